Context: an optimization exercise on an open-source flow, tuned for small area, a short achievable clock period and few clock cycles per item. The choices shown serve that exercise and are no tape-out recipe. At most, simulation tests tie the RTL to the original design; equivalence was not proved. Order is by start time. A run may have started before the one above it ended, and the first run may already hold edits. Some runs may be left out. An edit can pass the tests and still lose a function that they never use. Function not checked in runs 1 to 10, 12, 25 and 33: the RTL went through the layout flow alone. Power and IR drop assume default switching activity.

File: flow/design.v
package fshl_pkg;
	localparam int TEMP_W      = 10;
	localparam int LEVEL_W     = 3;
	localparam int RPM_W       = 16;
	localparam int CFG_IDX_W   = 3;
	localparam int CFG_DATA_W  = 64;
	localparam int NUM_REGS    = 7;
	localparam int LEVELS_DEF  = 7;
	localparam int BYTE_W      = 8;
	localparam int RPM_LSB     = 48;
	localparam int ON_CPU_LSB  = 0;
	localparam int ON_REG_LSB  = 8;
	localparam int ON_CHG_LSB  = 16;
	localparam int OFF_CPU_LSB = 24;
	localparam int OFF_REG_LSB = 32;
	localparam int OFF_CHG_LSB = 40;
	typedef logic signed [TEMP_W-1:0] temp_t;
	typedef logic [CFG_DATA_W-1:0]    level_word_t;
	typedef logic [RPM_W-1:0]         rpm_t;
	typedef struct packed {
		logic fell;
		logic rose;
	} walk_ctl_t;
	function automatic temp_t sbyte_ext(input logic [BYTE_W-1:0] b);
		sbyte_ext = {{(TEMP_W - BYTE_W){b[BYTE_W-1]}}, b};
	endfunction
endpackage
module fshl_lane (
	input  fshl_pkg::temp_t       t_cpu,
	input  fshl_pkg::temp_t       t_reg,
	input  fshl_pkg::temp_t       t_chg,
	input  fshl_pkg::level_word_t level_word,
	output logic                  go_up,
	output logic                  go_down
);
	fshl_pkg::temp_t on_cpu, on_reg, on_chg;
	fshl_pkg::temp_t off_cpu, off_reg, off_chg;
	assign on_cpu  = fshl_pkg::sbyte_ext(level_word[fshl_pkg::ON_CPU_LSB  +: fshl_pkg::BYTE_W]);
	assign on_reg  = fshl_pkg::sbyte_ext(level_word[fshl_pkg::ON_REG_LSB  +: fshl_pkg::BYTE_W]);
	assign on_chg  = fshl_pkg::sbyte_ext(level_word[fshl_pkg::ON_CHG_LSB  +: fshl_pkg::BYTE_W]);
	assign off_cpu = fshl_pkg::sbyte_ext(level_word[fshl_pkg::OFF_CPU_LSB +: fshl_pkg::BYTE_W]);
	assign off_reg = fshl_pkg::sbyte_ext(level_word[fshl_pkg::OFF_REG_LSB +: fshl_pkg::BYTE_W]);
	assign off_chg = fshl_pkg::sbyte_ext(level_word[fshl_pkg::OFF_CHG_LSB +: fshl_pkg::BYTE_W]);
	assign go_up   = (t_cpu > on_cpu) || ((t_reg > on_reg) && (t_chg > on_chg));
	assign go_down = (t_cpu < off_cpu) && (t_reg < off_reg) && (t_chg < off_chg);
endmodule
module fshl_merge #(
	parameter int LEVELS = fshl_pkg::LEVELS_DEF,
	parameter int LW     = $clog2(LEVELS)
) (
	input  logic [LW-1:0]       lv_now,
	input  fshl_pkg::walk_ctl_t ctl,
	input  logic [LEVELS-1:0]   up_vec,
	input  logic [LEVELS-1:0]   dn_vec,
	output logic [LW-1:0]       lv_next
);
	logic [LW-1:0] lv_up;
	logic [LW-1:0] lv_dn;
	always_comb begin
		lv_up = LW'(LEVELS - 1);
		for (int j = LEVELS - 1; j >= 0; j--) begin
			if ((LW'(j) >= lv_now) && !up_vec[j]) begin
				lv_up = LW'(j);
			end
		end
	end
	always_comb begin
		lv_dn = '0;
		for (int j = 0; j < LEVELS; j++) begin
			if ((LW'(j) <= lv_now) && ((j == 0) || !dn_vec[j])) begin
				lv_dn = LW'(j);
			end
		end
	end
	always_comb begin
		priority if (ctl.fell) begin
			lv_next = lv_dn;
		end else if (ctl.rose) begin
			lv_next = lv_up;
		end else begin
			lv_next = lv_now;
		end
	end
endmodule
module fan_step_hysteresis_level #(
	parameter int LEVELS = fshl_pkg::LEVELS_DEF
) (
	input  logic                           clk,
	input  logic                           arst_n,
	input  logic                           in_valid,
	output logic                           in_stall,
	input  fshl_pkg::temp_t                cpu_temp,
	input  fshl_pkg::temp_t                temp_regulator,
	input  fshl_pkg::temp_t                charger_temp,
	input  logic                           powered,
	output logic                           out_valid,
	input  logic                           out_stall,
	output logic [fshl_pkg::RPM_W-1:0]     target_rpm,
	output logic [fshl_pkg::LEVEL_W-1:0]   fan_level,
	input  logic                           cfg_valid,
	output logic                           cfg_ready,
	input  logic [fshl_pkg::CFG_IDX_W-1:0] cfg_index,
	input  logic [fshl_pkg::CFG_DATA_W-1:0] cfg_data
);
	localparam int LW = $clog2(LEVELS);
	fshl_pkg::level_word_t   level_reg_q [LEVELS];
	logic [LW-1:0] level_now_q;
	fshl_pkg::temp_t         last_cpu_q, last_reg_q, last_chg_q;
	logic          s1_valid_q;
	fshl_pkg::temp_t         t_cpu_s1, t_reg_s1, t_chg_s1;
	logic          out_valid_q;
	fshl_pkg::rpm_t          rpm_q;
	logic [LW-1:0] fan_level_q;
	logic              in_acc;
	logic              s1_done;
	fshl_pkg::walk_ctl_t         ctl;
	logic [LEVELS-1:0] up_vec;
	logic [LEVELS-1:0] dn_vec;
	logic [LW-1:0]     lv_next;
	assign cfg_ready = 1'b1;
	assign in_stall  = s1_valid_q;
	assign in_acc    = in_valid && !in_stall;
	assign s1_done = s1_valid_q && (!out_valid_q || !out_stall);
	always_ff @(posedge clk or negedge arst_n) begin
		if (!arst_n) begin
			for (int i = 0; i < LEVELS; i++) begin
				level_reg_q[i] <= '0;
			end
		end else if (cfg_valid && cfg_ready) begin
			for (int i = 0; i < LEVELS; i++) begin
				if ((i < fshl_pkg::NUM_REGS) && (int'(cfg_index) == i)) begin
					level_reg_q[i] <= cfg_data;
				end
			end
		end
	end
	always_ff @(posedge clk or negedge arst_n) begin
		if (!arst_n) begin
			s1_valid_q <= 1'b0;
		end else if (in_acc && powered) begin
			s1_valid_q <= 1'b1;
		end else if (s1_done) begin
			s1_valid_q <= 1'b0;
		end
	end
	always_ff @(posedge clk) begin
		if (in_acc && powered) begin
			t_cpu_s1 <= cpu_temp;
			t_reg_s1 <= temp_regulator;
			t_chg_s1 <= charger_temp;
		end
	end
	assign ctl.fell = (t_cpu_s1 < last_cpu_q) || (t_reg_s1 < last_reg_q) ||
	                  (t_chg_s1 < last_chg_q);
	assign ctl.rose = (t_cpu_s1 > last_cpu_q) || (t_reg_s1 > last_reg_q) ||
	                  (t_chg_s1 > last_chg_q);
	for (genvar g = 0; g < LEVELS; g++) begin : g_lane
		fshl_lane u_lane (
			.t_cpu      (t_cpu_s1),
			.t_reg      (t_reg_s1),
			.t_chg      (t_chg_s1),
			.level_word (level_reg_q[g]),
			.go_up      (up_vec[g]),
			.go_down    (dn_vec[g])
		);
	end
	fshl_merge #(
		.LEVELS (LEVELS),
		.LW     (LW)
	) u_merge (
		.lv_now  (level_now_q),
		.ctl     (ctl),
		.up_vec  (up_vec),
		.dn_vec  (dn_vec),
		.lv_next (lv_next)
	);
	always_ff @(posedge clk or negedge arst_n) begin
		if (!arst_n) begin
			level_now_q <= '0;
			last_cpu_q  <= '0;
			last_reg_q  <= '0;
			last_chg_q  <= '0;
		end else if (s1_done) begin
			level_now_q <= lv_next;
			last_cpu_q  <= t_cpu_s1;
			last_reg_q  <= t_reg_s1;
			last_chg_q  <= t_chg_s1;
		end
	end
	always_ff @(posedge clk or negedge arst_n) begin
		if (!arst_n) begin
			out_valid_q <= 1'b0;
		end else if (s1_done) begin
			out_valid_q <= 1'b1;
		end else if (!out_stall) begin
			out_valid_q <= 1'b0;
		end
	end
	always_ff @(posedge clk) begin
		if (s1_done) begin
			rpm_q       <= level_reg_q[lv_next][fshl_pkg::RPM_LSB +: fshl_pkg::RPM_W];
			fan_level_q <= lv_next;
		end
	end
	assign out_valid  = out_valid_q;
	assign target_rpm = rpm_q;
	assign fan_level  = fshl_pkg::LEVEL_W'(fan_level_q);
endmodule
File: flow/run.sh
#!/bin/bash
# synth_recipe.tcl (not shown) runs the flow's synth.tcl, then flattens the netlist and writes it again
# the make line also repeats each setting of config.mk as NAME=value (left out here)
make -C /OpenROAD-flow-scripts/flow DESIGN_CONFIG=/design/flow/config.mk WORK_HOME=/design/flow/orfs CLKGATE_MAP_FILE= SYNTH_SCRIPT=/design/flow/synth_recipe.tcl finish
File: flow/config.mk
export PLATFORM = sky130hd
export DESIGN_NAME = fan_step_hysteresis_level
export DESIGN_NICKNAME = fan_step_hysteresis_level
export VERILOG_FILES = /design/flow/design.v
export SDC_FILE = /design/flow/constraint.sdc
export NUM_CORES = 4
export LEC_CHECK = 0
export CAP_MARGIN = 20
export CORE_MARGIN = 2
export CORE_UTILIZATION = 40
export SLEW_MARGIN = 20
File: flow/constraint.sdc
create_clock -name core_clock -period 5.0 [get_ports {clk}]
set_input_delay 1.0000 -clock core_clock [delete_from_list [all_inputs] [get_ports {clk}]]
set_output_delay 1.0000 -clock core_clock [all_outputs]
set_load 0.01 [all_outputs]
==> impl_metrics.json, run 1 <==
{
  "avgSynthCellArea_sq_um": 10.73,
  "reg2reg_slack_ns": 0.25,
  "path_buf_inv": 2,
  "clock-sinks": 484,
  "worstSetupStartpoint": "t_chg_s1[5]$_DFFE_PP_",
  "dp_cells": 3545,
  "reg2reg_to": "rpm_q[8]$_DFFE_PP_",
  "endpoint_kind": "flop",
  "fin_crit_ns": 4.749,
  "io_pins": 125,
  "finalNonFillerCells": 3659,
  "grt_pass1_wl_um": 119300,
  "grt_pass1_vias": 20900,
  "setup-violations-final": 0,
  "min_period_over_period_pct": 94.98,
  "via_count": 19930,
  "hpwl_um": 53130,
  "slowest_stage": "edfxtp_1",
  "fin_setup_tns_ns": 0,
  "path_cells": "ha_1, nand4_1, nor3_1, a211oi_1, o211ai_1, o311ai_0, buf_4, nand3b_1, o31ai_1, nand2_4, buf_4, mux2_2, a221oi_1, o2bb2ai_1",
  "place_congestion": 0.8684,
  "max-slew-margin-rel_pct": 26.04,
  "min_path_type": "in2async",
  "synth-simple-area-share_pct": 7.750,
  "path_delay_family": "compound AO/OA/AOI/OAI gates",
  "worstRegToRegCells": 14,
  "drt-initial-drc-count": 1241,
  "rows": 96,
  "synthArstFlopShare_pct": 89.88,
  "finClkSkew_ns": 0.01358,
  "path_class": "reg2reg",
  "synth.distinct_cells": 76,
  "antenna_found_initial": 4,
  "routedWlPerCell_um": 20.73,
  "yosysSeqAreaShare_pct": 44.73,
  "synth_top_area_share_pct": 39.41,
  "wirelength_um": 75870,
  "p_per_area_mw_per_mm2": 462.0,
  "n_antenna_cell": 0,
  "synth_edf_count": 49,
  "max-clock-path-buffers": 3,
  "maxCapViolations": 0,
  "dr.pass1.iters": 5,
  "synth_area_leaders": "dfrtp_1, ha_1, mux2_2, edfxtp_1, inv_1",
  "arrival_ns": 5.11,
  "insertion_delay_ns": 0.62,
  "grt_setup_unrepaired": "no",
  "cts_made_buffers": 55,
  "hold_violations": 0,
  "start_util_pct": 40.35,
  "maxSlewViolCount": 0,
  "synth_mux_area_share_pct": 11.81,
  "worst_pin_slew_ns": 1.107,
  "dieWidth_um": 266.8,
  "leakage_nw": 14.72,
  "yosysWarnings": 5,
  "synth_compound_area_share_pct": 12.91,
  "drive_gt1_share_pct": 16.42,
  "crit_fanout": 19,
  "crit_cells": 14,
  "synth-xor-area-share_pct": 0,
  "path_clk_slew_ns": 0.06,
  "grt_max_degree": 116,
  "antenna_left": 0,
  "drcViolationCount": 0,
  "cp.required_ns": 5.36,
  "start_kind": "flop",
  "synth_comb_area_leader": "adder cells",
  "viasPerCell": 5.445,
  "cts_hold_buf": 0,
  "area_growth_syn_to_layout_pct": 16.48,
  "synthAdderAreaFrac_pct": 16.85,
  "path_common_cell": "buf_4",
  "crit_end": "rpm_q[8]$_DFFE_PP_",
  "finalNetCount": 3206,
  "synth-main-ff-cell": "dfrtp_1",
  "outcome": "complete, no violations",
  "synth_largest_area_cell": "dfrtp_1",
  "synth-seq-cells": 484,
  "synth_nets": 3049,
  "port_buffers": 123,
  "ctsHtreeMaxLevel": 2,
  "coreArea_sq_mm": 0.06847,
  "clock.fmax_mhz": 210.6,
  "synthCells": 2574,
  "synthesis.area_sq_mm": 0.02762,
  "track_usage_pct": 21.58,
  "dieArea_sq_mm": 0.07118,
  "grt-ovfl-total": 0,
  "cts_tree": "done",
  "root_buffer": "clkbuf_16",
  "r2r_start": "t_chg_s1[5]$_DFFE_PP_",
  "cpPeakStageDelay_ns": 0.81,
  "irDropWorstVdd_mv": 0.3496,
  "die_h_um": 266.8
}
[flip-flops by register name (all words and copies together), names as in the netlist, 10 cells and up]
| name | count |
|---|---|
| last_reg_q | 10 |
| t_cpu_s1 | 10 |
| last_cpu_q | 10 |
| level_reg_q | 400 |
| rpm_q | 16 |
| t_reg_s1 | 10 |
| t_chg_s1 | 10 |
| last_chg_q | 10 |
[cell usage after synthesis (5+ instances only)]
library cell and instances:
a2111oi_0 17, a211o_1 9, a211oi_1 23, a21o_1 35, a21oi_1 79, a221o_1 5, a221oi_1 35, a31oi_1 10
buf_1 5, buf_6 5, clkbuf_1 63, dfrtp_1 435, edfxtp_1 49, ha_1 372, inv_1 337, mux2_2 285
nand2_1 237, nand2b_1 25, nand3_1 23, nand3b_1 5, nand4_1 37, nor2_1 35, nor2b_1 16, nor3_1 23
nor3b_1 8, nor4_1 9, o2111ai_1 9, o211ai_1 11, o21a_1 18, o21ai_0 236, o21ai_1 5, o221ai_1 6
o2bb2ai_1 16, o31ai_1 7, or3_1 8
[power breakdown]
part	internal, mW	total, mW	switching, mW
combinational	2.23	5.03	2.80
sequential	4.93	5.38	0.452
clock	2.74	4.46	1.72
[per-stage QoR]
step | hold WS (ns) | power [mW] | instance area [sq um] | setup WS (ns) | util (%)
6_report | 0.4746 | 14.86 | 32180 | 0.2511 | 47.00
2_1_floorplan | 0.4563 | 8.754 | 27620 | 1.482 | -
4_1_cts | 0.4977 | 14.98 | 32080 | 0.1832 | 46.86
5_1_grt | 0.5108 | 15.74 | 32180 | 0.07201 | 47.00
3_3_place_gp | 0.4738 | 10.22 | 30080 | 0.2131 | 43.94
3_5_place_dp | 0.4837 | 10.45 | 30080 | 0.2215 | 43.94
[worst min-delay path by stage]
stage	startpoint	to	slack [ns]	cells past startpoint
5_1_grt	level_reg_q[3][15]$_DFFE_PN0P_	level_reg_q[3][15]$_DFFE_PN0P_	0.51	1
6_report	arst_n	level_reg_q[5][0]$_DFFE_PN0P_	0.47	1
4_1_cts	last_reg_q[0]$_DFFE_PN0P_	last_reg_q[0]$_DFFE_PN0P_	0.50	2
2_1_floorplan	last_chg_q[0]$_DFFE_PN0P_	last_chg_q[0]$_DFFE_PN0P_	0.46	2
3_5_place_dp	last_reg_q[0]$_DFFE_PN0P_	last_reg_q[0]$_DFFE_PN0P_	0.48	2
3_3_place_gp	last_cpu_q[0]$_DFFE_PN0P_	last_cpu_q[0]$_DFFE_PN0P_	0.47	2
[placed cells by master, fill, tap and decap left out, types with 7 or more instances in the layout]
master and count:
mux2_2 285, o2111ai_1 9, a221oi_1 35, o21a_1 18, nand4_1 37, nand3_1 23, dfrtp_1 435, bufinv_16 11
inv_1 337, a21o_1 35, nor3_1 21, ha_1 372, nor2b_1 16, clkinv_2 10, o31ai_1 7, buf_12 8
nand2_1 237, clkbuf_8 8, nor4_1 9, a211oi_1 23, edfxtp_1 49, o21ai_0 236, clkdlybuf4s50_1 122, clkbuf_16 56
a211o_1 9, nand2b_1 25, clkbuf_1 9, a31oi_1 10, o2bb2ai_1 16, nor2_1 34, a2111oi_0 17, or3_1 8
buf_4 47, a21oi_1 79, o211ai_1 11
[layer usage]
metal / share of wire, % / global-route usage (%) / wire length, um
met1: 46 / 28.57 / 34540
met2: 48 / 36.80 / 36310
met3: 3.6 / 2.795 / 2767
met4: 2.9 / 6.514 / 2192
met5: 0.075 / 0 / 57
[cell families after synthesis]
logic type	after synthesis
fa+ha+maj	372
flops	484
mux	289
compound gates	560
buf+inv	419
simple gates	449
other cells	1
[cell type report]
class,count,area [sq um]
repair buffers,179,1760
fillers,6187,36290
clock buffers,73,1545
inverters,340,1292
flip-flops and latches,484,12360
clock inverters,30,456.7
multi-input cells,1671,13660
well taps,882,1104
[repair_timing]
action	CTS	global route
gates resized for setup	0	1
setup buffers	0	11
setup endpoints to repair	0	10
==> inputs of run 2 (changes only) <==
==> flow/design.v (replaced) <==
package fshl_pkg;
	localparam int TEMP_W      = 10;
	localparam int LEVEL_W     = 3;
	localparam int RPM_W       = 16;
	localparam int CFG_IDX_W   = 3;
	localparam int CFG_DATA_W  = 64;
	localparam int NUM_REGS    = 7;
	localparam int LEVELS_DEF  = 7;
	localparam int BYTE_W      = 8;
	localparam int RPM_LSB     = 48;
	localparam int ON_CPU_LSB  = 0;
	localparam int ON_REG_LSB  = 8;
	localparam int ON_CHG_LSB  = 16;
	localparam int OFF_CPU_LSB = 24;
	localparam int OFF_REG_LSB = 32;
	localparam int OFF_CHG_LSB = 40;
	typedef logic signed [TEMP_W-1:0] temp_t;
	typedef logic [CFG_DATA_W-1:0]    level_word_t;
	typedef logic [RPM_W-1:0]         rpm_t;
	function automatic temp_t sbyte_ext(input logic [BYTE_W-1:0] b);
		sbyte_ext = {{(TEMP_W - BYTE_W){b[BYTE_W-1]}}, b};
	endfunction
	function automatic logic gt_b(input temp_t t, input logic [BYTE_W-1:0] b);
		gt_b = t > sbyte_ext(b);
	endfunction
	function automatic logic lt_b(input temp_t t, input logic [BYTE_W-1:0] b);
		lt_b = t < sbyte_ext(b);
	endfunction
endpackage
module fshl_lane #(
	parameter bit DOWN = 1'b0
) (
	input  fshl_pkg::temp_t       t_cpu,
	input  fshl_pkg::temp_t       t_reg,
	input  fshl_pkg::temp_t       t_chg,
	input  logic [23:0]           pts,
	input  logic                  valid,
	input  logic                  zero_hit,
	output logic                  hit
);
	logic hit_pts;
	if (DOWN) begin : g_dn
		assign hit_pts = fshl_pkg::lt_b(t_cpu, pts[7:0]) && fshl_pkg::lt_b(t_reg, pts[15:8]) &&
		                 fshl_pkg::lt_b(t_chg, pts[23:16]);
	end else begin : g_up
		assign hit_pts = fshl_pkg::gt_b(t_cpu, pts[7:0]) ||
		                 (fshl_pkg::gt_b(t_reg, pts[15:8]) && fshl_pkg::gt_b(t_chg, pts[23:16]));
	end
	assign hit = valid ? hit_pts : zero_hit;
endmodule
module fshl_merge #(
	parameter int LEVELS = fshl_pkg::LEVELS_DEF,
	parameter int LW     = $clog2(LEVELS)
) (
	input  logic [LW-1:0]       lv_now,
	input  logic                dir,
	input  logic [LEVELS-2:0]   vec,
	output logic [LW-1:0]       lv_next
);
	logic [LW-1:0] lv_up;
	logic [LW-1:0] lv_dn;
	always_comb begin
		lv_up = LW'(LEVELS - 1);
		for (int j = LEVELS - 2; j >= 0; j--) begin
			if ((LW'(j) >= lv_now) && !vec[j]) begin
				lv_up = LW'(j);
			end
		end
	end
	always_comb begin
		lv_dn = '0;
		for (int j = 1; j < LEVELS; j++) begin
			if ((LW'(j) <= lv_now) && !vec[j-1]) begin
				lv_dn = LW'(j);
			end
		end
	end
	assign lv_next = dir ? lv_dn : lv_up;
endmodule
module fan_step_hysteresis_level #(
	parameter int LEVELS = fshl_pkg::LEVELS_DEF
) (
	input  logic                           clk,
	input  logic                           arst_n,
	input  logic                           in_valid,
	output logic                           in_stall,
	input  fshl_pkg::temp_t                cpu_temp,
	input  fshl_pkg::temp_t                temp_regulator,
	input  fshl_pkg::temp_t                charger_temp,
	input  logic                           powered,
	output logic                           out_valid,
	input  logic                           out_stall,
	output logic [fshl_pkg::RPM_W-1:0]     target_rpm,
	output logic [fshl_pkg::LEVEL_W-1:0]   fan_level,
	input  logic                           cfg_valid,
	output logic                           cfg_ready,
	input  logic [fshl_pkg::CFG_IDX_W-1:0] cfg_index,
	input  logic [fshl_pkg::CFG_DATA_W-1:0] cfg_data
);
	localparam int LW = $clog2(LEVELS);
	localparam int VW = LEVELS - 1;
	fshl_pkg::level_word_t level_reg_q [LEVELS];
	logic [LEVELS-1:0]     level_ok_q;
	fshl_pkg::temp_t last_cpu_q, last_reg_q, last_chg_q;
	logic            last_ok_q;
	logic          a0_v_q, a1_v_q;
	logic [VW:0]   a0_q, a1_q;
	logic          in_stall_q;
	logic [LW-1:0]        level_now_q;
	logic                 out_valid_q;
	fshl_pkg::rpm_t       rpm_q;
	logic          in_acc, push, pop;
	logic          fell, rose, fell_l, rose_l, fell_0, rose_0;
	logic          up_zero, dn_zero;
	logic [LEVELS-1:0] up_vec, dn_vec;
	logic [VW:0]   in_ent;
	logic [LW-1:0] lv_next;
	fshl_pkg::rpm_t rpm_next;
	assign cfg_ready = 1'b1;
	assign in_stall  = in_stall_q;
	assign in_acc    = in_valid && !in_stall_q;
	assign push      = in_acc && powered;
	assign pop       = a0_v_q && (!out_valid_q || !out_stall);
	for (genvar i = 0; i < LEVELS; i++) begin : g_tbl
		always_ff @(posedge clk) begin
			if (cfg_valid && (int'(cfg_index) == i)) begin
				level_reg_q[i] <= cfg_data;
			end
		end
	end
	always_ff @(posedge clk or negedge arst_n) begin
		if (!arst_n) begin
			level_ok_q <= '0;
		end else if (cfg_valid) begin
			for (int i = 0; i < LEVELS; i++) begin
				if (int'(cfg_index) == i) begin
					level_ok_q[i] <= 1'b1;
				end
			end
		end
	end
	always_ff @(posedge clk) begin
		if (push) begin
			last_cpu_q <= cpu_temp;
			last_reg_q <= temp_regulator;
			last_chg_q <= charger_temp;
		end
	end
	always_ff @(posedge clk or negedge arst_n) begin
		if (!arst_n) begin
			last_ok_q <= 1'b0;
		end else if (push) begin
			last_ok_q <= 1'b1;
		end
	end
	assign fell_l = (cpu_temp < last_cpu_q) || (temp_regulator < last_reg_q) ||
	                (charger_temp < last_chg_q);
	assign rose_l = (cpu_temp > last_cpu_q) || (temp_regulator > last_reg_q) ||
	                (charger_temp > last_chg_q);
	assign fell_0 = cpu_temp[9] || temp_regulator[9] || charger_temp[9];
	assign rose_0 = (cpu_temp > 0) || (temp_regulator > 0) || (charger_temp > 0);
	assign fell   = last_ok_q ? fell_l : fell_0;
	assign rose   = last_ok_q ? rose_l : rose_0;
	assign up_zero = (cpu_temp > 0) || ((temp_regulator > 0) && (charger_temp > 0));
	assign dn_zero = cpu_temp[9] && temp_regulator[9] && charger_temp[9];
	for (genvar g = 0; g < LEVELS; g++) begin : g_lane
		if (g < LEVELS - 1) begin : g_up
			fshl_lane #(.DOWN(1'b0)) u_up (
				.t_cpu    (cpu_temp),
				.t_reg    (temp_regulator),
				.t_chg    (charger_temp),
				.pts      (level_reg_q[g][23:0]),
				.valid    (level_ok_q[g]),
				.zero_hit (up_zero),
				.hit      (up_vec[g])
			);
		end else begin : g_up_none
			assign up_vec[g] = 1'b0;
		end
		if (g > 0) begin : g_dn
			fshl_lane #(.DOWN(1'b1)) u_dn (
				.t_cpu    (cpu_temp),
				.t_reg    (temp_regulator),
				.t_chg    (charger_temp),
				.pts      (level_reg_q[g][47:24]),
				.valid    (level_ok_q[g]),
				.zero_hit (dn_zero),
				.hit      (dn_vec[g])
			);
		end else begin : g_dn_none
			assign dn_vec[g] = 1'b0;
		end
	end
	assign in_ent = fell ? {1'b1, dn_vec[LEVELS-1:1]} :
	                rose ? {1'b0, up_vec[LEVELS-2:0]} : {1'b1, {VW{1'b0}}};
	always_ff @(posedge clk or negedge arst_n) begin
		if (!arst_n) begin
			a0_v_q     <= 1'b0;
			a1_v_q     <= 1'b0;
			in_stall_q <= 1'b0;
		end else begin
			if (pop) begin
				a0_v_q <= a1_v_q || push;
				a1_v_q <= 1'b0;
			end else if (!a0_v_q) begin
				a0_v_q <= push;
			end else if (push) begin
				a1_v_q <= 1'b1;
			end
			in_stall_q <= a0_v_q && (a1_v_q || push) && !pop;
		end
	end
	always_ff @(posedge clk) begin
		if (pop || !a0_v_q) begin
			a0_q <= a1_v_q ? a1_q : in_ent;
		end
		if (!a1_v_q) begin
			a1_q <= in_ent;
		end
	end
	fshl_merge #(
		.LEVELS (LEVELS),
		.LW     (LW)
	) u_merge (
		.lv_now  (level_now_q),
		.dir     (a0_q[VW]),
		.vec     (a0_q[VW-1:0]),
		.lv_next (lv_next)
	);
	always_comb begin
		rpm_next = '0;
		for (int i = 0; i < LEVELS; i++) begin
			if ((LW'(i) == lv_next) && level_ok_q[i]) begin
				rpm_next = level_reg_q[i][fshl_pkg::RPM_LSB +: fshl_pkg::RPM_W];
			end
		end
	end
	always_ff @(posedge clk or negedge arst_n) begin
		if (!arst_n) begin
			level_now_q <= '0;
			out_valid_q <= 1'b0;
		end else begin
			if (pop) begin
				level_now_q <= lv_next;
			end
			out_valid_q <= pop || (out_valid_q && out_stall);
		end
	end
	always_ff @(posedge clk) begin
		if (pop) begin
			rpm_q <= rpm_next;
		end
	end
	assign out_valid  = out_valid_q;
	assign target_rpm = rpm_q;
	assign fan_level  = fshl_pkg::LEVEL_W'(level_now_q);
endmodule
==> impl_metrics.json, run 2 <==
{
  "outcome": "complete, no violations",
  "crit_fanout": 13,
  "io_pins": 125,
  "path_clk_slew_ns": 0.06,
  "dr.pass1.iters": 5,
  "grt_max_degree": 64,
  "synth.distinct_cells": 78,
  "grt_pass1_wl_um": 100300,
  "netlist_top_cells_count": "edfxtp_1, ha_1, inv_1",
  "min_period_over_period_pct": 75.07,
  "coreArea_sq_mm": 0.06285,
  "insertion_delay_ns": 0.63,
  "n_antenna_cell": 0,
  "cts_hold_buf": 0,
  "hpwl_um": 45460,
  "via_count": 16960,
  "antenna_left": 0,
  "irDropWorstVdd_mv": 0.3406,
  "dieWidth_um": 255.7,
  "synthCells": 2066,
  "fin_crit_ns": 3.754,
  "synthesis.area_sq_mm": 0.02535,
  "grt_setup_unrepaired": "no",
  "regMostFlops": "level_reg_q",
  "hold_violations": 0,
  "viasPerCell": 5.370,
  "use_met1_pct": 26.35,
  "grt_use_met3_pct": 2.862,
  "synth_edf_count": 453,
  "clock-sinks": 475,
  "grt_most_used_layer": "met2",
  "rows": 92,
  "clock.fmax_mhz": 266.4,
  "dieArea_sq_mm": 0.06539,
  "yosysSeqAreaShare_pct": 55.70,
  "antenna_found_initial": 1,
  "drcViolationCount": 0,
  "final_common_cell": "edfxtp_1",
  "root_buffer": "clkbuf_16",
  "synth_top_area_share_pct": 53.67,
  "wirelength_um": 64820,
  "max-slew-margin-rel_pct": 35.68,
  "post-route-util_pct": 47.22,
  "final_cell_mix": "edfxtp_1, ha_1, inv_1, clkdlybuf4s50_1, nand2_1",
  "die_h_um": 255.7,
  "finClkSkew_ns": 0.04536,
  "fin_setup_tns_ns": 0,
  "yosysWarnings": 6,
  "ctsHtreeMaxLevel": 2,
  "synthArstFlopShare_pct": 3.158,
  "synth_largest_area_cell": "edfxtp_1",
  "grt_pass1_vias": 17330,
  "holdWs_ns": 0.4580,
  "start_util_pct": 40.33,
  "cts_setup_buffers": 0,
  "routedWlPerCell_um": 20.52,
  "leakage_nw": 12.17,
  "final_area_sq_mm": 0.02968,
  "min_path_type": "reg2reg",
  "worst_pin_slew_ns": 0.9528,
  "finalNetCount": 2747,
  "worst_slack_ns": 1.247,
  "arrival_ns": 4.10,
  "track_usage_pct": 19.81,
  "cts_resized": 0,
  "cts_tree": "done",
  "dp_slack_ns": 0.7330,
  "largest_reg_flops": 400,
  "path_class": "in2reg",
  "place_area_sq_mm": 0.02796,
  "synth_nets": 2541,
  "cts_made_buffers": 51,
  "use_met2_pct": 33.13,
  "max-clock-path-buffers": 3,
  "synth-main-ff-cell": "edfxtp_1",
  "avgSynthCellArea_sq_um": 12.27,
  "maxCapViolations": 0,
  "yosysMostFrequentCell": "edfxtp_1",
  "place_congestion": 0.8846,
  "synth-seq-cells": 475,
  "p_per_area_mw_per_mm2": 363.5,
  "maxSlewViolCount": 0,
  "start_kind": "input port",
  "drive_gt1_share_pct": 7.742,
  "top_regs": "level_reg_q: 400 flops, rpm_q: 16 flops",
  "cp.required_ns": 5.34,
  "grt-ovfl-total": 0,
  "drt-initial-drc-count": 1091,
  "endpoint_kind": "flop",
  "area_growth_syn_to_layout_pct": 17.09,
  "synth_area_leaders": "edfxtp_1, ha_1, inv_1, a21oi_1, dfrtp_1",
  "port_buffers": 123,
  "setup-violations-final": 0
}
run 2: cell count changes in the layout (fill, tap and decap cells not counted), moves of 60 or more:
cell,change
mux2_2,-283
dfrtp_1,-420
nor2_1,+60
o21ai_0,-170
nand2_1,-140
edfxtp_1,+404
run 2: power breakdown:
part | switching, mW | total, mW | internal, mW
Combinational | 1.34 | 2.18 | 0.839
Clock | 1.64 | 3.83 | 2.19
Sequential | 0.137 | 4.78 | 4.65
Total | 3.11 | 10.8 | 7.67
run 2: worst paths after layout:
kind | depth (start not counted) | slack (ns) | startpoint | endpoint
hold reg to reg | 1 | 0.46 | a1_q[6]$_DFF_P_ | a1_q[6]$_DFF_P_
hold / removal | 1 | 0.46 | a1_q[6]$_DFF_P_ | a1_q[6]$_DFF_P_
setup reg to reg | 7 | 1.71 | level_now_q[2]$_DFFE_PN0P_ | rpm_q[7]$_DFFE_PP_
max in group asynchronous | 1 | 3.61 | arst_n | level_ok_q[4]$_DFFE_PN0P_
min in group asynchronous | 1 | 0.84 | arst_n | out_valid_q$_DFF_PN0_
setup / recovery | 8 | 1.25 | temp_regulator[1] | a0_q[5]$_DFFE_PP_
run 2: area by class of cell:
| cell class | count | area [sq um] |
|---|---|---|
| tap | 846 | 1059 |
| timing repair buffer | 178 | 1689 |
| fill | 5577 | 33170 |
| multi-input combinational | 1235 | 9877 |
| inverter | 331 | 1242 |
| clock buffer | 52 | 1280 |
| clock inverter | 41 | 411.6 |
| sequential | 475 | 14120 |
run 2: per-layer routing:
metal  vias up  routed length, um
met5         -                 23
met4         2               2013
met3       122               3071
met2       408              30600
met1      8310              29110
li1       8118                  -
run 2: worst max-delay path, cell delays in order:
cell	delay, ns
clkdlybuf4s50_1	0.79
ha_1	0.50
a2111oi_0	0.10
o31a_1	0.35
o311ai_0	0.84
a31oi_1	0.13
o2111ai_1	0.24
o211ai_1	0.14
run 2: cells by family after synthesis:
logic type      after synthesis  share of synthesized area (%)
other cells                   1                        0.01480
compound gates              409                          11.10
mux                           4                         0.1678
simple gates                449                          8.990
flops                       475                          55.70
buf+inv                     356                          5.662
fa+ha+maj                   372                          18.36
run 2: per-stage QoR:
| stage | total power, mW | instances |
|---|---|---|
| 6_report | 10.79 | 3158 |
| 3_5_place_dp | 7.040 | 3064 |
| 3_3_place_gp | 6.990 | 3064 |
| 5_1_grt | 11.26 | 3158 |
| 4_1_cts | 10.87 | 3157 |
| 2_1_floorplan | 6.263 | 2066 |
==> inputs of run 3 (changes only) <==
--- a/flow/config.mk
+++ b/flow/config.mk
@@ -10,2 +10,3 @@
 export CORE_UTILIZATION = 40
+export SETUP_SLACK_MARGIN = 3.0
 export SLEW_MARGIN = 20
==> impl_metrics.json, run 3 <==
{
  "outcome": "complete, no violations",
  "min_path_type": "reg2reg",
  "path_delay_family": "compound AO/OA/AOI/OAI gates",
  "synth_edf_count": 453,
  "dr.pass1.iters": 5,
  "grt_setup_unrepaired": "yes",
  "viasPerCell": 5.382,
  "wirelength_um": 69770,
  "root_buffer": "clkbuf_16",
  "use_met1_pct": 28.20,
  "path_buf_inv": 1,
  "leakage_nw": 12.86,
  "min_period_over_period_pct": 52.53,
  "finClkSkew_ns": 0.05089,
  "place_area_sq_mm": 0.02807,
  "hpwl_um": 44940,
  "start_util_pct": 40.33,
  "yosysSeqAreaShare_pct": 55.70,
  "max-clock-path-buffers": 3,
  "grt_pass1_vias": 17840,
  "grt_most_used_layer": "met2",
  "via_count": 17470,
  "largest_reg_flops": 400,
  "synth-seq-cells": 475,
  "yosysWarnings": 6,
  "track_usage_pct": 21.11,
  "grt_max_degree": 66,
  "drive_gt1_share_pct": 17.42,
  "cpPeakStageDelay_ns": 0.43,
  "synth.distinct_cells": 78,
  "synth_nets": 2541,
  "synthArstFlopShare_pct": 3.158,
  "netlist_top_cells_count": "edfxtp_1, ha_1, inv_1",
  "dp_cells": 3059,
  "clock.fmax_mhz": 380.7,
  "final_common_cell": "edfxtp_1",
  "fin_crit_ns": 2.627,
  "synth_top_area_share_pct": 53.67,
  "path_clk_slew_ns": 0.06,
  "p_per_area_mw_per_mm2": 368.7,
  "maxSlewViolCount": 0,
  "antenna_left": 0,
  "drt-initial-drc-count": 1164,
  "n_fill_cell": 5511,
  "start_kind": "input port",
  "coreArea_sq_mm": 0.06285,
  "synthesis.area_sq_mm": 0.02535,
  "synth_comb_area_leader": "adder cells",
  "area_growth_syn_to_layout_pct": 24.20,
  "n_antenna_cell": 0,
  "io_pins": 125,
  "maxCapViolations": 0,
  "finalNetCount": 2833,
  "setup-violations-final": 0,
  "final_cell_mix": "edfxtp_1, ha_1, inv_1, nor2_1, nand2_1",
  "arrival_ns": 3.06,
  "clock-sinks": 475,
  "yosysMostFrequentCell": "edfxtp_1",
  "crit_fanout": 8,
  "synth_largest_area_cell": "edfxtp_1",
  "worst_pin_slew_ns": 0.9843,
  "path_cells": "clkbuf_4, ha_1, nand4_1, a221oi_2, a21oi_1, nand2_2, a41oi_4, a311o_2, o311ai_4",
  "fin_setup_tns_ns": 0,
  "insertion_delay_ns": 0.63,
  "port_buffers": 123,
  "routedWlPerCell_um": 21.50,
  "cts_tree": "done",
  "synth-xor-area-share_pct": 0,
  "synthAdderAreaFrac_pct": 18.36,
  "irDropWorstVdd_mv": 0.2999,
  "synth_compound_area_share_pct": 11.10,
  "antenna_found_initial": 1,
  "die_h_um": 255.7,
  "path_class": "in2reg",
  "dieArea_sq_mm": 0.06539,
  "grt_pass1_wl_um": 105900,
  "grt-ovfl-total": 0,
  "synthCells": 2066,
  "dieWidth_um": 255.7,
  "rows": 92,
  "hold_violations": 0,
  "avgSynthCellArea_sq_um": 12.27,
  "endpoint_kind": "flop",
  "synth_mux_area_share_pct": 0.1678,
  "holdWs_ns": 0.4522,
  "cp.required_ns": 5.44,
  "ctsHtreeMaxLevel": 2,
  "slowest_stage": "a311o_2",
  "max-slew-margin-rel_pct": 34.18,
  "final_area_sq_mm": 0.03148,
  "cts_made_buffers": 51,
  "synth-main-ff-cell": "edfxtp_1",
  "drcViolationCount": 0,
  "synth_area_leaders": "edfxtp_1, ha_1, inv_1, a21oi_1, dfrtp_1",
  "place_congestion": 0.8874,
  "use_met2_pct": 34.84,
  "regMostFlops": "level_reg_q",
  "finalNonFillerCells": 3246,
  "top_regs": "level_reg_q: 400 flops, rpm_q: 16 flops",
  "synth-simple-area-share_pct": 8.989,
  "cts_hold_buf": 0,
  "grt_use_met3_pct": 3.773
}
[run 3: cell counts after synthesis]
Identical to the previous run, type by type.
[run 3: where the power goes]
| part | internal, mW | leakage, nW | switching [mW] | total (mW) |
|---|---|---|---|---|
| sequential | 4.65 | 4.35 | 0.114 | 4.76 |
| combinational | 1.28 | 7.68 | 1.69 | 2.98 |
| clock | 2.21 | 0.820 | 1.66 | 3.87 |
| total | 8.14 | 12.9 | 3.47 | 11.6 |
[run 3: final cells by class]
cell class	count	area [sq um]	area share [%]
sequential	475	14120	44.87
inverter	331	1254	3.983
clock buffer	61	1314	4.173
multi-input combinational	1240	10790	34.26
timing repair buffer	259	2556	8.120
tap	846	1059	3.363
clock inverter	34	386.6	1.228
[run 3: final timing paths]
check,end,cells past startpoint,slack (ns),start
setup / recovery,a0_q[2]$_DFFE_PP_,9,2.37,temp_regulator[4]
hold / removal,a1_q[6]$_DFF_P_,1,0.45,a1_q[6]$_DFF_P_
max in group asynchronous,level_now_q[1]$_DFFE_PN0P_,1,3.42,arst_n
min in group asynchronous,a1_v_q$_DFFE_PN0P_,1,0.91,arst_n
hold reg to reg,a1_q[6]$_DFF_P_,1,0.45,a1_q[6]$_DFF_P_
setup reg to reg,a0_q[2]$_DFFE_PP_,10,2.57,last_cpu_q[1]$_DFFE_PP_
[run 3: metrics by stage]
| step | utilization [%] | setup WS, ns | power (mW) |
|---|---|---|---|
| final | 50.09 | 2.374 | 11.61 |
| after global routing | 50.09 | 2.330 | 12.07 |
| after CTS | 49.28 | 2.437 | 11.50 |
| after detailed placement | 44.67 | 0.7276 | 7.101 |
| after global placement | 44.67 | 0.8656 | 7.056 |
| after floorplan | - | 1.946 | 6.319 |
[run 3: cell families after synthesis]
group	after synthesis
flip-flops	475
other	1
multiplexers	4
buffers and inverters	356
adder cells (fa/ha/maj)	372
AND/OR/NAND/NOR	449
AO/OA/AOI/OAI	409
[run 3: worst reg2reg max path: stages, from the launching register on]
cell and delay [ns]:
edfxtp_1 0.33, inv_1 0.07, ha_4 0.28, nand2b_4 0.05, a21oi_2 0.15, a2111oi_2 0.05, o31ai_1 0.19, buf_4 0.22
o31ai_4 0.14, a311o_2 0.49, o311ai_4 0.30
[run 3: per-layer routing]
layer,vias to the layer above,share of wire (%)
met5,-,0.023
met4,2,2.8
met3,109,5.6
met2,500,47
met1,8554,44
li1,8304,-
[run 3: what timing repair did]
action                     CTS  global route
gates cloned                 7             1
setup buffers               64            20
pin swaps                   61            48
resized for setup          394            66
setup endpoints to repair  483           124
==> inputs of run 4 (changes only) <==
--- a/flow/design.v
+++ b/flow/design.v
@@ -22,7 +22,27 @@
 	endfunction
+	function automatic logic ugt(input logic [TEMP_W-1:0] a, input logic [TEMP_W-1:0] b,
+	                             input int n);
+		logic g;
+		g = 1'b0;
+		for (int i = 0; i < TEMP_W; i++) begin
+			if (i < n) begin
+				g = (a[i] & ~b[i]) | ((a[i] | ~b[i]) & g);
+			end
+		end
+		ugt = g;
+	endfunction
+	function automatic logic sgt(input temp_t a, input temp_t b);
+		sgt = ugt({~a[TEMP_W-1], a[TEMP_W-2:0]}, {~b[TEMP_W-1], b[TEMP_W-2:0]}, TEMP_W);
+	endfunction
+	function automatic logic t_hi(input temp_t t);
+		t_hi = ~t[9] & (t[8] | t[7]);
+	endfunction
+	function automatic logic t_lo(input temp_t t);
+		t_lo = t[9] & ~(t[8] & t[7]);
+	endfunction
 	function automatic logic gt_b(input temp_t t, input logic [BYTE_W-1:0] b);
-		gt_b = t > sbyte_ext(b);
+		gt_b = t_hi(t) | (~t_lo(t) & ugt({2'b00, ~t[7], t[6:0]}, {2'b00, ~b[7], b[6:0]}, BYTE_W));
 	endfunction
 	function automatic logic lt_b(input temp_t t, input logic [BYTE_W-1:0] b);
-		lt_b = t < sbyte_ext(b);
+		lt_b = t_lo(t) | (~t_hi(t) & ugt({2'b00, ~b[7], b[6:0]}, {2'b00, ~t[7], t[6:0]}, BYTE_W));
 	endfunction
@@ -155,11 +175,11 @@
 	end
-	assign fell_l = (cpu_temp < last_cpu_q) || (temp_regulator < last_reg_q) ||
-	                (charger_temp < last_chg_q);
-	assign rose_l = (cpu_temp > last_cpu_q) || (temp_regulator > last_reg_q) ||
-	                (charger_temp > last_chg_q);
+	assign fell_l = fshl_pkg::sgt(last_cpu_q, cpu_temp) || fshl_pkg::sgt(last_reg_q, temp_regulator) ||
+	                fshl_pkg::sgt(last_chg_q, charger_temp);
+	assign rose_l = fshl_pkg::sgt(cpu_temp, last_cpu_q) || fshl_pkg::sgt(temp_regulator, last_reg_q) ||
+	                fshl_pkg::sgt(charger_temp, last_chg_q);
 	assign fell_0 = cpu_temp[9] || temp_regulator[9] || charger_temp[9];
-	assign rose_0 = (cpu_temp > 0) || (temp_regulator > 0) || (charger_temp > 0);
+	assign rose_0 = fshl_pkg::sgt(cpu_temp, '0) || fshl_pkg::sgt(temp_regulator, '0) || fshl_pkg::sgt(charger_temp, '0);
 	assign fell   = last_ok_q ? fell_l : fell_0;
 	assign rose   = last_ok_q ? rose_l : rose_0;
-	assign up_zero = (cpu_temp > 0) || ((temp_regulator > 0) && (charger_temp > 0));
+	assign up_zero = fshl_pkg::sgt(cpu_temp, '0) || (fshl_pkg::sgt(temp_regulator, '0) && fshl_pkg::sgt(charger_temp, '0));
 	assign dn_zero = cpu_temp[9] && temp_regulator[9] && charger_temp[9];
==> impl_metrics.json, run 4 <==
{
  "outcome": "complete, no violations",
  "synthCells": 1536,
  "place_congestion": 0.9368,
  "maxSlewViolCount": 0,
  "synthArstFlopShare_pct": 3.158,
  "track_usage_pct": 22.60,
  "wirelength_um": 62310,
  "synth_nets": 1639,
  "synth.distinct_cells": 78,
  "antenna_found_initial": 2,
  "routedWlPerCell_um": 24.69,
  "rows": 83,
  "hold_end": "a1_q[6]$_DFF_P_",
  "synth-main-ff-cell": "edfxtp_1",
  "avgSynthCellArea_sq_um": 13.44,
  "final_common_cell": "edfxtp_1",
  "final_cell_mix": "edfxtp_1, buf_4, nand2_1, clkdlybuf4s50_1, nor2_1",
  "viasPerCell": 5.840,
  "final_area_sq_mm": 0.02705,
  "start_util_pct": 40.33,
  "path_cells": "buf_12, buf_8, nor2b_4, maj3_2, o31ai_4, a221oi_2, o211ai_1, a31oi_4, buf_6, a32oi_2, o2bb2ai_1",
  "cpPeakStageDelay_ns": 0.42,
  "die_h_um": 231.2,
  "antenna_left": 0,
  "clock-sinks": 475,
  "finalNonFillerCells": 2524,
  "fin_setup_tns_ns": 0,
  "regMostFlops": "level_reg_q",
  "place_area_sq_mm": 0.02311,
  "drive_gt1_share_pct": 28.59,
  "insertion_delay_ns": 0.61,
  "worstHoldStart": "a1_q[6]$_DFF_P_",
  "drcViolationCount": 0,
  "grt-ovfl-total": 0,
  "reg2reg_to": "rpm_q[8]$_DFFE_PP_",
  "finClkSkew_ns": 0.02401,
  "fin_crit_ns": 2.681,
  "via_count": 14740,
  "maxCapViolations": 0,
  "cts_made_buffers": 51,
  "largest_reg_flops": 400,
  "yosysWarnings": 6,
  "r2r_start": "level_now_q[1]$_DFFE_PN0P_",
  "path_class": "in2reg",
  "dieWidth_um": 231.2,
  "netlist_top_cells_count": "edfxtp_1, nand2_1, nor2_1",
  "cp.required_ns": 5.33,
  "dp_cells": 2304,
  "max-slew-margin-rel_pct": 52.88,
  "yosysSeqAreaShare_pct": 68.38,
  "finalNetCount": 1905,
  "hpwl_um": 38320,
  "synth_area_leaders": "edfxtp_1, maj3_1, nand2b_1, dfrtp_1, nor2b_1",
  "synth_top_area_share_pct": 65.88,
  "cts_tree": "done",
  "arrival_ns": 3.02,
  "root_buffer": "clkbuf_16",
  "top_regs": "level_reg_q: 400 flops, rpm_q: 16 flops",
  "endpoint_kind": "flop",
  "reg2reg_slack_ns": 2.41,
  "hold_violations": 0,
  "yosysMostFrequentCell": "edfxtp_1",
  "grt_pass1_vias": 14230,
  "worstRegToRegCells": 10,
  "dr.pass1.iters": 5,
  "port_buffers": 123,
  "synth_largest_area_cell": "edfxtp_1",
  "min_path_type": "reg2reg",
  "min_period_over_period_pct": 53.62,
  "slowest_stage": "o211ai_1",
  "start_kind": "input port",
  "clock.fmax_mhz": 373.0,
  "coreArea_sq_mm": 0.05120,
  "holdWs_ns": 0.4704,
  "cts_hold_buf": 0,
  "synthesis.area_sq_mm": 0.02065,
  "grt_pass1_wl_um": 90390,
  "io_pins": 125,
  "synth-seq-cells": 475,
  "setup-violations-final": 0,
  "path_clk_slew_ns": 0.06,
  "p_per_area_mw_per_mm2": 376.8,
  "hold_depth": 1,
  "irDropWorstVdd_mv": 0.2604,
  "synth_edf_count": 453,
  "drt-initial-drc-count": 1504,
  "grt_max_degree": 66,
  "grt_setup_unrepaired": "yes",
  "worst_pin_slew_ns": 0.7045,
  "leakage_nw": 9.257,
  "dieArea_sq_mm": 0.05346,
  "area_growth_syn_to_layout_pct": 31.01,
  "crit_fanout": 5,
  "max-clock-path-buffers": 3,
  "ctsHtreeMaxLevel": 2
}
[run 4: cell types whose count changed after synthesis, moves of 21 or more]
cell      previous run  this run
nand2b_1            24        69
a21oi_1             86        53
clkbuf_1             3        56
a22oi_1             10        45
a21o_1              32         6
inv_1              330        73
nor2b_1             25        55
ha_1               372         0
nand4_1             58         5
o21a_1              27         3
a31oi_1             45        18
maj3_1               0        66
nor2_1             100        79
[run 4: cell type report]
class                           instances  area, sq um
Antenna cell                            1        2.502
Clock inverter                         33        414.1
Sequential cell                       475        14120
Clock buffer                           61         1334
Fill cell                            4229        24150
Multi-Input combinational cell        913         7183
Tap cell                              680        850.8
Timing Repair inverter                  1        7.507
Inverter                               81        376.6
Timing Repair Buffer                  279         2760
[run 4: layer usage]
metal / wire (um) / global-route usage (%) / up-vias
li1: - / - / 6600
met4: 1732 / 8.125 / 0
met1: 27570 / 31.92 / 7437
met2: 28990 / 35.90 / 608
met3: 4025 / 2.953 / 94
met5: 0 / 0 / -
[run 4: how the worst max path moves through the flow]
stage	cells after the start	slack, ns	to	start
after global placement	9	0.71	a0_q[3]$_DFFE_PP_	temp_regulator[2]
after global routing	11	2.28	a0_q[1]$_DFFE_PP_	cpu_temp[0]
after CTS	10	2.34	a0_q[5]$_DFFE_PP_	cpu_temp[0]
after detailed placement	9	0.69	a0_q[0]$_DFFE_PP_	cpu_temp[7]
after floorplan	2	1.95	level_reg_q[4][0]$_DFFE_PP_	cfg_valid
final	11	2.32	a0_q[1]$_DFFE_PP_	cpu_temp[0]
[run 4: worst max-delay path, delay by kind of cell]
kind / cells / cell delay (ns)
and+or+nand+nor: 1 / 0.12
AOI/OAI and AO/OA: 6 / 1.16
buffers and inverters: 3 / 0.39
adders and majority gates: 1 / 0.34
[run 4: logic make-up after synthesis]
family                     Yosys count  synth area share [%]
AOI/OAI and AO/OA                  402                 14.14
other                                1               0.01816
adders and majority gates           74                 3.636
muxes                                1               0.04848
DFF                                475                 68.38
and+or+nand+nor                    433                 10.97
buffers and inverters              150                 2.812
[run 4: repair_timing]
| item | 4_1_cts | 5_1_grt |
|---|---|---|
| pin swaps | 72 | 50 |
| setup endpoints to repair | 465 | 116 |
| resized for setup | 445 | 94 |
| setup buffers | 80 | 35 |
| cloned | 5 | 5 |
[run 4: metrics by stage]
step,power (mW),utilization (%),worst slack (ns)
2_1_floorplan,5.446,-,1.946
5_1_grt,10.51,52.84,2.278
3_5_place_dp,5.913,45.15,0.6921
4_1_cts,10.06,51.42,2.335
6_report,10.19,52.84,2.319
3_3_place_gp,5.893,45.11,0.7128
[run 4: power breakdown]
part | total [mW] | switching (mW) | internal, mW
combinational | 1.58 | 0.875 | 0.701
clock | 3.92 | 1.59 | 2.33
sequential | 4.70 | 0.113 | 4.59
total | 10.2 | 2.58 | 7.61
==> inputs of run 5 (changes only) <==
--- a/flow/config.mk
+++ b/flow/config.mk
@@ -7,2 +7,3 @@
 export LEC_CHECK = 0
+export ABC_CLOCK_PERIOD_IN_PS = 2000
 export CAP_MARGIN = 20
==> impl_metrics.json, run 5 <==
{
  "synth-xor-area-share_pct": 0,
  "synth-simple-area-share_pct": 10.97,
  "irDropWorstVdd_mv": 0.2604,
  "endpoint_kind": "flop",
  "cts_hold_buf": 0,
  "dp_slack_ns": 0.6921,
  "worst_pin_slew_ns": 0.7045,
  "root_buffer": "clkbuf_16",
  "maxSlewViolCount": 0,
  "wirelength_um": 62310,
  "regMostFlops": "level_reg_q",
  "coreArea_sq_mm": 0.05120,
  "arrival_ns": 3.02,
  "clock.fmax_mhz": 373.0,
  "ctsHtreeMaxLevel": 2,
  "drive_gt1_share_pct": 28.59,
  "insertion_delay_ns": 0.61,
  "antenna_found_initial": 2,
  "synth_top_area_share_pct": 65.88,
  "worstRegToRegCells": 10,
  "largest_reg_flops": 400,
  "final_common_cell": "edfxtp_1",
  "finalNonFillerCells": 2524,
  "synthesis.area_sq_mm": 0.02065,
  "place_congestion": 0.9368,
  "drcViolationCount": 0,
  "min_period_over_period_pct": 53.62,
  "maxCapViolations": 0,
  "grt_pass1_vias": 14230,
  "dieWidth_um": 231.2,
  "leakage_nw": 9.257,
  "synthAdderAreaFrac_pct": 3.636,
  "dieArea_sq_mm": 0.05346,
  "synth_area_leaders": "edfxtp_1, maj3_1, nand2b_1, dfrtp_1, nor2b_1",
  "dr.pass1.iters": 5,
  "via_count": 14740,
  "hold_violations": 0,
  "routedWlPerCell_um": 24.69,
  "synth-seq-cells": 475,
  "synth_compound_area_share_pct": 14.14,
  "area_growth_syn_to_layout_pct": 31.01,
  "avgSynthCellArea_sq_um": 13.44,
  "synth_largest_area_cell": "edfxtp_1",
  "setup-violations-final": 0,
  "synth-main-ff-cell": "edfxtp_1",
  "port_buffers": 123,
  "worstHoldStart": "a1_q[6]$_DFF_P_",
  "fin_crit_ns": 2.681,
  "io_pins": 125,
  "dp_cells": 2304,
  "yosysMostFrequentCell": "edfxtp_1",
  "p_per_area_mw_per_mm2": 376.8,
  "antenna_left": 0,
  "min_path_type": "reg2reg",
  "yosysSeqAreaShare_pct": 68.38,
  "finalNetCount": 1905,
  "path_clk_slew_ns": 0.06,
  "grt_setup_unrepaired": "yes",
  "synth_edf_count": 453,
  "start_kind": "input port",
  "cp.required_ns": 5.33,
  "fin_setup_tns_ns": 0,
  "viasPerCell": 5.840,
  "netlist_top_cells_count": "edfxtp_1, nand2_1, nor2_1",
  "grt-ovfl-total": 0,
  "synthArstFlopShare_pct": 3.158,
  "finClkSkew_ns": 0.02401,
  "hold_end": "a1_q[6]$_DFF_P_",
  "cts_made_buffers": 51,
  "worst_slack_ns": 2.319,
  "synth_comb_area_leader": "compound AO/OA/AOI/OAI gates",
  "path_class": "in2reg",
  "start_util_pct": 40.33,
  "hold_depth": 1,
  "synthCells": 1536,
  "track_usage_pct": 22.60,
  "clock-sinks": 475,
  "top_regs": "level_reg_q: 400 flops, rpm_q: 16 flops",
  "grt_pass1_wl_um": 90390,
  "synth.distinct_cells": 78,
  "r2r_start": "level_now_q[1]$_DFFE_PN0P_",
  "reg2reg_slack_ns": 2.41,
  "grt_max_degree": 66,
  "cts_tree": "done",
  "max-slew-margin-rel_pct": 52.88,
  "max-clock-path-buffers": 3,
  "yosysWarnings": 6,
  "reg2reg_to": "rpm_q[8]$_DFFE_PP_",
  "crit_fanout": 5,
  "synth_nets": 1639,
  "rows": 83,
  "synth_mux_area_share_pct": 0.04848,
  "outcome": "complete, no violations",
  "final_cell_mix": "edfxtp_1, buf_4, nand2_1, clkdlybuf4s50_1, nor2_1",
  "die_h_um": 231.2,
  "drt-initial-drc-count": 1504,
  "hpwl_um": 38320
}
## run 5: through the flow
stage | instance area (sq um) | hold WS [ns] | util [%] | power [mW]
final | 27050 | 0.4704 | 52.84 | 10.19
after global routing | 27050 | 0.4833 | 52.84 | 10.51
after global placement | 23090 | 0.4411 | 45.11 | 5.893
after floorplan | 21220 | 0.4225 | - | 5.446
after detailed placement | 23110 | 0.4548 | 45.15 | 5.913
after CTS | 26320 | 0.4713 | 51.42 | 10.06
## run 5: what timing repair did
| action | CTS | global route |
|---|---|---|
| setup buffers | 80 | 35 |
| gates cloned | 5 | 5 |
| endpoints found under the setup margin | 465 | 116 |
| endpoints found under the hold margin | 0 | 0 |
| gates resized for setup | 445 | 94 |
| pin swaps | 72 | 50 |
## run 5: final cells by class
type / instances / area, sq um
Fill cell: 4229 / 24150
Sequential cell: 475 / 14120
Multi-Input combinational cell: 913 / 7183
Timing Repair Buffer: 279 / 2760
Clock buffer: 61 / 1334
Tap cell: 680 / 850.8
Clock inverter: 33 / 414.1
Inverter: 81 / 376.6
Timing Repair inverter: 1 / 7.507
Antenna cell: 1 / 2.502
## run 5: worst max path at each step
stage,cells past startpoint,from,end,slack (ns)
CTS,10,cpu_temp[0],a0_q[5]$_DFFE_PP_,2.34
finish,11,cpu_temp[0],a0_q[1]$_DFFE_PP_,2.32
global route,11,cpu_temp[0],a0_q[1]$_DFFE_PP_,2.28
global placement,9,temp_regulator[2],a0_q[3]$_DFFE_PP_,0.71
detailed placement,9,cpu_temp[7],a0_q[0]$_DFFE_PP_,0.69
floorplan,2,cfg_valid,level_reg_q[4][0]$_DFFE_PP_,1.95
## run 5: cell families (layout without fill, tap and decap cells)
group	count (synthesis)	in the layout
flip-flops	475	475
adder cells (fa/ha/maj)	74	74
multiplexers	1	1
buffers and inverters	150	455
AND/OR/NAND/NOR	433	435
other	1	2
AO/OA/AOI/OAI	402	402
## run 5: critical path: stages
cell       delay [ns]
buf_12           0.11
buf_8            0.13
nor2b_4          0.12
maj3_2           0.34
o31ai_4          0.20
a221oi_2         0.05
o211ai_1         0.42
a31oi_4          0.19
buf_6            0.15
a32oi_2          0.18
o2bb2ai_1        0.12
## run 5: report_power, final
group          total (mW)  internal, mW  switching [mW]
registers            4.70          4.59           0.113
clock network        3.92          2.33            1.59
logic                1.58         0.701           0.875
## run 5: per-layer routing
layer  part of all wire, %  vias up  GRT usage, %
met5                     0        -             0
met4                   2.8        0         8.125
met3                   6.5       94         2.953
met2                    47      608         35.90
met1                    44     7437         31.92
li1                      -     6600             -
==> inputs of run 6 (changes only) <==
--- a/flow/design.v
+++ b/flow/design.v
@@ -75,4 +75,6 @@
 	input  logic [LW-1:0]       lv_now,
-	input  logic                dir,
-	input  logic [LEVELS-2:0]   vec,
+	input  logic                fell,
+	input  logic                rose,
+	input  logic [LEVELS-1:0]   up_vec,
+	input  logic [LEVELS-1:0]   dn_vec,
 	output logic [LW-1:0]       lv_next
@@ -84,3 +86,3 @@
 		for (int j = LEVELS - 2; j >= 0; j--) begin
-			if ((LW'(j) >= lv_now) && !vec[j]) begin
+			if ((LW'(j) >= lv_now) && !up_vec[j]) begin
 				lv_up = LW'(j);
@@ -92,3 +94,3 @@
 		for (int j = 1; j < LEVELS; j++) begin
-			if ((LW'(j) <= lv_now) && !vec[j-1]) begin
+			if ((LW'(j) <= lv_now) && !dn_vec[j]) begin
 				lv_dn = LW'(j);
@@ -97,3 +99,11 @@
 	end
-	assign lv_next = dir ? lv_dn : lv_up;
+	always_comb begin
+		if (fell) begin
+			lv_next = lv_dn;
+		end else if (rose) begin
+			lv_next = lv_up;
+		end else begin
+			lv_next = lv_now;
+		end
+	end
 endmodule
@@ -120,3 +130,3 @@
 	localparam int LW = $clog2(LEVELS);
-	localparam int VW = LEVELS - 1;
+	localparam int VW = 2 * LEVELS + 2;
 	fshl_pkg::level_word_t level_reg_q [LEVELS];
@@ -126,3 +136,3 @@
 	logic          a0_v_q, a1_v_q;
-	logic [VW:0]   a0_q, a1_q;
+	logic [VW-1:0] a0_q, a1_q;
 	logic          in_stall_q;
@@ -135,3 +145,3 @@
 	logic [LEVELS-1:0] up_vec, dn_vec;
-	logic [VW:0]   in_ent;
+	logic [VW-1:0] in_ent;
 	logic [LW-1:0] lv_next;
@@ -213,4 +223,3 @@
 	end
-	assign in_ent = fell ? {1'b1, dn_vec[LEVELS-1:1]} :
-	                rose ? {1'b0, up_vec[LEVELS-2:0]} : {1'b1, {VW{1'b0}}};
+	assign in_ent = {fell, rose, dn_vec, up_vec};
 	always_ff @(posedge clk or negedge arst_n) begin
@@ -245,4 +254,6 @@
 		.lv_now  (level_now_q),
-		.dir     (a0_q[VW]),
-		.vec     (a0_q[VW-1:0]),
+		.fell    (a0_q[VW-1]),
+		.rose    (a0_q[VW-2]),
+		.dn_vec  (a0_q[2*LEVELS-1:LEVELS]),
+		.up_vec  (a0_q[LEVELS-1:0]),
 		.lv_next (lv_next)
--- a/flow/config.mk
+++ b/flow/config.mk
@@ -7,3 +7,2 @@
 export LEC_CHECK = 0
-export ABC_CLOCK_PERIOD_IN_PS = 2000
 export CAP_MARGIN = 20
==> impl_metrics.json, run 6 <==
{
  "outcome": "complete, no violations",
  "endpoint_kind": "flop",
  "fin_crit_ns": 2.833,
  "start_util_pct": 40.48,
  "swShare_pct": 27.11,
  "synth_edf_count": 460,
  "p_per_area_mw_per_mm2": 414.9,
  "finalNetCount": 1848,
  "wirelength_um": 56060,
  "clock-sinks": 489,
  "synth-seq-cells": 489,
  "via_count": 13910,
  "synthesis.area_sq_mm": 0.02081,
  "avgSynthCellArea_sq_um": 13.99,
  "synth_top_area_share_pct": 66.38,
  "max-slew-margin-rel_pct": 51.45,
  "grt-ovfl-total": 0,
  "arrival_ns": 3.15,
  "start_kind": "input port",
  "grt_pass1_vias": 13980,
  "combPwrFrac_pct": 23.3,
  "worstRegToRegCells": 8,
  "reg2reg_slack_ns": 2.26,
  "reg2reg_to": "a0_q[9]$_DFFE_PP_",
  "top_regs": "level_reg_q: 400 flops, rpm_q: 16 flops",
  "ctsHtreeMaxLevel": 2,
  "root_buffer": "clkbuf_16",
  "grt_setup_unrepaired": "yes",
  "synth_nets": 1590,
  "largest_reg_flops": 400,
  "maxSlewViolCount": 0,
  "drt-initial-drc-count": 1173,
  "final_common_cell": "edfxtp_1",
  "worstSetupStartpoint": "temp_regulator[0]",
  "synth-main-ff-cell": "edfxtp_1",
  "final_cell_mix": "edfxtp_1, maj3_2, buf_4, nand2_1, clkdlybuf4s50_1",
  "dr.pass1.iters": 6,
  "crit_end": "a0_q[10]$_DFFE_PP_",
  "antenna_found_initial": 0,
  "port_buffers": 123,
  "synth_largest_area_cell": "edfxtp_1",
  "min_path_type": "reg2reg",
  "clock.fmax_mhz": 353.0,
  "die_h_um": 232.1,
  "leakage_nw": 9.187,
  "synth.distinct_cells": 76,
  "hold_violations": 0,
  "synthCells": 1487,
  "fin_setup_tns_ns": 0,
  "yosysSeqAreaShare_pct": 69.53,
  "track_usage_pct": 20.65,
  "final_area_sq_mm": 0.02728,
  "drcViolationCount": 0,
  "drive_gt1_share_pct": 32.60,
  "area_growth_syn_to_layout_pct": 31.09,
  "cts_tree": "done",
  "insertion_delay_ns": 0.59,
  "netlist_top_cells_count": "edfxtp_1, maj3_1, nor2_1",
  "clockPowerShare_pct": 33.1,
  "irDropWorstVdd_mv": 0.2532,
  "cp.required_ns": 5.31,
  "max-clock-path-buffers": 3,
  "dieWidth_um": 232.1,
  "dieArea_sq_mm": 0.05387,
  "yosysWarnings": 6,
  "regMostFlops": "level_reg_q",
  "coreArea_sq_mm": 0.05141,
  "synthArstFlopShare_pct": 3.067,
  "antenna_left": 0,
  "viasPerCell": 5.648,
  "rows": 83,
  "io_pins": 125,
  "maxCapViolations": 0,
  "grt_pass1_wl_um": 83810,
  "place_area_sq_mm": 0.02325,
  "routedWlPerCell_um": 22.77,
  "n_antenna_cell": 0,
  "grt_max_degree": 49,
  "r2r_start": "level_reg_q[2][40]$_DFFE_PP_",
  "p_switching_mw": 3.069,
  "path_clk_slew_ns": 0.06,
  "yosysMostFrequentCell": "edfxtp_1",
  "hpwl_um": 34590,
  "p_seq_share_pct": 43.6,
  "crit_fanout": 6,
  "min_period_over_period_pct": 56.66,
  "cts_made_buffers": 50,
  "place_congestion": 0.8606,
  "power.internal_mw": 8.251,
  "synth_area_leaders": "edfxtp_1, maj3_1, maj3_2, dfrtp_1, o21ai_0",
  "setup-violations-final": 0,
  "finClkSkew_ns": 0.01482,
  "worst_pin_slew_ns": 0.7260,
  "cts_hold_buf": 0,
  "path_class": "in2reg"
}
[run 6: worst min path at each step]
stage	from	end	slack, ns	depth (start not counted)
floorplan	a1_q[10]$_DFF_P_	a1_q[10]$_DFF_P_	0.43	2
global placement	a1_q[10]$_DFF_P_	a1_q[10]$_DFF_P_	0.45	2
detailed placement	a1_q[10]$_DFF_P_	a1_q[10]$_DFF_P_	0.45	2
CTS	a1_q[10]$_DFF_P_	a1_q[10]$_DFF_P_	0.46	2
global route	a1_q[11]$_DFF_P_	a1_q[11]$_DFF_P_	0.49	2
finish	a1_q[1]$_DFF_P_	a1_q[1]$_DFF_P_	0.47	2
[run 6: cells by family (layout without fill, tap and decap cells)]
| group | Yosys count | after routing | synth area share (%) |
|---|---|---|---|
| AO/OA/AOI/OAI | 367 | 367 | 12.24 |
| adder cells (fa/ha/maj) | 136 | 136 | 6.830 |
| buffers and inverters | 151 | 445 | 2.868 |
| flip-flops | 489 | 489 | 69.53 |
| other | 1 | 1 | 0.01802 |
| AND/OR/NAND/NOR | 343 | 344 | 8.514 |
[run 6: through the flow]
step | utilization (%) | hold WS (ns) | setup WS (ns) | std cells | power (mW)
floorplan | - | 0.4295 | 1.817 | 1487 | 6.190
global placement | 45.24 | 0.4460 | 0.7418 | 2259 | 6.906
detailed placement | 45.24 | 0.4489 | 0.7139 | 2259 | 6.931
CTS | 51.51 | 0.4620 | 2.209 | 2429 | 10.91
global route | 53.07 | 0.4920 | 2.137 | 2462 | 11.74
finish | 53.07 | 0.4652 | 2.167 | 2462 | 11.32
[run 6: critical path: stages]
cell      delay, ns
buf_12         0.09
and2b_1        0.18
maj3_2         0.30
maj3_2         0.30
maj3_2         0.30
maj3_2         0.31
maj3_2         0.34
o211ai_2       0.20
o221ai_2       0.13
[run 6: final cells by class]
cell class                 count  area (sq um)
clock buffer                  67          1473
clock inverter                22         173.9
fill                        4163         24130
inverter                      83         402.9
multi-input combinational    848          7169
sequential                   489         14470
tap                          680         850.8
timing repair buffer         271          2723
timing repair inverter         2         15.01
[run 6: power by group through the flow]
stage          Sequential [mW]  Combinational (mW)  Clock (mW)
2_1_floorplan             5.02                1.17           0
3_3_place_gp              5.03                1.88           0
3_5_place_dp              5.03                1.90           0
4_1_cts                   4.93                2.17        3.80
5_1_grt                   4.96                2.81        3.96
6_report                  4.94                2.64        3.74
[run 6: routing by layer]
layer,part of all wire (%),track usage (%),vias to the layer above
li1,-,-,6310
met1,41,26.70,7057
met2,51,36.41,442
met3,5.4,2.800,97
met4,2.5,5.549,0
met5,0,0,-
[run 6: timing repair]
item	4_1_cts	5_1_grt
setup endpoints to repair	499	175
setup buffers	74	33
pin swaps	111	67
gates resized for setup	416	110
gates cloned	7	0
==> inputs of run 7 (changes only) <==
--- a/flow/config.mk
+++ b/flow/config.mk
@@ -10,2 +10,3 @@
 export CORE_UTILIZATION = 40
+export CTS_BUF_LIST = sky130_fd_sc_hd__clkbuf_4 sky130_fd_sc_hd__clkbuf_8
 export SETUP_SLACK_MARGIN = 3.0
==> impl_metrics.json, run 7 <==
{
  "synth_largest_area_cell": "edfxtp_1",
  "hpwl_um": 34590,
  "antenna_left": 0,
  "endpoint_kind": "flop",
  "start_kind": "input port",
  "yosysWarnings": 6,
  "grt_max_degree": 49,
  "finClkSkew_ns": 0.02817,
  "clock.fmax_mhz": 364.9,
  "root_buffer": "clkbuf_8",
  "synth_edf_count": 460,
  "p_per_area_mw_per_mm2": 400.9,
  "top_regs": "level_reg_q: 400 flops, rpm_q: 16 flops",
  "cts_hold_buf": 0,
  "drcViolationCount": 0,
  "yosysMostFrequentCell": "edfxtp_1",
  "start_util_pct": 40.48,
  "synth_nets": 1590,
  "path_cells": "buf_12, and2b_1, maj3_2, maj3_2, maj3_2, maj3_2, maj3_2, o211ai_2, o221ai_2",
  "hold_violations": 0,
  "dr.pass1.iters": 6,
  "synth.distinct_cells": 76,
  "path_common_cell": "maj3_2",
  "cts_tree": "done",
  "irDropWorstVdd_mv": 0.3149,
  "dp_slack_ns": 0.7139,
  "track_usage_pct": 20.82,
  "die_h_um": 232.1,
  "clock-sinks": 489,
  "synth_top_area_share_pct": 66.38,
  "insertion_delay_ns": 0.68,
  "grt_pass1_wl_um": 83970,
  "synth_area_leaders": "edfxtp_1, maj3_1, maj3_2, dfrtp_1, o21ai_0",
  "netlist_top_cells_count": "edfxtp_1, maj3_1, nor2_1",
  "ctsHtreeMaxLevel": 3,
  "fin_crit_ns": 2.741,
  "regMostFlops": "level_reg_q",
  "leakage_nw": 9.197,
  "synthesis.area_sq_mm": 0.02081,
  "setup-violations-final": 0,
  "cpPeakStageDelay_ns": 0.34,
  "dieArea_sq_mm": 0.05387,
  "final_area_sq_mm": 0.02713,
  "drive_gt1_share_pct": 34.78,
  "grt_pass1_vias": 14230,
  "antenna_found_initial": 2,
  "wirelength_um": 56900,
  "place_area_sq_mm": 0.02325,
  "finalNetCount": 1876,
  "clockPowerShare_pct": 31.3,
  "path_clk_slew_ns": 0.06,
  "synthArstFlopShare_pct": 3.067,
  "worst_slack_ns": 2.259,
  "path_class": "in2reg",
  "arrival_ns": 3.14,
  "place_congestion": 0.8606,
  "routedWlPerCell_um": 22.59,
  "dieWidth_um": 232.1,
  "io_pins": 125,
  "p_seq_share_pct": 45.4,
  "grt_setup_unrepaired": "yes",
  "maxCapViolations": 0,
  "area_growth_syn_to_layout_pct": 30.36,
  "max-slew-margin-rel_pct": 50.39,
  "maxSlewViolCount": 0,
  "holdWs_ns": 0.4654,
  "rows": 83,
  "combPwrFrac_pct": 23.3,
  "post-route-util_pct": 52.77,
  "final_cell_mix": "edfxtp_1, maj3_2, buf_4, clkbuf_8, nand2_1",
  "worst_pin_slew_ns": 0.7419,
  "synth-seq-cells": 489,
  "outcome": "complete, no violations",
  "final_common_cell": "edfxtp_1",
  "min_path_type": "reg2reg",
  "p_switching_mw": 3.102,
  "cts_made_buffers": 81,
  "slowest_stage": "maj3_2",
  "port_buffers": 123,
  "coreArea_sq_mm": 0.05141,
  "cp.required_ns": 5.40,
  "synthCells": 1487,
  "largest_reg_flops": 400,
  "fin_setup_tns_ns": 0,
  "drt-initial-drc-count": 1150,
  "synth-main-ff-cell": "edfxtp_1",
  "avgSynthCellArea_sq_um": 13.99,
  "viasPerCell": 5.612,
  "min_period_over_period_pct": 54.82,
  "swShare_pct": 28.52,
  "yosysSeqAreaShare_pct": 69.53,
  "max-clock-path-buffers": 3,
  "power.internal_mw": 7.774,
  "via_count": 14140,
  "crit_fanout": 5,
  "grt-ovfl-total": 0
}
==> run 7: cell counts after synthesis <==
No cell type changed its count.
==> run 7: what timing repair did <==
| item | 4_1_cts | 5_1_grt |
|---|---|---|
| setup buffers | 86 | 14 |
| endpoints found under the setup margin | 485 | 320 |
| gates resized for setup | 458 | 82 |
| pin swaps | 115 | 46 |
| gates cloned | 8 | 3 |
==> run 7: final timing paths <==
| path | startpoint | end | slack [ns] | cells after the start |
|---|---|---|---|---|
| setup / recovery | temp_regulator[0] | a0_q[10]$_DFFE_PP_ | 2.26 | 9 |
| hold / removal | a1_q[12]$_DFF_P_ | a1_q[12]$_DFF_P_ | 0.47 | 2 |
| setup reg to reg | level_reg_q[2][40]$_DFFE_PP_ | a0_q[9]$_DFFE_PP_ | 2.27 | 8 |
| hold reg to reg | a1_q[12]$_DFF_P_ | a1_q[12]$_DFF_P_ | 0.47 | 2 |
| max in group asynchronous | arst_n | level_now_q[0]$_DFFE_PN0P_ | 3.72 | 1 |
| min in group asynchronous | arst_n | last_ok_q$_DFFE_PN0P_ | 0.76 | 1 |
==> run 7: cell type report <==
| cell class | instances | area (sq um) |
|---|---|---|
| Fill cell | 4190 | 24280 |
| Sequential cell | 489 | 14470 |
| Multi-Input combinational cell | 848 | 7162 |
| Timing Repair Buffer | 268 | 2681 |
| Clock buffer | 112 | 1373 |
| Tap cell | 680 | 850.8 |
| Inverter | 83 | 386.6 |
| Clock inverter | 35 | 185.2 |
| Timing Repair inverter | 2 | 12.51 |
| Antenna cell | 2 | 5.005 |
==> run 7: cell families after synthesis <==
| family | after synthesis | synth area share, % |
|---|---|---|
| compound gates | 367 | 12.24 |
| fa+ha+maj | 136 | 6.830 |
| buf+inv | 151 | 2.868 |
| flops | 489 | 69.53 |
| other cells | 1 | 0.01802 |
| simple gates | 343 | 8.514 |
==> run 7: worst max-delay path, delay by kind of cell <==
| kind | cells | cell delay [ns] |
|---|---|---|
| compound gates | 2 | 0.32 |
| simple gates | 1 | 0.18 |
| buf+inv | 1 | 0.09 |
| fa+ha+maj | 5 | 1.55 |
==> run 7: power groups by stage <==
| stage | combinational (mW) | sequential [mW] | clock, mW |
|---|---|---|---|
| finish | 2.54 | 4.94 | 3.40 |
| global route | 2.72 | 4.96 | 3.65 |
| CTS | 2.29 | 4.93 | 3.47 |
| detailed placement | 1.90 | 5.03 | 0 |
| global placement | 1.88 | 5.03 | 0 |
| floorplan | 1.17 | 5.02 | 0 |
==> run 7: stage by stage <==
step,power [mW],instances
after floorplan,6.190,1487
after global placement,6.906,2259
after detailed placement,6.931,2259
after CTS,10.69,2500
after global routing,11.33,2519
final,10.88,2519
==> run 7: metal layers <==
layer,global-route usage (%),wire (um),vias up
met3,3.512,3406,85
met5,0,0,-
li1,-,-,6385
met1,26.62,23600,7202
met4,7.592,1358,0
met2,35.60,28530,465
==> inputs of run 8 (changes only) <==
--- a/flow/design.v
+++ b/flow/design.v
@@ -19,18 +19,24 @@
 	typedef logic [RPM_W-1:0]         rpm_t;
-	function automatic temp_t sbyte_ext(input logic [BYTE_W-1:0] b);
-		sbyte_ext = {{(TEMP_W - BYTE_W){b[BYTE_W-1]}}, b};
-	endfunction
-	function automatic logic ugt(input logic [TEMP_W-1:0] a, input logic [TEMP_W-1:0] b,
-	                             input int n);
-		logic g;
-		g = 1'b0;
-		for (int i = 0; i < TEMP_W; i++) begin
+	function automatic logic [1:0] ucmp(input logic [TEMP_W-1:0] a, input logic [TEMP_W-1:0] b,
+	                                    input int n);
+		logic [15:0] g, e;
+		for (int i = 0; i < 16; i++) begin
 			if (i < n) begin
-				g = (a[i] & ~b[i]) | ((a[i] | ~b[i]) & g);
-			end
-		end
-		ugt = g;
-	endfunction
-	function automatic logic sgt(input temp_t a, input temp_t b);
-		sgt = ugt({~a[TEMP_W-1], a[TEMP_W-2:0]}, {~b[TEMP_W-1], b[TEMP_W-2:0]}, TEMP_W);
+				g[i] = a[i] & ~b[i];
+				e[i] = a[i] | ~b[i];
+			end else begin
+				g[i] = 1'b0;
+				e[i] = 1'b1;
+			end
+		end
+		for (int l = 0; l < 4; l++) begin
+			for (int k = 0; k < (8 >> l); k++) begin
+				g[k] = g[2*k+1] | (e[2*k+1] & g[2*k]);
+				e[k] = g[2*k+1] | (e[2*k+1] & e[2*k]);
+			end
+		end
+		ucmp = {g[0], e[0]};
+	endfunction
+	function automatic logic [1:0] scmp(input temp_t a, input temp_t b);
+		scmp = ucmp({~a[TEMP_W-1], a[TEMP_W-2:0]}, {~b[TEMP_W-1], b[TEMP_W-2:0]}, TEMP_W);
 	endfunction
@@ -42,7 +48,20 @@
 	endfunction
+	function automatic logic t_pos(input temp_t t);
+		t_pos = ~t[9] & (|t[8:0]);
+	endfunction
+	function automatic logic [TEMP_W-1:0] t_byte(input temp_t t);
+		t_byte = {2'b00, ~t[7], t[6:0]};
+	endfunction
+	function automatic logic [TEMP_W-1:0] b_byte(input logic [BYTE_W-1:0] b);
+		b_byte = {2'b00, ~b[7], b[6:0]};
+	endfunction
 	function automatic logic gt_b(input temp_t t, input logic [BYTE_W-1:0] b);
-		gt_b = t_hi(t) | (~t_lo(t) & ugt({2'b00, ~t[7], t[6:0]}, {2'b00, ~b[7], b[6:0]}, BYTE_W));
+		logic [1:0] c;
+		c = ucmp(t_byte(t), b_byte(b), BYTE_W);
+		gt_b = t_hi(t) | (~t_lo(t) & c[1]);
 	endfunction
 	function automatic logic lt_b(input temp_t t, input logic [BYTE_W-1:0] b);
-		lt_b = t_lo(t) | (~t_hi(t) & ugt({2'b00, ~b[7], b[6:0]}, {2'b00, ~t[7], t[6:0]}, BYTE_W));
+		logic [1:0] c;
+		c = ucmp(b_byte(b), t_byte(t), BYTE_W);
+		lt_b = t_lo(t) | (~t_hi(t) & c[1]);
 	endfunction
@@ -130,3 +149,2 @@
 	localparam int LW = $clog2(LEVELS);
-	localparam int VW = 2 * LEVELS + 2;
 	fshl_pkg::level_word_t level_reg_q [LEVELS];
@@ -135,20 +153,20 @@
 	logic            last_ok_q;
-	logic          a0_v_q, a1_v_q;
-	logic [VW-1:0] a0_q, a1_q;
-	logic          in_stall_q;
-	logic [LW-1:0]        level_now_q;
-	logic                 out_valid_q;
-	fshl_pkg::rpm_t       rpm_q;
-	logic          in_acc, push, pop;
-	logic          fell, rose, fell_l, rose_l, fell_0, rose_0;
-	logic          up_zero, dn_zero;
+	logic              s1_valid_q;
+	logic              s1_fell_q, s1_rose_q;
+	logic [LEVELS-1:0] s1_up_q, s1_dn_q;
+	logic [LW-1:0]  level_now_q;
+	logic           out_valid_q;
+	fshl_pkg::rpm_t rpm_q;
+	logic              in_acc, push, s1_done;
+	logic              fell, rose, fell_l, rose_l, fell_0, rose_0;
+	logic              up_zero, dn_zero;
 	logic [LEVELS-1:0] up_vec, dn_vec;
-	logic [VW-1:0] in_ent;
-	logic [LW-1:0] lv_next;
-	fshl_pkg::rpm_t rpm_next;
+	logic [1:0]        cmp_cpu, cmp_reg, cmp_chg;
+	logic [LW-1:0]     lv_next;
+	fshl_pkg::rpm_t    rpm_next;
 	assign cfg_ready = 1'b1;
-	assign in_stall  = in_stall_q;
-	assign in_acc    = in_valid && !in_stall_q;
+	assign s1_done   = s1_valid_q && (!out_valid_q || !out_stall);
+	assign in_stall  = s1_valid_q && out_valid_q && out_stall;
+	assign in_acc    = in_valid && !in_stall;
 	assign push      = in_acc && powered;
-	assign pop       = a0_v_q && (!out_valid_q || !out_stall);
 	for (genvar i = 0; i < LEVELS; i++) begin : g_tbl
@@ -185,11 +203,14 @@
 	end
-	assign fell_l = fshl_pkg::sgt(last_cpu_q, cpu_temp) || fshl_pkg::sgt(last_reg_q, temp_regulator) ||
-	                fshl_pkg::sgt(last_chg_q, charger_temp);
-	assign rose_l = fshl_pkg::sgt(cpu_temp, last_cpu_q) || fshl_pkg::sgt(temp_regulator, last_reg_q) ||
-	                fshl_pkg::sgt(charger_temp, last_chg_q);
-	assign fell_0 = cpu_temp[9] || temp_regulator[9] || charger_temp[9];
-	assign rose_0 = fshl_pkg::sgt(cpu_temp, '0) || fshl_pkg::sgt(temp_regulator, '0) || fshl_pkg::sgt(charger_temp, '0);
-	assign fell   = last_ok_q ? fell_l : fell_0;
-	assign rose   = last_ok_q ? rose_l : rose_0;
-	assign up_zero = fshl_pkg::sgt(cpu_temp, '0) || (fshl_pkg::sgt(temp_regulator, '0) && fshl_pkg::sgt(charger_temp, '0));
+	assign cmp_cpu = fshl_pkg::scmp(cpu_temp, last_cpu_q);
+	assign cmp_reg = fshl_pkg::scmp(temp_regulator, last_reg_q);
+	assign cmp_chg = fshl_pkg::scmp(charger_temp, last_chg_q);
+	assign fell_l  = !cmp_cpu[0] || !cmp_reg[0] || !cmp_chg[0];
+	assign rose_l  = cmp_cpu[1] || cmp_reg[1] || cmp_chg[1];
+	assign fell_0  = cpu_temp[9] || temp_regulator[9] || charger_temp[9];
+	assign rose_0  = fshl_pkg::t_pos(cpu_temp) || fshl_pkg::t_pos(temp_regulator) ||
+	                 fshl_pkg::t_pos(charger_temp);
+	assign fell    = last_ok_q ? fell_l : fell_0;
+	assign rose    = last_ok_q ? rose_l : rose_0;
+	assign up_zero = fshl_pkg::t_pos(cpu_temp) ||
+	                 (fshl_pkg::t_pos(temp_regulator) && fshl_pkg::t_pos(charger_temp));
 	assign dn_zero = cpu_temp[9] && temp_regulator[9] && charger_temp[9];
@@ -223,18 +244,7 @@
 	end
-	assign in_ent = {fell, rose, dn_vec, up_vec};
-	always_ff @(posedge clk or negedge arst_n) begin
-		if (!arst_n) begin
-			a0_v_q     <= 1'b0;
-			a1_v_q     <= 1'b0;
-			in_stall_q <= 1'b0;
-		end else begin
-			if (pop) begin
-				a0_v_q <= a1_v_q || push;
-				a1_v_q <= 1'b0;
-			end else if (!a0_v_q) begin
-				a0_v_q <= push;
-			end else if (push) begin
-				a1_v_q <= 1'b1;
-			end
-			in_stall_q <= a0_v_q && (a1_v_q || push) && !pop;
+	always_ff @(posedge clk or negedge arst_n) begin
+		if (!arst_n) begin
+			s1_valid_q <= 1'b0;
+		end else if (!in_stall) begin
+			s1_valid_q <= push;
 		end
@@ -242,7 +252,7 @@
 	always_ff @(posedge clk) begin
-		if (pop || !a0_v_q) begin
-			a0_q <= a1_v_q ? a1_q : in_ent;
-		end
-		if (!a1_v_q) begin
-			a1_q <= in_ent;
+		if (!in_stall) begin
+			s1_fell_q <= fell;
+			s1_rose_q <= rose;
+			s1_up_q   <= up_vec;
+			s1_dn_q   <= dn_vec;
 		end
@@ -254,6 +264,6 @@
 		.lv_now  (level_now_q),
-		.fell    (a0_q[VW-1]),
-		.rose    (a0_q[VW-2]),
-		.dn_vec  (a0_q[2*LEVELS-1:LEVELS]),
-		.up_vec  (a0_q[LEVELS-1:0]),
+		.fell    (s1_fell_q),
+		.rose    (s1_rose_q),
+		.up_vec  (s1_up_q),
+		.dn_vec  (s1_dn_q),
 		.lv_next (lv_next)
@@ -273,6 +283,6 @@
 		end else begin
-			if (pop) begin
+			if (s1_done) begin
 				level_now_q <= lv_next;
 			end
-			out_valid_q <= pop || (out_valid_q && out_stall);
+			out_valid_q <= s1_done || (out_valid_q && out_stall);
 		end
@@ -280,3 +290,3 @@
 	always_ff @(posedge clk) begin
-		if (pop) begin
+		if (s1_done) begin
 			rpm_q <= rpm_next;
--- a/flow/config.mk
+++ b/flow/config.mk
@@ -10,3 +10,2 @@
 export CORE_UTILIZATION = 40
-export CTS_BUF_LIST = sky130_fd_sc_hd__clkbuf_4 sky130_fd_sc_hd__clkbuf_8
 export SETUP_SLACK_MARGIN = 3.0
==> impl_metrics.json, run 8 <==
{
  "regMostFlops": "level_reg_q",
  "path_class": "reg2reg",
  "via_count": 15020,
  "port_buffers": 123,
  "synthArstFlopShare_pct": 2.748,
  "antenna_left": 0,
  "place_congestion": 0.8567,
  "cpPeakStageDelay_ns": 0.44,
  "setup-violations-final": 0,
  "min_path_type": "reg2reg",
  "wirelength_um": 62550,
  "drt-initial-drc-count": 1401,
  "coreArea_sq_mm": 0.05245,
  "path_common_cell": "buf_6",
  "die_h_um": 234.0,
  "slowest_stage": "dfrtp_2",
  "viasPerCell": 5.858,
  "holdWs_ns": 0.5531,
  "post-route-util_pct": 53.27,
  "synth.distinct_cells": 83,
  "drcViolationCount": 0,
  "maxCapViolations": 0,
  "arrival_ns": 3.01,
  "clock-sinks": 473,
  "grt-ovfl-total": 0,
  "synth_nets": 1674,
  "leakage_nw": 9.422,
  "finalNetCount": 1939,
  "cp.required_ns": 5.45,
  "start_kind": "flop",
  "hold_depth": 2,
  "rows": 84,
  "p_per_area_mw_per_mm2": 429.7,
  "synthCells": 1571,
  "hold_end": "rpm_q[8]$_DFFE_PP_",
  "synth_top_area_share_pct": 65.29,
  "endpoint_kind": "flop",
  "drive_gt1_share_pct": 31.54,
  "final_cell_mix": "edfxtp_1, buf_4, nand2_1, inv_1, clkdlybuf4s50_1",
  "synth_largest_area_cell": "edfxtp_1",
  "dieWidth_um": 234.0,
  "fin_crit_ns": 2.564,
  "r2r_start": "level_now_q[1]$_DFFE_PN0P_",
  "worstHoldStart": "level_reg_q[4][56]$_DFFE_PP_",
  "start_util_pct": 40.34,
  "yosysMostFrequentCell": "edfxtp_1",
  "synth_edf_count": 460,
  "synthesis.area_sq_mm": 0.02116,
  "worstRegToRegCells": 10,
  "outcome": "complete, no violations",
  "dr.pass1.iters": 6,
  "cts_made_buffers": 50,
  "avgSynthCellArea_sq_um": 13.47,
  "grt_max_degree": 49,
  "ctsHtreeMaxLevel": 2,
  "cts_tree": "done",
  "synth-seq-cells": 473,
  "top_regs": "level_reg_q: 400 flops, rpm_q: 16 flops",
  "netlist_top_cells_count": "edfxtp_1, nand2_1, maj3_1",
  "antenna_found_initial": 5,
  "reg2reg_to": "rpm_q[14]$_DFFE_PP_",
  "root_buffer": "clkbuf_16",
  "routedWlPerCell_um": 24.41,
  "irDropWorstVdd_mv": 0.2824,
  "synth_area_leaders": "edfxtp_1, maj3_1, nand2b_1, nor2b_1, nand2_1",
  "fin_setup_tns_ns": 0,
  "hold_violations": 0,
  "worst_pin_slew_ns": 1.048,
  "hpwl_um": 38060,
  "grt_pass1_vias": 15290,
  "grt_pass1_wl_um": 93290,
  "path_clk_slew_ns": 0.06,
  "clock.fmax_mhz": 390.0,
  "maxSlewViolCount": 0,
  "final_common_cell": "edfxtp_1",
  "max-slew-margin-rel_pct": 30.12,
  "io_pins": 125,
  "max-clock-path-buffers": 3,
  "dieArea_sq_mm": 0.05474,
  "yosysSeqAreaShare_pct": 66.83,
  "crit_fanout": 9,
  "path_cells": "buf_6, a21oi_4, buf_4, a2111oi_4, o32a_4, nand2_1, nor4_4, buf_6, a211oi_2, a31oi_4",
  "largest_reg_flops": 400,
  "insertion_delay_ns": 0.61,
  "area_growth_syn_to_layout_pct": 32.07,
  "yosysWarnings": 6,
  "track_usage_pct": 22.89,
  "finClkSkew_ns": 0.04210,
  "grt_setup_unrepaired": "yes",
  "finalPower_mw": 12.01,
  "min_period_over_period_pct": 51.28,
  "synth-main-ff-cell": "edfxtp_1",
  "reg2reg_slack_ns": 2.44
}
[run 8: routing by layer]
layer  vias up  track usage, %  routed length (um)
li1       6722               -                   -
met1      7585           28.87               25350
met2       561           39.22               31000
met3       139           4.098                4003
met4         8           8.861                2140
met5         -               0                  57
[run 8: layout make-up]
cell class / instances / area, sq um
multi-input combinational: 932 / 7854
tap: 688 / 860.8
timing repair buffer: 286 / 3050
timing repair inverter: 4 / 26.28
clock inverter: 28 / 270.3
sequential: 473 / 14140
antenna: 1 / 2.502
fill: 4230 / 24510
inverter: 89 / 435.4
clock buffer: 62 / 1296
[run 8: worst max-delay path by stage]
stage | depth (start not counted) | slack [ns] | from | end
final | 10 | 2.44 | level_now_q[1]$_DFFE_PN0P_ | rpm_q[14]$_DFFE_PP_
after global routing | 10 | 2.35 | level_now_q[1]$_DFFE_PN0P_ | rpm_q[13]$_DFFE_PP_
after CTS | 10 | 2.48 | level_now_q[0]$_DFFE_PN0P_ | rpm_q[10]$_DFFE_PP_
after detailed placement | 9 | 1.08 | temp_regulator[4] | s1_rose_q$_DFFE_PN_
after global placement | 9 | 1.06 | temp_regulator[4] | s1_rose_q$_DFFE_PN_
after floorplan | 2 | 1.94 | cfg_valid | level_reg_q[4][0]$_DFFE_PP_
[run 8: cell families (layout without fill, tap and decap cells)]
family	count (synthesis)	after routing	synth area share [%]
buffers and inverters	171	469	3.318
AO/OA/AOI/OAI	388	391	13.38
flip-flops	473	473	66.83
other	1	2	0.01773
adder cells (fa/ha/maj)	102	102	4.927
AND/OR/NAND/NOR	419	421	10.52
multiplexers	17	17	1.005
[run 8: through the flow]
step                      area (sq um)  cells  setup WS, ns
after floorplan                  21790   1571         1.941
after global placement           23500   2326         1.064
after detailed placement         23500   2326         1.083
after CTS                        27420   2543         2.479
after global routing             27940   2563         2.355
final                            27940   2563         2.436
[run 8: repair_timing]
| action | CTS | global route |
|---|---|---|
| pin swaps | 99 | 65 |
| hold buffers | 0 | 0 |
| setup buffers | 111 | 16 |
| gates cloned | 16 | 2 |
| resized for setup | 506 | 89 |
| setup endpoints to repair | 497 | 141 |
[run 8: worst max-delay path: cells and delay by family, from the launching register on]
| kind | cells | cell delay, ns |
|---|---|---|
| simple gates | 2 | 0.43 |
| compound gates | 5 | 1.00 |
| buf+inv | 3 | 0.53 |
| flops | 1 | 0.44 |
[run 8: power by group]
part           total, mW  internal (mW)  switching, mW  leakage [nW]
Clock               3.57           2.05           1.53         0.756
Combinational       3.68           1.79           1.89          4.32
Sequential          4.76           4.64          0.119          4.34
Total               12.0           8.48           3.53          9.42
==> inputs of run 9 (changes only) <==
--- a/flow/config.mk
+++ b/flow/config.mk
@@ -10,3 +10,3 @@
 export CORE_UTILIZATION = 40
-export SETUP_SLACK_MARGIN = 3.0
+export SETUP_SLACK_MARGIN = 0
 export SLEW_MARGIN = 20
==> impl_metrics.json, run 9 <==
{
  "hpwl_um": 35630,
  "path_class": "reg2reg",
  "die_h_um": 234.0,
  "endpoint_kind": "flop",
  "irDropWorstVdd_mv": 0.2451,
  "max-slew-margin-rel_pct": 23.87,
  "synth_area_leaders": "edfxtp_1, maj3_1, nand2b_1, nor2b_1, nand2_1",
  "final_common_cell": "edfxtp_1",
  "n_antenna_cell": 0,
  "ctsHtreeMaxLevel": 2,
  "grt_setup_unrepaired": "no",
  "path_cells": "nand2_1, o21ai_1, a31oi_1, a21oi_4, and4_1, a222oi_1, o21ai_1",
  "insertion_delay_ns": 0.60,
  "drcViolationCount": 0,
  "hold_depth": 1,
  "min_path_type": "reg2reg",
  "viasPerCell": 5.695,
  "reg2reg_to": "rpm_q[8]$_DFFE_PP_",
  "worstRegToRegCells": 7,
  "place_congestion": 0.8853,
  "yosysSeqAreaShare_pct": 66.83,
  "synthesis.area_sq_mm": 0.02116,
  "finalNetCount": 1796,
  "synth_top_area_share_pct": 65.29,
  "slowest_stage": "and4_1",
  "area_growth_syn_to_layout_pct": 16.94,
  "cts_made_buffers": 49,
  "antenna_left": 0,
  "finalNonFillerCells": 2417,
  "path_common_cell": "o21ai_1",
  "grt_pass1_wl_um": 81080,
  "dp_cells": 2329,
  "root_buffer": "clkbuf_16",
  "grt_pass1_vias": 13360,
  "netlist_top_cells_count": "edfxtp_1, nand2_1, maj3_1",
  "synth-seq-cells": 473,
  "via_count": 13770,
  "routedWlPerCell_um": 22.33,
  "regMostFlops": "level_reg_q",
  "avgSynthCellArea_sq_um": 13.47,
  "clock-sinks": 473,
  "r2r_start": "level_now_q[2]$_DFFE_PN0P_",
  "top_regs": "level_reg_q: 400 flops, rpm_q: 16 flops",
  "worstHoldStart": "s1_valid_q$_DFFE_PN0N_",
  "cts_hold_buf": 0,
  "p_per_area_mw_per_mm2": 420.0,
  "arrival_ns": 4.07,
  "fin_setup_tns_ns": 0,
  "grt_max_degree": 50,
  "leakage_nw": 8.073,
  "reg2reg_slack_ns": 1.37,
  "cts_tree": "done",
  "path_clk_slew_ns": 0.06,
  "clock.fmax_mhz": 275.5,
  "synth_edf_count": 460,
  "coreArea_sq_mm": 0.05245,
  "yosysWarnings": 6,
  "grt-ovfl-total": 0,
  "outcome": "complete, no violations",
  "worstSetupStartpoint": "level_now_q[2]$_DFFE_PN0P_",
  "rows": 84,
  "worst_pin_slew_ns": 1.133,
  "n_fill_cell": 4535,
  "cts_setup_buffers": 0,
  "synth_largest_area_cell": "edfxtp_1",
  "synth-main-ff-cell": "edfxtp_1",
  "cp.required_ns": 5.44,
  "hold_end": "out_valid_q$_DFF_PN0_",
  "dieWidth_um": 234.0,
  "track_usage_pct": 19.57,
  "io_pins": 125,
  "finalPower_mw": 10.39,
  "cts_resized": 0,
  "synthCells": 1571,
  "start_util_pct": 40.34,
  "final_cell_mix": "edfxtp_1, clkdlybuf4s50_1, nand2_1, maj3_1, inv_1",
  "finClkSkew_ns": 0.02370,
  "start_kind": "flop",
  "drive_gt1_share_pct": 9.717,
  "dr.pass1.iters": 5,
  "drt-initial-drc-count": 1224,
  "yosysMostFrequentCell": "edfxtp_1",
  "synthArstFlopShare_pct": 2.748,
  "setup-violations-final": 0,
  "path_delay_family": "compound AO/OA/AOI/OAI gates",
  "maxSlewViolCount": 0,
  "port_buffers": 123,
  "maxCapViolations": 0,
  "antenna_found_initial": 0,
  "synth_nets": 1674,
  "wirelength_um": 53980,
  "holdWs_ns": 0.4885,
  "min_period_over_period_pct": 72.60,
  "path_buf_inv": 0,
  "hold_violations": 0,
  "largest_reg_flops": 400,
  "max-clock-path-buffers": 3,
  "cpPeakStageDelay_ns": 0.84,
  "crit_fanout": 19,
  "synth.distinct_cells": 83,
  "dieArea_sq_mm": 0.05474,
  "crit_cells": 7,
  "fin_crit_ns": 3.630
}
-- run 9: cells by family (layout without fill, tap and decap cells) --
logic type / after synthesis / count (layout) / share of synthesized area [%]
buffers and inverters: 171 / 329 / 3.318
and+or+nand+nor: 419 / 419 / 10.52
DFF: 473 / 473 / 66.83
AOI/OAI and AO/OA: 388 / 388 / 13.38
muxes: 17 / 17 / 1.005
other: 1 / 1 / 0.01773
adders and majority gates: 102 / 102 / 4.927
-- run 9: worst max-delay path by stage --
stage                                        endpoint  slack, ns
after global routing               rpm_q[8]$_DFFE_PP_       1.19
after detailed placement         s1_up_q[4]$_DFFE_PN_       1.04
final                              rpm_q[8]$_DFFE_PP_       1.37
after global placement           s1_up_q[4]$_DFFE_PN_       1.08
after CTS                          rpm_q[8]$_DFFE_PP_       1.40
after floorplan           level_reg_q[0][0]$_DFFE_PP_       0.56
-- run 9: layout make-up --
| class | count | area (sq um) | area share [%] |
|---|---|---|---|
| Multi-Input combinational cell | 927 | 6395 | 25.85 |
| Sequential cell | 473 | 14140 | 57.15 |
| Clock buffer | 61 | 1271 | 5.139 |
| Inverter | 89 | 334.1 | 1.350 |
| Tap cell | 688 | 860.8 | 3.480 |
| Clock inverter | 26 | 245.2 | 0.9913 |
| Timing Repair Buffer | 153 | 1494 | 6.039 |
-- run 9: per-stage QoR --
stage | util (%) | instance area [sq um] | worst slack [ns]
after CTS | 47.12 | 24710 | 1.401
final | 47.17 | 24740 | 1.370
after detailed placement | 44.23 | 23200 | 1.036
after global placement | 44.23 | 23200 | 1.080
after floorplan | - | 21160 | 0.5596
after global routing | 47.17 | 24740 | 1.191
-- run 9: per-layer routing --
| layer | up-vias | track usage, % | routed length, um |
|---|---|---|---|
| li1 | 6398 | - | - |
| met1 | 6809 | 27.27 | 24290 |
| met2 | 478 | 31.76 | 25150 |
| met3 | 80 | 3.161 | 3280 |
| met4 | 0 | 5.518 | 1254 |
| met5 | - | 0 | 0 |
-- run 9: report_power, final --
group	internal, mW	total [mW]	leakage, nW	switching (mW)
combinational	0.836	2.09	2.99	1.26
sequential	4.63	4.77	4.35	0.138
clock	2.01	3.53	0.737	1.52
total	7.48	10.4	8.07	2.91
==> inputs of run 10 (changes only) <==
--- a/flow/config.mk
+++ b/flow/config.mk
@@ -10,3 +10,3 @@
 export CORE_UTILIZATION = 40
-export SETUP_SLACK_MARGIN = 0
+export SETUP_SLACK_MARGIN = 2.5
 export SLEW_MARGIN = 20
==> impl_metrics.json, run 10 <==
{
  "final_cell_mix": "edfxtp_1, buf_4, nand2_1, clkdlybuf4s50_1, inv_1",
  "antenna_found_initial": 1,
  "clock-sinks": 473,
  "synth_area_leaders": "edfxtp_1, maj3_1, nand2b_1, nor2b_1, nand2_1",
  "grt-ovfl-total": 0,
  "synth_largest_area_cell": "edfxtp_1",
  "wirelength_um": 59890,
  "crit_end": "rpm_q[15]$_DFFE_PP_",
  "antenna_left": 0,
  "regMostFlops": "level_reg_q",
  "r2r_start": "level_now_q[0]$_DFFE_PN0P_",
  "hold_violations": 0,
  "synth-main-ff-cell": "edfxtp_1",
  "path_common_cell": "buf_6",
  "synth_top_area_share_pct": 65.29,
  "synthCells": 1571,
  "arrival_ns": 3.03,
  "crit_fanout": 8,
  "grt_max_degree": 66,
  "cts_hold_buf": 0,
  "synth_nets": 1674,
  "viasPerCell": 5.775,
  "outcome": "complete, no violations",
  "yosysMostFrequentCell": "edfxtp_1",
  "maxSlewViolCount": 0,
  "synth.distinct_cells": 83,
  "rows": 84,
  "clock.fmax_mhz": 370.0,
  "dieArea_sq_mm": 0.05474,
  "routedWlPerCell_um": 23.49,
  "path_clk_slew_ns": 0.06,
  "cp.required_ns": 5.33,
  "place_area_sq_mm": 0.02337,
  "die_h_um": 234.0,
  "place_congestion": 0.8544,
  "port_buffers": 123,
  "drt-initial-drc-count": 1494,
  "dr.pass1.iters": 5,
  "irDropWorstVdd_mv": 0.2934,
  "grt_pass1_wl_um": 89980,
  "hpwl_um": 36250,
  "worstRegToRegCells": 11,
  "via_count": 14730,
  "path_cells": "buf_6, buf_6, buf_6, a21oi_4, a2bb2oi_2, a221o_2, buf_6, a21o_4, o211a_4, a211oi_1, a31oi_2",
  "finalNetCount": 1927,
  "p_per_area_mw_per_mm2": 448.7,
  "multiInputGateArea_sq_mm": 0.007527,
  "min_period_over_period_pct": 54.06,
  "setup-violations-final": 0,
  "synthArstFlopShare_pct": 2.748,
  "drcViolationCount": 0,
  "reg2reg_slack_ns": 2.30,
  "netlist_top_cells_count": "edfxtp_1, nand2_1, maj3_1",
  "drive_gt1_share_pct": 26.69,
  "synth-seq-cells": 473,
  "start_util_pct": 40.34,
  "worstSetupStartpoint": "level_now_q[0]$_DFFE_PN0P_",
  "n_antenna_cell": 0,
  "grt_setup_unrepaired": "yes",
  "min_path_type": "reg2reg",
  "ctsHtreeMaxLevel": 2,
  "root_buffer": "clkbuf_16",
  "final_area_sq_mm": 0.02737,
  "path_class": "reg2reg",
  "crit_cells": 11,
  "final_common_cell": "edfxtp_1",
  "maxCapViolations": 0,
  "fin_setup_tns_ns": 0,
  "fin_crit_ns": 2.703,
  "yosysSeqAreaShare_pct": 66.83,
  "area_growth_syn_to_layout_pct": 29.39,
  "coreArea_sq_mm": 0.05245,
  "slowest_stage": "a221o_2",
  "path_delay_family": "compound AO/OA/AOI/OAI gates",
  "start_kind": "flop",
  "yosysWarnings": 6,
  "finalPower_mw": 12.28,
  "endpoint_kind": "flop",
  "avgSynthCellArea_sq_um": 13.47,
  "reg2reg_to": "rpm_q[15]$_DFFE_PP_",
  "synth_edf_count": 460,
  "io_pins": 125,
  "cts_tree": "done",
  "leakage_nw": 9.202,
  "max-clock-path-buffers": 3,
  "track_usage_pct": 21.69,
  "cts_made_buffers": 51,
  "top_regs": "level_reg_q: 400 flops, rpm_q: 16 flops",
  "grt_pass1_vias": 14860,
  "path_buf_inv": 4,
  "cpPeakStageDelay_ns": 0.42,
  "dieWidth_um": 234.0,
  "finClkSkew_ns": 0.03796,
  "register_area_sq_mm": 0.01414,
  "insertion_delay_ns": 0.61,
  "worst_pin_slew_ns": 1.149,
  "largest_reg_flops": 400,
  "n_fill_cell": 4289,
  "max-slew-margin-rel_pct": 23.38,
  "synthesis.area_sq_mm": 0.02116
}
[run 10: changes by cell type in the layout (fill, tap and decap cells not counted), moves of 11 or more]
cell             previous run  this run
a41oi_2                     0        12
maj3_1                     85        59
a211oi_1                   34        16
buf_4                      27        98
a41oi_1                    16         3
clkinvlp_4                  2        14
buf_6                       0        25
buf_12                      3        20
maj3_2                     17        43
clkdlybuf4s50_1           123        83
a211oi_2                    0        14
inv_1                      81        70
[run 10: metal layers]
| layer | global-route usage, % | vias up | routed length, um |
|---|---|---|---|
| li1 | - | 6690 | - |
| met1 | 28.76 | 7385 | 25400 |
| met2 | 36.09 | 545 | 29090 |
| met3 | 3.709 | 103 | 3711 |
| met4 | 7.516 | 2 | 1671 |
| met5 | 0 | - | 16 |
[run 10: power by group]
group	internal (mW)	switching, mW
registers	4.64	0.111
clock network	2.05	1.53
logic	1.96	1.99
total	8.65	3.64
[run 10: timing repair]
action / in CTS / in global routing
endpoints found under the setup margin: 238 / 97
setup buffers: 102 / 16
endpoints found under the hold margin: 0 / 0
pin swaps: 66 / 38
gates cloned: 17 / 1
gates resized for setup: 290 / 75
[run 10: metrics by stage]
stage	hold slack, ns	utilization, %	worst slack (ns)	cells
floorplan	0.4771	-	1.941	1571
global placement	0.4987	44.54	1.045	2321
detailed placement	0.5083	44.56	0.9937	2322
CTS	0.5510	51.33	2.391	2532
global route	0.5915	52.19	2.282	2550
finish	0.5545	52.19	2.297	2550
[run 10: worst min path at each step]
stage | from | endpoint | cells past startpoint
2_1_floorplan | level_ok_q[6]$_DFFE_PN0P_ | level_ok_q[6]$_DFFE_PN0P_ | 2
3_3_place_gp | s1_valid_q$_DFFE_PN0N_ | out_valid_q$_DFF_PN0_ | 1
3_5_place_dp | s1_valid_q$_DFFE_PN0N_ | out_valid_q$_DFF_PN0_ | 1
4_1_cts | level_reg_q[4][56]$_DFFE_PP_ | rpm_q[8]$_DFFE_PP_ | 2
5_1_grt | s1_valid_q$_DFFE_PN0N_ | out_valid_q$_DFF_PN0_ | 1
6_report | level_reg_q[4][56]$_DFFE_PP_ | rpm_q[8]$_DFFE_PP_ | 2
[run 10: cell families after synthesis]
logic type | after synthesis | share of synthesized area [%]
other | 1 | 0.01773
flip-flops | 473 | 66.83
buffers and inverters | 171 | 3.318
adder cells (fa/ha/maj) | 102 | 4.927
multiplexers | 17 | 1.005
AO/OA/AOI/OAI | 388 | 13.38
AND/OR/NAND/NOR | 419 | 10.52
[run 10: final cells by class]
| type | count | share of cell area [%] |
|---|---|---|
| Clock buffer | 58 | 4.836 |
| Inverter | 89 | 1.522 |
| Timing Repair inverter | 2 | 0.05485 |
| Tap cell | 688 | 3.145 |
| Timing Repair Buffer | 273 | 10.36 |
| Multi-Input combinational cell | 934 | 27.50 |
| Clock inverter | 33 | 0.9096 |
| Sequential cell | 473 | 51.67 |
[run 10: worst reg2reg max path, cell delays in order, from the launching register on]
cell and delay [ns]:
dfrtp_2 0.39, buf_6 0.11, buf_6 0.10, buf_6 0.09, a21oi_4 0.04, a2bb2oi_2 0.14, a221o_2 0.42, buf_6 0.15
a21o_4 0.22, o211a_4 0.23, a211oi_1 0.34, a31oi_2 0.17
==> inputs of run 11 (changes only) <==
--- a/flow/design.v
+++ b/flow/design.v
@@ -156,6 +156,8 @@
 	logic [LEVELS-1:0] s1_up_q, s1_dn_q;
+	logic           s2_valid_q;
 	logic [LW-1:0]  level_now_q;
 	logic           out_valid_q;
+	logic [LW-1:0]  fan_level_q;
 	fshl_pkg::rpm_t rpm_q;
-	logic              in_acc, push, s1_done;
+	logic              in_acc, push, o_hold, s2_hold;
 	logic              fell, rose, fell_l, rose_l, fell_0, rose_0;
@@ -167,4 +169,5 @@
 	assign cfg_ready = 1'b1;
-	assign s1_done   = s1_valid_q && (!out_valid_q || !out_stall);
-	assign in_stall  = s1_valid_q && out_valid_q && out_stall;
+	assign o_hold    = out_valid_q && out_stall;
+	assign s2_hold   = s2_valid_q && o_hold;
+	assign in_stall  = s1_valid_q && s2_hold;
 	assign in_acc    = in_valid && !in_stall;
@@ -270,2 +273,13 @@
 	);
+	always_ff @(posedge clk or negedge arst_n) begin
+		if (!arst_n) begin
+			s2_valid_q  <= 1'b0;
+			level_now_q <= '0;
+		end else if (!s2_hold) begin
+			s2_valid_q <= s1_valid_q;
+			if (s1_valid_q) begin
+				level_now_q <= lv_next;
+			end
+		end
+	end
 	always_comb begin
@@ -273,3 +287,3 @@
 		for (int i = 0; i < LEVELS; i++) begin
-			if ((LW'(i) == lv_next) && level_ok_q[i]) begin
+			if ((LW'(i) == level_now_q) && level_ok_q[i]) begin
 				rpm_next = level_reg_q[i][fshl_pkg::RPM_LSB +: fshl_pkg::RPM_W];
@@ -280,9 +294,5 @@
 		if (!arst_n) begin
-			level_now_q <= '0;
 			out_valid_q <= 1'b0;
-		end else begin
-			if (s1_done) begin
-				level_now_q <= lv_next;
-			end
-			out_valid_q <= s1_done || (out_valid_q && out_stall);
+		end else if (!o_hold) begin
+			out_valid_q <= s2_valid_q;
 		end
@@ -290,4 +300,5 @@
 	always_ff @(posedge clk) begin
-		if (s1_done) begin
-			rpm_q <= rpm_next;
+		if (!o_hold && s2_valid_q) begin
+			rpm_q       <= rpm_next;
+			fan_level_q <= level_now_q;
 		end
@@ -296,3 +307,3 @@
 	assign target_rpm = rpm_q;
-	assign fan_level  = fshl_pkg::LEVEL_W'(level_now_q);
+	assign fan_level  = fshl_pkg::LEVEL_W'(fan_level_q);
 endmodule
--- a/flow/config.mk
+++ b/flow/config.mk
@@ -10,3 +10,3 @@
 export CORE_UTILIZATION = 40
-export SETUP_SLACK_MARGIN = 2.5
+export SETUP_SLACK_MARGIN = 3.0
 export SLEW_MARGIN = 20
==> impl_metrics.json, run 11 <==
{
  "register_area_sq_mm": 0.01426,
  "clock.fmax_mhz": 402.9,
  "netlist_top_cells_count": "edfxtp_1, maj3_1, inv_1",
  "leakage_nw": 9.168,
  "n_fill_cell": 4122,
  "path_clk_slew_ns": 0.07,
  "synth-main-ff-cell": "edfxtp_1",
  "grt_pass1_wl_um": 87580,
  "fin_crit_ns": 2.482,
  "fin_setup_tns_ns": 0,
  "hpwl_um": 34790,
  "outcome": "complete, no violations",
  "place_area_sq_mm": 0.02298,
  "worstHoldStart": "s2_valid_q$_DFFE_PN0N_",
  "dieWidth_um": 230.6,
  "synth_edf_count": 463,
  "synth_nets": 1579,
  "hold_end": "out_valid_q$_DFFE_PN0N_",
  "routedWlPerCell_um": 23.55,
  "r2r_start": "level_reg_q[4][24]$_DFFE_PP_",
  "final_area_sq_mm": 0.02718,
  "synthesis.area_sq_mm": 0.02054,
  "insertion_delay_ns": 0.62,
  "combPwrFrac_pct": 15.3,
  "yosysSeqAreaShare_pct": 69.40,
  "avgSynthCellArea_sq_um": 13.92,
  "drt-initial-drc-count": 1084,
  "endpoint_kind": "output pin",
  "start_util_pct": 40.28,
  "cts_tree": "done",
  "yosysMostFrequentCell": "edfxtp_1",
  "grt_setup_unrepaired": "yes",
  "rows": 83,
  "dieArea_sq_mm": 0.05318,
  "max-slew-margin-rel_pct": 44.84,
  "regMostFlops": "level_reg_q",
  "dr.pass1.iters": 6,
  "worstRegToRegCells": 7,
  "synthArstFlopShare_pct": 2.935,
  "clockPowerShare_pct": 38.2,
  "synth_largest_area_cell": "edfxtp_1",
  "die_h_um": 230.6,
  "cts_hold_buf": 0,
  "finClkSkew_ns": 0.03617,
  "antenna_found_initial": 4,
  "worstSetupStartpoint": "out_stall",
  "area_growth_syn_to_layout_pct": 32.35,
  "irDropWorstVdd_mv": 0.2687,
  "p_seq_share_pct": 46.6,
  "reg2reg_to": "s1_dn_q[4]$_DFFE_PN_",
  "maxSlewViolCount": 0,
  "final_common_cell": "edfxtp_1",
  "finalNetCount": 1862,
  "max-clock-path-buffers": 3,
  "synth_area_leaders": "edfxtp_1, maj3_1, nand2b_1, nor2b_1, dfrtp_1",
  "min_path_type": "reg2reg",
  "min_period_over_period_pct": 49.64,
  "top_regs": "level_reg_q: 400 flops, rpm_q: 16 flops",
  "reg2reg_slack_ns": 2.65,
  "synth.distinct_cells": 63,
  "yosysWarnings": 6,
  "p_switching_mw": 2.606,
  "worst_pin_slew_ns": 0.8249,
  "port_buffers": 123,
  "via_count": 14080,
  "io_pins": 125,
  "arrival_ns": 1.48,
  "viasPerCell": 5.672,
  "clock-sinks": 477,
  "coreArea_sq_mm": 0.05099,
  "grt_max_degree": 66,
  "drcViolationCount": 0,
  "drive_gt1_share_pct": 32.06,
  "crit_fanout": 4,
  "swShare_pct": 25.47,
  "root_buffer": "clkbuf_16",
  "grt-ovfl-total": 0,
  "path_class": "in2out",
  "synth_top_area_share_pct": 67.69,
  "start_kind": "input port",
  "grt_pass1_vias": 14040,
  "p_per_area_mw_per_mm2": 376.4,
  "hold_violations": 0,
  "cts_made_buffers": 51,
  "maxCapViolations": 0,
  "cp.required_ns": 4.00,
  "track_usage_pct": 21.93,
  "setup-violations-final": 0,
  "multiInputGateArea_sq_mm": 0.006967,
  "hold_depth": 1,
  "wirelength_um": 58450,
  "power.internal_mw": 7.626,
  "ctsHtreeMaxLevel": 2,
  "largest_reg_flops": 400,
  "final_cell_mix": "edfxtp_1, buf_4, maj3_2, nand2_1, clkdlybuf4s50_1",
  "antenna_left": 0,
  "synthCells": 1476,
  "synth-seq-cells": 477,
  "place_congestion": 0.8738
}
==> run 11: changes by cell type after synthesis, moves of 21 or more <==
cell	previous run	this run
nand4_1	36	2
a22oi_1	7	39
a211oi_1	34	5
maj3_1	85	108
a21oi_1	34	56
o22ai_1	46	25
==> run 11: cell type report <==
cell class,count,share of cell area [%]
clock buffer,61,4.906
inverter,86,1.606
antenna,2,0.01841
timing repair inverter,5,0.1151
sequential,477,52.45
tap,680,3.130
multi-input combinational,850,25.63
clock inverter,33,1.482
timing repair buffer,288,10.67
==> run 11: how the worst max path moves through the flow <==
stage	to	slack (ns)	cells after the start
floorplan	level_reg_q[4][0]$_DFFE_PP_	1.95	2
global placement	s1_dn_q[4]$_DFFE_PN_	1.10	8
detailed placement	s1_dn_q[4]$_DFFE_PN_	1.09	8
CTS	in_stall	2.52	4
global route	in_stall	2.47	5
finish	in_stall	2.52	5
==> run 11: per-stage QoR <==
stage	setup WS (ns)	power, mW	hold slack [ns]	cells	util [%]
final	2.518	10.23	0.5061	2482	53.31
after global routing	2.470	10.61	0.5295	2481	53.31
after CTS	2.522	10.22	0.4999	2455	52.53
after detailed placement	1.088	6.140	0.4847	2241	45.07
after global placement	1.100	6.116	0.4739	2241	45.07
after floorplan	1.946	5.575	0.4231	1476	-
==> run 11: worst max-delay path, stage by stage <==
cell and delay (ns):
buf_4 0.10, nand4_1 0.10, buf_6 0.14, inv_4 0.04
buf_6 0.09
==> run 11: metal layers <==
layer / share of wire, % / wire [um] / global-route usage [%]
met3: 6.1 / 3567 / 3.903
met4: 3.4 / 1995 / 8.004
met1: 42 / 24830 / 29.79
met5: 0.046 / 27 / 0
met2: 48 / 28020 / 35.40
==> run 11: power by group through the flow <==
| stage | clock [mW] | sequential, mW | combinational [mW] |
|---|---|---|---|
| 2_1_floorplan | 0 | 4.80 | 0.774 |
| 3_3_place_gp | 0 | 4.84 | 1.28 |
| 3_5_place_dp | 0 | 4.84 | 1.30 |
| 4_1_cts | 3.97 | 4.76 | 1.48 |
| 5_1_grt | 4.14 | 4.78 | 1.69 |
| 6_report | 3.90 | 4.76 | 1.56 |
==> run 11: cells by family after synthesis <==
kind of cell	count (synthesis)	share of synthesized area, %
other	1	0.01826
flip-flops	477	69.40
adder cells (fa/ha/maj)	129	6.415
AO/OA/AOI/OAI	372	12.66
AND/OR/NAND/NOR	347	8.644
buffers and inverters	150	2.863
==> run 11: timing repair <==
| action | in CTS | in global routing |
|---|---|---|
| cloned | 12 | 0 |
| setup endpoints to repair | 487 | 72 |
| resized for setup | 495 | 47 |
| pin swaps | 107 | 54 |
| setup buffers | 108 | 25 |
Testbench counts for the RTL of run 11, summed over its fixed seeds: cycles 4,822, items 4,255.
==> inputs of run 12 (changes only) <==
--- a/flow/design.v
+++ b/flow/design.v
@@ -75,15 +75,11 @@
 	input  logic [23:0]           pts,
-	input  logic                  valid,
-	input  logic                  zero_hit,
-	output logic                  hit
+	output logic [2:0]            hit
 );
-	logic hit_pts;
 	if (DOWN) begin : g_dn
-		assign hit_pts = fshl_pkg::lt_b(t_cpu, pts[7:0]) && fshl_pkg::lt_b(t_reg, pts[15:8]) &&
-		                 fshl_pkg::lt_b(t_chg, pts[23:16]);
+		assign hit = {fshl_pkg::lt_b(t_chg, pts[23:16]), fshl_pkg::lt_b(t_reg, pts[15:8]),
+		              fshl_pkg::lt_b(t_cpu, pts[7:0])};
 	end else begin : g_up
-		assign hit_pts = fshl_pkg::gt_b(t_cpu, pts[7:0]) ||
-		                 (fshl_pkg::gt_b(t_reg, pts[15:8]) && fshl_pkg::gt_b(t_chg, pts[23:16]));
+		assign hit = {fshl_pkg::gt_b(t_chg, pts[23:16]), fshl_pkg::gt_b(t_reg, pts[15:8]),
+		              fshl_pkg::gt_b(t_cpu, pts[7:0])};
 	end
-	assign hit = valid ? hit_pts : zero_hit;
 endmodule
@@ -96,8 +92,19 @@
 	input  logic                rose,
-	input  logic [LEVELS-1:0]   up_vec,
-	input  logic [LEVELS-1:0]   dn_vec,
+	input  logic [3*LEVELS-1:0] up_hit,
+	input  logic [3*LEVELS-1:0] dn_hit,
+	input  logic [LEVELS-1:0]   ok,
+	input  logic                up_zero,
+	input  logic                dn_zero,
 	output logic [LW-1:0]       lv_next
 );
-	logic [LW-1:0] lv_up;
-	logic [LW-1:0] lv_dn;
+	logic [LEVELS-1:0] up_vec;
+	logic [LEVELS-1:0] dn_vec;
+	logic [LW-1:0]     lv_up;
+	logic [LW-1:0]     lv_dn;
+	always_comb begin
+		for (int g = 0; g < LEVELS; g++) begin
+			up_vec[g] = ok[g] ? (up_hit[3*g] || (up_hit[3*g+1] && up_hit[3*g+2])) : up_zero;
+			dn_vec[g] = ok[g] ? (dn_hit[3*g] && dn_hit[3*g+1] && dn_hit[3*g+2]) : dn_zero;
+		end
+	end
 	always_comb begin
@@ -155,3 +162,4 @@
 	logic              s1_fell_q, s1_rose_q;
-	logic [LEVELS-1:0] s1_up_q, s1_dn_q;
+	logic              s1_up_zero_q, s1_dn_zero_q;
+	logic [3*LEVELS-1:0] s1_up_q, s1_dn_q;
 	logic           s2_valid_q;
@@ -164,3 +172,3 @@
 	logic              up_zero, dn_zero;
-	logic [LEVELS-1:0] up_vec, dn_vec;
+	logic [3*LEVELS-1:0] up_hit, dn_hit;
 	logic [1:0]        cmp_cpu, cmp_reg, cmp_chg;
@@ -222,12 +230,10 @@
 			fshl_lane #(.DOWN(1'b0)) u_up (
-				.t_cpu    (cpu_temp),
-				.t_reg    (temp_regulator),
-				.t_chg    (charger_temp),
-				.pts      (level_reg_q[g][23:0]),
-				.valid    (level_ok_q[g]),
-				.zero_hit (up_zero),
-				.hit      (up_vec[g])
+				.t_cpu (cpu_temp),
+				.t_reg (temp_regulator),
+				.t_chg (charger_temp),
+				.pts   (level_reg_q[g][23:0]),
+				.hit   (up_hit[3*g +: 3])
 			);
 		end else begin : g_up_none
-			assign up_vec[g] = 1'b0;
+			assign up_hit[3*g +: 3] = '0;
 		end
@@ -235,12 +241,10 @@
 			fshl_lane #(.DOWN(1'b1)) u_dn (
-				.t_cpu    (cpu_temp),
-				.t_reg    (temp_regulator),
-				.t_chg    (charger_temp),
-				.pts      (level_reg_q[g][47:24]),
-				.valid    (level_ok_q[g]),
-				.zero_hit (dn_zero),
-				.hit      (dn_vec[g])
+				.t_cpu (cpu_temp),
+				.t_reg (temp_regulator),
+				.t_chg (charger_temp),
+				.pts   (level_reg_q[g][47:24]),
+				.hit   (dn_hit[3*g +: 3])
 			);
 		end else begin : g_dn_none
-			assign dn_vec[g] = 1'b0;
+			assign dn_hit[3*g +: 3] = '0;
 		end
@@ -258,4 +262,6 @@
 			s1_rose_q <= rose;
-			s1_up_q   <= up_vec;
-			s1_dn_q   <= dn_vec;
+			s1_up_q   <= up_hit;
+			s1_dn_q   <= dn_hit;
+			s1_up_zero_q <= up_zero;
+			s1_dn_zero_q <= dn_zero;
 		end
@@ -269,4 +275,7 @@
 		.rose    (s1_rose_q),
-		.up_vec  (s1_up_q),
-		.dn_vec  (s1_dn_q),
+		.up_hit  (s1_up_q),
+		.dn_hit  (s1_dn_q),
+		.ok      (level_ok_q),
+		.up_zero (s1_up_zero_q),
+		.dn_zero (s1_dn_zero_q),
 		.lv_next (lv_next)
==> impl_metrics.json, run 12 <==
{
  "synth-main-ff-cell": "edfxtp_1",
  "min_period_over_period_pct": 49.86,
  "maxCapViolations": 0,
  "max-slew-margin-rel_pct": 46.82,
  "start_util_pct": 40.47,
  "setup-violations-final": 0,
  "cpPeakStageDelay_ns": 0.32,
  "place_congestion": 0.8429,
  "drt-initial-drc-count": 1059,
  "coreArea_sq_mm": 0.05381,
  "slowest_stage": "maj3_2",
  "avgSynthCellArea_sq_um": 13.83,
  "min_path_type": "reg2reg",
  "clock-sinks": 503,
  "die_h_um": 237.3,
  "place_area_sq_mm": 0.02440,
  "leakage_nw": 9.536,
  "insertion_delay_ns": 0.61,
  "cts_hold_buf": 0,
  "fin_crit_ns": 2.493,
  "path_clk_slew_ns": 0.06,
  "ctsHtreeMaxLevel": 2,
  "cts_made_buffers": 54,
  "grt_pass1_wl_um": 85510,
  "path_cells": "buf_12, nor2b_1, maj3_2, maj3_2, maj3_2, maj3_2, maj3_2, a31o_1",
  "yosysWarnings": 6,
  "clock.fmax_mhz": 401.1,
  "irDropWorstVdd_mv": 0.2863,
  "grt-ovfl-total": 0,
  "hpwl_um": 34150,
  "synthesis.area_sq_mm": 0.02178,
  "grt_pass1_vias": 14330,
  "synth_top_area_share_pct": 67.43,
  "cp.required_ns": 5.37,
  "n_fill_cell": 4493,
  "arrival_ns": 2.86,
  "dr.pass1.iters": 6,
  "start_kind": "input port",
  "final_common_cell": "edfxtp_1",
  "holdWs_ns": 0.5180,
  "synth_nets": 1678,
  "n_antenna_cell": 0,
  "antenna_left": 0,
  "largest_reg_flops": 400,
  "antenna_found_initial": 4,
  "port_buffers": 123,
  "hold_violations": 0,
  "root_buffer": "clkbuf_16",
  "path_delay_family": "adder cells",
  "yosysMostFrequentCell": "edfxtp_1",
  "synth_edf_count": 489,
  "max-clock-path-buffers": 3,
  "drcViolationCount": 0,
  "endpoint_kind": "flop",
  "worst_pin_slew_ns": 0.7970,
  "finalNetCount": 1923,
  "area_growth_syn_to_layout_pct": 28.93,
  "yosysSeqAreaShare_pct": 69.03,
  "via_count": 14270,
  "finClkSkew_ns": 0.01808,
  "grt_setup_unrepaired": "yes",
  "grt_max_degree": 66,
  "io_pins": 125,
  "path_common_cell": "maj3_2",
  "final_cell_mix": "edfxtp_1, maj3_2, nand2_1, buf_4, nor2_1",
  "maxSlewViolCount": 0,
  "top_regs": "level_reg_q: 400 flops, s1_dn_q: 18 flops, s1_up_q: 18 flops",
  "fin_setup_tns_ns": 0,
  "path_class": "in2reg",
  "final_area_sq_mm": 0.02808,
  "dieArea_sq_mm": 0.05633,
  "track_usage_pct": 19.69,
  "rows": 85,
  "crit_fanout": 6,
  "p_per_area_mw_per_mm2": 382.0,
  "synthCells": 1575,
  "viasPerCell": 5.584,
  "path_buf_inv": 1,
  "synth-seq-cells": 503,
  "dieWidth_um": 237.3,
  "outcome": "complete, no violations",
  "drive_gt1_share_pct": 29.80,
  "routedWlPerCell_um": 21.99,
  "synth_largest_area_cell": "edfxtp_1",
  "synth_area_leaders": "edfxtp_1, maj3_1, maj3_2, nand2b_1, nor2_1",
  "synth.distinct_cells": 64,
  "netlist_top_cells_count": "edfxtp_1, nor2_1, nand2_1",
  "cts_tree": "done",
  "regMostFlops": "level_reg_q",
  "wirelength_um": 56180,
  "synthArstFlopShare_pct": 2.783
}
-- run 12: layout make-up --
cell class,instances,area (sq um),area share (%)
clock buffers,65,1393,4.960
clock inverters,30,341.6,1.217
inverters,45,286.5,1.020
multi-input cells,951,7286,25.95
flip-flops and latches,503,15040,53.56
well taps,696,870.8,3.101
repair buffers,262,2846,10.14
repair inverters,3,15.01,0.05347
-- run 12: kinds of logic after synthesis --
family	Yosys count	synth area share [%]
adder cells (fa/ha/maj)	115	5.527
AND/OR/NAND/NOR	432	10.20
flip-flops	503	69.03
buffers and inverters	124	2.195
other	1	0.01722
AO/OA/AOI/OAI	400	13.02
-- run 12: where the power goes --
part / internal [mW] / leakage [nW] / switching (mW)
logic: 0.805 / 4.05 / 0.937
clock network: 2.29 / 0.834 / 1.65
registers: 4.90 / 4.65 / 0.136
total: 8.00 / 9.54 / 2.72
-- run 12: stage by stage --
stage,std cells,power [mW],setup WS (ns),util [%]
after floorplan,1575,6.056,1.344,-
after global placement,2344,6.596,1.038,45.35
after detailed placement,2344,6.627,1.018,45.35
after CTS,2533,10.74,2.526,51.26
after global routing,2555,11.14,2.488,52.18
final,2555,10.72,2.507,52.18
-- run 12: path summary, 6_finish.rpt --
kind                                         startpoint                          to  slack (ns)  cells past startpoint
max                                     charger_temp[0]       s1_dn_q[17]$_DFFE_PN_        2.51                      8
min                        level_reg_q[6][55]$_DFFE_PP_          rpm_q[7]$_DFFE_PP_        0.52                      1
max reg2reg                level_reg_q[3][40]$_DFFE_PP_       s1_dn_q[11]$_DFFE_PN_        2.56                      7
min reg2reg                level_reg_q[6][55]$_DFFE_PP_          rpm_q[7]$_DFFE_PP_        0.52                      1
max in group asynchronous                        arst_n  level_now_q[2]$_DFFE_PN0P_        3.66                      1
min in group asynchronous                        arst_n      s2_valid_q$_DFFE_PN0N_        0.83                      1
-- run 12: timing repair --
| item | in CTS | in global routing |
|---|---|---|
| gates cloned | 12 | 8 |
| setup buffers | 82 | 14 |
| setup endpoints to repair | 510 | 236 |
| resized for setup | 374 | 63 |
| hold endpoints to repair | 0 | 0 |
| pin swaps | 124 | 52 |
-- run 12: metal layers --
layer  GRT usage, %  share of wire (%)
met1          25.95                 42
met2          34.11                 51
met3          3.077                5.0
met4          4.974                2.4
met5              0               0.10
==> inputs of run 13 (changes only) <==
==> flow/design.v: back to that of run 11 <==
--- a/flow/config.mk
+++ b/flow/config.mk
@@ -10,3 +10,3 @@
 export CORE_UTILIZATION = 40
-export SETUP_SLACK_MARGIN = 3.0
+export SETUP_SLACK_MARGIN = 4.0
 export SLEW_MARGIN = 20
==> impl_metrics.json, run 13 <==
{
  "min_period_over_period_pct": 48.90,
  "hpwl_um": 33590,
  "finalPower_mw": 10.45,
  "insertion_delay_ns": 0.61,
  "fin_setup_tns_ns": 0,
  "final_common_cell": "edfxtp_1",
  "grt_setup_unrepaired": "yes",
  "p_per_area_mw_per_mm2": 347.1,
  "max-slew-margin-rel_pct": 59.41,
  "maxCapViolations": 0,
  "yosysSeqAreaShare_pct": 69.40,
  "n_antenna_cell": 0,
  "synth_edf_count": 463,
  "routedWlPerCell_um": 26.12,
  "drcViolationCount": 0,
  "area_growth_syn_to_layout_pct": 46.64,
  "die_h_um": 230.6,
  "path_clk_slew_ns": 0.06,
  "dr.pass1.iters": 6,
  "yosysWarnings": 6,
  "regMostFlops": "level_reg_q",
  "place_congestion": 0.8690,
  "via_count": 15260,
  "avgSynthCellArea_sq_um": 13.92,
  "antenna_left": 0,
  "top_regs": "level_reg_q: 400 flops, rpm_q: 16 flops",
  "synth_nets": 1579,
  "start_util_pct": 40.28,
  "io_pins": 125,
  "n_fill_cell": 3771,
  "grt_pass1_vias": 15240,
  "yosysMostFrequentCell": "edfxtp_1",
  "fin_crit_ns": 2.445,
  "synth-main-ff-cell": "edfxtp_1",
  "largest_reg_flops": 400,
  "worst_pin_slew_ns": 0.6032,
  "synthArstFlopShare_pct": 2.935,
  "synth_largest_area_cell": "edfxtp_1",
  "max-clock-path-buffers": 3,
  "netlist_top_cells_count": "edfxtp_1, maj3_1, inv_1",
  "crit_fanout": 2,
  "cts_tree": "done",
  "outcome": "complete, no violations",
  "grt-ovfl-total": 0,
  "maxSlewViolCount": 0,
  "hold_violations": 0,
  "leakage_nw": 10.54,
  "clock.fmax_mhz": 409.0,
  "coreArea_sq_mm": 0.05099,
  "finClkSkew_ns": 0.01598,
  "synthesis.area_sq_mm": 0.02054,
  "grt_max_degree": 17,
  "synth_area_leaders": "edfxtp_1, maj3_1, nand2b_1, nor2b_1, dfrtp_1",
  "track_usage_pct": 25.26,
  "setup-violations-final": 0,
  "drive_gt1_share_pct": 40.24,
  "dp_slack_ns": 1.074,
  "finalNetCount": 1999,
  "cts_hold_buf": 0,
  "start_kind": "input port",
  "drt-initial-drc-count": 1549,
  "dieArea_sq_mm": 0.05318,
  "min_path_type": "in2async",
  "cp.required_ns": 4.00,
  "port_buffers": 123,
  "root_buffer": "clkbuf_16",
  "arrival_ns": 1.45,
  "wirelength_um": 68320,
  "rows": 83,
  "synthCells": 1476,
  "antenna_found_initial": 4,
  "endpoint_kind": "output pin",
  "viasPerCell": 5.833,
  "irDropWorstVdd_mv": 0.2530,
  "clock-sinks": 477,
  "grt_pass1_wl_um": 98140,
  "synth-seq-cells": 477,
  "final_cell_mix": "edfxtp_1, buf_4, buf_6, maj3_2, buf_12",
  "cts_made_buffers": 50,
  "dieWidth_um": 230.6,
  "synth_top_area_share_pct": 67.69,
  "synth.distinct_cells": 63,
  "worst_slack_ns": 2.555,
  "ctsHtreeMaxLevel": 2,
  "path_class": "in2out"
}
[run 13: layout make-up]
type	count	area (sq um)	share of cell area [%]
sequential	477	14260	47.36
multi-input combinational	851	7162	23.78
timing repair buffer	424	5741	19.06
clock buffer	60	1319	4.378
tap	680	850.8	2.825
inverter	86	444.2	1.475
clock inverter	32	300.3	0.9970
timing repair inverter	6	38.79	0.1288
[run 13: where the power goes]
part           internal [mW]  total, mW  switching (mW)
sequential              4.64       4.74           0.103
clock                   2.10       3.72            1.61
combinational          0.955       2.00            1.05
[run 13: worst paths after layout]
path,startpoint,endpoint,slack (ns),depth (start not counted)
worst max-delay path,out_stall,in_stall,2.55,5
worst min-delay path,arst_n,out_valid_q$_DFFE_PN0N_,0.42,1
worst max register to register,level_reg_q[4][24]$_DFFE_PP_,s1_dn_q[4]$_DFFE_PN_,2.67,7
worst min register to register,s1_valid_q$_DFFE_PN0N_,s2_valid_q$_DFFE_PN0N_,0.50,1
max in group asynchronous,arst_n,level_now_q[0]$_DFFE_PN0P_,4.23,1
min in group core_clock,s1_valid_q$_DFFE_PN0N_,s2_valid_q$_DFFE_PN0N_,0.50,1
[run 13: routing by layer]
layer	vias to the layer above	part of all wire, %	GRT usage (%)
met3	162	8.6	5.805
met1	7725	38	31.65
met4	8	4.4	11.09
li1	6641	-	-
met2	722	49	41.96
met5	-	0.072	0
[run 13: kinds of logic (layout without fill, tap and decap cells)]
kind of cell	Yosys count	count (layout)	share of synthesized area (%)
DFF	477	477	69.40
AOI/OAI and AO/OA	372	372	12.66
and+or+nand+nor	347	349	8.644
buffers and inverters	150	608	2.863
adders and majority gates	129	129	6.415
other	1	1	0.01826
[run 13: what timing repair did]
| action | CTS | global route |
|---|---|---|
| setup buffers | 190 | 31 |
| setup endpoints to repair | 974 | 547 |
| gates resized for setup | 777 | 97 |
| gates cloned | 63 | 2 |
| pin swaps | 129 | 78 |
[run 13: worst max-delay path: stages]
cell and delay [ns]:
buf_8 0.10, nand4_1 0.07, buf_6 0.13, inv_8 0.03, buf_6 0.11
[run 13: stage by stage]
step | instances | area (sq um) | util (%) | hold WS [ns]
2_1_floorplan | 1476 | 21330 | - | 0.4409
3_3_place_gp | 2238 | 23120 | 45.34 | 0.4849
3_5_place_dp | 2238 | 23120 | 45.34 | 0.4945
4_1_cts | 2583 | 29450 | 57.76 | 0.3900
5_1_grt | 2616 | 30120 | 59.07 | 0.4180
6_report | 2616 | 30120 | 59.07 | 0.4225
Testbench counts for the RTL of run 13, summed over its fixed seeds: cycles 4,822, items 4,255.
==> inputs of run 14 (changes only) <==
--- a/flow/config.mk
+++ b/flow/config.mk
@@ -9,4 +9,5 @@
 export CORE_MARGIN = 2
-export CORE_UTILIZATION = 40
-export SETUP_SLACK_MARGIN = 4.0
+export CORE_UTILIZATION = 65
+export PLACE_DENSITY = 0.8
+export SETUP_SLACK_MARGIN = 3.0
 export SLEW_MARGIN = 20
==> impl_metrics.json, run 14 <==
{
  "synth.distinct_cells": 63,
  "synth-xor-area-share_pct": 0,
  "maxCapViolations": 0,
  "endpoint_kind": "flop",
  "synthArstFlopShare_pct": 2.935,
  "yosysWarnings": 6,
  "min_period_over_period_pct": 50.40,
  "top_regs": "level_reg_q: 400 flops, rpm_q: 16 flops",
  "worst_pin_slew_ns": 0.8285,
  "viasPerCell": 6.739,
  "hold_violations": 0,
  "synthAdderAreaFrac_pct": 6.414,
  "synth-seq-cells": 477,
  "n_fill_cell": 1525,
  "arrival_ns": 2.81,
  "regMostFlops": "level_reg_q",
  "final_common_cell": "edfxtp_1",
  "fin_crit_ns": 2.520,
  "setup-violations-final": 0,
  "path_class": "in2reg",
  "start_util_pct": 65.60,
  "synth_mux_area_share_pct": 0,
  "cts_tree": "done",
  "drive_gt1_share_pct": 28.78,
  "yosysMostFrequentCell": "edfxtp_1",
  "start_kind": "input port",
  "place_congestion": 0.9237,
  "grt_pass1_vias": 14430,
  "grt_most_used_layer": "met2",
  "irDropWorstVdd_mv": 0.3294,
  "holdWs_ns": 0.5291,
  "root_buffer": "clkbuf_16",
  "hpwl_um": 32630,
  "synth_largest_area_cell": "edfxtp_1",
  "synthCells": 1476,
  "insertion_delay_ns": 0.56,
  "use_met2_pct": 56.06,
  "p_per_area_mw_per_mm2": 371.3,
  "coreArea_sq_mm": 0.03131,
  "dp_slack_ns": 0.9915,
  "dp_cells": 1969,
  "use_met1_pct": 45.67,
  "synth_top_area_share_pct": 67.69,
  "ctsHtreeMaxLevel": 2,
  "dr.pass1.iters": 5,
  "finalNonFillerCells": 2168,
  "cpPeakStageDelay_ns": 0.31,
  "drcViolationCount": 0,
  "finalNetCount": 1831,
  "min_path_type": "reg2reg",
  "grt_setup_unrepaired": "yes",
  "path_common_cell": "maj3_2",
  "synth_area_leaders": "edfxtp_1, maj3_1, nand2b_1, nor2b_1, dfrtp_1",
  "cp.required_ns": 5.29,
  "final_cell_mix": "edfxtp_1, buf_4, maj3_2, nand2_1, clkdlybuf4s50_1",
  "via_count": 14610,
  "dieArea_sq_mm": 0.03304,
  "clock.fmax_mhz": 396.9,
  "cts_hold_buf": 0,
  "dieWidth_um": 181.8,
  "area_growth_syn_to_layout_pct": 27.16,
  "grt_use_met3_pct": 5.134,
  "grt_max_degree": 66,
  "synth_comb_area_leader": "compound AO/OA/AOI/OAI gates",
  "grt_pass1_wl_um": 84730,
  "drt-initial-drc-count": 1942,
  "synth-simple-area-share_pct": 8.644,
  "die_h_um": 181.8,
  "synth_compound_area_share_pct": 12.66,
  "track_usage_pct": 33.92,
  "avgSynthCellArea_sq_um": 13.92,
  "netlist_top_cells_count": "edfxtp_1, maj3_1, inv_1",
  "antenna_left": 0,
  "crit_fanout": 14,
  "synth_edf_count": 463,
  "antenna_found_initial": 1,
  "fin_setup_tns_ns": 0,
  "routedWlPerCell_um": 26.06,
  "largest_reg_flops": 400,
  "worst_slack_ns": 2.480,
  "max-clock-path-buffers": 3,
  "cts_made_buffers": 47,
  "slowest_stage": "a211o_1",
  "synth_nets": 1579,
  "wirelength_um": 56500,
  "yosysSeqAreaShare_pct": 69.40,
  "synthesis.area_sq_mm": 0.02054,
  "finalPower_mw": 9.697,
  "rows": 65,
  "path_clk_slew_ns": 0.06,
  "clock-sinks": 477,
  "io_pins": 125,
  "finClkSkew_ns": 0.02379,
  "max-slew-margin-rel_pct": 44.60,
  "leakage_nw": 8.866,
  "path_cells": "buf_12, nor2b_1, maj3_2, maj3_2, maj3_2, maj3_2, a211o_1, o2bb2ai_1",
  "synth-main-ff-cell": "edfxtp_1",
  "port_buffers": 123,
  "outcome": "complete, no violations",
  "grt-ovfl-total": 0,
  "maxSlewViolCount": 0
}
-- run 14: cell counts after synthesis --
No cell type changed its count.
-- run 14: kinds of logic after synthesis --
logic type	count (synthesis)
flip-flops	477
AO/OA/AOI/OAI	372
AND/OR/NAND/NOR	347
buffers and inverters	150
adder cells (fa/ha/maj)	129
other	1
-- run 14: final timing paths --
check / from / endpoint / slack, ns / cells past startpoint
worst max-delay path: cpu_temp[0] / s1_dn_q[4]$_DFFE_PN_ / 2.48 / 8
worst min-delay path: s1_valid_q$_DFFE_PN0N_ / s2_valid_q$_DFFE_PN0N_ / 0.53 / 1
worst max register to register: level_reg_q[4][24]$_DFFE_PP_ / s1_dn_q[4]$_DFFE_PN_ / 2.59 / 7
worst min register to register: s1_valid_q$_DFFE_PN0N_ / s2_valid_q$_DFFE_PN0N_ / 0.53 / 1
max in group asynchronous: arst_n / level_now_q[0]$_DFFE_PN0P_ / 3.50 / 1
min in group asynchronous: arst_n / level_ok_q[1]$_DFFE_PN0P_ / 0.92 / 1
-- run 14: per-layer routing --
| metal | wire length, um | share of wire [%] |
|---|---|---|
| met2 | 27020 | 48 |
| met3 | 5219 | 9.2 |
| met5 | 11 | 0.019 |
| met4 | 2815 | 5.0 |
| met1 | 21430 | 38 |
-- run 14: area by class of cell --
| cell class | count | area [sq um] | share of cell area, % |
|---|---|---|---|
| multi-input combinational | 851 | 6803 | 26.05 |
| clock inverter | 31 | 240.2 | 0.9198 |
| timing repair inverter | 3 | 20.02 | 0.07665 |
| antenna | 1 | 2.502 | 0.009581 |
| inverter | 86 | 432.9 | 1.657 |
| tap | 402 | 503.0 | 1.926 |
| clock buffer | 55 | 1249 | 4.781 |
| sequential | 477 | 14260 | 54.59 |
| timing repair buffer | 262 | 2610 | 9.993 |
-- run 14: critical path, delay by kind of cell --
kind	cells	cell delay, ns
adders and majority gates	4	1.19
AOI/OAI and AO/OA	2	0.46
buffers and inverters	1	0.11
and+or+nand+nor	1	0.05
-- run 14: power breakdown --
| group | internal [mW] | switching (mW) | total, mW |
|---|---|---|---|
| Sequential | 4.63 | 0.135 | 4.77 |
| Clock | 1.98 | 1.45 | 3.43 |
| Combinational | 0.653 | 0.844 | 1.50 |
-- run 14: what timing repair did --
action                                  4_1_cts  5_1_grt
resized for setup                           427       61
pin swaps                                    79       45
endpoints found under the hold margin         0        0
setup buffers                                88       13
cloned                                       10        1
endpoints found under the setup margin      505      210
-- run 14: through the flow --
step	utilization [%]	area, sq um
final	83.42	26120
after global routing	83.41	26120
after CTS	82.31	25770
after detailed placement	72.29	22640
after global placement	72.27	22630
after floorplan	-	21040
==> inputs of run 15 (changes only) <==
==> flow/flow/run.sh (new file) <==
#!/bin/bash
# Own layout flow: the standard layout (standard.sh, unchanged synthesis) with extra
# ORFS settings in a config that includes the standard flow's config.mk:
#  - port buffers start as buf_1 (repair still resizes them where timing needs it);
#  - power recovery after global routing downsizes cells on paths with slack.
# Each tool's output goes to a log file in this folder.
set -euo pipefail
here=$(pwd)
{
	echo "include $here/config.mk"
	echo "export BUFFER_PORTS_ARGS = -buffer_cell sky130_fd_sc_hd__buf_1"
	echo "export RECOVER_POWER = 100"
} > "$here/flow_config.mk"
sed "s#DESIGN_CONFIG=[^ ]*#DESIGN_CONFIG=$here/flow_config.mk#" standard.sh > own_standard.sh
bash own_standard.sh > flow_make.log 2>&1
==> flow/standard.sh (new file) <==
#!/bin/bash
# synth_recipe.tcl (not shown) runs the flow's synth.tcl, then flattens the netlist and writes it again
# the make line also repeats each setting of config.mk as NAME=value (left out here)
make -C /OpenROAD-flow-scripts/flow DESIGN_CONFIG=/design/flow/config.mk WORK_HOME=/design/flow/orfs CLKGATE_MAP_FILE= SYNTH_SCRIPT=/design/flow/synth_recipe.tcl "${@:-finish}"
--- a/flow/config.mk
+++ b/flow/config.mk
@@ -9,4 +9,3 @@
 export CORE_MARGIN = 2
-export CORE_UTILIZATION = 65
-export PLACE_DENSITY = 0.8
+export CORE_UTILIZATION = 40
 export SETUP_SLACK_MARGIN = 3.0
removed: flow/run.sh
==> impl_metrics.json, run 15 <==
{
  "synth-main-ff-cell": "edfxtp_1",
  "antenna_left": 0,
  "viasPerCell": 5.610,
  "synthesis.area_sq_mm": 0.02054,
  "clock.fmax_mhz": 288.3,
  "arrival_ns": 3.82,
  "regMostFlops": "level_reg_q",
  "synthCells": 1476,
  "dr.pass1.iters": 7,
  "register_area_sq_mm": 0.01425,
  "io_pins": 125,
  "fin_crit_ns": 3.468,
  "hold_violations": 0,
  "synth_area_leaders": "edfxtp_1, maj3_1, nand2b_1, nor2b_1, dfrtp_1",
  "multiInputGateArea_sq_mm": 0.006561,
  "max-slew-margin-rel_pct": -70.75,
  "start_kind": "input port",
  "clock-sinks": 477,
  "start_util_pct": 40.28,
  "area_growth_syn_to_layout_pct": 22.07,
  "outcome": "finished with violations",
  "finClkSkew_ns": 0.02325,
  "insertion_delay_ns": 0.60,
  "routedWlPerCell_um": 23.35,
  "coreArea_sq_mm": 0.05099,
  "n_fill_cell": 4397,
  "netlist_top_cells_count": "edfxtp_1, maj3_1, inv_1",
  "grt_pass1_vias": 13480,
  "ctsHtreeMaxLevel": 2,
  "setup-violations-final": 0,
  "min_period_over_period_pct": 69.36,
  "final_common_cell": "edfxtp_1",
  "top_regs": "level_reg_q: 400 flops, rpm_q: 16 flops",
  "irDropWorstVdd_mv": 0.2716,
  "synth_edf_count": 463,
  "track_usage_pct": 20.96,
  "drcViolationCount": 0,
  "wl_met1_um": 24410,
  "avgSynthCellArea_sq_um": 13.92,
  "crit_fanout": 15,
  "dp_cells": 2236,
  "final_cell_mix": "edfxtp_1, clkbuf_1, nand2_1, maj3_2, inv_1",
  "path_class": "in2reg",
  "endpoint_kind": "flop",
  "largest_reg_flops": 400,
  "yosysMostFrequentCell": "edfxtp_1",
  "grt_pass1_wl_um": 83780,
  "synth_top_area_share_pct": 67.69,
  "max-clock-path-buffers": 3,
  "finalNonFillerCells": 2419,
  "path_clk_slew_ns": 0.06,
  "root_buffer": "clkbuf_16",
  "fin_setup_tns_ns": 0,
  "place_congestion": 0.8962,
  "cts_made_buffers": 51,
  "grt_max_degree": 66,
  "antenna_found_initial": 6,
  "p_per_area_mw_per_mm2": 390.7,
  "wirelength_um": 56480,
  "synth_nets": 1579,
  "synthArstFlopShare_pct": 2.935,
  "finalNetCount": 1797,
  "failed_checks": "capacitance limit, slew limit",
  "rows": 83,
  "synth_largest_area_cell": "edfxtp_1",
  "maxSlewViolCount": 323,
  "highest_layer": "met5",
  "synth-seq-cells": 477,
  "wl_met2_um": 27060,
  "worst_pin_slew_ns": 2.561,
  "port_buffers": 123,
  "drive_gt1_share_pct": 21.31,
  "yosysSeqAreaShare_pct": 69.40,
  "maxCapViolations": 9,
  "hpwl_um": 35270,
  "synth.distinct_cells": 63,
  "yosysWarnings": 6,
  "grt-ovfl-total": 0,
  "drt-initial-drc-count": 1081,
  "wl_met3_um": 3654,
  "min_path_type": "reg2reg",
  "cts_tree": "done",
  "via_count": 13570,
  "die_h_um": 230.6,
  "grt_setup_unrepaired": "yes",
  "dieArea_sq_mm": 0.05318,
  "leakage_nw": 8.087,
  "dieWidth_um": 230.6,
  "cp.required_ns": 5.35
}
==> run 15: final cells by class <==
class	count	share of cell area, %
clock buffer	59	5.210
timing repair buffer	222	5.125
clock inverter	36	1.377
inverter	86	1.717
multi-input combinational	851	26.17
sequential	477	56.85
antenna	3	0.02994
timing repair inverter	5	0.1248
tap	680	3.393
==> run 15: report_power, final <==
part	total, mW	internal [mW]	switching [mW]
Clock	3.71	2.14	1.57
Combinational	1.32	0.522	0.795
Sequential	4.77	4.64	0.129
Total	9.80	7.30	2.50
==> run 15: final timing paths <==
path	from	end	slack (ns)	depth (start not counted)
max	charger_temp[7]	s1_fell_q$_DFFE_PN_	1.53	8
min	s2_valid_q$_DFFE_PN0N_	out_valid_q$_DFFE_PN0N_	0.52	1
max reg2reg	s2_valid_q$_DFFE_PN0N_	last_cpu_q[1]$_DFFE_PP_	2.02	6
min reg2reg	s2_valid_q$_DFFE_PN0N_	out_valid_q$_DFFE_PN0N_	0.52	1
max in group asynchronous	arst_n	s1_valid_q$_DFFE_PN0N_	3.81	1
min in group asynchronous	arst_n	out_valid_q$_DFFE_PN0N_	0.53	1
==> run 15: repair_timing <==
action,in CTS,in global routing
gates resized for setup,205,81
pin swaps,58,42
endpoints found under the setup margin,320,111
setup buffers,62,14
cloned,9,0
hold buffers,0,0
==> run 15: metal layers <==
metal / vias up / GRT usage [%]
li1: 6198 / -
met5: - / 0
met3: 99 / 3.656
met1: 6774 / 28.50
met4: 8 / 5.766
met2: 491 / 34.73
==> run 15: metrics by stage <==
step	utilization, %	hold WS, ns	setup slack [ns]	area, sq um	total power [mW]
after floorplan	-	0.4231	1.946	21040	5.575
after global placement	43.36	0.4736	1.351	22110	5.997
after detailed placement	43.36	0.4994	1.301	22110	6.024
after CTS	49.21	0.5136	2.560	25090	9.856
after global routing	49.16	0.5422	1.486	25070	10.14
final	49.17	0.5216	1.532	25070	9.797
==> run 15: kinds of logic after synthesis <==
logic type                 count (synthesis)  share of synthesized area, %
DFF                                      477                         69.40
AOI/OAI and AO/OA                        372                         12.66
and+or+nand+nor                          347                         8.644
buffers and inverters                    150                         2.863
adders and majority gates                129                         6.415
other                                      1                       0.01826
==> run 15: worst max-delay path, stage by stage <==
cell        delay (ns)
clkbuf_1          0.68
clkinvlp_2        0.63
clkbuf_4          0.27
maj3_2            0.33
o22ai_4           0.21
a211oi_1          0.11
nor4_1            0.47
a21oi_2           0.11
==> inputs of run 16 (changes only) <==
==> flow/run.sh (new file) <==
#!/bin/bash
# synth_recipe.tcl (not shown) runs the flow's synth.tcl, then flattens the netlist and writes it again
# the make line also repeats each setting of config.mk as NAME=value (left out here)
make -C /OpenROAD-flow-scripts/flow DESIGN_CONFIG=/design/flow/config.mk WORK_HOME=/design/flow/orfs CLKGATE_MAP_FILE= SYNTH_SCRIPT=/design/flow/synth_recipe.tcl finish
--- a/flow/config.mk
+++ b/flow/config.mk
@@ -10,2 +10,5 @@
 export CORE_UTILIZATION = 40
+export CTS_BUF_LIST = sky130_fd_sc_hd__clkbuf_16
+export CTS_CLUSTER_DIAMETER = 60
+export CTS_CLUSTER_SIZE = 24
 export SETUP_SLACK_MARGIN = 3.0
removed: flow/flow/run.sh
removed: flow/standard.sh
==> impl_metrics.json, run 16 <==
{
  "cpPeakStageDelay_ns": 0.14,
  "path_cells": "buf_6, nand4_1, buf_6, inv_4, buf_6",
  "clock-sinks": 477,
  "rows": 83,
  "fin_setup_tns_ns": 0,
  "worstHoldStart": "s2_valid_q$_DFFE_PN0N_",
  "drt-initial-drc-count": 1264,
  "cts_tree": "done",
  "crit_fanout": 4,
  "regMostFlops": "level_reg_q",
  "cts_made_buffers": 35,
  "worst_pin_slew_ns": 0.8357,
  "path_common_cell": "buf_6",
  "grt_pass1_vias": 13820,
  "top_regs": "level_reg_q: 400 flops, rpm_q: 16 flops",
  "start_util_pct": 40.28,
  "worstRegToRegCells": 7,
  "grt_max_degree": 66,
  "antenna_left": 0,
  "slowest_stage": "buf_6",
  "post-route-util_pct": 52.46,
  "hpwl_um": 34790,
  "synth_area_leaders": "edfxtp_1, maj3_1, nand2b_1, nor2b_1, dfrtp_1",
  "dr.pass1.iters": 5,
  "area_growth_syn_to_layout_pct": 30.22,
  "routedWlPerCell_um": 23.89,
  "yosysSeqAreaShare_pct": 69.40,
  "dieWidth_um": 230.6,
  "irDropWorstVdd_mv": 0.2240,
  "synth-seq-cells": 477,
  "drcViolationCount": 0,
  "grt_pass1_wl_um": 85820,
  "insertion_delay_ns": 0.60,
  "yosysMostFrequentCell": "edfxtp_1",
  "synth_largest_area_cell": "edfxtp_1",
  "hold_depth": 1,
  "fin_crit_ns": 2.460,
  "synthesis.area_sq_mm": 0.02054,
  "min_period_over_period_pct": 49.19,
  "maxCapViolations": 0,
  "cp.required_ns": 4.00,
  "path_clk_slew_ns": 0.08,
  "finClkSkew_ns": 0.03648,
  "port_buffers": 123,
  "synth.distinct_cells": 63,
  "largest_reg_flops": 400,
  "clock.fmax_mhz": 406.6,
  "final_cell_mix": "edfxtp_1, buf_4, maj3_2, nand2_1, clkdlybuf4s50_1",
  "via_count": 14090,
  "synth_nets": 1579,
  "cts_hold_buf": 0,
  "io_pins": 125,
  "reg2reg_to": "s1_dn_q[4]$_DFFE_PN_",
  "r2r_start": "level_reg_q[4][24]$_DFFE_PP_",
  "max-slew-margin-rel_pct": 44.11,
  "wirelength_um": 58750,
  "coreArea_sq_mm": 0.05099,
  "maxSlewViolCount": 0,
  "grt-ovfl-total": 0,
  "hold_end": "out_valid_q$_DFFE_PN0N_",
  "p_per_area_mw_per_mm2": 350.3,
  "outcome": "complete, no violations",
  "synth-main-ff-cell": "edfxtp_1",
  "endpoint_kind": "output pin",
  "die_h_um": 230.6,
  "leakage_nw": 8.967,
  "track_usage_pct": 21.54,
  "synthArstFlopShare_pct": 2.935,
  "drive_gt1_share_pct": 31.78,
  "root_buffer": "clkbuf_16",
  "synthCells": 1476,
  "final_common_cell": "edfxtp_1",
  "avgSynthCellArea_sq_um": 13.92,
  "start_kind": "input port",
  "place_congestion": 0.8738,
  "finalNetCount": 1854,
  "synth_top_area_share_pct": 67.69,
  "dieArea_sq_mm": 0.05318,
  "min_path_type": "reg2reg",
  "ctsHtreeMaxLevel": 2,
  "path_class": "in2out",
  "setup-violations-final": 0,
  "grt_setup_unrepaired": "yes",
  "worst_slack_ns": 2.540,
  "reg2reg_slack_ns": 2.65,
  "viasPerCell": 5.730,
  "arrival_ns": 1.46,
  "hold_violations": 0,
  "netlist_top_cells_count": "edfxtp_1, maj3_1, inv_1",
  "synth_edf_count": 463,
  "yosysWarnings": 6,
  "max-clock-path-buffers": 3,
  "dp_slack_ns": 1.088,
  "antenna_found_initial": 3
}
-- run 16: cell families after synthesis --
group / Yosys count / share of synthesized area [%]
adder cells (fa/ha/maj): 129 / 6.415
buffers and inverters: 150 / 2.863
flip-flops: 477 / 69.40
AO/OA/AOI/OAI: 372 / 12.66
other: 1 / 0.01826
AND/OR/NAND/NOR: 347 / 8.644
-- run 16: through the flow --
step                hold slack (ns)  cells  area, sq um  total power, mW
detailed placement           0.4847   2241        22980            6.140
CTS                          0.5025   2431        26310            9.353
global route                 0.5308   2458        26740            9.720
floorplan                    0.4231   1476        21040            5.575
finish                       0.5104   2459        26750            9.369
global placement             0.4739   2241        22980            6.116
-- run 16: power by group --
| part | switching, mW | internal, mW | leakage [nW] |
|---|---|---|---|
| logic | 0.864 | 0.704 | 3.98 |
| registers | 0.127 | 4.63 | 4.39 |
| clock network | 1.60 | 1.45 | 0.602 |
-- run 16: layout make-up --
cell class	count	area, sq um
fillers	4187	24240
flip-flops and latches	477	14260
multi-input cells	850	7013
repair buffers	295	2924
clock buffers	35	875.8
well taps	680	850.8
inverters	86	440.4
clock inverters	29	346.6
repair inverters	6	36.28
diodes	1	2.502
-- run 16: critical path: cells and delay by family --
kind          cells  cell delay (ns)
buf+inv           4             0.36
simple gates      1             0.10
-- run 16: what timing repair did --
item | CTS | global route
setup endpoints to repair | 489 | 208
cloned | 11 | 5
resized for setup | 503 | 59
setup buffers | 115 | 22
pin swaps | 115 | 46
-- run 16: worst max-delay path by stage --
stage | startpoint | slack, ns | cells past startpoint | end
after floorplan | cfg_valid | 1.95 | 2 | level_reg_q[4][0]$_DFFE_PP_
after global placement | charger_temp[0] | 1.10 | 8 | s1_dn_q[4]$_DFFE_PN_
after detailed placement | charger_temp[0] | 1.09 | 8 | s1_dn_q[4]$_DFFE_PN_
after CTS | s1_valid_q$_DFFE_PN0N_ | 2.55 | 4 | in_stall
after global routing | out_stall | 2.51 | 5 | in_stall
final | out_stall | 2.54 | 5 | in_stall
-- run 16: layer usage --
layer | vias to the layer above | share of wire (%) | global-route usage [%]
li1 | 6306 | - | -
met1 | 7160 | 43 | 29.34
met2 | 515 | 47 | 34.62
met3 | 106 | 6.2 | 3.557
met4 | 4 | 3.5 | 8.407
met5 | - | 0.039 | 0
==> inputs of run 17 (changes only) <==
--- a/flow/config.mk
+++ b/flow/config.mk
@@ -11,4 +11,4 @@
 export CTS_BUF_LIST = sky130_fd_sc_hd__clkbuf_16
-export CTS_CLUSTER_DIAMETER = 60
-export CTS_CLUSTER_SIZE = 24
+export CTS_CLUSTER_DIAMETER = 80
+export CTS_CLUSTER_SIZE = 32
 export SETUP_SLACK_MARGIN = 3.0
==> impl_metrics.json, run 17 <==
{
  "outcome": "complete, no violations",
  "cts_hold_buf": 0,
  "finalPower_mw": 9.125,
  "min_path_type": "reg2reg",
  "track_usage_pct": 21.46,
  "yosysSeqAreaShare_pct": 69.40,
  "maxCapViolations": 0,
  "dieArea_sq_mm": 0.05318,
  "yosysMostFrequentCell": "edfxtp_1",
  "ctsHtreeMaxLevel": 1,
  "dp_cells": 2241,
  "finClkSkew_ns": 0.02280,
  "cts_made_buffers": 28,
  "synth_largest_area_cell": "edfxtp_1",
  "setup-violations-final": 0,
  "synth_top_area_share_pct": 67.69,
  "synthAdderAreaFrac_pct": 6.414,
  "grt_pass1_wl_um": 86060,
  "synth.distinct_cells": 63,
  "synth_area_leaders": "edfxtp_1, maj3_1, nand2b_1, nor2b_1, dfrtp_1",
  "synthCells": 1476,
  "grt_most_used_layer": "met2",
  "start_kind": "input port",
  "port_buffers": 123,
  "synth-main-ff-cell": "edfxtp_1",
  "top_regs": "level_reg_q: 400 flops, rpm_q: 16 flops",
  "drive_gt1_share_pct": 31.89,
  "dr.pass1.iters": 6,
  "fin_setup_tns_ns": 0,
  "grt-ovfl-total": 0,
  "netlist_top_cells_count": "edfxtp_1, maj3_1, inv_1",
  "regMostFlops": "level_reg_q",
  "path_common_cell": "buf_6",
  "io_pins": 125,
  "leakage_nw": 8.975,
  "rows": 83,
  "place_congestion": 0.8738,
  "coreArea_sq_mm": 0.05099,
  "finalNetCount": 1856,
  "path_clk_slew_ns": 0.11,
  "path_class": "in2out",
  "largest_reg_flops": 400,
  "path_delay_family": "buffers and inverters",
  "clock-sinks": 477,
  "insertion_delay_ns": 0.61,
  "avgSynthCellArea_sq_um": 13.92,
  "synth_compound_area_share_pct": 12.66,
  "n_fill_cell": 4161,
  "max-slew-margin-rel_pct": 44.78,
  "root_buffer": "clkbuf_16",
  "drcViolationCount": 0,
  "yosysWarnings": 6,
  "cp.required_ns": 4.00,
  "grt_use_met3_pct": 3.211,
  "max-clock-path-buffers": 3,
  "slowest_stage": "buf_6",
  "antenna_found_initial": 4,
  "fin_crit_ns": 2.481,
  "clock.fmax_mhz": 403.1,
  "arrival_ns": 1.48,
  "via_count": 13930,
  "synth-seq-cells": 477,
  "wirelength_um": 58230,
  "synth-simple-area-share_pct": 8.644,
  "hold_violations": 0,
  "antenna_left": 0,
  "min_period_over_period_pct": 49.61,
  "cpPeakStageDelay_ns": 0.14,
  "synth-xor-area-share_pct": 0,
  "irDropWorstVdd_mv": 0.2800,
  "drt-initial-drc-count": 1071,
  "final_common_cell": "edfxtp_1",
  "use_met2_pct": 35.41,
  "final_cell_mix": "edfxtp_1, buf_4, maj3_2, nand2_1, clkdlybuf4s50_1",
  "worst_slack_ns": 2.519,
  "dieWidth_um": 230.6,
  "synthesis.area_sq_mm": 0.02054,
  "start_util_pct": 40.28,
  "path_buf_inv": 4,
  "hpwl_um": 34790,
  "cts_tree": "done",
  "grt_max_degree": 66,
  "viasPerCell": 5.671,
  "dp_slack_ns": 1.088,
  "die_h_um": 230.6,
  "endpoint_kind": "output pin",
  "finalNonFillerCells": 2457,
  "area_growth_syn_to_layout_pct": 30.38,
  "grt_setup_unrepaired": "yes",
  "routedWlPerCell_um": 23.70,
  "worst_pin_slew_ns": 0.8258,
  "use_met1_pct": 28.86,
  "p_per_area_mw_per_mm2": 340.8,
  "synth_mux_area_share_pct": 0,
  "crit_fanout": 4,
  "grt_pass1_vias": 13860,
  "path_cells": "buf_4, nand4_1, buf_6, inv_4, buf_6",
  "synth_edf_count": 463,
  "maxSlewViolCount": 0,
  "synth_nets": 1579,
  "synth_comb_area_leader": "compound AO/OA/AOI/OAI gates",
  "synthArstFlopShare_pct": 2.935
}
==> run 17: layout make-up <==
cell class / count / area [sq um] / share of cell area (%)
antenna: 2 / 5.005 / 0.01869
clock buffer: 29 / 725.7 / 2.710
clock inverter: 23 / 357.8 / 1.336
inverter: 86 / 436.7 / 1.631
multi-input combinational: 850 / 7009 / 26.17
sequential: 477 / 14260 / 53.24
tap: 680 / 850.8 / 3.177
timing repair buffer: 303 / 3090 / 11.54
timing repair inverter: 7 / 46.29 / 0.1729
==> run 17: cells by family (layout without fill, tap and decap cells) <==
| kind of cell | count (synthesis) | count (layout) |
|---|---|---|
| flops | 477 | 477 |
| simple gates | 347 | 348 |
| fa+ha+maj | 129 | 129 |
| other cells | 1 | 3 |
| buf+inv | 150 | 448 |
| compound gates | 372 | 372 |
==> run 17: layer usage <==
layer,up-vias,share of wire [%]
li1,6313,-
met1,6998,42
met2,509,48
met3,110,6.4
met4,4,3.6
met5,-,0.046
==> run 17: per-stage QoR <==
step	hold slack (ns)	util [%]	cell area [sq um]
finish	0.5195	52.52	26780
global route	0.5412	52.51	26780
CTS	0.5103	51.62	26320
detailed placement	0.4847	45.07	22980
global placement	0.4739	45.07	22980
floorplan	0.4231	-	21040
==> run 17: report_power, final <==
group          leakage, nW  switching (mW)  internal, mW
Sequential            4.39           0.126          4.63
Clock                0.519            1.57          1.21
Combinational         4.07           0.868         0.723
==> run 17: final timing paths <==
check / start / end / slack (ns) / cells past startpoint
worst max register to register: level_reg_q[4][24]$_DFFE_PP_ / s1_dn_q[4]$_DFFE_PN_ / 2.62 / 7
worst min register to register: s2_valid_q$_DFFE_PN0N_ / out_valid_q$_DFFE_PN0N_ / 0.52 / 1
worst min-delay path: s2_valid_q$_DFFE_PN0N_ / out_valid_q$_DFFE_PN0N_ / 0.52 / 1
max in group asynchronous: arst_n / level_now_q[1]$_DFFE_PN0P_ / 3.57 / 1
worst max-delay path: out_stall / in_stall / 2.52 / 5
min in group asynchronous: arst_n / s2_valid_q$_DFFE_PN0N_ / 0.85 / 1
==> run 17: worst register-to-register path, delay by kind of cell, from the launching register on <==
kind	cells	cell delay [ns]
adders and majority gates	4	1.20
AOI/OAI and AO/OA	2	0.43
DFF	1	0.36
and+or+nand+nor	1	0.14
==> run 17: timing repair <==
item | in CTS | in global routing
cloned | 17 | 2
endpoints found under the setup margin | 489 | 119
pin swaps | 112 | 49
setup buffers | 116 | 27
resized for setup | 500 | 64
==> inputs of run 18 (changes only) <==
--- a/flow/config.mk
+++ b/flow/config.mk
@@ -11,5 +11,6 @@
 export CTS_BUF_LIST = sky130_fd_sc_hd__clkbuf_16
-export CTS_CLUSTER_DIAMETER = 80
-export CTS_CLUSTER_SIZE = 32
+export CTS_CLUSTER_DIAMETER = 60
+export CTS_CLUSTER_SIZE = 24
 export SETUP_SLACK_MARGIN = 3.0
 export SLEW_MARGIN = 20
+export TNS_END_PERCENT = 10
==> impl_metrics.json, run 18 <==
{
  "path_class": "in2out",
  "reg2reg_slack_ns": 2.58,
  "setup-violations-final": 0,
  "grt_pass1_vias": 13890,
  "crit_fanout": 2,
  "root_buffer": "clkbuf_16",
  "largest_reg_flops": 400,
  "synth-main-ff-cell": "edfxtp_1",
  "port_buffers": 123,
  "synth-seq-cells": 477,
  "grt-ovfl-total": 0,
  "synth_comb_area_leader": "compound AO/OA/AOI/OAI gates",
  "dp_slack_ns": 1.018,
  "final_cell_mix": "edfxtp_1, buf_4, maj3_2, nand2_1, clkdlybuf4s50_1",
  "post-route-util_pct": 51.56,
  "leakage_nw": 8.778,
  "synth-xor-area-share_pct": 0,
  "worstHoldStart": "s1_valid_q$_DFFE_PN0N_",
  "wirelength_um": 57020,
  "grt_max_degree": 66,
  "regMostFlops": "level_reg_q",
  "ctsHtreeMaxLevel": 2,
  "synth_mux_area_share_pct": 0,
  "outcome": "complete, no violations",
  "drive_gt1_share_pct": 29.39,
  "worstRegToRegCells": 7,
  "fin_crit_ns": 2.548,
  "path_buf_inv": 4,
  "start_util_pct": 40.28,
  "cts_made_buffers": 37,
  "synth_largest_area_cell": "edfxtp_1",
  "cts_tree": "done",
  "io_pins": 125,
  "synth_edf_count": 463,
  "cp.required_ns": 4.00,
  "dieWidth_um": 230.6,
  "drt-initial-drc-count": 1321,
  "track_usage_pct": 21.49,
  "n_antenna_cell": 0,
  "reg2reg_to": "s1_dn_q[4]$_DFFE_PN_",
  "worst_slack_ns": 2.452,
  "synth_compound_area_share_pct": 12.66,
  "clock.fmax_mhz": 392.5,
  "start_kind": "input port",
  "yosysWarnings": 6,
  "irDropWorstVdd_mv": 0.2268,
  "synth_top_area_share_pct": 67.69,
  "synth.distinct_cells": 63,
  "antenna_left": 0,
  "grt_pass1_wl_um": 86140,
  "hpwl_um": 34940,
  "dr.pass1.iters": 6,
  "coreArea_sq_mm": 0.05099,
  "final_common_cell": "edfxtp_1",
  "routedWlPerCell_um": 23.45,
  "maxSlewViolCount": 0,
  "yosysMostFrequentCell": "edfxtp_1",
  "p_per_area_mw_per_mm2": 359.5,
  "place_congestion": 0.8795,
  "insertion_delay_ns": 0.58,
  "synthArstFlopShare_pct": 2.935,
  "max-clock-path-buffers": 3,
  "clock-sinks": 477,
  "path_delay_family": "buffers and inverters",
  "avgSynthCellArea_sq_um": 13.92,
  "endpoint_kind": "output pin",
  "synth_area_leaders": "edfxtp_1, maj3_1, nand2b_1, nor2b_1, dfrtp_1",
  "slowest_stage": "buf_6",
  "finClkSkew_ns": 0.02828,
  "fin_setup_tns_ns": 0,
  "arrival_ns": 1.55,
  "finalNetCount": 1826,
  "multiInputGateArea_sq_mm": 0.006840,
  "viasPerCell": 5.661,
  "grt_setup_unrepaired": "yes",
  "maxCapViolations": 0,
  "r2r_start": "level_reg_q[4][24]$_DFFE_PP_",
  "synth_nets": 1579,
  "top_regs": "level_reg_q: 400 flops, rpm_q: 16 flops",
  "max-slew-margin-rel_pct": 24.25,
  "hold_end": "s2_valid_q$_DFFE_PN0N_",
  "rows": 83,
  "netlist_top_cells_count": "edfxtp_1, maj3_1, inv_1",
  "hold_depth": 1,
  "path_clk_slew_ns": 0.08,
  "register_area_sq_mm": 0.01426,
  "via_count": 13770,
  "hold_violations": 0,
  "min_path_type": "reg2reg",
  "dieArea_sq_mm": 0.05318,
  "antenna_found_initial": 3,
  "path_cells": "buf_8, nand4_1, buf_6, clkinvlp_4, buf_6",
  "yosysSeqAreaShare_pct": 69.40,
  "synth-simple-area-share_pct": 8.644,
  "path_common_cell": "buf_6",
  "worst_pin_slew_ns": 1.134,
  "cpPeakStageDelay_ns": 0.14,
  "synthCells": 1476,
  "area_growth_syn_to_layout_pct": 28.00,
  "drcViolationCount": 0,
  "synthesis.area_sq_mm": 0.02054,
  "synthAdderAreaFrac_pct": 6.414,
  "min_period_over_period_pct": 50.96,
  "n_fill_cell": 4188,
  "die_h_um": 230.6
}
-- run 18: cell count changes in the layout (fill, tap and decap cells not counted), sizes merged, moves of 2 or more --
cell           change
buf               -48
bufbuf             -5
bufinv             +2
clkbuf            +26
clkdlybuf4s15      -3
diode              -2
dlygate4sd2        +3
inv                +3
-- run 18: area by class of cell --
| type | count | area share [%] |
|---|---|---|
| multi-input cells | 850 | 26.02 |
| flip-flops and latches | 477 | 54.24 |
| inverters | 86 | 1.661 |
| well taps | 680 | 3.236 |
| repair buffers | 266 | 9.742 |
| repair inverters | 5 | 0.1285 |
| clock buffers | 39 | 3.712 |
| clock inverters | 29 | 1.266 |
-- run 18: how the worst max path moves through the flow --
stage	start	to	slack (ns)	depth (start not counted)
finish	out_stall	in_stall	2.45	5
global placement	cpu_temp[0]	s1_dn_q[4]$_DFFE_PN_	1.04	8
floorplan	cfg_valid	level_reg_q[4][0]$_DFFE_PP_	1.95	2
global route	out_stall	in_stall	2.40	5
CTS	out_stall	in_stall	2.43	5
detailed placement	charger_temp[0]	s1_up_q[2]$_DFFE_PN_	1.02	8
-- run 18: power by group --
group	switching (mW)	leakage, nW	internal, mW	total [mW]
sequential	0.129	4.39	4.63	4.76
combinational	0.826	3.74	0.648	1.47
clock	1.60	0.648	1.62	3.22
total	2.56	8.78	6.90	9.45
-- run 18: cells by family after synthesis --
family	Yosys count
other cells	1
compound gates	372
fa+ha+maj	129
buf+inv	150
flops	477
simple gates	347
-- run 18: through the flow --
stage	hold slack [ns]	area [sq um]	instances	power, mW
after global routing	0.5302	26290	2432	9.778
after CTS	0.4999	26340	2431	9.510
final	0.4961	26290	2432	9.452
after floorplan	0.4231	20610	1476	5.535
after detailed placement	0.4814	22710	2245	6.104
after global placement	0.4758	22710	2245	6.080
-- run 18: what timing repair did --
item / in CTS / in global routing
pin swaps: 145 / 4
hold buffers: 0 / 0
gates cloned: 10 / 0
resized for setup: 516 / 47
setup endpoints to repair: 488 / 271
setup buffers: 108 / 1
-- run 18: metal layers --
layer	global-route usage [%]	part of all wire, %	vias up
met3	3.347	6.1	107
met4	6.855	2.9	6
met1	28.16	41	6913
met2	36.70	50	487
li1	-	-	6254
met5	0	0.067	-
==> inputs of run 19 (changes only) <==
==> flow/flow/run.sh (new file) <==
#!/bin/bash
# Own layout flow: the standard layout (standard.sh, with its unchanged synthesis)
# run with one extra ORFS setting, in a config file that includes the standard flow's config.mk:
# the port buffers that global placement inserts start as buf_1 instead of the default
# buffer (repair still resizes any of them where slew, load or timing needs it).
# The make run's full output goes to flow_make.log in this folder.
set -euo pipefail
here=$(pwd)
{
	echo "include $here/config.mk"
	echo "export BUFFER_PORTS_ARGS = -buffer_cell sky130_fd_sc_hd__buf_1"
} > "$here/flow_config.mk"
sed "s#DESIGN_CONFIG=[^ ]*#DESIGN_CONFIG=$here/flow_config.mk#" standard.sh > own_standard.sh
bash own_standard.sh > flow_make.log 2>&1
==> flow/standard.sh (new file) <==
#!/bin/bash
# synth_recipe.tcl (not shown) runs the flow's synth.tcl, then flattens the netlist and writes it again
# the make line also repeats each setting of config.mk as NAME=value (left out here)
make -C /OpenROAD-flow-scripts/flow DESIGN_CONFIG=/design/flow/config.mk WORK_HOME=/design/flow/orfs CLKGATE_MAP_FILE= SYNTH_SCRIPT=/design/flow/synth_recipe.tcl "${@:-finish}"
--- a/flow/config.mk
+++ b/flow/config.mk
@@ -15,2 +15 @@
 export SLEW_MARGIN = 20
-export TNS_END_PERCENT = 10
removed: flow/run.sh
==> impl_metrics.json, run 19 <==
{
  "yosysMostFrequentCell": "edfxtp_1",
  "synth_top_area_share_pct": 67.69,
  "path_cells": "buf_12, inv_16, maj3_2, maj3_2, maj3_2, maj3_2, a211o_1, o2bb2ai_2",
  "synth_edf_count": 463,
  "finalNetCount": 1795,
  "path_delay_family": "adder cells",
  "synth_area_leaders": "edfxtp_1, maj3_1, nand2b_1, nor2b_1, dfrtp_1",
  "netlist_top_cells_count": "edfxtp_1, maj3_1, inv_1",
  "cts_hold_buf": 0,
  "die_h_um": 230.6,
  "leakage_nw": 8.319,
  "synth_nets": 1579,
  "clock-sinks": 477,
  "antenna_left": 0,
  "routedWlPerCell_um": 23.50,
  "grt_max_degree": 66,
  "drive_gt1_share_pct": 26.98,
  "wirelength_um": 56420,
  "place_congestion": 0.8962,
  "post-route-util_pct": 49.63,
  "reg2reg_to": "s1_dn_q[4]$_DFFE_PN_",
  "final_common_cell": "edfxtp_1",
  "ctsHtreeMaxLevel": 2,
  "coreArea_sq_mm": 0.05099,
  "drt-initial-drc-count": 1143,
  "path_buf_inv": 2,
  "drcViolationCount": 0,
  "n_fill_cell": 4310,
  "cpPeakStageDelay_ns": 0.35,
  "hpwl_um": 35270,
  "synth.distinct_cells": 63,
  "hold_depth": 1,
  "synth-seq-cells": 477,
  "dr.pass1.iters": 5,
  "top_regs": "level_reg_q: 400 flops, rpm_q: 16 flops",
  "slowest_stage": "a211o_1",
  "final_cell_mix": "edfxtp_1, buf_4, buf_1, nand2_1, maj3_2",
  "crit_fanout": 6,
  "avgSynthCellArea_sq_um": 13.92,
  "track_usage_pct": 20.88,
  "start_util_pct": 40.28,
  "finalNonFillerCells": 2401,
  "yosysWarnings": 6,
  "cts_tree": "done",
  "io_pins": 125,
  "grt-ovfl-total": 0,
  "grt_pass1_vias": 13270,
  "dp_cells": 2236,
  "hold_violations": 0,
  "synth_largest_area_cell": "edfxtp_1",
  "fin_setup_tns_ns": 0,
  "place_area_sq_mm": 0.02211,
  "grt_setup_unrepaired": "yes",
  "cp.required_ns": 5.34,
  "finClkSkew_ns": 0.03293,
  "r2r_start": "level_reg_q[4][24]$_DFFE_PP_",
  "viasPerCell": 5.637,
  "worst_pin_slew_ns": 0.9573,
  "path_common_cell": "maj3_2",
  "p_per_area_mw_per_mm2": 373.4,
  "clock.fmax_mhz": 400.9,
  "area_growth_syn_to_layout_pct": 23.20,
  "holdWs_ns": 0.5172,
  "crit_cells": 8,
  "regMostFlops": "level_reg_q",
  "grt_pass1_wl_um": 83240,
  "synthCells": 1476,
  "maxSlewViolCount": 0,
  "max-clock-path-buffers": 3,
  "yosysSeqAreaShare_pct": 69.40,
  "synthesis.area_sq_mm": 0.02054,
  "via_count": 13540,
  "setup-violations-final": 0,
  "path_clk_slew_ns": 0.08,
  "largest_reg_flops": 400,
  "insertion_delay_ns": 0.58,
  "finalPower_mw": 9.448,
  "register_area_sq_mm": 0.01426,
  "multiInputGateArea_sq_mm": 0.006656,
  "antenna_found_initial": 5,
  "cts_made_buffers": 38,
  "rows": 83,
  "fin_crit_ns": 2.494,
  "endpoint_kind": "flop",
  "min_path_type": "reg2reg",
  "hold_end": "out_valid_q$_DFFE_PN0N_",
  "dp_slack_ns": 1.301,
  "path_class": "in2reg",
  "irDropWorstVdd_mv": 0.3017,
  "dieWidth_um": 230.6,
  "arrival_ns": 2.83,
  "worst_slack_ns": 2.506,
  "dieArea_sq_mm": 0.05318,
  "final_area_sq_mm": 0.02530,
  "max-slew-margin-rel_pct": 36.18,
  "maxCapViolations": 0,
  "port_buffers": 123,
  "synthArstFlopShare_pct": 2.935,
  "root_buffer": "clkbuf_16",
  "reg2reg_slack_ns": 2.55,
  "outcome": "complete, no violations",
  "start_kind": "input port",
  "min_period_over_period_pct": 49.89,
  "worstRegToRegCells": 7,
  "worstHoldStart": "s2_valid_q$_DFFE_PN0N_",
  "synth-main-ff-cell": "edfxtp_1"
}
## run 19: cell families after synthesis
logic type	Yosys count	share of synthesized area, %
adder cells (fa/ha/maj)	129	6.415
AO/OA/AOI/OAI	372	12.66
AND/OR/NAND/NOR	347	8.644
flip-flops	477	69.40
other	1	0.01826
buffers and inverters	150	2.863
## run 19: metal layers
layer  track usage, %  vias to the layer above  routed length (um)
li1                 -                     6200                   -
met1            28.30                     6803               24340
met2            34.51                      434               27160
met3            3.681                       90                3467
met4            6.129                        8                1387
met5                0                        -                  56
## run 19: where the power goes
part	switching [mW]	leakage, nW	total (mW)	internal, mW
logic	0.809	3.27	1.38	0.568
clock network	1.58	0.665	3.32	1.74
registers	0.124	4.39	4.75	4.63
## run 19: repair_timing
item                                    CTS  global route
pin swaps                                68            39
cloned                                    7             1
setup buffers                            66            22
endpoints found under the setup margin  329            95
resized for setup                       219            74
## run 19: worst register-to-register path: stages, from the launching register on
cell	delay, ns
edfxtp_1	0.36
nor2b_2	0.16
maj3_2	0.30
maj3_2	0.30
maj3_2	0.30
maj3_2	0.32
a211o_1	0.35
o2bb2ai_2	0.14
## run 19: worst max path at each step
stage / startpoint / end / slack [ns]
4_1_cts: cpu_temp[1] / s1_dn_q[4]$_DFFE_PN_ / 2.54
3_3_place_gp: temp_regulator[0] / s1_up_q[4]$_DFFE_PN_ / 1.35
3_5_place_dp: charger_temp[7] / s1_fell_q$_DFFE_PN_ / 1.30
5_1_grt: cpu_temp[1] / s1_dn_q[4]$_DFFE_PN_ / 2.50
2_1_floorplan: cfg_valid / level_reg_q[4][0]$_DFFE_PP_ / 1.95
6_report: cpu_temp[1] / s1_dn_q[4]$_DFFE_PN_ / 2.51
## run 19: final cells by class
class | count | area share (%)
diodes | 1 | 0.009889
multi-input cells | 851 | 26.31
inverters | 86 | 1.721
clock inverters | 30 | 1.671
flip-flops and latches | 477 | 56.35
well taps | 680 | 3.362
repair buffers | 233 | 6.700
clock buffers | 38 | 3.758
repair inverters | 5 | 0.1236
==> inputs of run 20 (changes only) <==
--- a/flow/design.v
+++ b/flow/design.v
@@ -75,15 +75,11 @@
 	input  logic [23:0]           pts,
-	input  logic                  valid,
-	input  logic                  zero_hit,
 	output logic                  hit
 );
-	logic hit_pts;
 	if (DOWN) begin : g_dn
-		assign hit_pts = fshl_pkg::lt_b(t_cpu, pts[7:0]) && fshl_pkg::lt_b(t_reg, pts[15:8]) &&
-		                 fshl_pkg::lt_b(t_chg, pts[23:16]);
+		assign hit = fshl_pkg::lt_b(t_cpu, pts[7:0]) && fshl_pkg::lt_b(t_reg, pts[15:8]) &&
+		             fshl_pkg::lt_b(t_chg, pts[23:16]);
 	end else begin : g_up
-		assign hit_pts = fshl_pkg::gt_b(t_cpu, pts[7:0]) ||
-		                 (fshl_pkg::gt_b(t_reg, pts[15:8]) && fshl_pkg::gt_b(t_chg, pts[23:16]));
+		assign hit = fshl_pkg::gt_b(t_cpu, pts[7:0]) ||
+		             (fshl_pkg::gt_b(t_reg, pts[15:8]) && fshl_pkg::gt_b(t_chg, pts[23:16]));
 	end
-	assign hit = valid ? hit_pts : zero_hit;
 endmodule
@@ -156,2 +152,3 @@
 	logic [LEVELS-1:0] s1_up_q, s1_dn_q;
+	logic              s1_up_zero_q, s1_dn_zero_q;
 	logic           s2_valid_q;
@@ -161,6 +158,7 @@
 	fshl_pkg::rpm_t rpm_q;
-	logic              in_acc, push, o_hold, s2_hold;
+	logic              in_acc, push, o_hold, s2_hold, s1_hold;
+	logic              full_q;
 	logic              fell, rose, fell_l, rose_l, fell_0, rose_0;
 	logic              up_zero, dn_zero;
-	logic [LEVELS-1:0] up_vec, dn_vec;
+	logic [LEVELS-1:0] up_vec, dn_vec, s1_up_m, s1_dn_m;
 	logic [1:0]        cmp_cpu, cmp_reg, cmp_chg;
@@ -171,3 +169,4 @@
 	assign s2_hold   = s2_valid_q && o_hold;
-	assign in_stall  = s1_valid_q && s2_hold;
+	assign s1_hold   = s1_valid_q && s2_hold;
+	assign in_stall  = full_q && out_stall;
 	assign in_acc    = in_valid && !in_stall;
@@ -226,4 +225,2 @@
 				.pts      (level_reg_q[g][23:0]),
-				.valid    (level_ok_q[g]),
-				.zero_hit (up_zero),
 				.hit      (up_vec[g])
@@ -239,4 +236,2 @@
 				.pts      (level_reg_q[g][47:24]),
-				.valid    (level_ok_q[g]),
-				.zero_hit (dn_zero),
 				.hit      (dn_vec[g])
@@ -250,3 +245,3 @@
 			s1_valid_q <= 1'b0;
-		end else if (!in_stall) begin
+		end else if (!s1_hold) begin
 			s1_valid_q <= push;
@@ -254,4 +249,11 @@
 	end
+	always_ff @(posedge clk or negedge arst_n) begin
+		if (!arst_n) begin
+			full_q <= 1'b0;
+		end else begin
+			full_q <= (s1_hold || push) && (s2_hold || s1_valid_q) && (o_hold || s2_valid_q);
+		end
+	end
 	always_ff @(posedge clk) begin
-		if (!in_stall) begin
+		if (!s1_hold) begin
 			s1_fell_q <= fell;
@@ -260,4 +262,10 @@
 			s1_dn_q   <= dn_vec;
+			s1_up_zero_q <= up_zero;
+			s1_dn_zero_q <= dn_zero;
 		end
 	end
+	for (genvar g = 0; g < LEVELS; g++) begin : g_mask
+		assign s1_up_m[g] = level_ok_q[g] ? s1_up_q[g] : s1_up_zero_q;
+		assign s1_dn_m[g] = level_ok_q[g] ? s1_dn_q[g] : s1_dn_zero_q;
+	end
 	fshl_merge #(
@@ -269,4 +277,4 @@
 		.rose    (s1_rose_q),
-		.up_vec  (s1_up_q),
-		.dn_vec  (s1_dn_q),
+		.up_vec  (s1_up_m),
+		.dn_vec  (s1_dn_m),
 		.lv_next (lv_next)
==> flow/run.sh (new file) <==
#!/bin/bash
# synth_recipe.tcl (not shown) runs the flow's synth.tcl, then flattens the netlist and writes it again
# the make line also repeats each setting of config.mk as NAME=value (left out here)
make -C /OpenROAD-flow-scripts/flow DESIGN_CONFIG=/design/flow/config.mk WORK_HOME=/design/flow/orfs CLKGATE_MAP_FILE= SYNTH_SCRIPT=/design/flow/synth_recipe.tcl finish
removed: flow/flow/run.sh
removed: flow/standard.sh
==> impl_metrics.json, run 20 <==
{
  "synth-seq-cells": 480,
  "grt_pass1_vias": 13430,
  "fin_crit_ns": 2.414,
  "r2r_start": "level_reg_q[2][40]$_DFFE_PP_",
  "worstRegToRegCells": 7,
  "dieWidth_um": 231.1,
  "p_per_area_mw_per_mm2": 344.4,
  "yosysSeqAreaShare_pct": 69.48,
  "cts_made_buffers": 36,
  "die_h_um": 231.1,
  "io_pins": 125,
  "grt_setup_unrepaired": "yes",
  "finClkSkew_ns": 0.02678,
  "antenna_found_initial": 0,
  "path_class": "in2reg",
  "drcViolationCount": 0,
  "maxCapViolations": 0,
  "port_buffers": 123,
  "max-slew-margin-rel_pct": 40.73,
  "dp_cells": 2209,
  "place_congestion": 0.8588,
  "ctsHtreeMaxLevel": 2,
  "synthCells": 1446,
  "via_count": 13520,
  "final_common_cell": "edfxtp_1",
  "grt-ovfl-total": 0,
  "synth_top_area_share_pct": 67.66,
  "yosysWarnings": 6,
  "coreArea_sq_mm": 0.05120,
  "clock-sinks": 480,
  "finalNetCount": 1793,
  "hold_depth": 1,
  "drive_gt1_share_pct": 29.34,
  "track_usage_pct": 20.68,
  "arrival_ns": 2.82,
  "synth_edf_count": 465,
  "grt_pass1_wl_um": 83220,
  "max-clock-path-buffers": 3,
  "min_path_type": "reg2reg",
  "cts_hold_buf": 0,
  "finalNonFillerCells": 2398,
  "wirelength_um": 55400,
  "hold_end": "out_valid_q$_DFFE_PN0N_",
  "worst_pin_slew_ns": 0.8884,
  "synth_largest_area_cell": "edfxtp_1",
  "dr.pass1.iters": 5,
  "synth.distinct_cells": 71,
  "regMostFlops": "level_reg_q",
  "drt-initial-drc-count": 1219,
  "area_growth_syn_to_layout_pct": 27.68,
  "endpoint_kind": "flop",
  "yosysMostFrequentCell": "edfxtp_1",
  "outcome": "complete, no violations",
  "routedWlPerCell_um": 23.10,
  "wl_met2_um": 26280,
  "antenna_left": 0,
  "cp.required_ns": 5.41,
  "start_util_pct": 40.31,
  "setup-violations-final": 0,
  "maxSlewViolCount": 0,
  "synth_nets": 1549,
  "final_cell_mix": "edfxtp_1, buf_4, maj3_2, clkdlybuf4s50_1, maj3_1",
  "wl_met3_um": 3793,
  "viasPerCell": 5.637,
  "insertion_delay_ns": 0.59,
  "clock.fmax_mhz": 414.3,
  "netlist_top_cells_count": "edfxtp_1, maj3_1, inv_1",
  "highest_layer": "met4",
  "min_period_over_period_pct": 48.27,
  "synth_area_leaders": "edfxtp_1, maj3_1, dfrtp_1, nor2b_1, nand2b_1",
  "path_clk_slew_ns": 0.08,
  "worst_slack_ns": 2.586,
  "rows": 83,
  "synthesis.area_sq_mm": 0.02064,
  "worstHoldStart": "s2_valid_q$_DFFE_PN0N_",
  "avgSynthCellArea_sq_um": 14.27,
  "dieArea_sq_mm": 0.05343,
  "crit_fanout": 6,
  "synth-main-ff-cell": "edfxtp_1",
  "wl_met1_um": 24220,
  "start_kind": "input port",
  "root_buffer": "clkbuf_16",
  "synthArstFlopShare_pct": 3.125,
  "fin_setup_tns_ns": 0,
  "hpwl_um": 33260,
  "n_antenna_cell": 0,
  "top_regs": "level_reg_q: 400 flops, rpm_q: 16 flops",
  "largest_reg_flops": 400,
  "leakage_nw": 8.850,
  "cts_tree": "done",
  "reg2reg_to": "s1_dn_q[2]$_DFFE_PN_",
  "dp_slack_ns": 1.009,
  "reg2reg_slack_ns": 2.65,
  "hold_violations": 0,
  "irDropWorstVdd_mv": 0.1691,
  "grt_max_degree": 66
}
## run 20: cell types whose count changed in the layout (fill, tap and decap cells not counted), moves of 14 or more
cell and delta:
a211oi_1 +17, buf_1 -78, buf_2 +24, clkbuf_2 -14, clkdlybuf4s50_1 +68, nand2_1 -16
o21ai_0 -26
## run 20: worst max path at each step
stage                    startpoint                     endpoint  slack, ns  depth (start not counted)
floorplan                 cfg_valid  level_reg_q[4][0]$_DFFE_PP_       1.95                          2
global placement    charger_temp[0]         s1_dn_q[1]$_DFFE_PN_       1.06                          8
detailed placement  charger_temp[0]         s1_dn_q[1]$_DFFE_PN_       1.01                          8
CTS                 charger_temp[1]         s1_dn_q[2]$_DFFE_PN_       2.54                          8
global route        charger_temp[3]         s1_up_q[1]$_DFFE_PN_       2.53                          8
finish              charger_temp[3]         s1_up_q[1]$_DFFE_PN_       2.59                          8
## run 20: what timing repair did
action	4_1_cts	5_1_grt
endpoints found under the hold margin	0	0
gates resized for setup	454	68
endpoints found under the setup margin	508	120
cloned	12	1
pin swaps	75	59
setup buffers	92	18
## run 20: logic make-up (layout without fill, tap and decap cells)
group / count (synthesis) / in the layout / synth area share, %
flip-flops: 480 / 480 / 69.48
multiplexers: 6 / 6 / 0.2910
buffers and inverters: 153 / 425 / 2.868
adder cells (fa/ha/maj): 145 / 145 / 7.154
AO/OA/AOI/OAI: 351 / 351 / 12.20
other: 1 / 1 / 0.01817
AND/OR/NAND/NOR: 310 / 310 / 7.985
## run 20: layer usage
| layer | GRT usage, % | vias to the layer above |
|---|---|---|
| met2 | 33.79 | 497 |
| met3 | 3.297 | 79 |
| met5 | 0 | - |
| met1 | 29.17 | 6794 |
| met4 | 4.637 | 0 |
| li1 | - | 6148 |
## run 20: where the power goes
part	internal [mW]	switching, mW
registers	4.62	0.0917
logic	0.560	0.689
clock network	1.50	1.61
## run 20: metrics by stage
| stage | power (mW) | hold slack, ns | area, sq um | util (%) |
|---|---|---|---|---|
| 6_report | 9.074 | 0.4976 | 26350 | 51.47 |
| 5_1_grt | 9.396 | 0.5289 | 26350 | 51.47 |
| 4_1_cts | 9.091 | 0.5027 | 25960 | 50.71 |
| 3_5_place_dp | 5.859 | 0.4809 | 23000 | 44.93 |
| 3_3_place_gp | 5.843 | 0.4625 | 23000 | 44.93 |
| 2_1_floorplan | 5.398 | 0.4231 | 21080 | - |
## run 20: layout make-up
type	instances	area (sq um)
inverters	82	424.2
clock buffers	38	950.9
repair buffers	274	2801
multi-input cells	813	6646
well taps	680	850.8
clock inverters	28	312.8
fillers	4270	24850
repair inverters	3	20.02
flip-flops and latches	480	14340
## run 20: critical path, stage by stage
cell	delay, ns
buf_4	0.14
nor2b_1	0.07
maj3_2	0.30
maj3_2	0.29
maj3_2	0.32
o32ai_4	0.36
o2111ai_4	0.18
o211ai_1	0.15
Testbench counts for the RTL of run 20, summed over its fixed seeds: cycles 4,822, items 4,255.
==> inputs of run 21 (changes only) <==
==> flow/flow/run.sh (new file) <==
#!/bin/bash
# Own layout flow: the standard layout (standard.sh, with its unchanged synthesis)
# run with one extra ORFS setting, in a config file that includes the standard flow's config.mk:
# the port buffers that global placement inserts start as buf_1 instead of the default
# buffer (repair still resizes any of them where slew, load or timing needs it).
# The make run's full output goes to flow_make.log in this folder.
set -euo pipefail
here=$(pwd)
{
	echo "include $here/config.mk"
	echo "export BUFFER_PORTS_ARGS = -buffer_cell sky130_fd_sc_hd__buf_1"
} > "$here/flow_config.mk"
sed "s#DESIGN_CONFIG=[^ ]*#DESIGN_CONFIG=$here/flow_config.mk#" standard.sh > own_standard.sh
bash own_standard.sh > flow_make.log 2>&1
==> flow/standard.sh (new file) <==
#!/bin/bash
# synth_recipe.tcl (not shown) runs the flow's synth.tcl, then flattens the netlist and writes it again
# the make line also repeats each setting of config.mk as NAME=value (left out here)
make -C /OpenROAD-flow-scripts/flow DESIGN_CONFIG=/design/flow/config.mk WORK_HOME=/design/flow/orfs CLKGATE_MAP_FILE= SYNTH_SCRIPT=/design/flow/synth_recipe.tcl "${@:-finish}"
removed: flow/run.sh
==> impl_metrics.json, run 21 <==
{
  "outcome": "complete, no violations",
  "start_kind": "input port",
  "synth_nets": 1549,
  "via_count": 13250,
  "irDropWorstVdd_mv": 0.1979,
  "final_common_cell": "edfxtp_1",
  "p_per_area_mw_per_mm2": 357.2,
  "cp.required_ns": 5.32,
  "fin_setup_tns_ns": 0,
  "synth-main-ff-cell": "edfxtp_1",
  "maxCapViolations": 0,
  "synthesis.area_sq_mm": 0.02064,
  "grt_pass1_wl_um": 82960,
  "combPwrFrac_pct": 12.7,
  "grt_pass1_vias": 13280,
  "regMostFlops": "level_reg_q",
  "n_fill_cell": 4349,
  "dp_slack_ns": 1.142,
  "synthArstFlopShare_pct": 3.125,
  "grt_setup_unrepaired": "yes",
  "fin_crit_ns": 2.383,
  "final_cell_mix": "edfxtp_1, buf_4, buf_1, maj3_1, maj3_2",
  "drive_gt1_share_pct": 25.48,
  "antenna_left": 0,
  "clockPowerShare_pct": 34.7,
  "p_switching_mw": 2.408,
  "dr.pass1.iters": 6,
  "clock-sinks": 480,
  "netlist_top_cells_count": "edfxtp_1, maj3_1, inv_1",
  "worst_pin_slew_ns": 1.034,
  "p_seq_share_pct": 52.5,
  "yosysMostFrequentCell": "edfxtp_1",
  "synth-seq-cells": 480,
  "path_class": "in2reg",
  "dieArea_sq_mm": 0.05343,
  "avgSynthCellArea_sq_um": 14.27,
  "register_area_sq_mm": 0.01434,
  "rows": 83,
  "yosysSeqAreaShare_pct": 69.48,
  "grt_use_met3_pct": 3.396,
  "area_growth_syn_to_layout_pct": 21.91,
  "drcViolationCount": 0,
  "root_buffer": "clkbuf_16",
  "antenna_found_initial": 2,
  "endpoint_kind": "flop",
  "multiInputGateArea_sq_mm": 0.006486,
  "min_path_type": "reg2reg",
  "coreArea_sq_mm": 0.05120,
  "use_met2_pct": 33.41,
  "synth_area_leaders": "edfxtp_1, maj3_1, dfrtp_1, nor2b_1, nand2b_1",
  "arrival_ns": 2.70,
  "leakage_nw": 8.295,
  "place_congestion": 0.8673,
  "synth_edf_count": 465,
  "crit_fanout": 13,
  "min_period_over_period_pct": 47.66,
  "wirelength_um": 55360,
  "use_met1_pct": 28.76,
  "port_buffers": 123,
  "maxSlewViolCount": 0,
  "max-slew-margin-rel_pct": 31.07,
  "grt_most_used_layer": "met2",
  "grt_max_degree": 66,
  "cts_hold_buf": 0,
  "hpwl_um": 34730,
  "finalNetCount": 1756,
  "routedWlPerCell_um": 23.45,
  "grt-ovfl-total": 0,
  "yosysWarnings": 6,
  "synth.distinct_cells": 71,
  "synthCells": 1446,
  "worst_slack_ns": 2.617,
  "cts_made_buffers": 36,
  "top_regs": "level_reg_q: 400 flops, rpm_q: 16 flops",
  "die_h_um": 231.1,
  "hold_violations": 0,
  "ctsHtreeMaxLevel": 2,
  "power.internal_mw": 6.578,
  "setup-violations-final": 0,
  "viasPerCell": 5.611,
  "path_clk_slew_ns": 0.08,
  "synth_top_area_share_pct": 67.66,
  "io_pins": 125,
  "finalPower_mw": 8.987,
  "clock.fmax_mhz": 419.6,
  "drt-initial-drc-count": 1231,
  "finClkSkew_ns": 0.02541,
  "insertion_delay_ns": 0.59,
  "swShare_pct": 26.80,
  "dieWidth_um": 231.1,
  "track_usage_pct": 20.60,
  "start_util_pct": 40.31,
  "largest_reg_flops": 400,
  "synth_largest_area_cell": "edfxtp_1",
  "cts_tree": "done",
  "max-clock-path-buffers": 3
}
==> run 21: changes by cell type in the layout (fill, tap and decap cells not counted), sizes merged <==
cell / delta
clkdlybuf4s50: -68
bufbuf: -5
clkinvlp: -3
diode: +1
buf: +22
dlygate4sd2: -3
clkdlybuf4s15: -3
nor2: +2
clkbuf: +20
==> run 21: final cells by class <==
type	instances	share of cell area [%]
sequential	480	57.00
multi-input combinational	815	25.78
inverter	82	1.726
tap	680	3.382
antenna	1	0.009946
timing repair buffer	238	7.141
clock inverter	28	1.278
clock buffer	37	3.680
==> run 21: worst paths after layout <==
check	start	endpoint	slack, ns	depth (start not counted)
worst min-delay path	s2_valid_q$_DFFE_PN0N_	out_valid_q$_DFFE_PN0N_	0.50	1
max in group asynchronous	arst_n	level_now_q[2]$_DFFE_PN0P_	3.92	1
min in group asynchronous	arst_n	level_now_q[0]$_DFFE_PN0P_	0.51	1
worst min register to register	s2_valid_q$_DFFE_PN0N_	out_valid_q$_DFFE_PN0N_	0.50	1
worst max register to register	level_reg_q[3][24]$_DFFE_PP_	s1_dn_q[3]$_DFFE_PN_	2.68	7
worst max-delay path	charger_temp[1]	s1_dn_q[2]$_DFFE_PN_	2.62	8
==> run 21: logic make-up after synthesis <==
| logic type | after synthesis | synth area share, % |
|---|---|---|
| AO/OA/AOI/OAI | 351 | 12.20 |
| adder cells (fa/ha/maj) | 145 | 7.154 |
| buffers and inverters | 153 | 2.868 |
| flip-flops | 480 | 69.48 |
| multiplexers | 6 | 0.2910 |
| other | 1 | 0.01817 |
| AND/OR/NAND/NOR | 310 | 7.985 |
==> run 21: worst max-delay path: stages <==
cell      delay [ns]
buf_8           0.10
inv_8           0.06
maj3_2          0.31
maj3_2          0.30
maj3_2          0.30
maj3_2          0.32
a211oi_2        0.23
a211oi_1        0.07
==> run 21: metal layers <==
metal / routed length [um] / up-vias / part of all wire, %
li1: - / 6082 / -
met4: 1414 / 4 / 2.6
met1: 24940 / 6683 / 45
met5: 26 / - / 0.047
met3: 3003 / 87 / 5.4
met2: 25980 / 391 / 47
==> run 21: metrics by stage <==
stage / utilization [%] / hold slack (ns) / cell area [sq um] / std cells
2_1_floorplan: - / 0.4231 / 21080 / 1446
3_3_place_gp: 43.36 / 0.4636 / 22200 / 2203
3_5_place_dp: 43.36 / 0.4903 / 22200 / 2203
4_1_cts: 48.24 / 0.5108 / 24700 / 2333
5_1_grt: 49.14 / 0.5475 / 25160 / 2360
6_report: 49.14 / 0.5050 / 25160 / 2361
==> run 21: power by group through the flow <==
stage / Combinational (mW) / Sequential, mW / Clock, mW
detailed placement: 0.952 / 4.82 / 0
CTS: 1.08 / 4.73 / 3.17
global route: 1.24 / 4.74 / 3.32
floorplan: 0.614 / 4.78 / 0
global placement: 0.938 / 4.81 / 0
finish: 1.14 / 4.72 / 3.12
==> run 21: what timing repair did <==
item,4_1_cts,5_1_grt
gates resized for setup,191,65
gates cloned,5,2
setup buffers,60,25
endpoints found under the setup margin,356,125
pin swaps,46,24
==> inputs of run 22 (changes only) <==
--- a/flow/config.mk
+++ b/flow/config.mk
@@ -13,3 +13,3 @@
 export CTS_CLUSTER_SIZE = 24
-export SETUP_SLACK_MARGIN = 3.0
+export SETUP_SLACK_MARGIN = 2.7
 export SLEW_MARGIN = 20
==> impl_metrics.json, run 22 <==
{
  "outcome": "complete, no violations",
  "yosysMostFrequentCell": "edfxtp_1",
  "antenna_left": 0,
  "port_buffers": 123,
  "start_util_pct": 40.31,
  "final_common_cell": "edfxtp_1",
  "worst_pin_slew_ns": 1.022,
  "worstHoldStart": "s2_valid_q$_DFFE_PN0N_",
  "hold_violations": 0,
  "crit_fanout": 6,
  "clockPowerShare_pct": 35.2,
  "fin_crit_ns": 2.422,
  "multiInputGateArea_sq_mm": 0.006354,
  "fin_setup_tns_ns": 0,
  "maxSlewViolCount": 0,
  "cp.required_ns": 5.41,
  "hpwl_um": 34330,
  "dieWidth_um": 231.1,
  "synthCells": 1446,
  "wirelength_um": 54330,
  "top_regs": "level_reg_q: 400 flops, rpm_q: 16 flops",
  "root_buffer": "clkbuf_16",
  "endpoint_kind": "flop",
  "finalNetCount": 1751,
  "drive_gt1_share_pct": 23.76,
  "netlist_top_cells_count": "edfxtp_1, maj3_1, inv_1",
  "routedWlPerCell_um": 23.03,
  "max-slew-margin-rel_pct": 31.84,
  "dieArea_sq_mm": 0.05343,
  "cts_tree": "done",
  "synth.distinct_cells": 71,
  "irDropWorstVdd_mv": 0.2007,
  "yosysWarnings": 6,
  "grt_setup_unrepaired": "yes",
  "path_cells": "buf_12, nand2b_4, maj3_2, maj3_2, maj3_2, maj3_2, o21ba_4, o211ai_1",
  "grt_pass1_vias": 12830,
  "synthArstFlopShare_pct": 3.125,
  "path_clk_slew_ns": 0.08,
  "reg2reg_to": "s1_up_q[4]$_DFFE_PN_",
  "synth-main-ff-cell": "edfxtp_1",
  "cts_made_buffers": 36,
  "p_switching_mw": 2.311,
  "die_h_um": 231.1,
  "n_fill_cell": 4365,
  "grt-ovfl-total": 0,
  "path_class": "in2reg",
  "worstRegToRegCells": 7,
  "p_per_area_mw_per_mm2": 359.0,
  "place_congestion": 0.8559,
  "min_period_over_period_pct": 48.45,
  "regMostFlops": "level_reg_q",
  "cts_hold_buf": 0,
  "r2r_start": "level_reg_q[4][8]$_DFFE_PP_",
  "coreArea_sq_mm": 0.05120,
  "synth_nets": 1549,
  "path_common_cell": "maj3_2",
  "swShare_pct": 25.74,
  "synth_largest_area_cell": "edfxtp_1",
  "arrival_ns": 2.83,
  "holdWs_ns": 0.4869,
  "hold_depth": 1,
  "yosysSeqAreaShare_pct": 69.48,
  "drcViolationCount": 0,
  "cpPeakStageDelay_ns": 0.33,
  "grt_max_degree": 66,
  "grt_pass1_wl_um": 80340,
  "max-clock-path-buffers": 3,
  "avgSynthCellArea_sq_um": 14.27,
  "largest_reg_flops": 400,
  "synth_edf_count": 465,
  "setup-violations-final": 0,
  "clock.fmax_mhz": 412.8,
  "insertion_delay_ns": 0.59,
  "viasPerCell": 5.583,
  "slowest_stage": "maj3_2",
  "track_usage_pct": 19.98,
  "p_seq_share_pct": 52.6,
  "synth-seq-cells": 480,
  "finClkSkew_ns": 0.03376,
  "clock-sinks": 480,
  "dr.pass1.iters": 5,
  "rows": 83,
  "min_path_type": "reg2reg",
  "leakage_nw": 8.219,
  "reg2reg_slack_ns": 2.64,
  "drt-initial-drc-count": 1118,
  "via_count": 13170,
  "synth_area_leaders": "edfxtp_1, maj3_1, dfrtp_1, nor2b_1, nand2b_1",
  "register_area_sq_mm": 0.01434,
  "synth_top_area_share_pct": 67.66,
  "antenna_found_initial": 6,
  "ctsHtreeMaxLevel": 2,
  "combPwrFrac_pct": 12.2,
  "area_growth_syn_to_layout_pct": 21.15,
  "power.internal_mw": 6.666,
  "io_pins": 125,
  "final_cell_mix": "edfxtp_1, buf_1, buf_4, maj3_2, maj3_1",
  "maxCapViolations": 0,
  "start_kind": "input port",
  "synthesis.area_sq_mm": 0.02064,
  "hold_end": "out_valid_q$_DFFE_PN0N_"
}
## run 22: cell counts after synthesis
Identical to the previous run, type by type.
## run 22: power by group through the flow
stage | registers [mW] | clock network [mW] | logic [mW]
2_1_floorplan | 4.78 | 0 | 0.610
3_3_place_gp | 4.81 | 0 | 0.935
5_1_grt | 4.74 | 3.36 | 1.19
4_1_cts | 4.72 | 3.23 | 1.03
6_report | 4.72 | 3.16 | 1.09
3_5_place_dp | 4.82 | 0 | 0.948
## run 22: worst max-delay path, delay by kind of cell
family | cells | cell delay (ns)
compound gates | 2 | 0.44
fa+ha+maj | 4 | 1.25
simple gates | 1 | 0.05
buf+inv | 1 | 0.10
## run 22: metal layers
metal	GRT usage, %	vias to the layer above	routed length [um]
li1	-	6071	-
met1	28.04	6611	24320
met2	31.47	400	25200
met3	4.085	83	3438
met4	5.887	6	1335
met5	0	-	37
## run 22: stage by stage
step	std cells	utilization, %	setup slack (ns)	power (mW)	area [sq um]
global placement	2207	43.41	1.220	5.744	22230
floorplan	1446	-	1.946	5.394	21020
CTS	2315	47.51	2.595	8.984	24320
global route	2357	48.83	2.552	9.295	25000
finish	2359	48.84	2.578	8.977	25000
detailed placement	2208	43.43	1.120	5.763	22240
## run 22: worst max-delay path by stage
stage | startpoint | end | cells past startpoint | slack (ns)
after detailed placement | temp_regulator[7] | s1_up_q[3]$_DFFE_PN_ | 9 | 1.12
after global routing | temp_regulator[7] | s1_up_q[3]$_DFFE_PN_ | 9 | 2.55
after global placement | temp_regulator[7] | s1_up_q[3]$_DFFE_PN_ | 9 | 1.22
after CTS | charger_temp[7] | s1_fell_q$_DFFE_PN_ | 9 | 2.59
final | temp_regulator[0] | s1_up_q[4]$_DFFE_PN_ | 8 | 2.58
after floorplan | cfg_valid | level_reg_q[4][0]$_DFFE_PP_ | 2 | 1.95
## run 22: cell type report
type                       instances  area share, %
tap                              680          3.403
multi-input combinational        814          25.41
timing repair buffer             233          6.911
sequential                       480          57.35
clock buffer                      37          3.703
inverter                          82          1.731
antenna                            4        0.04003
timing repair inverter             1        0.03003
clock inverter                    28          1.416
## run 22: cell families after synthesis
kind of cell / synth area share (%)
other: 0.01817
flip-flops: 69.48
multiplexers: 0.2910
AND/OR/NAND/NOR: 7.985
adder cells (fa/ha/maj): 7.154
buffers and inverters: 2.868
AO/OA/AOI/OAI: 12.20
## run 22: timing repair
item,in CTS,in global routing
setup buffers,39,35
pin swaps,29,45
gates resized for setup,142,76
endpoints found under the setup margin,53,54
gates cloned,3,5
==> inputs of run 23 (changes only) <==
--- a/flow/config.mk
+++ b/flow/config.mk
@@ -13,3 +13,3 @@
 export CTS_CLUSTER_SIZE = 24
-export SETUP_SLACK_MARGIN = 2.7
+export SETUP_SLACK_MARGIN = 3.5
 export SLEW_MARGIN = 20
==> impl_metrics.json, run 23 <==
{
  "dp_cells": 2203,
  "yosysWarnings": 6,
  "hold_violations": 0,
  "regMostFlops": "level_reg_q",
  "max-clock-path-buffers": 3,
  "place_area_sq_mm": 0.02232,
  "viasPerCell": 5.854,
  "netlist_top_cells_count": "edfxtp_1, maj3_1, inv_1",
  "worst_pin_slew_ns": 0.8710,
  "maxCapViolations": 0,
  "path_class": "in2reg",
  "grt_pass1_vias": 14140,
  "grt-ovfl-total": 0,
  "leakage_nw": 9.657,
  "finalNetCount": 1886,
  "ctsHtreeMaxLevel": 2,
  "cts_made_buffers": 35,
  "antenna_left": 0,
  "start_kind": "input port",
  "synth_nets": 1549,
  "holdWs_ns": 0.5062,
  "min_period_over_period_pct": 50.49,
  "avgSynthCellArea_sq_um": 14.27,
  "synthArstFlopShare_pct": 3.125,
  "dieArea_sq_mm": 0.05343,
  "endpoint_kind": "flop",
  "arrival_ns": 2.83,
  "wl_met3_um": 5289,
  "max-slew-margin-rel_pct": 41.93,
  "final_common_cell": "edfxtp_1",
  "synth-main-ff-cell": "edfxtp_1",
  "synthesis.area_sq_mm": 0.02064,
  "synth_largest_area_cell": "edfxtp_1",
  "yosysMostFrequentCell": "edfxtp_1",
  "wl_met1_um": 27470,
  "maxSlewViolCount": 0,
  "yosysSeqAreaShare_pct": 69.48,
  "root_buffer": "clkbuf_16",
  "post-route-util_pct": 55.20,
  "die_h_um": 231.1,
  "synth_top_area_share_pct": 67.66,
  "synth_area_leaders": "edfxtp_1, maj3_1, dfrtp_1, nor2b_1, nand2b_1",
  "drcViolationCount": 0,
  "highest_layer": "met5",
  "min_path_type": "in2async",
  "io_pins": 125,
  "p_per_area_mw_per_mm2": 331.5,
  "wirelength_um": 65730,
  "routedWlPerCell_um": 26.41,
  "coreArea_sq_mm": 0.05120,
  "irDropWorstVdd_mv": 0.2589,
  "synth-seq-cells": 480,
  "area_growth_syn_to_layout_pct": 36.95,
  "n_fill_cell": 3998,
  "grt_max_degree": 33,
  "track_usage_pct": 23.81,
  "dieWidth_um": 231.1,
  "synth.distinct_cells": 71,
  "dp_slack_ns": 0.7183,
  "finalNonFillerCells": 2489,
  "cts_tree": "done",
  "top_regs": "level_reg_q: 400 flops, rpm_q: 16 flops",
  "synthCells": 1446,
  "rows": 83,
  "fin_setup_tns_ns": 0,
  "path_clk_slew_ns": 0.09,
  "setup-violations-final": 0,
  "grt_setup_unrepaired": "yes",
  "fin_crit_ns": 2.525,
  "clock.fmax_mhz": 396.1,
  "worst_slack_ns": 2.475,
  "insertion_delay_ns": 0.58,
  "finClkSkew_ns": 0.02879,
  "via_count": 14570,
  "clock-sinks": 480,
  "antenna_found_initial": 4,
  "port_buffers": 123,
  "place_congestion": 0.8603,
  "final_cell_mix": "edfxtp_1, buf_4, maj3_2, buf_1, maj3_1",
  "drive_gt1_share_pct": 35.47,
  "synth_edf_count": 465,
  "cts_hold_buf": 0,
  "drt-initial-drc-count": 1611,
  "final_area_sq_mm": 0.02826,
  "grt_pass1_wl_um": 93370,
  "cp.required_ns": 5.31,
  "hpwl_um": 34830,
  "outcome": "complete, no violations",
  "largest_reg_flops": 400,
  "wl_met2_um": 30440,
  "dr.pass1.iters": 6,
  "finalPower_mw": 9.370,
  "crit_fanout": 7,
  "start_util_pct": 40.31
}
run 23: cell types whose count changed in the layout (fill, tap and decap cells not counted), moves of 6 or more:
cell / change
a22oi_2: +30
buf_16: +36
buf_6: +43
clkbuf_2: +19
buf_1: -25
nand3_1: -6
nor2_4: +7
nand2_1: -8
a21oi_4: +6
nand3_2: +6
buf_12: +43
buf_4: +6
a22oi_1: -30
run 23: logic make-up after synthesis:
logic type / share of synthesized area (%)
other: 0.01817
muxes: 0.2910
and+or+nand+nor: 7.985
DFF: 69.48
adders and majority gates: 7.154
buffers and inverters: 2.868
AOI/OAI and AO/OA: 12.20
run 23: power by group:
group          total [mW]  switching [mW]  internal [mW]
Sequential           4.72          0.0931           4.62
Clock                3.07            1.51           1.56
Combinational        1.58           0.853          0.728
Total                9.37            2.45           6.92
run 23: cell type report:
class,instances,area [sq um],share of cell area (%)
antenna,2,5.005,0.01771
clock buffer,37,925.9,3.276
clock inverter,24,292.8,1.036
inverter,82,430.4,1.523
multi-input combinational,818,7079,25.05
sequential,480,14340,50.75
tap,680,850.8,3.010
timing repair buffer,366,4335,15.34
run 23: layer usage:
metal	vias to the layer above	track usage, %
met5	-	0
met4	4	7.540
met3	143	4.085
met2	640	38.13
met1	7412	33.16
li1	6371	-
run 23: worst paths after layout:
kind	start	endpoint	slack (ns)	cells after the start
worst max-delay path	cpu_temp[0]	s1_dn_q[3]$_DFFE_PN_	2.48	8
worst min-delay path	arst_n	full_q$_DFF_PN0_	0.51	1
worst max register to register	level_reg_q[3][24]$_DFFE_PP_	s1_dn_q[3]$_DFFE_PN_	2.56	7
worst min register to register	s2_valid_q$_DFFE_PN0N_	out_valid_q$_DFFE_PN0N_	0.51	1
max in group asynchronous	arst_n	level_now_q[1]$_DFFE_PN0P_	3.90	1
min in group core_clock	s2_valid_q$_DFFE_PN0N_	out_valid_q$_DFFE_PN0N_	0.51	1
run 23: timing repair:
| action | 4_1_cts | 5_1_grt |
|---|---|---|
| pin swaps | 101 | 75 |
| setup endpoints to repair | 530 | 411 |
| cloned | 41 | 10 |
| gates resized for setup | 370 | 120 |
| setup buffers | 146 | 26 |
run 23: worst max-delay path, cell delays in order:
cell	delay (ns)
buf_12	0.10
nor2b_4	0.04
maj3_2	0.31
maj3_2	0.30
maj3_2	0.31
maj3_2	0.33
o211ai_1	0.35
nor3b_1	0.09
==> inputs of run 24 (changes only) <==
--- a/flow/config.mk
+++ b/flow/config.mk
@@ -9,3 +9,3 @@
 export CORE_MARGIN = 2
-export CORE_UTILIZATION = 40
+export CORE_UTILIZATION = 55
 export CTS_BUF_LIST = sky130_fd_sc_hd__clkbuf_16
@@ -13,3 +13,3 @@
 export CTS_CLUSTER_SIZE = 24
-export SETUP_SLACK_MARGIN = 3.5
+export SETUP_SLACK_MARGIN = 3.0
 export SLEW_MARGIN = 20
==> impl_metrics.json, run 24 <==
{
  "outcome": "complete, no violations",
  "cts_tree": "done",
  "synthCells": 1446,
  "leakage_nw": 8.396,
  "path_delay_family": "adder cells",
  "grt_max_degree": 66,
  "final_common_cell": "edfxtp_1",
  "synth_compound_area_share_pct": 12.20,
  "synth_edf_count": 465,
  "synth_largest_area_cell": "edfxtp_1",
  "grt_setup_unrepaired": "yes",
  "path_clk_slew_ns": 0.09,
  "hpwl_um": 33530,
  "port_buffers": 123,
  "antenna_found_initial": 2,
  "die_h_um": 197.7,
  "synth-seq-cells": 480,
  "coreArea_sq_mm": 0.03679,
  "maxSlewViolCount": 0,
  "yosysWarnings": 6,
  "min_period_over_period_pct": 52.14,
  "synthesis.area_sq_mm": 0.02064,
  "max-clock-path-buffers": 3,
  "worstRegToRegCells": 7,
  "path_class": "in2reg",
  "clock-sinks": 480,
  "synthAdderAreaFrac_pct": 7.154,
  "worstHoldStart": "s2_valid_q$_DFFE_PN0N_",
  "finalNetCount": 1761,
  "regMostFlops": "level_reg_q",
  "min_path_type": "reg2reg",
  "avgSynthCellArea_sq_um": 14.27,
  "antenna_left": 0,
  "path_cells": "buf_12, inv_12, maj3_2, maj3_2, maj3_2, maj3_2, o211ai_1, nor3b_1",
  "synth_nets": 1549,
  "start_util_pct": 56.10,
  "root_buffer": "clkbuf_16",
  "drive_gt1_share_pct": 25.18,
  "viasPerCell": 6.226,
  "insertion_delay_ns": 0.56,
  "rows": 70,
  "netlist_top_cells_count": "edfxtp_1, maj3_1, inv_1",
  "r2r_start": "level_reg_q[3][24]$_DFFE_PP_",
  "synth_mux_area_share_pct": 0.2910,
  "io_pins": 125,
  "largest_reg_flops": 400,
  "use_met2_pct": 45.10,
  "yosysSeqAreaShare_pct": 69.48,
  "setup-violations-final": 0,
  "crit_cells": 8,
  "fin_crit_ns": 2.607,
  "dieArea_sq_mm": 0.03909,
  "path_buf_inv": 2,
  "track_usage_pct": 28.10,
  "via_count": 13410,
  "grt_most_used_layer": "met2",
  "final_cell_mix": "edfxtp_1, buf_4, buf_1, maj3_2, maj3_1",
  "synth-simple-area-share_pct": 7.985,
  "maxCapViolations": 0,
  "cpPeakStageDelay_ns": 0.42,
  "holdWs_ns": 0.5064,
  "path_common_cell": "maj3_2",
  "grt_use_met3_pct": 4.020,
  "wirelength_um": 54300,
  "reg2reg_to": "s1_dn_q[3]$_DFFE_PN_",
  "hold_depth": 1,
  "start_kind": "input port",
  "dieWidth_um": 197.7,
  "synth-xor-area-share_pct": 0,
  "fin_setup_tns_ns": 0,
  "ctsHtreeMaxLevel": 2,
  "dr.pass1.iters": 5,
  "synthArstFlopShare_pct": 3.125,
  "synth_comb_area_leader": "compound AO/OA/AOI/OAI gates",
  "crit_fanout": 3,
  "worst_pin_slew_ns": 0.9997,
  "hold_violations": 0,
  "grt_pass1_vias": 13280,
  "synth_top_area_share_pct": 67.66,
  "area_growth_syn_to_layout_pct": 21.42,
  "grt-ovfl-total": 0,
  "cts_made_buffers": 37,
  "finClkSkew_ns": 0.01796,
  "synth-main-ff-cell": "edfxtp_1",
  "endpoint_kind": "flop",
  "hold_end": "out_valid_q$_DFFE_PN0N_",
  "yosysMostFrequentCell": "edfxtp_1",
  "drt-initial-drc-count": 1160,
  "routedWlPerCell_um": 25.22,
  "irDropWorstVdd_mv": 0.2903,
  "use_met1_pct": 38.97,
  "place_congestion": 0.9329,
  "arrival_ns": 2.89,
  "synth_area_leaders": "edfxtp_1, maj3_1, dfrtp_1, nor2b_1, nand2b_1",
  "p_per_area_mw_per_mm2": 356.2,
  "grt_pass1_wl_um": 81360,
  "synth.distinct_cells": 71,
  "max-slew-margin-rel_pct": 33.36,
  "dp_cells": 1992,
  "clock.fmax_mhz": 383.6,
  "top_regs": "level_reg_q: 400 flops, rpm_q: 16 flops",
  "reg2reg_slack_ns": 2.46,
  "slowest_stage": "o211ai_1",
  "finalNonFillerCells": 2153,
  "drcViolationCount": 0,
  "cp.required_ns": 5.28
}
## run 24: cell counts after synthesis
No cell type changed its count.
## run 24: logic make-up (layout without fill, tap and decap cells)
family | Yosys count | in the layout
flip-flops | 480 | 480
AO/OA/AOI/OAI | 351 | 351
AND/OR/NAND/NOR | 310 | 312
buffers and inverters | 153 | 389
adder cells (fa/ha/maj) | 145 | 145
multiplexers | 6 | 6
other | 1 | 2
## run 24: area by class of cell
type	instances	area, sq um
inverter	82	431.7
sequential	480	14340
antenna	1	2.502
multi-input combinational	815	6455
fill	2645	11730
clock inverter	28	302.8
tap	468	585.6
timing repair buffer	242	2013
clock buffer	37	925.9
## run 24: worst max path at each step
stage	startpoint	to	slack, ns
2_1_floorplan	cfg_valid	level_reg_q[4][0]$_DFFE_PP_	1.95
3_3_place_gp	cpu_temp[0]	s1_dn_q[3]$_DFFE_PN_	1.21
3_5_place_dp	cpu_temp[0]	s1_dn_q[3]$_DFFE_PN_	1.19
4_1_cts	cpu_temp[0]	s1_dn_q[3]$_DFFE_PN_	2.41
5_1_grt	cpu_temp[0]	s1_dn_q[3]$_DFFE_PN_	2.40
6_report	cpu_temp[1]	s1_dn_q[3]$_DFFE_PN_	2.39
## run 24: where the power goes
part | total, mW | switching (mW) | internal [mW]
combinational | 1.17 | 0.676 | 0.495
sequential | 4.72 | 0.0945 | 4.62
clock | 3.04 | 1.50 | 1.53
## run 24: repair_timing
item | CTS | global route
hold buffers | 0 | 0
gates resized for setup | 182 | 94
setup endpoints to repair | 437 | 135
setup buffers | 59 | 28
cloned | 6 | 2
pin swaps | 46 | 64
## run 24: per-stage QoR
stage / worst slack (ns) / util [%] / power (mW) / instance area [sq um]
6_report: 2.393 / 68.12 / 8.924 / 25060
5_1_grt: 2.395 / 68.11 / 9.221 / 25060
4_1_cts: 2.414 / 66.44 / 8.894 / 24440
3_5_place_dp: 1.189 / 59.68 / 5.764 / 21950
3_3_place_gp: 1.207 / 59.68 / 5.752 / 21950
2_1_floorplan: 1.946 / - / 5.398 / 21080
## run 24: layer usage
metal / vias to the layer above / part of all wire (%)
met1: 6707 / 43
met3: 119 / 6.0
li1: 6096 / -
met5: - / 0.024
met4: 2 / 4.1
met2: 481 / 47
==> inputs of run 25 (changes only) <==
--- a/flow/design.v
+++ b/flow/design.v
@@ -54,14 +54,20 @@
 	endfunction
-	function automatic logic [TEMP_W-1:0] b_byte(input logic [BYTE_W-1:0] b);
-		b_byte = {2'b00, ~b[7], b[6:0]};
+	function automatic level_word_t level_enc(input level_word_t w);
+		level_word_t r;
+		r = w;
+		for (int f = 0; f < 3; f++) begin
+			r[8*f +: 8]      = {w[8*f + 7], ~w[8*f +: 7]};
+			r[24 + 8*f +: 8] = {~w[24 + 8*f + 7], w[24 + 8*f +: 7]};
+		end
+		level_enc = r;
 	endfunction
-	function automatic logic gt_b(input temp_t t, input logic [BYTE_W-1:0] b);
+	function automatic logic gt_s(input temp_t t, input logic [BYTE_W-1:0] s);
 		logic [1:0] c;
-		c = ucmp(t_byte(t), b_byte(b), BYTE_W);
-		gt_b = t_hi(t) | (~t_lo(t) & c[1]);
+		c = ucmp(t_byte(t), {2'b00, ~s}, BYTE_W);
+		gt_s = t_hi(t) | (~t_lo(t) & c[1]);
 	endfunction
-	function automatic logic lt_b(input temp_t t, input logic [BYTE_W-1:0] b);
+	function automatic logic lt_s(input temp_t t, input logic [BYTE_W-1:0] s);
 		logic [1:0] c;
-		c = ucmp(b_byte(b), t_byte(t), BYTE_W);
-		lt_b = t_lo(t) | (~t_hi(t) & c[1]);
+		c = ucmp({2'b00, s}, t_byte(t), BYTE_W);
+		lt_s = t_lo(t) | (~t_hi(t) & c[1]);
 	endfunction
@@ -78,7 +84,7 @@
 	if (DOWN) begin : g_dn
-		assign hit = fshl_pkg::lt_b(t_cpu, pts[7:0]) && fshl_pkg::lt_b(t_reg, pts[15:8]) &&
-		             fshl_pkg::lt_b(t_chg, pts[23:16]);
+		assign hit = fshl_pkg::lt_s(t_cpu, pts[7:0]) && fshl_pkg::lt_s(t_reg, pts[15:8]) &&
+		             fshl_pkg::lt_s(t_chg, pts[23:16]);
 	end else begin : g_up
-		assign hit = fshl_pkg::gt_b(t_cpu, pts[7:0]) ||
-		             (fshl_pkg::gt_b(t_reg, pts[15:8]) && fshl_pkg::gt_b(t_chg, pts[23:16]));
+		assign hit = fshl_pkg::gt_s(t_cpu, pts[7:0]) ||
+		             (fshl_pkg::gt_s(t_reg, pts[15:8]) && fshl_pkg::gt_s(t_chg, pts[23:16]));
 	end
@@ -176,3 +182,3 @@
 			if (cfg_valid && (int'(cfg_index) == i)) begin
-				level_reg_q[i] <= cfg_data;
+				level_reg_q[i] <= fshl_pkg::level_enc(cfg_data);
 			end
--- a/flow/config.mk
+++ b/flow/config.mk
@@ -9,6 +9,6 @@
 export CORE_MARGIN = 2
-export CORE_UTILIZATION = 55
+export CORE_UTILIZATION = 40
 export CTS_BUF_LIST = sky130_fd_sc_hd__clkbuf_16
-export CTS_CLUSTER_DIAMETER = 60
-export CTS_CLUSTER_SIZE = 24
+export CTS_CLUSTER_DIAMETER = 70
+export CTS_CLUSTER_SIZE = 28
 export SETUP_SLACK_MARGIN = 3.0
==> impl_metrics.json, run 25 <==
{
  "multiInputGateArea_sq_mm": 0.006168,
  "max-clock-path-buffers": 3,
  "netlist_top_cells_count": "edfxtp_1, maj3_1, a21oi_1",
  "clock.fmax_mhz": 381.8,
  "synthAdderAreaFrac_pct": 4.360,
  "arrival_ns": 3.00,
  "avgSynthCellArea_sq_um": 13.73,
  "path_class": "in2reg",
  "synth_edf_count": 465,
  "ctsHtreeMaxLevel": 1,
  "drive_gt1_share_pct": 18.27,
  "synth_mux_area_share_pct": 0.2919,
  "cpPeakStageDelay_ns": 0.31,
  "synth.distinct_cells": 68,
  "synth_largest_area_cell": "edfxtp_1",
  "maxSlewViolCount": 0,
  "grt_pass1_wl_um": 81860,
  "worst_pin_slew_ns": 1.048,
  "synth_compound_area_share_pct": 14.95,
  "clock-sinks": 480,
  "viasPerCell": 5.750,
  "grt_setup_unrepaired": "yes",
  "synthArstFlopShare_pct": 3.125,
  "cts_made_buffers": 30,
  "rows": 83,
  "grt-ovfl-total": 0,
  "endpoint_kind": "flop",
  "max-slew-margin-rel_pct": 30.10,
  "outcome": "complete, no violations",
  "slowest_stage": "maj3_2",
  "synth-seq-cells": 480,
  "drt-initial-drc-count": 1342,
  "routedWlPerCell_um": 22.77,
  "port_buffers": 123,
  "synthCells": 1499,
  "largest_reg_flops": 400,
  "synthesis.area_sq_mm": 0.02058,
  "synth_nets": 1602,
  "yosysSeqAreaShare_pct": 69.68,
  "grt_max_degree": 53,
  "area_growth_syn_to_layout_pct": 17.47,
  "hold_violations": 0,
  "cts_hold_buf": 0,
  "io_pins": 125,
  "synth_top_area_share_pct": 67.86,
  "n_fill_cell": 4460,
  "maxCapViolations": 0,
  "track_usage_pct": 20.10,
  "min_path_type": "in2async",
  "register_area_sq_mm": 0.01434,
  "final_cell_mix": "edfxtp_1, buf_1, nand2_1, a21oi_1, nor2_1",
  "synth_comb_area_leader": "compound AO/OA/AOI/OAI gates",
  "dr.pass1.iters": 6,
  "antenna_found_initial": 3,
  "fin_crit_ns": 2.619,
  "hpwl_um": 35590,
  "start_kind": "input port",
  "fin_setup_tns_ns": 0,
  "synth-xor-area-share_pct": 0,
  "cp.required_ns": 5.38,
  "leakage_nw": 7.888,
  "wirelength_um": 53640,
  "dieArea_sq_mm": 0.05327,
  "top_regs": "level_reg_q: 400 flops, rpm_q: 16 flops",
  "path_cells": "buf_6, inv_6, maj3_2, maj3_2, maj3_2, maj3_2, maj3_2, o311a_1",
  "die_h_um": 230.8,
  "synth_area_leaders": "edfxtp_1, maj3_1, a22oi_1, a21oi_1, dfrtp_1",
  "drcViolationCount": 0,
  "yosysMostFrequentCell": "edfxtp_1",
  "finClkSkew_ns": 0.02148,
  "crit_fanout": 10,
  "dieWidth_um": 230.8,
  "final_common_cell": "edfxtp_1",
  "place_congestion": 0.9225,
  "setup-violations-final": 0,
  "grt_pass1_vias": 13150,
  "coreArea_sq_mm": 0.05109,
  "insertion_delay_ns": 0.63,
  "root_buffer": "clkbuf_16",
  "via_count": 13550,
  "antenna_left": 0,
  "cts_tree": "done",
  "finalNetCount": 1754,
  "post-route-util_pct": 47.31,
  "irDropWorstVdd_mv": 0.3585,
  "start_util_pct": 40.27,
  "regMostFlops": "level_reg_q",
  "p_per_area_mw_per_mm2": 363.3,
  "synth-simple-area-share_pct": 7.777,
  "min_period_over_period_pct": 52.38,
  "synth-main-ff-cell": "edfxtp_1",
  "yosysWarnings": 6,
  "path_clk_slew_ns": 0.10,
  "path_common_cell": "maj3_2"
}
## run 25: changes by cell type after synthesis, moves of 8 or more
cell | before | now
nor3_1 | 17 | 29
o211ai_1 | 18 | 32
a31oi_1 | 24 | 32
nand3_1 | 20 | 37
nor2b_1 | 60 | 36
a22oi_1 | 42 | 56
o21ai_0 | 39 | 70
nor2_1 | 50 | 70
nand2_1 | 62 | 78
maj3_1 | 125 | 84
a221oi_1 | 9 | 17
maj3_2 | 20 | 5
a21oi_1 | 51 | 80
nand2b_1 | 59 | 28
## run 25: logic make-up (layout without fill, tap and decap cells)
kind of cell	count (synthesis)	count (layout)
buffers and inverters	154	329
AOI/OAI and AO/OA	446	446
other	1	2
adders and majority gates	89	89
DFF	480	480
and+or+nand+nor	323	324
muxes	6	6
## run 25: per-layer routing
layer | GRT usage [%] | wire (um)
met1 | 27.02 | 22790
met2 | 33.12 | 25620
met3 | 3.113 | 3214
met4 | 7.258 | 1984
met5 | 0 | 27
## run 25: final timing paths
path                       slack, ns  cells past startpoint                         end                          from
max                             2.38                      8        s1_dn_q[1]$_DFFE_PN_             temp_regulator[1]
min                             0.47                      1  level_now_q[0]$_DFFE_PN0P_                        arst_n
max reg2reg                     2.41                      7        s1_dn_q[1]$_DFFE_PN_  level_reg_q[1][32]$_DFFE_PP_
min reg2reg                     0.49                      1     out_valid_q$_DFFE_PN0N_        s2_valid_q$_DFFE_PN0N_
max in group asynchronous       3.89                      1  level_now_q[2]$_DFFE_PN0P_                        arst_n
min in group core_clock         0.49                      1     out_valid_q$_DFFE_PN0N_        s2_valid_q$_DFFE_PN0N_
## run 25: cell type report
type	instances	area share, %
inverters	76	1.434
flip-flops and latches	480	59.33
well taps	680	3.520
diodes	1	0.01035
clock buffers	30	3.106
clock inverters	26	1.832
repair buffers	197	5.249
multi-input cells	866	25.52
## run 25: what timing repair did
item,in CTS,in global routing
resized for setup,123,60
setup buffers,19,16
cloned,2,0
pin swaps,31,16
endpoints found under the setup margin,279,52
## run 25: per-stage QoR
stage,power (mW),hold WS (ns),area (sq um),cells,worst slack (ns)
after floorplan,5.412,0.4231,20940,1499,1.915
after global placement,5.756,0.4580,22130,2262,1.281
after detailed placement,5.778,0.4817,22130,2262,1.251
after CTS,8.792,0.4745,23860,2339,2.397
after global routing,9.102,0.5338,24170,2356,2.367
final,8.781,0.4724,24170,2356,2.381
## run 25: critical path, delay by kind of cell
kind	cells	cell delay [ns]
fa+ha+maj	5	1.51
buf+inv	2	0.18
compound gates	1	0.30
## run 25: power by group
group / switching [mW] / internal [mW] / total, mW / leakage, nW
sequential: 0.0999 / 4.62 / 4.72 / 4.42
clock: 1.53 / 1.46 / 3.00 / 0.575
combinational: 0.647 / 0.414 / 1.06 / 2.90
==> inputs of run 26 (changes only) <==
--- a/flow/design.v
+++ b/flow/design.v
@@ -54,20 +54,14 @@
 	endfunction
-	function automatic level_word_t level_enc(input level_word_t w);
-		level_word_t r;
-		r = w;
-		for (int f = 0; f < 3; f++) begin
-			r[8*f +: 8]      = {w[8*f + 7], ~w[8*f +: 7]};
-			r[24 + 8*f +: 8] = {~w[24 + 8*f + 7], w[24 + 8*f +: 7]};
-		end
-		level_enc = r;
+	function automatic logic [TEMP_W-1:0] b_byte(input logic [BYTE_W-1:0] b);
+		b_byte = {2'b00, ~b[7], b[6:0]};
 	endfunction
-	function automatic logic gt_s(input temp_t t, input logic [BYTE_W-1:0] s);
+	function automatic logic gt_b(input temp_t t, input logic [BYTE_W-1:0] b);
 		logic [1:0] c;
-		c = ucmp(t_byte(t), {2'b00, ~s}, BYTE_W);
-		gt_s = t_hi(t) | (~t_lo(t) & c[1]);
+		c = ucmp(t_byte(t), b_byte(b), BYTE_W);
+		gt_b = t_hi(t) | (~t_lo(t) & c[1]);
 	endfunction
-	function automatic logic lt_s(input temp_t t, input logic [BYTE_W-1:0] s);
+	function automatic logic lt_b(input temp_t t, input logic [BYTE_W-1:0] b);
 		logic [1:0] c;
-		c = ucmp({2'b00, s}, t_byte(t), BYTE_W);
-		lt_s = t_lo(t) | (~t_hi(t) & c[1]);
+		c = ucmp(b_byte(b), t_byte(t), BYTE_W);
+		lt_b = t_lo(t) | (~t_hi(t) & c[1]);
 	endfunction
@@ -84,7 +78,7 @@
 	if (DOWN) begin : g_dn
-		assign hit = fshl_pkg::lt_s(t_cpu, pts[7:0]) && fshl_pkg::lt_s(t_reg, pts[15:8]) &&
-		             fshl_pkg::lt_s(t_chg, pts[23:16]);
+		assign hit = fshl_pkg::lt_b(t_cpu, pts[7:0]) && fshl_pkg::lt_b(t_reg, pts[15:8]) &&
+		             fshl_pkg::lt_b(t_chg, pts[23:16]);
 	end else begin : g_up
-		assign hit = fshl_pkg::gt_s(t_cpu, pts[7:0]) ||
-		             (fshl_pkg::gt_s(t_reg, pts[15:8]) && fshl_pkg::gt_s(t_chg, pts[23:16]));
+		assign hit = fshl_pkg::gt_b(t_cpu, pts[7:0]) ||
+		             (fshl_pkg::gt_b(t_reg, pts[15:8]) && fshl_pkg::gt_b(t_chg, pts[23:16]));
 	end
@@ -182,3 +176,3 @@
 			if (cfg_valid && (int'(cfg_index) == i)) begin
-				level_reg_q[i] <= fshl_pkg::level_enc(cfg_data);
+				level_reg_q[i] <= cfg_data;
 			end
--- a/flow/flow/run.sh
+++ b/flow/flow/run.sh
@@ -11,2 +11,3 @@
 	echo "export BUFFER_PORTS_ARGS = -buffer_cell sky130_fd_sc_hd__buf_1"
+	echo "export SETUP_MOVE_SEQUENCE = unbuffer,sizeup,swap,clone"
 } > "$here/flow_config.mk"
==> impl_metrics.json, run 26 <==
{
  "outcome": "complete, no violations",
  "power.internal_mw": 6.238,
  "finalNetCount": 1687,
  "clockPowerShare_pct": 31.8,
  "synth_edf_count": 465,
  "cts_setup_buffers": 0,
  "final_area_sq_mm": 0.02456,
  "endpoint_kind": "flop",
  "synth_nets": 1549,
  "maxSlewViolCount": 0,
  "grt_setup_unrepaired": "yes",
  "drcViolationCount": 0,
  "synthesis.area_sq_mm": 0.02064,
  "start_kind": "input port",
  "crit_fanout": 15,
  "min_path_type": "in2async",
  "cts_made_buffers": 29,
  "post-route-util_pct": 47.97,
  "synth-seq-cells": 480,
  "finClkSkew_ns": 0.01648,
  "rows": 83,
  "hold_violations": 0,
  "yosysSeqAreaShare_pct": 69.48,
  "port_buffers": 123,
  "grt_pass1_vias": 12990,
  "yosysMostFrequentCell": "edfxtp_1",
  "finalPower_mw": 8.542,
  "hpwl_um": 34730,
  "register_area_sq_mm": 0.01434,
  "max-clock-path-buffers": 3,
  "final_cell_mix": "edfxtp_1, maj3_1, maj3_2, buf_1, inv_1",
  "grt-ovfl-total": 0,
  "synth_largest_area_cell": "edfxtp_1",
  "cp.required_ns": 5.41,
  "dieWidth_um": 231.1,
  "antenna_found_initial": 3,
  "path_delay_family": "compound AO/OA/AOI/OAI gates",
  "start_util_pct": 40.31,
  "avgSynthCellArea_sq_um": 14.27,
  "largest_reg_flops": 400,
  "yosysWarnings": 6,
  "maxCapViolations": 0,
  "via_count": 13050,
  "synth_area_leaders": "edfxtp_1, maj3_1, dfrtp_1, nor2b_1, nand2b_1",
  "place_area_sq_mm": 0.02220,
  "min_period_over_period_pct": 47.97,
  "worst_pin_slew_ns": 1.032,
  "p_switching_mw": 2.304,
  "coreArea_sq_mm": 0.05120,
  "swShare_pct": 26.97,
  "top_regs": "level_reg_q: 400 flops, rpm_q: 16 flops",
  "leakage_nw": 7.898,
  "path_buf_inv": 3,
  "final_common_cell": "edfxtp_1",
  "max-slew-margin-rel_pct": 31.20,
  "routedWlPerCell_um": 24.43,
  "p_per_area_mw_per_mm2": 347.8,
  "area_growth_syn_to_layout_pct": 19.01,
  "clock.fmax_mhz": 416.9,
  "synth.distinct_cells": 71,
  "grt_max_degree": 66,
  "slowest_stage": "a41o_1",
  "multiInputGateArea_sq_mm": 0.006514,
  "cpPeakStageDelay_ns": 0.28,
  "track_usage_pct": 20.59,
  "root_buffer": "clkbuf_16",
  "netlist_top_cells_count": "edfxtp_1, maj3_1, inv_1",
  "clock-sinks": 480,
  "dr.pass1.iters": 5,
  "viasPerCell": 5.710,
  "synthCells": 1446,
  "drt-initial-drc-count": 1233,
  "grt_pass1_wl_um": 83100,
  "regMostFlops": "level_reg_q",
  "setup-violations-final": 0,
  "fin_setup_tns_ns": 0,
  "path_class": "in2reg",
  "dieArea_sq_mm": 0.05343,
  "cts_hold_buf": 0,
  "synthArstFlopShare_pct": 3.125,
  "p_seq_share_pct": 55.3,
  "arrival_ns": 2.81,
  "wirelength_um": 55820,
  "path_cells": "buf_2, buf_12, clkinvlp_4, a41o_1, a22oi_1, nand2_1, nor4_2, o211ai_1, a31oi_2",
  "cts_tree": "done",
  "combPwrFrac_pct": 12.9,
  "n_antenna_cell": 0,
  "place_congestion": 0.8673,
  "fin_crit_ns": 2.399,
  "insertion_delay_ns": 0.60,
  "synth_top_area_share_pct": 67.66,
  "ctsHtreeMaxLevel": 1,
  "irDropWorstVdd_mv": 0.2383,
  "io_pins": 125,
  "die_h_um": 231.1,
  "synth-main-ff-cell": "edfxtp_1",
  "path_clk_slew_ns": 0.10,
  "drive_gt1_share_pct": 22.18,
  "antenna_left": 0,
  "n_fill_cell": 4365
}
-- run 26: cell count changes after synthesis, moves of 15 or more --
cell	previous run	this run
nand2_1	78	62
nor2_1	70	50
o21ai_0	70	39
nand3_1	37	20
maj3_2	5	20
a21oi_1	80	51
maj3_1	84	125
nor2b_1	36	60
nand2b_1	28	59
-- run 26: worst paths after layout --
path / to / cells after the start / startpoint / slack [ns]
worst max-delay path: s1_dn_q[5]$_DFFE_PN_ / 9 / charger_temp[9] / 2.60
worst min-delay path: level_now_q[0]$_DFFE_PN0P_ / 1 / arst_n / 0.47
worst max register to register: s1_dn_q[3]$_DFFE_PN_ / 7 / level_reg_q[3][24]$_DFFE_PP_ / 2.71
worst min register to register: out_valid_q$_DFFE_PN0N_ / 1 / s2_valid_q$_DFFE_PN0N_ / 0.51
max in group asynchronous: level_now_q[2]$_DFFE_PN0P_ / 1 / arst_n / 3.95
min in group core_clock: out_valid_q$_DFFE_PN0N_ / 1 / s2_valid_q$_DFFE_PN0N_ / 0.51
-- run 26: cells by family after synthesis --
logic type | after synthesis | share of synthesized area, %
flip-flops | 480 | 69.48
adder cells (fa/ha/maj) | 145 | 7.154
AND/OR/NAND/NOR | 310 | 7.985
buffers and inverters | 153 | 2.868
multiplexers | 6 | 0.2910
other | 1 | 0.01817
AO/OA/AOI/OAI | 351 | 12.20
-- run 26: through the flow --
stage	worst slack, ns	std cells	hold slack (ns)
final	2.601	2285	0.4740
after global routing	2.576	2285	0.5182
after CTS	2.625	2281	0.4728
after detailed placement	1.142	2203	0.4903
after global placement	1.014	2203	0.4636
after floorplan	1.946	1446	0.4231
-- run 26: power by group through the flow --
| stage | clock (mW) | combinational [mW] | sequential [mW] |
|---|---|---|---|
| after floorplan | 0 | 0.614 | 4.78 |
| after global placement | 0 | 0.938 | 4.81 |
| after detailed placement | 0 | 0.952 | 4.82 |
| after CTS | 2.76 | 1.07 | 4.73 |
| after global routing | 2.89 | 1.19 | 4.75 |
| final | 2.72 | 1.10 | 4.73 |
-- run 26: final cells by class --
type	count	area share, %
repair buffers	160	5.395
repair inverters	12	0.2802
multi-input cells	819	26.52
flip-flops and latches	480	58.39
clock inverters	23	1.228
clock buffers	29	2.955
well taps	680	3.464
inverters	82	1.768
-- run 26: layer usage --
metal  routed length (um)  vias up  track usage (%)
li1                     -     5954                -
met1                24970     6582            29.44
met2                26380      448            33.79
met3                 3393       60            2.448
met4                 1051        4            4.617
met5                   26        -                0
-- run 26: what timing repair did --
action / in CTS / in global routing
endpoints found under the setup margin: 326 / 150
gates cloned: 26 / 4
resized for setup: 224 / 59
pin swaps: 54 / 39
Testbench counts for the RTL of run 26, summed over its fixed seeds: cycles 4,822, items 4,255.
==> inputs of run 27 (changes only) <==
--- a/flow/flow/run.sh
+++ b/flow/flow/run.sh
@@ -11,3 +11,2 @@
 	echo "export BUFFER_PORTS_ARGS = -buffer_cell sky130_fd_sc_hd__buf_1"
-	echo "export SETUP_MOVE_SEQUENCE = unbuffer,sizeup,swap,clone"
 } > "$here/flow_config.mk"
==> impl_metrics.json, run 27 <==
{
  "io_pins": 125,
  "synth_area_leaders": "edfxtp_1, maj3_1, dfrtp_1, nor2b_1, nand2b_1",
  "synth_nets": 1549,
  "dieArea_sq_mm": 0.05343,
  "regMostFlops": "level_reg_q",
  "setup-violations-final": 0,
  "largest_reg_flops": 400,
  "path_common_cell": "maj3_2",
  "hold_violations": 0,
  "grt_pass1_wl_um": 81810,
  "leakage_nw": 8.129,
  "synth-seq-cells": 480,
  "cts_hold_buf": 0,
  "synth_largest_area_cell": "edfxtp_1",
  "fin_crit_ns": 2.381,
  "start_kind": "input port",
  "track_usage_pct": 20.13,
  "avgSynthCellArea_sq_um": 14.27,
  "arrival_ns": 2.80,
  "n_antenna_cell": 0,
  "rows": 83,
  "grt_pass1_vias": 13100,
  "hpwl_um": 34730,
  "path_cells": "buf_12, nand2b_4, maj3_2, maj3_2, maj3_2, o21ai_4, o211ai_1, a31oi_2",
  "netlist_top_cells_count": "edfxtp_1, maj3_1, inv_1",
  "area_growth_syn_to_layout_pct": 20.38,
  "synth_edf_count": 465,
  "cpPeakStageDelay_ns": 0.35,
  "clockPowerShare_pct": 31.7,
  "via_count": 13060,
  "max-clock-path-buffers": 3,
  "n_fill_cell": 4355,
  "slowest_stage": "maj3_2",
  "synthCells": 1446,
  "maxSlewViolCount": 0,
  "endpoint_kind": "flop",
  "grt-ovfl-total": 0,
  "max-slew-margin-rel_pct": 33.15,
  "worst_pin_slew_ns": 1.003,
  "insertion_delay_ns": 0.61,
  "drt-initial-drc-count": 1200,
  "synth.distinct_cells": 71,
  "drcViolationCount": 0,
  "synthesis.area_sq_mm": 0.02064,
  "reg2reg_slack_ns": 2.70,
  "combPwrFrac_pct": 13.2,
  "ctsHtreeMaxLevel": 1,
  "top_regs": "level_reg_q: 400 flops, rpm_q: 16 flops",
  "min_period_over_period_pct": 47.63,
  "synthArstFlopShare_pct": 3.125,
  "p_per_area_mw_per_mm2": 345.1,
  "port_buffers": 123,
  "fin_setup_tns_ns": 0,
  "path_class": "in2reg",
  "final_common_cell": "edfxtp_1",
  "cp.required_ns": 5.42,
  "post-route-util_pct": 48.53,
  "synth-main-ff-cell": "edfxtp_1",
  "drive_gt1_share_pct": 24.97,
  "clock-sinks": 480,
  "antenna_found_initial": 3,
  "synth_top_area_share_pct": 67.66,
  "dieWidth_um": 231.1,
  "dr.pass1.iters": 7,
  "root_buffer": "clkbuf_16",
  "wirelength_um": 54480,
  "maxCapViolations": 0,
  "coreArea_sq_mm": 0.05120,
  "irDropWorstVdd_mv": 0.2395,
  "yosysSeqAreaShare_pct": 69.48,
  "yosysWarnings": 6,
  "place_congestion": 0.8673,
  "path_clk_slew_ns": 0.10,
  "swShare_pct": 26.88,
  "finalNetCount": 1740,
  "finClkSkew_ns": 0.02073,
  "grt_max_degree": 66,
  "viasPerCell": 5.585,
  "antenna_left": 0,
  "start_util_pct": 40.31,
  "cts_tree": "done",
  "outcome": "complete, no violations",
  "power.internal_mw": 6.270,
  "die_h_um": 231.1,
  "routedWlPerCell_um": 23.30,
  "cts_made_buffers": 29,
  "final_cell_mix": "edfxtp_1, buf_4, buf_1, maj3_2, maj3_1",
  "min_path_type": "in2async",
  "p_seq_share_pct": 55.1,
  "grt_setup_unrepaired": "yes",
  "yosysMostFrequentCell": "edfxtp_1",
  "clock.fmax_mhz": 419.9,
  "p_switching_mw": 2.305,
  "crit_fanout": 13
}
run 27: kinds of logic (layout without fill, tap and decap cells):
family	after synthesis	after routing	synth area share (%)
fa+ha+maj	145	145	7.154
other cells	1	1	0.01817
mux	6	6	0.2910
buf+inv	153	363	2.868
flops	480	480	69.48
compound gates	351	351	12.20
simple gates	310	312	7.985
run 27: repair_timing:
item | CTS | global route
resized for setup | 195 | 71
setup buffers | 52 | 26
endpoints found under the setup margin | 326 | 70
pin swaps | 48 | 33
gates cloned | 5 | 0
run 27: critical path: cells and delay by family:
family | cells | cell delay, ns
and+or+nand+nor | 1 | 0.13
adders and majority gates | 3 | 0.94
AOI/OAI and AO/OA | 3 | 0.60
buffers and inverters | 1 | 0.12
run 27: area by class of cell:
| type | instances | area (sq um) | share of cell area, % |
|---|---|---|---|
| Tap cell | 680 | 850.8 | 3.425 |
| Clock buffer | 29 | 725.7 | 2.921 |
| Multi-Input combinational cell | 815 | 6521 | 26.25 |
| Inverter | 82 | 439.2 | 1.768 |
| Sequential cell | 480 | 14340 | 57.73 |
| Timing Repair Buffer | 229 | 1664 | 6.698 |
| Clock inverter | 23 | 301.5 | 1.214 |
run 27: metal layers:
metal  vias to the layer above  global-route usage (%)  routed length [um]  share of wire [%]
met3                        69                   2.744                2892                5.3
met4                         4                   5.464                1279                2.3
li1                       6041                       -                   -                  -
met1                      6565                   28.33               24500                 45
met2                       378                   32.84               25780                 47
met5                         -                       0                  26              0.048
run 27: power groups by stage:
stage	registers, mW	logic [mW]	clock network (mW)
floorplan	4.78	0.614	0
global placement	4.81	0.938	0
detailed placement	4.82	0.952	0
CTS	4.73	1.07	2.76
global route	4.74	1.23	2.89
finish	4.72	1.14	2.72
run 27: metrics by stage:
| step | instance area (sq um) | worst slack (ns) | total power, mW | hold WS (ns) | instances |
|---|---|---|---|---|---|
| 3_5_place_dp | 22200 | 1.142 | 5.769 | 0.4903 | 2203 |
| 4_1_cts | 24360 | 2.616 | 8.557 | 0.4728 | 2312 |
| 5_1_grt | 24840 | 2.614 | 8.870 | 0.5182 | 2338 |
| 6_report | 24840 | 2.619 | 8.575 | 0.4733 | 2338 |
| 2_1_floorplan | 21080 | 1.946 | 5.398 | 0.4231 | 1446 |
| 3_3_place_gp | 22200 | 1.014 | 5.750 | 0.4636 | 2203 |
run 27: path summary, 6_finish.rpt:
check	from	endpoint	depth (start not counted)
worst max-delay path	temp_regulator[0]	s1_dn_q[5]$_DFFE_PN_	8
worst min-delay path	arst_n	level_now_q[0]$_DFFE_PN0P_	1
worst max register to register	level_reg_q[2][40]$_DFFE_PP_	s1_dn_q[2]$_DFFE_PN_	7
worst min register to register	s2_valid_q$_DFFE_PN0N_	out_valid_q$_DFFE_PN0N_	1
max in group asynchronous	arst_n	level_now_q[2]$_DFFE_PN0P_	1
min in group core_clock	s2_valid_q$_DFFE_PN0N_	out_valid_q$_DFFE_PN0N_	1
==> inputs of run 28 (changes only) <==
==> flow/flow/run.sh (replaced) <==
#!/bin/bash
# Own layout flow: the standard layout (standard.sh, with its unchanged synthesis)
# run with extra ORFS settings, in a config file that includes the standard flow's config.mk:
#  - the port buffers that global placement inserts start as buf_1 instead of the default
#    buffer (repair still resizes any of them where slew, load or timing needs it);
#  - clock tree synthesis with the clustering of config.mk and no dummy loads.
# The make run's full output goes to flow_make.log in this folder.
set -euo pipefail
here=$(pwd)
{
	echo "include $here/config.mk"
	echo "export BUFFER_PORTS_ARGS = -buffer_cell sky130_fd_sc_hd__buf_1"
	echo "export CTS_ARGS = -sink_clustering_enable -repair_clock_nets -sink_clustering_size 28 -sink_clustering_max_diameter 70 -buf_list sky130_fd_sc_hd__clkbuf_16 -dont_use_dummy_load"
} > "$here/flow_config.mk"
sed "s#DESIGN_CONFIG=[^ ]*#DESIGN_CONFIG=$here/flow_config.mk#" standard.sh > own_standard.sh
bash own_standard.sh > flow_make.log 2>&1
--- a/flow/config.mk
+++ b/flow/config.mk
@@ -13,2 +13,3 @@
 export CTS_CLUSTER_SIZE = 28
+export PLACE_DENSITY = 0.5
 export SETUP_SLACK_MARGIN = 3.0
==> impl_metrics.json, run 28 <==
{
  "via_count": 13140,
  "netlist_top_cells_count": "edfxtp_1, maj3_1, inv_1",
  "top_regs": "level_reg_q: 400 flops, rpm_q: 16 flops",
  "final_cell_mix": "edfxtp_1, buf_4, buf_1, maj3_2, maj3_1",
  "yosysMostFrequentCell": "edfxtp_1",
  "place_congestion": 0.8489,
  "synth_top_area_share_pct": 67.66,
  "clock.fmax_mhz": 408.0,
  "place_area_sq_mm": 0.02227,
  "yosysWarnings": 6,
  "dp_slack_ns": 0.9573,
  "clock-sinks": 480,
  "grt_pass1_wl_um": 83740,
  "synth-main-ff-cell": "edfxtp_1",
  "largest_reg_flops": 400,
  "dp_cells": 2208,
  "area_growth_syn_to_layout_pct": 21.17,
  "grt-ovfl-total": 0,
  "synthArstFlopShare_pct": 3.125,
  "maxSlewViolCount": 0,
  "worst_slack_ns": 2.549,
  "drt-initial-drc-count": 1139,
  "finalNonFillerCells": 2342,
  "holdWs_ns": 0.4912,
  "synth-seq-cells": 480,
  "synthCells": 1446,
  "track_usage_pct": 21.20,
  "die_h_um": 231.1,
  "cts_hold_buf": 0,
  "grt_max_degree": 66,
  "cpPeakStageDelay_ns": 0.34,
  "synth.distinct_cells": 71,
  "cp.required_ns": 5.39,
  "worstHoldStart": "s2_valid_q$_DFFE_PN0N_",
  "path_buf_inv": 3,
  "synth_edf_count": 465,
  "maxCapViolations": 0,
  "synthesis.area_sq_mm": 0.02064,
  "irDropWorstVdd_mv": 0.2163,
  "coreArea_sq_mm": 0.05120,
  "dr.pass1.iters": 5,
  "avgSynthCellArea_sq_um": 14.27,
  "start_kind": "input port",
  "insertion_delay_ns": 0.57,
  "leakage_nw": 8.276,
  "cts_made_buffers": 36,
  "crit_fanout": 4,
  "cts_tree": "done",
  "setup-violations-final": 0,
  "n_antenna_cell": 0,
  "r2r_start": "level_reg_q[1][19]$_DFFE_PP_",
  "regMostFlops": "level_reg_q",
  "start_util_pct": 40.31,
  "drive_gt1_share_pct": 24.79,
  "max-slew-margin-rel_pct": 40.07,
  "port_buffers": 123,
  "min_period_over_period_pct": 49.02,
  "antenna_found_initial": 2,
  "ctsHtreeMaxLevel": 2,
  "arrival_ns": 2.84,
  "fin_setup_tns_ns": 0,
  "viasPerCell": 5.610,
  "slowest_stage": "o32ai_4",
  "dieWidth_um": 231.1,
  "endpoint_kind": "flop",
  "finalNetCount": 1767,
  "synth_nets": 1549,
  "hpwl_um": 35530,
  "drcViolationCount": 0,
  "wirelength_um": 57000,
  "max-clock-path-buffers": 3,
  "grt_setup_unrepaired": "yes",
  "finClkSkew_ns": 0.05299,
  "p_per_area_mw_per_mm2": 339.2,
  "routedWlPerCell_um": 24.34,
  "synth_largest_area_cell": "edfxtp_1",
  "hold_violations": 0,
  "worstSetupStartpoint": "charger_temp[4]",
  "root_buffer": "clkbuf_16",
  "grt_pass1_vias": 13060,
  "path_delay_family": "adder cells",
  "worst_pin_slew_ns": 0.8989,
  "path_common_cell": "maj3_2",
  "synth_area_leaders": "edfxtp_1, maj3_1, dfrtp_1, nor2b_1, nand2b_1",
  "dieArea_sq_mm": 0.05343,
  "fin_crit_ns": 2.451,
  "min_path_type": "reg2reg",
  "yosysSeqAreaShare_pct": 69.48,
  "final_area_sq_mm": 0.02501,
  "antenna_left": 0,
  "io_pins": 125,
  "final_common_cell": "edfxtp_1",
  "rows": 83,
  "outcome": "complete, no violations",
  "path_cells": "buf_6, buf_8, inv_12, maj3_2, maj3_2, maj3_2, o32ai_4, o2111ai_4, o211ai_1",
  "path_class": "in2reg",
  "path_clk_slew_ns": 0.06
}
run 28: changes by cell type in the layout (fill, tap and decap cells not counted), sizes merged:
cell      delta
clkinvlp     -2
clkinv       -9
nor2         -1
clkbuf      +12
buf         +17
bufbuf       -1
inv         -12
run 28: logic make-up (layout without fill, tap and decap cells):
group                    count (synthesis)  after routing  share of synthesized area [%]
AO/OA/AOI/OAI                          351            351                          12.20
adder cells (fa/ha/maj)                145            145                          7.154
buffers and inverters                  153            368                          2.868
flip-flops                             480            480                          69.48
multiplexers                             6              6                         0.2910
other                                    1              1                        0.01817
AND/OR/NAND/NOR                        310            311                          7.985
run 28: final timing paths:
check,depth (start not counted),slack (ns),end
setup / recovery,9,2.55,s1_up_q[1]$_DFFE_PN_
hold / removal,1,0.49,out_valid_q$_DFFE_PN0N_
setup reg to reg,7,2.62,s1_up_q[1]$_DFFE_PN_
hold reg to reg,1,0.49,out_valid_q$_DFFE_PN0N_
max in group asynchronous,1,3.82,level_now_q[1]$_DFFE_PN0P_
min in group asynchronous,1,0.56,level_ok_q[1]$_DFFE_PN0P_
run 28: per-layer routing:
layer / share of wire (%) / track usage [%] / vias to the layer above
met5: 0.042 / 0 / -
met4: 3.0 / 7.560 / 4
met3: 5.0 / 2.916 / 75
li1: - / - / 6068
met2: 47 / 34.39 / 351
met1: 45 / 29.25 / 6641
run 28: report_power, final:
part           leakage, nW  internal [mW]  switching, mW
clock network        0.444           1.28           1.30
registers             4.42           4.63          0.102
logic                 3.41          0.496          0.679
run 28: cell type report:
class | instances | area [sq um]
clock buffer | 36 | 900.9
fill | 4391 | 26190
inverter | 82 | 429.2
multi-input combinational | 814 | 6471
sequential | 480 | 14340
tap | 680 | 850.8
timing repair buffer | 250 | 2012
run 28: repair_timing:
| action | CTS | global route |
|---|---|---|
| pin swaps | 49 | 40 |
| resized for setup | 191 | 78 |
| gates cloned | 5 | 3 |
| setup buffers | 68 | 22 |
| endpoints found under the setup margin | 415 | 113 |
run 28: through the flow:
step | total power, mW | util (%)
3_3_place_gp | 5.784 | 43.49
3_5_place_dp | 5.799 | 43.49
4_1_cts | 8.492 | 47.87
2_1_floorplan | 5.398 | -
5_1_grt | 8.798 | 48.84
6_report | 8.482 | 48.84
==> inputs of run 29 (changes only) <==
--- a/flow/config.mk
+++ b/flow/config.mk
@@ -7,3 +7,3 @@
 export LEC_CHECK = 0
-export CAP_MARGIN = 20
+export CAP_MARGIN = 5
 export CORE_MARGIN = 2
@@ -13,4 +13,3 @@
 export CTS_CLUSTER_SIZE = 28
-export PLACE_DENSITY = 0.5
 export SETUP_SLACK_MARGIN = 3.0
-export SLEW_MARGIN = 20
+export SLEW_MARGIN = 5
==> impl_metrics.json, run 29 <==
{
  "outcome": "complete, no violations",
  "worstSetupStartpoint": "temp_regulator[0]",
  "hold_violations": 0,
  "synth_largest_area_cell": "edfxtp_1",
  "antenna_found_initial": 3,
  "dieArea_sq_mm": 0.05343,
  "worst_pin_slew_ns": 1.031,
  "cts_tree": "done",
  "port_buffers": 123,
  "wirelength_um": 54430,
  "crit_fanout": 6,
  "reg2reg_slack_ns": 2.68,
  "yosysWarnings": 6,
  "fin_crit_ns": 2.376,
  "synth.distinct_cells": 71,
  "cts_hold_buf": 0,
  "irDropWorstVdd_mv": 0.2389,
  "slowest_stage": "maj3_2",
  "maxCapViolations": 0,
  "min_path_type": "in2async",
  "finalNetCount": 1747,
  "synthCells": 1446,
  "crit_cells": 8,
  "top_regs": "level_reg_q: 400 flops, rpm_q: 16 flops",
  "coreArea_sq_mm": 0.05120,
  "insertion_delay_ns": 0.60,
  "synth_nets": 1549,
  "start_kind": "input port",
  "grt-ovfl-total": 0,
  "grt_pass1_wl_um": 81300,
  "r2r_start": "level_reg_q[2][40]$_DFFE_PP_",
  "cp.required_ns": 5.39,
  "arrival_ns": 2.76,
  "yosysSeqAreaShare_pct": 69.48,
  "n_antenna_cell": 0,
  "setup-violations-final": 0,
  "regMostFlops": "level_reg_q",
  "synth_top_area_share_pct": 67.66,
  "largest_reg_flops": 400,
  "clock-sinks": 480,
  "worstRegToRegCells": 7,
  "hpwl_um": 34730,
  "viasPerCell": 5.643,
  "die_h_um": 231.1,
  "clock.fmax_mhz": 420.9,
  "leakage_nw": 8.000,
  "finClkSkew_ns": 0.03552,
  "holdWs_ns": 0.4833,
  "drt-initial-drc-count": 1290,
  "synth-seq-cells": 480,
  "path_common_cell": "maj3_2",
  "grt_max_degree": 66,
  "ctsHtreeMaxLevel": 1,
  "final_cell_mix": "edfxtp_1, buf_4, buf_1, maj3_1, maj3_2",
  "dieWidth_um": 231.1,
  "routedWlPerCell_um": 23.44,
  "synthesis.area_sq_mm": 0.02064,
  "fin_setup_tns_ns": 0,
  "area_growth_syn_to_layout_pct": 18.89,
  "p_per_area_mw_per_mm2": 331.0,
  "synth-main-ff-cell": "edfxtp_1",
  "antenna_left": 0,
  "io_pins": 125,
  "grt_pass1_vias": 13010,
  "max-slew-margin-rel_pct": 31.26,
  "drcViolationCount": 0,
  "track_usage_pct": 20.03,
  "path_cells": "buf_12, nand2b_4, maj3_2, maj3_2, maj3_2, o21ai_4, o211ai_1, a31oi_2",
  "cpPeakStageDelay_ns": 0.35,
  "crit_end": "s1_dn_q[5]$_DFFE_PN_",
  "maxSlewViolCount": 0,
  "synth_edf_count": 465,
  "yosysMostFrequentCell": "edfxtp_1",
  "path_clk_slew_ns": 0.08,
  "path_buf_inv": 1,
  "root_buffer": "clkbuf_16",
  "synth_area_leaders": "edfxtp_1, maj3_1, dfrtp_1, nor2b_1, nand2b_1",
  "finalPower_mw": 8.121,
  "cts_made_buffers": 29,
  "rows": 83,
  "grt_setup_unrepaired": "yes",
  "min_period_over_period_pct": 47.52,
  "netlist_top_cells_count": "edfxtp_1, maj3_1, inv_1",
  "avgSynthCellArea_sq_um": 14.27,
  "dr.pass1.iters": 6,
  "start_util_pct": 40.31,
  "via_count": 13100,
  "path_class": "in2reg",
  "endpoint_kind": "flop",
  "synthArstFlopShare_pct": 3.125,
  "place_congestion": 0.8673,
  "reg2reg_to": "s1_dn_q[2]$_DFFE_PN_",
  "final_common_cell": "edfxtp_1",
  "drive_gt1_share_pct": 24.06,
  "max-clock-path-buffers": 3,
  "path_delay_family": "adder cells"
}
[run 29: cell count changes in the layout (fill, tap and decap cells not counted), sizes merged]
cell      before  now
nor2          51   52
clkinvlp      10   12
buf          224  215
inv           68   66
clkbuf        61   49
[run 29: kinds of logic (layout without fill, tap and decap cells)]
| kind of cell | after synthesis | in the layout | synth area share (%) |
|---|---|---|---|
| flip-flops | 480 | 480 | 69.48 |
| AO/OA/AOI/OAI | 351 | 351 | 12.20 |
| AND/OR/NAND/NOR | 310 | 312 | 7.985 |
| buffers and inverters | 153 | 347 | 2.868 |
| adder cells (fa/ha/maj) | 145 | 145 | 7.154 |
| multiplexers | 6 | 6 | 0.2910 |
| other | 1 | 1 | 0.01817 |
[run 29: what timing repair did]
item	CTS	global route
cloned	4	1
pin swaps	43	40
resized for setup	190	64
setup buffers	59	26
endpoints found under the setup margin	336	110
[run 29: metal layers]
layer / global-route usage [%] / up-vias / part of all wire, %
met5: 0 / - / 0.048
met4: 4.798 / 4 / 2.4
met3: 2.411 / 76 / 5.6
met2: 32.85 / 410 / 47
met1: 28.51 / 6597 / 45
li1: - / 6015 / -
[run 29: power breakdown]
part,switching (mW),internal [mW]
combinational,0.664,0.467
sequential,0.0980,4.62
clock,1.24,1.02
total,2.01,6.11
[run 29: metrics by stage]
step           utilization (%)  setup slack [ns]  std cells  cell area, sq um
2_1_floorplan                -             1.946       1446             21080
3_3_place_gp             43.36             1.014       2203             22200
3_5_place_dp             43.36             1.142       2203             22200
4_1_cts                  47.04             2.598       2295             24080
5_1_grt                  47.92             2.583       2322             24530
6_report                 47.92             2.624       2322             24530
[run 29: final cells by class]
type / instances / area [sq um]
sequential: 480 / 14340
multi-input combinational: 815 / 6482
timing repair buffer: 236 / 1695
clock buffer: 29 / 725.7
inverter: 82 / 439.2
fill: 4391 / 26660
tap: 680 / 850.8
[run 29: worst min-delay path by stage]
stage,depth (start not counted),to
after floorplan,0,fan_level_q[0]$_DFFE_PP_
final,1,level_now_q[0]$_DFFE_PN0P_
after CTS,1,level_now_q[0]$_DFFE_PN0P_
after global routing,1,level_now_q[0]$_DFFE_PN0P_
after global placement,1,out_valid_q$_DFFE_PN0N_
after detailed placement,1,out_valid_q$_DFFE_PN0N_
[run 29: worst reg2reg max path, delay by kind of cell (launching register included)]
kind	cells	cell delay (ns)
flops	1	0.38
compound gates	2	0.29
fa+ha+maj	4	1.22
simple gates	1	0.13
==> inputs of run 30 (changes only) <==
--- a/flow/config.mk
+++ b/flow/config.mk
@@ -7,3 +7,3 @@
 export LEC_CHECK = 0
-export CAP_MARGIN = 5
+export CAP_MARGIN = 20
 export CORE_MARGIN = 2
@@ -13,3 +13,4 @@
 export CTS_CLUSTER_SIZE = 28
+export GPL_ROUTABILITY_DRIVEN = 0
 export SETUP_SLACK_MARGIN = 3.0
-export SLEW_MARGIN = 5
+export SLEW_MARGIN = 20
==> impl_metrics.json, run 30 <==
{
  "outcome": "complete, no violations",
  "path_class": "in2reg",
  "post-route-util_pct": 48.44,
  "drcViolationCount": 0,
  "maxSlewViolCount": 0,
  "start_util_pct": 40.31,
  "drt-initial-drc-count": 1415,
  "antenna_left": 0,
  "fin_crit_ns": 2.388,
  "cts_made_buffers": 29,
  "coreArea_sq_mm": 0.05120,
  "grt_setup_unrepaired": "yes",
  "yosysMostFrequentCell": "edfxtp_1",
  "path_clk_slew_ns": 0.08,
  "yosysWarnings": 6,
  "cts_hold_buf": 0,
  "avgSynthCellArea_sq_um": 14.27,
  "synth_largest_area_cell": "edfxtp_1",
  "crit_cells": 8,
  "synth_nets": 1549,
  "via_count": 13220,
  "synth_edf_count": 465,
  "regMostFlops": "level_reg_q",
  "path_delay_family": "adder cells",
  "arrival_ns": 2.77,
  "path_cells": "buf_12, nand2b_4, maj3_2, maj3_2, maj3_2, o21ai_4, o211ai_1, a31oi_2",
  "grt-ovfl-total": 0,
  "final_area_sq_mm": 0.02480,
  "fin_setup_tns_ns": 0,
  "io_pins": 125,
  "synth-seq-cells": 480,
  "grt_max_degree": 66,
  "start_kind": "input port",
  "grt_pass1_vias": 13030,
  "clock-sinks": 480,
  "synthCells": 1446,
  "ctsHtreeMaxLevel": 1,
  "synthArstFlopShare_pct": 3.125,
  "worst_pin_slew_ns": 1.064,
  "finalNetCount": 1758,
  "insertion_delay_ns": 0.60,
  "hold_violations": 0,
  "viasPerCell": 5.663,
  "min_period_over_period_pct": 47.76,
  "max-slew-margin-rel_pct": 29.06,
  "maxCapViolations": 0,
  "hpwl_um": 34710,
  "crit_fanout": 5,
  "largest_reg_flops": 400,
  "die_h_um": 231.1,
  "dr.pass1.iters": 5,
  "drive_gt1_share_pct": 24.92,
  "setup-violations-final": 0,
  "dieArea_sq_mm": 0.05343,
  "area_growth_syn_to_layout_pct": 20.18,
  "grt_pass1_wl_um": 81840,
  "irDropWorstVdd_mv": 0.2470,
  "dp_cells": 2207,
  "max-clock-path-buffers": 3,
  "holdWs_ns": 0.4964,
  "n_fill_cell": 4395,
  "synth_area_leaders": "edfxtp_1, maj3_1, dfrtp_1, nor2b_1, nand2b_1",
  "synth.distinct_cells": 71,
  "netlist_top_cells_count": "edfxtp_1, maj3_1, inv_1",
  "min_path_type": "in2async",
  "place_area_sq_mm": 0.02223,
  "synth-main-ff-cell": "edfxtp_1",
  "endpoint_kind": "flop",
  "cpPeakStageDelay_ns": 0.35,
  "cts_tree": "done",
  "finClkSkew_ns": 0.04280,
  "slowest_stage": "maj3_2",
  "clock.fmax_mhz": 418.8,
  "cp.required_ns": 5.38,
  "final_cell_mix": "edfxtp_1, buf_4, buf_1, maj3_2, maj3_1",
  "port_buffers": 123,
  "track_usage_pct": 20.35,
  "yosysSeqAreaShare_pct": 69.48,
  "synth_top_area_share_pct": 67.66,
  "worstRegToRegCells": 7,
  "top_regs": "level_reg_q: 400 flops, rpm_q: 16 flops",
  "antenna_found_initial": 7,
  "rows": 83,
  "dieWidth_um": 231.1,
  "path_common_cell": "maj3_2",
  "p_per_area_mw_per_mm2": 327.8,
  "path_buf_inv": 1,
  "routedWlPerCell_um": 23.58,
  "leakage_nw": 8.159,
  "finalNonFillerCells": 2334,
  "synthesis.area_sq_mm": 0.02064,
  "final_common_cell": "edfxtp_1",
  "wirelength_um": 55030,
  "root_buffer": "clkbuf_16"
}
## run 30: final timing paths
path,startpoint,endpoint,slack (ns)
setup / recovery,temp_regulator[0],s1_dn_q[5]$_DFFE_PN_,2.61
hold / removal,arst_n,level_ok_q[3]$_DFFE_PN0P_,0.50
setup reg to reg,level_reg_q[6][24]$_DFFE_PP_,s1_dn_q[6]$_DFFE_PN_,2.73
hold reg to reg,s2_valid_q$_DFFE_PN0N_,out_valid_q$_DFFE_PN0N_,0.50
max in group asynchronous,arst_n,level_now_q[1]$_DFFE_PN0P_,3.92
min in group core_clock,s2_valid_q$_DFFE_PN0N_,out_valid_q$_DFFE_PN0N_,0.50
## run 30: cells by family (layout without fill, tap and decap cells)
group	Yosys count	count (layout)	share of synthesized area [%]
other	1	2	0.01817
AO/OA/AOI/OAI	351	351	12.20
buffers and inverters	153	359	2.868
multiplexers	6	6	0.2910
flip-flops	480	480	69.48
adder cells (fa/ha/maj)	145	145	7.154
AND/OR/NAND/NOR	310	311	7.985
## run 30: area by class of cell
cell class | count | area (sq um) | share of cell area [%]
Multi-Input combinational cell | 814 | 6490 | 26.17
Sequential cell | 480 | 14340 | 57.82
Clock buffer | 29 | 725.7 | 2.926
Tap cell | 680 | 850.8 | 3.430
Timing Repair Buffer | 248 | 1949 | 7.860
Inverter | 82 | 442.9 | 1.786
Antenna cell | 1 | 2.502 | 0.01009
## run 30: repair_timing
item / in CTS / in global routing
gates cloned: 7 / 0
setup buffers: 64 / 26
gates resized for setup: 197 / 89
pin swaps: 52 / 51
endpoints found under the setup margin: 245 / 78
## run 30: layer usage
layer / up-vias / wire, um / track usage [%]
li1: 6040 / - / -
met1: 6628 / 24040 / 28.76
met2: 454 / 25680 / 32.65
met3: 86 / 3724 / 3.494
met4: 10 / 1523 / 5.302
met5: - / 60 / 0
## run 30: report_power, final
| group | leakage, nW | total (mW) | internal [mW] | switching (mW) |
|---|---|---|---|---|
| Clock | 0.357 | 2.24 | 1.02 | 1.22 |
| Sequential | 4.42 | 4.72 | 4.62 | 0.0997 |
| Combinational | 3.38 | 1.17 | 0.493 | 0.674 |
## run 30: per-stage QoR
step / power [mW] / worst slack [ns]
2_1_floorplan: 5.398 / 1.946
6_report: 8.130 / 2.612
4_1_cts: 8.117 / 2.628
5_1_grt: 8.435 / 2.573
3_3_place_gp: 5.752 / 1.165
3_5_place_dp: 5.776 / 1.149
## run 30: worst register-to-register path: stages, from the launching register on
cell	delay (ns)
edfxtp_1	0.37
nor2b_1	0.14
maj3_2	0.30
maj3_2	0.30
maj3_2	0.31
maj3_2	0.34
a211oi_2	0.18
nor4_1	0.09
==> inputs of run 31 (changes only) <==
--- a/flow/config.mk
+++ b/flow/config.mk
@@ -13,4 +13,3 @@
 export CTS_CLUSTER_SIZE = 28
-export GPL_ROUTABILITY_DRIVEN = 0
-export SETUP_SLACK_MARGIN = 3.0
+export SETUP_SLACK_MARGIN = 3.2
 export SLEW_MARGIN = 20
==> impl_metrics.json, run 31 <==
{
  "multiInputGateArea_sq_mm": 0.006578,
  "synth-main-ff-cell": "edfxtp_1",
  "p_per_area_mw_per_mm2": 328.3,
  "yosysSeqAreaShare_pct": 69.48,
  "netlist_top_cells_count": "edfxtp_1, maj3_1, inv_1",
  "path_cells": "buf_12, buf_8, nor2b_1, maj3_2, maj3_2, maj3_1, o2111ai_1, a211oi_1",
  "finalNonFillerCells": 2323,
  "synth_largest_area_cell": "edfxtp_1",
  "slowest_stage": "maj3_1",
  "path_class": "in2reg",
  "outcome": "complete, no violations",
  "dieArea_sq_mm": 0.05343,
  "grt_setup_unrepaired": "yes",
  "synthesis.area_sq_mm": 0.02064,
  "cp.required_ns": 5.31,
  "synth_area_leaders": "edfxtp_1, maj3_1, dfrtp_1, nor2b_1, nand2b_1",
  "crit_fanout": 7,
  "regMostFlops": "level_reg_q",
  "synth_edf_count": 465,
  "insertion_delay_ns": 0.58,
  "grt-ovfl-total": 0,
  "largest_reg_flops": 400,
  "reg2reg_slack_ns": 2.64,
  "finalNetCount": 1747,
  "maxSlewViolCount": 0,
  "dp_cells": 2201,
  "track_usage_pct": 20.62,
  "worst_slack_ns": 2.593,
  "combPwrFrac_pct": 14.9,
  "dr.pass1.iters": 6,
  "routedWlPerCell_um": 23.93,
  "use_met2_pct": 33.45,
  "clock-sinks": 480,
  "maxCapViolations": 0,
  "synthCells": 1446,
  "worst_pin_slew_ns": 0.8613,
  "synth.distinct_cells": 71,
  "fin_crit_ns": 2.407,
  "min_period_over_period_pct": 48.13,
  "cpPeakStageDelay_ns": 0.41,
  "setup-violations-final": 0,
  "grt_pass1_wl_um": 82720,
  "place_congestion": 0.8406,
  "n_fill_cell": 4415,
  "grt_max_degree": 42,
  "cts_made_buffers": 28,
  "viasPerCell": 5.721,
  "antenna_found_initial": 5,
  "coreArea_sq_mm": 0.05120,
  "drive_gt1_share_pct": 25.58,
  "final_cell_mix": "edfxtp_1, buf_4, maj3_2, buf_1, maj3_1",
  "drt-initial-drc-count": 1214,
  "finClkSkew_ns": 0.03947,
  "clockPowerShare_pct": 27.1,
  "p_switching_mw": 2.013,
  "max-slew-margin-rel_pct": 42.58,
  "hold_violations": 0,
  "avgSynthCellArea_sq_um": 14.27,
  "root_buffer": "clkbuf_16",
  "use_met1_pct": 28.78,
  "path_common_cell": "maj3_2",
  "start_kind": "input port",
  "max-clock-path-buffers": 3,
  "synth-seq-cells": 480,
  "wirelength_um": 55600,
  "dp_slack_ns": 1.211,
  "synthArstFlopShare_pct": 3.125,
  "start_util_pct": 40.31,
  "area_growth_syn_to_layout_pct": 20.17,
  "fin_setup_tns_ns": 0,
  "min_path_type": "in2async",
  "via_count": 13290,
  "swShare_pct": 24.73,
  "port_buffers": 123,
  "register_area_sq_mm": 0.01434,
  "clock.fmax_mhz": 415.5,
  "power.internal_mw": 6.128,
  "rows": 83,
  "dieWidth_um": 231.1,
  "antenna_left": 0,
  "yosysWarnings": 6,
  "synth_nets": 1549,
  "irDropWorstVdd_mv": 0.1997,
  "endpoint_kind": "flop",
  "drcViolationCount": 0,
  "final_common_cell": "edfxtp_1",
  "grt_pass1_vias": 13280,
  "die_h_um": 231.1,
  "top_regs": "level_reg_q: 400 flops, rpm_q: 16 flops",
  "ctsHtreeMaxLevel": 1,
  "arrival_ns": 2.72,
  "io_pins": 125,
  "hpwl_um": 34250,
  "synth_top_area_share_pct": 67.66,
  "path_clk_slew_ns": 0.09,
  "grt_most_used_layer": "met2",
  "yosysMostFrequentCell": "edfxtp_1",
  "grt_use_met3_pct": 3.100,
  "cts_tree": "done",
  "leakage_nw": 8.093,
  "p_seq_share_pct": 57.9
}
-- run 31: cell counts after synthesis --
Identical to the previous run, type by type.
-- run 31: area by class of cell --
type | instances | share of cell area [%]
sequential | 480 | 57.84
timing repair inverter | 1 | 0.03027
tap | 680 | 3.431
timing repair buffer | 236 | 7.553
antenna | 1 | 0.01009
inverter | 82 | 1.791
clock buffer | 28 | 2.825
multi-input combinational | 815 | 26.52
-- run 31: power groups by stage --
stage | registers (mW) | logic (mW) | clock network (mW)
6_report | 4.71 | 1.22 | 2.21
5_1_grt | 4.73 | 1.31 | 2.39
4_1_cts | 4.72 | 1.13 | 2.26
3_5_place_dp | 4.82 | 0.946 | 0
3_3_place_gp | 4.81 | 0.932 | 0
2_1_floorplan | 4.78 | 0.618 | 0
-- run 31: through the flow --
| step | hold slack [ns] | instance area, sq um | total power, mW | utilization, % |
|---|---|---|---|---|
| finish | 0.4929 | 24800 | 8.142 | 48.44 |
| floorplan | 0.4231 | 21110 | 5.403 | - |
| detailed placement | 0.4894 | 22190 | 5.762 | 43.33 |
| global route | 0.5377 | 24800 | 8.435 | 48.44 |
| global placement | 0.4730 | 22190 | 5.742 | 43.33 |
| CTS | 0.4948 | 24330 | 8.103 | 47.53 |
-- run 31: repair_timing --
action | CTS | global route
hold buffers | 0 | 0
setup buffers | 70 | 12
endpoints found under the setup margin | 436 | 99
endpoints found under the hold margin | 0 | 0
gates resized for setup | 232 | 90
pin swaps | 55 | 51
cloned | 9 | 2
-- run 31: logic make-up after synthesis --
group | after synthesis | synth area share, %
simple gates | 310 | 7.985
mux | 6 | 0.2910
flops | 480 | 69.48
fa+ha+maj | 145 | 7.154
other cells | 1 | 0.01817
compound gates | 351 | 12.20
buf+inv | 153 | 2.868
-- run 31: layer usage --
| layer | routed length [um] | vias to the layer above |
|---|---|---|
| li1 | - | 6019 |
| met2 | 26020 | 463 |
| met4 | 1481 | 8 |
| met5 | 54 | - |
| met1 | 24120 | 6715 |
| met3 | 3923 | 84 |
-- run 31: critical path: cells and delay by family --
family                   cells  cell delay (ns)
AO/OA/AOI/OAI                2             0.43
AND/OR/NAND/NOR              1             0.05
adder cells (fa/ha/maj)      3             1.04
buffers and inverters        2             0.21
-- run 31: worst paths after layout --
path / cells past startpoint / from / endpoint
max reg2reg: 7 / level_reg_q[4][8]$_DFFE_PP_ / s1_up_q[4]$_DFFE_PN_
min: 1 / arst_n / level_ok_q[2]$_DFFE_PN0P_
min in group core_clock: 1 / s2_valid_q$_DFFE_PN0N_ / out_valid_q$_DFFE_PN0N_
max: 8 / cpu_temp[0] / s1_dn_q[2]$_DFFE_PN_
max in group asynchronous: 1 / arst_n / level_now_q[1]$_DFFE_PN0P_
min reg2reg: 1 / s2_valid_q$_DFFE_PN0N_ / out_valid_q$_DFFE_PN0N_
==> inputs of run 32 (changes only) <==
--- a/flow/config.mk
+++ b/flow/config.mk
@@ -13,3 +13,3 @@
 export CTS_CLUSTER_SIZE = 28
-export SETUP_SLACK_MARGIN = 3.2
+export SETUP_SLACK_MARGIN = 3.0
 export SLEW_MARGIN = 20
==> impl_metrics.json, run 32 <==
{
  "outcome": "complete, no violations",
  "irDropWorstVdd_mv": 0.2389,
  "slowest_stage": "maj3_2",
  "clock.fmax_mhz": 420.9,
  "synth.distinct_cells": 71,
  "grt-ovfl-total": 0,
  "netlist_top_cells_count": "edfxtp_1, maj3_1, inv_1",
  "insertion_delay_ns": 0.60,
  "yosysMostFrequentCell": "edfxtp_1",
  "endpoint_kind": "flop",
  "crit_fanout": 6,
  "r2r_start": "level_reg_q[2][40]$_DFFE_PP_",
  "cts_tree": "done",
  "dieArea_sq_mm": 0.05343,
  "reg2reg_slack_ns": 2.68,
  "drcViolationCount": 0,
  "drive_gt1_share_pct": 24.06,
  "final_cell_mix": "edfxtp_1, buf_4, buf_1, maj3_1, maj3_2",
  "synth_largest_area_cell": "edfxtp_1",
  "min_path_type": "in2async",
  "fin_setup_tns_ns": 0,
  "regMostFlops": "level_reg_q",
  "path_clk_slew_ns": 0.08,
  "dr.pass1.iters": 6,
  "grt_pass1_wl_um": 81300,
  "grt_setup_unrepaired": "yes",
  "path_common_cell": "maj3_2",
  "dieWidth_um": 231.1,
  "area_growth_syn_to_layout_pct": 18.89,
  "avgSynthCellArea_sq_um": 14.27,
  "p_per_area_mw_per_mm2": 331.0,
  "clockPowerShare_pct": 27.9,
  "synthesis.area_sq_mm": 0.02064,
  "p_switching_mw": 2.006,
  "start_kind": "input port",
  "grt_pass1_vias": 13010,
  "combPwrFrac_pct": 13.9,
  "reg2reg_to": "s1_dn_q[2]$_DFFE_PN_",
  "synth_edf_count": 465,
  "synth_top_area_share_pct": 67.66,
  "path_cells": "buf_12, nand2b_4, maj3_2, maj3_2, maj3_2, o21ai_4, o211ai_1, a31oi_2",
  "rows": 83,
  "routedWlPerCell_um": 23.44,
  "synth-simple-area-share_pct": 7.985,
  "cts_made_buffers": 29,
  "max-slew-margin-rel_pct": 31.26,
  "hold_violations": 0,
  "viasPerCell": 5.643,
  "yosysSeqAreaShare_pct": 69.48,
  "synth_comb_area_leader": "compound AO/OA/AOI/OAI gates",
  "path_class": "in2reg",
  "maxCapViolations": 0,
  "wirelength_um": 54430,
  "hpwl_um": 34730,
  "synth-main-ff-cell": "edfxtp_1",
  "ctsHtreeMaxLevel": 1,
  "drt-initial-drc-count": 1290,
  "top_regs": "level_reg_q: 400 flops, rpm_q: 16 flops",
  "synth_area_leaders": "edfxtp_1, maj3_1, dfrtp_1, nor2b_1, nand2b_1",
  "power.internal_mw": 6.115,
  "p_seq_share_pct": 58.1,
  "synth_compound_area_share_pct": 12.20,
  "coreArea_sq_mm": 0.05120,
  "port_buffers": 123,
  "place_congestion": 0.8673,
  "synth_nets": 1549,
  "synth-xor-area-share_pct": 0,
  "yosysWarnings": 6,
  "min_period_over_period_pct": 47.52,
  "synthAdderAreaFrac_pct": 7.154,
  "clock-sinks": 480,
  "antenna_left": 0,
  "finalPower_mw": 8.121,
  "synth_mux_area_share_pct": 0.2910,
  "worstRegToRegCells": 7,
  "final_common_cell": "edfxtp_1",
  "swShare_pct": 24.70,
  "fin_crit_ns": 2.376,
  "n_fill_cell": 4391,
  "cpPeakStageDelay_ns": 0.35,
  "holdWs_ns": 0.4833,
  "track_usage_pct": 20.03,
  "antenna_found_initial": 3,
  "root_buffer": "clkbuf_16",
  "via_count": 13100,
  "finClkSkew_ns": 0.03552,
  "finalNetCount": 1747,
  "die_h_um": 231.1,
  "io_pins": 125,
  "synthArstFlopShare_pct": 3.125,
  "largest_reg_flops": 400,
  "setup-violations-final": 0,
  "cp.required_ns": 5.39,
  "arrival_ns": 2.76,
  "grt_max_degree": 66,
  "leakage_nw": 8.000,
  "start_util_pct": 40.31,
  "synth-seq-cells": 480,
  "maxSlewViolCount": 0,
  "max-clock-path-buffers": 3,
  "synthCells": 1446,
  "worst_pin_slew_ns": 1.031,
  "n_antenna_cell": 0
}
==> run 32: cell counts after synthesis <==
No cell type changed its count.
==> run 32: stage by stage <==
| step | setup slack, ns | util, % | std cells | cell area [sq um] |
|---|---|---|---|---|
| floorplan | 1.946 | - | 1446 | 21080 |
| global placement | 1.014 | 43.36 | 2203 | 22200 |
| detailed placement | 1.142 | 43.36 | 2203 | 22200 |
| CTS | 2.598 | 47.04 | 2295 | 24080 |
| global route | 2.583 | 47.92 | 2322 | 24530 |
| finish | 2.624 | 47.92 | 2322 | 24530 |
==> run 32: final cells by class <==
cell class | count | area, sq um | share of cell area [%]
Inverter | 82 | 439.2 | 1.790
Multi-Input combinational cell | 815 | 6482 | 26.42
Sequential cell | 480 | 14340 | 58.45
Tap cell | 680 | 850.8 | 3.468
Clock buffer | 29 | 725.7 | 2.958
Timing Repair Buffer | 236 | 1695 | 6.910
==> run 32: worst max-delay path by stage <==
| stage | start | endpoint | depth (start not counted) |
|---|---|---|---|
| floorplan | cfg_valid | level_reg_q[4][0]$_DFFE_PP_ | 2 |
| global placement | cpu_temp[7] | s1_up_q[3]$_DFFE_PN_ | 6 |
| detailed placement | cpu_temp[9] | s1_up_q[3]$_DFFE_PN_ | 6 |
| CTS | temp_regulator[7] | s1_up_q[3]$_DFFE_PN_ | 10 |
| global route | temp_regulator[7] | s1_up_q[3]$_DFFE_PN_ | 10 |
| finish | temp_regulator[0] | s1_dn_q[5]$_DFFE_PN_ | 8 |
==> run 32: cell families (layout without fill, tap and decap cells) <==
family,Yosys count,after routing
buffers and inverters,153,347
adder cells (fa/ha/maj),145,145
AO/OA/AOI/OAI,351,351
AND/OR/NAND/NOR,310,312
other,1,1
multiplexers,6,6
flip-flops,480,480
==> run 32: power groups by stage <==
| stage | Clock, mW | Sequential (mW) | Combinational [mW] |
|---|---|---|---|
| 3_5_place_dp | 0 | 4.82 | 0.952 |
| 2_1_floorplan | 0 | 4.78 | 0.614 |
| 3_3_place_gp | 0 | 4.81 | 0.938 |
| 4_1_cts | 2.30 | 4.73 | 1.07 |
| 5_1_grt | 2.44 | 4.74 | 1.23 |
| 6_report | 2.27 | 4.72 | 1.13 |
==> run 32: layer usage <==
metal	global-route usage, %	wire length [um]
met1	28.51	24520
met5	0	26
met4	4.798	1328
met3	2.411	3033
met2	32.85	25520
==> run 32: worst max-delay path, delay by kind of cell <==
family | cells | cell delay, ns
adders and majority gates | 3 | 0.94
AOI/OAI and AO/OA | 3 | 0.58
and+or+nand+nor | 1 | 0.13
buffers and inverters | 1 | 0.11
==> run 32: what timing repair did <==
item / CTS / global route
cloned: 4 / 1
hold buffers: 0 / 0
pin swaps: 43 / 40
setup endpoints to repair: 336 / 110
setup buffers: 59 / 26
resized for setup: 190 / 64
==> inputs of run 33 (changes only) <==
--- a/flow/design.v
+++ b/flow/design.v
@@ -149,2 +149,4 @@
 	logic            last_ok_q;
+	logic              s0_valid_q;
+	logic              s0_fell_q, s0_rose_q;
 	logic              s1_valid_q;
@@ -158,3 +160,3 @@
 	fshl_pkg::rpm_t rpm_q;
-	logic              in_acc, push, o_hold, s2_hold, s1_hold;
+	logic              in_acc, push, o_hold, s2_hold, s1_hold, s0_hold;
 	logic              full_q;
@@ -170,2 +172,3 @@
 	assign s1_hold   = s1_valid_q && s2_hold;
+	assign s0_hold   = s0_valid_q && s1_hold;
 	assign in_stall  = full_q && out_stall;
@@ -215,5 +218,5 @@
 	assign rose    = last_ok_q ? rose_l : rose_0;
-	assign up_zero = fshl_pkg::t_pos(cpu_temp) ||
-	                 (fshl_pkg::t_pos(temp_regulator) && fshl_pkg::t_pos(charger_temp));
-	assign dn_zero = cpu_temp[9] && temp_regulator[9] && charger_temp[9];
+	assign up_zero = fshl_pkg::t_pos(last_cpu_q) ||
+	                 (fshl_pkg::t_pos(last_reg_q) && fshl_pkg::t_pos(last_chg_q));
+	assign dn_zero = last_cpu_q[9] && last_reg_q[9] && last_chg_q[9];
 	for (genvar g = 0; g < LEVELS; g++) begin : g_lane
@@ -221,5 +224,5 @@
 			fshl_lane #(.DOWN(1'b0)) u_up (
-				.t_cpu    (cpu_temp),
-				.t_reg    (temp_regulator),
-				.t_chg    (charger_temp),
+				.t_cpu    (last_cpu_q),
+				.t_reg    (last_reg_q),
+				.t_chg    (last_chg_q),
 				.pts      (level_reg_q[g][23:0]),
@@ -232,5 +235,5 @@
 			fshl_lane #(.DOWN(1'b1)) u_dn (
-				.t_cpu    (cpu_temp),
-				.t_reg    (temp_regulator),
-				.t_chg    (charger_temp),
+				.t_cpu    (last_cpu_q),
+				.t_reg    (last_reg_q),
+				.t_chg    (last_chg_q),
 				.pts      (level_reg_q[g][47:24]),
@@ -244,5 +247,11 @@
 		if (!arst_n) begin
-			s1_valid_q <= 1'b0;
-		end else if (!s1_hold) begin
-			s1_valid_q <= push;
+			s0_valid_q <= 1'b0;
+		end else if (!s0_hold) begin
+			s0_valid_q <= push;
+		end
+	end
+	always_ff @(posedge clk) begin
+		if (!s0_hold) begin
+			s0_fell_q <= fell;
+			s0_rose_q <= rose;
 		end
@@ -253,3 +262,11 @@
 		end else begin
-			full_q <= (s1_hold || push) && (s2_hold || s1_valid_q) && (o_hold || s2_valid_q);
+			full_q <= (s0_hold || push) && (s1_hold || s0_valid_q) && (s2_hold || s1_valid_q) &&
+			          (o_hold || s2_valid_q);
+		end
+	end
+	always_ff @(posedge clk or negedge arst_n) begin
+		if (!arst_n) begin
+			s1_valid_q <= 1'b0;
+		end else if (!s1_hold) begin
+			s1_valid_q <= s0_valid_q;
 		end
@@ -258,6 +275,6 @@
 		if (!s1_hold) begin
-			s1_fell_q <= fell;
-			s1_rose_q <= rose;
-			s1_up_q   <= up_vec;
-			s1_dn_q   <= dn_vec;
+			s1_fell_q    <= s0_fell_q;
+			s1_rose_q    <= s0_rose_q;
+			s1_up_q      <= up_vec;
+			s1_dn_q      <= dn_vec;
 			s1_up_zero_q <= up_zero;
==> impl_metrics.json, run 33 <==
{
  "netlist_top_cells_count": "edfxtp_1, maj3_1, nand2_1",
  "place_congestion": 0.8894,
  "dieWidth_um": 232.3,
  "antenna_left": 0,
  "finalNonFillerCells": 2401,
  "path_clk_slew_ns": 0.10,
  "wirelength_um": 59080,
  "synth-main-ff-cell": "edfxtp_1",
  "largest_reg_flops": 400,
  "cts_tree": "done",
  "insertion_delay_ns": 0.60,
  "drt-initial-drc-count": 1751,
  "synthArstFlopShare_pct": 3.313,
  "clock-sinks": 483,
  "min_path_type": "reg2reg",
  "maxSlewViolCount": 0,
  "synthesis.area_sq_mm": 0.02086,
  "synth_top_area_share_pct": 67.24,
  "rows": 83,
  "synthCells": 1499,
  "hold_end": "out_valid_q$_DFFE_PN0P_",
  "grt-ovfl-total": 0,
  "synth_largest_area_cell": "edfxtp_1",
  "dr.pass1.iters": 6,
  "path_class": "reg2reg",
  "viasPerCell": 5.858,
  "start_util_pct": 40.57,
  "maxCapViolations": 0,
  "min_period_over_period_pct": 49.25,
  "worst_pin_slew_ns": 0.8652,
  "yosysSeqAreaShare_pct": 69.16,
  "grt_setup_unrepaired": "yes",
  "hpwl_um": 37000,
  "synth_edf_count": 467,
  "routedWlPerCell_um": 24.60,
  "synth_area_leaders": "edfxtp_1, maj3_1, dfrtp_1, o21ai_0, nor2b_1",
  "fin_crit_ns": 2.463,
  "outcome": "complete, no violations",
  "irDropWorstVdd_mv": 0.2284,
  "final_cell_mix": "edfxtp_1, buf_4, buf_1, nand2_1, maj3_2",
  "dieArea_sq_mm": 0.05398,
  "grt_pass1_wl_um": 88120,
  "reg2reg_to": "s1_up_q[0]$_DFFE_PP_",
  "cts_made_buffers": 28,
  "top_regs": "level_reg_q: 400 flops, rpm_q: 16 flops",
  "grt_max_degree": 66,
  "die_h_um": 232.3,
  "crit_fanout": 7,
  "antenna_found_initial": 7,
  "reg2reg_slack_ns": 2.54,
  "synth-seq-cells": 483,
  "p_per_area_mw_per_mm2": 337.9,
  "root_buffer": "clkbuf_16",
  "arrival_ns": 2.78,
  "drcViolationCount": 0,
  "via_count": 14070,
  "hold_depth": 1,
  "port_buffers": 123,
  "max-clock-path-buffers": 3,
  "yosysMostFrequentCell": "edfxtp_1",
  "fin_setup_tns_ns": 0,
  "final_common_cell": "edfxtp_1",
  "avgSynthCellArea_sq_um": 13.91,
  "hold_violations": 0,
  "place_area_sq_mm": 0.02229,
  "worstRegToRegCells": 10,
  "holdWs_ns": 0.4882,
  "start_kind": "flop",
  "synth_nets": 1602,
  "coreArea_sq_mm": 0.05141,
  "io_pins": 125,
  "regMostFlops": "level_reg_q",
  "worstHoldStart": "s2_valid_q$_DFFE_PN0P_",
  "yosysWarnings": 6,
  "endpoint_kind": "flop",
  "finalNetCount": 1826,
  "dp_cells": 2244,
  "cp.required_ns": 5.32,
  "track_usage_pct": 21.77,
  "leakage_nw": 8.190,
  "worst_slack_ns": 2.537,
  "n_antenna_cell": 0,
  "dp_slack_ns": 1.853,
  "final_area_sq_mm": 0.02464,
  "max-slew-margin-rel_pct": 42.32,
  "setup-violations-final": 0,
  "synth.distinct_cells": 71,
  "ctsHtreeMaxLevel": 1,
  "r2r_start": "last_reg_q[0]$_DFFE_PP_",
  "clock.fmax_mhz": 406.1,
  "area_growth_syn_to_layout_pct": 18.14,
  "finClkSkew_ns": 0.05348,
  "drive_gt1_share_pct": 23.01,
  "grt_pass1_vias": 13650
}
## run 33: cell count changes after synthesis, moves of 12 or more
cell | before | now
a31oi_1 | 24 | 12
o221ai_1 | 12 | 27
nor2_1 | 50 | 65
a41o_1 | 6 | 19
nand2_1 | 62 | 81
a22oi_1 | 42 | 29
o21ai_0 | 39 | 72
maj3_1 | 125 | 98
## run 33: cells by family (layout without fill, tap and decap cells)
logic type / after synthesis / in the layout / share of synthesized area, %
muxes: 6 / 6 / 0.2880
AOI/OAI and AO/OA: 395 / 395 / 13.75
and+or+nand+nor: 353 / 355 / 8.783
adders and majority gates: 107 / 107 / 5.189
buffers and inverters: 154 / 374 / 2.814
other: 1 / 1 / 0.01798
DFF: 483 / 483 / 69.16
## run 33: critical path, stage by stage (launching register included)
cell,delay (ns)
edfxtp_1,0.46
buf_12,0.17
buf_4,0.13
buf_4,0.13
nand2b_1,0.06
maj3_1,0.16
a21oi_1,0.05
a2111oi_0,0.38
o21ai_1,0.25
o211ai_1,0.22
o211ai_2,0.17
## run 33: layout make-up
cell class / instances / area [sq um]
Timing Repair inverter: 2 / 12.51
Inverter: 80 / 357.8
Multi-Input combinational cell: 864 / 6574
Sequential cell: 483 / 14430
Tap cell: 680 / 850.8
Clock buffer: 28 / 700.7
Timing Repair Buffer: 264 / 1717
Fill cell: 4487 / 26770
## run 33: power by group
part / switching (mW) / leakage, nW / internal (mW)
Sequential: 0.130 / 4.45 / 4.68
Clock: 1.22 / 0.345 / 0.991
Combinational: 0.805 / 3.40 / 0.501
Total: 2.16 / 8.19 / 6.17
## run 33: repair_timing
item	in CTS	in global routing
pin swaps	37	48
gates resized for setup	87	97
hold buffers	0	0
cloned	4	0
setup buffers	87	38
hold endpoints to repair	0	0
endpoints found under the setup margin	394	66
## run 33: stage by stage
stage	utilization, %	total power [mW]
final	47.93	8.327
after global routing	47.93	8.647
after CTS	46.74	8.295
after detailed placement	43.35	5.992
after global placement	43.35	5.970
after floorplan	-	5.561
## run 33: metal layers
| layer | wire length (um) | share of wire (%) | track usage [%] | vias to the layer above |
|---|---|---|---|---|
| met5 | 97 | 0.16 | 0 | - |
| met4 | 1955 | 3.3 | 6.911 | 14 |
| met3 | 3925 | 6.6 | 3.549 | 116 |
| met2 | 27730 | 47 | 34.78 | 544 |
| met1 | 25370 | 43 | 30.41 | 7069 |
| li1 | - | - | - | 6322 |
## run 33: worst max-delay path by stage
stage                            startpoint                      endpoint  depth (start not counted)  slack, ns
global placement               cfg_index[1]  level_reg_q[3][40]$_DFFE_PP_                          4       1.92
detailed placement             cfg_index[0]  level_reg_q[3][43]$_DFFE_PP_                          4       1.85
global route        last_reg_q[0]$_DFFE_PP_          s1_dn_q[6]$_DFFE_PP_                          9       2.47
floorplan                         cfg_valid   level_reg_q[4][0]$_DFFE_PP_                          2       1.95
finish              last_reg_q[0]$_DFFE_PP_          s1_up_q[0]$_DFFE_PP_                         10       2.54
CTS                 last_reg_q[0]$_DFFE_PP_          s1_up_q[0]$_DFFE_PP_                         10       2.54
==> inputs of run 34 (changes only) <==
==> flow/design.v: back to that of run 20 <==
--- a/flow/config.mk
+++ b/flow/config.mk
@@ -9,3 +9,3 @@
 export CORE_MARGIN = 2
-export CORE_UTILIZATION = 40
+export CORE_UTILIZATION = 45
 export CTS_BUF_LIST = sky130_fd_sc_hd__clkbuf_16
==> impl_metrics.json, run 34 <==
{
  "worstSetupStartpoint": "cpu_temp[1]",
  "avgSynthCellArea_sq_um": 14.27,
  "path_class": "in2reg",
  "yosysMostFrequentCell": "edfxtp_1",
  "hold_violations": 0,
  "via_count": 13140,
  "viasPerCell": 5.859,
  "routedWlPerCell_um": 23.85,
  "area_growth_syn_to_layout_pct": 19.16,
  "grt_pass1_vias": 12940,
  "clock.fmax_mhz": 410.5,
  "yosysSeqAreaShare_pct": 69.48,
  "synthCells": 1446,
  "max-slew-margin-rel_pct": 34.70,
  "drive_gt1_share_pct": 24.27,
  "ctsHtreeMaxLevel": 1,
  "top_regs": "level_reg_q: 400 flops, rpm_q: 16 flops",
  "crit_fanout": 12,
  "hpwl_um": 33510,
  "coreArea_sq_mm": 0.04528,
  "synth_top_area_share_pct": 67.66,
  "antenna_found_initial": 5,
  "synthesis.area_sq_mm": 0.02064,
  "dieWidth_um": 218.2,
  "regMostFlops": "level_reg_q",
  "arrival_ns": 2.75,
  "maxSlewViolCount": 0,
  "antenna_left": 0,
  "place_congestion": 0.8613,
  "io_pins": 125,
  "endpoint_kind": "flop",
  "cpPeakStageDelay_ns": 0.34,
  "slowest_stage": "maj3_2",
  "grt_max_degree": 66,
  "synth_edf_count": 465,
  "cts_tree": "done",
  "leakage_nw": 8.058,
  "wirelength_um": 53500,
  "synth_area_leaders": "edfxtp_1, maj3_1, dfrtp_1, nor2b_1, nand2b_1",
  "yosysWarnings": 6,
  "final_common_cell": "edfxtp_1",
  "grt_setup_unrepaired": "yes",
  "root_buffer": "clkbuf_16",
  "path_delay_family": "adder cells",
  "fin_crit_ns": 2.436,
  "rows": 78,
  "r2r_start": "level_reg_q[6][24]$_DFFE_PP_",
  "dp_cells": 2125,
  "final_cell_mix": "edfxtp_1, buf_4, buf_1, maj3_2, maj3_1",
  "irDropWorstVdd_mv": 0.2355,
  "cp.required_ns": 5.32,
  "start_util_pct": 45.57,
  "crit_end": "s1_dn_q[6]$_DFFE_PN_",
  "crit_cells": 8,
  "holdWs_ns": 0.4886,
  "final_area_sq_mm": 0.02459,
  "reg2reg_slack_ns": 2.60,
  "synth_nets": 1549,
  "setup-violations-final": 0,
  "p_per_area_mw_per_mm2": 327.0,
  "synth-seq-cells": 480,
  "die_h_um": 218.2,
  "path_buf_inv": 2,
  "dr.pass1.iters": 5,
  "path_common_cell": "maj3_2",
  "min_path_type": "in2async",
  "synth.distinct_cells": 71,
  "port_buffers": 123,
  "cts_hold_buf": 0,
  "synthArstFlopShare_pct": 3.125,
  "insertion_delay_ns": 0.60,
  "start_kind": "input port",
  "max-clock-path-buffers": 3,
  "largest_reg_flops": 400,
  "min_period_over_period_pct": 48.72,
  "maxCapViolations": 0,
  "worst_pin_slew_ns": 0.9795,
  "reg2reg_to": "s1_dn_q[6]$_DFFE_PN_",
  "dieArea_sq_mm": 0.04759,
  "drcViolationCount": 0,
  "cts_made_buffers": 28,
  "fin_setup_tns_ns": 0,
  "synth-main-ff-cell": "edfxtp_1",
  "finalNetCount": 1745,
  "path_clk_slew_ns": 0.10,
  "outcome": "complete, no violations",
  "finalNonFillerCells": 2243,
  "finClkSkew_ns": 0.04009,
  "worstRegToRegCells": 7,
  "path_cells": "buf_12, inv_12, maj3_2, maj3_2, maj3_2, maj3_2, a211oi_2, nor4_1",
  "grt_pass1_wl_um": 79770,
  "n_fill_cell": 3727,
  "netlist_top_cells_count": "edfxtp_1, maj3_1, inv_1",
  "drt-initial-drc-count": 1089,
  "grt-ovfl-total": 0,
  "clock-sinks": 480,
  "track_usage_pct": 22.24,
  "synth_largest_area_cell": "edfxtp_1",
  "place_area_sq_mm": 0.02210
}
## run 34: cell types whose count changed after synthesis, sizes merged, moves of 9 or more
cell / change
maj3: +38
o21ai: -29
nand2: -19
o221ai: -15
nor2: -15
o22ai: +11
a41o: -13
a31oi: +12
a222oi: -10
nand3: -9
a22oi: +13
## run 34: how the worst min path moves through the flow
stage | slack (ns) | start | endpoint
after floorplan | 0.42 | level_now_q[0]$_DFFE_PN0P_ | fan_level_q[0]$_DFFE_PP_
after global placement | 0.46 | s2_valid_q$_DFFE_PN0N_ | out_valid_q$_DFFE_PN0N_
after detailed placement | 0.47 | s2_valid_q$_DFFE_PN0N_ | out_valid_q$_DFFE_PN0N_
after CTS | 0.49 | arst_n | s1_valid_q$_DFFE_PN0N_
after global routing | 0.53 | s2_valid_q$_DFFE_PN0N_ | out_valid_q$_DFFE_PN0N_
final | 0.49 | arst_n | s1_valid_q$_DFFE_PN0N_
## run 34: cell families (layout without fill, tap and decap cells)
| group | Yosys count | in the layout | synth area share, % |
|---|---|---|---|
| compound gates | 351 | 351 | 12.20 |
| buf+inv | 153 | 345 | 2.868 |
| fa+ha+maj | 145 | 145 | 7.154 |
| flops | 480 | 480 | 69.48 |
| other cells | 1 | 4 | 0.01817 |
| mux | 6 | 6 | 0.2910 |
| simple gates | 310 | 312 | 7.985 |
## run 34: timing repair
| action | CTS | global route |
|---|---|---|
| cloned | 5 | 3 |
| pin swaps | 53 | 28 |
| resized for setup | 173 | 113 |
| setup endpoints to repair | 368 | 174 |
| setup buffers | 49 | 30 |
## run 34: layout make-up
class | count | area [sq um] | share of cell area [%]
timing repair buffer | 235 | 1828 | 7.434
inverter | 82 | 426.7 | 1.735
antenna | 3 | 7.507 | 0.03053
sequential | 480 | 14340 | 58.32
multi-input combinational | 815 | 6535 | 26.57
tap | 600 | 750.7 | 3.053
clock buffer | 28 | 700.7 | 2.849
## run 34: power breakdown
group          switching, mW  internal [mW]
Combinational          0.659          0.469
Clock                   1.20          0.990
Sequential            0.0977           4.62
## run 34: stage by stage
stage          worst slack (ns)  power (mW)  util, %
2_1_floorplan             1.946       5.398        -
3_3_place_gp              1.204       5.737    48.81
3_5_place_dp              1.136       5.762    48.81
4_1_cts                   2.582       8.020    52.64
5_1_grt                   2.508       8.320    54.29
6_report                  2.564       8.042    54.30
## run 34: per-layer routing
layer / track usage (%) / part of all wire [%]
met1: 31.50 / 44
met4: 6.259 / 2.7
met2: 36.11 / 47
met3: 3.048 / 6.3
met5: 0 / 0.052
Testbench counts for the RTL of run 34, summed over its fixed seeds: cycles 4,822, items 4,255.
==> inputs of run 35 (changes only) <==
--- a/flow/config.mk
+++ b/flow/config.mk
@@ -9,3 +9,3 @@
 export CORE_MARGIN = 2
-export CORE_UTILIZATION = 45
+export CORE_UTILIZATION = 40
 export CTS_BUF_LIST = sky130_fd_sc_hd__clkbuf_16
@@ -13,2 +13,3 @@
 export CTS_CLUSTER_SIZE = 28
+export PLACE_DENSITY = 0.7
 export SETUP_SLACK_MARGIN = 3.0
==> impl_metrics.json, run 35 <==
{
  "outcome": "complete, no violations",
  "hpwl_um": 34240,
  "path_delay_family": "adder cells",
  "viasPerCell": 5.718,
  "wirelength_um": 52600,
  "maxCapViolations": 0,
  "worst_pin_slew_ns": 1.014,
  "fin_crit_ns": 2.418,
  "register_area_sq_mm": 0.01434,
  "port_buffers": 123,
  "hold_violations": 0,
  "track_usage_pct": 19.26,
  "place_congestion": 0.9132,
  "largest_reg_flops": 400,
  "synth_area_leaders": "edfxtp_1, maj3_1, dfrtp_1, nor2b_1, nand2b_1",
  "synth_largest_area_cell": "edfxtp_1",
  "path_common_cell": "maj3_2",
  "path_class": "in2reg",
  "worst_slack_ns": 2.582,
  "drt-initial-drc-count": 1423,
  "synth.distinct_cells": 71,
  "cts_tree": "done",
  "fin_setup_tns_ns": 0,
  "dr.pass1.iters": 6,
  "grt_pass1_wl_um": 78910,
  "yosysSeqAreaShare_pct": 69.48,
  "max-clock-path-buffers": 3,
  "synth_edf_count": 465,
  "synth-main-ff-cell": "edfxtp_1",
  "max-slew-margin-rel_pct": 32.39,
  "drive_gt1_share_pct": 22.97,
  "path_cells": "bufbuf_16, nor2b_4, maj3_2, maj3_2, maj3_2, maj3_2, o21ai_2, a221oi_1",
  "arrival_ns": 2.71,
  "antenna_left": 0,
  "root_buffer": "clkbuf_16",
  "regMostFlops": "level_reg_q",
  "synth_nets": 1549,
  "synth-seq-cells": 480,
  "cts_made_buffers": 24,
  "netlist_top_cells_count": "edfxtp_1, maj3_1, inv_1",
  "min_period_over_period_pct": 48.36,
  "dieWidth_um": 231.1,
  "finalNetCount": 1742,
  "ctsHtreeMaxLevel": 1,
  "area_growth_syn_to_layout_pct": 18.27,
  "irDropWorstVdd_mv": 0.2105,
  "start_kind": "input port",
  "cts_hold_buf": 0,
  "cp.required_ns": 5.29,
  "grt_setup_unrepaired": "yes",
  "top_regs": "level_reg_q: 400 flops, rpm_q: 16 flops",
  "dieArea_sq_mm": 0.05343,
  "io_pins": 125,
  "via_count": 13270,
  "clock.fmax_mhz": 413.6,
  "avgSynthCellArea_sq_um": 14.27,
  "final_common_cell": "edfxtp_1",
  "cpPeakStageDelay_ns": 0.32,
  "rows": 83,
  "endpoint_kind": "flop",
  "clock-sinks": 480,
  "insertion_delay_ns": 0.57,
  "slowest_stage": "maj3_2",
  "path_buf_inv": 1,
  "antenna_found_initial": 6,
  "final_cell_mix": "edfxtp_1, buf_4, maj3_1, buf_1, maj3_2",
  "post-route-util_pct": 47.67,
  "routedWlPerCell_um": 22.67,
  "synthArstFlopShare_pct": 3.125,
  "finalPower_mw": 7.874,
  "crit_fanout": 4,
  "grt_max_degree": 66,
  "finClkSkew_ns": 0.03876,
  "maxSlewViolCount": 0,
  "synth_top_area_share_pct": 67.66,
  "setup-violations-final": 0,
  "die_h_um": 231.1,
  "synthCells": 1446,
  "yosysWarnings": 6,
  "coreArea_sq_mm": 0.05120,
  "min_path_type": "in2async",
  "path_clk_slew_ns": 0.10,
  "leakage_nw": 7.967,
  "n_fill_cell": 4323,
  "drcViolationCount": 0,
  "p_per_area_mw_per_mm2": 322.6,
  "multiInputGateArea_sq_mm": 0.006392,
  "start_util_pct": 40.31,
  "dp_slack_ns": 1.178,
  "grt-ovfl-total": 0,
  "synthesis.area_sq_mm": 0.02064,
  "grt_pass1_vias": 12950,
  "yosysMostFrequentCell": "edfxtp_1"
}
-- run 35: cell families after synthesis --
logic type                 synth area share (%)
DFF                                       69.48
AOI/OAI and AO/OA                         12.20
and+or+nand+nor                           7.985
buffers and inverters                     2.868
adders and majority gates                 7.154
muxes                                    0.2910
other                                   0.01817
-- run 35: timing repair --
action                                  CTS  global route
gates cloned                              4             2
endpoints found under the setup margin  344            66
setup buffers                            59            26
pin swaps                                42            34
endpoints found under the hold margin     0             0
gates resized for setup                 198            58
-- run 35: final cells by class --
class | count | area share [%]
multi-input cells | 814 | 26.19
flip-flops and latches | 480 | 58.76
diodes | 3 | 0.03076
clock buffers | 24 | 2.461
repair buffers | 237 | 7.294
well taps | 680 | 3.486
inverters | 82 | 1.779
-- run 35: stage by stage --
step	cell area, sq um	hold WS, ns	instances
6_report	24410	0.5055	2320
5_1_grt	24410	0.5607	2320
4_1_cts	23950	0.5178	2289
3_5_place_dp	22180	0.4701	2202
3_3_place_gp	22180	0.4596	2202
2_1_floorplan	21080	0.4231	1446
-- run 35: power breakdown --
part	internal (mW)	leakage [nW]	total, mW	switching, mW
registers	4.62	4.42	4.72	0.0936
logic	0.485	3.25	1.14	0.658
clock network	0.858	0.296	2.02	1.16
-- run 35: worst paths after layout --
kind,depth (start not counted),startpoint,slack [ns],to
min in group core_clock,1,s2_valid_q$_DFFE_PN0N_,0.52,out_valid_q$_DFFE_PN0N_
max in group asynchronous,1,arst_n,3.93,level_now_q[1]$_DFFE_PN0P_
max,8,charger_temp[0],2.58,s1_dn_q[4]$_DFFE_PN_
max reg2reg,7,level_reg_q[2][40]$_DFFE_PP_,2.65,s1_dn_q[2]$_DFFE_PN_
min reg2reg,1,s2_valid_q$_DFFE_PN0N_,0.52,out_valid_q$_DFFE_PN0N_
min,1,arst_n,0.51,s1_valid_q$_DFFE_PN0N_
-- run 35: per-layer routing --
metal / wire length, um / up-vias / track usage, % / part of all wire (%)
met5: 41 / - / 0 / 0.078
met4: 1487 / 6 / 6.129 / 2.8
met3: 3608 / 80 / 3.051 / 6.9
met2: 25640 / 536 / 32.07 / 49
met1: 21820 / 6639 / 25.93 / 41
li1: - / 6005 / - / -
==> inputs of run 36 (changes only) <==
--- a/flow/config.mk
+++ b/flow/config.mk
@@ -13,3 +13,3 @@
 export CTS_CLUSTER_SIZE = 28
-export PLACE_DENSITY = 0.7
+export GPL_TIMING_DRIVEN = 0
 export SETUP_SLACK_MARGIN = 3.0
==> impl_metrics.json, run 36 <==
{
  "synth-simple-area-share_pct": 7.985,
  "p_switching_mw": 1.999,
  "worst_pin_slew_ns": 1.040,
  "grt_pass1_wl_um": 80590,
  "coreArea_sq_mm": 0.05120,
  "clockPowerShare_pct": 27.7,
  "top_regs": "level_reg_q: 400 flops, rpm_q: 16 flops",
  "ctsHtreeMaxLevel": 1,
  "antenna_left": 0,
  "via_count": 13200,
  "yosysWarnings": 6,
  "cts_tree": "done",
  "synth_compound_area_share_pct": 12.20,
  "holdWs_ns": 0.4415,
  "n_fill_cell": 4396,
  "drt-initial-drc-count": 1064,
  "clock-sinks": 480,
  "root_buffer": "clkbuf_16",
  "io_pins": 125,
  "synthAdderAreaFrac_pct": 7.154,
  "routedWlPerCell_um": 22.65,
  "register_area_sq_mm": 0.01434,
  "combPwrFrac_pct": 14.8,
  "p_seq_share_pct": 57.5,
  "path_class": "in2reg",
  "synth_mux_area_share_pct": 0.2910,
  "p_per_area_mw_per_mm2": 327.0,
  "netlist_top_cells_count": "edfxtp_1, maj3_1, inv_1",
  "leakage_nw": 8.242,
  "yosysSeqAreaShare_pct": 69.48,
  "clock.fmax_mhz": 396.5,
  "worstRegToRegCells": 7,
  "final_cell_mix": "edfxtp_1, buf_1, maj3_1, maj3_2, inv_1",
  "maxCapViolations": 0,
  "min_path_type": "reg2reg",
  "power.internal_mw": 6.160,
  "arrival_ns": 2.91,
  "synth_largest_area_cell": "edfxtp_1",
  "place_congestion": 0.8469,
  "fin_crit_ns": 2.522,
  "grt_pass1_vias": 13130,
  "synth_area_leaders": "edfxtp_1, maj3_1, dfrtp_1, nor2b_1, nand2b_1",
  "irDropWorstVdd_mv": 0.2231,
  "setup-violations-final": 0,
  "hpwl_um": 37660,
  "path_buf_inv": 2,
  "port_buffers": 123,
  "path_delay_family": "adder cells",
  "finalNetCount": 1778,
  "slowest_stage": "maj3_2",
  "path_cells": "buf_12, buf_8, nand2b_4, maj3_2, maj3_2, maj3_2, o21ai_2, o211ai_1, a31oi_2",
  "synth_edf_count": 465,
  "synth.distinct_cells": 71,
  "dieArea_sq_mm": 0.05343,
  "crit_fanout": 6,
  "avgSynthCellArea_sq_um": 14.27,
  "multiInputGateArea_sq_mm": 0.006529,
  "start_util_pct": 40.31,
  "grt_max_degree": 33,
  "track_usage_pct": 19.76,
  "path_clk_slew_ns": 0.10,
  "drcViolationCount": 0,
  "regMostFlops": "level_reg_q",
  "die_h_um": 231.1,
  "wirelength_um": 53310,
  "drive_gt1_share_pct": 24.75,
  "finClkSkew_ns": 0.04016,
  "endpoint_kind": "flop",
  "outcome": "complete, no violations",
  "synthesis.area_sq_mm": 0.02064,
  "cpPeakStageDelay_ns": 0.34,
  "cp.required_ns": 5.39,
  "cts_made_buffers": 29,
  "worstHoldStart": "level_now_q[0]$_DFFE_PN0P_",
  "largest_reg_flops": 400,
  "start_kind": "input port",
  "reg2reg_slack_ns": 2.57,
  "swShare_pct": 24.50,
  "dr.pass1.iters": 6,
  "synth_top_area_share_pct": 67.66,
  "dieWidth_um": 231.1,
  "yosysMostFrequentCell": "edfxtp_1",
  "cts_hold_buf": 0,
  "max-slew-margin-rel_pct": 30.68,
  "antenna_found_initial": 8,
  "insertion_delay_ns": 0.60,
  "maxSlewViolCount": 0,
  "synth-xor-area-share_pct": 0,
  "grt_setup_unrepaired": "yes",
  "hold_depth": 0,
  "viasPerCell": 5.607,
  "hold_end": "fan_level_q[0]$_DFFE_PP_",
  "r2r_start": "level_reg_q[1][19]$_DFFE_PP_",
  "hold_violations": 0,
  "rows": 83,
  "path_common_cell": "maj3_2",
  "synth-main-ff-cell": "edfxtp_1",
  "synthArstFlopShare_pct": 3.125,
  "grt-ovfl-total": 0,
  "area_growth_syn_to_layout_pct": 20.93,
  "synth_comb_area_leader": "compound AO/OA/AOI/OAI gates",
  "synth-seq-cells": 480,
  "fin_setup_tns_ns": 0,
  "final_common_cell": "edfxtp_1",
  "min_period_over_period_pct": 50.45,
  "max-clock-path-buffers": 3,
  "synth_nets": 1549,
  "synthCells": 1446,
  "reg2reg_to": "s1_up_q[1]$_DFFE_PN_"
}
[run 36: changes by cell type in the layout (fill, tap and decap cells not counted), sizes merged]
cell and delta:
buf -10, bufbuf -1, clkbuf +48, clkinvlp -6, diode -2, inv +6, nor2 -1
[run 36: worst max path at each step]
stage	endpoint	slack, ns	cells past startpoint	start
2_1_floorplan	level_reg_q[4][0]$_DFFE_PP_	1.95	2	cfg_valid
3_3_place_gp	level_reg_q[4][53]$_DFFE_PP_	0.26	3	cfg_valid
3_5_place_dp	s1_up_q[2]$_DFFE_PN_	1.37	9	temp_regulator[1]
4_1_cts	s1_up_q[2]$_DFFE_PN_	2.46	9	temp_regulator[1]
5_1_grt	s1_dn_q[3]$_DFFE_PN_	2.44	9	temp_regulator[0]
6_report	s1_dn_q[5]$_DFFE_PN_	2.48	9	temp_regulator[0]
[run 36: stage by stage]
| stage | cells | total power, mW | cell area, sq um | setup slack (ns) | utilization, % |
|---|---|---|---|---|---|
| 2_1_floorplan | 1446 | 5.398 | 21080 | 1.946 | - |
| 3_3_place_gp | 2249 | 5.760 | 22400 | 0.2584 | 43.74 |
| 3_5_place_dp | 2272 | 5.802 | 22840 | 1.372 | 44.61 |
| 4_1_cts | 2333 | 8.153 | 24530 | 2.463 | 47.92 |
| 5_1_grt | 2353 | 8.440 | 24950 | 2.444 | 48.74 |
| 6_report | 2354 | 8.160 | 24960 | 2.478 | 48.75 |
[run 36: logic make-up (layout without fill, tap and decap cells)]
kind of cell    Yosys count  in the layout
compound gates          351            351
fa+ha+maj               145            145
buf+inv                 153            380
flops                   480            480
mux                       6              6
other cells               1              2
simple gates            310            310
[run 36: layout make-up]
class | instances | share of cell area [%]
buffer | 71 | 2.437
tap | 680 | 3.409
timing repair buffer | 198 | 6.091
clock buffer | 29 | 2.908
antenna | 1 | 0.01003
inverter | 82 | 1.514
sequential | 480 | 57.47
multi-input combinational | 813 | 26.16
[run 36: layer usage]
metal  vias up  part of all wire, %  GRT usage [%]
met5         -                 0.15              0
met4        12                  2.7          5.625
met3        87                  5.5          2.731
met2       384                   47          32.20
met1      6628                   45          27.71
li1       6087                    -              -
[run 36: what timing repair did]
item | in CTS | in global routing
pin swaps | 47 | 37
setup endpoints to repair | 145 | 94
gates cloned | 1 | 1
resized for setup | 216 | 94
setup buffers | 31 | 19
[run 36: worst reg2reg max path, delay by kind of cell (launching register included)]
kind            cells  cell delay [ns]
compound gates      3             0.81
fa+ha+maj           3             0.93
flops               1             0.38
simple gates        1             0.14
[run 36: power groups by stage]
stage	registers, mW	logic, mW	clock network (mW)
floorplan	4.78	0.614	0
global placement	4.78	0.978	0
detailed placement	4.78	1.02	0
CTS	4.69	1.16	2.31
global route	4.71	1.30	2.42
finish	4.70	1.20	2.26
==> inputs of run 37 (changes only) <==
--- a/flow/config.mk
+++ b/flow/config.mk
@@ -13,4 +13,3 @@
 export CTS_CLUSTER_SIZE = 28
-export GPL_TIMING_DRIVEN = 0
-export SETUP_SLACK_MARGIN = 3.0
+export SETUP_SLACK_MARGIN = 2.9
 export SLEW_MARGIN = 20
==> impl_metrics.json, run 37 <==
{
  "maxCapViolations": 0,
  "worst_pin_slew_ns": 0.9657,
  "coreArea_sq_mm": 0.05120,
  "crit_fanout": 4,
  "synth_nets": 1549,
  "p_per_area_mw_per_mm2": 328.9,
  "fin_setup_tns_ns": 0,
  "synth-seq-cells": 480,
  "yosysMostFrequentCell": "edfxtp_1",
  "top_regs": "level_reg_q: 400 flops, rpm_q: 16 flops",
  "p_seq_share_pct": 58.5,
  "dr.pass1.iters": 6,
  "finalNetCount": 1748,
  "max-slew-margin-rel_pct": 35.62,
  "min_path_type": "reg2reg",
  "netlist_top_cells_count": "edfxtp_1, maj3_1, inv_1",
  "hold_violations": 0,
  "start_util_pct": 40.31,
  "synth_area_leaders": "edfxtp_1, maj3_1, dfrtp_1, nor2b_1, nand2b_1",
  "io_pins": 125,
  "irDropWorstVdd_mv": 0.2416,
  "clock-sinks": 480,
  "start_kind": "input port",
  "cts_hold_buf": 0,
  "maxSlewViolCount": 0,
  "path_clk_slew_ns": 0.10,
  "grt_pass1_wl_um": 80830,
  "dp_slack_ns": 1.233,
  "final_common_cell": "edfxtp_1",
  "cts_tree": "done",
  "finClkSkew_ns": 0.04280,
  "drive_gt1_share_pct": 24.28,
  "rows": 83,
  "synth_top_area_share_pct": 67.66,
  "yosysSeqAreaShare_pct": 69.48,
  "power.internal_mw": 6.086,
  "ctsHtreeMaxLevel": 1,
  "cts_made_buffers": 28,
  "routedWlPerCell_um": 23.03,
  "synth_edf_count": 465,
  "post-route-util_pct": 47.84,
  "setup-violations-final": 0,
  "min_period_over_period_pct": 50.31,
  "grt-ovfl-total": 0,
  "grt_max_degree": 66,
  "combPwrFrac_pct": 14.2,
  "antenna_found_initial": 5,
  "n_antenna_cell": 0,
  "antenna_left": 0,
  "grt_pass1_vias": 13040,
  "wirelength_um": 53500,
  "leakage_nw": 7.997,
  "drcViolationCount": 0,
  "synthArstFlopShare_pct": 3.125,
  "avgSynthCellArea_sq_um": 14.27,
  "path_class": "in2reg",
  "die_h_um": 231.1,
  "track_usage_pct": 19.91,
  "final_cell_mix": "edfxtp_1, buf_4, buf_1, maj3_2, maj3_1",
  "largest_reg_flops": 400,
  "area_growth_syn_to_layout_pct": 18.68,
  "regMostFlops": "level_reg_q",
  "synth.distinct_cells": 71,
  "p_switching_mw": 1.970,
  "endpoint_kind": "flop",
  "hpwl_um": 34190,
  "max-clock-path-buffers": 3,
  "finalPower_mw": 8.056,
  "finalNonFillerCells": 2323,
  "clock.fmax_mhz": 397.5,
  "arrival_ns": 2.92,
  "viasPerCell": 5.597,
  "via_count": 13000,
  "outcome": "complete, no violations",
  "cp.required_ns": 5.40,
  "worst_slack_ns": 2.485,
  "root_buffer": "clkbuf_16",
  "drt-initial-drc-count": 1252,
  "synthCells": 1446,
  "yosysWarnings": 6,
  "dieWidth_um": 231.1,
  "port_buffers": 123,
  "synth-main-ff-cell": "edfxtp_1",
  "fin_crit_ns": 2.515,
  "grt_setup_unrepaired": "yes",
  "synthesis.area_sq_mm": 0.02064,
  "place_congestion": 0.8403,
  "synth_largest_area_cell": "edfxtp_1",
  "dieArea_sq_mm": 0.05343,
  "swShare_pct": 24.45,
  "insertion_delay_ns": 0.59,
  "clockPowerShare_pct": 27.3,
  "dp_cells": 2206
}
-- run 37: cell types whose count changed in the layout (fill, tap and decap cells not counted), moves of 7 or more --
cell / before / now
clkbuf_8: 8 / 0
a21oi_2: 5 / 12
clkbuf_2: 41 / 19
buf_4: 58 / 90
clkinvlp_4: 3 / 10
buf_8: 12 / 5
-- run 37: metal layers --
metal,global-route usage [%],share of wire (%),vias up
met5,0,0.12,-
met4,4.577,2.2,10
met3,2.990,6.0,80
met2,32.41,47,410
met1,28.24,45,6487
li1,-,-,6015
-- run 37: per-stage QoR --
stage | cell area [sq um] | hold slack [ns]
after detailed placement | 22220 | 0.4744
final | 24490 | 0.4918
after floorplan | 21050 | 0.4231
after global placement | 22220 | 0.4609
after global routing | 24490 | 0.5272
after CTS | 24100 | 0.4963
-- run 37: kinds of logic after synthesis --
| family | count (synthesis) | share of synthesized area, % |
|---|---|---|
| other cells | 1 | 0.01817 |
| compound gates | 351 | 12.20 |
| simple gates | 310 | 7.985 |
| buf+inv | 153 | 2.868 |
| flops | 480 | 69.48 |
| mux | 6 | 0.2910 |
| fa+ha+maj | 145 | 7.154 |
-- run 37: worst max-delay path, cell delays in order --
cell and delay (ns):
buf_8 0.08, buf_6 0.11, nand2b_1 0.06, maj3_2 0.31, maj3_2 0.30, maj3_2 0.31, a31oi_1 0.35, o211ai_1 0.27
o31ai_1 0.13
-- run 37: path summary, 6_finish.rpt --
path / from / endpoint / slack, ns / cells past startpoint
worst max-delay path: charger_temp[0] / s1_up_q[3]$_DFFE_PN_ / 2.48 / 9
worst min-delay path: s2_valid_q$_DFFE_PN0N_ / out_valid_q$_DFFE_PN0N_ / 0.49 / 1
worst max register to register: level_reg_q[3][8]$_DFFE_PP_ / s1_up_q[3]$_DFFE_PN_ / 2.61 / 7
worst min register to register: s2_valid_q$_DFFE_PN0N_ / out_valid_q$_DFFE_PN0N_ / 0.49 / 1
max in group asynchronous: arst_n / level_now_q[2]$_DFFE_PN0P_ / 3.91 / 1
min in group asynchronous: arst_n / level_now_q[0]$_DFFE_PN0P_ / 0.50 / 1
-- run 37: final cells by class --
| cell class | instances | area [sq um] |
|---|---|---|
| Clock buffer | 28 | 700.7 |
| Inverter | 82 | 412.9 |
| Tap cell | 680 | 850.8 |
| Sequential cell | 480 | 14340 |
| Multi-Input combinational cell | 814 | 6456 |
| Fill cell | 4438 | 26710 |
| Timing Repair Buffer | 239 | 1730 |
-- run 37: what timing repair did --
item,in CTS,in global routing
resized for setup,185,61
setup endpoints to repair,229,124
gates cloned,4,1
pin swaps,53,38
setup buffers,62,22
-- run 37: power by group through the flow --
stage | sequential [mW] | clock, mW | combinational [mW]
after floorplan | 4.78 | 0 | 0.612
after global placement | 4.81 | 0 | 0.936
after detailed placement | 4.81 | 0 | 0.950
after CTS | 4.72 | 2.25 | 1.07
after global routing | 4.73 | 2.39 | 1.25
final | 4.71 | 2.20 | 1.14

[afterwards: timing with drivers on the ports]
Ports are ideal in the flow. The routed layouts listed here were re-timed in OpenROAD. Step 1: set_driving_cell puts a clkbuf_16 on clk and a buf_2 on each other input, an assumption about the parent block. Step 2, shift: input delay + t, output delay - t, t = (earliest + latest rising clock arrival at the registers) / 2. This alone moves slack from input paths to output paths. Slacks: no drivers / after step 1 / after step 2; pairs: no drivers / after step 1.
run | t (ns) | setup slack, ns | worst data-port slew with drivers (ns)
run 1 | 0.668 | 0.251 / 0.251 / 0.251 | 0.07
run 2 | 0.666 | 1.246 / 1.279 / 0.613 | 0.08
run 3 | 0.662 | 2.373 / 2.397 / 1.734 | 0.07
run 4 | 0.652 | 2.319 / 2.321 / 1.669 | 0.11
run 5 | 0.652 | 2.319 / 2.321 / 1.669 | 0.11
run 6 | 0.637 | 2.167 / 2.138 / 1.501 | 0.14
run 7 | 0.720 | 2.259 / 2.166 / 1.446 | 0.15
run 8 | 0.639 | 2.436 / 2.436 / 1.908 | 0.14
run 9 | 0.650 | 1.370 / 1.370 / 1.022 | 0.09
run 10 | 0.646 | 2.297 / 2.297 / 1.800 | 0.08
run 11 | 0.660 | 2.518 / 2.481 / 1.887 | 0.15
run 12 | 0.668 | 2.507 / 2.508 / 1.840 | 0.09
run 13 | 0.659 | 2.555 / 2.460 / 1.904 | 0.09
run 14 | 0.601 | 2.480 / 2.463 / 1.863 | 0.07
run 15 | 0.649 | 1.532 / 1.558 / 0.909 | 0.09
run 16 | 0.635 | 2.540 / 2.502 / 1.930 | 0.14
run 17 | 0.655 | 2.519 / 2.475 / 1.914 | 0.15
run 18 | 0.621 | 2.452 / 2.412 / 1.917 | 0.16
run 19 | 0.625 | 2.506 / 2.496 / 1.871 | 0.09
run 20 | 0.627 | 2.586 / 2.522 / 1.896 | 0.15
run 21 | 0.629 | 2.617 / 2.569 / 1.941 | 0.15
run 22 | 0.629 | 2.578 / 2.517 / 1.887 | 0.12
run 23 | 0.617 | 2.475 / 2.468 / 1.851 | 0.16
run 24 | 0.601 | 2.393 / 2.377 / 1.775 | 0.14
run 25 | 0.674 | 2.381 / 2.386 / 1.712 | 0.09
run 26 | 0.653 | 2.601 / 2.572 / 1.920 | 0.14
run 27 | 0.653 | 2.619 / 2.550 / 1.897 | 0.16
run 28 | 0.606 | 2.549 / 2.461 / 1.855 | 0.16
run 29 | 0.639 | 2.624 / 2.576 / 1.938 | 0.12
run 30 | 0.631 | 2.612 / 2.565 / 1.934 | 0.15
run 31 | 0.623 | 2.593 / 2.523 / 1.901 | 0.12
run 32 | 0.639 | 2.624 / 2.576 / 1.938 | 0.12
run 33 | 0.633 | 2.537 / 2.537 / 2.264 | 0.09
run 34 | 0.631 | 2.564 / 2.474 / 1.844 | 0.15
run 35 | 0.609 | 2.582 / 2.517 / 1.908 | 0.13
run 36 | 0.640 | 2.478 / 2.478 / 1.838 | 0.10
run 37 | 0.627 | 2.485 / 2.487 / 1.860 | 0.12
The setup slack of run 7, which loses most, moves by -0.093 ns with the drivers and by -0.813 ns with both steps.
